Background: an optimization exercise with open tools, aiming at small area and a short achievable clock period. Do not read the settings as production practice.
Where RTL was checked, it was by simulation tests only, not by an equivalence proof against the original.
Runs are listed by start time; runs that overlapped did not see each other's results, and the first one shown may already differ from the original design.
Some runs may be left out. An edit can pass the tests and still lose a function that they never use.
Only the layout flow was run in runs 6 to 13, 15, 16, 18 to 20 and 22; the RTL was not checked for function there.
No activity file was given, so power comes from the tool's default toggle rates.

<file path="design/flow/design.v">
`default_nettype none
package dma_iface_pkg;
   localparam int MEM_ADDR_BITS = 10;
   typedef logic [MEM_ADDR_BITS-1:0] mem_addr_t;
   typedef logic [31:0]              host_word_t;
   typedef logic [3:0]               byte_mask_t;
   typedef logic [1:0]               if_sel_t;
   typedef logic [3:0]               mem_sel_t;
   typedef logic [63:0]              dsc_word_t;
   localparam mem_sel_t MEM_CFG    = 4'd0;
   localparam mem_sel_t MEM_TX_DSC = 4'd1;
   localparam mem_addr_t CFG_TX_DSC_MASK  = 10'd0;
   localparam mem_addr_t CFG_RX_DSC_MASK  = 10'd1;
   localparam mem_addr_t CFG_RX_BYTE_WAIT = 10'd2;
   localparam mem_addr_t CFG_CONTROL      = 10'd3;
   localparam mem_addr_t CFG_PCIE_SIZES   = 10'd4;
   localparam host_word_t NO_DATA = 32'hdeadbeef;
   typedef struct packed {
      mem_addr_t  addr;
      host_word_t data;
      byte_mask_t mask;
      logic       en;
   } host_lane_t;
   typedef struct packed {
      if_sel_t    if_sel;
      mem_sel_t   mem_sel;
      host_lane_t hi;
      host_lane_t lo;
   } host_wr_t;
   typedef struct packed {
      if_sel_t   if_sel;
      mem_sel_t  mem_sel;
      mem_addr_t addr_hi;
      logic      en_hi;
      mem_addr_t addr_lo;
      logic      en_lo;
   } host_rd_t;
   typedef struct packed {
      host_word_t hi;
      host_word_t lo;
   } host_rd_data_t;
endpackage
`default_nettype wire
`default_nettype none
package dma_pcie_pkg;
   typedef logic [2:0] pcie_size_code_t;
   typedef logic [9:0] pcie_bytes_t;
   localparam pcie_size_code_t SIZE_32   = 3'd0;
   localparam pcie_size_code_t SIZE_64   = 3'd1;
   localparam pcie_size_code_t SIZE_128  = 3'd2;
   localparam pcie_size_code_t SIZE_256  = 3'd3;
   localparam pcie_size_code_t SIZE_512  = 3'd4;
   localparam pcie_size_code_t SIZE_1024 = 3'd5;
endpackage
`default_nettype wire
`timescale 1ns/100ps
`default_nettype none
module iface_rst_seq (
   input  logic pcie_clk,
   input  logic rst_n,
   input  logic soft_reset,
   output logic iface_rst_n,
   output logic iface_rdy
);
   typedef enum logic {
      RST_WAIT,
      RST_IDLE
   } rst_state_t;
   rst_state_t state;
   logic [3:0] cnt;
   always_ff @(posedge pcie_clk) begin
      if (!rst_n || soft_reset) begin
         state <= RST_WAIT;
         cnt   <= 4'd0;
      end else begin
         case (state)
            RST_WAIT: begin
               cnt <= cnt + 4'd1;
               if (cnt == 4'hf) begin
                  state <= RST_IDLE;
               end
            end
            RST_IDLE: begin
               state <= RST_IDLE;
            end
            default: begin
               state <= RST_WAIT;
            end
         endcase
      end
   end
   assign iface_rst_n = (state == RST_IDLE);
   assign iface_rdy   = iface_rst_n;
endmodule
`default_nettype wire
`timescale 1ns/100ps
`default_nettype none
module iface_access_mux #(
   parameter int IFACE_ID = 0
) (
   input  logic                         pcie_clk,
   input  logic                         iface_rst_n,
   input  logic                         iface_rdy,
   input  dma_iface_pkg::host_wr_t      host_wr,
   input  dma_iface_pkg::host_rd_t      host_rd,
   output dma_iface_pkg::host_wr_t      cfg_wr,
   output dma_iface_pkg::host_wr_t      dsc_wr,
   output dma_iface_pkg::host_rd_t      cfg_rd,
   input  dma_iface_pkg::host_rd_data_t cfg_rd_data,
   output dma_iface_pkg::host_rd_data_t host_rd_data
);
   localparam dma_iface_pkg::if_sel_t MY_IF = IFACE_ID[1:0];
   logic wr_here;
   logic rd_here;
   logic wr_cfg_sel;
   logic wr_dsc_sel;
   logic rd_cfg_sel;
   logic rd_cfg_hi_q;
   logic rd_cfg_lo_q;
   assign wr_here    = iface_rdy && (host_wr.if_sel == MY_IF);
   assign rd_here    = iface_rdy && (host_rd.if_sel == MY_IF);
   assign wr_cfg_sel = wr_here && (host_wr.mem_sel == dma_iface_pkg::MEM_CFG);
   assign wr_dsc_sel = wr_here && (host_wr.mem_sel == dma_iface_pkg::MEM_TX_DSC);
   assign rd_cfg_sel = rd_here && (host_rd.mem_sel == dma_iface_pkg::MEM_CFG);
   always_comb begin
      cfg_wr       = host_wr;
      cfg_wr.hi.en = host_wr.hi.en && wr_cfg_sel;
      cfg_wr.lo.en = host_wr.lo.en && wr_cfg_sel;
      dsc_wr       = host_wr;
      dsc_wr.hi.en = host_wr.hi.en && wr_dsc_sel;
      dsc_wr.lo.en = host_wr.lo.en && wr_dsc_sel;
      cfg_rd       = host_rd;
      cfg_rd.en_hi = host_rd.en_hi && rd_cfg_sel;
      cfg_rd.en_lo = host_rd.en_lo && rd_cfg_sel;
   end
   always_ff @(posedge pcie_clk) begin
      if (!iface_rst_n) begin
         rd_cfg_hi_q <= 1'b0;
         rd_cfg_lo_q <= 1'b0;
      end else begin
         if (host_rd.en_hi) begin
            rd_cfg_hi_q <= rd_cfg_sel;
         end
         if (host_rd.en_lo) begin
            rd_cfg_lo_q <= rd_cfg_sel;
         end
      end
   end
   assign host_rd_data.hi = rd_cfg_hi_q ? cfg_rd_data.hi : dma_iface_pkg::NO_DATA;
   assign host_rd_data.lo = rd_cfg_lo_q ? cfg_rd_data.lo : dma_iface_pkg::NO_DATA;
endmodule
`default_nettype wire
`timescale 1ns/100ps
`default_nettype none
module iface_cfg_regs (
   input  logic                         pcie_clk,
   input  logic                         iface_rst_n,
   input  dma_iface_pkg::host_wr_t      cfg_wr,
   input  dma_iface_pkg::host_rd_t      cfg_rd,
   output dma_iface_pkg::host_rd_data_t cfg_rd_data,
   input  dma_pcie_pkg::pcie_bytes_t    payload_bytes,
   input  dma_pcie_pkg::pcie_bytes_t    read_bytes,
   output dma_iface_pkg::dsc_word_t     tx_dsc_mask,
   output dma_iface_pkg::dsc_word_t     rx_dsc_mask,
   output logic [15:0]                  rx_byte_wait,
   output logic                         soft_reset
);
   dma_iface_pkg::host_word_t wait_merged;
   dma_iface_pkg::dsc_word_t  rd_word_hi;
   dma_iface_pkg::dsc_word_t  rd_word_lo;
   function automatic dma_iface_pkg::host_word_t merge(dma_iface_pkg::host_word_t old_word, dma_iface_pkg::host_word_t new_word,
                                        dma_iface_pkg::byte_mask_t mask);
      dma_iface_pkg::host_word_t res;
      res = old_word;
      for (int b = 0; b < 4; b++) begin
         if (mask[b]) begin
            res[8*b +: 8] = new_word[8*b +: 8];
         end
      end
      merge = res;
   endfunction
   function automatic dma_iface_pkg::dsc_word_t cfg_word(dma_iface_pkg::mem_addr_t idx);
      case (idx)
         dma_iface_pkg::CFG_TX_DSC_MASK:  cfg_word = tx_dsc_mask;
         dma_iface_pkg::CFG_RX_DSC_MASK:  cfg_word = rx_dsc_mask;
         dma_iface_pkg::CFG_RX_BYTE_WAIT: cfg_word = {48'd0, rx_byte_wait};
         dma_iface_pkg::CFG_PCIE_SIZES:   cfg_word = {22'd0, read_bytes, 22'd0, payload_bytes};
         default:          cfg_word = 64'd0;
      endcase
   endfunction
   assign wait_merged = merge({16'd0, rx_byte_wait}, cfg_wr.lo.data, cfg_wr.lo.mask);
   always_ff @(posedge pcie_clk) begin
      if (!iface_rst_n) begin
         tx_dsc_mask  <= '0;
         rx_dsc_mask  <= '0;
         rx_byte_wait <= '0;
         soft_reset   <= 1'b0;
      end else begin
         soft_reset <= 1'b0;
         if (cfg_wr.hi.en) begin
            case (cfg_wr.hi.addr)
               dma_iface_pkg::CFG_TX_DSC_MASK: tx_dsc_mask[63:32] <=
                  merge(tx_dsc_mask[63:32], cfg_wr.hi.data, cfg_wr.hi.mask);
               dma_iface_pkg::CFG_RX_DSC_MASK: rx_dsc_mask[63:32] <=
                  merge(rx_dsc_mask[63:32], cfg_wr.hi.data, cfg_wr.hi.mask);
               default: ;
            endcase
         end
         if (cfg_wr.lo.en) begin
            case (cfg_wr.lo.addr)
               dma_iface_pkg::CFG_TX_DSC_MASK: tx_dsc_mask[31:0] <=
                  merge(tx_dsc_mask[31:0], cfg_wr.lo.data, cfg_wr.lo.mask);
               dma_iface_pkg::CFG_RX_DSC_MASK: rx_dsc_mask[31:0] <=
                  merge(rx_dsc_mask[31:0], cfg_wr.lo.data, cfg_wr.lo.mask);
               dma_iface_pkg::CFG_RX_BYTE_WAIT: rx_byte_wait <= wait_merged[15:0];
               dma_iface_pkg::CFG_CONTROL: soft_reset <= cfg_wr.lo.data[0] && cfg_wr.lo.mask[0];
               default: ;
            endcase
         end
      end
   end
   always_comb begin
      rd_word_hi = cfg_word(cfg_rd.addr_hi);
      rd_word_lo = cfg_word(cfg_rd.addr_lo);
   end
   always_ff @(posedge pcie_clk) begin
      if (cfg_rd.en_hi) begin
         cfg_rd_data.hi <= rd_word_hi[63:32];
      end
      if (cfg_rd.en_lo) begin
         cfg_rd_data.lo <= rd_word_lo[31:0];
      end
   end
endmodule
`default_nettype wire
`timescale 1ns/100ps
`default_nettype none
module pcie_size_decode (
   input  logic                          pcie_clk,
   input  dma_pcie_pkg::pcie_size_code_t max_payload_size,
   input  dma_pcie_pkg::pcie_size_code_t max_read_req_size,
   output dma_pcie_pkg::pcie_bytes_t     payload_bytes,
   output dma_pcie_pkg::pcie_bytes_t     read_bytes
);
   function automatic dma_pcie_pkg::pcie_bytes_t size_bytes(dma_pcie_pkg::pcie_size_code_t code);
      case (code)
         dma_pcie_pkg::SIZE_32:   size_bytes = 10'd32;
         dma_pcie_pkg::SIZE_64:   size_bytes = 10'd64;
         dma_pcie_pkg::SIZE_128:  size_bytes = 10'd128;
         dma_pcie_pkg::SIZE_256:  size_bytes = 10'd256;
         dma_pcie_pkg::SIZE_512:  size_bytes = 10'd512;
         dma_pcie_pkg::SIZE_1024: size_bytes = 10'd0;
         default:   size_bytes = 10'd0;
      endcase
   endfunction
   always_ff @(posedge pcie_clk) begin
      payload_bytes <= size_bytes(max_payload_size);
      read_bytes    <= size_bytes(max_read_req_size);
   end
endmodule
`default_nettype wire
`timescale 1ns/100ps
`default_nettype none
module tx_dsc_mem #(
   parameter int DSC_DEPTH = 16
) (
   input  logic                         pcie_clk,
   input  logic                         iface_rst_n,
   input  dma_iface_pkg::host_wr_t      dsc_wr,
   input  logic [$clog2(DSC_DEPTH)-1:0] dsc_rd_addr,
   input  logic                         dsc_rd_en,
   output dma_iface_pkg::dsc_word_t     dsc_rd_data,
   output logic                         dsc_rd_valid,
   input  logic [$clog2(DSC_DEPTH)-1:0] dsc_clr_addr,
   input  logic                         dsc_clr_en
);
   localparam int IDX_BITS = $clog2(DSC_DEPTH);
   dma_iface_pkg::host_word_t           mem_hi [DSC_DEPTH];
   dma_iface_pkg::host_word_t           mem_lo [DSC_DEPTH];
   logic [DSC_DEPTH-1:0] valid;
   logic [IDX_BITS-1:0]  hi_idx;
   logic [IDX_BITS-1:0]  lo_idx;
   assign hi_idx = dsc_wr.hi.addr[IDX_BITS-1:0];
   assign lo_idx = dsc_wr.lo.addr[IDX_BITS-1:0];
   always_ff @(posedge pcie_clk) begin
      for (int b = 0; b < 4; b++) begin
         if (dsc_wr.hi.en && dsc_wr.hi.mask[b]) begin
            mem_hi[hi_idx][8*b +: 8] <= dsc_wr.hi.data[8*b +: 8];
         end
         if (dsc_wr.lo.en && dsc_wr.lo.mask[b]) begin
            mem_lo[lo_idx][8*b +: 8] <= dsc_wr.lo.data[8*b +: 8];
         end
      end
      if (dsc_rd_en) begin
         dsc_rd_data <= {mem_hi[dsc_rd_addr], mem_lo[dsc_rd_addr]};
      end
   end
   always_ff @(posedge pcie_clk) begin
      if (!iface_rst_n) begin
         valid        <= '0;
         dsc_rd_valid <= 1'b0;
      end else begin
         if (dsc_clr_en) begin
            valid[dsc_clr_addr] <= 1'b0;
         end
         if (dsc_wr.hi.en) begin
            valid[hi_idx] <= 1'b1;
         end
         if (dsc_rd_en) begin
            dsc_rd_valid <= valid[dsc_rd_addr];
         end
      end
   end
endmodule
`default_nettype wire
`timescale 1ns/100ps
`default_nettype none
module dma_iface #(
   parameter int IFACE_ID  = 0,
   parameter int DSC_DEPTH = 16
) (
   input  logic                          pcie_clk,
   input  logic                          rst_n,
   input  dma_iface_pkg::host_wr_t       host_wr,
   input  dma_iface_pkg::host_rd_t       host_rd,
   output dma_iface_pkg::host_rd_data_t  host_rd_data,
   input  dma_pcie_pkg::pcie_size_code_t max_payload_size,
   input  dma_pcie_pkg::pcie_size_code_t max_read_req_size,
   output logic                          iface_rdy,
   output dma_iface_pkg::dsc_word_t      tx_dsc_mask,
   output dma_iface_pkg::dsc_word_t      rx_dsc_mask,
   output logic [15:0]                   rx_byte_wait,
   input  logic [$clog2(DSC_DEPTH)-1:0]  dsc_rd_addr,
   input  logic                          dsc_rd_en,
   output dma_iface_pkg::dsc_word_t      dsc_rd_data,
   output logic                          dsc_rd_valid,
   input  logic [$clog2(DSC_DEPTH)-1:0]  dsc_clr_addr,
   input  logic                          dsc_clr_en
);
   logic          iface_rst_n;
   logic          soft_reset;
   dma_iface_pkg::host_wr_t      cfg_wr;
   dma_iface_pkg::host_wr_t      dsc_wr;
   dma_iface_pkg::host_rd_t      cfg_rd;
   dma_iface_pkg::host_rd_data_t cfg_rd_data;
   dma_pcie_pkg::pcie_bytes_t   payload_bytes;
   dma_pcie_pkg::pcie_bytes_t   read_bytes;
   iface_rst_seq u_rst_seq (
      .pcie_clk    (pcie_clk),
      .rst_n       (rst_n),
      .soft_reset  (soft_reset),
      .iface_rst_n (iface_rst_n),
      .iface_rdy   (iface_rdy)
   );
   iface_access_mux #(.IFACE_ID(IFACE_ID)) u_access_mux (
      .pcie_clk     (pcie_clk),
      .iface_rst_n  (iface_rst_n),
      .iface_rdy    (iface_rdy),
      .host_wr      (host_wr),
      .host_rd      (host_rd),
      .cfg_wr       (cfg_wr),
      .dsc_wr       (dsc_wr),
      .cfg_rd       (cfg_rd),
      .cfg_rd_data  (cfg_rd_data),
      .host_rd_data (host_rd_data)
   );
   iface_cfg_regs u_cfg_regs (
      .pcie_clk      (pcie_clk),
      .iface_rst_n   (iface_rst_n),
      .cfg_wr        (cfg_wr),
      .cfg_rd        (cfg_rd),
      .cfg_rd_data   (cfg_rd_data),
      .payload_bytes (payload_bytes),
      .read_bytes    (read_bytes),
      .tx_dsc_mask   (tx_dsc_mask),
      .rx_dsc_mask   (rx_dsc_mask),
      .rx_byte_wait  (rx_byte_wait),
      .soft_reset    (soft_reset)
   );
   pcie_size_decode u_size_decode (
      .pcie_clk          (pcie_clk),
      .max_payload_size  (max_payload_size),
      .max_read_req_size (max_read_req_size),
      .payload_bytes     (payload_bytes),
      .read_bytes        (read_bytes)
   );
   tx_dsc_mem #(.DSC_DEPTH(DSC_DEPTH)) u_tx_dsc_mem (
      .pcie_clk     (pcie_clk),
      .iface_rst_n  (iface_rst_n),
      .dsc_wr       (dsc_wr),
      .dsc_rd_addr  (dsc_rd_addr),
      .dsc_rd_en    (dsc_rd_en),
      .dsc_rd_data  (dsc_rd_data),
      .dsc_rd_valid (dsc_rd_valid),
      .dsc_clr_addr (dsc_clr_addr),
      .dsc_clr_en   (dsc_clr_en)
   );
endmodule
`default_nettype wire
`timescale 1ns/100ps
`default_nettype none
module dma_iface_top (
   input  logic        pcie_clk,
   input  logic        rst_n,
   input  logic [1:0]  host_wr_if_sel,
   input  logic [3:0]  host_wr_mem_sel,
   input  logic [9:0]  host_wr_hi_addr,
   input  logic [31:0] host_wr_hi_data,
   input  logic [3:0]  host_wr_hi_mask,
   input  logic        host_wr_hi_en,
   input  logic [9:0]  host_wr_lo_addr,
   input  logic [31:0] host_wr_lo_data,
   input  logic [3:0]  host_wr_lo_mask,
   input  logic        host_wr_lo_en,
   input  logic [1:0]  host_rd_if_sel,
   input  logic [3:0]  host_rd_mem_sel,
   input  logic [9:0]  host_rd_addr_hi,
   input  logic        host_rd_en_hi,
   input  logic [9:0]  host_rd_addr_lo,
   input  logic        host_rd_en_lo,
   output logic [31:0] host_rd_data_hi,
   output logic [31:0] host_rd_data_lo,
   input  logic [2:0]  max_payload_size,
   input  logic [2:0]  max_read_req_size,
   output logic        iface_rdy,
   output logic [63:0] tx_dsc_mask,
   output logic [63:0] rx_dsc_mask,
   output logic [15:0] rx_byte_wait,
   input  logic [3:0]  dsc_rd_addr,
   input  logic        dsc_rd_en,
   output logic [63:0] dsc_rd_data,
   output logic        dsc_rd_valid,
   input  logic [3:0]  dsc_clr_addr,
   input  logic        dsc_clr_en
);
   dma_iface_pkg::host_wr_t      host_wr;
   dma_iface_pkg::host_rd_t      host_rd;
   dma_iface_pkg::host_rd_data_t host_rd_data;
   assign host_wr.if_sel   = host_wr_if_sel;
   assign host_wr.mem_sel  = host_wr_mem_sel;
   assign host_wr.hi.addr  = host_wr_hi_addr;
   assign host_wr.hi.data  = host_wr_hi_data;
   assign host_wr.hi.mask  = host_wr_hi_mask;
   assign host_wr.hi.en    = host_wr_hi_en;
   assign host_wr.lo.addr  = host_wr_lo_addr;
   assign host_wr.lo.data  = host_wr_lo_data;
   assign host_wr.lo.mask  = host_wr_lo_mask;
   assign host_wr.lo.en    = host_wr_lo_en;
   assign host_rd.if_sel   = host_rd_if_sel;
   assign host_rd.mem_sel  = host_rd_mem_sel;
   assign host_rd.addr_hi  = host_rd_addr_hi;
   assign host_rd.en_hi    = host_rd_en_hi;
   assign host_rd.addr_lo  = host_rd_addr_lo;
   assign host_rd.en_lo    = host_rd_en_lo;
   assign host_rd_data_hi  = host_rd_data.hi;
   assign host_rd_data_lo  = host_rd_data.lo;
   dma_iface #(.IFACE_ID(0), .DSC_DEPTH(16)) u_dma_iface (
      .pcie_clk          (pcie_clk),
      .rst_n             (rst_n),
      .host_wr           (host_wr),
      .host_rd           (host_rd),
      .host_rd_data      (host_rd_data),
      .max_payload_size  (max_payload_size),
      .max_read_req_size (max_read_req_size),
      .iface_rdy         (iface_rdy),
      .tx_dsc_mask       (tx_dsc_mask),
      .rx_dsc_mask       (rx_dsc_mask),
      .rx_byte_wait      (rx_byte_wait),
      .dsc_rd_addr       (dsc_rd_addr),
      .dsc_rd_en         (dsc_rd_en),
      .dsc_rd_data       (dsc_rd_data),
      .dsc_rd_valid      (dsc_rd_valid),
      .dsc_clr_addr      (dsc_clr_addr),
      .dsc_clr_en        (dsc_clr_en)
   );
endmodule
`default_nettype wire
</file>
<file path="design/flow/run.sh">
#!/bin/bash
# synth_recipe.tcl (not shown) runs the flow's synth.tcl, then flattens the netlist and writes it again
# the make line also repeats each setting of config.mk as NAME=value (left out here)
make -C /OpenROAD-flow-scripts/flow DESIGN_CONFIG=/design/flow/config.mk WORK_HOME=/design/flow/orfs CLKGATE_MAP_FILE= SYNTH_SCRIPT=/design/flow/synth_recipe.tcl finish
</file>
<file path="design/flow/config.mk">
export PLATFORM = sky130hd
export DESIGN_NAME = dma_iface_top
export DESIGN_NICKNAME = dma_iface_top
export VERILOG_FILES = /design/flow/design.v
export SDC_FILE = /design/flow/constraint.sdc
export NUM_CORES = 4
export LEC_CHECK = 0
export CAP_MARGIN = 20
export CORE_MARGIN = 2
export CORE_UTILIZATION = 40
export SLEW_MARGIN = 20
</file>
<file path="design/flow/constraint.sdc">
create_clock -name core_clock -period 4.0 [get_ports {pcie_clk}]
set_input_delay 0.8000 -clock core_clock [delete_from_list [all_inputs] [get_ports {pcie_clk}]]
set_output_delay 0.8000 -clock core_clock [all_outputs]
set_load 0.01 [all_outputs]
</file>
==> flow_summary.yaml, run 1 <==
die:
  rows: 131
  start_util_pct: 40.33
  die_area_um2: 131500
  dieHeight_um: 362.6
  die_w_um: 362.6
  ios: 420
  coreArea_um2: 127500
global_routing:
  grt-ovfl-total: 0
  grt_pass1_wl_um: 204000
  grt_max_degree: 164
  antenna_found_initial: 15
  grt_pass1_vias: 29384
  grt_util_all_layers_pct: 21.57
critical_path:
  ff2ff_setup_slack_ns: 1.09
  critPathArrivalTime_ns: 2.58
  r2r-end: "u_dma_iface.u_tx_dsc_mem.mem_hi[1][8]$_DFFE_PP_"
  r2r_cells: 7
  crit_fanout: 25
  critPathLaunchType: "flip-flop"
  timing.rr.start: "u_dma_iface.u_rst_seq.state$_SDFF_PP0_"
  crit_type: "flip-flop to output pin"
  crit_required_ns: 3.20
  end_kind: "output pin"
sta:
  slew_violations: 0
  rsz0062_at_grt: "no"
  slew_headroom_pct: 30.07
  hold_viol: 0
  finalSetupViolCount: 0
  max_freq_mhz: 296.2
  min_period_ns: 3.377
  fin_crit_sh_pct: 84.42
  skew_ns: 0.02806
  worstMarginPinSlew_ns: 1.046
  tns_ns: 0
status:
  outcome: "complete, no violations"
synthesis:
  ys.flop_type: "edfxtp_1"
  synth_area_um2: 51430
  synthArstFlopShare_pct: 0
  syn_avg_cell_area_um2: 19.17
  seq_area_frac_synth_pct: 74.23
  netlist_instances: 2683
  yosysWarnings: 5
  synth_seq_cells: 1331
  synth_cell_types: 53
  synth_edf_count: 1152
finish:
  multiInputGateArea_um2: 12670
  fin_cells: 5095
  fillers: 10288
  syn2layout_area_growth_pct: 23.62
  layout.nets: 3476
  regArea_um2: 38180
  drive_gt1_share_pct: 22.96
run:
  cap_violations: 0
placed_design:
  io_buffers: 419
  gp_congestion: 0.8528
  hpwlAfterDp_um: 97660
  dp_cells: 4837
clock_tree:
  cts_buffers: 141
  tritoncts: "built"
  clock-root-buffer: "clkbuf_16"
  clk_pin_slew_ns: 0.06
  clockBufferDepth: 3
  numClockSinks: 1331
  clkLatencyLatePin_ns: 0.77
  post_cts_buffers: 0
  ctsResizeCount: 0
  htree_levels: 4
  ctsHoldBuffers: 0
routing:
  final_antenna_net_count: 0
  drtIter0Drc: 2741
  drcViolationCount: 0
  first_pass_iters: 8
  wl_um: 142400
  routed_via_density: 5.517
  via_count: 28111
  wire_per_inst_um: 27.95
hold_path:
  hold_path_startpoint: "u_dma_iface.u_cfg_regs.tx_dsc_mask[20]$_SDFFE_PN0P_"
  hold_end: "u_dma_iface.u_cfg_regs.tx_dsc_mask[20]$_SDFFE_PN0P_"
  hp-class: "flip-flop to flip-flop"
  holdPathStages: 2
power_and_ir_drop:
  power_density_nw_per_um2: 468.1
  vdd_drop_max_v: 0.0004545
  power.static_leakage_nw: 20.72
[Yosys cell counts, types with 2 or more instances]
master       n  area share, %
a221o_1      5          0.097
mux2i_1    163            3.2
or4_1        3          0.044
a211oi_1     3          0.044
nor3_1       6          0.058
mux4_2     322             14
buf_2       30           0.29
a222oi_1     5          0.097
and3_1       4          0.049
nand4_1      2          0.024
clkbuf_1    96           0.70
xor2_1       2          0.034
nand3_1     15           0.15
dfxtp_1    179            7.0
inv_1       13          0.095
o211ai_1    12           0.18
nor4_1       6          0.073
nand2_4      8           0.18
nand3_2      2          0.039
o31ai_1      2          0.029
a31oi_1      4          0.049
a32oi_1      2          0.034
ha_1        11           0.27
or2_2        4          0.049
or4b_1       3          0.058
nor2_8       2          0.078
nand2b_1    59           0.72
nor2_2      10           0.12
nor2_1     154            1.1
nand2_1    266            1.9
nor3b_1      9           0.13
edfxtp_1  1152             67
buf_1        8          0.058
o21ai_0     27           0.26
nor2b_1      8          0.097
and3b_1      2          0.034
and2_1      18           0.22
a31o_2       3          0.051
a21oi_1      7          0.068
a22o_1      43           0.73
[worst max-delay path by stage]
| stage | start | end | slack, ns | cells after the start |
|---|---|---|---|---|
| CTS | u_dma_iface.u_access_mux.rd_cfg_lo_q$_SDFFE_PN0P_ | host_rd_data_lo[10] | 0.49 | 3 |
| detailed placement | host_wr_if_sel[1] | u_dma_iface.u_tx_dsc_mem.mem_hi[1][11]$_DFFE_PP_ | 0.06 | 8 |
| global route | u_dma_iface.u_access_mux.rd_cfg_lo_q$_SDFFE_PN0P_ | host_rd_data_lo[10] | 0.44 | 3 |
| floorplan | host_wr_if_sel[1] | u_dma_iface.u_tx_dsc_mem.mem_hi[12][10]$_DFFE_PP_ | 1.00 | 7 |
| global placement | host_wr_if_sel[1] | u_dma_iface.u_tx_dsc_mem.mem_hi[0][11]$_DFFE_PP_ | 0.15 | 8 |
| finish | u_dma_iface.u_access_mux.rd_cfg_lo_q$_SDFFE_PN0P_ | host_rd_data_lo[10] | 0.62 | 3 |
[layer usage]
layer	wire length, um	vias up	global-route usage (%)
met5	61	-	0
met4	3315	10	6.672
met3	12360	192	5.910
met2	65730	1294	32.92
met1	60920	14634	30.22
li1	-	11981	-
[flip-flops by register name, indices dropped and copies added, names as in the netlist, 5 cells and up]
signal / cells
u_dma_iface.u_cfg_regs.rx_dsc_mask: 64
u_dma_iface.u_size_decode.read_bytes: 5
u_dma_iface.u_tx_dsc_mem.dsc_rd_data: 64
u_dma_iface.u_cfg_regs.rx_byte_wait: 16
u_dma_iface.u_tx_dsc_mem.mem_hi: 512
u_dma_iface.u_size_decode.payload_bytes: 5
u_dma_iface.u_cfg_regs.tx_dsc_mask: 64
u_dma_iface.u_cfg_regs.cfg_rd_data: 64
u_dma_iface.u_tx_dsc_mem.valid: 16
u_dma_iface.u_tx_dsc_mem.mem_lo: 512
[worst max-delay path, stage by stage (launching register included)]
cell             delay [ns]
dfxtp_1                0.96
buf_4                  0.28
nand2b_1               0.07
clkdlybuf4s50_1        0.51
[report_power, final]
group | switching [W] | internal [W]
Sequential | 0.0000252 | 0.0151
Combinational | 0.000765 | 0.000603
Clock | 0.00537 | 0.00786
Total | 0.00617 | 0.0236
[metrics by stage]
step	util (%)	hold WS [ns]	setup slack (ns)	total power (W)	cell area (um2)
floorplan	-	0.4530	1.005	0.01603	51430
global placement	46.15	0.4678	0.1549	0.01681	58850
detailed placement	46.15	0.4756	0.06205	0.01683	58850
CTS	49.82	0.4885	0.4870	0.03001	63540
global route	49.85	0.5000	0.4448	0.03062	63570
finish	49.86	0.4870	0.6234	0.02976	63580
[cell usage in the layout, fill, tap and decap left out, types with 6 or more instances in the layout]
cell type        instances
ha_1                    11
nor2b_1                  8
bufinv_16               17
and2_1                  18
clkbuf_16              148
buf_12                   9
clkinvlp_4               9
dfxtp_1                178
mux2i_1                163
nor4_1                   6
nor2_1                 154
a21oi_1                  7
buf_4                  200
nor3b_1                  8
o21ai_0                 27
inv_1                   13
clkinv_2                30
mux4_2                 322
inv_6                    6
a22o_1                  43
clkdlybuf4s50_1        414
nand2_1                266
clkbuf_1                13
nor2_2                  10
o211ai_1                12
diode_2                  6
clkinv_1                22
nand3_1                 15
nand2b_1                59
nand2_4                  8
edfxtp_1              1152
[cells by family (layout without fill, tap and decap cells)]
logic type | Yosys count | count (layout) | share of synthesized area (%)
xor+xnor | 3 | 3 | 0.05110
mux | 486 | 486 | 17.29
compound gates | 119 | 119 | 1.737
fa+ha+maj | 11 | 11 | 0.2676
flops | 1331 | 1331 | 74.23
other cells | 0 | 6 | 0
simple gates | 586 | 586 | 5.274
buf+inv | 147 | 891 | 1.146
[cell type report]
type / instances / area share [%]
inverters: 13 / 0.07675
well taps: 1662 / 3.271
multi-input cells: 1205 / 19.94
clock buffers: 163 / 5.945
repair buffers: 627 / 9.271
flip-flops and latches: 1331 / 60.05
clock inverters: 88 / 1.425
diodes: 6 / 0.02362
==> run 2, diff against run 1 <==
==> design/flow/design.v (replaced) <==
`default_nettype none
package dma_iface_pkg;
   localparam int MEM_ADDR_BITS = 10;
   typedef logic [MEM_ADDR_BITS-1:0] mem_addr_t;
   typedef logic [31:0]              host_word_t;
   typedef logic [3:0]               byte_mask_t;
   typedef logic [1:0]               if_sel_t;
   typedef logic [3:0]               mem_sel_t;
   typedef logic [63:0]              dsc_word_t;
   localparam mem_sel_t MEM_CFG    = 4'd0;
   localparam mem_sel_t MEM_TX_DSC = 4'd1;
   localparam mem_addr_t CFG_TX_DSC_MASK  = 10'd0;
   localparam mem_addr_t CFG_RX_DSC_MASK  = 10'd1;
   localparam mem_addr_t CFG_RX_BYTE_WAIT = 10'd2;
   localparam mem_addr_t CFG_CONTROL      = 10'd3;
   localparam mem_addr_t CFG_PCIE_SIZES   = 10'd4;
   localparam host_word_t NO_DATA = 32'hdeadbeef;
   typedef struct packed {
      mem_addr_t  addr;
      host_word_t data;
      byte_mask_t mask;
      logic       en;
   } host_lane_t;
   typedef struct packed {
      if_sel_t    if_sel;
      mem_sel_t   mem_sel;
      host_lane_t hi;
      host_lane_t lo;
   } host_wr_t;
   typedef struct packed {
      if_sel_t   if_sel;
      mem_sel_t  mem_sel;
      mem_addr_t addr_hi;
      logic      en_hi;
      mem_addr_t addr_lo;
      logic      en_lo;
   } host_rd_t;
   typedef struct packed {
      host_word_t hi;
      host_word_t lo;
   } host_rd_data_t;
endpackage
`default_nettype wire
`default_nettype none
package dma_pcie_pkg;
   typedef logic [2:0] pcie_size_code_t;
   typedef logic [9:0] pcie_bytes_t;
   localparam pcie_size_code_t SIZE_32   = 3'd0;
   localparam pcie_size_code_t SIZE_64   = 3'd1;
   localparam pcie_size_code_t SIZE_128  = 3'd2;
   localparam pcie_size_code_t SIZE_256  = 3'd3;
   localparam pcie_size_code_t SIZE_512  = 3'd4;
   localparam pcie_size_code_t SIZE_1024 = 3'd5;
endpackage
`default_nettype wire
`timescale 1ns/100ps
`default_nettype none
module dma_iface_top (
   input  logic        pcie_clk,
   input  logic        rst_n,
   input  logic [1:0]  host_wr_if_sel,
   input  logic [3:0]  host_wr_mem_sel,
   input  logic [9:0]  host_wr_hi_addr,
   input  logic [31:0] host_wr_hi_data,
   input  logic [3:0]  host_wr_hi_mask,
   input  logic        host_wr_hi_en,
   input  logic [9:0]  host_wr_lo_addr,
   input  logic [31:0] host_wr_lo_data,
   input  logic [3:0]  host_wr_lo_mask,
   input  logic        host_wr_lo_en,
   input  logic [1:0]  host_rd_if_sel,
   input  logic [3:0]  host_rd_mem_sel,
   input  logic [9:0]  host_rd_addr_hi,
   input  logic        host_rd_en_hi,
   input  logic [9:0]  host_rd_addr_lo,
   input  logic        host_rd_en_lo,
   output logic [31:0] host_rd_data_hi,
   output logic [31:0] host_rd_data_lo,
   input  logic [2:0]  max_payload_size,
   input  logic [2:0]  max_read_req_size,
   output logic        iface_rdy,
   output logic [63:0] tx_dsc_mask,
   output logic [63:0] rx_dsc_mask,
   output logic [15:0] rx_byte_wait,
   input  logic [3:0]  dsc_rd_addr,
   input  logic        dsc_rd_en,
   output logic [63:0] dsc_rd_data,
   output logic        dsc_rd_valid,
   input  logic [3:0]  dsc_clr_addr,
   input  logic        dsc_clr_en
);
   localparam logic [31:0] NO_DATA = 32'hdeadbeef;
   logic [4:0] rst_cnt;
   logic       soft_reset;
   always_ff @(posedge pcie_clk) begin
      if (!rst_n || soft_reset) begin
         rst_cnt <= 5'd0;
      end else if (!rst_cnt[4]) begin
         rst_cnt <= rst_cnt + 5'd1;
      end
   end
   assign iface_rdy = rst_cnt[4];
   logic wr_ok, wr_cfg, wr_dsc, rd_cfg;
   assign wr_ok  = iface_rdy && (host_wr_if_sel == 2'd0);
   assign wr_cfg = wr_ok && (host_wr_mem_sel == 4'd0);
   assign wr_dsc = wr_ok && (host_wr_mem_sel == 4'd1);
   assign rd_cfg = (host_rd_if_sel == 2'd0) && (host_rd_mem_sel == 4'd0);
   logic cfg_hi_en, cfg_lo_en;
   assign cfg_hi_en = wr_cfg && host_wr_hi_en;
   assign cfg_lo_en = wr_cfg && host_wr_lo_en;
   function automatic logic [31:0] merge(input logic [31:0] old_word,
                                         input logic [31:0] new_word,
                                         input logic [3:0]  mask);
      logic [31:0] res;
      for (int b = 0; b < 4; b++) begin
         res[8*b +: 8] = mask[b] ? new_word[8*b +: 8] : old_word[8*b +: 8];
      end
      merge = res;
   endfunction
   always_ff @(posedge pcie_clk) begin
      if (!iface_rdy) begin
         tx_dsc_mask  <= '0;
         rx_dsc_mask  <= '0;
         rx_byte_wait <= '0;
         soft_reset   <= 1'b0;
      end else begin
         soft_reset <= cfg_lo_en && (host_wr_lo_addr == 10'd3) &&
                       host_wr_lo_data[0] && host_wr_lo_mask[0];
         if (cfg_hi_en && host_wr_hi_addr == 10'd0)
            tx_dsc_mask[63:32] <= merge(tx_dsc_mask[63:32], host_wr_hi_data, host_wr_hi_mask);
         if (cfg_lo_en && host_wr_lo_addr == 10'd0)
            tx_dsc_mask[31:0] <= merge(tx_dsc_mask[31:0], host_wr_lo_data, host_wr_lo_mask);
         if (cfg_hi_en && host_wr_hi_addr == 10'd1)
            rx_dsc_mask[63:32] <= merge(rx_dsc_mask[63:32], host_wr_hi_data, host_wr_hi_mask);
         if (cfg_lo_en && host_wr_lo_addr == 10'd1)
            rx_dsc_mask[31:0] <= merge(rx_dsc_mask[31:0], host_wr_lo_data, host_wr_lo_mask);
         if (cfg_lo_en && host_wr_lo_addr == 10'd2) begin
            if (host_wr_lo_mask[0]) rx_byte_wait[7:0]  <= host_wr_lo_data[7:0];
            if (host_wr_lo_mask[1]) rx_byte_wait[15:8] <= host_wr_lo_data[15:8];
         end
      end
   end
   logic [2:0] mps_q, mrrs_q;
   always_ff @(posedge pcie_clk) begin
      mps_q  <= max_payload_size;
      mrrs_q <= max_read_req_size;
   end
   function automatic logic [9:0] size_bytes(input logic [2:0] code);
      logic [9:0] res;
      res = '0;
      for (int c = 0; c < 5; c++) res[5+c] = (code == 3'(c));
      size_bytes = res;
   endfunction
   logic [31:0] rd_word_hi, rd_word_lo;
   always_comb begin
      case (host_rd_addr_hi)
         10'd0:   rd_word_hi = tx_dsc_mask[63:32];
         10'd1:   rd_word_hi = rx_dsc_mask[63:32];
         10'd4:   rd_word_hi = {22'd0, size_bytes(mrrs_q)};
         default: rd_word_hi = 32'd0;
      endcase
      case (host_rd_addr_lo)
         10'd0:   rd_word_lo = tx_dsc_mask[31:0];
         10'd1:   rd_word_lo = rx_dsc_mask[31:0];
         10'd2:   rd_word_lo = {16'd0, rx_byte_wait};
         10'd4:   rd_word_lo = {22'd0, size_bytes(mps_q)};
         default: rd_word_lo = 32'd0;
      endcase
   end
   always_ff @(posedge pcie_clk) begin
      if (!iface_rdy) begin
         host_rd_data_hi <= NO_DATA;
         host_rd_data_lo <= NO_DATA;
      end else begin
         if (host_rd_en_hi) host_rd_data_hi <= rd_cfg ? rd_word_hi : NO_DATA;
         if (host_rd_en_lo) host_rd_data_lo <= rd_cfg ? rd_word_lo : NO_DATA;
      end
   end
   logic [63:0] mem [16];
   logic [3:0]  hi_idx, lo_idx;
   logic        dsc_hi_en, dsc_lo_en;
   assign hi_idx    = host_wr_hi_addr[3:0];
   assign lo_idx    = host_wr_lo_addr[3:0];
   assign dsc_hi_en = wr_dsc && host_wr_hi_en;
   assign dsc_lo_en = wr_dsc && host_wr_lo_en;
   always_ff @(posedge pcie_clk) begin
      for (int e = 0; e < 16; e++) begin
         for (int b = 0; b < 4; b++) begin
            if (dsc_hi_en && hi_idx == 4'(e) && host_wr_hi_mask[b])
               mem[e][32+8*b +: 8] <= host_wr_hi_data[8*b +: 8];
            if (dsc_lo_en && lo_idx == 4'(e) && host_wr_lo_mask[b])
               mem[e][8*b +: 8] <= host_wr_lo_data[8*b +: 8];
         end
      end
   end
   logic [15:0] rd_sel;
   logic [63:0] rd_next;
   always_comb begin
      for (int e = 0; e < 16; e++) rd_sel[e] = dsc_rd_en && (dsc_rd_addr == 4'(e));
      rd_next = dsc_rd_data & {64{!dsc_rd_en}};
      for (int e = 0; e < 16; e++) rd_next = rd_next | (mem[e] & {64{rd_sel[e]}});
   end
   always_ff @(posedge pcie_clk) begin
      dsc_rd_data <= rd_next;
   end
   logic [15:0] valid;
   always_ff @(posedge pcie_clk) begin
      if (!iface_rdy) begin
         valid        <= '0;
         dsc_rd_valid <= 1'b0;
      end else begin
         for (int e = 0; e < 16; e++) begin
            if (dsc_hi_en && hi_idx == 4'(e))
               valid[e] <= 1'b1;
            else if (dsc_clr_en && dsc_clr_addr == 4'(e))
               valid[e] <= 1'b0;
         end
         if (dsc_rd_en) dsc_rd_valid <= valid[dsc_rd_addr];
      end
   end
endmodule
`default_nettype wire
==> run 2 against run 1 <==
Clock power barely moved; highest routed layer unchanged; synthesized area fell by 3.6%; via count rose by 16%; still clean on timing, DRC and antenna.
==> flow_summary.yaml, run 2 <==
finish:
  drive_gt1_share_pct: 12.20
  top_register: "mem"
  syn2layout_area_growth_pct: 24.45
  largest_reg_flops: 1024
  regArea_um2: 36780
  multiInputGateArea_um2: 11990
  final_cell_mix: "edfxtp_1, clkdlybuf4s50_1, a22oi_1"
  fillers: 10388
  layout_commonest_cell: "edfxtp_1"
  layout.nets: 4081
routing:
  first_pass_iters: 6
  routed_via_density: 5.726
  final_antenna_net_count: 0
  drcViolationCount: 0
  via_count: 32624
  drtIter0Drc: 3584
  wire_per_inst_um: 28.27
  wl_um: 161100
critical_path:
  cp_cell_sequence: "buf_4 > clkdlybuf4s50_1"
  worst_path_max_delay_cell: "clkdlybuf4s50_1"
  worst-path-stages: 2
  timing.rr.start: "rst_cnt[4]$_SDFF_PP0_"
  crit_fanout: 62
  crit_path_start: "rst_cnt[4]$_SDFF_PP0_"
  crit_type: "flip-flop to output pin"
  critPathArrivalTime_ns: 2.45
  critical_path.endpoint: "iface_rdy"
  path_buf_inv: 2
  critPathLaunchType: "flip-flop"
  crit_required_ns: 3.20
  r2r_cells: 8
  critPathMaxStageDelay_ns: 0.66
  path_delay_family: "buffers and inverters"
  ff2ff_setup_slack_ns: 1.13
  end_kind: "output pin"
  r2r-end: "mem[1][35]$_DFFE_PP_"
clock_tree:
  clockBufferDepth: 3
  clk_pin_slew_ns: 0.06
  clkLatencyLatePin_ns: 0.75
  clock-root-buffer: "clkbuf_16"
  cts_buffers: 137
  ctsHoldBuffers: 0
  post_cts_buffers: 0
  tritoncts: "built"
  numClockSinks: 1325
  ctsResizeCount: 0
  htree_levels: 4
sta:
  slew_headroom_pct: 27.09
  worst_hold_slack_ns: 0.4388
  tns_ns: 0
  max_freq_mhz: 307.6
  fin_crit_sh_pct: 81.27
  rsz0062_at_grt: "no"
  finalSetupViolCount: 0
  slew_violations: 0
  skew_ns: 0.02201
  hold_viol: 0
  min_period_ns: 3.251
  worstMarginPinSlew_ns: 1.090
synthesis:
  netlist_instances: 3357
  synth_top_cell_by_area: "edfxtp_1"
  synthTopCellsByCount: "edfxtp_1, a22oi_1, dfxtp_1"
  yosysTopAreaCellShare_pct: 62.03
  synth.most_common_cell: "edfxtp_1"
  synth_cell_types: 60
  ys.flop_type: "edfxtp_1"
  synth_area_um2: 49570
  yosys-top-cells-area: "edfxtp_1, dfxtp_1, a22oi_1"
  syn_avg_cell_area_um2: 14.77
  synth_seq_cells: 1325
  seq_area_frac_synth_pct: 74.19
  synth_edf_count: 1024
  yosysWarnings: 2
  synthArstFlopShare_pct: 0
die:
  start_util_pct: 40.20
  rows: 129
  ios: 420
  dieHeight_um: 356.0
  die_w_um: 356.0
  coreArea_um2: 123300
  die_area_um2: 126800
global_routing:
  grt-ovfl-total: 0
  busiest_layer: "met2"
  grt_max_degree: 117
  grt_util_all_layers_pct: 24.80
  use_met1_pct: 34.67
  grt_pass1_vias: 31258
  grt_use_met2_pct: 40.41
  grt_pass1_wl_um: 226900
  use_met3_pct: 4.190
  antenna_found_initial: 16
hold_path:
  hp-class: "flip-flop to flip-flop"
status:
  outcome: "complete, no violations"
run:
  cap_violations: 0
power_and_ir_drop:
  power_density_nw_per_um2: 476.3
  vdd_drop_max_v: 0.0003940
  power.static_leakage_nw: 20.86
  finalPower_w: 0.02938
placed_design:
  hpwlAfterDp_um: 105000
  gp_congestion: 0.8673
  io_buffers: 419
## run 2: cell families (layout without fill, tap and decap cells)
logic type	count (synthesis)	count (layout)	share of synthesized area [%]
buffers and inverters	218	910	1.807
muxes	150	150	3.145
DFF	1325	1325	74.19
AOI/OAI and AO/OA	665	665	9.541
xor gates and xnor gates	3	3	0.05301
other	0	12	0
adders and majority gates	1	1	0.02524
and+or+nand+nor	995	995	11.24
## run 2: final cells by class
class | instances | area share, %
multi-input combinational | 1814 | 19.44
clock inverter | 58 | 1.201
antenna | 12 | 0.04868
sequential | 1325 | 59.62
tap | 1637 | 3.320
clock buffer | 196 | 6.290
inverter | 3 | 0.01825
timing repair buffer | 653 | 10.06
## run 2: routing by layer
layer | up-vias | share of wire [%]
li1 | 14226 | -
met1 | 16711 | 42
met2 | 1480 | 48
met3 | 203 | 7.6
met4 | 4 | 2.0
met5 | - | 0.016
## run 2: worst min-delay path by stage
stage                                     start  slack [ns]  cells after the start                       to
after floorplan            mem[3][11]$_DFFE_PP_        0.42                      2  dsc_rd_data[11]$_DFF_P_
after global placement    mem[14][36]$_DFFE_PP_        0.43                      2  dsc_rd_data[36]$_DFF_P_
after detailed placement   mem[10][9]$_DFFE_PP_        0.43                      2   dsc_rd_data[9]$_DFF_P_
after CTS                  mem[15][3]$_DFFE_PP_        0.45                      2   dsc_rd_data[3]$_DFF_P_
after global routing       mem[3][19]$_DFFE_PP_        0.47                      2  dsc_rd_data[19]$_DFF_P_
final                     mem[13][59]$_DFFE_PP_        0.44                      2  dsc_rd_data[59]$_DFF_P_
## run 2: tightest hold or removal path: stages (launching register included)
cell,delay [ns]
edfxtp_1,0.32
nand2_1,0.05
nand4_1,0.05
## run 2: where the power goes
group,switching (W),internal [W],leakage [nW],total [W]
clock network,0.00540,0.00767,2.26,0.0131
registers,0.000113,0.0149,11.7,0.0150
logic,0.000733,0.000546,6.95,0.00128
total,0.00625,0.0231,20.9,0.0294
## run 2: metrics by stage
step / util, % / setup WS, ns / cell area, um2 / std cells
after floorplan: - / 1.200 / 49570 / 3357
after global placement: 46.25 / 0.2061 / 57040 / 5432
after detailed placement: 46.25 / 0.2903 / 57040 / 5432
after CTS: 50.00 / 0.7347 / 61660 / 5686
after global routing: 50.02 / 0.6990 / 61680 / 5693
final: 50.03 / 0.7492 / 61690 / 5698
==> run 3, diff against run 2 <==
--- a/design/flow/config.mk
+++ b/design/flow/config.mk
@@ -8,4 +8,5 @@
 export CAP_MARGIN = 20
 export CORE_MARGIN = 2
 export CORE_UTILIZATION = 40
+export SETUP_SLACK_MARGIN = 1.9
 export SLEW_MARGIN = 20
==> run 3 against run 2 <==
Global-route usage is 0.49 points higher; synthesized cell count stayed put; worst setup slack better by 0.96 ns; sequential cell count stayed put; sequential power hardly changed; final cell count hardly changed; non-clock buffer count is 15 higher; routed wire length is 1.2% higher; critical endpoint is now mem[5][50]$_DFFE_PP_; design area is 1.7% higher; combinational power hardly changed.
==> flow_summary.yaml, run 3 <==
global_routing:
  grt-ovfl-total: 0
  grt_util_all_layers_pct: 25.29
  antenna_found_initial: 6
  grt_pass1_vias: 32354
  grt_pass1_wl_um: 230500
  grt_max_degree: 92
critical_path:
  crit_fanout: 8
  path_buf_inv: 3
  critPathMaxStageDelay_ns: 0.56
  ff2ff_setup_slack_ns: 1.74
  crit_type: "primary input to flip-flop"
  crit_required_ns: 4.42
  timing.rr.start: "rst_cnt[4]$_SDFF_PP0_"
  worst_path_max_delay_cell: "clkdlybuf4s50_1"
  path_delay_family: "buffers and inverters"
  critPathArrivalTime_ns: 2.71
  end_kind: "flip-flop"
  critPathLaunchType: "primary input"
  r2r-end: "mem[5][50]$_DFFE_PP_"
  cp_cell_sequence: "clkdlybuf4s50_1 > nor2b_1 > buf_4 > nand4_1 > buf_6 > nor2_4 > and2_4"
  r2r_cells: 7
hold_path:
  hold_end: "host_rd_data_lo[4]$_SDFFE_PN0P_"
  hold_path_startpoint: "host_rd_data_lo[4]$_SDFFE_PN0P_"
  hp-class: "flip-flop to flip-flop"
  holdPathStages: 2
clock_tree:
  clock-root-buffer: "clkbuf_16"
  ctsHoldBuffers: 0
  htree_levels: 4
  clk_pin_slew_ns: 0.06
  tritoncts: "built"
  cts_buffers: 137
  clkLatencyLatePin_ns: 0.76
  numClockSinks: 1325
  clockBufferDepth: 3
die:
  die_area_um2: 126800
  start_util_pct: 40.20
  ios: 420
  die_w_um: 356.0
  dieHeight_um: 356.0
  rows: 129
  coreArea_um2: 123300
routing:
  wl_um: 163100
  wire_per_inst_um: 28.59
  first_pass_iters: 8
  routed_via_density: 5.743
  via_count: 32752
  drtIter0Drc: 3907
  final_antenna_net_count: 0
  drcViolationCount: 0
synthesis:
  syn_avg_cell_area_um2: 14.77
  yosysTopAreaCellShare_pct: 62.03
  synth_seq_cells: 1325
  yosysWarnings: 2
  ys.flop_type: "edfxtp_1"
  synth_cell_types: 60
  seq_area_frac_synth_pct: 74.19
  synth.most_common_cell: "edfxtp_1"
  yosys-top-cells-area: "edfxtp_1, dfxtp_1, a22oi_1"
  synthArstFlopShare_pct: 0
  synthTopCellsByCount: "edfxtp_1, a22oi_1, dfxtp_1"
  synth_top_cell_by_area: "edfxtp_1"
  synth_area_um2: 49570
  netlist_instances: 3357
  synth_edf_count: 1024
sta:
  slew_headroom_pct: 24.03
  slew_violations: 0
  hold_viol: 0
  worstMarginPinSlew_ns: 1.138
  min_period_ns: 2.294
  skew_ns: 0.03071
  fin_crit_sh_pct: 57.36
  rsz0062_at_grt: "yes"
  max_freq_mhz: 435.8
  tns_ns: 0
  finalSetupViolCount: 0
placed_design:
  dpl_cell_area_um2: 57290
  gp_congestion: 0.8553
  dp_cells: 5304
  hpwlAfterDp_um: 101100
  io_buffers: 419
power_and_ir_drop:
  power.static_leakage_nw: 21.79
  power_density_nw_per_um2: 469.0
  vdd_drop_max_v: 0.0004366
finish:
  final_cell_mix: "edfxtp_1, a22oi_1, buf_2"
  final_util_pct: 50.88
  layout.nets: 4099
  final_area_um2: 62740
  largest_reg_flops: 1024
  syn2layout_area_growth_pct: 26.56
  top_register: "mem"
  layout_commonest_cell: "edfxtp_1"
  drive_gt1_share_pct: 30.78
  fin_cells: 5703
run:
  cap_violations: 0
status:
  outcome: "complete, no violations"
run 3: changes by cell type in the layout (fill, tap and decap cells not counted), sizes merged, moves of 2 or more:
cell | previous run | this run
clkdlybuf4s50 | 417 | 126
clkinvlp | 3 | 5
buf | 236 | 527
dlymetal6s2s | 0 | 2
inv | 14 | 11
dlygate4sd2 | 0 | 7
clkdlybuf4s15 | 0 | 2
diode | 12 | 2
run 3: cell type report:
class / instances / area, um2
multi-input combinational: 1817 / 13450
timing repair buffer: 668 / 5547
inverter: 3 / 11.26
clock buffer: 193 / 3822
antenna: 2 / 5.005
tap: 1637 / 2048
clock inverter: 58 / 779.5
fill: 10383 / 60580
sequential: 1325 / 37070
run 3: kinds of logic after synthesis:
family / Yosys count / share of synthesized area, %
flip-flops: 1325 / 74.19
AND/OR/NAND/NOR: 995 / 11.24
XOR/XNOR: 3 / 0.05301
AO/OA/AOI/OAI: 665 / 9.541
buffers and inverters: 218 / 1.807
multiplexers: 150 / 3.145
adder cells (fa/ha/maj): 1 / 0.02524
run 3: power breakdown:
part	switching (W)	internal, W
clock network	0.00546	0.00764
registers	0.000116	0.0149
logic	0.000771	0.000503
total	0.00635	0.0231
run 3: worst max-delay path by stage:
stage / cells past startpoint / from / slack, ns / endpoint
2_1_floorplan: 6 / host_wr_lo_addr[3] / 1.41 / tx_dsc_mask[16]$_SDFFE_PN0P_
3_3_place_gp: 7 / dsc_rd_addr[0] / 0.31 / dsc_rd_data[56]$_DFF_P_
3_5_place_dp: 7 / dsc_rd_addr[0] / 0.35 / dsc_rd_data[56]$_DFF_P_
4_1_cts: 2 / rst_cnt[4]$_SDFF_PP0_ / 1.72 / iface_rdy
5_1_grt: 7 / rst_cnt[4]$_SDFF_PP0_ / 1.65 / mem[5][53]$_DFFE_PP_
6_report: 7 / host_wr_hi_addr[0] / 1.71 / mem[5][50]$_DFFE_PP_
run 3: worst reg2reg max path, delay by kind of cell (launching register included):
family,cells,cell delay (ns)
buffers and inverters,2,0.33
flip-flops,1,0.42
AND/OR/NAND/NOR,5,1.19
run 3: stage by stage:
stage	total power, W	hold WS [ns]	setup slack [ns]
6_report	0.02942	0.4428	1.706
5_1_grt	0.03015	0.4577	1.653
4_1_cts	0.02950	0.4479	1.715
3_5_place_dp	0.01663	0.4378	0.3537
3_3_place_gp	0.01662	0.4298	0.3131
2_1_floorplan	0.01578	0.4206	1.409
run 3: per-layer routing:
metal,up-vias,global-route usage (%),wire [um]
met3,299,6.023,15460
met2,1652,39.75,76760
li1,14285,-,-
met1,16514,34.82,66270
met5,-,0,13
met4,2,7.671,4562
run 3: timing repair:
item,in CTS,in global routing
endpoints found under the hold margin,0,0
cloned,4,0
resized for setup,1443,47
pin swaps,40,23
endpoints found under the setup margin,1565,1122
setup buffers,134,8
==> run 4, diff against run 3 <==
==> design/flow/flow/run.sh (new file) <==
#!/bin/bash
# standard synthesis, then the standard layout with plain buffers on the ports
set -euo pipefail
bash standard.sh synth > synth.log 2>&1
bash standard.sh "BUFFER_PORTS_ARGS=-buffer_cell sky130_fd_sc_hd__buf_1" finish > layout.log 2>&1
==> design/flow/standard.sh (new file) <==
#!/bin/bash
# synth_recipe.tcl (not shown) runs the flow's synth.tcl, then flattens the netlist and writes it again
# the make line also repeats each setting of config.mk as NAME=value (left out here)
make -C /OpenROAD-flow-scripts/flow DESIGN_CONFIG=/design/flow/config.mk WORK_HOME=/design/flow/orfs CLKGATE_MAP_FILE= SYNTH_SCRIPT=/design/flow/synth_recipe.tcl "${@:-finish}"
removed: design/flow/run.sh
==> run 4 against run 3 <==
Worst hold slack got worse by 0.29 ns; worst setup slack got worse by 0.038 ns; largest cell class unchanged; die area did not move; sequential cell count did not move; clock skew fell by 0.010 ns; highest routed layer is now met4; sequential share of layout area rose by 1.2 points; clock-buffer cell count fell by 10; register-to-register slack got worse by 0.06 ns.
==> flow_summary.yaml, run 4 <==
sta:
  max_freq_mhz: 428.7
  rsz0062_at_grt: "yes"
  slew_violations: 0
  worstMarginPinSlew_ns: 1.167
  tns_ns: 0
  slew_headroom_pct: 22.22
  finalSetupViolCount: 0
  fin_crit_sh_pct: 58.31
  min_period_ns: 2.333
  hold_viol: 0
  skew_ns: 0.02065
clock_tree:
  htree_levels: 4
  clkLatencyLatePin_ns: 0.75
  clockBufferDepth: 3
  tritoncts: "built"
  clock-root-buffer: "clkbuf_16"
  numClockSinks: 1325
  cts_buffers: 135
  clk_pin_slew_ns: 0.06
die:
  coreArea_um2: 123300
  start_util_pct: 40.20
  ios: 420
  rows: 129
  die_area_um2: 126800
  die_w_um: 356.0
  dieHeight_um: 356.0
global_routing:
  grt-ovfl-total: 0
  grt_pass1_wl_um: 225100
  antenna_found_initial: 4
  grt_util_all_layers_pct: 24.72
  grt_max_degree: 90
  grt_pass1_vias: 31178
synthesis:
  synth_top_cell_by_area: "edfxtp_1"
  ys.flop_type: "edfxtp_1"
  synthTopCellsByCount: "edfxtp_1, a22oi_1, dfxtp_1"
  synthArstFlopShare_pct: 0
  synth_area_um2: 49570
  yosysWarnings: 2
  syn_avg_cell_area_um2: 14.77
  netlist_instances: 3357
  synth_seq_cells: 1325
  synth_cell_types: 60
  yosysTopAreaCellShare_pct: 62.03
  seq_area_frac_synth_pct: 74.19
  yosys-top-cells-area: "edfxtp_1, dfxtp_1, a22oi_1"
  synth.most_common_cell: "edfxtp_1"
  synth_edf_count: 1024
placed_design:
  io_buffers: 419
  dp_cells: 5281
  hpwlAfterDp_um: 97930
  gp_congestion: 0.8631
routing:
  routed_via_density: 5.804
  drcViolationCount: 0
  drtIter0Drc: 3849
  first_pass_iters: 6
  via_count: 32880
  final_antenna_net_count: 0
  wl_um: 162600
  wire_per_inst_um: 28.71
finish:
  final_cell_mix: "edfxtp_1, a22oi_1, buf_1"
  largest_reg_flops: 1024
  layout_commonest_cell: "edfxtp_1"
  layout.nets: 4066
  fillers: 10512
  drive_gt1_share_pct: 25.43
  syn2layout_area_growth_pct: 23.50
  fin_cells: 5665
  top_register: "mem"
critical_path:
  crit_required_ns: 3.20
  critPathLaunchType: "flip-flop"
  r2r-end: "mem[5][24]$_DFFE_PP_"
  end_kind: "output pin"
  crit_type: "flip-flop to output pin"
  timing.rr.start: "rst_cnt[4]$_SDFF_PP0_"
  crit_fanout: 3
  r2r_cells: 9
  ff2ff_setup_slack_ns: 1.68
  critPathArrivalTime_ns: 1.53
run:
  cap_violations: 0
power_and_ir_drop:
  power_density_nw_per_um2: 471.9
  power.static_leakage_nw: 20.88
  vdd_drop_max_v: 0.0004155
hold_path:
  hp-class: "primary input to flip-flop"
  hold_path_startpoint: "max_read_req_size[2]"
  holdPathStages: 1
  hold_end: "mrrs_q[2]$_DFF_P_"
status:
  outcome: "complete, no violations"
==> run 4: cell counts after synthesis <==
No cell type changed its count.
==> run 4: layout make-up <==
type	count	area, um2	share of cell area, %
flip-flops and latches	1325	36910	60.29
multi-input cells	1820	13420	21.92
repair buffers	634	4410	7.204
clock buffers	183	3776	6.168
well taps	1637	2048	3.346
clock inverters	62	639.4	1.044
inverters	3	11.26	0.01839
diodes	1	2.502	0.004088
==> run 4: routing by layer <==
| layer | global-route usage, % | part of all wire [%] | vias up |
|---|---|---|---|
| li1 | - | - | 14224 |
| met1 | 33.76 | 41 | 16855 |
| met2 | 39.76 | 48 | 1566 |
| met3 | 4.983 | 9.0 | 235 |
| met4 | 7.696 | 2.6 | 0 |
| met5 | 0 | 0 | - |
==> run 4: worst max path at each step <==
stage / slack, ns / endpoint / cells after the start / from
after CTS: 1.56 / iface_rdy / 3 / rst_cnt[4]$_SDFF_PP0_
after global routing: 1.57 / mem[0][24]$_DFFE_PP_ / 9 / rst_cnt[4]$_SDFF_PP0_
final: 1.67 / iface_rdy / 3 / rst_cnt[4]$_SDFF_PP0_
after floorplan: 1.41 / tx_dsc_mask[16]$_SDFFE_PN0P_ / 6 / host_wr_lo_addr[3]
after detailed placement: 0.63 / mem[8][25]$_DFFE_PP_ / 7 / host_wr_if_sel[1]
after global placement: 0.66 / mem[8][25]$_DFFE_PP_ / 7 / host_wr_if_sel[1]
==> run 4: what timing repair did <==
action / 4_1_cts / 5_1_grt
pin swaps: 42 / 30
endpoints found under the setup margin: 1447 / 1244
setup buffers: 84 / 40
gates cloned: 10 / 3
resized for setup: 325 / 75
hold buffers: 0 / 0
endpoints found under the hold margin: 0 / 0
==> run 4: kinds of logic (layout without fill, tap and decap cells) <==
family / count (synthesis) / after routing / synth area share, %
other: 0 / 1 / 0
and+or+nand+nor: 995 / 1001 / 11.24
xor gates and xnor gates: 3 / 3 / 0.05301
AOI/OAI and AO/OA: 665 / 665 / 9.541
buffers and inverters: 218 / 882 / 1.807
muxes: 150 / 150 / 3.145
adders and majority gates: 1 / 1 / 0.02524
DFF: 1325 / 1325 / 74.19
==> run 4: worst max-delay path, stage by stage (launching register included) <==
cell and delay (ns):
dfxtp_4 0.38, buf_12 0.14, buf_16 0.15, buf_6 0.12
==> run 4: where the power goes <==
group / internal [W] / switching [W] / total (W)
Combinational: 0.000404 / 0.000785 / 0.00119
Clock: 0.00730 / 0.00536 / 0.0127
Sequential: 0.0149 / 0.000108 / 0.0150
Total: 0.0226 / 0.00626 / 0.0289
==> run 4: per-stage QoR <==
step	area, um2	hold WS (ns)	util [%]	power (W)	setup slack (ns)
after global placement	54470	0.4312	44.17	0.01640	0.6639
after global routing	61220	0.1355	49.64	0.02961	1.570
final	61220	0.1533	49.64	0.02889	1.667
after floorplan	51430	0.4206	-	0.01578	1.409
after detailed placement	54470	0.4383	44.17	0.01641	0.6302
after CTS	60610	0.1226	49.15	0.02895	1.564
==> run 5, diff against run 4 <==
==> design/flow/flow/run.sh (replaced) <==
#!/bin/bash
# standard synthesis, then the standard layout with plain buffers on the ports
set -euo pipefail
bash standard.sh synth > synth.log 2>&1
bash standard.sh "BUFFER_PORTS_ARGS=-buffer_cell sky130_fd_sc_hd__buf_2" finish > layout.log 2>&1
==> run 5 against run 4 <==
Global-route usage shrank 0.17 points; final cell count shrank 0.78%; highest routed layer unchanged; register-to-register slack gained 0.07 ns; fmax grew 2.4%; utilization shrank 0.33 points; clock-buffer cell count grew 3; synthesized cell count is the same; first-iteration DRC count grew 4.1%; design area shrank 0.66%; non-clock buffer count shrank 44; critical path type unchanged; combinational power is essentially flat.
==> flow_summary.yaml, run 5 <==
clock_tree:
  ctsHoldBuffers: 0
  clockBufferDepth: 3
  clock-root-buffer: "clkbuf_16"
  numClockSinks: 1325
  clk_pin_slew_ns: 0.06
  tritoncts: "built"
  clkLatencyLatePin_ns: 0.75
  htree_levels: 4
  cts_buffers: 133
critical_path:
  critPathArrivalTime_ns: 1.48
  crit_fanout: 5
  critPathLaunchType: "flip-flop"
  crit_type: "flip-flop to output pin"
  worst-path-stages: 2
  critPathMaxStageDelay_ns: 0.43
  path_buf_inv: 2
  end_kind: "output pin"
  r2r_cells: 7
  crit_required_ns: 3.20
  cp_cell_sequence: "buf_16 > buf_2"
  worst_path_max_delay_cell: "dfxtp_4"
  path_delay_family: "flip-flops"
synthesis:
  synthArstFlopShare_pct: 0
  seq_area_frac_synth_pct: 74.19
  synth_cell_types: 60
  synth_top_cell_by_area: "edfxtp_1"
  ys.flop_type: "edfxtp_1"
  synth_seq_cells: 1325
  yosys-top-cells-area: "edfxtp_1, dfxtp_1, a22oi_1"
  synthTopCellsByCount: "edfxtp_1, a22oi_1, dfxtp_1"
  yosysTopAreaCellShare_pct: 62.03
  synth.most_common_cell: "edfxtp_1"
  synth_edf_count: 1024
  netlist_instances: 3357
  synth_area_um2: 49570
  syn_avg_cell_area_um2: 14.77
  yosysWarnings: 2
die:
  start_util_pct: 40.20
  rows: 129
  dieHeight_um: 356.0
  die_w_um: 356.0
  die_area_um2: 126800
  ios: 420
  coreArea_um2: 123300
sta:
  fin_crit_sh_pct: 56.97
  skew_ns: 0.02419
  hold_viol: 0
  finalSetupViolCount: 0
  rsz0062_at_grt: "yes"
  slew_violations: 0
  slew_headroom_pct: 18.27
  max_freq_mhz: 438.8
  tns_ns: 0
  worstMarginPinSlew_ns: 1.220
  min_period_ns: 2.279
power_and_ir_drop:
  switching_share_pct: 21.53
  pwr-share-comb_pct: 4.3
  power_frac_seq_pct: 52.8
  p_int_w: 0.02233
  clkPwrFrac_pct: 43.0
  power_density_nw_per_um2: 467.8
  power.static_leakage_nw: 21.15
  switching_power_w: 0.006126
  vdd_drop_max_v: 0.0004355
routing:
  final_antenna_net_count: 0
  drcViolationCount: 0
  drtIter0Drc: 4005
  wl_um: 159900
  wire_per_inst_um: 28.44
  first_pass_iters: 6
  routed_via_density: 5.785
  via_count: 32516
run:
  cap_violations: 0
status:
  outcome: "complete, no violations"
finish:
  layout_commonest_cell: "edfxtp_1"
  drive_gt1_share_pct: 30.46
  syn2layout_area_growth_pct: 22.69
  final_cell_mix: "edfxtp_1, buf_2, a22oi_1"
  layout.nets: 4021
  largest_reg_flops: 1024
  top_register: "mem"
  final_area_um2: 60820
  fin_cells: 5621
placed_design:
  dpl_cell_area_um2: 54880
  io_buffers: 419
  gp_congestion: 0.8513
  dp_cells: 5271
  hpwlAfterDp_um: 97790
global_routing:
  grt_max_degree: 97
  antenna_found_initial: 3
  grt-ovfl-total: 0
  grt_pass1_vias: 31199
  grt_util_all_layers_pct: 24.55
  grt_pass1_wl_um: 224600
hold_path:
  holdPathStages: 1
  hp-class: "primary input to flip-flop"
-- run 5: what timing repair did --
item / in CTS / in global routing
gates resized for setup: 162 / 65
pin swaps: 48 / 30
setup buffers: 69 / 26
setup endpoints to repair: 1391 / 1062
gates cloned: 7 / 3
-- run 5: kinds of logic after synthesis --
family | share of synthesized area (%)
flops | 74.19
simple gates | 11.24
compound gates | 9.541
buf+inv | 1.807
mux | 3.145
xor+xnor | 0.05301
fa+ha+maj | 0.02524
-- run 5: path summary, 6_finish.rpt --
| path | end | startpoint | slack (ns) |
|---|---|---|---|
| setup reg to reg | mem[8][21]$_DFFE_PP_ | rst_cnt[4]$_SDFF_PP0_ | 1.75 |
| hold reg to reg | host_rd_data_hi[14]$_SDFFE_PN0P_ | host_rd_data_hi[14]$_SDFFE_PN0P_ | 0.44 |
| setup / recovery | iface_rdy | rst_cnt[4]$_SDFF_PP0_ | 1.72 |
| hold / removal | mrrs_q[2]$_DFF_P_ | max_read_req_size[2] | 0.16 |
-- run 5: area by class of cell --
type | count | area, um2
Clock buffer | 186 | 3682
Antenna cell | 2 | 5.005
Clock inverter | 57 | 560.5
Timing Repair Buffer | 590 | 4168
Multi-Input combinational cell | 1821 | 13410
Inverter | 3 | 11.26
Fill cell | 10455 | 62500
Tap cell | 1637 | 2048
Sequential cell | 1325 | 36940
-- run 5: layer usage --
layer  up-vias  routed length [um]  track usage [%]
met5         -                   0                0
met4         0                3589            6.599
met3       235               13680            4.768
met2      1559               76800            39.60
met1     16616               65790            33.98
li1      14106                   -                -
-- run 5: metrics by stage --
step / hold slack [ns] / worst slack [ns] / util [%] / power [W]
3_5_place_dp: 0.4359 / 0.6327 / 44.50 / 0.01644
4_1_cts: 0.1224 / 1.573 / 48.94 / 0.02853
6_report: 0.1559 / 1.721 / 49.32 / 0.02845
2_1_floorplan: 0.4206 / 1.409 / - / 0.01578
5_1_grt: 0.1429 / 1.679 / 49.32 / 0.02920
3_3_place_gp: 0.4322 / 0.6717 / 44.50 / 0.01643
-- run 5: power groups by stage --
stage          combinational [W]  clock [W]  sequential (W)
5_1_grt                  0.00129     0.0129          0.0150
3_5_place_dp             0.00114          0          0.0153
6_report                 0.00121     0.0122          0.0150
3_3_place_gp             0.00112          0          0.0153
2_1_floorplan           0.000476          0          0.0153
4_1_cts                  0.00119     0.0123          0.0150
==> run 6, diff against run 5 <==
--- a/design/flow/design.v
+++ b/design/flow/design.v
@@ -90,55 +90,60 @@
    input  logic        dsc_clr_en
 );
    localparam logic [31:0] NO_DATA = 32'hdeadbeef;
-   logic [4:0] rst_cnt;
+   logic [3:0] rst_cnt;
    logic       soft_reset;
-   always_ff @(posedge pcie_clk) begin
-      if (!rst_n || soft_reset) begin
-         rst_cnt <= 5'd0;
-      end else if (!rst_cnt[4]) begin
-         rst_cnt <= rst_cnt + 5'd1;
-      end
-   end
-   assign iface_rdy = rst_cnt[4];
+   logic       restart;
+   logic       rdy_o, rdy_w, rdy_c;
+   assign restart = !rst_n || soft_reset;
+   always_ff @(posedge pcie_clk) begin
+      if (restart) begin
+         rst_cnt <= 4'd0;
+      end else if (!rdy_c) begin
+         rst_cnt <= rst_cnt + 4'd1;
+      end
+   end
+   always_ff @(posedge pcie_clk) begin
+      rdy_o <= !restart && (rdy_o || rst_cnt == 4'hf);
+      rdy_w <= !restart && (rdy_w || rst_cnt == 4'hf);
+      rdy_c <= !restart && (rdy_c || rst_cnt == 4'hf);
+   end
+   assign iface_rdy = rdy_o;
    logic wr_ok, wr_cfg, wr_dsc, rd_cfg;
-   assign wr_ok  = iface_rdy && (host_wr_if_sel == 2'd0);
+   assign wr_ok  = rdy_w && (host_wr_if_sel == 2'd0);
    assign wr_cfg = wr_ok && (host_wr_mem_sel == 4'd0);
    assign wr_dsc = wr_ok && (host_wr_mem_sel == 4'd1);
    assign rd_cfg = (host_rd_if_sel == 2'd0) && (host_rd_mem_sel == 4'd0);
    logic cfg_hi_en, cfg_lo_en;
    assign cfg_hi_en = wr_cfg && host_wr_hi_en;
    assign cfg_lo_en = wr_cfg && host_wr_lo_en;
-   function automatic logic [31:0] merge(input logic [31:0] old_word,
-                                         input logic [31:0] new_word,
-                                         input logic [3:0]  mask);
-      logic [31:0] res;
+   logic [31:0] hi_d, lo_d;
+   logic [3:0]  tx_hi_ld, tx_lo_ld, rx_hi_ld, rx_lo_ld;
+   logic [1:0]  wait_ld;
+   assign hi_d = host_wr_hi_data & {32{rdy_c}};
+   assign lo_d = host_wr_lo_data & {32{rdy_c}};
+   always_comb begin
       for (int b = 0; b < 4; b++) begin
-         res[8*b +: 8] = mask[b] ? new_word[8*b +: 8] : old_word[8*b +: 8];
-      end
-      merge = res;
-   endfunction
-   always_ff @(posedge pcie_clk) begin
-      if (!iface_rdy) begin
-         tx_dsc_mask  <= '0;
-         rx_dsc_mask  <= '0;
-         rx_byte_wait <= '0;
-         soft_reset   <= 1'b0;
-      end else begin
-         soft_reset <= cfg_lo_en && (host_wr_lo_addr == 10'd3) &&
-                       host_wr_lo_data[0] && host_wr_lo_mask[0];
-         if (cfg_hi_en && host_wr_hi_addr == 10'd0)
-            tx_dsc_mask[63:32] <= merge(tx_dsc_mask[63:32], host_wr_hi_data, host_wr_hi_mask);
-         if (cfg_lo_en && host_wr_lo_addr == 10'd0)
-            tx_dsc_mask[31:0] <= merge(tx_dsc_mask[31:0], host_wr_lo_data, host_wr_lo_mask);
-         if (cfg_hi_en && host_wr_hi_addr == 10'd1)
-            rx_dsc_mask[63:32] <= merge(rx_dsc_mask[63:32], host_wr_hi_data, host_wr_hi_mask);
-         if (cfg_lo_en && host_wr_lo_addr == 10'd1)
-            rx_dsc_mask[31:0] <= merge(rx_dsc_mask[31:0], host_wr_lo_data, host_wr_lo_mask);
-         if (cfg_lo_en && host_wr_lo_addr == 10'd2) begin
-            if (host_wr_lo_mask[0]) rx_byte_wait[7:0]  <= host_wr_lo_data[7:0];
-            if (host_wr_lo_mask[1]) rx_byte_wait[15:8] <= host_wr_lo_data[15:8];
-         end
-      end
+         tx_hi_ld[b] = !rdy_c || (cfg_hi_en && host_wr_hi_addr == 10'd0 && host_wr_hi_mask[b]);
+         tx_lo_ld[b] = !rdy_c || (cfg_lo_en && host_wr_lo_addr == 10'd0 && host_wr_lo_mask[b]);
+         rx_hi_ld[b] = !rdy_c || (cfg_hi_en && host_wr_hi_addr == 10'd1 && host_wr_hi_mask[b]);
+         rx_lo_ld[b] = !rdy_c || (cfg_lo_en && host_wr_lo_addr == 10'd1 && host_wr_lo_mask[b]);
+      end
+      for (int b = 0; b < 2; b++)
+         wait_ld[b] = !rdy_c || (cfg_lo_en && host_wr_lo_addr == 10'd2 && host_wr_lo_mask[b]);
+   end
+   always_ff @(posedge pcie_clk) begin
+      for (int b = 0; b < 4; b++) begin
+         if (tx_hi_ld[b]) tx_dsc_mask[32+8*b +: 8] <= hi_d[8*b +: 8];
+         if (tx_lo_ld[b]) tx_dsc_mask[8*b +: 8]    <= lo_d[8*b +: 8];
+         if (rx_hi_ld[b]) rx_dsc_mask[32+8*b +: 8] <= hi_d[8*b +: 8];
+         if (rx_lo_ld[b]) rx_dsc_mask[8*b +: 8]    <= lo_d[8*b +: 8];
+      end
+      for (int b = 0; b < 2; b++)
+         if (wait_ld[b]) rx_byte_wait[8*b +: 8] <= lo_d[8*b +: 8];
+   end
+   always_ff @(posedge pcie_clk) begin
+      soft_reset <= cfg_lo_en && (host_wr_lo_addr == 10'd3) &&
+                    host_wr_lo_data[0] && host_wr_lo_mask[0];
    end
    logic [2:0] mps_q, mrrs_q;
    always_ff @(posedge pcie_clk) begin
@@ -168,7 +173,7 @@
       endcase
    end
    always_ff @(posedge pcie_clk) begin
-      if (!iface_rdy) begin
+      if (!rdy_c) begin
          host_rd_data_hi <= NO_DATA;
          host_rd_data_lo <= NO_DATA;
       end else begin
@@ -205,7 +210,7 @@
    end
    logic [15:0] valid;
    always_ff @(posedge pcie_clk) begin
-      if (!iface_rdy) begin
+      if (!rdy_c) begin
          valid        <= '0;
          dsc_rd_valid <= 1'b0;
       end else begin
--- a/design/flow/config.mk
+++ b/design/flow/config.mk
@@ -7,6 +7,7 @@
 export LEC_CHECK = 0
 export CAP_MARGIN = 20
 export CORE_MARGIN = 2
-export CORE_UTILIZATION = 40
-export SETUP_SLACK_MARGIN = 1.9
+export CORE_UTILIZATION = 55
+export PLACE_DENSITY = 0.7
+export SETUP_SLACK_MARGIN = 2.2
 export SLEW_MARGIN = 20
==> run 6 against run 5 <==
Still clean; combinational power up 15%; register-to-register slack got worse by 0.16 ns; final cell count is 6.7% lower; synthesized cell count is 8.7% lower; sequential share of layout area decreased by 3.1 points; power increased by 2.3%; clock skew is 0.0019 ns higher; clock-buffer cell count shrank 13; worst setup slack got worse by 0.13 ns; critical path depth rose by 7; largest cell class unchanged.
==> flow_summary.yaml, run 6 <==
status:
  outcome: "complete, no violations"
routing:
  drtIter0Drc: 5646
  wire_per_inst_um: 32.71
  drcViolationCount: 0
  wl_um: 171400
  via_count: 34893
  routed_via_density: 6.656
  final_antenna_net_count: 0
  first_pass_iters: 6
sta:
  rsz0062_at_grt: "yes"
  finalSetupViolCount: 0
  fin_crit_sh_pct: 60.24
  slew_headroom_pct: 37.12
  max_freq_mhz: 415.0
  slew_violations: 0
  hold_viol: 0
  skew_ns: 0.02612
  worstMarginPinSlew_ns: 0.9373
  min_period_ns: 2.410
  tns_ns: 0
critical_path:
  crit_type: "flip-flop to flip-flop"
  path_buf_inv: 6
  crit_path_start: "rdy_w$_DFF_P_"
  r2r_cells: 9
  ff2ff_setup_slack_ns: 1.59
  crit_fanout: 5
  cp_cell_sequence: "nand4b_1 > buf_6 > buf_12 > nor3b_4 > clkinv_4 > buf_12 > buf_16 > nor3_4 > buf_6"
  critPathMaxStageDelay_ns: 0.34
  critPathLaunchType: "flip-flop"
  r2r-end: "mem[10][8]$_DFFE_PP_"
  critPathArrivalTime_ns: 2.85
  crit_required_ns: 4.44
  end_kind: "flip-flop"
  worst_path_max_delay_cell: "nor3b_4"
  timing.rr.start: "rdy_w$_DFF_P_"
  path_delay_family: "buffers and inverters"
finish:
  regArea_um2: 38460
  top_register: "mem"
  layout.nets: 4106
  layout_commonest_cell: "edfxtp_1"
  final_cell_mix: "edfxtp_1, buf_6, a22oi_1"
  largest_reg_flops: 1024
  multiInputGateArea_um2: 12720
  fillers: 4725
  drive_gt1_share_pct: 41.75
  syn2layout_area_growth_pct: 36.57
  final_util_pct: 75.61
power_and_ir_drop:
  switching_share_pct: 21.62
  power_frac_seq_pct: 52.4
  power_density_nw_per_um2: 436.4
  power.static_leakage_nw: 24.17
  finalPower_w: 0.02912
  pwr-share-comb_pct: 4.8
  vdd_drop_max_v: 0.0004208
  switching_power_w: 0.006296
  p_int_w: 0.02282
  clkPwrFrac_pct: 42.8
hold_path:
  hp-class: "primary input to flip-flop"
  holdPathStages: 1
  hold_path_startpoint: "max_read_req_size[1]"
  hold_end: "mrrs_q[1]$_DFF_P_"
synthesis:
  synthTopCellsByCount: "edfxtp_1, a22oi_1, dfxtp_1"
  synth_seq_cells: 1327
  yosysTopAreaCellShare_pct: 71.79
  yosys-top-cells-area: "edfxtp_1, dfxtp_1, a22oi_1"
  syn_avg_cell_area_um2: 15.94
  netlist_instances: 3064
  seq_area_frac_synth_pct: 78.31
  synth_top_cell_by_area: "edfxtp_1"
  ys.flop_type: "edfxtp_1"
  synth_area_um2: 48850
  synth_cell_types: 61
  synth_edf_count: 1168
  synthArstFlopShare_pct: 0
  synth.most_common_cell: "edfxtp_1"
  yosysWarnings: 2
die:
  start_util_pct: 55.36
  ios: 420
  rows: 109
  dieHeight_um: 302.0
  die_w_um: 302.0
  die_area_um2: 91230
  coreArea_um2: 88240
placed_design:
  gp_congestion: 0.9370
  hpwlAfterDp_um: 93820
  io_buffers: 419
clock_tree:
  clock-root-buffer: "clkbuf_16"
  cts_buffers: 131
  htree_levels: 4
  clkLatencyLatePin_ns: 0.74
  tritoncts: "built"
  numClockSinks: 1327
  clk_pin_slew_ns: 0.06
  clockBufferDepth: 3
global_routing:
  grt_pass1_wl_um: 232500
  grt_pass1_vias: 34207
  grt-ovfl-total: 0
  grt_max_degree: 50
  antenna_found_initial: 15
  grt_util_all_layers_pct: 35.88
run:
  cap_violations: 0
==> run 6: cell type report <==
cell class | count | area share, %
tap | 1165 | 2.185
clock buffer | 173 | 5.356
clock inverter | 68 | 1.084
timing repair buffer | 939 | 14.51
inverter | 21 | 0.1256
multi-input combinational | 1539 | 19.06
sequential | 1327 | 57.64
antenna | 10 | 0.03751
==> run 6: logic make-up (layout without fill, tap and decap cells) <==
kind of cell               Yosys count  after routing  share of synthesized area [%]
adders and majority gates            1              1                        0.02561
other                                0             10                              0
AOI/OAI and AO/OA                  621            621                          9.148
xor gates and xnor gates             3              3                        0.05379
muxes                               53             53                          1.273
DFF                               1327           1327                          78.31
and+or+nand+nor                    859            861                          9.563
buffers and inverters              200           1201                          1.626
==> run 6: worst max-delay path by stage <==
stage	end	depth (start not counted)
after floorplan	rx_dsc_mask[0]$_DFFE_PP_	4
after global placement	mem[8][62]$_DFFE_PP_	7
after detailed placement	mem[8][62]$_DFFE_PP_	7
after CTS	mem[8][61]$_DFFE_PP_	6
after global routing	mem[10][18]$_DFFE_PP_	9
final	mem[10][8]$_DFFE_PP_	9
==> run 6: what timing repair did <==
item,4_1_cts,5_1_grt
gates cloned,16,8
gates resized for setup,595,169
hold buffers,0,0
setup buffers,328,75
pin swaps,185,176
setup endpoints to repair,1643,1569
==> run 6: worst register-to-register path: stages (launching register included) <==
cell and delay (ns):
dfxtp_2 0.33, nand4b_1 0.21, buf_6 0.21, buf_12 0.13, nor3b_4 0.34, clkinv_4 0.16, buf_12 0.17, buf_16 0.15
nor3_4 0.24, buf_6 0.17
==> run 6: power groups by stage <==
stage	combinational (W)	sequential [W]	clock, W
2_1_floorplan	0.000478	0.0155	0
3_3_place_gp	0.00108	0.0155	0
3_5_place_dp	0.00110	0.0155	0
4_1_cts	0.00129	0.0153	0.0123
5_1_grt	0.00144	0.0153	0.0130
6_report	0.00139	0.0153	0.0125
==> run 6: metal layers <==
layer / routed length, um / up-vias / GRT usage [%] / part of all wire [%]
li1: - / 14022 / - / -
met5: 43 / - / 0 / 0.025
met1: 57390 / 17200 / 46.29 / 33
met3: 23090 / 667 / 9.761 / 13
met2: 80730 / 2998 / 55.72 / 47
met4: 10200 / 6 / 19.91 / 5.9
==> run 6: per-stage QoR <==
step	std cells	hold WS (ns)	area, um2	setup WS (ns)
CTS	5149	0.1451	65090	1.733
detailed placement	4564	0.4401	54530	0.6397
global route	5241	0.1650	66720	1.589
global placement	4564	0.4297	54530	0.6512
floorplan	3064	0.4207	51370	1.305
finish	5242	0.1760	66720	1.590
==> run 7, diff against run 6 <==
--- a/design/flow/config.mk
+++ b/design/flow/config.mk
@@ -8,6 +8,8 @@
 export CAP_MARGIN = 20
 export CORE_MARGIN = 2
 export CORE_UTILIZATION = 55
+export CTS_CLUSTER_DIAMETER = 100
+export CTS_CLUSTER_SIZE = 30
 export PLACE_DENSITY = 0.7
 export SETUP_SLACK_MARGIN = 2.2
 export SLEW_MARGIN = 20
==> run 7 against run 6 <==
Still clean; critical path depth grew 3; sequential power about the same; sequential cell count unchanged; synthesized cell count stayed put; power is 20% lower; combinational power is 4% higher; worst setup slack gained 0.046 ns; highest routed layer unchanged.
==> flow_summary.yaml, run 7 <==
status:
  outcome: "complete, no violations"
sta:
  skew_ns: 0.03772
  finalSetupViolCount: 0
  max_freq_mhz: 423.0
  slew_violations: 0
  min_period_ns: 2.364
  rsz0062_at_grt: "yes"
  hold_viol: 0
  worst_hold_slack_ns: 0.2456
  worstMarginPinSlew_ns: 0.9504
  tns_ns: 0
  fin_crit_sh_pct: 59.10
  slew_headroom_pct: 36.64
critical_path:
  timing.rr.start: "rdy_w$_DFF_P_"
  critPathArrivalTime_ns: 2.72
  end_kind: "flip-flop"
  crit_path_start: "host_wr_mem_sel[3]"
  crit_required_ns: 4.36
  crit_fanout: 10
  critPathLaunchType: "primary input"
  crit_type: "primary input to flip-flop"
synthesis:
  netlist_instances: 3064
  synth_top_cell_by_area: "edfxtp_1"
  yosysWarnings: 2
  yosysTopAreaCellShare_pct: 71.79
  synth.most_common_cell: "edfxtp_1"
  synth_cell_types: 61
  syn_avg_cell_area_um2: 15.94
  synth_area_um2: 48850
  ys.flop_type: "edfxtp_1"
  synthTopCellsByCount: "edfxtp_1, a22oi_1, dfxtp_1"
  synth_seq_cells: 1327
  synthArstFlopShare_pct: 0
  synth_edf_count: 1168
  yosys-top-cells-area: "edfxtp_1, dfxtp_1, a22oi_1"
  seq_area_frac_synth_pct: 78.31
finish:
  layout.nets: 4063
  fin_cells: 5129
  top_register: "mem"
  multiInputGateArea_um2: 13060
  fillers: 4977
  final_area_um2: 64800
  syn2layout_area_growth_pct: 32.64
  drive_gt1_share_pct: 41.38
  largest_reg_flops: 1024
  final_cell_mix: "edfxtp_1, buf_6, a22oi_1"
  layout_commonest_cell: "edfxtp_1"
  regArea_um2: 38460
power_and_ir_drop:
  power_frac_seq_pct: 65.8
  vdd_drop_max_v: 0.0002601
  switching_power_w: 0.004985
  power.static_leakage_nw: 23.07
  power_density_nw_per_um2: 357.6
  clkPwrFrac_pct: 28.0
  p_int_w: 0.01819
  switching_share_pct: 21.51
  pwr-share-comb_pct: 6.2
hold_path:
  hold_path_startpoint: "max_read_req_size[1]"
  hp-class: "primary input to flip-flop"
clock_tree:
  numClockSinks: 1327
  clkLatencyLatePin_ns: 0.67
  ctsHoldBuffers: 0
  clk_pin_slew_ns: 0.12
  cts_buffers: 50
  tritoncts: "built"
  htree_levels: 2
  clockBufferDepth: 3
  clock-root-buffer: "clkbuf_16"
global_routing:
  grt_pass1_wl_um: 224200
  grt_max_degree: 50
  grt_util_all_layers_pct: 34.35
  grt-ovfl-total: 0
  antenna_found_initial: 13
  grt_pass1_vias: 32696
die:
  rows: 109
  ios: 420
  coreArea_um2: 88240
  die_w_um: 302.0
  start_util_pct: 55.36
  dieHeight_um: 302.0
  die_area_um2: 91230
routing:
  final_antenna_net_count: 0
  routed_via_density: 6.679
  drtIter0Drc: 5791
  via_count: 34255
  first_pass_iters: 6
  drcViolationCount: 0
  wire_per_inst_um: 33.32
  wl_um: 170900
placed_design:
  dp_cells: 4564
  io_buffers: 419
  gp_congestion: 0.9370
  dpl_cell_area_um2: 54530
  hpwlAfterDp_um: 93820
run:
  cap_violations: 0
-- run 7: layer usage --
metal / share of wire (%) / wire [um] / track usage (%) / vias up
met5: 0.022 / 38 / 0 / -
met4: 6.0 / 10230 / 14.00 / 6
met3: 14 / 24030 / 8.109 / 607
met2: 46 / 79440 / 55.13 / 2909
met1: 33 / 57160 / 45.70 / 16897
li1: - / - / - / 13836
-- run 7: logic make-up after synthesis --
kind of cell	count (synthesis)	synth area share, %
buf+inv	200	1.626
compound gates	621	9.148
fa+ha+maj	1	0.02561
xor+xnor	3	0.05379
mux	53	1.273
simple gates	859	9.563
flops	1327	78.31
-- run 7: critical path, cell delays in order --
cell and delay [ns]:
buf_2 0.11, nor2_4 0.08, nand4b_1 0.22, buf_6 0.21, buf_12 0.13, buf_8 0.11
nor3b_4 0.28, clkinv_4 0.09, buf_12 0.16, buf_4 0.14, nor3_4 0.17, buf_6 0.20
-- run 7: cell type report --
cell class	instances	area share, %
flip-flops and latches	1327	59.35
multi-input cells	1540	20.16
repair buffers	976	15.84
well taps	1165	2.250
clock buffers	88	2.184
inverters	21	0.1313
clock inverters	4	0.05793
diodes	8	0.03090
-- run 7: final timing paths --
check / endpoint / cells after the start / slack, ns
worst max-delay path: mem[10][25]$_DFFE_PP_ / 12 / 1.64
worst min-delay path: mrrs_q[1]$_DFF_P_ / 1 / 0.25
worst max register to register: mem[10][25]$_DFFE_PP_ / 10 / 1.65
worst min register to register: host_rd_data_lo[24]$_SDFFE_PN0P_ / 2 / 0.47
-- run 7: power by group through the flow --
| stage | clock network [W] | registers, W | logic [W] |
|---|---|---|---|
| after floorplan | 0 | 0.0155 | 0.000478 |
| after global placement | 0 | 0.0155 | 0.00108 |
| after detailed placement | 0 | 0.0155 | 0.00110 |
| after CTS | 0.00646 | 0.0152 | 0.00132 |
| after global routing | 0.00691 | 0.0153 | 0.00150 |
| final | 0.00648 | 0.0153 | 0.00144 |
-- run 7: metrics by stage --
step           utilization [%]  setup slack, ns  total power (W)
2_1_floorplan                -            1.305          0.01601
3_3_place_gp             61.79           0.6512          0.01658
3_5_place_dp             61.79           0.6397          0.01661
4_1_cts                  70.77            1.663          0.02303
5_1_grt                  73.43            1.553          0.02367
6_report                 73.43            1.636          0.02317
-- run 7: timing repair --
| action | 4_1_cts | 5_1_grt |
|---|---|---|
| resized for setup | 612 | 231 |
| setup buffers | 334 | 98 |
| gates cloned | 17 | 16 |
| pin swaps | 204 | 226 |
| setup endpoints to repair | 1638 | 1550 |
==> run 8, diff against run 7 <==
==> design/flow/config.mk (replaced) <==
export PLATFORM = sky130hd
export DESIGN_NAME = dma_iface_top
export DESIGN_NICKNAME = dma_iface_top
export VERILOG_FILES = /design/flow/design.v
export SDC_FILE = /design/flow/constraint.sdc
export NUM_CORES = 4
export LEC_CHECK = 0
export CAP_MARGIN = 20
export CORE_MARGIN = 2
export CORE_UTILIZATION = 40
export SETUP_SLACK_MARGIN = 1.9
export SLEW_MARGIN = 20
==> run 8 against run 7 <==
Synthesized area did not move; die area increased by 37%; routed wire length fell by 9.0%; worst setup slack gained 0.15 ns; critical path type is now flip-flop to flip-flop; combinational power is 16% lower; sequential power is essentially flat; sequential share of layout area increased by 2.1 points; utilization decreased by 22 points; non-clock buffer count shrank 284; register-to-register slack better by 0.14 ns; first-iteration DRC count fell by 35%.
==> flow_summary.yaml, run 8 <==
sta:
  worstMarginPinSlew_ns: 1.040
  hold_viol: 0
  fin_crit_sh_pct: 55.23
  tns_ns: 0
  skew_ns: 0.02557
  slew_violations: 0
  slew_headroom_pct: 30.64
  max_freq_mhz: 452.6
  min_period_ns: 2.209
  rsz0062_at_grt: "yes"
  finalSetupViolCount: 0
global_routing:
  grt_pass1_vias: 30476
  antenna_found_initial: 14
  grt_max_degree: 65
  grt-ovfl-total: 0
  grt_pass1_wl_um: 221100
  grt_util_all_layers_pct: 24.40
critical_path:
  crit_type: "flip-flop to flip-flop"
  crit_required_ns: 4.42
  crit_fanout: 8
  cp_cell_sequence: "nand4b_1 > buf_6 > or4b_4 > or2_4 > nor2_4"
  worst_path_max_delay_cell: "or4b_4"
  critPathLaunchType: "flip-flop"
  end_kind: "flip-flop"
  critPathArrivalTime_ns: 2.63
  critPathMaxStageDelay_ns: 0.55
status:
  outcome: "complete, no violations"
power_and_ir_drop:
  power_density_nw_per_um2: 469.1
  pwr-share-comb_pct: 4.1
  power_frac_seq_pct: 52.1
  switching_power_w: 0.006305
  clkPwrFrac_pct: 43.8
  power.static_leakage_nw: 21.89
  vdd_drop_max_v: 0.0002988
  switching_share_pct: 21.55
  finalPower_w: 0.02926
  p_int_w: 0.02295
synthesis:
  synth_cell_types: 61
  ys.flop_type: "edfxtp_1"
  synth_top_cell_by_area: "edfxtp_1"
  synth_area_um2: 48850
  netlist_instances: 3064
  yosys-top-cells-area: "edfxtp_1, dfxtp_1, a22oi_1"
  synthTopCellsByCount: "edfxtp_1, a22oi_1, dfxtp_1"
  synth.most_common_cell: "edfxtp_1"
  syn_avg_cell_area_um2: 15.94
  seq_area_frac_synth_pct: 78.31
  synthArstFlopShare_pct: 0
  synth_seq_cells: 1327
  synth_edf_count: 1168
  yosysWarnings: 2
  yosysTopAreaCellShare_pct: 71.79
die:
  die_w_um: 353.5
  rows: 128
  dieHeight_um: 353.5
  coreArea_um2: 121600
  start_util_pct: 40.19
  die_area_um2: 124900
  ios: 420
finish:
  multiInputGateArea_um2: 11920
  syn2layout_area_growth_pct: 27.67
  fillers: 9929
  top_register: "mem"
  layout_commonest_cell: "edfxtp_1"
  largest_reg_flops: 1024
  drive_gt1_share_pct: 32.74
  regArea_um2: 38330
  fin_cells: 5467
  final_cell_mix: "edfxtp_1, buf_2, a22oi_1"
  layout.nets: 3865
clock_tree:
  clk_pin_slew_ns: 0.06
  htree_levels: 4
  clockBufferDepth: 3
  clkLatencyLatePin_ns: 0.76
  tritoncts: "built"
  numClockSinks: 1327
  clock-root-buffer: "clkbuf_16"
  cts_buffers: 137
routing:
  routed_via_density: 5.743
  via_count: 31399
  wl_um: 155500
  drtIter0Drc: 3748
  first_pass_iters: 6
  wire_per_inst_um: 28.45
  drcViolationCount: 0
  final_antenna_net_count: 0
placed_design:
  dp_cells: 5024
  gp_congestion: 0.8593
  io_buffers: 419
  hpwlAfterDp_um: 97220
run:
  cap_violations: 0
hold_path:
  hp-class: "primary input to flip-flop"
==> run 8: routing by layer <==
metal	up-vias	GRT usage, %	share of wire, %
met4	6	7.898	2.5
met2	1651	38.74	47
met5	-	0	0.026
li1	13537	-	-
met3	210	4.943	9.2
met1	15995	33.81	41
==> run 8: cells by family after synthesis <==
family	count (synthesis)	synth area share, %
and+or+nand+nor	859	9.563
xor gates and xnor gates	3	0.05379
DFF	1327	78.31
AOI/OAI and AO/OA	621	9.148
buffers and inverters	200	1.626
adders and majority gates	1	0.02561
muxes	53	1.273
==> run 8: what timing repair did <==
item	CTS	global route
setup buffers	115	63
gates resized for setup	81	46
cloned	1	1
pin swaps	69	39
endpoints found under the hold margin	0	0
endpoints found under the setup margin	1291	615
hold buffers	0	0
==> run 8: critical path, delay by kind of cell, from the launching register on <==
family | cells | cell delay (ns)
and+or+nand+nor | 4 | 1.33
DFF | 1 | 0.35
buffers and inverters | 1 | 0.20
==> run 8: stage by stage <==
step	area [um2]	hold slack [ns]	util, %	setup slack, ns
finish	62370	0.1401	51.31	1.791
global route	62360	0.1173	51.30	1.728
CTS	61500	0.1020	50.59	1.747
detailed placement	55240	0.4384	45.44	0.7374
global placement	55240	0.4267	45.44	0.7726
floorplan	51360	0.4207	-	1.305
==> run 8: area by class of cell <==
type	instances	share of cell area [%]
multi-input combinational	1539	19.12
clock buffer	190	6.078
antenna	9	0.03611
tap	1625	3.260
timing repair buffer	692	8.797
sequential	1327	61.45
clock inverter	64	1.127
inverter	21	0.1344
==> run 8: path summary, 6_finish.rpt <==
path	end	start	depth (start not counted)	slack, ns
max	mem[8][49]$_DFFE_PP_	rdy_w$_DFF_P_	5	1.79
min	mrrs_q[0]$_DFF_P_	max_read_req_size[0]	1	0.14
max reg2reg	mem[8][49]$_DFFE_PP_	rdy_w$_DFF_P_	5	1.79
min reg2reg	dsc_rd_data[26]$_DFF_P_	mem[14][26]$_DFFE_PP_	2	0.45
==> run 8: power by group through the flow <==
stage	clock network [W]	logic [W]	registers [W]
after CTS	0.0130	0.00120	0.0152
final	0.0128	0.00121	0.0152
after global routing	0.0135	0.00129	0.0152
after global placement	0	0.00116	0.0155
after detailed placement	0	0.00117	0.0155
after floorplan	0	0.000478	0.0155
==> run 9, diff against run 8 <==
--- a/design/flow/design.v
+++ b/design/flow/design.v
@@ -121,16 +121,21 @@
    logic [1:0]  wait_ld;
    assign hi_d = host_wr_hi_data & {32{rdy_c}};
    assign lo_d = host_wr_lo_data & {32{rdy_c}};
-   always_comb begin
-      for (int b = 0; b < 4; b++) begin
-         tx_hi_ld[b] = !rdy_c || (cfg_hi_en && host_wr_hi_addr == 10'd0 && host_wr_hi_mask[b]);
-         tx_lo_ld[b] = !rdy_c || (cfg_lo_en && host_wr_lo_addr == 10'd0 && host_wr_lo_mask[b]);
-         rx_hi_ld[b] = !rdy_c || (cfg_hi_en && host_wr_hi_addr == 10'd1 && host_wr_hi_mask[b]);
-         rx_lo_ld[b] = !rdy_c || (cfg_lo_en && host_wr_lo_addr == 10'd1 && host_wr_lo_mask[b]);
-      end
-      for (int b = 0; b < 2; b++)
-         wait_ld[b] = !rdy_c || (cfg_lo_en && host_wr_lo_addr == 10'd2 && host_wr_lo_mask[b]);
-   end
+   logic [1:0] cfg_hi_hit, cfg_lo_hit;
+   logic [3:0] cfg_hi_byte, cfg_lo_byte;
+   assign cfg_hi_hit  = {host_wr_hi_addr == 10'd1, host_wr_hi_addr == 10'd0};
+   assign cfg_lo_hit  = {host_wr_lo_addr == 10'd1, host_wr_lo_addr == 10'd0};
+   assign cfg_hi_byte = host_wr_hi_mask & {4{cfg_hi_en}};
+   assign cfg_lo_byte = host_wr_lo_mask & {4{cfg_lo_en}};
+   iface_ao_array #(.NA(2), .NB(4)) u_cfg_hi_ld (
+      .a (cfg_hi_hit), .b (cfg_hi_byte), .c (!rdy_c), .y ({rx_hi_ld, tx_hi_ld})
+   );
+   iface_ao_array #(.NA(2), .NB(4)) u_cfg_lo_ld (
+      .a (cfg_lo_hit), .b (cfg_lo_byte), .c (!rdy_c), .y ({rx_lo_ld, tx_lo_ld})
+   );
+   iface_ao_array #(.NA(1), .NB(2)) u_wait_ld (
+      .a (host_wr_lo_addr == 10'd2), .b (cfg_lo_byte[1:0]), .c (!rdy_c), .y (wait_ld)
+   );
    always_ff @(posedge pcie_clk) begin
       for (int b = 0; b < 4; b++) begin
          if (tx_hi_ld[b]) tx_dsc_mask[32+8*b +: 8] <= hi_d[8*b +: 8];
@@ -188,13 +193,24 @@
    assign lo_idx    = host_wr_lo_addr[3:0];
    assign dsc_hi_en = wr_dsc && host_wr_hi_en;
    assign dsc_lo_en = wr_dsc && host_wr_lo_en;
+   logic [15:0] hi_hit, lo_hit;
+   logic [3:0]  hi_byte, lo_byte;
+   logic [63:0] hi_we, lo_we;
+   always_comb begin
+      for (int e = 0; e < 16; e++) begin
+         hi_hit[e] = (hi_idx == 4'(e));
+         lo_hit[e] = (lo_idx == 4'(e));
+      end
+   end
+   assign hi_byte = host_wr_hi_mask & {4{dsc_hi_en}};
+   assign lo_byte = host_wr_lo_mask & {4{dsc_lo_en}};
+   iface_and_array #(.NA(16), .NB(4)) u_hi_we (.a (hi_hit), .b (hi_byte), .y (hi_we));
+   iface_and_array #(.NA(16), .NB(4)) u_lo_we (.a (lo_hit), .b (lo_byte), .y (lo_we));
    always_ff @(posedge pcie_clk) begin
       for (int e = 0; e < 16; e++) begin
          for (int b = 0; b < 4; b++) begin
-            if (dsc_hi_en && hi_idx == 4'(e) && host_wr_hi_mask[b])
-               mem[e][32+8*b +: 8] <= host_wr_hi_data[8*b +: 8];
-            if (dsc_lo_en && lo_idx == 4'(e) && host_wr_lo_mask[b])
-               mem[e][8*b +: 8] <= host_wr_lo_data[8*b +: 8];
+            if (hi_we[4*e+b]) mem[e][32+8*b +: 8] <= host_wr_hi_data[8*b +: 8];
+            if (lo_we[4*e+b]) mem[e][8*b +: 8]    <= host_wr_lo_data[8*b +: 8];
          end
       end
    end
@@ -215,7 +231,7 @@
          dsc_rd_valid <= 1'b0;
       end else begin
          for (int e = 0; e < 16; e++) begin
-            if (dsc_hi_en && hi_idx == 4'(e))
+            if (dsc_hi_en && hi_hit[e])
                valid[e] <= 1'b1;
             else if (dsc_clr_en && dsc_clr_addr == 4'(e))
                valid[e] <= 1'b0;
@@ -224,4 +240,33 @@
       end
    end
 endmodule
+module iface_and_array #(
+   parameter int NA = 16,
+   parameter int NB = 4
+) (
+   input  logic [NA-1:0]    a,
+   input  logic [NB-1:0]    b,
+   output logic [NA*NB-1:0] y
+);
+   always_comb begin
+      for (int i = 0; i < NA; i++)
+         for (int j = 0; j < NB; j++)
+            y[NB*i+j] = a[i] & b[j];
+   end
+endmodule
+module iface_ao_array #(
+   parameter int NA = 2,
+   parameter int NB = 4
+) (
+   input  logic [NA-1:0]    a,
+   input  logic [NB-1:0]    b,
+   input  logic             c,
+   output logic [NA*NB-1:0] y
+);
+   always_comb begin
+      for (int i = 0; i < NA; i++)
+         for (int j = 0; j < NB; j++)
+            y[NB*i+j] = c | (a[i] & b[j]);
+   end
+endmodule
 `default_nettype wire
--- a/design/flow/config.mk
+++ b/design/flow/config.mk
@@ -10,3 +10,4 @@
 export CORE_UTILIZATION = 40
 export SETUP_SLACK_MARGIN = 1.9
 export SLEW_MARGIN = 20
+export SYNTH_HIERARCHICAL = 1
==> run 9 against run 8 <==
Still clean; clock power about the same; design area down 3.3%; sequential share of layout area rose by 2.1 points; fmax shrank 7.3%.
==> flow_summary.yaml, run 9 <==
routing:
  via_count: 31044
  final_antenna_net_count: 0
  drtIter0Drc: 4192
  first_pass_iters: 8
  routed_via_density: 5.820
  wl_um: 159100
  wire_per_inst_um: 29.82
  drcViolationCount: 0
placed_design:
  hpwlAfterDp_um: 101500
  dpl_cell_area_um2: 54020
  gp_congestion: 0.8866
  io_buffers: 419
die:
  ios: 420
  rows: 128
  dieHeight_um: 354.3
  die_area_um2: 125500
  coreArea_um2: 121700
  start_util_pct: 40.33
  die_w_um: 354.3
run:
  cap_violations: 0
critical_path:
  crit_fanout: 16
  end_kind: "flip-flop"
  critPathArrivalTime_ns: 2.81
  crit_type: "flip-flop to flip-flop"
  crit_required_ns: 4.43
  critPathLaunchType: "flip-flop"
synthesis:
  synth_cell_types: 61
  synthArstFlopShare_pct: 0
  synth_top_cell_by_area: "edfxtp_1"
  yosys-top-cells-area: "edfxtp_1, dfxtp_1, a22oi_1"
  yosysTopAreaCellShare_pct: 71.46
  syn_avg_cell_area_um2: 16.29
  synth_seq_cells: 1327
  synthTopCellsByCount: "edfxtp_1, a22oi_1, and2_1"
  synth_area_um2: 49080
  netlist_instances: 3013
  ys.flop_type: "edfxtp_1"
  synth.most_common_cell: "edfxtp_1"
  yosysWarnings: 11
  seq_area_frac_synth_pct: 77.94
  synth_edf_count: 1168
clock_tree:
  tritoncts: "built"
  clock-root-buffer: "clkbuf_16"
  ctsHoldBuffers: 0
  clk_pin_slew_ns: 0.06
  cts_buffers: 139
  clockBufferDepth: 3
  htree_levels: 4
  numClockSinks: 1327
  clkLatencyLatePin_ns: 0.74
sta:
  max_freq_mhz: 419.7
  hold_viol: 0
  tns_ns: 0
  min_period_ns: 2.383
  slew_violations: 0
  skew_ns: 0.02240
  rsz0062_at_grt: "yes"
  worstMarginPinSlew_ns: 1.235
  finalSetupViolCount: 0
  slew_headroom_pct: 17.06
  fin_crit_sh_pct: 59.57
power_and_ir_drop:
  power_density_nw_per_um2: 486.0
  vdd_drop_max_v: 0.0004039
  power.static_leakage_nw: 21.35
  finalPower_w: 0.02932
hold_path:
  hp-class: "primary input to flip-flop"
global_routing:
  antenna_found_initial: 11
  grt_util_all_layers_pct: 24.71
  grt_max_degree: 56
  grt_pass1_vias: 30287
  grt_pass1_wl_um: 222800
  grt-ovfl-total: 0
finish:
  drive_gt1_share_pct: 30.68
  final_cell_mix: "edfxtp_1, a22oi_1, buf_2"
  layout.nets: 3741
  largest_reg_flops: 1024
  syn2layout_area_growth_pct: 22.90
  top_register: "mem"
  final_util_pct: 49.56
  final_area_um2: 60330
  layout_commonest_cell: "edfxtp_1"
  fillers: 10286
status:
  outcome: "complete, no violations"
[run 9: where the power goes]
part / internal [W] / leakage (nW) / switching (W)
registers: 0.0151 / 12.3 / 0.000110
clock network: 0.00753 / 2.24 / 0.00539
logic: 0.000388 / 6.82 / 0.000748
total: 0.0231 / 21.3 / 0.00625
[run 9: kinds of logic (layout without fill, tap and decap cells)]
kind of cell | after synthesis | after routing | share of synthesized area [%]
DFF | 1327 | 1327 | 77.94
buffers and inverters | 192 | 881 | 1.876
AOI/OAI and AO/OA | 640 | 640 | 9.885
adders and majority gates | 1 | 1 | 0.02549
and+or+nand+nor | 812 | 816 | 9.312
muxes | 38 | 38 | 0.9075
xor gates and xnor gates | 3 | 3 | 0.05354
other | 0 | 3 | 0
[run 9: final timing paths]
check	from	end	slack [ns]	depth (start not counted)
setup reg to reg	rdy_w$_DFF_P_	mem[7][59]$_DFFE_PP_	1.62	6
setup / recovery	rdy_w$_DFF_P_	mem[7][59]$_DFFE_PP_	1.62	6
hold reg to reg	host_rd_data_lo[29]$_SDFFE_PN0P_	host_rd_data_lo[29]$_SDFFE_PN0P_	0.45	2
hold / removal	max_payload_size[2]	mps_q[2]$_DFF_P_	0.16	1
[run 9: worst max-delay path, cell delays in order, from the launching register on]
cell	delay, ns
dfxtp_2	0.32
or4b_4	0.47
nor3_4	0.22
buf_6	0.21
and3_4	0.27
and2_4	0.27
and2_4	0.31
[run 9: what timing repair did]
item / in CTS / in global routing
cloned: 6 / 0
setup endpoints to repair: 1441 / 1396
pin swaps: 40 / 15
resized for setup: 201 / 48
setup buffers: 84 / 34
[run 9: metrics by stage]
step	hold WS, ns	setup WS (ns)	instances
after detailed placement	0.4391	0.2423	4954
final	0.1603	1.617	5334
after global routing	0.1347	1.545	5331
after CTS	0.1172	1.495	5297
after global placement	0.4277	0.3290	4952
after floorplan	0.4207	1.433	3013
[run 9: routing by layer]
metal / vias up / part of all wire [%] / track usage, %
met5: - / 0.019 / 0
met4: 6 / 3.1 / 8.102
met3: 282 / 9.9 / 5.419
met2: 1831 / 48 / 40.37
met1: 15697 / 39 / 32.85
li1: 13228 / - / -
[run 9: layout make-up]
| class | instances | area, um2 | share of cell area, % |
|---|---|---|---|
| Inverter | 11 | 41.29 | 0.06844 |
| Sequential cell | 1327 | 38340 | 63.55 |
| Antenna cell | 3 | 7.507 | 0.01244 |
| Multi-Input combinational cell | 1498 | 11060 | 18.33 |
| Clock inverter | 61 | 659.4 | 1.093 |
| Tap cell | 1625 | 2033 | 3.370 |
| Clock buffer | 192 | 3904 | 6.471 |
| Timing Repair Buffer | 617 | 4284 | 7.102 |
==> run 10, diff against run 9 <==
--- a/design/flow/design.v
+++ b/design/flow/design.v
@@ -116,35 +116,34 @@
    logic cfg_hi_en, cfg_lo_en;
    assign cfg_hi_en = wr_cfg && host_wr_hi_en;
    assign cfg_lo_en = wr_cfg && host_wr_lo_en;
-   logic [31:0] hi_d, lo_d;
-   logic [3:0]  tx_hi_ld, tx_lo_ld, rx_hi_ld, rx_lo_ld;
-   logic [1:0]  wait_ld;
-   assign hi_d = host_wr_hi_data & {32{rdy_c}};
-   assign lo_d = host_wr_lo_data & {32{rdy_c}};
-   logic [1:0] cfg_hi_hit, cfg_lo_hit;
-   logic [3:0] cfg_hi_byte, cfg_lo_byte;
-   assign cfg_hi_hit  = {host_wr_hi_addr == 10'd1, host_wr_hi_addr == 10'd0};
-   assign cfg_lo_hit  = {host_wr_lo_addr == 10'd1, host_wr_lo_addr == 10'd0};
-   assign cfg_hi_byte = host_wr_hi_mask & {4{cfg_hi_en}};
-   assign cfg_lo_byte = host_wr_lo_mask & {4{cfg_lo_en}};
-   iface_ao_array #(.NA(2), .NB(4)) u_cfg_hi_ld (
-      .a (cfg_hi_hit), .b (cfg_hi_byte), .c (!rdy_c), .y ({rx_hi_ld, tx_hi_ld})
-   );
-   iface_ao_array #(.NA(2), .NB(4)) u_cfg_lo_ld (
-      .a (cfg_lo_hit), .b (cfg_lo_byte), .c (!rdy_c), .y ({rx_lo_ld, tx_lo_ld})
-   );
-   iface_ao_array #(.NA(1), .NB(2)) u_wait_ld (
-      .a (host_wr_lo_addr == 10'd2), .b (cfg_lo_byte[1:0]), .c (!rdy_c), .y (wait_ld)
-   );
-   always_ff @(posedge pcie_clk) begin
+   function automatic logic [31:0] merge(input logic [31:0] old_word,
+                                         input logic [31:0] new_word,
+                                         input logic [3:0]  mask);
+      logic [31:0] res;
       for (int b = 0; b < 4; b++) begin
-         if (tx_hi_ld[b]) tx_dsc_mask[32+8*b +: 8] <= hi_d[8*b +: 8];
-         if (tx_lo_ld[b]) tx_dsc_mask[8*b +: 8]    <= lo_d[8*b +: 8];
-         if (rx_hi_ld[b]) rx_dsc_mask[32+8*b +: 8] <= hi_d[8*b +: 8];
-         if (rx_lo_ld[b]) rx_dsc_mask[8*b +: 8]    <= lo_d[8*b +: 8];
-      end
-      for (int b = 0; b < 2; b++)
-         if (wait_ld[b]) rx_byte_wait[8*b +: 8] <= lo_d[8*b +: 8];
+         res[8*b +: 8] = mask[b] ? new_word[8*b +: 8] : old_word[8*b +: 8];
+      end
+      merge = res;
+   endfunction
+   always_ff @(posedge pcie_clk) begin
+      if (!rdy_c) begin
+         tx_dsc_mask  <= '0;
+         rx_dsc_mask  <= '0;
+         rx_byte_wait <= '0;
+      end else begin
+         if (cfg_hi_en && host_wr_hi_addr == 10'd0)
+            tx_dsc_mask[63:32] <= merge(tx_dsc_mask[63:32], host_wr_hi_data, host_wr_hi_mask);
+         if (cfg_lo_en && host_wr_lo_addr == 10'd0)
+            tx_dsc_mask[31:0] <= merge(tx_dsc_mask[31:0], host_wr_lo_data, host_wr_lo_mask);
+         if (cfg_hi_en && host_wr_hi_addr == 10'd1)
+            rx_dsc_mask[63:32] <= merge(rx_dsc_mask[63:32], host_wr_hi_data, host_wr_hi_mask);
+         if (cfg_lo_en && host_wr_lo_addr == 10'd1)
+            rx_dsc_mask[31:0] <= merge(rx_dsc_mask[31:0], host_wr_lo_data, host_wr_lo_mask);
+         if (cfg_lo_en && host_wr_lo_addr == 10'd2) begin
+            if (host_wr_lo_mask[0]) rx_byte_wait[7:0]  <= host_wr_lo_data[7:0];
+            if (host_wr_lo_mask[1]) rx_byte_wait[15:8] <= host_wr_lo_data[15:8];
+         end
+      end
    end
    always_ff @(posedge pcie_clk) begin
       soft_reset <= cfg_lo_en && (host_wr_lo_addr == 10'd3) &&
@@ -193,19 +192,38 @@
    assign lo_idx    = host_wr_lo_addr[3:0];
    assign dsc_hi_en = wr_dsc && host_wr_hi_en;
    assign dsc_lo_en = wr_dsc && host_wr_lo_en;
-   logic [15:0] hi_hit, lo_hit;
-   logic [3:0]  hi_byte, lo_byte;
+   logic       sel_z;            
+   logic       hi_go_n, lo_go_n;
+   logic       hi_go, lo_go;
+   logic [3:0] hi_byte_n, lo_byte_n;
+   logic [3:0] hi_idx_n, lo_idx_n;
+   logic [15:0] hi_hit_n, lo_hit_n;
    logic [63:0] hi_we, lo_we;
-   always_comb begin
-      for (int e = 0; e < 16; e++) begin
-         hi_hit[e] = (hi_idx == 4'(e));
-         lo_hit[e] = (lo_idx == 4'(e));
-      end
-   end
-   assign hi_byte = host_wr_hi_mask & {4{dsc_hi_en}};
-   assign lo_byte = host_wr_lo_mask & {4{dsc_lo_en}};
-   iface_and_array #(.NA(16), .NB(4)) u_hi_we (.a (hi_hit), .b (hi_byte), .y (hi_we));
-   iface_and_array #(.NA(16), .NB(4)) u_lo_we (.a (lo_hit), .b (lo_byte), .y (lo_we));
+   iface_nor  #(.N(4)) u_sel_z (.a ({host_wr_if_sel, host_wr_mem_sel[3:2]}), .y (sel_z));
+   iface_nand #(.N(3)) u_hi_go_n (.a ({host_wr_mem_sel[0], host_wr_hi_en, rdy_w}), .y (hi_go_n));
+   iface_nand #(.N(3)) u_lo_go_n (.a ({host_wr_mem_sel[0], host_wr_lo_en, rdy_w}), .y (lo_go_n));
+   iface_nor  #(.N(2)) u_hi_go (.a ({hi_go_n, host_wr_mem_sel[1]}), .y (hi_go));
+   iface_nor  #(.N(2)) u_lo_go (.a ({lo_go_n, host_wr_mem_sel[1]}), .y (lo_go));
+   iface_nor  #(.N(1)) u_hi_idx_n [3:0] (.a (hi_idx), .y (hi_idx_n));
+   iface_nor  #(.N(1)) u_lo_idx_n [3:0] (.a (lo_idx), .y (lo_idx_n));
+   for (genvar b = 0; b < 4; b++) begin : g_byte
+      iface_nand #(.N(3)) u_hi (.a ({sel_z, hi_go, host_wr_hi_mask[b]}), .y (hi_byte_n[b]));
+      iface_nand #(.N(3)) u_lo (.a ({sel_z, lo_go, host_wr_lo_mask[b]}), .y (lo_byte_n[b]));
+   end
+   for (genvar e = 0; e < 16; e++) begin : g_entry
+      iface_nand #(.N(4)) u_hi_hit (
+         .a ({e[3] ? hi_idx[3] : hi_idx_n[3], e[2] ? hi_idx[2] : hi_idx_n[2],
+              e[1] ? hi_idx[1] : hi_idx_n[1], e[0] ? hi_idx[0] : hi_idx_n[0]}),
+         .y (hi_hit_n[e]));
+      iface_nand #(.N(4)) u_lo_hit (
+         .a ({e[3] ? lo_idx[3] : lo_idx_n[3], e[2] ? lo_idx[2] : lo_idx_n[2],
+              e[1] ? lo_idx[1] : lo_idx_n[1], e[0] ? lo_idx[0] : lo_idx_n[0]}),
+         .y (lo_hit_n[e]));
+      for (genvar b = 0; b < 4; b++) begin : g_we
+         iface_nor #(.N(2)) u_hi_we (.a ({hi_hit_n[e], hi_byte_n[b]}), .y (hi_we[4*e+b]));
+         iface_nor #(.N(2)) u_lo_we (.a ({lo_hit_n[e], lo_byte_n[b]}), .y (lo_we[4*e+b]));
+      end
+   end
    always_ff @(posedge pcie_clk) begin
       for (int e = 0; e < 16; e++) begin
          for (int b = 0; b < 4; b++) begin
@@ -231,7 +249,7 @@
          dsc_rd_valid <= 1'b0;
       end else begin
          for (int e = 0; e < 16; e++) begin
-            if (dsc_hi_en && hi_hit[e])
+            if (dsc_hi_en && hi_idx == 4'(e))
                valid[e] <= 1'b1;
             else if (dsc_clr_en && dsc_clr_addr == 4'(e))
                valid[e] <= 1'b0;
@@ -240,33 +258,20 @@
       end
    end
 endmodule
-module iface_and_array #(
-   parameter int NA = 16,
-   parameter int NB = 4
+module iface_nand #(
+   parameter int N = 2
 ) (
-   input  logic [NA-1:0]    a,
-   input  logic [NB-1:0]    b,
-   output logic [NA*NB-1:0] y
+   input  logic [N-1:0] a,
+   output logic         y
 );
-   always_comb begin
-      for (int i = 0; i < NA; i++)
-         for (int j = 0; j < NB; j++)
-            y[NB*i+j] = a[i] & b[j];
-   end
+   assign y = !(&a);
 endmodule
-module iface_ao_array #(
-   parameter int NA = 2,
-   parameter int NB = 4
+module iface_nor #(
+   parameter int N = 2
 ) (
-   input  logic [NA-1:0]    a,
-   input  logic [NB-1:0]    b,
-   input  logic             c,
-   output logic [NA*NB-1:0] y
+   input  logic [N-1:0] a,
+   output logic         y
 );
-   always_comb begin
-      for (int i = 0; i < NA; i++)
-         for (int j = 0; j < NB; j++)
-            y[NB*i+j] = c | (a[i] & b[j]);
-   end
+   assign y = !(|a);
 endmodule
 `default_nettype wire
==> run 10 against run 9 <==
Final cell count rose by 6.9%; sequential power barely moved; clock power fell by 3%; clock-buffer cell count fell by 10; register-to-register slack improved by 0.37 ns; worst hold slack improved by 0.0063 ns; utilization fell by 0.15 points; combinational power rose by 9%; fmax rose by 14%; sequential share of layout area fell by 2.8 points; sequential cell count did not move; clock skew rose by 0.0036 ns; highest routed layer unchanged.
==> flow_summary.yaml, run 10 <==
routing:
  dr_wl_met2_um: 75760
  highest_layer: "met5"
  wl_met3_um: 16480
  wl_um: 166300
  first_pass_iters: 6
  routed_via_density: 5.838
  wire_per_inst_um: 29.16
  final_antenna_net_count: 0
  drcViolationCount: 0
  via_count: 33296
  wl_met1_um: 69750
  drtIter0Drc: 4436
global_routing:
  grt_pass1_vias: 31847
  grt-ovfl-total: 0
  grt_max_degree: 85
  antenna_found_initial: 17
  grt_pass1_wl_um: 233500
  grt_util_all_layers_pct: 25.66
placed_design:
  hpwlAfterDp_um: 106600
  dpl_cell_area_um2: 55420
  gp_congestion: 0.8832
  io_buffers: 419
die:
  start_util_pct: 40.14
  coreArea_um2: 123300
  dieHeight_um: 355.8
  die_area_um2: 126600
  die_w_um: 355.8
  rows: 129
  ios: 420
critical_path:
  r2r-end: "mem[15][45]$_DFFE_PP_"
  timing.rr.start: "rdy_w$_DFF_P_"
  critPathArrivalTime_ns: 2.67
  crit_fanout: 16
  ff2ff_setup_slack_ns: 1.99
  crit_path_frequent_cell: "and3_1"
  critPathMaxStageDelay_ns: 0.57
  end_kind: "flip-flop"
  cp_cell_sequence: "buf_4 > and2_2 > and3_1 > a2111oi_0 > and3_1 > nand4_1"
  crit_required_ns: 4.59
  crit_type: "primary input to flip-flop"
  worst_path_max_delay_cell: "a2111oi_0"
  critPathLaunchType: "primary input"
  r2r_cells: 5
  crit_path_start: "dsc_rd_addr[2]"
finish:
  layout.nets: 4100
  final_area_um2: 60930
  layout_commonest_cell: "edfxtp_1"
  fillers: 10495
  largest_reg_flops: 1024
  drive_gt1_share_pct: 29.17
  syn2layout_area_growth_pct: 23.09
  final_cell_mix: "edfxtp_1, buf_2, a22oi_1"
  top_register: "mem"
status:
  outcome: "complete, no violations"
sta:
  fin_crit_sh_pct: 52.05
  max_freq_mhz: 480.3
  min_period_ns: 2.082
  worst_hold_slack_ns: 0.1666
  worstMarginPinSlew_ns: 1.107
  hold_viol: 0
  tns_ns: 0
  rsz0062_at_grt: "yes"
  slew_headroom_pct: 25.83
  slew_violations: 0
  finalSetupViolCount: 0
  skew_ns: 0.02600
power_and_ir_drop:
  vdd_drop_max_v: 0.0004109
  finalPower_w: 0.02882
  power.static_leakage_nw: 21.34
  power_density_nw_per_um2: 473.0
synthesis:
  synth_top_cell_by_area: "edfxtp_1"
  synthArstFlopShare_pct: 0
  synth_cell_types: 67
  netlist_instances: 3353
  synth_area_um2: 49500
  synth_comb_area_leader: "simple AND/OR/NAND/NOR gates"
  yosys-top-cells-area: "edfxtp_1, dfxtp_1, a22oi_1"
  ys.flop_type: "edfxtp_1"
  seq_area_frac_synth_pct: 74.37
  muxShareOfSynthArea_pct: 3.448
  synth_compound_area_share_pct: 9.188
  synth_xor_area_share_pct: 0.05308
  synth.most_common_cell: "edfxtp_1"
  yosysWarnings: 8
  synth_edf_count: 1024
  synthTopCellsByCount: "edfxtp_1, a22oi_1, dfxtp_1"
  synth_simple_gate_area_share_pct: 11.17
  synth_seq_cells: 1327
  synth_fa_ha_area_share_pct: 0.02528
  yosysTopAreaCellShare_pct: 62.12
  syn_avg_cell_area_um2: 14.76
clock_tree:
  clkLatencyLatePin_ns: 0.73
  ctsHoldBuffers: 0
  numClockSinks: 1327
  tritoncts: "built"
  clk_pin_slew_ns: 0.07
  clock-root-buffer: "clkbuf_16"
  clockBufferDepth: 3
  htree_levels: 4
  cts_buffers: 132
hold_path:
  holdPathStages: 1
  hold_end: "mps_q[0]$_DFF_P_"
  hp-class: "primary input to flip-flop"
  hold_path_startpoint: "max_payload_size[0]"
run:
  cap_violations: 0
run 10: cell count changes after synthesis, moves of 52 or more:
cell,change
nand2_1,+74
edfxtp_1,-144
and2_1,-202
a22oi_1,-63
and3_1,+52
nor2b_1,+138
mux2i_1,+126
nor2_1,+120
dfxtp_1,+144
run 10: critical path, delay by kind of cell:
family	cells	cell delay, ns
simple gates	4	1.05
buf+inv	1	0.22
compound gates	1	0.57
run 10: logic make-up after synthesis:
group / count (synthesis)
and+or+nand+nor: 1029
DFF: 1327
xor gates and xnor gates: 3
adders and majority gates: 1
muxes: 164
AOI/OAI and AO/OA: 622
buffers and inverters: 207
run 10: worst max-delay path by stage:
| stage | end | depth (start not counted) |
|---|---|---|
| floorplan | mem[0][0]$_DFFE_PP_ | 3 |
| global placement | dsc_rd_data[55]$_DFF_P_ | 8 |
| detailed placement | dsc_rd_data[53]$_DFF_P_ | 8 |
| CTS | tx_dsc_mask[60]$_SDFFE_PN0P_ | 5 |
| global route | mem[1][61]$_DFFE_PP_ | 5 |
| finish | dsc_rd_data[61]$_DFF_P_ | 6 |
run 10: cell type report:
cell class | instances | area, um2 | share of cell area (%)
timing repair buffer | 658 | 4434 | 7.278
clock inverter | 61 | 663.1 | 1.088
inverter | 10 | 37.54 | 0.06161
multi-input combinational | 1824 | 12970 | 21.29
antenna | 4 | 10.01 | 0.01643
tap | 1637 | 2048 | 3.362
clock buffer | 182 | 3731 | 6.124
sequential | 1327 | 37030 | 60.78
run 10: repair_timing:
action | in CTS | in global routing
setup buffers | 38 | 4
gates resized for setup | 204 | 68
setup endpoints to repair | 963 | 346
pin swaps | 16 | 2
gates cloned | 5 | 1
endpoints found under the hold margin | 0 | 0
run 10: stage by stage:
stage	cells	setup slack, ns	utilization [%]
finish	5703	1.918	49.41
global placement	5408	0.6206	44.95
floorplan	3353	1.532	-
global route	5703	1.844	49.41
detailed placement	5408	0.5148	44.95
CTS	5694	1.833	49.23
run 10: metal layers:
metal,vias up,GRT usage (%)
li1,14329,-
met1,16849,36.40
met2,1851,39.72
met3,255,5.844
met4,12,7.046
met5,-,0
run 10: report_power, final:
part	total [W]	switching, W	internal, W
clock	0.0125	0.00526	0.00728
combinational	0.00124	0.000831	0.000412
sequential	0.0150	0.0000985	0.0149
total	0.0288	0.00619	0.0226
==> run 11, diff against run 10 <==
--- a/design/flow/config.mk
+++ b/design/flow/config.mk
@@ -8,6 +8,8 @@
 export CAP_MARGIN = 20
 export CORE_MARGIN = 2
 export CORE_UTILIZATION = 40
+export CTS_CLUSTER_DIAMETER = 60
+export CTS_CLUSTER_SIZE = 24
 export SETUP_SLACK_MARGIN = 1.9
 export SLEW_MARGIN = 20
 export SYNTH_HIERARCHICAL = 1
==> run 11 against run 10 <==
Power fell by 12%; sequential power barely moved; critical endpoint is now mem[10][10]$_DFFE_PP_; final cell count fell by 1.7%; global-route usage fell by 0.28 points; clock skew barely moved; via count fell by 1.3%; first-iteration DRC count fell by 12%.
==> flow_summary.yaml, run 11 <==
sta:
  min_period_ns: 2.111
  rsz0062_at_grt: "yes"
  worst_hold_slack_ns: 0.2295
  worstMarginPinSlew_ns: 1.218
  slew_headroom_pct: 18.42
  skew_ns: 0.02642
  fin_crit_sh_pct: 52.77
  slew_violations: 0
  tns_ns: 0
  finalSetupViolCount: 0
  max_freq_mhz: 473.8
  hold_viol: 0
die:
  rows: 129
  ios: 420
  dieHeight_um: 355.8
  die_area_um2: 126600
  coreArea_um2: 123300
  die_w_um: 355.8
  start_util_pct: 40.14
routing:
  drtIter0Drc: 3910
  first_pass_iters: 8
  via_count: 32847
  drcViolationCount: 0
  routed_via_density: 5.858
  wl_um: 164800
  wire_per_inst_um: 29.38
  final_antenna_net_count: 0
critical_path:
  critPathLaunchType: "primary input"
  worst_path_max_delay_cell: "nand4_1"
  crit_type: "primary input to flip-flop"
  r2r_cells: 6
  critPathMaxStageDelay_ns: 0.57
  cp_cell_sequence: "buf_2 > inv_1 > nand4_1 > nor2_4"
  crit_required_ns: 4.32
  path_delay_family: "simple AND/OR/NAND/NOR gates"
  critPathArrivalTime_ns: 2.43
  ff2ff_setup_slack_ns: 2.01
  worst-path-stages: 4
  path_buf_inv: 2
  end_kind: "flip-flop"
  crit_fanout: 15
synthesis:
  synth_top_cell_by_area: "edfxtp_1"
  netlist_instances: 3353
  yosysWarnings: 8
  ys.flop_type: "edfxtp_1"
  seq_area_frac_synth_pct: 74.37
  synth_edf_count: 1024
  synthArstFlopShare_pct: 0
  synth_seq_cells: 1327
  synthTopCellsByCount: "edfxtp_1, a22oi_1, dfxtp_1"
  synth.most_common_cell: "edfxtp_1"
  yosys-top-cells-area: "edfxtp_1, dfxtp_1, a22oi_1"
  syn_avg_cell_area_um2: 14.76
  synth_area_um2: 49500
  yosysTopAreaCellShare_pct: 62.12
  synth_cell_types: 67
global_routing:
  antenna_found_initial: 17
  grt-ovfl-total: 0
  grt_pass1_vias: 31139
  grt_pass1_wl_um: 231200
  grt_util_all_layers_pct: 25.38
  grt_max_degree: 85
clock_tree:
  htree_levels: 3
  cts_buffers: 80
  clock-root-buffer: "clkbuf_16"
  numClockSinks: 1327
  clk_pin_slew_ns: 0.08
  tritoncts: "built"
  clockBufferDepth: 3
  clkLatencyLatePin_ns: 0.68
finish:
  regArea_um2: 36860
  final_cell_mix: "edfxtp_1, buf_2, a22oi_1"
  final_area_um2: 58960
  syn2layout_area_growth_pct: 19.10
  largest_reg_flops: 1024
  layout_commonest_cell: "edfxtp_1"
  drive_gt1_share_pct: 25.18
  layout.nets: 4044
  multiInputGateArea_um2: 12970
  top_register: "mem"
  fillers: 10703
placed_design:
  io_buffers: 419
  dpl_cell_area_um2: 55420
  hpwlAfterDp_um: 106600
  gp_congestion: 0.8832
power_and_ir_drop:
  power.static_leakage_nw: 20.40
  vdd_drop_max_v: 0.0003434
  power_density_nw_per_um2: 431.4
hold_path:
  hp-class: "primary input to flip-flop"
  holdPathStages: 1
status:
  outcome: "complete, no violations"
run:
  cap_violations: 0
[run 11: changes by cell type in the layout (fill, tap and decap cells not counted), moves of 17 or more]
cell	change
clkinv_2	-17
buf_4	-34
dfxtp_1	+114
buf_2	+39
dfxtp_2	-102
clkbuf_16	-54
[run 11: metal layers]
metal  up-vias  global-route usage [%]  share of wire (%)
li1      14171                       -                  -
met1     16640                   36.38                 42
met2      1781                   39.61                 45
met3       243                   5.357                9.9
met4        12                   6.017                2.5
met5         -                       0              0.048
[run 11: through the flow]
step	setup slack, ns	utilization [%]	power, W	cells
CTS	1.827	47.69	0.02555	5596
floorplan	1.532	-	0.01577	3353
detailed placement	0.5148	44.95	0.01649	5408
global route	1.872	47.80	0.02612	5604
finish	1.889	47.81	0.02543	5607
global placement	0.6206	44.95	0.01648	5408
[run 11: cells by family (layout without fill, tap and decap cells)]
logic type	after synthesis	count (layout)	share of synthesized area, %
AO/OA/AOI/OAI	622	622	9.188
multiplexers	164	164	3.448
other	0	7	0
XOR/XNOR	3	3	0.05309
adder cells (fa/ha/maj)	1	1	0.02527
AND/OR/NAND/NOR	1029	1034	11.17
buffers and inverters	207	812	1.742
flip-flops	1327	1327	74.37
[run 11: timing repair]
| action | in CTS | in global routing |
|---|---|---|
| setup endpoints to repair | 1055 | 208 |
| gates cloned | 6 | 0 |
| pin swaps | 15 | 2 |
| setup buffers | 34 | 4 |
| gates resized for setup | 79 | 27 |
| hold buffers | 0 | 0 |
[run 11: worst reg2reg max path, stage by stage, from the launching register on]
cell and delay, ns:
dfxtp_1 0.39, nand3_1 0.13, nor2_4 0.27, nand3_1 0.12, buf_4 0.22, nor2_2 0.35, buf_4 0.24
[run 11: power breakdown]
group	total, W	internal, W	switching, W
logic	0.00123	0.000394	0.000832
clock network	0.00920	0.00429	0.00491
registers	0.0150	0.0149	0.0000956
total	0.0254	0.0196	0.00583
[run 11: layout make-up]
cell class,count,share of cell area (%)
sequential,1327,62.52
timing repair buffer,654,7.262
inverter,10,0.06367
clock inverter,45,0.9529
antenna,7,0.02971
clock buffer,103,3.701
multi-input combinational,1824,22.00
tap,1637,3.474
[run 11: path summary, 6_finish.rpt]
kind | from | end
setup / recovery | host_wr_lo_addr[0] | mem[10][10]$_DFFE_PP_
hold / removal | max_read_req_size[0] | mrrs_q[0]$_DFF_P_
setup reg to reg | rdy_w$_DFF_P_ | mem[8][26]$_DFFE_PP_
hold reg to reg | host_rd_data_hi[24]$_SDFFE_PN0P_ | host_rd_data_hi[24]$_SDFFE_PN0P_
==> run 12, diff against run 11 <==
--- a/design/flow/config.mk
+++ b/design/flow/config.mk
@@ -10,6 +10,6 @@
 export CORE_UTILIZATION = 40
 export CTS_CLUSTER_DIAMETER = 60
 export CTS_CLUSTER_SIZE = 24
-export SETUP_SLACK_MARGIN = 1.9
+export SETUP_SLACK_MARGIN = 2.1
 export SLEW_MARGIN = 20
 export SYNTH_HIERARCHICAL = 1
==> run 12 against run 11 <==
Routed wire length grew 5.8%; worst hold slack lost 0.035 ns; die area is the same; critical path depth shrank 3; fmax grew 3.9%; utilization grew 4.4 points; non-clock buffer count grew 216; register-to-register slack gained 0.10 ns; clock power grew 14%; clock-buffer cell count shrank 2.
==> flow_summary.yaml, run 12 <==
power_and_ir_drop:
  vdd_drop_max_v: 0.0004295
  power_density_nw_per_um2: 418.4
  finalPower_w: 0.02694
  power.static_leakage_nw: 22.58
clock_tree:
  tritoncts: "built"
  clk_pin_slew_ns: 0.09
  htree_levels: 3
  clockBufferDepth: 3
  numClockSinks: 1327
  cts_buffers: 90
  clock-root-buffer: "clkbuf_16"
  clkLatencyLatePin_ns: 0.72
critical_path:
  crit_path_start: "dsc_rd_data[51]$_DFF_P_"
  critPathLaunchType: "flip-flop"
  critPathArrivalTime_ns: 1.23
  timing.rr.start: "rdy_w$_DFF_P_"
  end_kind: "output pin"
  worst-path-stages: 1
  crit_required_ns: 3.20
  crit_type: "flip-flop to output pin"
  r2r_cells: 7
  critPathMaxStageDelay_ns: 0.41
  path_delay_family: "flip-flops"
  r2r-end: "tx_dsc_mask[13]$_SDFFE_PN0P_"
  critical_path.endpoint: "dsc_rd_data[51]"
  path_buf_inv: 1
  ff2ff_setup_slack_ns: 2.11
  crit_fanout: 2
  worst_path_max_delay_cell: "dfxtp_4"
  cp_cell_sequence: "buf_6"
hold_path:
  hp-class: "primary input to flip-flop"
global_routing:
  grt_util_all_layers_pct: 26.48
  grt-ovfl-total: 0
  grt_max_degree: 93
  grt_pass1_vias: 32836
  antenna_found_initial: 14
  grt_pass1_wl_um: 242000
finish:
  layout.nets: 4271
  fillers: 10171
  syn2layout_area_growth_pct: 30.09
  top_register: "mem"
  fin_cells: 5841
  layout_commonest_cell: "edfxtp_1"
  drive_gt1_share_pct: 36.56
  largest_reg_flops: 1024
  final_cell_mix: "edfxtp_1, buf_4, buf_6"
synthesis:
  yosys-top-cells-area: "edfxtp_1, dfxtp_1, a22oi_1"
  ys.flop_type: "edfxtp_1"
  yosysWarnings: 8
  synthTopCellsByCount: "edfxtp_1, a22oi_1, dfxtp_1"
  seq_area_frac_synth_pct: 74.37
  synth_top_cell_by_area: "edfxtp_1"
  synth_cell_types: 67
  synth_seq_cells: 1327
  syn_avg_cell_area_um2: 14.76
  synth_compound_area_share_pct: 9.188
  synth_edf_count: 1024
  synth_xor_area_share_pct: 0.05308
  muxShareOfSynthArea_pct: 3.448
  synth_simple_gate_area_share_pct: 11.17
  synthArstFlopShare_pct: 0
  yosysTopAreaCellShare_pct: 62.12
  synth.most_common_cell: "edfxtp_1"
  synth_fa_ha_area_share_pct: 0.02528
  netlist_instances: 3353
  synth_comb_area_leader: "simple AND/OR/NAND/NOR gates"
  synth_area_um2: 49500
die:
  dieHeight_um: 355.8
  coreArea_um2: 123300
  rows: 129
  die_area_um2: 126600
  die_w_um: 355.8
  start_util_pct: 40.14
  ios: 420
routing:
  via_count: 34429
  wl_um: 174400
  drtIter0Drc: 4428
  routed_via_density: 5.894
  first_pass_iters: 8
  final_antenna_net_count: 0
  wire_per_inst_um: 29.85
  drcViolationCount: 0
placed_design:
  io_buffers: 419
  gp_congestion: 0.8529
  dp_cells: 5426
  hpwlAfterDp_um: 106300
sta:
  slew_headroom_pct: 33.01
  max_freq_mhz: 492.1
  fin_crit_sh_pct: 50.80
  hold_viol: 0
  rsz0062_at_grt: "yes"
  slew_violations: 0
  skew_ns: 0.03601
  min_period_ns: 2.032
  worst_hold_slack_ns: 0.1946
  worstMarginPinSlew_ns: 1.004
  tns_ns: 0
  finalSetupViolCount: 0
status:
  outcome: "complete, no violations"
run:
  cap_violations: 0
==> run 12: power breakdown <==
part	switching (W)	internal, W	total, W
Clock	0.00534	0.00515	0.0105
Sequential	0.000115	0.0149	0.0150
Combinational	0.000860	0.000576	0.00144
==> run 12: cells by family (layout without fill, tap and decap cells) <==
logic type,Yosys count,count (layout)
flip-flops,1327,1327
AND/OR/NAND/NOR,1029,1035
AO/OA/AOI/OAI,622,622
buffers and inverters,207,1049
multiplexers,164,164
XOR/XNOR,3,3
adder cells (fa/ha/maj),1,1
other,0,3
==> run 12: how the worst min path moves through the flow <==
stage	start	to	cells past startpoint
5_1_grt	max_payload_size[0]	mps_q[0]$_DFF_P_	1
3_5_place_dp	mem[4][7]$_DFFE_PP_	dsc_rd_data[7]$_DFF_P_	2
4_1_cts	max_payload_size[1]	mps_q[1]$_DFF_P_	1
2_1_floorplan	mem[12][24]$_DFFE_PP_	dsc_rd_data[24]$_DFF_P_	2
3_3_place_gp	mem[15][46]$_DFFE_PP_	dsc_rd_data[46]$_DFF_P_	2
6_report	max_payload_size[1]	mps_q[1]$_DFF_P_	1
==> run 12: through the flow <==
step / area [um2] / setup slack [ns] / util (%)
floorplan: 51010 / 1.532 / -
global placement: 55720 / 0.7488 / 45.19
detailed placement: 55730 / 0.7410 / 45.19
CTS: 63270 / 1.939 / 51.31
global route: 64390 / 1.950 / 52.22
finish: 64400 / 1.968 / 52.22
==> run 12: layout make-up <==
| cell class | instances | area (um2) | area share (%) |
|---|---|---|---|
| multi-input cells | 1825 | 13280 | 20.63 |
| inverters | 10 | 37.54 | 0.05829 |
| flip-flops and latches | 1327 | 37310 | 57.94 |
| repair buffers | 870 | 8359 | 12.98 |
| clock buffers | 101 | 2377 | 3.692 |
| diodes | 3 | 7.507 | 0.01166 |
| clock inverters | 68 | 972.2 | 1.510 |
| well taps | 1637 | 2048 | 3.181 |
==> run 12: what timing repair did <==
action / in CTS / in global routing
hold endpoints to repair: 0 / 0
pin swaps: 26 / 45
gates cloned: 14 / 7
hold buffers: 0 / 0
gates resized for setup: 745 / 110
setup buffers: 167 / 55
setup endpoints to repair: 1555 / 635
==> run 12: metal layers <==
metal  up-vias  routed length [um]  track usage [%]
met5         -                  57                0
li1      14657                   -                -
met4        10                4111            6.776
met3       244               18480            4.840
met1     17467               71300            37.89
met2      2051               80430            41.73
==> run 13, diff against run 12 <==
--- a/design/flow/config.mk
+++ b/design/flow/config.mk
@@ -7,9 +7,10 @@
 export LEC_CHECK = 0
 export CAP_MARGIN = 20
 export CORE_MARGIN = 2
-export CORE_UTILIZATION = 40
+export CORE_UTILIZATION = 50
 export CTS_CLUSTER_DIAMETER = 60
 export CTS_CLUSTER_SIZE = 24
-export SETUP_SLACK_MARGIN = 2.1
+export PLACE_DENSITY = 0.65
+export SETUP_SLACK_MARGIN = 1.9
 export SLEW_MARGIN = 20
 export SYNTH_HIERARCHICAL = 1
==> run 13 against run 12 <==
Global-route usage rose by 3.9 points; worst hold slack improved by 0.044 ns; critical endpoint is now dsc_rd_data[46]$_DFF_P_; design area fell by 9.5%; synthesized cell count unchanged; largest cell class unchanged; worst setup slack got worse by 0.047 ns; power fell by 6.6%; fmax shrank 2.3%; routed wire length is 11% lower; non-clock buffer count fell by 216; synthesized area is the same; still clean; first-iteration DRC count shrank 0.70%.
==> flow_summary.yaml, run 13 <==
status:
  outcome: "complete, no violations"
hold_path:
  hp-class: "primary input to flip-flop"
critical_path:
  crit_type: "primary input to flip-flop"
  critPathArrivalTime_ns: 2.61
  critPathLaunchType: "primary input"
  crit_required_ns: 4.53
  crit_fanout: 25
  end_kind: "flip-flop"
placed_design:
  hpwlAfterDp_um: 98900
  gp_congestion: 0.8777
  dpl_cell_area_um2: 54980
  io_buffers: 419
global_routing:
  grt_util_all_layers_pct: 30.38
  grt-ovfl-total: 0
  grt_pass1_wl_um: 224000
  antenna_found_initial: 8
  grt_pass1_vias: 31260
  grt_max_degree: 113
synthesis:
  yosysWarnings: 8
  netlist_instances: 3353
  syn_avg_cell_area_um2: 14.76
  synth.most_common_cell: "edfxtp_1"
  yosysTopAreaCellShare_pct: 62.12
  synthArstFlopShare_pct: 0
  seq_area_frac_synth_pct: 74.37
  synth_cell_types: 67
  ys.flop_type: "edfxtp_1"
  synth_top_cell_by_area: "edfxtp_1"
  synth_edf_count: 1024
  synth_area_um2: 49500
  synth_seq_cells: 1327
  yosys-top-cells-area: "edfxtp_1, dfxtp_1, a22oi_1"
  synthTopCellsByCount: "edfxtp_1, a22oi_1, dfxtp_1"
finish:
  syn2layout_area_growth_pct: 17.71
  layout.nets: 4040
  final_area_um2: 58270
  drive_gt1_share_pct: 24.62
  fillers: 7515
  final_cell_mix: "edfxtp_1, buf_2, a22oi_1"
  top_register: "mem"
  largest_reg_flops: 1024
  layout_commonest_cell: "edfxtp_1"
die:
  die_area_um2: 101500
  die_w_um: 318.6
  start_util_pct: 50.37
  dieHeight_um: 318.6
  coreArea_um2: 98280
  ios: 420
  rows: 115
routing:
  first_pass_iters: 6
  routed_via_density: 6.271
  drcViolationCount: 0
  wire_per_inst_um: 29.75
  wl_um: 156000
  drtIter0Drc: 4397
  final_antenna_net_count: 0
  via_count: 32883
sta:
  slew_violations: 0
  hold_viol: 0
  tns_ns: 0
  min_period_ns: 2.079
  skew_ns: 0.02161
  worstMarginPinSlew_ns: 1.131
  worst_hold_slack_ns: 0.2383
  max_freq_mhz: 481.0
  finalSetupViolCount: 0
  fin_crit_sh_pct: 51.97
  rsz0062_at_grt: "yes"
  slew_headroom_pct: 24.63
clock_tree:
  clockBufferDepth: 3
  tritoncts: "built"
  cts_buffers: 78
  clock-root-buffer: "clkbuf_16"
  numClockSinks: 1327
  ctsHoldBuffers: 0
  clk_pin_slew_ns: 0.09
  clkLatencyLatePin_ns: 0.67
  htree_levels: 3
run:
  cap_violations: 0
power_and_ir_drop:
  power.static_leakage_nw: 20.34
  power_density_nw_per_um2: 432.0
  vdd_drop_max_v: 0.0003255
## run 13: logic make-up (layout without fill, tap and decap cells)
family | after synthesis | after routing | share of synthesized area [%]
and+or+nand+nor | 1029 | 1032 | 11.17
adders and majority gates | 1 | 1 | 0.02527
muxes | 164 | 164 | 3.448
AOI/OAI and AO/OA | 622 | 622 | 9.188
other | 0 | 5 | 0
buffers and inverters | 207 | 803 | 1.742
xor gates and xnor gates | 3 | 3 | 0.05309
DFF | 1327 | 1327 | 74.37
## run 13: path summary, 6_finish.rpt
kind                                         start                               end  slack [ns]  cells past startpoint
setup / recovery                    dsc_rd_addr[2]           dsc_rd_data[46]$_DFF_P_        1.92                      7
hold / removal                max_read_req_size[2]                 mrrs_q[2]$_DFF_P_        0.24                      1
setup reg to reg                     rdy_w$_DFF_P_              mem[10][8]$_DFFE_PP_        1.93                      5
hold reg to reg   host_rd_data_hi[22]$_SDFFE_PN0P_  host_rd_data_hi[22]$_SDFFE_PN0P_        0.45                      2
## run 13: area by class of cell
class	instances	area [um2]	share of cell area [%]
inverters	10	37.54	0.06442
well taps	1287	1610	2.764
clock inverters	43	503.0	0.8632
clock buffers	96	2125	3.646
flip-flops and latches	1327	36840	63.23
multi-input cells	1822	12930	22.20
diodes	5	12.51	0.02147
repair buffers	654	4203	7.213
## run 13: report_power, final
| part | switching, W | internal [W] | leakage [nW] |
|---|---|---|---|
| logic | 0.000785 | 0.000386 | 7.38 |
| clock network | 0.00476 | 0.00423 | 1.28 |
| registers | 0.000102 | 0.0149 | 11.7 |
| total | 0.00565 | 0.0195 | 20.3 |
## run 13: stage by stage
| stage | setup WS [ns] | util, % | std cells | power, W |
|---|---|---|---|---|
| floorplan | 1.532 | - | 3353 | 0.01577 |
| global placement | 0.7960 | 55.95 | 5064 | 0.01644 |
| detailed placement | 0.7371 | 55.95 | 5064 | 0.01645 |
| CTS | 1.825 | 59.17 | 5237 | 0.02520 |
| global route | 1.778 | 59.28 | 5241 | 0.02582 |
| finish | 1.921 | 59.29 | 5244 | 0.02517 |
## run 13: what timing repair did
item                                    4_1_cts  5_1_grt
setup buffers                                30        2
gates cloned                                  4        0
endpoints found under the setup margin      486      287
gates resized for setup                      68       19
pin swaps                                    15        4
## run 13: critical path, cell delays in order
cell and delay [ns]:
buf_4 0.26, nor2_4 0.06, buf_4 0.24, and3_1 0.22, a2111oi_0 0.59, and3_1 0.29, nand4_1 0.12
## run 13: layer usage
| layer | share of wire [%] | up-vias | track usage (%) |
|---|---|---|---|
| met5 | 0.015 | - | 0 |
| met4 | 2.0 | 4 | 7.130 |
| met1 | 40 | 16572 | 44.58 |
| li1 | - | 14138 | - |
| met3 | 12 | 179 | 5.902 |
| met2 | 46 | 1990 | 47.01 |
==> run 14, diff against run 13 <==
--- a/design/flow/design.v
+++ b/design/flow/design.v
@@ -116,34 +116,48 @@
    logic cfg_hi_en, cfg_lo_en;
    assign cfg_hi_en = wr_cfg && host_wr_hi_en;
    assign cfg_lo_en = wr_cfg && host_wr_lo_en;
-   function automatic logic [31:0] merge(input logic [31:0] old_word,
-                                         input logic [31:0] new_word,
-                                         input logic [3:0]  mask);
-      logic [31:0] res;
+   logic [1:0] cfg_hi_hit, cfg_lo_hit;
+   logic [3:0] tx_hi_ld, tx_lo_ld, rx_hi_ld, rx_lo_ld;
+   logic [3:0] tx_hi_hold, tx_lo_hold, rx_hi_hold, rx_lo_hold;
+   logic [1:0] wait_ld, wait_hold;
+   logic [63:0] tx_next, rx_next;
+   logic [15:0] wait_next;
+   assign cfg_hi_hit = {host_wr_hi_addr == 10'd1, host_wr_hi_addr == 10'd0};
+   assign cfg_lo_hit = {host_wr_lo_addr == 10'd1, host_wr_lo_addr == 10'd0};
+   always_comb begin
       for (int b = 0; b < 4; b++) begin
-         res[8*b +: 8] = mask[b] ? new_word[8*b +: 8] : old_word[8*b +: 8];
-      end
-      merge = res;
-   endfunction
-   always_ff @(posedge pcie_clk) begin
-      if (!rdy_c) begin
-         tx_dsc_mask  <= '0;
-         rx_dsc_mask  <= '0;
-         rx_byte_wait <= '0;
-      end else begin
-         if (cfg_hi_en && host_wr_hi_addr == 10'd0)
-            tx_dsc_mask[63:32] <= merge(tx_dsc_mask[63:32], host_wr_hi_data, host_wr_hi_mask);
-         if (cfg_lo_en && host_wr_lo_addr == 10'd0)
-            tx_dsc_mask[31:0] <= merge(tx_dsc_mask[31:0], host_wr_lo_data, host_wr_lo_mask);
-         if (cfg_hi_en && host_wr_hi_addr == 10'd1)
-            rx_dsc_mask[63:32] <= merge(rx_dsc_mask[63:32], host_wr_hi_data, host_wr_hi_mask);
-         if (cfg_lo_en && host_wr_lo_addr == 10'd1)
-            rx_dsc_mask[31:0] <= merge(rx_dsc_mask[31:0], host_wr_lo_data, host_wr_lo_mask);
-         if (cfg_lo_en && host_wr_lo_addr == 10'd2) begin
-            if (host_wr_lo_mask[0]) rx_byte_wait[7:0]  <= host_wr_lo_data[7:0];
-            if (host_wr_lo_mask[1]) rx_byte_wait[15:8] <= host_wr_lo_data[15:8];
-         end
-      end
+         tx_hi_ld[b]   = cfg_hi_en && cfg_hi_hit[0] && host_wr_hi_mask[b];
+         tx_lo_ld[b]   = cfg_lo_en && cfg_lo_hit[0] && host_wr_lo_mask[b];
+         rx_hi_ld[b]   = cfg_hi_en && cfg_hi_hit[1] && host_wr_hi_mask[b];
+         rx_lo_ld[b]   = cfg_lo_en && cfg_lo_hit[1] && host_wr_lo_mask[b];
+         tx_hi_hold[b] = rdy_c && !tx_hi_ld[b];
+         tx_lo_hold[b] = rdy_c && !tx_lo_ld[b];
+         rx_hi_hold[b] = rdy_c && !rx_hi_ld[b];
+         rx_lo_hold[b] = rdy_c && !rx_lo_ld[b];
+      end
+      for (int b = 0; b < 2; b++) begin
+         wait_ld[b]   = cfg_lo_en && (host_wr_lo_addr == 10'd2) && host_wr_lo_mask[b];
+         wait_hold[b] = rdy_c && !wait_ld[b];
+      end
+   end
+   for (genvar i = 0; i < 32; i++) begin : g_cfg_bit
+      iface_ao22 u_tx_hi (.a1 (tx_hi_ld[i/8]), .a2 (host_wr_hi_data[i]),
+                          .b1 (tx_hi_hold[i/8]), .b2 (tx_dsc_mask[32+i]), .y (tx_next[32+i]));
+      iface_ao22 u_tx_lo (.a1 (tx_lo_ld[i/8]), .a2 (host_wr_lo_data[i]),
+                          .b1 (tx_lo_hold[i/8]), .b2 (tx_dsc_mask[i]), .y (tx_next[i]));
+      iface_ao22 u_rx_hi (.a1 (rx_hi_ld[i/8]), .a2 (host_wr_hi_data[i]),
+                          .b1 (rx_hi_hold[i/8]), .b2 (rx_dsc_mask[32+i]), .y (rx_next[32+i]));
+      iface_ao22 u_rx_lo (.a1 (rx_lo_ld[i/8]), .a2 (host_wr_lo_data[i]),
+                          .b1 (rx_lo_hold[i/8]), .b2 (rx_dsc_mask[i]), .y (rx_next[i]));
+      if (i < 16) begin : g_wait
+         iface_ao22 u_wait (.a1 (wait_ld[i/8]), .a2 (host_wr_lo_data[i]),
+                            .b1 (wait_hold[i/8]), .b2 (rx_byte_wait[i]), .y (wait_next[i]));
+      end
+   end
+   always_ff @(posedge pcie_clk) begin
+      tx_dsc_mask  <= tx_next;
+      rx_dsc_mask  <= rx_next;
+      rx_byte_wait <= wait_next;
    end
    always_ff @(posedge pcie_clk) begin
       soft_reset <= cfg_lo_en && (host_wr_lo_addr == 10'd3) &&
@@ -266,6 +280,15 @@
 );
    assign y = !(&a);
 endmodule
+module iface_ao22 (
+   input  logic a1,
+   input  logic a2,
+   input  logic b1,
+   input  logic b2,
+   output logic y
+);
+   assign y = (a1 & a2) | (b1 & b2);
+endmodule
 module iface_nor #(
    parameter int N = 2
 ) (
==> run 14 against run 13 <==
Synthesized cell count is 6.7% lower; register-to-register slack worse by 0.03 ns; sequential share of layout area up 0.63 points; clock skew grew 0.0048 ns; utilization increased by 1.2 points; sequential power is essentially flat; first-iteration DRC count decreased by 0.59%; sequential cell count unchanged; combinational power fell by 3%; clock power up 7.2%; via count shrank 1.9%.
==> flow_summary.yaml, run 14 <==
die:
  ios: 420
  coreArea_um2: 95290
  rows: 113
  start_util_pct: 50.63
  die_w_um: 314.6
  dieHeight_um: 314.6
  die_area_um2: 98990
synthesis:
  synth_edf_count: 1024
  syn_avg_cell_area_um2: 15.41
  synth_seq_cells: 1327
  yosysWarnings: 8
  synth_area_um2: 48250
  synth_cell_types: 69
  synth_top_cell_by_area: "edfxtp_1"
  seq_area_frac_synth_pct: 76.31
  yosysTopAreaCellShare_pct: 63.74
  synthTopCellsByCount: "edfxtp_1, a22oi_1, dfxtp_1"
  ys.flop_type: "edfxtp_1"
  netlist_instances: 3130
  synthArstFlopShare_pct: 0
  synth.most_common_cell: "edfxtp_1"
  yosys-top-cells-area: "edfxtp_1, dfxtp_1, a22oi_1"
finish:
  syn2layout_area_growth_pct: 19.55
  largest_reg_flops: 1024
  top_register: "mem"
  drive_gt1_share_pct: 27.01
  layout_commonest_cell: "edfxtp_1"
  layout.nets: 3853
  final_cell_mix: "edfxtp_1, buf_2, a22oi_1"
critical_path:
  crit_path_frequent_cell: "buf_12"
  critPathArrivalTime_ns: 2.47
  crit_fanout: 10
  crit_required_ns: 4.33
  cp_cell_sequence: "buf_2 > nand3_1 > nor2_2 > buf_6 > nand3_4 > buf_12 > buf_12 > nor2_4"
  worst_path_max_delay_cell: "nor2_4"
  critPathMaxStageDelay_ns: 0.33
  path_delay_family: "simple AND/OR/NAND/NOR gates"
  path_buf_inv: 4
  crit_type: "primary input to flip-flop"
  critPathLaunchType: "primary input"
  end_kind: "flip-flop"
clock_tree:
  clockBufferDepth: 3
  clkLatencyLatePin_ns: 0.68
  cts_buffers: 85
  numClockSinks: 1327
  htree_levels: 3
  clk_pin_slew_ns: 0.09
  clock-root-buffer: "clkbuf_16"
  tritoncts: "built"
  ctsHoldBuffers: 0
routing:
  drcViolationCount: 0
  drtIter0Drc: 4371
  first_pass_iters: 9
  routed_via_density: 6.395
  final_antenna_net_count: 0
  wire_per_inst_um: 29.50
  wl_um: 148700
  via_count: 32250
power_and_ir_drop:
  vdd_drop_max_v: 0.0003672
  clkPwrFrac_pct: 37.4
  power_density_nw_per_um2: 446.8
  p_int_w: 0.01991
  switching_share_pct: 22.75
  power.static_leakage_nw: 19.91
  pwr-share-comb_pct: 4.4
  finalPower_w: 0.02577
  switching_power_w: 0.005863
  power_frac_seq_pct: 58.2
sta:
  skew_ns: 0.02639
  fin_crit_sh_pct: 53.68
  finalSetupViolCount: 0
  max_freq_mhz: 465.8
  tns_ns: 0
  hold_viol: 0
  worstMarginPinSlew_ns: 0.9180
  rsz0062_at_grt: "yes"
  slew_headroom_pct: 38.24
  min_period_ns: 2.147
  slew_violations: 0
global_routing:
  grt_max_degree: 55
  grt_use_met2_pct: 47.26
  grt_pass1_vias: 31139
  grt_pass1_wl_um: 211500
  use_met1_pct: 41.40
  use_met3_pct: 4.888
  antenna_found_initial: 3
  grt_util_all_layers_pct: 29.36
  grt-ovfl-total: 0
  busiest_layer: "met2"
placed_design:
  hpwlAfterDp_um: 93580
  io_buffers: 419
  gp_congestion: 0.9327
run:
  cap_violations: 0
status:
  outcome: "complete, no violations"
hold_path:
  hp-class: "primary input to flip-flop"
-- run 14: changes by cell type after synthesis, moves of 10 or more --
| cell | before | now |
|---|---|---|
| a22o_1 | 9 | 158 |
| o21ai_0 | 36 | 46 |
| o21ai_1 | 23 | 6 |
| buf_2 | 50 | 24 |
| mux2i_1 | 148 | 15 |
| nor2b_1 | 149 | 72 |
| nand4_1 | 91 | 79 |
| a22oi_1 | 333 | 343 |
| nand2_1 | 174 | 94 |
| and3_1 | 188 | 142 |
| and2_1 | 7 | 22 |
-- run 14: worst paths after layout --
| check | startpoint | to | slack (ns) | cells after the start |
|---|---|---|---|---|
| worst min register to register | mem[13][37]$_DFFE_PP_ | dsc_rd_data[37]$_DFF_P_ | 0.45 | 2 |
| worst min-delay path | max_payload_size[0] | mps_q[0]$_DFF_P_ | 0.23 | 1 |
| worst max-delay path | host_wr_mem_sel[0] | mem[2][19]$_DFFE_PP_ | 1.85 | 8 |
| worst max register to register | rdy_w$_DFF_P_ | mem[2][19]$_DFFE_PP_ | 1.90 | 7 |
-- run 14: repair_timing --
item	4_1_cts	5_1_grt
setup buffers	36	15
endpoints found under the setup margin	1291	208
resized for setup	67	46
pin swaps	19	17
cloned	1	1
-- run 14: kinds of logic (layout without fill, tap and decap cells) --
family	Yosys count	count (layout)	synth area share (%)
AOI/OAI and AO/OA	779	779	12.26
xor gates and xnor gates	3	3	0.05447
adders and majority gates	2	2	0.04668
buffers and inverters	173	820	1.473
DFF	1327	1327	76.31
muxes	31	31	0.7780
other	0	1	0
and+or+nand+nor	815	815	9.080
-- run 14: layer usage --
metal / wire length [um] / vias up
li1: - / 13700
met1: 56570 / 16379
met2: 71510 / 1937
met3: 16340 / 234
met4: 4331 / 0
met5: 0 / -
-- run 14: Yosys stat by module, one instance, submodules excluded, a selection --
module	area, um2	cells inside	times used	flip-flops and latches
dma_iface_top	46200	2805	1	1327
iface_ao22	8.758	1	144	0
-- run 14: cell type report --
cell class	count	area, um2
fill	7196	37620
sequential	1327	36840
multi-input combinational	1630	11760
timing repair buffer	647	4409
clock buffer	98	2197
tap	1265	1583
clock inverter	60	832.0
inverter	15	57.56
antenna	1	2.502
-- run 14: per-stage QoR --
step           instances  cell area (um2)  hold slack (ns)  setup slack (ns)  utilization, %
2_1_floorplan       3130            49300           0.4207             1.408               -
3_3_place_gp        4831            53660           0.4257            0.6022           56.31
3_5_place_dp        4831            53660           0.4382            0.5752           56.31
4_1_cts             5026            57370           0.1949             1.902           60.20
5_1_grt             5043            57680           0.2116             1.840           60.52
6_report            5043            57680           0.2251             1.853           60.52
-- run 14: power by group through the flow --
stage | logic [W] | clock network, W | registers (W)
2_1_floorplan | 0.000420 | 0 | 0.0153
3_3_place_gp | 0.00107 | 0 | 0.0153
3_5_place_dp | 0.00109 | 0 | 0.0153
4_1_cts | 0.00111 | 0.00973 | 0.0150
5_1_grt | 0.00120 | 0.0102 | 0.0150
6_report | 0.00113 | 0.00964 | 0.0150
==> run 15, diff against run 14 <==
--- a/design/flow/design.v
+++ b/design/flow/design.v
@@ -247,11 +247,27 @@
       end
    end
    logic [15:0] rd_sel;
+   logic        rd_hold;
    logic [63:0] rd_next;
    always_comb begin
       for (int e = 0; e < 16; e++) rd_sel[e] = dsc_rd_en && (dsc_rd_addr == 4'(e));
-      rd_next = dsc_rd_data & {64{!dsc_rd_en}};
-      for (int e = 0; e < 16; e++) rd_next = rd_next | (mem[e] & {64{rd_sel[e]}});
+   end
+   assign rd_hold = !dsc_rd_en;
+   for (genvar i = 0; i < 64; i++) begin : g_rd_bit
+      logic [5:0] part_n;
+      logic [1:0] half;
+      for (genvar k = 0; k < 5; k++) begin : g_part
+         iface_aoi222 u_part (
+            .a1 (rd_sel[3*k]),   .a2 (mem[3*k][i]),
+            .b1 (rd_sel[3*k+1]), .b2 (mem[3*k+1][i]),
+            .c1 (rd_sel[3*k+2]), .c2 (mem[3*k+2][i]),
+            .y  (part_n[k]));
+      end
+      iface_aoi22 u_last (.a1 (rd_sel[15]), .a2 (mem[15][i]),
+                          .b1 (rd_hold), .b2 (dsc_rd_data[i]), .y (part_n[5]));
+      iface_nand #(.N(3)) u_half0 (.a (part_n[2:0]), .y (half[0]));
+      iface_nand #(.N(3)) u_half1 (.a (part_n[5:3]), .y (half[1]));
+      assign rd_next[i] = half[0] | half[1];
    end
    always_ff @(posedge pcie_clk) begin
       dsc_rd_data <= rd_next;
@@ -289,6 +305,26 @@
 );
    assign y = (a1 & a2) | (b1 & b2);
 endmodule
+module iface_aoi222 (
+   input  logic a1,
+   input  logic a2,
+   input  logic b1,
+   input  logic b2,
+   input  logic c1,
+   input  logic c2,
+   output logic y
+);
+   assign y = !((a1 & a2) | (b1 & b2) | (c1 & c2));
+endmodule
+module iface_aoi22 (
+   input  logic a1,
+   input  logic a2,
+   input  logic b1,
+   input  logic b2,
+   output logic y
+);
+   assign y = !((a1 & a2) | (b1 & b2));
+endmodule
 module iface_nor #(
    parameter int N = 2
 ) (
==> run 15 against run 14 <==
Sequential cell count is the same; routed wire length shrank 4.6%; critical path depth is 2 higher; worst hold slack gained 0.0018 ns; clock skew is 0.0018 ns lower; combinational power up 6%; via count is 4.9% lower; worst setup slack worse by 0.095 ns; sequential power hardly changed.
==> flow_summary.yaml, run 15 <==
status:
  outcome: "complete, no violations"
synthesis:
  netlist_instances: 2719
  ys.flop_type: "edfxtp_1"
  synthTopCellsByCount: "edfxtp_1, a222oi_1, dfxtp_1"
  synth_area_um2: 47030
  synth_top_cell_by_area: "edfxtp_1"
  synth_seq_cells: 1327
  yosys-top-cells-area: "edfxtp_1, dfxtp_1, a222oi_1"
  seq_area_frac_synth_pct: 78.28
  synth.most_common_cell: "edfxtp_1"
  yosysTopAreaCellShare_pct: 65.38
  synthArstFlopShare_pct: 0
  yosysWarnings: 9
  synth_edf_count: 1024
  syn_avg_cell_area_um2: 17.30
  synth_cell_types: 58
routing:
  final_antenna_net_count: 0
  via_count: 30656
  wl_um: 141900
  drcViolationCount: 0
  first_pass_iters: 9
  routed_via_density: 6.553
  wire_per_inst_um: 30.34
  drtIter0Drc: 4884
die:
  ios: 420
  rows: 112
  coreArea_um2: 93330
  start_util_pct: 50.39
  dieHeight_um: 310.7
  die_area_um2: 96530
  die_w_um: 310.7
global_routing:
  grt_util_all_layers_pct: 27.92
  antenna_found_initial: 2
  grt_max_degree: 65
  use_met1_pct: 36.75
  busiest_layer: "met2"
  grt-ovfl-total: 0
  grt_pass1_vias: 30046
  grt_use_met2_pct: 47.51
  use_met3_pct: 4.106
  grt_pass1_wl_um: 201200
sta:
  worst_hold_slack_ns: 0.2269
  skew_ns: 0.02461
  fin_crit_sh_pct: 56.04
  rsz0062_at_grt: "yes"
  hold_viol: 0
  min_period_ns: 2.242
  max_freq_mhz: 446.1
  slew_violations: 0
  worstMarginPinSlew_ns: 1.147
  finalSetupViolCount: 0
  slew_headroom_pct: 23.55
run:
  cap_violations: 0
critical_path:
  crit_required_ns: 4.56
  critPathArrivalTime_ns: 2.80
  end_kind: "flip-flop"
  crit_type: "primary input to flip-flop"
  crit_fanout: 8
  critPathLaunchType: "primary input"
power_and_ir_drop:
  power.static_leakage_nw: 19.26
  power_density_nw_per_um2: 452.2
  vdd_drop_max_v: 0.0003382
clock_tree:
  clock-root-buffer: "clkbuf_16"
  htree_levels: 3
  clockBufferDepth: 3
  clk_pin_slew_ns: 0.08
  cts_buffers: 87
  clkLatencyLatePin_ns: 0.68
  tritoncts: "built"
  numClockSinks: 1327
finish:
  top_register: "mem"
  layout_commonest_cell: "edfxtp_1"
  fillers: 6680
  layout.nets: 3494
  largest_reg_flops: 1024
  final_area_um2: 57250
  syn2layout_area_growth_pct: 21.73
  drive_gt1_share_pct: 32.03
  final_cell_mix: "edfxtp_1, buf_2, a222oi_1"
hold_path:
  hp-class: "primary input to flip-flop"
placed_design:
  io_buffers: 419
  dpl_cell_area_um2: 51960
  hpwlAfterDp_um: 87460
  gp_congestion: 0.9290
## run 15: power by group
group	internal (W)	leakage [nW]	switching, W
sequential	0.0149	11.7	0.000108
clock	0.00457	1.49	0.00510
combinational	0.000404	6.10	0.000793
total	0.0199	19.3	0.00600
## run 15: cell families after synthesis
kind of cell             after synthesis  synth area share (%)
adder cells (fa/ha/maj)                1               0.02660
multiplexers                          69                 1.556
AO/OA/AOI/OAI                        655                 13.16
buffers and inverters                 54                0.4735
AND/OR/NAND/NOR                      610                 6.446
XOR/XNOR                               3               0.05588
flip-flops                          1327                 78.28
## run 15: layout make-up
class                           instances  area (um2)  share of cell area, %
Clock inverter                         68       819.5                  1.431
Tap cell                             1254        1569                  2.741
Inverter                               14       56.30                0.09835
Clock buffer                           96        2253                  3.936
Timing Repair Buffer                  578        4200                  7.337
Multi-Input combinational cell       1339       11510                  20.11
Antenna cell                            2       5.005               0.008742
Sequential cell                      1327       36830                  64.34
## run 15: Yosys stat by module, one instance, submodules excluded, a selection
module,times used,flops+latches,cell area (um2),cells inside
iface_ao22,144,0,8.758,1
dma_iface_top,1,1327,40340,1882
iface_aoi22,64,0,12.51,1
iface_aoi222,320,0,10.01,1
## run 15: per-stage QoR
| stage | util, % | TNS, ns | total power (W) | std cells | worst slack (ns) |
|---|---|---|---|---|---|
| after floorplan | - | -14.54 | 0.01576 | 2719 | -0.2275 |
| after global placement | 55.67 | 0 | 0.01642 | 4415 | 0.7669 |
| after detailed placement | 55.67 | 0 | 0.01645 | 4415 | 0.6876 |
| after CTS | 60.62 | 0 | 0.02597 | 4637 | 1.740 |
| after global routing | 61.34 | 0 | 0.02656 | 4676 | 1.731 |
| final | 61.34 | 0 | 0.02589 | 4678 | 1.758 |
## run 15: worst paths after layout
path | endpoint | cells after the start | slack, ns | from
max | rx_dsc_mask[6]$_DFF_P_ | 10 | 1.76 | host_wr_if_sel[0]
min | mps_q[2]$_DFF_P_ | 1 | 0.23 | max_payload_size[2]
max reg2reg | rx_dsc_mask[6]$_DFF_P_ | 9 | 1.93 | rdy_w$_DFF_P_
min reg2reg | host_rd_data_lo[17]$_SDFFE_PN0P_ | 2 | 0.47 | host_rd_data_lo[17]$_SDFFE_PN0P_
## run 15: what timing repair did
item	4_1_cts	5_1_grt
hold buffers	0	0
pin swaps	47	62
resized for setup	196	65
setup buffers	52	33
cloned	6	6
setup endpoints to repair	960	906
## run 15: worst max-delay path, cell delays in order
cell	delay (ns)
buf_8	0.09
or4_4	0.52
or3_4	0.39
nor2_4	0.14
buf_12	0.14
buf_12	0.10
buf_16	0.10
buf_12	0.12
a31oi_4	0.14
a22o_1	0.23
## run 15: per-layer routing
metal | wire, um | vias to the layer above
met5 | 0 | -
met4 | 5070 | 0
met3 | 13490 | 230
met2 | 69850 | 1961
met1 | 53530 | 15491
li1 | - | 12974
==> run 16, diff against run 15 <==
--- a/design/flow/config.mk
+++ b/design/flow/config.mk
@@ -11,6 +11,6 @@
 export CTS_CLUSTER_DIAMETER = 60
 export CTS_CLUSTER_SIZE = 24
 export PLACE_DENSITY = 0.65
-export SETUP_SLACK_MARGIN = 1.9
+export SETUP_SLACK_MARGIN = 2.05
 export SLEW_MARGIN = 20
 export SYNTH_HIERARCHICAL = 1
==> run 16 against run 15 <==
Critical path type unchanged; clock skew up 0.013 ns; sequential share of layout area down 4.4 points; register-to-register slack better by 0.05 ns; worst hold slack worse by 0.0026 ns; highest routed layer unchanged; still clean on timing, DRC and antenna; global-route usage up 1.6 points; first-iteration DRC count up 6.2%; design area up 8.5%; die area unchanged.
==> flow_summary.yaml, run 16 <==
sta:
  slew_headroom_pct: 31.13
  hold_viol: 0
  worstMarginPinSlew_ns: 1.033
  tns_ns: 0
  max_freq_mhz: 452.1
  rsz0062_at_grt: "yes"
  skew_ns: 0.03799
  slew_violations: 0
  min_period_ns: 2.212
  fin_crit_sh_pct: 55.30
  setup_slack_ns: 1.788
  finalSetupViolCount: 0
  worst_hold_slack_ns: 0.2243
routing:
  first_pass_iters: 9
  drtIter0Drc: 5189
  wl_um: 149100
  dr_wl_met2_um: 74660
  routed_via_density: 6.522
  drcViolationCount: 0
  final_antenna_net_count: 0
  wire_per_inst_um: 30.15
  wl_met1_um: 54020
  wl_met3_um: 14520
  via_count: 32260
  highest_layer: "met4"
critical_path:
  crit_fanout: 8
  critPathLaunchType: "primary input"
  end_kind: "flip-flop"
  timing.rr.start: "rdy_w$_DFF_P_"
  crit_path_start: "host_wr_mem_sel[2]"
  crit_type: "primary input to flip-flop"
  crit_required_ns: 4.55
  critPathArrivalTime_ns: 2.76
  ff2ff_setup_slack_ns: 1.98
power_and_ir_drop:
  power.static_leakage_nw: 21.29
  power_density_nw_per_um2: 435.8
  clkPwrFrac_pct: 38.8
  switching_share_pct: 23.68
  power_frac_seq_pct: 55.5
  switching_power_w: 0.006414
  p_int_w: 0.02067
  vdd_drop_max_v: 0.0003342
  pwr-share-comb_pct: 5.7
synthesis:
  yosysWarnings: 9
  synth_comb_area_leader: "compound AO/OA/AOI/OAI gates"
  synth_top_cell_by_area: "edfxtp_1"
  yosysTopAreaCellShare_pct: 65.38
  synthTopCellsByCount: "edfxtp_1, a222oi_1, dfxtp_1"
  netlist_instances: 2719
  muxShareOfSynthArea_pct: 1.556
  synth.most_common_cell: "edfxtp_1"
  seq_area_frac_synth_pct: 78.28
  synth_seq_cells: 1327
  syn_avg_cell_area_um2: 17.30
  synth_simple_gate_area_share_pct: 6.446
  synthArstFlopShare_pct: 0
  synth_cell_types: 58
  yosys-top-cells-area: "edfxtp_1, dfxtp_1, a222oi_1"
  synth_fa_ha_area_share_pct: 0.02660
  synth_xor_area_share_pct: 0.05587
  ys.flop_type: "edfxtp_1"
  synth_area_um2: 47030
  synth_compound_area_share_pct: 13.16
  synth_edf_count: 1024
hold_path:
  hp-class: "primary input to flip-flop"
  hold_path_startpoint: "max_payload_size[1]"
die:
  start_util_pct: 50.39
  die_w_um: 310.7
  dieHeight_um: 310.7
  die_area_um2: 96530
  coreArea_um2: 93330
  rows: 112
  ios: 420
clock_tree:
  clockBufferDepth: 3
  ctsHoldBuffers: 0
  tritoncts: "built"
  clk_pin_slew_ns: 0.09
  cts_buffers: 96
  htree_levels: 3
  clock-root-buffer: "clkbuf_16"
  numClockSinks: 1327
  clkLatencyLatePin_ns: 0.69
global_routing:
  grt_util_all_layers_pct: 29.50
  grt_pass1_vias: 31885
  antenna_found_initial: 1
  grt-ovfl-total: 0
  grt_max_degree: 65
  grt_pass1_wl_um: 212100
finish:
  fillers: 6142
  final_util_pct: 66.58
  largest_reg_flops: 1024
  layout_commonest_cell: "edfxtp_1"
  top_register: "mem"
  syn2layout_area_growth_pct: 32.12
  final_cell_mix: "edfxtp_1, a222oi_1, buf_4"
  layout.nets: 3757
  regArea_um2: 37250
  n_antenna_cell: 0
  drive_gt1_share_pct: 44.39
  multiInputGateArea_um2: 11740
placed_design:
  io_buffers: 419
  pre_cts_ws_ns: 0.5321
  hpwlAfterDp_um: 89390
  gp_congestion: 0.9268
status:
  outcome: "complete, no violations"
run:
  cap_violations: 0
-- run 16: metal layers --
layer / GRT usage [%] / vias to the layer above
li1: - / 13486
met1: 37.96 / 16243
met2: 50.65 / 2205
met3: 4.725 / 326
met4: 10.90 / 0
met5: 0 / -
-- run 16: kinds of logic after synthesis --
logic type | after synthesis
adders and majority gates | 1
DFF | 1327
xor gates and xnor gates | 3
muxes | 69
AOI/OAI and AO/OA | 655
buffers and inverters | 54
and+or+nand+nor | 610
-- run 16: through the flow --
step | cell area (um2) | power (W) | cells
2_1_floorplan | 47780 | 0.01576 | 2719
3_3_place_gp | 51900 | 0.01641 | 4412
3_5_place_dp | 51920 | 0.01644 | 4413
4_1_cts | 61150 | 0.02707 | 4878
5_1_grt | 62140 | 0.02775 | 4946
6_report | 62140 | 0.02708 | 4946
-- run 16: modules after synthesis, one instance, submodules excluded, excerpt --
module | flops+latches | times used | cells | area [um2]
iface_aoi222 | 0 | 320 | 1 | 10.01
iface_aoi22 | 0 | 64 | 1 | 12.51
dma_iface_top | 1327 | 1 | 1882 | 40340
iface_ao22 | 0 | 144 | 1 | 8.758
-- run 16: path summary, 6_finish.rpt --
| kind | endpoint | cells past startpoint |
|---|---|---|
| worst max register to register | tx_dsc_mask[62]$_DFF_P_ | 8 |
| worst min-delay path | mps_q[1]$_DFF_P_ | 1 |
| worst max-delay path | tx_dsc_mask[62]$_DFF_P_ | 9 |
| worst min register to register | host_rd_data_hi[24]$_SDFFE_PN0P_ | 2 |
-- run 16: what timing repair did --
action	in CTS	in global routing
hold endpoints to repair	0	0
pin swaps	115	138
setup endpoints to repair	1482	1198
gates cloned	16	8
setup buffers	269	60
resized for setup	829	95
-- run 16: area by class of cell --
cell class	count	area share [%]
well taps	1254	2.525
multi-input cells	1341	18.89
clock inverters	74	1.557
clock buffers	106	4.031
inverters	14	0.09464
flip-flops and latches	1327	59.96
repair buffers	830	12.94
-- run 16: power by group through the flow --
stage               logic, W  registers [W]  clock network, W
floorplan           0.000405         0.0154                 0
global placement     0.00109         0.0153                 0
detailed placement   0.00112         0.0153                 0
CTS                  0.00145         0.0150            0.0106
global route         0.00162         0.0150            0.0111
finish               0.00155         0.0150            0.0105
-- run 16: worst max-delay path: stages --
cell and delay (ns):
buf_8 0.09, or4_4 0.53, or3_4 0.39, buf_12 0.16, buf_12 0.13, nor3_4 0.14, buf_12 0.17, a21oi_4 0.09
a22o_1 0.25
==> run 17, diff against run 16 <==
--- a/design/flow/design.v
+++ b/design/flow/design.v
@@ -247,27 +247,11 @@
       end
    end
    logic [15:0] rd_sel;
-   logic        rd_hold;
    logic [63:0] rd_next;
    always_comb begin
       for (int e = 0; e < 16; e++) rd_sel[e] = dsc_rd_en && (dsc_rd_addr == 4'(e));
-   end
-   assign rd_hold = !dsc_rd_en;
-   for (genvar i = 0; i < 64; i++) begin : g_rd_bit
-      logic [5:0] part_n;
-      logic [1:0] half;
-      for (genvar k = 0; k < 5; k++) begin : g_part
-         iface_aoi222 u_part (
-            .a1 (rd_sel[3*k]),   .a2 (mem[3*k][i]),
-            .b1 (rd_sel[3*k+1]), .b2 (mem[3*k+1][i]),
-            .c1 (rd_sel[3*k+2]), .c2 (mem[3*k+2][i]),
-            .y  (part_n[k]));
-      end
-      iface_aoi22 u_last (.a1 (rd_sel[15]), .a2 (mem[15][i]),
-                          .b1 (rd_hold), .b2 (dsc_rd_data[i]), .y (part_n[5]));
-      iface_nand #(.N(3)) u_half0 (.a (part_n[2:0]), .y (half[0]));
-      iface_nand #(.N(3)) u_half1 (.a (part_n[5:3]), .y (half[1]));
-      assign rd_next[i] = half[0] | half[1];
+      rd_next = dsc_rd_data & {64{!dsc_rd_en}};
+      for (int e = 0; e < 16; e++) rd_next = rd_next | (mem[e] & {64{rd_sel[e]}});
    end
    always_ff @(posedge pcie_clk) begin
       dsc_rd_data <= rd_next;
@@ -305,26 +289,6 @@
 );
    assign y = (a1 & a2) | (b1 & b2);
 endmodule
-module iface_aoi222 (
-   input  logic a1,
-   input  logic a2,
-   input  logic b1,
-   input  logic b2,
-   input  logic c1,
-   input  logic c2,
-   output logic y
-);
-   assign y = !((a1 & a2) | (b1 & b2) | (c1 & c2));
-endmodule
-module iface_aoi22 (
-   input  logic a1,
-   input  logic a2,
-   input  logic b1,
-   input  logic b2,
-   output logic y
-);
-   assign y = !((a1 & a2) | (b1 & b2));
-endmodule
 module iface_nor #(
    parameter int N = 2
 ) (
--- a/design/flow/config.mk
+++ b/design/flow/config.mk
@@ -11,6 +11,6 @@
 export CTS_CLUSTER_DIAMETER = 60
 export CTS_CLUSTER_SIZE = 24
 export PLACE_DENSITY = 0.65
-export SETUP_SLACK_MARGIN = 2.05
-export SLEW_MARGIN = 20
+export SETUP_SLACK_MARGIN = 1.9
+export SLEW_MARGIN = 50
 export SYNTH_HIERARCHICAL = 1
==> run 17 against run 16 <==
Still clean; die area increased by 2.5%; combinational power fell by 27%; worst hold slack better by 0.0083 ns; worst setup slack better by 0.083 ns; non-clock buffer count is 190 lower; clock-buffer cell count is 7 lower; utilization shrank 6.1 points; sequential power about the same; largest cell class unchanged.
==> flow_summary.yaml, run 17 <==
routing:
  wl_met3_um: 15270
  first_pass_iters: 6
  dr_wl_met2_um: 71650
  wl_um: 148800
  highest_layer: "met4"
  final_antenna_net_count: 0
  via_count: 32271
  drcViolationCount: 0
  routed_via_density: 6.404
  wire_per_inst_um: 29.54
  wl_met1_um: 57640
  drtIter0Drc: 4419
placed_design:
  gp_congestion: 0.9327
  hpwlAfterDp_um: 93630
  io_buffers: 419
sta:
  rsz0062_at_grt: "yes"
  skew_ns: 0.02712
  min_period_ns: 2.129
  slew_headroom_pct: 54.98
  tns_ns: 0
  max_freq_mhz: 469.8
  hold_viol: 0
  slew_violations: 0
  worst_hold_slack_ns: 0.2326
  finalSetupViolCount: 0
  fin_crit_sh_pct: 53.22
  worstMarginPinSlew_ns: 0.6732
synthesis:
  synth.most_common_cell: "edfxtp_1"
  synth_cell_types: 69
  synthArstFlopShare_pct: 0
  yosys-top-cells-area: "edfxtp_1, dfxtp_1, a22oi_1"
  yosysTopAreaCellShare_pct: 63.74
  syn_avg_cell_area_um2: 15.41
  seq_area_frac_synth_pct: 76.31
  synth_simple_gate_area_share_pct: 9.080
  synth_seq_cells: 1327
  ys.flop_type: "edfxtp_1"
  synth_edf_count: 1024
  netlist_instances: 3130
  yosysWarnings: 8
  synth_comb_area_leader: "compound AO/OA/AOI/OAI gates"
  synth_xor_area_share_pct: 0.05446
  synthTopCellsByCount: "edfxtp_1, a22oi_1, dfxtp_1"
  synth_area_um2: 48250
  synth_fa_ha_area_share_pct: 0.04668
  synth_compound_area_share_pct: 12.26
  synth_top_cell_by_area: "edfxtp_1"
  muxShareOfSynthArea_pct: 0.7780
die:
  rows: 113
  start_util_pct: 50.63
  die_area_um2: 98990
  dieHeight_um: 314.6
  die_w_um: 314.6
  ios: 420
  coreArea_um2: 95290
critical_path:
  crit_fanout: 8
  crit_type: "primary input to flip-flop"
  timing.rr.start: "rdy_w$_DFF_P_"
  path_buf_inv: 3
  cp_cell_sequence: "buf_2 > nand3_1 > nor2_2 > buf_6 > nand3_4 > buf_12 > nor2_4"
  crit_path_start: "host_wr_mem_sel[0]"
  worst_path_max_delay_cell: "nor2_4"
  end_kind: "flip-flop"
  crit_required_ns: 4.31
  critPathArrivalTime_ns: 2.44
  critPathMaxStageDelay_ns: 0.38
  path_delay_family: "simple AND/OR/NAND/NOR gates"
  critPathLaunchType: "primary input"
global_routing:
  grt_max_degree: 55
  antenna_found_initial: 4
  grt-ovfl-total: 0
  grt_pass1_wl_um: 212200
  grt_pass1_vias: 31179
  grt_util_all_layers_pct: 29.47
finish:
  largest_reg_flops: 1024
  top_register: "mem"
  layout.nets: 3848
  layout_commonest_cell: "edfxtp_1"
  drive_gt1_share_pct: 27.01
  syn2layout_area_growth_pct: 19.48
  final_cell_mix: "edfxtp_1, buf_2, a22oi_1"
clock_tree:
  clkLatencyLatePin_ns: 0.69
  htree_levels: 3
  tritoncts: "built"
  cts_buffers: 87
  clk_pin_slew_ns: 0.09
  clockBufferDepth: 3
  clock-root-buffer: "clkbuf_16"
  numClockSinks: 1327
  ctsHoldBuffers: 0
power_and_ir_drop:
  vdd_drop_max_v: 0.0003809
  power.static_leakage_nw: 19.89
  power_density_nw_per_um2: 448.7
hold_path:
  hold_path_startpoint: "max_read_req_size[0]"
  hp-class: "primary input to flip-flop"
status:
  outcome: "complete, no violations"
run:
  cap_violations: 0
-- run 17: cell types whose count changed after synthesis, sizes merged, moves of 74 or more --
cell    previous run  this run
a22oi             65       343
and3              13       142
clkbuf            29       121
nand3            153        61
a21oi             16        90
a222oi           320        23
-- run 17: worst register-to-register path: cells and delay by family, from the launching register on --
kind | cells | cell delay [ns]
AND/OR/NAND/NOR | 4 | 0.91
buffers and inverters | 2 | 0.39
flip-flops | 1 | 0.41
-- run 17: cell type report --
type | count | area (um2)
Multi-Input combinational cell | 1630 | 11790
Antenna cell | 2 | 5.005
Tap cell | 1265 | 1583
Timing Repair Buffer | 640 | 4298
Clock buffer | 99 | 2265
Clock inverter | 61 | 812.0
Sequential cell | 1327 | 36830
Fill cell | 7131 | 37650
Inverter | 15 | 57.56
-- run 17: metal layers --
layer  vias up  global-route usage (%)
li1      13712                       -
met1     16376                   41.85
met2      1920                   47.36
met3       263                   4.466
met4         0                   8.939
met5         -                       0
-- run 17: path summary, 6_finish.rpt --
check                           depth (start not counted)                 endpoint  slack, ns
worst min register to register                          2  dsc_rd_data[23]$_DFF_P_       0.45
worst min-delay path                                    1        mrrs_q[0]$_DFF_P_       0.23
worst max register to register                          6    mem[11][20]$_DFFE_PP_       1.92
worst max-delay path                                    7    mem[11][20]$_DFFE_PP_       1.87
-- run 17: where the power goes --
group | total, W | switching [W] | internal, W
clock | 0.00973 | 0.00517 | 0.00456
sequential | 0.0150 | 0.0000897 | 0.0149
combinational | 0.00113 | 0.000753 | 0.000377
-- run 17: per-stage QoR --
stage	power, W	utilization, %	std cells	setup slack [ns]	instance area (um2)
after floorplan	0.01575	-	3130	1.408	49300
after global placement	0.01638	56.31	4831	0.6022	53660
after detailed placement	0.01640	56.34	4831	0.6131	53690
after CTS	0.02594	60.22	5023	1.886	57390
after global routing	0.02653	60.49	5038	1.815	57640
final	0.02586	60.49	5039	1.871	57640
-- run 17: logic make-up after synthesis --
family          after synthesis
buf+inv                     173
simple gates                815
mux                          31
xor+xnor                      3
fa+ha+maj                     2
flops                      1327
compound gates              779
-- run 17: Yosys stat by module (local to each module, per instance), excerpt --
module,copies in the design,cells
dma_iface_top,1,2805
iface_ao22,144,1
-- run 17: timing repair --
action	in CTS	in global routing
resized for setup	67	43
setup buffers	31	14
pin swaps	22	14
cloned	1	0
setup endpoints to repair	1241	235
==> run 18, diff against run 17 <==
--- a/design/flow/design.v
+++ b/design/flow/design.v
@@ -116,28 +116,50 @@
    logic cfg_hi_en, cfg_lo_en;
    assign cfg_hi_en = wr_cfg && host_wr_hi_en;
    assign cfg_lo_en = wr_cfg && host_wr_lo_en;
-   logic [1:0] cfg_hi_hit, cfg_lo_hit;
    logic [3:0] tx_hi_ld, tx_lo_ld, rx_hi_ld, rx_lo_ld;
    logic [3:0] tx_hi_hold, tx_lo_hold, rx_hi_hold, rx_lo_hold;
    logic [1:0] wait_ld, wait_hold;
    logic [63:0] tx_next, rx_next;
    logic [15:0] wait_next;
-   assign cfg_hi_hit = {host_wr_hi_addr == 10'd1, host_wr_hi_addr == 10'd0};
-   assign cfg_lo_hit = {host_wr_lo_addr == 10'd1, host_wr_lo_addr == 10'd0};
-   always_comb begin
-      for (int b = 0; b < 4; b++) begin
-         tx_hi_ld[b]   = cfg_hi_en && cfg_hi_hit[0] && host_wr_hi_mask[b];
-         tx_lo_ld[b]   = cfg_lo_en && cfg_lo_hit[0] && host_wr_lo_mask[b];
-         rx_hi_ld[b]   = cfg_hi_en && cfg_hi_hit[1] && host_wr_hi_mask[b];
-         rx_lo_ld[b]   = cfg_lo_en && cfg_lo_hit[1] && host_wr_lo_mask[b];
-         tx_hi_hold[b] = rdy_c && !tx_hi_ld[b];
-         tx_lo_hold[b] = rdy_c && !tx_lo_ld[b];
-         rx_hi_hold[b] = rdy_c && !rx_hi_ld[b];
-         rx_lo_hold[b] = rdy_c && !rx_lo_ld[b];
-      end
-      for (int b = 0; b < 2; b++) begin
-         wait_ld[b]   = cfg_lo_en && (host_wr_lo_addr == 10'd2) && host_wr_lo_mask[b];
-         wait_hold[b] = rdy_c && !wait_ld[b];
+   logic       cfg_sel_z, cfg_ms_z, rdy_c_n;
+   logic       chi_za, chi_zb, clo_za, clo_zb;
+   logic       chi_p_n, chi_q_n, clo_p_n, clo_q_n, chi_go, clo_go;
+   logic       chi_a0_n, clo_a0_n, clo_a1_n;
+   logic [1:0] chi_lit;
+   logic [2:0] clo_lit;
+   iface_nor #(.N(4)) u_cfg_sel_z (.a ({host_wr_if_sel, host_wr_mem_sel[3:2]}), .y (cfg_sel_z));
+   iface_nor #(.N(2)) u_cfg_ms_z (.a (host_wr_mem_sel[1:0]), .y (cfg_ms_z));
+   iface_nor #(.N(1)) u_rdy_c_n (.a (rdy_c), .y (rdy_c_n));
+   iface_nor  #(.N(4)) u_chi_za (.a (host_wr_hi_addr[9:6]), .y (chi_za));
+   iface_nor  #(.N(4)) u_chi_zb (.a (host_wr_hi_addr[5:2]), .y (chi_zb));
+   iface_nor  #(.N(4)) u_clo_za (.a (host_wr_lo_addr[9:6]), .y (clo_za));
+   iface_nor  #(.N(4)) u_clo_zb (.a (host_wr_lo_addr[5:2]), .y (clo_zb));
+   iface_nand #(.N(3)) u_chi_p (.a ({host_wr_hi_en, rdy_w, cfg_ms_z}), .y (chi_p_n));
+   iface_nand #(.N(3)) u_clo_p (.a ({host_wr_lo_en, rdy_w, cfg_ms_z}), .y (clo_p_n));
+   iface_nand #(.N(3)) u_chi_q (.a ({chi_za, chi_zb, cfg_sel_z}), .y (chi_q_n));
+   iface_nand #(.N(3)) u_clo_q (.a ({clo_za, clo_zb, cfg_sel_z}), .y (clo_q_n));
+   iface_nor  #(.N(2)) u_chi_go (.a ({chi_p_n, chi_q_n}), .y (chi_go));
+   iface_nor  #(.N(2)) u_clo_go (.a ({clo_p_n, clo_q_n}), .y (clo_go));
+   iface_nor #(.N(1)) u_chi_a0_n (.a (host_wr_hi_addr[0]), .y (chi_a0_n));
+   iface_nor #(.N(1)) u_clo_a0_n (.a (host_wr_lo_addr[0]), .y (clo_a0_n));
+   iface_nor #(.N(1)) u_clo_a1_n (.a (host_wr_lo_addr[1]), .y (clo_a1_n));
+   iface_nor #(.N(2)) u_chi_lit0 (.a (host_wr_hi_addr[1:0]), .y (chi_lit[0]));
+   iface_nor #(.N(2)) u_chi_lit1 (.a ({host_wr_hi_addr[1], chi_a0_n}), .y (chi_lit[1]));
+   iface_nor #(.N(2)) u_clo_lit0 (.a (host_wr_lo_addr[1:0]), .y (clo_lit[0]));
+   iface_nor #(.N(2)) u_clo_lit1 (.a ({host_wr_lo_addr[1], clo_a0_n}), .y (clo_lit[1]));
+   iface_nor #(.N(2)) u_clo_lit2 (.a ({clo_a1_n, host_wr_lo_addr[0]}), .y (clo_lit[2]));
+   for (genvar b = 0; b < 4; b++) begin : g_cfg_byte
+      iface_and   #(.N(3)) u_tx_hi_ld (.a ({chi_go, chi_lit[0], host_wr_hi_mask[b]}), .y (tx_hi_ld[b]));
+      iface_and   #(.N(3)) u_tx_lo_ld (.a ({clo_go, clo_lit[0], host_wr_lo_mask[b]}), .y (tx_lo_ld[b]));
+      iface_and   #(.N(3)) u_rx_hi_ld (.a ({chi_go, chi_lit[1], host_wr_hi_mask[b]}), .y (rx_hi_ld[b]));
+      iface_and   #(.N(3)) u_rx_lo_ld (.a ({clo_go, clo_lit[1], host_wr_lo_mask[b]}), .y (rx_lo_ld[b]));
+      iface_aoi31 u_tx_hi_hold (.a ({chi_go, chi_lit[0], host_wr_hi_mask[b]}), .b (rdy_c_n), .y (tx_hi_hold[b]));
+      iface_aoi31 u_tx_lo_hold (.a ({clo_go, clo_lit[0], host_wr_lo_mask[b]}), .b (rdy_c_n), .y (tx_lo_hold[b]));
+      iface_aoi31 u_rx_hi_hold (.a ({chi_go, chi_lit[1], host_wr_hi_mask[b]}), .b (rdy_c_n), .y (rx_hi_hold[b]));
+      iface_aoi31 u_rx_lo_hold (.a ({clo_go, clo_lit[1], host_wr_lo_mask[b]}), .b (rdy_c_n), .y (rx_lo_hold[b]));
+      if (b < 2) begin : g_wait
+         iface_and   #(.N(3)) u_wait_ld (.a ({clo_go, clo_lit[2], host_wr_lo_mask[b]}), .y (wait_ld[b]));
+         iface_aoi31 u_wait_hold (.a ({clo_go, clo_lit[2], host_wr_lo_mask[b]}), .b (rdy_c_n), .y (wait_hold[b]));
       end
    end
    for (genvar i = 0; i < 32; i++) begin : g_cfg_bit
@@ -289,6 +311,21 @@
 );
    assign y = (a1 & a2) | (b1 & b2);
 endmodule
+module iface_and #(
+   parameter int N = 2
+) (
+   input  logic [N-1:0] a,
+   output logic         y
+);
+   assign y = &a;
+endmodule
+module iface_aoi31 (
+   input  logic [2:0] a,
+   input  logic       b,
+   output logic       y
+);
+   assign y = !((&a) | b);
+endmodule
 module iface_nor #(
    parameter int N = 2
 ) (
==> run 18 against run 17 <==
Still clean; sequential share of layout area is 1.3 points lower; design area is 2.0% higher; final cell count is 1.4% higher; synthesized area is 0.41% higher; routed wire length is 4.4% higher; non-clock buffer count is 42 higher; synthesized cell count is 0.99% higher; fmax is 2.0% lower; clock-buffer cell count is 5 higher; power is 1.2% lower.
==> flow_summary.yaml, run 18 <==
status:
  outcome: "complete, no violations"
global_routing:
  antenna_found_initial: 3
  grt_pass1_vias: 30557
  grt-ovfl-total: 0
  grt_max_degree: 52
  grt_pass1_wl_um: 217900
  grt_util_all_layers_pct: 30.47
finish:
  largest_reg_flops: 1024
  final_util_pct: 60.97
  syn2layout_area_growth_pct: 21.35
  drive_gt1_share_pct: 27.93
  layout.nets: 3915
  fillers: 7218
  final_cell_mix: "edfxtp_1, buf_2, dfxtp_1"
  top_register: "mem"
  layout_commonest_cell: "edfxtp_1"
synthesis:
  synth.most_common_cell: "edfxtp_1"
  synthTopCellsByCount: "edfxtp_1, a22oi_1, dfxtp_1"
  synth_top_cell_by_area: "edfxtp_1"
  netlist_instances: 3161
  ys.flop_type: "edfxtp_1"
  yosysTopAreaCellShare_pct: 63.47
  synthArstFlopShare_pct: 0
  seq_area_frac_synth_pct: 75.99
  yosys-top-cells-area: "edfxtp_1, dfxtp_1, a22oi_1"
  syn_avg_cell_area_um2: 15.33
  synth_area_um2: 48450
  synth_cell_types: 58
  synth_seq_cells: 1327
  yosysWarnings: 8
  synth_edf_count: 1024
sta:
  fin_crit_sh_pct: 54.30
  worstMarginPinSlew_ns: 0.7857
  hold_viol: 0
  setup_slack_ns: 1.828
  skew_ns: 0.02438
  slew_violations: 0
  finalSetupViolCount: 0
  tns_ns: 0
  min_period_ns: 2.172
  max_freq_mhz: 460.4
  rsz0062_at_grt: "yes"
  slew_headroom_pct: 47.54
clock_tree:
  clk_pin_slew_ns: 0.10
  clock-root-buffer: "clkbuf_16"
  htree_levels: 3
  clkLatencyLatePin_ns: 0.68
  tritoncts: "built"
  clockBufferDepth: 3
  ctsHoldBuffers: 0
  numClockSinks: 1327
  cts_buffers: 82
routing:
  drtIter0Drc: 4979
  routed_via_density: 6.415
  wire_per_inst_um: 30.41
  drcViolationCount: 0
  wl_um: 155500
  final_antenna_net_count: 0
  first_pass_iters: 6
  via_count: 32795
hold_path:
  hold_end: "mps_q[2]$_DFF_P_"
  hp-class: "primary input to flip-flop"
  holdPathStages: 1
  hold_path_startpoint: "max_payload_size[2]"
die:
  ios: 420
  coreArea_um2: 96420
  die_area_um2: 99400
  die_w_um: 315.3
  start_util_pct: 50.24
  rows: 114
  dieHeight_um: 315.3
critical_path:
  critPathArrivalTime_ns: 2.77
  end_kind: "flip-flop"
  critPathLaunchType: "primary input"
  timing.rr.start: "rdy_c$_DFF_P_"
  ff2ff_setup_slack_ns: 2.00
  crit_fanout: 5
  r2r-end: "host_rd_data_lo[14]$_SDFFE_PN0P_"
  r2r_cells: 5
  crit_required_ns: 4.60
  crit_type: "primary input to flip-flop"
power_and_ir_drop:
  power_density_nw_per_um2: 434.8
  finalPower_w: 0.02556
  p_int_w: 0.01972
  power_frac_seq_pct: 58.7
  switching_power_w: 0.005841
  pwr-share-comb_pct: 4.8
  switching_share_pct: 22.85
  power.static_leakage_nw: 20.39
  vdd_drop_max_v: 0.0003153
  clkPwrFrac_pct: 36.5
placed_design:
  hpwlAfterDp_um: 96350
  io_buffers: 419
  pre_cts_ws_ns: 0.8109
  gp_congestion: 0.9286
run:
  cap_violations: 0
-- run 18: worst max-delay path, cell delays in order --
cell and delay [ns]:
buf_6 0.09, or4_4 0.53, or4_4 0.49, or4b_4 0.59, o22ai_1 0.13, and2_1 0.14
-- run 18: layer usage --
| layer | wire length [um] | GRT usage (%) | vias to the layer above |
|---|---|---|---|
| met1 | 60760 | 43.68 | 16615 |
| met5 | 72 | 0.4836 | - |
| met2 | 72840 | 47.88 | 1960 |
| met4 | 4441 | 8.391 | 4 |
| li1 | - | - | 13953 |
| met3 | 17340 | 5.815 | 263 |
-- run 18: how the worst max path moves through the flow --
stage,endpoint,from,depth (start not counted)
global route,host_rd_data_lo[24]$_SDFFE_PN0P_,host_rd_addr_lo[5],6
CTS,dsc_rd_data[31]$_DFF_P_,dsc_rd_addr[3],7
finish,host_rd_data_lo[24]$_SDFFE_PN0P_,host_rd_addr_lo[5],6
detailed placement,dsc_rd_data[31]$_DFF_P_,dsc_rd_en,8
floorplan,host_rd_data_lo[17]$_SDFFE_PN0P_,host_rd_addr_lo[5],6
global placement,tx_dsc_mask[54]$_DFF_P_,host_wr_hi_addr[3],6
-- run 18: logic make-up after synthesis --
group           synth area share [%]
compound gates                 12.36
mux                           0.6689
fa+ha+maj                    0.04649
buf+inv                        1.508
simple gates                   9.367
flops                          75.99
xor+xnor                     0.05425
-- run 18: Yosys stat by module (local to each module, per instance), a selection --
module | area, um2 | times used | flops+latches
dma_iface_top | 46050 | 1 | 1327
iface_ao22 | 8.758 | 144 | 0
iface_aoi31 | 6.256 | 18 | 0
-- run 18: power by group through the flow --
stage / Sequential, W / Clock, W / Combinational, W
6_report: 0.0150 / 0.00933 / 0.00122
5_1_grt: 0.0150 / 0.00989 / 0.00129
4_1_cts: 0.0150 / 0.00939 / 0.00119
3_5_place_dp: 0.0153 / 0 / 0.00115
3_3_place_gp: 0.0153 / 0 / 0.00113
2_1_floorplan: 0.0153 / 0 / 0.000455
-- run 18: area by class of cell --
type / count / area [um2] / area share (%)
diodes: 1 / 2.502 / 0.004256
clock buffers: 104 / 2250 / 3.827
clock inverters: 47 / 593.1 / 1.009
inverters: 27 / 101.3 / 0.1724
multi-input cells: 1648 / 12390 / 21.08
flip-flops and latches: 1327 / 36830 / 62.65
well taps: 1276 / 1597 / 2.716
repair buffers: 682 / 5021 / 8.541
-- run 18: through the flow --
stage / hold slack [ns] / std cells / area [um2]
floorplan: 0.4206 / 3161 / 49720
global placement: 0.4302 / 4845 / 53810
detailed placement: 0.4308 / 4849 / 53950
CTS: 0.2013 / 5093 / 58290
global route: 0.2127 / 5112 / 58790
finish: 0.2272 / 5112 / 58790
-- run 18: repair_timing --
action | CTS | global route
gates cloned | 6 | 2
pin swaps | 49 | 18
endpoints found under the setup margin | 775 | 209
setup buffers | 87 | 14
resized for setup | 73 | 54
==> run 19, diff against run 18 <==
==> design/flow/flow/run.sh (replaced) <==
#!/bin/bash
# standard synthesis, then the standard layout with plain buffers on the ports
# and a clock tree without dummy balancing loads
set -euo pipefail
bash standard.sh synth > synth.log 2>&1
bash standard.sh "BUFFER_PORTS_ARGS=-buffer_cell sky130_fd_sc_hd__buf_2" \
   "CTS_ARGS=-sink_clustering_enable -repair_clock_nets -sink_clustering_size 24 -sink_clustering_max_diameter 60 -dont_use_dummy_load" \
   finish > layout.log 2>&1
==> run 19 against run 18 <==
Clock power is 16% lower; sequential power hardly changed; synthesized area stayed put; die area stayed put; combinational power hardly changed; via count is 0.46% higher; routed wire length is 0.65% higher; first-iteration DRC count is 3.7% lower; non-clock buffer count is 21 higher; critical path type unchanged; highest routed layer unchanged.
==> flow_summary.yaml, run 19 <==
synthesis:
  synth_top_cell_by_area: "edfxtp_1"
  synthArstFlopShare_pct: 0
  synth_cell_types: 58
  syn_avg_cell_area_um2: 15.33
  seq_area_frac_synth_pct: 75.99
  synth.most_common_cell: "edfxtp_1"
  ys.flop_type: "edfxtp_1"
  yosys-top-cells-area: "edfxtp_1, dfxtp_1, a22oi_1"
  yosysWarnings: 8
  yosysTopAreaCellShare_pct: 63.47
  synth_seq_cells: 1327
  synthTopCellsByCount: "edfxtp_1, a22oi_1, dfxtp_1"
  synth_area_um2: 48450
  netlist_instances: 3161
  synth_edf_count: 1024
sta:
  slew_headroom_pct: 49.54
  finalSetupViolCount: 0
  min_period_ns: 2.204
  worstMarginPinSlew_ns: 0.7559
  skew_ns: 0.05444
  rsz0062_at_grt: "yes"
  max_freq_mhz: 453.8
  fin_crit_sh_pct: 55.09
  slew_violations: 0
  hold_viol: 0
  tns_ns: 0
finish:
  layout_commonest_cell: "edfxtp_1"
  drive_gt1_share_pct: 27.91
  syn2layout_area_growth_pct: 20.45
  largest_reg_flops: 1024
  final_cell_mix: "edfxtp_1, buf_2, dfxtp_1"
  layout.nets: 3936
  top_register: "mem"
clock_tree:
  htree_levels: 3
  clock-root-buffer: "clkbuf_16"
  ctsHoldBuffers: 0
  cts_buffers: 82
  tritoncts: "built"
  clk_pin_slew_ns: 0.10
  numClockSinks: 1327
  clkLatencyLatePin_ns: 0.66
  clockBufferDepth: 3
global_routing:
  grt-ovfl-total: 0
  grt_pass1_vias: 30562
  grt_pass1_wl_um: 217500
  use_met1_pct: 43.79
  grt_util_all_layers_pct: 30.47
  antenna_found_initial: 5
  grt_use_met2_pct: 47.60
  grt_max_degree: 52
  use_met3_pct: 5.907
  busiest_layer: "met2"
run:
  cap_violations: 0
die:
  start_util_pct: 50.24
  dieHeight_um: 315.3
  die_area_um2: 99400
  die_w_um: 315.3
  ios: 420
  rows: 114
  coreArea_um2: 96420
placed_design:
  io_buffers: 419
  hpwlAfterDp_um: 96350
  gp_congestion: 0.9286
routing:
  drtIter0Drc: 4795
  first_pass_iters: 7
  drcViolationCount: 0
  wl_um: 156500
  final_antenna_net_count: 0
  wire_per_inst_um: 30.89
  via_count: 32946
  routed_via_density: 6.503
power_and_ir_drop:
  power_density_nw_per_um2: 412.7
  power.static_leakage_nw: 20.19
  finalPower_w: 0.02408
  vdd_drop_max_v: 0.0002855
critical_path:
  crit_fanout: 5
  crit_required_ns: 4.57
  critPathArrivalTime_ns: 2.77
  crit_type: "primary input to flip-flop"
  end_kind: "flip-flop"
  critPathLaunchType: "primary input"
  r2r_cells: 5
status:
  outcome: "complete, no violations"
hold_path:
  hp-class: "primary input to flip-flop"
  holdPathStages: 1
-- run 19: cell counts after synthesis --
No cell type changed its count.
-- run 19: worst paths after layout --
| check | from | endpoint | slack [ns] |
|---|---|---|---|
| worst max-delay path | host_rd_addr_lo[5] | host_rd_data_lo[29]$_SDFFE_PN0P_ | 1.80 |
| worst min-delay path | max_payload_size[2] | mps_q[2]$_DFF_P_ | 0.23 |
| worst max register to register | rdy_w$_DFF_P_ | valid[4]$_SDFFE_PN0P_ | 1.94 |
| worst min register to register | host_rd_data_lo[8]$_SDFFE_PN0P_ | host_rd_data_lo[8]$_SDFFE_PN0P_ | 0.44 |
-- run 19: per-layer routing --
layer	vias up	wire, um
li1	13910	-
met1	16791	60950
met2	1983	73430
met3	258	17510
met4	4	4550
met5	-	27
-- run 19: area by class of cell --
| type | count | area [um2] |
|---|---|---|
| Tap cell | 1276 | 1597 |
| Clock buffer | 82 | 2052 |
| Timing Repair Buffer | 703 | 5261 |
| Inverter | 27 | 101.3 |
| Multi-Input combinational cell | 1648 | 12500 |
| Antenna cell | 3 | 7.507 |
| Fill cell | 7229 | 38070 |
| Sequential cell | 1327 | 36830 |
-- run 19: kinds of logic (layout without fill, tap and decap cells) --
group	after synthesis	after routing	synth area share [%]
AOI/OAI and AO/OA	789	789	12.36
xor gates and xnor gates	3	3	0.05425
adders and majority gates	2	2	0.04649
buffers and inverters	191	812	1.508
DFF	1327	1327	75.99
muxes	27	27	0.6689
other	0	3	0
and+or+nand+nor	822	827	9.367
-- run 19: critical path, stage by stage --
cell	delay, ns
buf_6	0.09
or4_4	0.54
or4_4	0.49
or4b_4	0.59
o22ai_2	0.12
and2_1	0.14
-- run 19: per-stage QoR --
| stage | cell area (um2) | std cells | hold WS (ns) | setup WS, ns | utilization (%) |
|---|---|---|---|---|---|
| 3_3_place_gp | 53810 | 4845 | 0.4302 | 0.2577 | 55.81 |
| 3_5_place_dp | 53950 | 4849 | 0.4308 | 0.8109 | 55.95 |
| 6_report | 58350 | 5066 | 0.2304 | 1.796 | 60.52 |
| 2_1_floorplan | 49720 | 3161 | 0.4206 | 1.262 | - |
| 4_1_cts | 57650 | 5034 | 0.2022 | 1.870 | 59.79 |
| 5_1_grt | 58350 | 5064 | 0.2119 | 1.760 | 60.51 |
-- run 19: power breakdown --
part | internal (W) | total (W) | switching, W
combinational | 0.000427 | 0.00124 | 0.000811
clock | 0.00364 | 0.00783 | 0.00419
sequential | 0.0149 | 0.0150 | 0.0000972
total | 0.0190 | 0.0241 | 0.00510
-- run 19: per-module statistics from Yosys (local to each module, per instance), excerpt --
module,cells inside,copies in the design
iface_ao22,1,144
iface_aoi31,1,18
dma_iface_top,2779,1
-- run 19: timing repair --
item,in CTS,in global routing
pin swaps,56,30
setup endpoints to repair,774,249
setup buffers,97,25
resized for setup,84,80
cloned,6,4
==> run 20, diff against run 19 <==
--- a/design/flow/flow/run.sh
+++ b/design/flow/flow/run.sh
@@ -5,4 +5,4 @@
 bash standard.sh synth > synth.log 2>&1
 bash standard.sh "BUFFER_PORTS_ARGS=-buffer_cell sky130_fd_sc_hd__buf_2" \
    "CTS_ARGS=-sink_clustering_enable -repair_clock_nets -sink_clustering_size 24 -sink_clustering_max_diameter 60 -dont_use_dummy_load" \
-   finish > layout.log 2>&1
+   "REMOVE_ABC_BUFFERS=1" finish > layout.log 2>&1
==> run 20 against run 19 <==
Sequential share of layout area up 1.9 points; design area down 2.8%; fmax up 1.1%; power up 0.90%; clock power up 3.2%.
==> flow_summary.yaml, run 20 <==
global_routing:
  grt_util_all_layers_pct: 30.80
  grt_pass1_vias: 30800
  antenna_found_initial: 5
  grt_pass1_wl_um: 219700
  grt-ovfl-total: 0
  grt_max_degree: 47
clock_tree:
  numClockSinks: 1327
  clk_pin_slew_ns: 0.09
  tritoncts: "built"
  clkLatencyLatePin_ns: 0.68
  cts_buffers: 87
  clock-root-buffer: "clkbuf_16"
  clockBufferDepth: 3
  htree_levels: 3
synthesis:
  muxShareOfSynthArea_pct: 0.6689
  yosysWarnings: 8
  ys.flop_type: "edfxtp_1"
  synth_area_um2: 48450
  syn_avg_cell_area_um2: 15.33
  synth_edf_count: 1024
  synth_comb_area_leader: "compound AO/OA/AOI/OAI gates"
  yosysTopAreaCellShare_pct: 63.47
  synthArstFlopShare_pct: 0
  synth_simple_gate_area_share_pct: 9.367
  synth_compound_area_share_pct: 12.36
  synth_xor_area_share_pct: 0.05424
  yosys-top-cells-area: "edfxtp_1, dfxtp_1, a22oi_1"
  synth.most_common_cell: "edfxtp_1"
  synth_cell_types: 58
  seq_area_frac_synth_pct: 75.99
  synthTopCellsByCount: "edfxtp_1, a22oi_1, dfxtp_1"
  synth_fa_ha_area_share_pct: 0.04649
  netlist_instances: 3161
  synth_top_cell_by_area: "edfxtp_1"
  synth_seq_cells: 1327
die:
  die_w_um: 315.3
  start_util_pct: 50.24
  die_area_um2: 99400
  coreArea_um2: 96420
  ios: 420
  dieHeight_um: 315.3
  rows: 114
critical_path:
  critPathLaunchType: "primary input"
  path_delay_family: "simple AND/OR/NAND/NOR gates"
  crit_type: "primary input to flip-flop"
  crit_path_frequent_cell: "or4_4"
  end_kind: "flip-flop"
  crit_fanout: 7
  path_buf_inv: 3
  worst_path_max_delay_cell: "or4_4"
  critPathMaxStageDelay_ns: 0.55
  crit_required_ns: 4.59
  critPathArrivalTime_ns: 2.77
  cp_cell_sequence: "buf_6 > or4_4 > or4_4 > buf_4 > nor3b_4 > buf_2 > nand2_1 > a21oi_1"
finish:
  syn2layout_area_growth_pct: 17.06
  largest_reg_flops: 1024
  layout.nets: 3896
  fillers: 7418
  drive_gt1_share_pct: 24.61
  final_cell_mix: "edfxtp_1, buf_2, a22oi_1"
  final_util_pct: 58.81
  multiInputGateArea_um2: 11570
  top_register: "mem"
  final_area_um2: 56710
  layout_commonest_cell: "edfxtp_1"
  regArea_um2: 36850
routing:
  routed_via_density: 6.485
  via_count: 32599
  wl_um: 156900
  drtIter0Drc: 4135
  first_pass_iters: 6
  drcViolationCount: 0
  final_antenna_net_count: 0
  wire_per_inst_um: 31.20
placed_design:
  pre_cts_ws_ns: 0.8538
  hpwlAfterDp_um: 99040
  dpl_cell_area_um2: 53460
  gp_congestion: 0.9043
  io_buffers: 419
power_and_ir_drop:
  power.static_leakage_nw: 19.81
  power_density_nw_per_um2: 428.4
  vdd_drop_max_v: 0.0003084
  finalPower_w: 0.02430
sta:
  min_period_ns: 2.180
  setup_slack_ns: 1.820
  worstMarginPinSlew_ns: 0.6951
  slew_headroom_pct: 53.66
  slew_violations: 0
  hold_viol: 0
  rsz0062_at_grt: "yes"
  skew_ns: 0.06971
  finalSetupViolCount: 0
  fin_crit_sh_pct: 54.49
  max_freq_mhz: 458.8
status:
  outcome: "complete, no violations"
run:
  cap_violations: 0
hold_path:
  hp-class: "primary input to flip-flop"
==> run 20: cell types whose count changed in the layout (fill, tap and decap cells not counted), moves of 11 or more <==
| cell | before | now |
|---|---|---|
| a2111oi_1 | 4 | 15 |
| a22oi_2 | 18 | 5 |
| or2_4 | 12 | 0 |
| nor2_4 | 77 | 11 |
| or2_2 | 2 | 14 |
| nor2_1 | 133 | 197 |
| buf_12 | 63 | 23 |
| a22oi_1 | 290 | 303 |
| a2111oi_4 | 14 | 1 |
| dfxtp_2 | 10 | 27 |
| dfxtp_1 | 292 | 275 |
==> run 20: worst register-to-register path, cell delays in order (launching register included) <==
cell	delay, ns
dfxtp_4	0.41
nand3_1	0.11
nor2_2	0.36
nand3_2	0.39
nor2_1	0.20
buf_4	0.26
==> run 20: layout make-up <==
class                   instances  area share [%]
multi-input cells            1645           20.41
repair buffers                661           7.751
flip-flops and latches       1327           64.98
clock buffers                  87           3.839
inverters                      27          0.1831
well taps                    1276           2.815
diodes                          4         0.01765
==> run 20: cells by family after synthesis <==
family          count (synthesis)
compound gates                789
xor+xnor                        3
fa+ha+maj                       2
buf+inv                       191
flops                        1327
mux                            27
simple gates                  822
==> run 20: metrics by stage <==
stage | TNS (ns) | std cells | hold slack [ns]
floorplan | -51.30 | 2997 | 0.4207
global placement | 0 | 4893 | 0.4274
detailed placement | 0 | 4896 | 0.4384
CTS | 0 | 5015 | 0.2159
global route | 0 | 5025 | 0.2217
finish | 0 | 5027 | 0.2449
==> run 20: worst paths after layout <==
check                             from                              end  slack, ns  cells after the start
setup reg to reg         rdy_w$_DFF_P_             mem[3][25]$_DFFE_PP_       1.91                      5
setup / recovery    host_rd_addr_lo[6]  host_rd_data_lo[6]$_SDFFE_PN1P_       1.82                      8
hold reg to reg   mem[8][23]$_DFFE_PP_          dsc_rd_data[23]$_DFF_P_       0.44                      2
hold / removal     max_payload_size[0]                 mps_q[0]$_DFF_P_       0.24                      1
==> run 20: power breakdown <==
| group | total [W] | switching [W] | internal [W] |
|---|---|---|---|
| sequential | 0.0150 | 0.000109 | 0.0149 |
| combinational | 0.00119 | 0.000792 | 0.000394 |
| clock | 0.00808 | 0.00424 | 0.00384 |
==> run 20: routing by layer <==
metal  wire, um  GRT usage (%)
met5          0              0
met4       5097          9.748
met3      15800          5.440
met2      76390          52.26
met1      59570          40.47
==> run 20: timing repair <==
action | 4_1_cts | 5_1_grt
gates cloned | 4 | 4
resized for setup | 109 | 72
setup buffers | 28 | 4
endpoints found under the setup margin | 1215 | 407
pin swaps | 21 | 22
endpoints found under the hold margin | 0 | 0
hold buffers | 0 | 0
==> run 20: Yosys stat by module, one instance, submodules excluded, excerpt <==
module / cells / copies in the design / cell area (um2)
dma_iface_top: 2779 / 1 / 46050
iface_ao22: 1 / 144 / 8.758
iface_aoi31: 1 / 18 / 6.256
==> run 21, diff against run 20 <==
==> design/flow/design.v: back to that of run 14 <==
==> run 21 against run 20 <==
Still clean; global-route usage shrank 0.86 points; routed wire length shrank 2.7%; synthesized area shrank 0.41%; utilization grew 0.66 points; non-clock buffer count grew 20; combinational power is essentially flat; sequential cell count is the same; register-to-register slack gained 0.02 ns; sequential share of layout area is essentially flat; synthesized cell count shrank 0.98%; critical endpoint is now host_rd_data_lo[26]$_SDFFE_PN1P_; highest routed layer is now met5.
==> flow_summary.yaml, run 21 <==
clock_tree:
  clockBufferDepth: 3
  clkLatencyLatePin_ns: 0.69
  clk_pin_slew_ns: 0.06
  numClockSinks: 1327
  clock-root-buffer: "clkbuf_16"
  htree_levels: 3
  cts_buffers: 91
  tritoncts: "built"
global_routing:
  grt_util_all_layers_pct: 29.94
  grt_pass1_vias: 30825
  grt_max_degree: 61
  grt_pass1_wl_um: 214800
  grt-ovfl-total: 0
  antenna_found_initial: 8
die:
  dieHeight_um: 314.6
  die_w_um: 314.6
  ios: 420
  rows: 113
  start_util_pct: 50.63
  die_area_um2: 98990
  coreArea_um2: 95290
synthesis:
  synthArstFlopShare_pct: 0
  ys.flop_type: "edfxtp_1"
  muxShareOfSynthArea_pct: 0.7780
  syn_avg_cell_area_um2: 15.41
  yosysWarnings: 8
  synth_simple_gate_area_share_pct: 9.080
  synth.most_common_cell: "edfxtp_1"
  seq_area_frac_synth_pct: 76.31
  netlist_instances: 3130
  synthTopCellsByCount: "edfxtp_1, a22oi_1, dfxtp_1"
  synth_area_um2: 48250
  synth_edf_count: 1024
  synth_fa_ha_area_share_pct: 0.04668
  yosysTopAreaCellShare_pct: 63.74
  synth_cell_types: 69
  synth_top_cell_by_area: "edfxtp_1"
  synth_seq_cells: 1327
  synth_comb_area_leader: "compound AO/OA/AOI/OAI gates"
  synth_xor_area_share_pct: 0.05446
  yosys-top-cells-area: "edfxtp_1, dfxtp_1, a22oi_1"
  synth_compound_area_share_pct: 12.26
placed_design:
  gp_congestion: 0.9419
  hpwlAfterDp_um: 96840
  io_buffers: 419
  pre_cts_ws_ns: 0.3094
  dp_cells: 4861
  dpl_cell_area_um2: 53110
sta:
  tns_ns: 0
  rsz0062_at_grt: "yes"
  worstMarginPinSlew_ns: 0.7719
  slew_violations: 0
  finalSetupViolCount: 0
  hold_viol: 0
  min_period_ns: 2.130
  skew_ns: 0.06923
  max_freq_mhz: 469.5
  setup_slack_ns: 1.870
  fin_crit_sh_pct: 53.25
  slew_headroom_pct: 48.54
routing:
  highest_layer: "met5"
  first_pass_iters: 8
  final_antenna_net_count: 0
  dr_wl_met2_um: 73010
  drtIter0Drc: 4039
  wire_per_inst_um: 30.42
  routed_via_density: 6.464
  wl_met3_um: 15100
  drcViolationCount: 0
  wl_um: 152600
  wl_met1_um: 59410
  via_count: 32424
finish:
  layout_commonest_cell: "edfxtp_1"
  fillers: 7428
  top_register: "mem"
  largest_reg_flops: 1024
  final_area_um2: 56680
  final_cell_mix: "edfxtp_1, buf_2, a22oi_1"
  final_util_pct: 59.48
  syn2layout_area_growth_pct: 17.48
  regArea_um2: 36830
  fin_cells: 5016
  drive_gt1_share_pct: 25.15
  layout.nets: 3895
  multiInputGateArea_um2: 11440
critical_path:
  crit_type: "primary input to flip-flop"
  r2r-end: "tx_dsc_mask[11]$_DFF_P_"
  end_kind: "flip-flop"
  crit_fanout: 16
  critPathArrivalTime_ns: 2.66
  ff2ff_setup_slack_ns: 1.93
  r2r_cells: 7
  critPathLaunchType: "primary input"
  timing.rr.start: "rdy_w$_DFF_P_"
  crit_required_ns: 4.53
status:
  outcome: "complete, no violations"
power_and_ir_drop:
  power.static_leakage_nw: 19.60
  vdd_drop_max_v: 0.0002872
  power_density_nw_per_um2: 431.5
hold_path:
  holdPathStages: 1
  hp-class: "primary input to flip-flop"
  hold_end: "mps_q[2]$_DFF_P_"
  hold_path_startpoint: "max_payload_size[2]"
run:
  cap_violations: 0
[run 21: logic make-up after synthesis]
group | Yosys count
fa+ha+maj | 2
compound gates | 779
buf+inv | 173
mux | 31
flops | 1327
xor+xnor | 3
simple gates | 815
[run 21: layout make-up]
cell class	count	share of cell area [%]
Sequential cell	1327	64.98
Multi-Input combinational cell	1632	20.19
Timing Repair Buffer	681	7.892
Clock buffer	91	4.018
Tap cell	1265	2.792
Inverter	15	0.1015
Antenna cell	5	0.02208
[run 21: repair_timing]
| action | in CTS | in global routing |
|---|---|---|
| hold buffers | 0 | 0 |
| pin swaps | 23 | 57 |
| setup buffers | 34 | 19 |
| gates cloned | 2 | 4 |
| setup endpoints to repair | 1299 | 415 |
| gates resized for setup | 133 | 84 |
[run 21: worst max path at each step]
stage / startpoint / to / slack, ns / cells after the start
after floorplan: dsc_rd_addr[3] / dsc_rd_data[30]$_DFF_P_ / -0.64 / 5
after global placement: host_wr_mem_sel[1] / rx_dsc_mask[25]$_DFF_P_ / 0.34 / 7
after detailed placement: host_wr_mem_sel[1] / rx_dsc_mask[29]$_DFF_P_ / 0.31 / 7
after CTS: host_wr_if_sel[0] / rx_dsc_mask[53]$_DFF_P_ / 1.84 / 11
after global routing: host_wr_mem_sel[1] / tx_dsc_mask[25]$_DFF_P_ / 1.82 / 9
final: host_rd_mem_sel[1] / host_rd_data_lo[26]$_SDFFE_PN1P_ / 1.87 / 8
[run 21: stage by stage]
step	total power (W)	hold slack (ns)
after floorplan	0.01567	0.4207
after detailed placement	0.01641	0.4339
final	0.02446	0.2501
after global placement	0.01639	0.4244
after global routing	0.02504	0.2470
after CTS	0.02450	0.2270
[run 21: critical path, stage by stage]
cell      delay (ns)
buf_2           0.09
or4_1           0.53
nor3_2          0.15
buf_6           0.22
nand3_4         0.22
buf_4           0.25
a221oi_1        0.28
nor2_1          0.10
[run 21: power breakdown]
part | switching [W] | internal, W
Sequential | 0.0000788 | 0.0149
Clock | 0.00429 | 0.00401
Combinational | 0.000779 | 0.000383
[run 21: per-module statistics from Yosys, one instance, submodules excluded, excerpt]
module         area (um2)  copies in the design  flip-flops and latches
dma_iface_top       46200                     1                    1327
iface_ao22          8.758                   144                       0
[run 21: routing by layer]
metal / vias up / track usage (%)
met5: - / 0
met4: 4 / 9.264
met3: 309 / 4.697
met2: 2035 / 49.49
met1: 16372 / 41.03
li1: 13704 / -
==> run 22, diff against run 21 <==
--- a/design/flow/design.v
+++ b/design/flow/design.v
@@ -116,28 +116,50 @@
    logic cfg_hi_en, cfg_lo_en;
    assign cfg_hi_en = wr_cfg && host_wr_hi_en;
    assign cfg_lo_en = wr_cfg && host_wr_lo_en;
-   logic [1:0] cfg_hi_hit, cfg_lo_hit;
    logic [3:0] tx_hi_ld, tx_lo_ld, rx_hi_ld, rx_lo_ld;
    logic [3:0] tx_hi_hold, tx_lo_hold, rx_hi_hold, rx_lo_hold;
    logic [1:0] wait_ld, wait_hold;
    logic [63:0] tx_next, rx_next;
    logic [15:0] wait_next;
-   assign cfg_hi_hit = {host_wr_hi_addr == 10'd1, host_wr_hi_addr == 10'd0};
-   assign cfg_lo_hit = {host_wr_lo_addr == 10'd1, host_wr_lo_addr == 10'd0};
-   always_comb begin
-      for (int b = 0; b < 4; b++) begin
-         tx_hi_ld[b]   = cfg_hi_en && cfg_hi_hit[0] && host_wr_hi_mask[b];
-         tx_lo_ld[b]   = cfg_lo_en && cfg_lo_hit[0] && host_wr_lo_mask[b];
-         rx_hi_ld[b]   = cfg_hi_en && cfg_hi_hit[1] && host_wr_hi_mask[b];
-         rx_lo_ld[b]   = cfg_lo_en && cfg_lo_hit[1] && host_wr_lo_mask[b];
-         tx_hi_hold[b] = rdy_c && !tx_hi_ld[b];
-         tx_lo_hold[b] = rdy_c && !tx_lo_ld[b];
-         rx_hi_hold[b] = rdy_c && !rx_hi_ld[b];
-         rx_lo_hold[b] = rdy_c && !rx_lo_ld[b];
-      end
-      for (int b = 0; b < 2; b++) begin
-         wait_ld[b]   = cfg_lo_en && (host_wr_lo_addr == 10'd2) && host_wr_lo_mask[b];
-         wait_hold[b] = rdy_c && !wait_ld[b];
+   logic       cfg_sel_z, cfg_ms_z, rdy_c_n;
+   logic       chi_za, chi_zb, clo_za, clo_zb;
+   logic       chi_p_n, chi_q_n, clo_p_n, clo_q_n, chi_go, clo_go;
+   logic       chi_a0_n, clo_a0_n, clo_a1_n;
+   logic [1:0] chi_lit;
+   logic [2:0] clo_lit;
+   iface_nor #(.N(4)) u_cfg_sel_z (.a ({host_wr_if_sel, host_wr_mem_sel[3:2]}), .y (cfg_sel_z));
+   iface_nor #(.N(2)) u_cfg_ms_z (.a (host_wr_mem_sel[1:0]), .y (cfg_ms_z));
+   iface_nor #(.N(1)) u_rdy_c_n (.a (rdy_c), .y (rdy_c_n));
+   iface_nor  #(.N(4)) u_chi_za (.a (host_wr_hi_addr[9:6]), .y (chi_za));
+   iface_nor  #(.N(4)) u_chi_zb (.a (host_wr_hi_addr[5:2]), .y (chi_zb));
+   iface_nor  #(.N(4)) u_clo_za (.a (host_wr_lo_addr[9:6]), .y (clo_za));
+   iface_nor  #(.N(4)) u_clo_zb (.a (host_wr_lo_addr[5:2]), .y (clo_zb));
+   iface_nand #(.N(3)) u_chi_p (.a ({host_wr_hi_en, rdy_w, cfg_ms_z}), .y (chi_p_n));
+   iface_nand #(.N(3)) u_clo_p (.a ({host_wr_lo_en, rdy_w, cfg_ms_z}), .y (clo_p_n));
+   iface_nand #(.N(3)) u_chi_q (.a ({chi_za, chi_zb, cfg_sel_z}), .y (chi_q_n));
+   iface_nand #(.N(3)) u_clo_q (.a ({clo_za, clo_zb, cfg_sel_z}), .y (clo_q_n));
+   iface_nor  #(.N(2)) u_chi_go (.a ({chi_p_n, chi_q_n}), .y (chi_go));
+   iface_nor  #(.N(2)) u_clo_go (.a ({clo_p_n, clo_q_n}), .y (clo_go));
+   iface_nor #(.N(1)) u_chi_a0_n (.a (host_wr_hi_addr[0]), .y (chi_a0_n));
+   iface_nor #(.N(1)) u_clo_a0_n (.a (host_wr_lo_addr[0]), .y (clo_a0_n));
+   iface_nor #(.N(1)) u_clo_a1_n (.a (host_wr_lo_addr[1]), .y (clo_a1_n));
+   iface_nor #(.N(2)) u_chi_lit0 (.a (host_wr_hi_addr[1:0]), .y (chi_lit[0]));
+   iface_nor #(.N(2)) u_chi_lit1 (.a ({host_wr_hi_addr[1], chi_a0_n}), .y (chi_lit[1]));
+   iface_nor #(.N(2)) u_clo_lit0 (.a (host_wr_lo_addr[1:0]), .y (clo_lit[0]));
+   iface_nor #(.N(2)) u_clo_lit1 (.a ({host_wr_lo_addr[1], clo_a0_n}), .y (clo_lit[1]));
+   iface_nor #(.N(2)) u_clo_lit2 (.a ({clo_a1_n, host_wr_lo_addr[0]}), .y (clo_lit[2]));
+   for (genvar b = 0; b < 4; b++) begin : g_cfg_byte
+      iface_and   #(.N(3)) u_tx_hi_ld (.a ({chi_go, chi_lit[0], host_wr_hi_mask[b]}), .y (tx_hi_ld[b]));
+      iface_and   #(.N(3)) u_tx_lo_ld (.a ({clo_go, clo_lit[0], host_wr_lo_mask[b]}), .y (tx_lo_ld[b]));
+      iface_and   #(.N(3)) u_rx_hi_ld (.a ({chi_go, chi_lit[1], host_wr_hi_mask[b]}), .y (rx_hi_ld[b]));
+      iface_and   #(.N(3)) u_rx_lo_ld (.a ({clo_go, clo_lit[1], host_wr_lo_mask[b]}), .y (rx_lo_ld[b]));
+      iface_aoi31 u_tx_hi_hold (.a ({chi_go, chi_lit[0], host_wr_hi_mask[b]}), .b (rdy_c_n), .y (tx_hi_hold[b]));
+      iface_aoi31 u_tx_lo_hold (.a ({clo_go, clo_lit[0], host_wr_lo_mask[b]}), .b (rdy_c_n), .y (tx_lo_hold[b]));
+      iface_aoi31 u_rx_hi_hold (.a ({chi_go, chi_lit[1], host_wr_hi_mask[b]}), .b (rdy_c_n), .y (rx_hi_hold[b]));
+      iface_aoi31 u_rx_lo_hold (.a ({clo_go, clo_lit[1], host_wr_lo_mask[b]}), .b (rdy_c_n), .y (rx_lo_hold[b]));
+      if (b < 2) begin : g_wait
+         iface_and   #(.N(3)) u_wait_ld (.a ({clo_go, clo_lit[2], host_wr_lo_mask[b]}), .y (wait_ld[b]));
+         iface_aoi31 u_wait_hold (.a ({clo_go, clo_lit[2], host_wr_lo_mask[b]}), .b (rdy_c_n), .y (wait_hold[b]));
       end
    end
    for (genvar i = 0; i < 32; i++) begin : g_cfg_bit
@@ -174,31 +196,83 @@
       for (int c = 0; c < 5; c++) res[5+c] = (code == 3'(c));
       size_bytes = res;
    endfunction
-   logic [31:0] rd_word_hi, rd_word_lo;
+   logic       rd_sel_z, rd_ms_z, rd_cfg_n;
+   logic [4:0] sz_lo, sz_hi;
+   iface_nor  #(.N(4)) u_rd_sel_z (.a ({host_rd_if_sel, host_rd_mem_sel[3:2]}), .y (rd_sel_z));
+   iface_nor  #(.N(2)) u_rd_ms_z (.a (host_rd_mem_sel[1:0]), .y (rd_ms_z));
+   iface_nand #(.N(2)) u_rd_cfg_n (.a ({rd_sel_z, rd_ms_z}), .y (rd_cfg_n));
    always_comb begin
-      case (host_rd_addr_hi)
-         10'd0:   rd_word_hi = tx_dsc_mask[63:32];
-         10'd1:   rd_word_hi = rx_dsc_mask[63:32];
-         10'd4:   rd_word_hi = {22'd0, size_bytes(mrrs_q)};
-         default: rd_word_hi = 32'd0;
-      endcase
-      case (host_rd_addr_lo)
-         10'd0:   rd_word_lo = tx_dsc_mask[31:0];
-         10'd1:   rd_word_lo = rx_dsc_mask[31:0];
-         10'd2:   rd_word_lo = {16'd0, rx_byte_wait};
-         10'd4:   rd_word_lo = {22'd0, size_bytes(mps_q)};
-         default: rd_word_lo = 32'd0;
-      endcase
+      for (int c = 0; c < 5; c++) begin
+         sz_lo[c] = (mps_q == 3'(c));
+         sz_hi[c] = (mrrs_q == 3'(c));
+      end
    end
-   always_ff @(posedge pcie_clk) begin
-      if (!rdy_c) begin
-         host_rd_data_hi <= NO_DATA;
-         host_rd_data_lo <= NO_DATA;
-      end else begin
-         if (host_rd_en_hi) host_rd_data_hi <= rd_cfg ? rd_word_hi : NO_DATA;
-         if (host_rd_en_lo) host_rd_data_lo <= rd_cfg ? rd_word_lo : NO_DATA;
+   for (genvar L = 0; L < 2; L++) begin : g_rd_lane
+      logic [9:0]  addr;
+      logic        en;
+      logic        uza, uzb, p_n, q_n, go, hold, t_n, set;
+      logic [2:0]  a_n;
+      logic [4:0]  lit, s;
+      logic [31:0] q, nxt;
+      if (L == 0) begin : g_lo
+         assign addr = host_rd_addr_lo;
+         assign en   = host_rd_en_lo;
+         assign q    = host_rd_data_lo;
+      end else begin : g_hi
+         assign addr = host_rd_addr_hi;
+         assign en   = host_rd_en_hi;
+         assign q    = host_rd_data_hi;
+      end
+      iface_nor  #(.N(4)) u_uza (.a (addr[9:6]), .y (uza));
+      iface_nor  #(.N(3)) u_uzb (.a (addr[5:3]), .y (uzb));
+      iface_nand #(.N(3)) u_p (.a ({rdy_c, en, rd_ms_z}), .y (p_n));
+      iface_nand #(.N(3)) u_q (.a ({rd_sel_z, uza, uzb}), .y (q_n));
+      iface_nor  #(.N(2)) u_go (.a ({p_n, q_n}), .y (go));
+      iface_nor  #(.N(1)) u_a_n [2:0] (.a (addr[2:0]), .y (a_n));
+      iface_nor  #(.N(3)) u_lit0 (.a ({addr[2], addr[1], addr[0]}), .y (lit[0]));
+      iface_nor  #(.N(3)) u_lit1 (.a ({addr[2], addr[1], a_n[0]}), .y (lit[1]));
+      iface_nor  #(.N(3)) u_lit2 (.a ({addr[2], a_n[1], addr[0]}), .y (lit[2]));
+      iface_nor  #(.N(3)) u_lit4 (.a ({a_n[2], addr[1], addr[0]}), .y (lit[4]));
+      assign lit[3] = 1'b0;
+      for (genvar k = 0; k < 5; k++) begin : g_s
+         if (k != 3) begin : g_and
+            iface_and #(.N(2)) u_s (.a ({go, lit[k]}), .y (s[k]));
+         end else begin : g_none
+            assign s[k] = 1'b0;
+         end
+      end
+      iface_nor  #(.N(2)) u_hold (.a ({rdy_c_n, en}), .y (hold));
+      iface_nand #(.N(2)) u_t (.a ({en, rd_cfg_n}), .y (t_n));
+      iface_nand #(.N(2)) u_set (.a ({rdy_c, t_n}), .y (set));
+      for (genvar i = 0; i < 32; i++) begin : g_bit
+         localparam bit HAS_WAIT = (L == 0) && (i < 16);
+         localparam bit HAS_SIZE = (i >= 5) && (i <= 9);
+         localparam int NP = 3 + (HAS_WAIT ? 1 : 0) + (HAS_SIZE ? 1 : 0);
+         logic [NP-1:0] pa, pb;
+         assign pa[2:0] = {hold, s[1], s[0]};
+         assign pb[2:0] = {q[i], (L == 0) ? rx_dsc_mask[i] : rx_dsc_mask[32+i],
+                                 (L == 0) ? tx_dsc_mask[i] : tx_dsc_mask[32+i]};
+         if (HAS_WAIT && HAS_SIZE) begin : g_ws
+            assign pa[4:3] = {s[4], s[2]};
+            assign pb[4:3] = {sz_lo[i-5], rx_byte_wait[i]};
+         end else if (HAS_WAIT) begin : g_w
+            assign pa[3] = s[2];
+            assign pb[3] = rx_byte_wait[i];
+         end else if (HAS_SIZE) begin : g_s
+            assign pa[3] = s[4];
+            assign pb[3] = (L == 0) ? sz_lo[i-5] : sz_hi[i-5];
+         end
+         if (NO_DATA[i]) begin : g_one
+            iface_sopc #(.N(NP)) u_bit (.a (pa), .b (pb), .c (set), .y (nxt[i]));
+         end else begin : g_zero
+            iface_sop  #(.N(NP)) u_bit (.a (pa), .b (pb), .y (nxt[i]));
+         end
       end
    end
+   always_ff @(posedge pcie_clk) begin
+      host_rd_data_lo <= g_rd_lane[0].nxt;
+      host_rd_data_hi <= g_rd_lane[1].nxt;
+   end
    logic [63:0] mem [16];
    logic [3:0]  hi_idx, lo_idx;
    logic        dsc_hi_en, dsc_lo_en;
@@ -246,12 +320,31 @@
          end
       end
    end
-   logic [15:0] rd_sel;
+   logic [3:0]  rd_a_n;
+   logic        rd_en_n;
+   logic [15:0] rd_hit_n, rd_sel;
    logic [63:0] rd_next;
-   always_comb begin
-      for (int e = 0; e < 16; e++) rd_sel[e] = dsc_rd_en && (dsc_rd_addr == 4'(e));
-      rd_next = dsc_rd_data & {64{!dsc_rd_en}};
-      for (int e = 0; e < 16; e++) rd_next = rd_next | (mem[e] & {64{rd_sel[e]}});
+   iface_nor #(.N(1)) u_rd_a_n [3:0] (.a (dsc_rd_addr), .y (rd_a_n));
+   iface_nor #(.N(1)) u_rd_en_n (.a (dsc_rd_en), .y (rd_en_n));
+   for (genvar e = 0; e < 16; e++) begin : g_rd_sel
+      iface_nand #(.N(4)) u_hit (
+         .a ({e[3] ? dsc_rd_addr[3] : rd_a_n[3], e[2] ? dsc_rd_addr[2] : rd_a_n[2],
+              e[1] ? dsc_rd_addr[1] : rd_a_n[1], e[0] ? dsc_rd_addr[0] : rd_a_n[0]}),
+         .y (rd_hit_n[e]));
+      iface_nor #(.N(2)) u_sel (.a ({rd_hit_n[e], rd_en_n}), .y (rd_sel[e]));
+   end
+   for (genvar i = 0; i < 64; i++) begin : g_rd_bit
+      logic [8:0] part_n;
+      logic [2:0] third;
+      for (genvar k = 0; k < 8; k++) begin : g_part
+         iface_aoi22 u_part (.a1 (rd_sel[2*k]),   .a2 (mem[2*k][i]),
+                             .b1 (rd_sel[2*k+1]), .b2 (mem[2*k+1][i]), .y (part_n[k]));
+      end
+      iface_nand #(.N(2)) u_hold (.a ({rd_en_n, dsc_rd_data[i]}), .y (part_n[8]));
+      for (genvar k = 0; k < 3; k++) begin : g_third
+         iface_nand #(.N(3)) u_third (.a (part_n[3*k +: 3]), .y (third[k]));
+      end
+      assign rd_next[i] = |third;
    end
    always_ff @(posedge pcie_clk) begin
       dsc_rd_data <= rd_next;
@@ -289,6 +382,49 @@
 );
    assign y = (a1 & a2) | (b1 & b2);
 endmodule
+module iface_aoi22 (
+   input  logic a1,
+   input  logic a2,
+   input  logic b1,
+   input  logic b2,
+   output logic y
+);
+   assign y = !((a1 & a2) | (b1 & b2));
+endmodule
+module iface_sop #(
+   parameter int N = 3
+) (
+   input  logic [N-1:0] a,
+   input  logic [N-1:0] b,
+   output logic         y
+);
+   assign y = |(a & b);
+endmodule
+module iface_sopc #(
+   parameter int N = 3
+) (
+   input  logic [N-1:0] a,
+   input  logic [N-1:0] b,
+   input  logic         c,
+   output logic         y
+);
+   assign y = (|(a & b)) | c;
+endmodule
+module iface_and #(
+   parameter int N = 2
+) (
+   input  logic [N-1:0] a,
+   output logic         y
+);
+   assign y = &a;
+endmodule
+module iface_aoi31 (
+   input  logic [2:0] a,
+   input  logic       b,
+   output logic       y
+);
+   assign y = !((&a) | b);
+endmodule
 module iface_nor #(
    parameter int N = 2
 ) (
==> run 22 against run 21 <==
Design area increased by 2.1%; fmax shrank 0.51%; combinational power is 4% lower; still clean on timing, DRC and antenna; die area is 3.2% higher; worst hold slack improved by 0.0054 ns; worst setup slack got worse by 0.011 ns; utilization shrank 0.79 points; sequential cell count is the same; largest cell class unchanged; routed wire length fell by 7.0%; clock skew is 0.00083 ns lower.
==> flow_summary.yaml, run 22 <==
clock_tree:
  tritoncts: "built"
  clk_pin_slew_ns: 0.06
  numClockSinks: 1327
  clock-root-buffer: "clkbuf_16"
  clockBufferDepth: 3
  cts_buffers: 93
  clkLatencyLatePin_ns: 0.70
  htree_levels: 3
  ctsHoldBuffers: 0
routing:
  routed_via_density: 6.308
  wl_um: 141900
  first_pass_iters: 5
  drtIter0Drc: 3471
  via_count: 30722
  final_antenna_net_count: 0
  wire_per_inst_um: 29.13
  drcViolationCount: 0
synthesis:
  yosys-top-cells-area: "edfxtp_1, a22oi_2, dfxtp_1"
  synth_cell_types: 44
  synthTopCellsByCount: "edfxtp_1, a22oi_2, dfxtp_1"
  ys.flop_type: "edfxtp_1"
  netlist_instances: 2960
  synth_edf_count: 1024
  synth_top_cell_by_area: "edfxtp_1"
  syn_avg_cell_area_um2: 16.83
  synth_seq_cells: 1327
  synthArstFlopShare_pct: 0
  yosysTopAreaCellShare_pct: 61.71
  synth.most_common_cell: "edfxtp_1"
  seq_area_frac_synth_pct: 73.88
  synth_area_um2: 49830
  yosysWarnings: 9
critical_path:
  path_delay_family: "simple AND/OR/NAND/NOR gates"
  worst_path_max_delay_cell: "nand4_1"
  critPathLaunchType: "primary input"
  critPathMaxStageDelay_ns: 0.65
  worst-path-stages: 4
  path_buf_inv: 2
  crit_required_ns: 4.35
  end_kind: "flip-flop"
  crit_type: "primary input to flip-flop"
  critPathArrivalTime_ns: 2.49
  crit_fanout: 20
  r2r_cells: 8
  cp_cell_sequence: "buf_2 > nand4_1 > nor2_1 > buf_4"
sta:
  hold_viol: 0
  fin_crit_sh_pct: 53.52
  setup_slack_ns: 1.859
  finalSetupViolCount: 0
  slew_violations: 0
  worstMarginPinSlew_ns: 0.7153
  min_period_ns: 2.141
  worst_hold_slack_ns: 0.2554
  slew_headroom_pct: 52.17
  skew_ns: 0.06840
  max_freq_mhz: 467.1
  rsz0062_at_grt: "yes"
finish:
  layout_commonest_cell: "edfxtp_1"
  syn2layout_area_growth_pct: 16.09
  top_register: "mem"
  fin_cells: 4870
  final_util_pct: 58.69
  fillers: 7399
  largest_reg_flops: 1024
  drive_gt1_share_pct: 37.81
  layout.nets: 3730
  final_cell_mix: "edfxtp_1, a22oi_2, buf_2"
global_routing:
  grt_util_all_layers_pct: 27.32
  grt_max_degree: 65
  grt-ovfl-total: 0
  grt_pass1_wl_um: 206300
  antenna_found_initial: 9
  grt_pass1_vias: 30545
die:
  rows: 115
  start_util_pct: 50.56
  coreArea_um2: 98560
  die_area_um2: 102200
  ios: 420
  dieHeight_um: 319.7
  die_w_um: 319.7
run:
  cap_violations: 0
placed_design:
  gp_congestion: 0.9693
  io_buffers: 419
  hpwlAfterDp_um: 99950
  pre_cts_ws_ns: 0.7219
  dp_cells: 4753
status:
  outcome: "complete, no violations"
hold_path:
  hp-class: "primary input to flip-flop"
  holdPathStages: 1
power_and_ir_drop:
  power_density_nw_per_um2: 422.8
  vdd_drop_max_v: 0.0002724
  finalPower_w: 0.02446
  power.static_leakage_nw: 19.04
-- run 22: Yosys stat by module, one instance, submodules excluded, excerpt --
module         area (um2)  cells inside  flip-flops and latches
dma_iface_top       38310          1551                    1327
iface_ao22          8.758             1                       0
iface_aoi22         12.51             1                       0
iface_aoi31         6.256             1                       0
-- run 22: worst paths after layout --
kind	from	slack, ns	to
max	host_wr_hi_addr[0]	1.86	mem[15][47]$_DFFE_PP_
min reg2reg	valid[9]$_SDFFE_PN0P_	0.48	valid[9]$_SDFFE_PN0P_
min	max_payload_size[2]	0.26	mps_q[2]$_DFF_P_
max reg2reg	rdy_c$_DFF_P_	1.94	host_rd_data_hi[9]$_DFF_P_
-- run 22: worst reg2reg max path: cells and delay by family (launching register included) --
| family | cells | cell delay, ns |
|---|---|---|
| AO/OA/AOI/OAI | 1 | 0.59 |
| buffers and inverters | 3 | 0.50 |
| AND/OR/NAND/NOR | 4 | 0.45 |
| flip-flops | 1 | 0.37 |
-- run 22: per-stage QoR --
step | setup TNS [ns] | instance area, um2
global route | 0 | 57850
floorplan | -127.65 | 49550
finish | 0 | 57850
CTS | 0 | 57660
global placement | 0 | 54420
detailed placement | 0 | 54650
-- run 22: routing by layer --
metal  GRT usage, %  up-vias  routed length, um
met5              0        -                 80
met1          36.46    15633              56570
met2          46.20     1561              69970
li1               -    13285                  -
met4          8.071       12               3825
met3          4.483      231              11420
-- run 22: timing repair --
action	in CTS	in global routing
gates resized for setup	136	31
endpoints found under the hold margin	0	0
pin swaps	13	0
setup endpoints to repair	1094	338
setup buffers	18	2
-- run 22: cell type report --
| class | count | area, um2 | area share, % |
|---|---|---|---|
| diodes | 2 | 5.005 | 0.008652 |
| multi-input cells | 1559 | 13390 | 23.15 |
| clock buffers | 93 | 2327 | 4.023 |
| flip-flops and latches | 1327 | 36850 | 63.70 |
| repair buffers | 568 | 3528 | 6.099 |
| well taps | 1287 | 1610 | 2.784 |
| inverters | 34 | 136.4 | 0.2358 |
-- run 22: cell families after synthesis --
kind of cell	count (synthesis)	synth area share, %
and+or+nand+nor	717	7.234
DFF	1327	73.88
adders and majority gates	1	0.02510
buffers and inverters	74	0.8261
xor gates and xnor gates	3	0.05274
AOI/OAI and AO/OA	831	17.79
muxes	7	0.1908
-- run 22: where the power goes --
group	switching [W]	internal (W)	leakage [nW]	total, W
sequential	0.000116	0.0149	11.7	0.0150
combinational	0.000767	0.000340	6.22	0.00111
clock	0.00422	0.00409	1.15	0.00831
==> run 23, diff against run 22 <==
==> design/flow/design.v: back to that of run 14 <==
==> design/flow/flow/run.sh (replaced) <==
#!/bin/bash
# standard synthesis, then the standard layout with plain buffers on the ports
# and a clock tree without dummy balancing loads
set -euo pipefail
bash standard.sh synth > synth.log 2>&1
bash standard.sh "BUFFER_PORTS_ARGS=-buffer_cell sky130_fd_sc_hd__buf_2" \
   "CTS_ARGS=-sink_clustering_enable -repair_clock_nets -sink_clustering_size 24 -sink_clustering_max_diameter 60 -dont_use_dummy_load -buf_list {sky130_fd_sc_hd__clkbuf_4 sky130_fd_sc_hd__clkbuf_8 sky130_fd_sc_hd__clkbuf_16}" \
   "REMOVE_ABC_BUFFERS=1" finish > layout.log 2>&1
==> run 23 against run 22 <==
Via count is 5.5% higher; combinational power up 5%; non-clock buffer count rose by 113; power about the same; clock-buffer cell count shrank 2; critical endpoint is now host_rd_data_lo[26]$_SDFFE_PN1P_; largest power group unchanged; highest routed layer unchanged.
==> flow_summary.yaml, run 23 <==
status:
  outcome: "complete, no violations"
synthesis:
  synthTopCellsByCount: "edfxtp_1, a22oi_1, dfxtp_1"
  syn_avg_cell_area_um2: 15.41
  netlist_instances: 3130
  synth_area_um2: 48250
  synth_top_cell_by_area: "edfxtp_1"
  seq_area_frac_synth_pct: 76.31
  yosysWarnings: 8
  synth_seq_cells: 1327
  synth.most_common_cell: "edfxtp_1"
  synth_edf_count: 1024
  synthArstFlopShare_pct: 0
  yosys-top-cells-area: "edfxtp_1, dfxtp_1, a22oi_1"
  ys.flop_type: "edfxtp_1"
  yosysTopAreaCellShare_pct: 63.74
  synth_cell_types: 69
die:
  ios: 420
  die_w_um: 314.6
  coreArea_um2: 95290
  die_area_um2: 98990
  rows: 113
  start_util_pct: 50.63
  dieHeight_um: 314.6
clock_tree:
  numClockSinks: 1327
  ctsHoldBuffers: 0
  clk_pin_slew_ns: 0.06
  cts_buffers: 91
  htree_levels: 3
  clock-root-buffer: "clkbuf_16"
  clockBufferDepth: 3
  clkLatencyLatePin_ns: 0.69
  tritoncts: "built"
placed_design:
  dpl_cell_area_um2: 53110
  gp_congestion: 0.9419
  io_buffers: 419
  hpwlAfterDp_um: 96840
sta:
  worstMarginPinSlew_ns: 0.7719
  skew_ns: 0.06923
  rsz0062_at_grt: "yes"
  hold_viol: 0
  min_period_ns: 2.130
  slew_headroom_pct: 48.54
  slew_violations: 0
  finalSetupViolCount: 0
  fin_crit_sh_pct: 53.25
  max_freq_mhz: 469.5
critical_path:
  cp_cell_sequence: "buf_2 > or4_1 > nor3_2 > buf_6 > nand3_4 > buf_4 > a221oi_1 > nor2_1"
  worst_path_max_delay_cell: "or4_1"
  crit_required_ns: 4.53
  crit_fanout: 16
  path_delay_family: "simple AND/OR/NAND/NOR gates"
  crit_path_start: "host_rd_mem_sel[1]"
  critPathMaxStageDelay_ns: 0.53
  path_buf_inv: 3
  ff2ff_setup_slack_ns: 1.93
  crit_type: "primary input to flip-flop"
  critPathLaunchType: "primary input"
  timing.rr.start: "rdy_w$_DFF_P_"
  critPathArrivalTime_ns: 2.66
  end_kind: "flip-flop"
finish:
  final_cell_mix: "edfxtp_1, buf_2, a22oi_1"
  largest_reg_flops: 1024
  top_register: "mem"
  syn2layout_area_growth_pct: 17.48
  layout.nets: 3895
  final_area_um2: 56680
  drive_gt1_share_pct: 25.15
  layout_commonest_cell: "edfxtp_1"
  fillers: 7428
routing:
  drcViolationCount: 0
  highest_layer: "met5"
  dr_wl_met2_um: 73010
  wire_per_inst_um: 30.42
  first_pass_iters: 8
  wl_met3_um: 15100
  wl_met1_um: 59410
  routed_via_density: 6.464
  drtIter0Drc: 4039
  wl_um: 152600
  via_count: 32424
  final_antenna_net_count: 0
power_and_ir_drop:
  finalPower_w: 0.02446
  power_density_nw_per_um2: 431.5
  power.static_leakage_nw: 19.60
  vdd_drop_max_v: 0.0002872
global_routing:
  grt_util_all_layers_pct: 29.94
  grt_pass1_vias: 30825
  grt-ovfl-total: 0
  antenna_found_initial: 8
  grt_pass1_wl_um: 214800
  grt_max_degree: 61
hold_path:
  hold_path_startpoint: "max_payload_size[2]"
  hp-class: "primary input to flip-flop"
run:
  cap_violations: 0
[run 23: metrics by stage]
step / setup slack [ns] / TNS (ns) / hold slack [ns] / instances / utilization (%)
finish: 1.870 / 0 / 0.2501 / 5016 / 59.48
global route: 1.824 / 0 / 0.2470 / 5012 / 59.47
CTS: 1.840 / 0 / 0.2270 / 4988 / 58.91
detailed placement: 0.3094 / 0 / 0.4339 / 4861 / 55.74
global placement: 0.3355 / 0 / 0.4244 / 4858 / 55.67
floorplan: -0.6438 / -21.65 / 0.4207 / 2972 / -
[run 23: final cells by class]
type	instances	area [um2]	area share [%]
clock buffer	91	2277	4.018
timing repair buffer	681	4473	7.892
inverter	15	57.56	0.1015
tap	1265	1583	2.792
multi-input combinational	1632	11440	20.19
antenna	5	12.51	0.02208
sequential	1327	36830	64.98
[run 23: per-layer routing]
layer  global-route usage, %  up-vias
met4                   9.264        4
li1                        -    13704
met1                   41.03    16372
met5                       0        -
met3                   4.697      309
met2                   49.49     2035
[run 23: worst paths after layout]
kind,end,cells after the start
max,host_rd_data_lo[26]$_SDFFE_PN1P_,8
min,mps_q[2]$_DFF_P_,1
max reg2reg,tx_dsc_mask[11]$_DFF_P_,7
min reg2reg,dsc_rd_data[6]$_DFF_P_,2
[run 23: kinds of logic (layout without fill, tap and decap cells)]
group | Yosys count | count (layout) | synth area share, %
AOI/OAI and AO/OA | 779 | 779 | 12.26
xor gates and xnor gates | 3 | 3 | 0.05447
adders and majority gates | 2 | 2 | 0.04668
buffers and inverters | 173 | 787 | 1.473
DFF | 1327 | 1327 | 76.31
muxes | 31 | 31 | 0.7780
other | 0 | 5 | 0
and+or+nand+nor | 815 | 817 | 9.080
[run 23: repair_timing]
action,4_1_cts,5_1_grt
pin swaps,23,57
gates cloned,2,4
hold endpoints to repair,0,0
endpoints found under the setup margin,1299,415
setup buffers,34,19
resized for setup,133,84
[run 23: power breakdown]
part           switching [W]  leakage, nW  internal, W
sequential         0.0000788         11.7       0.0149
combinational       0.000779         6.81     0.000383
clock                0.00429         1.12      0.00401
[run 23: worst reg2reg max path, cell delays in order, from the launching register on]
cell      delay (ns)
dfxtp_4         0.45
nand3b_1        0.14
buf_6           0.18
or2_4           0.29
nor4_2          0.22
buf_4           0.26
a21oi_2         0.15
a22o_1          0.25
[run 23: modules after synthesis, one instance, submodules excluded, excerpt]
module	flip-flops and latches	cells
dma_iface_top	1327	2805
iface_ao22	0	1
==> run 24, diff against run 23 <==
==> design/flow/flow/run.sh (replaced) <==
#!/bin/bash
# standard synthesis, then the standard layout with plain buffers on the ports
# and a clock tree without dummy balancing loads
set -euo pipefail
bash standard.sh synth > synth.log 2>&1
bash standard.sh "BUFFER_PORTS_ARGS=-buffer_cell sky130_fd_sc_hd__buf_4" \
   "CTS_ARGS=-sink_clustering_enable -repair_clock_nets -sink_clustering_size 24 -sink_clustering_max_diameter 60 -dont_use_dummy_load" \
   "REMOVE_ABC_BUFFERS=1" finish > layout.log 2>&1
==> run 24 against run 23 <==
Still clean on timing, DRC and antenna; via count decreased by 0.64%; sequential share of layout area down 0.75 points; power up 0.89%; critical path depth unchanged; register-to-register slack got worse by 0.03 ns; clock-buffer cell count grew 3; utilization rose by 0.72 points; first-iteration DRC count is 11% higher; fmax decreased by 1.5%; largest cell class unchanged.
==> flow_summary.yaml, run 24 <==
hold_path:
  hp-class: "primary input to flip-flop"
  holdPathStages: 1
critical_path:
  crit_fanout: 8
  crit_path_frequent_cell: "buf_4"
  worst_path_max_delay_cell: "or4_4"
  path_delay_family: "simple AND/OR/NAND/NOR gates"
  critPathArrivalTime_ns: 2.68
  critPathLaunchType: "primary input"
  path_buf_inv: 3
  crit_type: "primary input to flip-flop"
  critPathMaxStageDelay_ns: 0.54
  r2r_cells: 7
  cp_cell_sequence: "buf_4 > or4_4 > nor3_4 > buf_12 > nand3_4 > buf_4 > a221oi_2 > a21oi_1"
  crit_required_ns: 4.52
  worst-path-stages: 8
  end_kind: "flip-flop"
die:
  rows: 113
  die_area_um2: 98990
  coreArea_um2: 95290
  ios: 420
  dieHeight_um: 314.6
  start_util_pct: 50.63
  die_w_um: 314.6
sta:
  min_period_ns: 2.162
  fin_crit_sh_pct: 54.04
  worstMarginPinSlew_ns: 0.7132
  slew_violations: 0
  worst_hold_slack_ns: 0.2317
  finalSetupViolCount: 0
  max_freq_mhz: 462.6
  slew_headroom_pct: 52.45
  skew_ns: 0.05462
  rsz0062_at_grt: "yes"
  hold_viol: 0
finish:
  layout.nets: 3856
  drive_gt1_share_pct: 24.47
  final_cell_mix: "edfxtp_1, buf_4, a22oi_1"
  final_util_pct: 60.20
  layout_commonest_cell: "edfxtp_1"
  top_register: "mem"
  largest_reg_flops: 1024
  syn2layout_area_growth_pct: 18.91
  n_antenna_cell: 0
  fin_cells: 4972
synthesis:
  netlist_instances: 3130
  yosysTopAreaCellShare_pct: 63.74
  seq_area_frac_synth_pct: 76.31
  synth_seq_cells: 1327
  synth_area_um2: 48250
  yosysWarnings: 8
  synthArstFlopShare_pct: 0
  synth_cell_types: 69
  yosys-top-cells-area: "edfxtp_1, dfxtp_1, a22oi_1"
  synth.most_common_cell: "edfxtp_1"
  synthTopCellsByCount: "edfxtp_1, a22oi_1, dfxtp_1"
  synth_edf_count: 1024
  syn_avg_cell_area_um2: 15.41
  ys.flop_type: "edfxtp_1"
  synth_top_cell_by_area: "edfxtp_1"
power_and_ir_drop:
  pwr-share-comb_pct: 4.9
  switching_power_w: 0.005159
  vdd_drop_max_v: 0.0003623
  power_density_nw_per_um2: 430.1
  p_int_w: 0.01952
  power_frac_seq_pct: 60.9
  power.static_leakage_nw: 19.68
  clkPwrFrac_pct: 34.2
  switching_share_pct: 20.91
global_routing:
  antenna_found_initial: 1
  grt-ovfl-total: 0
  grt_max_degree: 57
  grt_util_all_layers_pct: 30.32
  grt_pass1_wl_um: 217500
  grt_pass1_vias: 31379
routing:
  wl_um: 153900
  first_pass_iters: 6
  drcViolationCount: 0
  via_count: 32218
  routed_via_density: 6.480
  wire_per_inst_um: 30.95
  final_antenna_net_count: 0
  drtIter0Drc: 4478
clock_tree:
  cts_buffers: 94
  numClockSinks: 1327
  clockBufferDepth: 3
  clkLatencyLatePin_ns: 0.70
  htree_levels: 3
  tritoncts: "built"
  ctsHoldBuffers: 0
  clock-root-buffer: "clkbuf_16"
  clk_pin_slew_ns: 0.06
placed_design:
  io_buffers: 419
  hpwlAfterDp_um: 97490
  dp_cells: 4851
  gp_congestion: 0.9732
status:
  outcome: "complete, no violations"
run:
  cap_violations: 0
run 24: changes by cell type in the layout (fill, tap and decap cells not counted), moves of 6 or more:
cell,change
a221oi_1,-10
nor2_1,+6
dfxtp_2,+11
a221oi_2,+10
buf_6,-6
buf_2,-411
buf_4,+377
nor2_4,-11
dfxtp_1,-12
a2111oi_2,-7
run 24: through the flow:
step | TNS [ns] | setup slack, ns | instance area [um2] | power (W)
after floorplan | -21.65 | -0.6438 | 47590 | 0.01567
after global placement | 0 | 0.7550 | 54020 | 0.01647
after detailed placement | 0 | 0.6750 | 54050 | 0.01650
after CTS | 0 | 1.892 | 56880 | 0.02475
after global routing | 0 | 1.818 | 57370 | 0.02535
final | 0 | 1.838 | 57370 | 0.02467
run 24: worst paths after layout:
kind                                     end                  from  slack [ns]
max          host_rd_data_lo[5]$_SDFFE_PN1P_    host_rd_mem_sel[2]        1.84
max reg2reg          rx_byte_wait[6]$_DFF_P_         rdy_w$_DFF_P_        1.90
min reg2reg          dsc_rd_data[18]$_DFF_P_  mem[8][18]$_DFFE_PP_        0.44
min                         mps_q[2]$_DFF_P_   max_payload_size[2]        0.23
run 24: power by group through the flow:
stage | clock, W | sequential, W | combinational (W)
3_3_place_gp | 0 | 0.0153 | 0.00114
4_1_cts | 0.00854 | 0.0150 | 0.00118
6_report | 0.00844 | 0.0150 | 0.00120
3_5_place_dp | 0 | 0.0153 | 0.00116
5_1_grt | 0.00904 | 0.0150 | 0.00128
2_1_floorplan | 0 | 0.0153 | 0.000346
run 24: cell type report:
cell class | count | area, um2
Clock buffer | 94 | 2352
Timing Repair Buffer | 640 | 5141
Sequential cell | 1327 | 36850
Multi-Input combinational cell | 1631 | 11380
Fill cell | 7157 | 37930
Inverter | 15 | 61.31
Tap cell | 1265 | 1583
run 24: what timing repair did:
item / CTS / global route
pin swaps: 16 / 25
gates cloned: 0 / 3
setup endpoints to repair: 1278 / 395
setup buffers: 14 / 10
gates resized for setup: 107 / 88
run 24: logic make-up after synthesis:
group                    synth area share [%]
AND/OR/NAND/NOR                         9.080
flip-flops                              76.31
adder cells (fa/ha/maj)               0.04668
AO/OA/AOI/OAI                           12.26
XOR/XNOR                              0.05447
buffers and inverters                   1.473
multiplexers                           0.7780
run 24: per-module statistics from Yosys (local to each module, per instance), excerpt:
| module | flip-flops and latches | cell area, um2 |
|---|---|---|
| dma_iface_top | 1327 | 46200 |
| iface_ao22 | 0 | 8.758 |
run 24: layer usage:
layer | share of wire [%] | vias to the layer above | GRT usage [%]
met4 | 3.9 | 0 | 10.51
met2 | 48 | 2078 | 50.03
met3 | 10 | 330 | 5.257
met5 | 0 | - | 0
li1 | - | 13610 | -
met1 | 38 | 16200 | 40.82
==> run 25, diff against run 24 <==
--- a/design/flow/design.v
+++ b/design/flow/design.v
@@ -248,8 +248,19 @@
    end
    logic [15:0] rd_sel;
    logic [63:0] rd_next;
+   logic [3:0]  rd_a_n;
+   logic        rd_en_n;
+   logic [15:0] rd_hit_n;
+   iface_nor #(.N(1)) u_rd_a_n [3:0] (.a (dsc_rd_addr), .y (rd_a_n));
+   iface_nor #(.N(1)) u_rd_en_n (.a (dsc_rd_en), .y (rd_en_n));
+   for (genvar e = 0; e < 16; e++) begin : g_rd_sel
+      iface_nand #(.N(4)) u_hit (
+         .a ({e[3] ? dsc_rd_addr[3] : rd_a_n[3], e[2] ? dsc_rd_addr[2] : rd_a_n[2],
+              e[1] ? dsc_rd_addr[1] : rd_a_n[1], e[0] ? dsc_rd_addr[0] : rd_a_n[0]}),
+         .y (rd_hit_n[e]));
+      iface_nor #(.N(2)) u_sel (.a ({rd_hit_n[e], rd_en_n}), .y (rd_sel[e]));
+   end
    always_comb begin
-      for (int e = 0; e < 16; e++) rd_sel[e] = dsc_rd_en && (dsc_rd_addr == 4'(e));
       rd_next = dsc_rd_data & {64{!dsc_rd_en}};
       for (int e = 0; e < 16; e++) rd_next = rd_next | (mem[e] & {64{rd_sel[e]}});
    end
==> design/flow/flow/run.sh (replaced) <==
#!/bin/bash
# standard synthesis, then the standard layout with plain buffers on the ports
# and a clock tree without dummy balancing loads
set -euo pipefail
bash standard.sh synth > synth.log 2>&1
bash standard.sh "BUFFER_PORTS_ARGS=-buffer_cell sky130_fd_sc_hd__buf_2" \
   "CTS_ARGS=-sink_clustering_enable -repair_clock_nets -sink_clustering_size 24 -sink_clustering_max_diameter 60 -dont_use_dummy_load" \
   "REMOVE_ABC_BUFFERS=1" finish > layout.log 2>&1
--- a/design/flow/config.mk
+++ b/design/flow/config.mk
@@ -12,5 +12,5 @@
 export CTS_CLUSTER_SIZE = 24
 export PLACE_DENSITY = 0.65
 export SETUP_SLACK_MARGIN = 1.9
-export SLEW_MARGIN = 50
+export SLEW_MARGIN = 20
 export SYNTH_HIERARCHICAL = 1
==> run 25 against run 24 <==
Synthesized area decreased by 1.2%; critical path type unchanged; non-clock buffer count shrank 1; die area fell by 1.2%; worst setup slack got worse by 0.032 ns; clock skew grew 0.0026 ns; largest cell class unchanged; still clean on timing, DRC and antenna.
==> flow_summary.yaml, run 25 <==
critical_path:
  end_kind: "flip-flop"
  r2r_cells: 8
  r2r-end: "mem[1][4]$_DFFE_PP_"
  crit_path_start: "host_wr_mem_sel[2]"
  crit_path_frequent_cell: "buf_6"
  critPathLaunchType: "primary input"
  timing.rr.start: "rdy_w$_DFF_P_"
  critical_path.endpoint: "rx_dsc_mask[30]$_DFF_P_"
  crit_type: "primary input to flip-flop"
  worst_path_max_delay_cell: "or4_4"
  ff2ff_setup_slack_ns: 1.93
  crit_fanout: 8
  cp_cell_sequence: "buf_8 > or4_4 > nor3_4 > buf_6 > buf_6 > nand3_4 > o21a_4 > a22o_1"
  critPathArrivalTime_ns: 2.71
  critPathMaxStageDelay_ns: 0.57
  crit_required_ns: 4.52
power_and_ir_drop:
  vdd_drop_max_v: 0.0003001
  p_int_w: 0.01907
  switching_power_w: 0.005039
  pwr-share-comb_pct: 4.5
  power.static_leakage_nw: 18.99
  finalPower_w: 0.02411
  power_frac_seq_pct: 62.3
  switching_share_pct: 20.90
  power_density_nw_per_um2: 433.8
  clkPwrFrac_pct: 33.2
synthesis:
  yosysTopAreaCellShare_pct: 64.49
  synth_area_um2: 47680
  yosysWarnings: 8
  synth_cell_types: 60
  synth_seq_cells: 1327
  netlist_instances: 2973
  seq_area_frac_synth_pct: 77.21
  synth.most_common_cell: "edfxtp_1"
  synthTopCellsByCount: "edfxtp_1, dfxtp_1, nor2_1"
  syn_avg_cell_area_um2: 16.04
  synthArstFlopShare_pct: 0
  synth_top_cell_by_area: "edfxtp_1"
  ys.flop_type: "edfxtp_1"
  yosys-top-cells-area: "edfxtp_1, dfxtp_1, a22o_1"
  synth_edf_count: 1024
die:
  ios: 420
  coreArea_um2: 94730
  die_area_um2: 97840
  rows: 113
  die_w_um: 312.8
  dieHeight_um: 312.8
  start_util_pct: 50.33
finish:
  final_util_pct: 58.68
  final_cell_mix: "edfxtp_1, buf_2, dfxtp_1"
  drive_gt1_share_pct: 24.58
  layout_commonest_cell: "edfxtp_1"
  top_register: "mem"
  layout.nets: 3692
  largest_reg_flops: 1024
  syn2layout_area_growth_pct: 16.59
  final_area_um2: 55590
sta:
  slew_headroom_pct: 31.40
  rsz0062_at_grt: "yes"
  slew_violations: 0
  max_freq_mhz: 455.9
  skew_ns: 0.05723
  min_period_ns: 2.193
  finalSetupViolCount: 0
  hold_viol: 0
  tns_ns: 0
  worstMarginPinSlew_ns: 1.029
  fin_crit_sh_pct: 54.84
global_routing:
  grt_pass1_vias: 30953
  grt_util_all_layers_pct: 29.88
  antenna_found_initial: 4
  grt-ovfl-total: 0
  grt_max_degree: 65
  grt_pass1_wl_um: 213200
routing:
  routed_via_density: 6.555
  wire_per_inst_um: 31.48
  via_count: 31523
  first_pass_iters: 6
  drtIter0Drc: 4049
  wl_um: 151400
  final_antenna_net_count: 0
  drcViolationCount: 0
placed_design:
  dpl_cell_area_um2: 52520
  hpwlAfterDp_um: 96640
  gp_congestion: 0.9789
  io_buffers: 419
clock_tree:
  htree_levels: 3
  numClockSinks: 1327
  clock-root-buffer: "clkbuf_16"
  ctsHoldBuffers: 0
  clockBufferDepth: 3
  tritoncts: "built"
  clk_pin_slew_ns: 0.08
  cts_buffers: 86
  clkLatencyLatePin_ns: 0.67
hold_path:
  hp-class: "primary input to flip-flop"
run:
  cap_violations: 0
status:
  outcome: "complete, no violations"
-- run 25: changes by cell type in the layout (fill, tap and decap cells not counted), sizes merged, moves of 41 or more --
| cell | before | now |
|---|---|---|
| a21oi | 90 | 29 |
| a22o | 158 | 219 |
| a221oi | 34 | 140 |
| a222oi | 23 | 64 |
| and3 | 142 | 68 |
| a22oi | 343 | 237 |
| nor2b | 72 | 9 |
-- run 25: timing repair --
action	in CTS	in global routing
setup endpoints to repair	1111	233
pin swaps	26	48
setup buffers	18	9
cloned	0	4
resized for setup	98	67
-- run 25: cell families after synthesis --
group	Yosys count	share of synthesized area (%)
and+or+nand+nor	613	6.214
xor gates and xnor gates	3	0.05512
DFF	1327	77.21
AOI/OAI and AO/OA	785	13.55
adders and majority gates	1	0.02624
muxes	68	1.533
buffers and inverters	176	1.404
-- run 25: final cells by class --
cell class              instances  area (um2)
flip-flops and latches       1327       36840
fillers                      7222       39140
diodes                          1       2.502
multi-input cells            1470       10780
inverters                      21       90.09
repair buffers                639        4144
clock buffers                  86        2152
well taps                    1265        1583
-- run 25: how the worst min path moves through the flow --
stage                                                 from  cells past startpoint  slack [ns]                                to
after floorplan                       mem[14][0]$_DFFE_PP_                      2        0.44            dsc_rd_data[0]$_DFF_P_
after global placement    host_rd_data_hi[20]$_SDFFE_PN0P_                      2        0.43  host_rd_data_hi[20]$_SDFFE_PN0P_
after detailed placement   host_rd_data_hi[4]$_SDFFE_PN0P_                      2        0.44   host_rd_data_hi[4]$_SDFFE_PN0P_
after CTS                              max_payload_size[2]                      1        0.21                  mps_q[2]$_DFF_P_
after global routing                   max_payload_size[2]                      1        0.22                  mps_q[2]$_DFF_P_
final                                  max_payload_size[2]                      1        0.24                  mps_q[2]$_DFF_P_
-- run 25: per-layer routing --
layer	global-route usage, %	routed length [um]	part of all wire [%]	up-vias
met4	10.24	5165	3.4	0
met1	39.77	57030	38	15961
met5	0	0	0	-
li1	-	-	-	13227
met2	50.20	73960	49	2048
met3	4.863	15250	10	287
-- run 25: stage by stage --
stage	setup WS [ns]	hold WS [ns]	instances
detailed placement	0.5170	0.4398	4691
CTS	1.831	0.2137	4795
global placement	0.6128	0.4346	4691
finish	1.807	0.2394	4809
floorplan	0.1474	0.4405	2818
global route	1.804	0.2225	4809
-- run 25: modules after synthesis, one instance, submodules excluded, a selection --
module / cells inside / flops+latches
iface_ao22: 1 / 0
dma_iface_top: 2611 / 1327
-- run 25: critical path, delay by kind of cell --
kind                   cells  cell delay [ns]
buffers and inverters      3             0.42
AO/OA/AOI/OAI              2             0.51
AND/OR/NAND/NOR            3             0.96
-- run 25: power by group through the flow --
stage	combinational, W	clock (W)	sequential, W
after CTS	0.00105	0.00808	0.0150
after floorplan	0.000327	0	0.0153
after global routing	0.00114	0.00854	0.0150
after detailed placement	0.00103	0	0.0153
after global placement	0.00101	0	0.0153
final	0.00108	0.00801	0.0150
==> run 26, diff against run 25 <==
--- a/design/flow/design.v
+++ b/design/flow/design.v
@@ -248,19 +248,8 @@
    end
    logic [15:0] rd_sel;
    logic [63:0] rd_next;
-   logic [3:0]  rd_a_n;
-   logic        rd_en_n;
-   logic [15:0] rd_hit_n;
-   iface_nor #(.N(1)) u_rd_a_n [3:0] (.a (dsc_rd_addr), .y (rd_a_n));
-   iface_nor #(.N(1)) u_rd_en_n (.a (dsc_rd_en), .y (rd_en_n));
-   for (genvar e = 0; e < 16; e++) begin : g_rd_sel
-      iface_nand #(.N(4)) u_hit (
-         .a ({e[3] ? dsc_rd_addr[3] : rd_a_n[3], e[2] ? dsc_rd_addr[2] : rd_a_n[2],
-              e[1] ? dsc_rd_addr[1] : rd_a_n[1], e[0] ? dsc_rd_addr[0] : rd_a_n[0]}),
-         .y (rd_hit_n[e]));
-      iface_nor #(.N(2)) u_sel (.a ({rd_hit_n[e], rd_en_n}), .y (rd_sel[e]));
-   end
    always_comb begin
+      for (int e = 0; e < 16; e++) rd_sel[e] = dsc_rd_en && (dsc_rd_addr == 4'(e));
       rd_next = dsc_rd_data & {64{!dsc_rd_en}};
       for (int e = 0; e < 16; e++) rd_next = rd_next | (mem[e] & {64{rd_sel[e]}});
    end
==> run 26 against run 25 <==
Still clean on timing, DRC and antenna; synthesized area is 1.2% higher; sequential share of layout area fell by 1.2 points; synthesized cell count is 5.3% higher; critical path type unchanged.
==> flow_summary.yaml, run 26 <==
synthesis:
  synthArstFlopShare_pct: 0
  yosys-top-cells-area: "edfxtp_1, dfxtp_1, a22oi_1"
  synth_cell_types: 69
  synth.most_common_cell: "edfxtp_1"
  syn_avg_cell_area_um2: 15.41
  synth_top_cell_by_area: "edfxtp_1"
  synth_seq_cells: 1327
  synth_area_um2: 48250
  synthTopCellsByCount: "edfxtp_1, a22oi_1, dfxtp_1"
  netlist_instances: 3130
  yosysTopAreaCellShare_pct: 63.74
  synth_edf_count: 1024
  ys.flop_type: "edfxtp_1"
  seq_area_frac_synth_pct: 76.31
  yosysWarnings: 8
critical_path:
  crit_fanout: 15
  end_kind: "flip-flop"
  crit_path_start: "dsc_rd_addr[3]"
  crit_required_ns: 4.58
  path_buf_inv: 3
  critPathArrivalTime_ns: 2.71
  ff2ff_setup_slack_ns: 2.00
  r2r_cells: 7
  critPathMaxStageDelay_ns: 0.48
  worst-path-stages: 8
  critical_path.endpoint: "dsc_rd_data[27]$_DFF_P_"
  crit_type: "primary input to flip-flop"
  worst_path_max_delay_cell: "and2_4"
  timing.rr.start: "rdy_w$_DFF_P_"
  cp_cell_sequence: "buf_2 > buf_6 > nor3b_4 > and2_4 > buf_4 > a22oi_1 > and3_1 > nand4_1"
  critPathLaunchType: "primary input"
  path_delay_family: "simple AND/OR/NAND/NOR gates"
  r2r-end: "rx_byte_wait[0]$_DFF_P_"
sta:
  slew_headroom_pct: 45.37
  hold_viol: 0
  fin_crit_sh_pct: 53.15
  min_period_ns: 2.126
  skew_ns: 0.05356
  setup_slack_ns: 1.874
  max_freq_mhz: 470.4
  rsz0062_at_grt: "yes"
  worstMarginPinSlew_ns: 0.8195
  tns_ns: 0
  finalSetupViolCount: 0
  slew_violations: 0
die:
  die_w_um: 314.6
  die_area_um2: 98990
  start_util_pct: 50.63
  dieHeight_um: 314.6
  coreArea_um2: 95290
  rows: 113
  ios: 420
routing:
  drcViolationCount: 0
  drtIter0Drc: 4287
  wire_per_inst_um: 30.20
  wl_um: 151100
  first_pass_iters: 8
  via_count: 32041
  final_antenna_net_count: 0
  routed_via_density: 6.404
placed_design:
  pre_cts_ws_ns: 0.3007
  dpl_cell_area_um2: 53050
  io_buffers: 419
  hpwlAfterDp_um: 96240
  gp_congestion: 0.9419
clock_tree:
  clockBufferDepth: 3
  clk_pin_slew_ns: 0.08
  cts_buffers: 92
  numClockSinks: 1327
  tritoncts: "built"
  clock-root-buffer: "clkbuf_16"
  clkLatencyLatePin_ns: 0.67
  htree_levels: 3
power_and_ir_drop:
  vdd_drop_max_v: 0.0003279
  power.static_leakage_nw: 19.56
  power_density_nw_per_um2: 432.7
finish:
  final_util_pct: 59.44
  final_cell_mix: "edfxtp_1, buf_2, a22oi_1"
  multiInputGateArea_um2: 11450
  final_area_um2: 56640
  regArea_um2: 36840
  fillers: 7386
  largest_reg_flops: 1024
  syn2layout_area_growth_pct: 17.41
  layout_commonest_cell: "edfxtp_1"
  top_register: "mem"
  drive_gt1_share_pct: 25.03
  layout.nets: 3884
global_routing:
  grt_pass1_wl_um: 215300
  grt_util_all_layers_pct: 30.09
  antenna_found_initial: 7
  grt-ovfl-total: 0
  grt_max_degree: 61
  grt_pass1_vias: 30722
run:
  cap_violations: 0
status:
  outcome: "complete, no violations"
hold_path:
  hp-class: "primary input to flip-flop"
## run 26: cells by family (layout without fill, tap and decap cells)
logic type / Yosys count / in the layout / synth area share, %
other cells: 0 / 3 / 0
simple gates: 815 / 817 / 9.080
compound gates: 779 / 779 / 12.26
mux: 31 / 31 / 0.7780
flops: 1327 / 1327 / 76.31
xor+xnor: 3 / 3 / 0.05447
buf+inv: 173 / 776 / 1.473
fa+ha+maj: 2 / 2 / 0.04668
## run 26: layout make-up
type,count,share of cell area (%)
Inverter,15,0.1016
Antenna cell,3,0.01325
Tap cell,1265,2.794
Clock buffer,92,4.064
Multi-Input combinational cell,1632,20.21
Timing Repair Buffer,669,7.782
Sequential cell,1327,65.04
## run 26: modules after synthesis, one instance, submodules excluded, excerpt
module         times used  flip-flops and latches
iface_ao22            144                       0
dma_iface_top           1                    1327
## run 26: how the worst min path moves through the flow
stage | startpoint | endpoint | cells past startpoint
finish | max_read_req_size[0] | mrrs_q[0]$_DFF_P_ | 1
detailed placement | mem[8][42]$_DFFE_PP_ | dsc_rd_data[42]$_DFF_P_ | 2
CTS | max_read_req_size[0] | mrrs_q[0]$_DFF_P_ | 1
floorplan | mem[8][10]$_DFFE_PP_ | dsc_rd_data[10]$_DFF_P_ | 2
global placement | mem[7][23]$_DFFE_PP_ | dsc_rd_data[23]$_DFF_P_ | 2
global route | max_read_req_size[0] | mrrs_q[0]$_DFF_P_ | 1
## run 26: repair_timing
action	4_1_cts	5_1_grt
resized for setup	149	76
hold buffers	0	0
setup buffers	35	11
endpoints found under the setup margin	1311	375
pin swaps	19	34
cloned	4	0
## run 26: routing by layer
metal	track usage, %	share of wire, %
met5	0	0
met4	9.394	3.4
met3	5.013	10
met2	49.59	48
met1	41.11	39
## run 26: through the flow
step,hold slack [ns],cells,power [W]
final,0.2463,5003,0.02451
after global routing,0.2282,5000,0.02512
after CTS,0.2208,4989,0.02459
after detailed placement,0.4367,4858,0.01641
after global placement,0.4244,4858,0.01639
after floorplan,0.4207,2972,0.01567
## run 26: report_power, final
part / switching, W / internal (W) / leakage [nW]
combinational: 0.000775 / 0.000380 / 6.76
sequential: 0.0000788 / 0.0149 / 11.7
clock: 0.00431 / 0.00405 / 1.13
==> run 27, diff against run 26 <==
--- a/design/flow/config.mk
+++ b/design/flow/config.mk
@@ -11,6 +11,6 @@
 export CTS_CLUSTER_DIAMETER = 60
 export CTS_CLUSTER_SIZE = 24
 export PLACE_DENSITY = 0.65
-export SETUP_SLACK_MARGIN = 1.9
+export SETUP_SLACK_MARGIN = 2.0
 export SLEW_MARGIN = 20
 export SYNTH_HIERARCHICAL = 1
==> run 27 against run 26 <==
Still clean; design area is 3.6% higher; non-clock buffer count rose by 79; sequential share of layout area is 1.8 points lower; power up 0.37%; die area stayed put; register-to-register slack improved by 0.04 ns; final cell count grew 1.7%.
==> flow_summary.yaml, run 27 <==
status:
  outcome: "complete, no violations"
hold_path:
  hold_end: "mrrs_q[0]$_DFF_P_"
  holdPathStages: 1
  hp-class: "primary input to flip-flop"
  hold_path_startpoint: "max_read_req_size[0]"
placed_design:
  dpl_cell_area_um2: 53050
  hpwlAfterDp_um: 96240
  gp_congestion: 0.9419
  io_buffers: 419
die:
  start_util_pct: 50.63
  coreArea_um2: 95290
  die_w_um: 314.6
  die_area_um2: 98990
  dieHeight_um: 314.6
  rows: 113
  ios: 420
routing:
  final_antenna_net_count: 0
  drtIter0Drc: 4431
  via_count: 32825
  wl_um: 157200
  first_pass_iters: 8
  wire_per_inst_um: 30.92
  routed_via_density: 6.454
  drcViolationCount: 0
critical_path:
  end_kind: "flip-flop"
  r2r_cells: 7
  ff2ff_setup_slack_ns: 2.04
  crit_fanout: 7
  r2r-end: "rx_byte_wait[13]$_DFF_P_"
  crit_required_ns: 4.53
  critPathArrivalTime_ns: 2.62
  timing.rr.start: "rdy_w$_DFF_P_"
  critPathLaunchType: "primary input"
  crit_type: "primary input to flip-flop"
clock_tree:
  tritoncts: "built"
  cts_buffers: 92
  clockBufferDepth: 3
  clkLatencyLatePin_ns: 0.70
  numClockSinks: 1327
  ctsHoldBuffers: 0
  clk_pin_slew_ns: 0.08
  htree_levels: 3
  clock-root-buffer: "clkbuf_16"
synthesis:
  yosysTopAreaCellShare_pct: 63.74
  synth.most_common_cell: "edfxtp_1"
  synth_top_cell_by_area: "edfxtp_1"
  synth_cell_types: 69
  muxShareOfSynthArea_pct: 0.7780
  syn_avg_cell_area_um2: 15.41
  ys.flop_type: "edfxtp_1"
  yosys-top-cells-area: "edfxtp_1, dfxtp_1, a22oi_1"
  synth_seq_cells: 1327
  synthArstFlopShare_pct: 0
  synth_fa_ha_area_share_pct: 0.04668
  synth_xor_area_share_pct: 0.05446
  synth_area_um2: 48250
  synth_compound_area_share_pct: 12.26
  synth_simple_gate_area_share_pct: 9.080
  seq_area_frac_synth_pct: 76.31
  synth_comb_area_leader: "compound AO/OA/AOI/OAI gates"
  yosysWarnings: 8
  netlist_instances: 3130
  synth_edf_count: 1024
  synthTopCellsByCount: "edfxtp_1, a22oi_1, dfxtp_1"
global_routing:
  grt-ovfl-total: 0
  antenna_found_initial: 3
  grt_max_degree: 61
  grt_pass1_wl_um: 217500
  grt_pass1_vias: 31196
  grt_util_all_layers_pct: 30.42
sta:
  max_freq_mhz: 479.3
  tns_ns: 0
  finalSetupViolCount: 0
  skew_ns: 0.05513
  slew_violations: 0
  slew_headroom_pct: 57.96
  hold_viol: 0
  min_period_ns: 2.087
  fin_crit_sh_pct: 52.16
  rsz0062_at_grt: "yes"
  worstMarginPinSlew_ns: 0.6306
finish:
  top_register: "mem"
  drive_gt1_share_pct: 32.34
  fillers: 7113
  multiInputGateArea_um2: 11940
  regArea_um2: 37130
  layout.nets: 3965
  final_util_pct: 61.58
  largest_reg_flops: 1024
  final_cell_mix: "edfxtp_1, buf_2, a22oi_1"
  layout_commonest_cell: "edfxtp_1"
  final_area_um2: 58680
  syn2layout_area_growth_pct: 21.63
power_and_ir_drop:
  pwr-share-comb_pct: 5.0
  power.static_leakage_nw: 20.36
  finalPower_w: 0.02460
  power_density_nw_per_um2: 419.3
  vdd_drop_max_v: 0.0003261
  p_int_w: 0.01938
  clkPwrFrac_pct: 34.1
  switching_power_w: 0.005219
  power_frac_seq_pct: 60.9
  switching_share_pct: 21.21
run:
  cap_violations: 0
run 27: cell types whose count changed in the layout (fill, tap and decap cells not counted), moves of 10 or more:
cell and delta:
a221oi_1 -17, a221oi_2 +11, buf_2 -72, buf_4 +56
buf_6 +84, dfxtp_1 -163, dfxtp_2 +127, dfxtp_4 +36
nor2_1 -10, o21ai_0 -18, o21ai_1 +10
run 27: per-stage QoR:
stage / worst slack, ns / cells / hold slack, ns
final: 1.913 / 5086 / 0.2432
after global routing: 1.897 / 5081 / 0.2281
after CTS: 1.964 / 5020 / 0.2208
after detailed placement: 0.3007 / 4858 / 0.4367
after global placement: 0.3355 / 4858 / 0.4244
after floorplan: -0.6438 / 2972 / 0.4207
run 27: how the worst max path moves through the flow:
stage                             startpoint                                to  slack, ns  depth (start not counted)
after global routing      host_rd_mem_sel[1]  host_rd_data_lo[16]$_SDFFE_PN1P_       1.90                          9
after floorplan               dsc_rd_addr[3]           dsc_rd_data[30]$_DFF_P_      -0.64                          5
after global placement    host_wr_mem_sel[1]           rx_dsc_mask[25]$_DFF_P_       0.34                          7
after CTS                 host_rd_mem_sel[1]  host_rd_data_lo[14]$_SDFFE_PN0P_       1.96                          8
after detailed placement  host_wr_mem_sel[1]            rx_dsc_mask[5]$_DFF_P_       0.30                          7
final                     host_rd_mem_sel[1]   host_rd_data_lo[5]$_SDFFE_PN1P_       1.91                          9
run 27: layout make-up:
type	count	area share [%]
antenna	5	0.02132
tap	1265	2.697
inverter	15	0.1045
timing repair buffer	748	9.623
clock buffer	92	3.923
sequential	1327	63.28
multi-input combinational	1634	20.35
run 27: timing repair:
item / CTS / global route
gates cloned: 5 / 9
resized for setup: 425 / 230
setup buffers: 65 / 52
pin swaps: 62 / 81
endpoints found under the setup margin: 1464 / 544
run 27: metal layers:
layer	track usage (%)	part of all wire, %	up-vias
met5	0	0	-
met4	10.04	4.4	0
met3	5.534	11	360
met2	49.94	47	2096
met1	41.21	38	16495
li1	-	-	13874
run 27: kinds of logic after synthesis:
family	count (synthesis)
simple gates	815
flops	1327
buf+inv	173
compound gates	779
mux	31
xor+xnor	3
fa+ha+maj	2
run 27: power groups by stage:
| stage | clock [W] | combinational [W] | sequential, W |
|---|---|---|---|
| after floorplan | 0 | 0.000346 | 0.0153 |
| after global placement | 0 | 0.00108 | 0.0153 |
| after detailed placement | 0 | 0.00110 | 0.0153 |
| after CTS | 0.00845 | 0.00118 | 0.0150 |
| after global routing | 0.00889 | 0.00129 | 0.0150 |
| final | 0.00839 | 0.00122 | 0.0150 |
run 27: worst max-delay path: stages:
cell and delay [ns]:
buf_6 0.09, or4_4 0.53, nor3_4 0.15, buf_6 0.16
buf_12 0.14, nand3_4 0.20, buf_6 0.22, a221oi_4 0.22
a21oi_1 0.10
run 27: modules after synthesis (local to each module, per instance), a selection:
module | flops+latches | times used | cell area, um2
iface_ao22 | 0 | 144 | 8.758
dma_iface_top | 1327 | 1 | 46200
==> run 28, diff against run 27 <==
--- a/design/flow/design.v
+++ b/design/flow/design.v
@@ -116,28 +116,50 @@
    logic cfg_hi_en, cfg_lo_en;
    assign cfg_hi_en = wr_cfg && host_wr_hi_en;
    assign cfg_lo_en = wr_cfg && host_wr_lo_en;
-   logic [1:0] cfg_hi_hit, cfg_lo_hit;
    logic [3:0] tx_hi_ld, tx_lo_ld, rx_hi_ld, rx_lo_ld;
    logic [3:0] tx_hi_hold, tx_lo_hold, rx_hi_hold, rx_lo_hold;
    logic [1:0] wait_ld, wait_hold;
    logic [63:0] tx_next, rx_next;
    logic [15:0] wait_next;
-   assign cfg_hi_hit = {host_wr_hi_addr == 10'd1, host_wr_hi_addr == 10'd0};
-   assign cfg_lo_hit = {host_wr_lo_addr == 10'd1, host_wr_lo_addr == 10'd0};
-   always_comb begin
-      for (int b = 0; b < 4; b++) begin
-         tx_hi_ld[b]   = cfg_hi_en && cfg_hi_hit[0] && host_wr_hi_mask[b];
-         tx_lo_ld[b]   = cfg_lo_en && cfg_lo_hit[0] && host_wr_lo_mask[b];
-         rx_hi_ld[b]   = cfg_hi_en && cfg_hi_hit[1] && host_wr_hi_mask[b];
-         rx_lo_ld[b]   = cfg_lo_en && cfg_lo_hit[1] && host_wr_lo_mask[b];
-         tx_hi_hold[b] = rdy_c && !tx_hi_ld[b];
-         tx_lo_hold[b] = rdy_c && !tx_lo_ld[b];
-         rx_hi_hold[b] = rdy_c && !rx_hi_ld[b];
-         rx_lo_hold[b] = rdy_c && !rx_lo_ld[b];
-      end
-      for (int b = 0; b < 2; b++) begin
-         wait_ld[b]   = cfg_lo_en && (host_wr_lo_addr == 10'd2) && host_wr_lo_mask[b];
-         wait_hold[b] = rdy_c && !wait_ld[b];
+   logic       cfg_sel_z, cfg_ms_z, rdy_c_n;
+   logic       chi_za, chi_zb, clo_za, clo_zb;
+   logic       chi_p_n, chi_q_n, clo_p_n, clo_q_n, chi_go, clo_go;
+   logic       chi_a0_n, clo_a0_n, clo_a1_n;
+   logic [1:0] chi_lit;
+   logic [2:0] clo_lit;
+   iface_nor #(.N(4)) u_cfg_sel_z (.a ({host_wr_if_sel, host_wr_mem_sel[3:2]}), .y (cfg_sel_z));
+   iface_nor #(.N(2)) u_cfg_ms_z (.a (host_wr_mem_sel[1:0]), .y (cfg_ms_z));
+   iface_nor #(.N(1)) u_rdy_c_n (.a (rdy_c), .y (rdy_c_n));
+   iface_nor  #(.N(4)) u_chi_za (.a (host_wr_hi_addr[9:6]), .y (chi_za));
+   iface_nor  #(.N(4)) u_chi_zb (.a (host_wr_hi_addr[5:2]), .y (chi_zb));
+   iface_nor  #(.N(4)) u_clo_za (.a (host_wr_lo_addr[9:6]), .y (clo_za));
+   iface_nor  #(.N(4)) u_clo_zb (.a (host_wr_lo_addr[5:2]), .y (clo_zb));
+   iface_nand #(.N(3)) u_chi_p (.a ({host_wr_hi_en, rdy_w, cfg_ms_z}), .y (chi_p_n));
+   iface_nand #(.N(3)) u_clo_p (.a ({host_wr_lo_en, rdy_w, cfg_ms_z}), .y (clo_p_n));
+   iface_nand #(.N(3)) u_chi_q (.a ({chi_za, chi_zb, cfg_sel_z}), .y (chi_q_n));
+   iface_nand #(.N(3)) u_clo_q (.a ({clo_za, clo_zb, cfg_sel_z}), .y (clo_q_n));
+   iface_nor  #(.N(2)) u_chi_go (.a ({chi_p_n, chi_q_n}), .y (chi_go));
+   iface_nor  #(.N(2)) u_clo_go (.a ({clo_p_n, clo_q_n}), .y (clo_go));
+   iface_nor #(.N(1)) u_chi_a0_n (.a (host_wr_hi_addr[0]), .y (chi_a0_n));
+   iface_nor #(.N(1)) u_clo_a0_n (.a (host_wr_lo_addr[0]), .y (clo_a0_n));
+   iface_nor #(.N(1)) u_clo_a1_n (.a (host_wr_lo_addr[1]), .y (clo_a1_n));
+   iface_nor #(.N(2)) u_chi_lit0 (.a (host_wr_hi_addr[1:0]), .y (chi_lit[0]));
+   iface_nor #(.N(2)) u_chi_lit1 (.a ({host_wr_hi_addr[1], chi_a0_n}), .y (chi_lit[1]));
+   iface_nor #(.N(2)) u_clo_lit0 (.a (host_wr_lo_addr[1:0]), .y (clo_lit[0]));
+   iface_nor #(.N(2)) u_clo_lit1 (.a ({host_wr_lo_addr[1], clo_a0_n}), .y (clo_lit[1]));
+   iface_nor #(.N(2)) u_clo_lit2 (.a ({clo_a1_n, host_wr_lo_addr[0]}), .y (clo_lit[2]));
+   for (genvar b = 0; b < 4; b++) begin : g_cfg_byte
+      iface_and   #(.N(3)) u_tx_hi_ld (.a ({chi_go, chi_lit[0], host_wr_hi_mask[b]}), .y (tx_hi_ld[b]));
+      iface_and   #(.N(3)) u_tx_lo_ld (.a ({clo_go, clo_lit[0], host_wr_lo_mask[b]}), .y (tx_lo_ld[b]));
+      iface_and   #(.N(3)) u_rx_hi_ld (.a ({chi_go, chi_lit[1], host_wr_hi_mask[b]}), .y (rx_hi_ld[b]));
+      iface_and   #(.N(3)) u_rx_lo_ld (.a ({clo_go, clo_lit[1], host_wr_lo_mask[b]}), .y (rx_lo_ld[b]));
+      iface_aoi31 u_tx_hi_hold (.a ({chi_go, chi_lit[0], host_wr_hi_mask[b]}), .b (rdy_c_n), .y (tx_hi_hold[b]));
+      iface_aoi31 u_tx_lo_hold (.a ({clo_go, clo_lit[0], host_wr_lo_mask[b]}), .b (rdy_c_n), .y (tx_lo_hold[b]));
+      iface_aoi31 u_rx_hi_hold (.a ({chi_go, chi_lit[1], host_wr_hi_mask[b]}), .b (rdy_c_n), .y (rx_hi_hold[b]));
+      iface_aoi31 u_rx_lo_hold (.a ({clo_go, clo_lit[1], host_wr_lo_mask[b]}), .b (rdy_c_n), .y (rx_lo_hold[b]));
+      if (b < 2) begin : g_wait
+         iface_and   #(.N(3)) u_wait_ld (.a ({clo_go, clo_lit[2], host_wr_lo_mask[b]}), .y (wait_ld[b]));
+         iface_aoi31 u_wait_hold (.a ({clo_go, clo_lit[2], host_wr_lo_mask[b]}), .b (rdy_c_n), .y (wait_hold[b]));
       end
    end
    for (genvar i = 0; i < 32; i++) begin : g_cfg_bit
@@ -248,8 +270,19 @@
    end
    logic [15:0] rd_sel;
    logic [63:0] rd_next;
+   logic [3:0]  rd_a_n;
+   logic        rd_en_n;
+   logic [15:0] rd_hit_n;
+   iface_nor #(.N(1)) u_rd_a_n [3:0] (.a (dsc_rd_addr), .y (rd_a_n));
+   iface_nor #(.N(1)) u_rd_en_n (.a (dsc_rd_en), .y (rd_en_n));
+   for (genvar e = 0; e < 16; e++) begin : g_rd_sel
+      iface_nand #(.N(4)) u_hit (
+         .a ({e[3] ? dsc_rd_addr[3] : rd_a_n[3], e[2] ? dsc_rd_addr[2] : rd_a_n[2],
+              e[1] ? dsc_rd_addr[1] : rd_a_n[1], e[0] ? dsc_rd_addr[0] : rd_a_n[0]}),
+         .y (rd_hit_n[e]));
+      iface_nor #(.N(2)) u_sel (.a ({rd_hit_n[e], rd_en_n}), .y (rd_sel[e]));
+   end
    always_comb begin
-      for (int e = 0; e < 16; e++) rd_sel[e] = dsc_rd_en && (dsc_rd_addr == 4'(e));
       rd_next = dsc_rd_data & {64{!dsc_rd_en}};
       for (int e = 0; e < 16; e++) rd_next = rd_next | (mem[e] & {64{rd_sel[e]}});
    end
@@ -289,6 +322,21 @@
 );
    assign y = (a1 & a2) | (b1 & b2);
 endmodule
+module iface_and #(
+   parameter int N = 2
+) (
+   input  logic [N-1:0] a,
+   output logic         y
+);
+   assign y = &a;
+endmodule
+module iface_aoi31 (
+   input  logic [2:0] a,
+   input  logic       b,
+   output logic       y
+);
+   assign y = !((&a) | b);
+endmodule
 module iface_nor #(
    parameter int N = 2
 ) (
--- a/design/flow/config.mk
+++ b/design/flow/config.mk
@@ -11,6 +11,6 @@
 export CTS_CLUSTER_DIAMETER = 60
 export CTS_CLUSTER_SIZE = 24
 export PLACE_DENSITY = 0.65
-export SETUP_SLACK_MARGIN = 2.0
+export SETUP_SLACK_MARGIN = 1.9
 export SLEW_MARGIN = 20
 export SYNTH_HIERARCHICAL = 1
==> run 28 against run 27 <==
Still clean on timing, DRC and antenna; worst setup slack worse by 0.11 ns; sequential cell count did not move; power shrank 2.0%; critical endpoint is now dsc_rd_data[2]$_DFF_P_; largest power group unchanged; highest routed layer is now met5.
==> flow_summary.yaml, run 28 <==
status:
  outcome: "complete, no violations"
finish:
  drive_gt1_share_pct: 24.70
  fillers: 7150
  layout_commonest_cell: "edfxtp_1"
  largest_reg_flops: 1024
  layout.nets: 3683
  syn2layout_area_growth_pct: 16.28
  top_register: "mem"
  final_cell_mix: "edfxtp_1, buf_2, dfxtp_1"
critical_path:
  r2r_cells: 5
  r2r-end: "mem[7][30]$_DFFE_PP_"
  crit_required_ns: 4.51
  crit_fanout: 63
  timing.rr.start: "rdy_w$_DFF_P_"
  crit_type: "primary input to flip-flop"
  end_kind: "flip-flop"
  critPathLaunchType: "primary input"
  ff2ff_setup_slack_ns: 1.94
  critPathArrivalTime_ns: 2.70
sta:
  worstMarginPinSlew_ns: 0.9153
  fin_crit_sh_pct: 54.87
  finalSetupViolCount: 0
  slew_headroom_pct: 38.91
  min_period_ns: 2.195
  rsz0062_at_grt: "yes"
  hold_viol: 0
  slew_violations: 0
  tns_ns: 0
  max_freq_mhz: 455.7
  skew_ns: 0.07359
synthesis:
  synthArstFlopShare_pct: 0
  synth_edf_count: 1024
  synth_top_cell_by_area: "edfxtp_1"
  synth.most_common_cell: "edfxtp_1"
  synthTopCellsByCount: "edfxtp_1, dfxtp_1, a22oi_1"
  syn_avg_cell_area_um2: 16.09
  yosys-top-cells-area: "edfxtp_1, dfxtp_1, a22o_1"
  netlist_instances: 2970
  ys.flop_type: "edfxtp_1"
  synth_cell_types: 57
  yosysTopAreaCellShare_pct: 64.34
  synth_seq_cells: 1327
  synth_area_um2: 47790
  yosysWarnings: 8
  seq_area_frac_synth_pct: 77.03
power_and_ir_drop:
  power_density_nw_per_um2: 433.9
  vdd_drop_max_v: 0.0002943
  finalPower_w: 0.02411
  power.static_leakage_nw: 18.91
run:
  cap_violations: 0
routing:
  routed_via_density: 6.700
  first_pass_iters: 8
  drtIter0Drc: 4840
  drcViolationCount: 0
  final_antenna_net_count: 0
  wl_um: 155900
  wire_per_inst_um: 32.47
  via_count: 32167
clock_tree:
  ctsHoldBuffers: 0
  numClockSinks: 1327
  tritoncts: "built"
  htree_levels: 3
  clkLatencyLatePin_ns: 0.68
  clk_pin_slew_ns: 0.09
  clockBufferDepth: 3
  cts_buffers: 85
  clock-root-buffer: "clkbuf_16"
hold_path:
  hp-class: "primary input to flip-flop"
  holdPathStages: 1
  hold_end: "mrrs_q[0]$_DFF_P_"
  hold_path_startpoint: "max_read_req_size[0]"
die:
  ios: 420
  rows: 113
  die_w_um: 313.2
  die_area_um2: 98070
  dieHeight_um: 313.2
  start_util_pct: 50.38
  coreArea_um2: 94870
placed_design:
  io_buffers: 419
  hpwlAfterDp_um: 99570
  gp_congestion: 0.9693
global_routing:
  grt_max_degree: 65
  antenna_found_initial: 6
  grt_util_all_layers_pct: 30.74
  grt_pass1_wl_um: 217900
  grt_pass1_vias: 31096
  grt-ovfl-total: 0
run 28: cell count changes in the layout (fill, tap and decap cells not counted), moves of 66 or more:
| cell | change |
|---|---|
| buf_4 | -93 |
| a221oi_1 | +103 |
| a22oi_1 | -100 |
| dfxtp_2 | -130 |
| dfxtp_1 | +166 |
| a21oi_1 | -66 |
| buf_2 | +71 |
| buf_6 | -89 |
run 28: layout make-up:
class	instances	area [um2]	share of cell area [%]
Sequential cell	1327	36840	66.29
Inverter	26	112.6	0.2026
Tap cell	1265	1583	2.848
Clock buffer	85	2127	3.828
Multi-Input combinational cell	1466	10830	19.49
Antenna cell	2	5.005	0.009006
Timing Repair Buffer	630	4076	7.335
run 28: cell families after synthesis:
| kind of cell | Yosys count | share of synthesized area [%] |
|---|---|---|
| flops | 1327 | 77.03 |
| compound gates | 794 | 13.69 |
| simple gates | 601 | 6.265 |
| buf+inv | 179 | 1.464 |
| mux | 65 | 1.469 |
| xor+xnor | 3 | 0.05499 |
| fa+ha+maj | 1 | 0.02618 |
run 28: how the worst max path moves through the flow:
stage	from	endpoint	slack, ns	depth (start not counted)
finish	dsc_rd_addr[3]	dsc_rd_data[2]$_DFF_P_	1.81	9
global route	dsc_rd_addr[3]	dsc_rd_data[8]$_DFF_P_	1.81	9
detailed placement	dsc_rd_en	dsc_rd_data[26]$_DFF_P_	0.64	9
floorplan	dsc_rd_addr[2]	dsc_rd_data[63]$_DFF_P_	0.15	7
CTS	rdy_w$_DFF_P_	mem[13][47]$_DFFE_PP_	1.75	6
global placement	host_wr_mem_sel[1]	valid[4]$_SDFFE_PN0P_	0.60	5
run 28: Yosys stat by module, one instance, submodules excluded, a selection:
module / cells inside / cell area [um2] / flip-flops and latches / times used
iface_aoi31: 1 / 6.256 / 0 / 18
dma_iface_top: 2551 / 45220 / 1327 / 1
iface_ao22: 1 / 8.758 / 0 / 144
run 28: power breakdown:
group          switching, W  internal, W
clock network       0.00422      0.00376
logic              0.000738     0.000355
registers          0.000121       0.0149
total               0.00508       0.0190
run 28: metrics by stage:
stage | utilization, % | cells | hold slack, ns | area [um2] | worst slack, ns
global route | 58.57 | 4800 | 0.2160 | 55570 | 1.809
global placement | 55.43 | 4684 | 0.4375 | 52580 | 0.5992
floorplan | - | 2817 | 0.4405 | 47190 | 0.1483
finish | 58.58 | 4801 | 0.2302 | 55570 | 1.805
CTS | 58.12 | 4786 | 0.2073 | 55130 | 1.751
detailed placement | 55.44 | 4684 | 0.4447 | 52590 | 0.6392
run 28: worst max-delay path, stage by stage:
cell,delay [ns]
buf_6,0.16
clkinvlp_4,0.18
nand4_1,0.19
nor2_4,0.07
buf_12,0.19
a22o_1,0.33
a221o_1,0.27
a221oi_1,0.21
nand3_1,0.11
run 28: what timing repair did:
action                     4_1_cts  5_1_grt
setup endpoints to repair      937      649
gates cloned                     1        4
pin swaps                        4        7
setup buffers                   16        9
gates resized for setup         71       68
run 28: routing by layer:
layer	global-route usage [%]	wire length, um
met4	11.70	6049
met5	0	27
met1	39.85	56090
met3	7.053	19060
met2	50.68	74680
==> run 29, diff against run 28 <==
--- a/design/flow/config.mk
+++ b/design/flow/config.mk
@@ -7,10 +7,10 @@
 export LEC_CHECK = 0
 export CAP_MARGIN = 20
 export CORE_MARGIN = 2
-export CORE_UTILIZATION = 50
+export CORE_UTILIZATION = 60
 export CTS_CLUSTER_DIAMETER = 60
 export CTS_CLUSTER_SIZE = 24
-export PLACE_DENSITY = 0.65
+export PLACE_DENSITY = 0.72
 export SETUP_SLACK_MARGIN = 1.9
 export SLEW_MARGIN = 20
 export SYNTH_HIERARCHICAL = 1
==> run 29 against run 28 <==
Largest power group unchanged; still clean; critical endpoint is now rx_dsc_mask[44]$_DFF_P_; fmax is 2.5% higher; worst hold slack gained 0.020 ns; global-route usage grew 5.1 points; synthesized cell count stayed put.
==> flow_summary.yaml, run 29 <==
status:
  outcome: "complete, no violations"
finish:
  layout_commonest_cell: "edfxtp_1"
  fillers: 5140
  regArea_um2: 36830
  drive_gt1_share_pct: 24.11
  syn2layout_area_growth_pct: 15.49
  final_cell_mix: "edfxtp_1, buf_2, dfxtp_1"
  multiInputGateArea_um2: 10810
  final_area_um2: 55200
  top_register: "mem"
  final_util_pct: 69.98
  largest_reg_flops: 1024
  layout.nets: 3679
clock_tree:
  tritoncts: "built"
  clkLatencyLatePin_ns: 0.66
  clock-root-buffer: "clkbuf_16"
  cts_buffers: 81
  clockBufferDepth: 3
  htree_levels: 3
  clk_pin_slew_ns: 0.09
  numClockSinks: 1327
critical_path:
  ff2ff_setup_slack_ns: 1.93
  end_kind: "flip-flop"
  r2r_cells: 5
  crit_fanout: 8
  path_delay_family: "simple AND/OR/NAND/NOR gates"
  path_buf_inv: 2
  crit_type: "primary input to flip-flop"
  timing.rr.start: "rdy_w$_DFF_P_"
  critPathMaxStageDelay_ns: 0.66
  worst-path-stages: 7
  critPathArrivalTime_ns: 2.71
  critPathLaunchType: "primary input"
  crit_required_ns: 4.57
  r2r-end: "mem[8][30]$_DFFE_PP_"
  worst_path_max_delay_cell: "nor4_4"
  cp_cell_sequence: "buf_2 > nor4_4 > nand3_2 > nor2_4 > buf_4 > and3_2 > a22o_1"
power_and_ir_drop:
  pwr-share-comb_pct: 4.5
  power_density_nw_per_um2: 432.5
  power.static_leakage_nw: 18.87
  vdd_drop_max_v: 0.0003145
  p_int_w: 0.01887
  power_frac_seq_pct: 63.0
  clkPwrFrac_pct: 32.5
  switching_share_pct: 20.97
  switching_power_w: 0.005006
global_routing:
  grt-ovfl-total: 0
  grt_pass1_wl_um: 212300
  grt_max_degree: 65
  grt_util_all_layers_pct: 35.82
  grt_pass1_vias: 31284
  antenna_found_initial: 7
routing:
  final_antenna_net_count: 0
  wire_per_inst_um: 33.26
  wl_um: 152400
  drcViolationCount: 0
  drtIter0Drc: 4282
  first_pass_iters: 9
  via_count: 32204
  routed_via_density: 7.025
sta:
  tns_ns: 0
  slew_headroom_pct: 30.73
  skew_ns: 0.05724
  hold_viol: 0
  finalSetupViolCount: 0
  rsz0062_at_grt: "yes"
  fin_crit_sh_pct: 53.51
  max_freq_mhz: 467.2
  worstMarginPinSlew_ns: 1.037
  slew_violations: 0
  min_period_ns: 2.140
hold_path:
  holdPathStages: 1
  hold_end: "mrrs_q[0]$_DFF_P_"
  hold_path_startpoint: "max_read_req_size[0]"
  hp-class: "primary input to flip-flop"
die:
  dieHeight_um: 286.2
  die_w_um: 286.2
  die_area_um2: 81920
  coreArea_um2: 78870
  rows: 103
  ios: 420
  start_util_pct: 60.59
placed_design:
  hpwlAfterDp_um: 95110
  dpl_cell_area_um2: 52220
  io_buffers: 419
  gp_congestion: 0.9639
synthesis:
  ys.flop_type: "edfxtp_1"
  yosys-top-cells-area: "edfxtp_1, dfxtp_1, a22o_1"
  synth_seq_cells: 1327
  synthArstFlopShare_pct: 0
  synth_area_um2: 47790
  seq_area_frac_synth_pct: 77.03
  netlist_instances: 2970
  synth_cell_types: 57
  syn_avg_cell_area_um2: 16.09
  synthTopCellsByCount: "edfxtp_1, dfxtp_1, a22oi_1"
  synth.most_common_cell: "edfxtp_1"
  yosysWarnings: 8
  synth_edf_count: 1024
  yosysTopAreaCellShare_pct: 64.34
  synth_top_cell_by_area: "edfxtp_1"
run:
  cap_violations: 0
==> run 29: cell counts after synthesis <==
No cell type changed its count.
==> run 29: power groups by stage <==
stage                     registers (W)  logic, W  clock network [W]
after floorplan                  0.0153  0.000327                  0
after detailed placement         0.0153   0.00101                  0
after CTS                        0.0150   0.00104            0.00777
final                            0.0150   0.00108            0.00775
after global routing             0.0150   0.00114            0.00826
after global placement           0.0153  0.000973                  0
==> run 29: timing repair <==
action / 4_1_cts / 5_1_grt
gates resized for setup: 70 / 55
pin swaps: 9 / 10
cloned: 2 / 6
hold buffers: 0 / 0
hold endpoints to repair: 0 / 0
endpoints found under the setup margin: 1103 / 1055
setup buffers: 25 / 9
==> run 29: routing by layer <==
layer  up-vias  part of all wire, %  track usage, %
li1      13262                    -               -
met3       374                   13           6.017
met4         0                  4.8           15.16
met2      2540                   48           59.29
met1     16028                   35           47.46
met5         -                    0               0
==> run 29: worst register-to-register path, stage by stage (launching register included) <==
cell	delay, ns
dfxtp_1	0.42
nand3_1	0.12
nor2_2	0.35
nand3_4	0.38
nor2_1	0.25
buf_4	0.27
==> run 29: worst max-delay path by stage <==
stage / startpoint / end / slack (ns)
global placement: dsc_rd_en / dsc_rd_data[39]$_DFF_P_ / 0.75
floorplan: dsc_rd_addr[2] / dsc_rd_data[63]$_DFF_P_ / 0.15
global route: host_wr_if_sel[0] / mem[4][12]$_DFFE_PP_ / 1.79
finish: host_wr_hi_addr[7] / rx_dsc_mask[44]$_DFF_P_ / 1.86
detailed placement: dsc_rd_en / dsc_rd_data[34]$_DFF_P_ / 0.59
CTS: rdy_w$_DFF_P_ / mem[6][5]$_DFFE_PP_ / 1.80
==> run 29: kinds of logic (layout without fill, tap and decap cells) <==
logic type | Yosys count | after routing | share of synthesized area (%)
buffers and inverters | 179 | 737 | 1.464
flip-flops | 1327 | 1327 | 77.03
other | 0 | 4 | 0
multiplexers | 65 | 65 | 1.469
AND/OR/NAND/NOR | 601 | 603 | 6.265
adder cells (fa/ha/maj) | 1 | 1 | 0.02618
XOR/XNOR | 3 | 3 | 0.05499
AO/OA/AOI/OAI | 794 | 794 | 13.69
==> run 29: cell type report <==
| type | count | share of cell area, % |
|---|---|---|
| timing repair buffer | 630 | 7.417 |
| tap | 1050 | 2.380 |
| clock buffer | 81 | 3.672 |
| antenna | 4 | 0.01813 |
| multi-input combinational | 1466 | 19.59 |
| sequential | 1327 | 66.72 |
| inverter | 26 | 0.1972 |
==> run 29: modules after synthesis, one instance, submodules excluded, excerpt <==
| module | copies in the design | area (um2) | cells inside | flops+latches |
|---|---|---|---|---|
| iface_ao22 | 144 | 8.758 | 1 | 0 |
| iface_aoi31 | 18 | 6.256 | 1 | 0 |
| dma_iface_top | 1 | 45220 | 2551 | 1327 |
==> run 29: metrics by stage <==
step | hold slack [ns] | power [W] | setup WS (ns) | std cells
after floorplan | 0.4405 | 0.01566 | 0.1483 | 2817
after global placement | 0.4350 | 0.01632 | 0.7527 | 4457
after detailed placement | 0.4386 | 0.01635 | 0.5871 | 4457
after CTS | 0.2339 | 0.02384 | 1.796 | 4565
after global routing | 0.2424 | 0.02444 | 1.786 | 4584
final | 0.2501 | 0.02387 | 1.860 | 4584
==> run 30, diff against run 29 <==
--- a/design/flow/config.mk
+++ b/design/flow/config.mk
@@ -7,10 +7,10 @@
 export LEC_CHECK = 0
 export CAP_MARGIN = 20
 export CORE_MARGIN = 2
-export CORE_UTILIZATION = 60
+export CORE_UTILIZATION = 66
 export CTS_CLUSTER_DIAMETER = 60
 export CTS_CLUSTER_SIZE = 24
-export PLACE_DENSITY = 0.72
+export PLACE_DENSITY = 0.78
 export SETUP_SLACK_MARGIN = 1.9
 export SLEW_MARGIN = 20
 export SYNTH_HIERARCHICAL = 1
==> run 30 against run 29 <==
Combinational power increased by 4%; worst hold slack improved by 0.021 ns; sequential power about the same; final cell count decreased by 1.9%; fmax decreased by 3.7%; critical endpoint is now dsc_rd_data[14]$_DFF_P_; critical path type unchanged; clock power decreased by 5.5%; utilization increased by 7.2 points; synthesized cell count unchanged.
==> flow_summary.yaml, run 30 <==
status:
  outcome: "complete, no violations"
clock_tree:
  clockBufferDepth: 3
  ctsHoldBuffers: 0
  tritoncts: "built"
  clkLatencyLatePin_ns: 0.65
  cts_buffers: 74
  clock-root-buffer: "clkbuf_16"
  clk_pin_slew_ns: 0.09
  htree_levels: 3
  numClockSinks: 1327
global_routing:
  grt-ovfl-total: 0
  grt_pass1_wl_um: 210900
  grt_util_all_layers_pct: 39.02
  grt_max_degree: 65
  antenna_found_initial: 8
  grt_pass1_vias: 31994
finish:
  top_register: "mem"
  syn2layout_area_growth_pct: 15.68
  layout_commonest_cell: "edfxtp_1"
  drive_gt1_share_pct: 25.49
  layout.nets: 3691
  largest_reg_flops: 1024
  final_cell_mix: "edfxtp_1, buf_2, dfxtp_1"
power_and_ir_drop:
  switching_power_w: 0.004904
  switching_share_pct: 20.88
  power.static_leakage_nw: 18.90
  p_int_w: 0.01859
  power_density_nw_per_um2: 424.9
  clkPwrFrac_pct: 31.2
  power_frac_seq_pct: 64.1
  vdd_drop_max_v: 0.0003132
  pwr-share-comb_pct: 4.8
critical_path:
  end_kind: "flip-flop"
  crit_path_frequent_cell: "buf_4"
  critPathLaunchType: "primary input"
  critPathArrivalTime_ns: 2.81
  crit_required_ns: 4.59
  worst_path_max_delay_cell: "nor2_4"
  critPathMaxStageDelay_ns: 0.46
  crit_fanout: 29
  crit_type: "primary input to flip-flop"
  cp_cell_sequence: "buf_2 > clkinvlp_4 > buf_4 > buf_4 > nor2_4 > buf_12 > a22o_1 > a221oi_2 > and3_1 > nand3_1"
synthesis:
  synth_top_cell_by_area: "edfxtp_1"
  synth_edf_count: 1024
  syn_avg_cell_area_um2: 16.09
  netlist_instances: 2970
  synth_area_um2: 47790
  yosysWarnings: 8
  synth_cell_types: 57
  yosysTopAreaCellShare_pct: 64.34
  synthTopCellsByCount: "edfxtp_1, dfxtp_1, a22oi_1"
  ys.flop_type: "edfxtp_1"
  synthArstFlopShare_pct: 0
  yosys-top-cells-area: "edfxtp_1, dfxtp_1, a22o_1"
  synth.most_common_cell: "edfxtp_1"
  seq_area_frac_synth_pct: 77.03
  synth_seq_cells: 1327
routing:
  drtIter0Drc: 5010
  via_count: 32744
  wire_per_inst_um: 33.09
  first_pass_iters: 7
  final_antenna_net_count: 0
  wl_um: 148800
  drcViolationCount: 0
  routed_via_density: 7.280
sta:
  finalSetupViolCount: 0
  skew_ns: 0.04290
  tns_ns: 0
  min_period_ns: 2.223
  slew_headroom_pct: 24.56
  rsz0062_at_grt: "yes"
  max_freq_mhz: 449.8
  hold_viol: 0
  setup_slack_ns: 1.777
  worstMarginPinSlew_ns: 1.129
  slew_violations: 0
  fin_crit_sh_pct: 55.58
die:
  dieHeight_um: 273.1
  coreArea_um2: 71610
  die_area_um2: 74580
  start_util_pct: 66.74
  ios: 420
  rows: 98
  die_w_um: 273.1
placed_design:
  gp_congestion: 0.9627
  hpwlAfterDp_um: 94720
  io_buffers: 419
  pre_cts_ws_ns: 0.6776
run:
  cap_violations: 0
hold_path:
  hp-class: "primary input to flip-flop"
==> run 30: cell counts after synthesis <==
Identical to the previous run, type by type.
==> run 30: modules after synthesis (local to each module, per instance), excerpt <==
module	flops+latches	times used	cells inside
dma_iface_top	1327	1	2551
iface_ao22	0	144	1
iface_aoi31	0	18	1
==> run 30: cell type report <==
cell class	count	area, um2
Sequential cell	1327	36830
Inverter	26	111.4
Tap cell	950	1189
Multi-Input combinational cell	1470	11070
Antenna cell	6	15.01
Fill cell	4009	16320
Timing Repair Buffer	645	4215
Clock buffer	74	1852
==> run 30: cells by family (layout without fill, tap and decap cells) <==
kind of cell / after synthesis / in the layout / share of synthesized area, %
flip-flops: 1327 / 1327 / 77.03
multiplexers: 65 / 65 / 1.469
buffers and inverters: 179 / 745 / 1.464
XOR/XNOR: 3 / 3 / 0.05499
other: 0 / 6 / 0
adder cells (fa/ha/maj): 1 / 1 / 0.02618
AO/OA/AOI/OAI: 794 / 794 / 13.69
AND/OR/NAND/NOR: 601 / 607 / 6.265
==> run 30: worst paths after layout <==
path              depth (start not counted)                       to  slack [ns]                   from
setup reg to reg                          6     mem[5][38]$_DFFE_PP_        1.90          rdy_w$_DFF_P_
hold / removal                            1        mrrs_q[0]$_DFF_P_        0.27   max_read_req_size[0]
setup / recovery                         10  dsc_rd_data[14]$_DFF_P_        1.78              dsc_rd_en
hold reg to reg                           2  dsc_rd_data[20]$_DFF_P_        0.44  mem[15][20]$_DFFE_PP_
==> run 30: per-stage QoR <==
step	total power, W	utilization [%]	instances	hold WS [ns]	area, um2
2_1_floorplan	0.01566	-	2817	0.4405	47190
3_3_place_gp	0.01632	72.76	4360	0.4301	52110
3_5_place_dp	0.01636	72.76	4360	0.4477	52110
4_1_cts	0.02340	76.17	4470	0.2538	54550
5_1_grt	0.02397	77.20	4496	0.2536	55280
6_report	0.02349	77.21	4498	0.2709	55290
==> run 30: repair_timing <==
item                                   CTS  global route
gates resized for setup                 74           109
setup endpoints to repair              769           680
gates cloned                             4             5
endpoints found under the hold margin    0             0
setup buffers                           32            17
pin swaps                               13            27
==> run 30: worst max-delay path, delay by kind of cell <==
family / cells / cell delay, ns
buf+inv: 5 / 0.93
simple gates: 3 / 0.72
compound gates: 2 / 0.32
==> run 30: power groups by stage <==
stage / Clock [W] / Combinational, W / Sequential [W]
after floorplan: 0 / 0.000327 / 0.0153
after global placement: 0 / 0.000971 / 0.0153
after detailed placement: 0 / 0.00101 / 0.0153
after CTS: 0.00731 / 0.00105 / 0.0150
after global routing: 0.00776 / 0.00116 / 0.0151
final: 0.00732 / 0.00112 / 0.0150
==> run 30: per-layer routing <==
metal / vias to the layer above / global-route usage [%] / wire length (um)
met5: - / 0 / 16
met2: 3018 / 63.23 / 70900
met4: 2 / 20.09 / 7960
met1: 15897 / 49.99 / 49010
li1: 13300 / - / -
met3: 527 / 8.734 / 20940
==> run 31, diff against run 30 <==
--- a/design/flow/config.mk
+++ b/design/flow/config.mk
@@ -7,10 +7,10 @@
 export LEC_CHECK = 0
 export CAP_MARGIN = 20
 export CORE_MARGIN = 2
-export CORE_UTILIZATION = 66
+export CORE_UTILIZATION = 60
 export CTS_CLUSTER_DIAMETER = 60
 export CTS_CLUSTER_SIZE = 24
-export PLACE_DENSITY = 0.78
-export SETUP_SLACK_MARGIN = 1.9
+export PLACE_DENSITY = 0.72
+export SETUP_SLACK_MARGIN = 2.0
 export SLEW_MARGIN = 20
 export SYNTH_HIERARCHICAL = 1
==> run 31 against run 30 <==
Worst setup slack improved by 0.14 ns; global-route usage down 2.5 points; clock-buffer cell count is 7 higher; clock skew increased by 0.0095 ns; non-clock buffer count grew 9; critical path type unchanged; largest power group unchanged.
==> flow_summary.yaml, run 31 <==
status:
  outcome: "complete, no violations"
finish:
  final_cell_mix: "edfxtp_1, buf_2, a22oi_1"
  layout_commonest_cell: "edfxtp_1"
  layout.nets: 3703
  top_register: "mem"
  regArea_um2: 37030
  final_area_um2: 56140
  multiInputGateArea_um2: 11030
  largest_reg_flops: 1024
  fillers: 5015
  drive_gt1_share_pct: 28.67
  fin_cells: 4608
  syn2layout_area_growth_pct: 17.47
critical_path:
  ff2ff_setup_slack_ns: 1.94
  path_buf_inv: 2
  crit_required_ns: 4.51
  cp_cell_sequence: "buf_6 > nor4_4 > nand3_2 > nor2_4 > buf_8 > a31oi_4 > a22o_1"
  crit_fanout: 8
  critPathLaunchType: "primary input"
  r2r_cells: 4
  worst_path_max_delay_cell: "nor4_4"
  critPathMaxStageDelay_ns: 0.65
  timing.rr.start: "rdy_c$_DFF_P_"
  critPathArrivalTime_ns: 2.59
  r2r-end: "valid[0]$_SDFFE_PN0P_"
  end_kind: "flip-flop"
  path_delay_family: "simple AND/OR/NAND/NOR gates"
  crit_path_start: "host_wr_hi_addr[7]"
  crit_type: "primary input to flip-flop"
synthesis:
  synth.most_common_cell: "edfxtp_1"
  synthTopCellsByCount: "edfxtp_1, dfxtp_1, a22oi_1"
  synth_edf_count: 1024
  synth_top_cell_by_area: "edfxtp_1"
  synth_cell_types: 57
  synth_xor_area_share_pct: 0.05498
  synth_fa_ha_area_share_pct: 0.02618
  yosys-top-cells-area: "edfxtp_1, dfxtp_1, a22o_1"
  synth_comb_area_leader: "compound AO/OA/AOI/OAI gates"
  synth_area_um2: 47790
  ys.flop_type: "edfxtp_1"
  syn_avg_cell_area_um2: 16.09
  yosysTopAreaCellShare_pct: 64.34
  yosysWarnings: 8
  synth_simple_gate_area_share_pct: 6.265
  muxShareOfSynthArea_pct: 1.469
  synthArstFlopShare_pct: 0
  seq_area_frac_synth_pct: 77.03
  synth_seq_cells: 1327
  netlist_instances: 2970
  synth_compound_area_share_pct: 13.69
placed_design:
  dp_cells: 4457
  io_buffers: 419
  dpl_cell_area_um2: 52220
  hpwlAfterDp_um: 95110
  gp_congestion: 0.9639
die:
  start_util_pct: 60.59
  rows: 103
  die_w_um: 286.2
  dieHeight_um: 286.2
  ios: 420
  coreArea_um2: 78870
  die_area_um2: 81920
hold_path:
  hold_path_startpoint: "max_read_req_size[0]"
  hp-class: "primary input to flip-flop"
  holdPathStages: 1
  hold_end: "mrrs_q[0]$_DFF_P_"
sta:
  min_period_ns: 2.083
  slew_headroom_pct: 29.70
  hold_viol: 0
  rsz0062_at_grt: "yes"
  finalSetupViolCount: 0
  fin_crit_sh_pct: 52.08
  tns_ns: 0
  max_freq_mhz: 480.0
  worstMarginPinSlew_ns: 1.051
  skew_ns: 0.05237
  slew_violations: 0
clock_tree:
  clockBufferDepth: 3
  clkLatencyLatePin_ns: 0.66
  clock-root-buffer: "clkbuf_16"
  htree_levels: 3
  numClockSinks: 1327
  clk_pin_slew_ns: 0.09
  cts_buffers: 81
  tritoncts: "built"
power_and_ir_drop:
  vdd_drop_max_v: 0.0003112
  power_density_nw_per_um2: 426.5
  power.static_leakage_nw: 19.16
run:
  cap_violations: 0
global_routing:
  grt_pass1_vias: 31652
  grt_pass1_wl_um: 215900
  grt_use_met2_pct: 60.28
  grt_max_degree: 65
  grt-ovfl-total: 0
  antenna_found_initial: 3
  use_met1_pct: 47.86
  grt_util_all_layers_pct: 36.54
  busiest_layer: "met2"
  use_met3_pct: 6.494
routing:
  wl_um: 157800
  drtIter0Drc: 4478
  drcViolationCount: 0
  final_antenna_net_count: 0
  routed_via_density: 7.077
  wire_per_inst_um: 34.25
  via_count: 32611
  first_pass_iters: 9
==> run 31: changes by cell type in the layout (fill, tap and decap cells not counted), sizes merged <==
cell    previous run  this run
buf              641       648
clkbuf            78        87
diode              6         4
nor2             235       231
==> run 31: timing repair <==
item / CTS / global route
pin swaps: 65 / 21
gates resized for setup: 259 / 108
setup buffers: 35 / 15
gates cloned: 6 / 10
hold buffers: 0 / 0
endpoints found under the hold margin: 0 / 0
setup endpoints to repair: 1358 / 612
==> run 31: routing by layer <==
layer  share of wire (%)  wire, um
met2                  48     75160
met5                   0         0
met3                  13     20800
met1                  34     53530
met4                 5.3      8346
==> run 31: how the worst max path moves through the flow <==
| stage | end | slack (ns) | cells past startpoint |
|---|---|---|---|
| 2_1_floorplan | dsc_rd_data[63]$_DFF_P_ | 0.15 | 7 |
| 3_3_place_gp | dsc_rd_data[39]$_DFF_P_ | 0.75 | 9 |
| 3_5_place_dp | dsc_rd_data[34]$_DFF_P_ | 0.59 | 9 |
| 4_1_cts | dsc_rd_data[24]$_DFF_P_ | 1.94 | 11 |
| 5_1_grt | dsc_rd_data[24]$_DFF_P_ | 1.89 | 11 |
| 6_report | tx_dsc_mask[46]$_DFF_P_ | 1.92 | 7 |
==> run 31: modules after synthesis (local to each module, per instance), excerpt <==
module,flip-flops and latches,cell area (um2),cells
dma_iface_top,1327,45220,2551
iface_aoi31,0,6.256,1
iface_ao22,0,8.758,1
==> run 31: per-stage QoR <==
step	setup slack [ns]	hold WS (ns)	total power [W]	util, %
final	1.917	0.2473	0.02395	71.18
after global routing	1.885	0.2410	0.02451	71.18
after CTS	1.940	0.2339	0.02388	70.38
after detailed placement	0.5871	0.4386	0.01635	66.21
after global placement	0.7527	0.4350	0.01632	66.21
after floorplan	0.1483	0.4405	0.01566	-
==> run 31: cell type report <==
| cell class | count | share of cell area, % |
|---|---|---|
| Inverter | 26 | 0.1984 |
| Timing Repair Buffer | 654 | 8.226 |
| Clock buffer | 81 | 3.610 |
| Sequential cell | 1327 | 65.96 |
| Tap cell | 1050 | 2.340 |
| Multi-Input combinational cell | 1466 | 19.65 |
| Antenna cell | 4 | 0.01783 |
==> run 31: power breakdown <==
| group | internal (W) | switching [W] | leakage (nW) |
|---|---|---|---|
| sequential | 0.0149 | 0.000129 | 11.7 |
| clock | 0.00359 | 0.00417 | 0.998 |
| combinational | 0.000388 | 0.000745 | 6.44 |
==> run 31: cell families (layout without fill, tap and decap cells) <==
kind of cell / Yosys count / count (layout)
adder cells (fa/ha/maj): 1 / 1
buffers and inverters: 179 / 761
AO/OA/AOI/OAI: 794 / 794
other: 0 / 4
AND/OR/NAND/NOR: 601 / 603
multiplexers: 65 / 65
XOR/XNOR: 3 / 3
flip-flops: 1327 / 1327

-- static timing again, ports no longer ideal --
In the flow no input, the clock included, has a driving cell. The finished layouts below were timed again as built, in two steps.
Step 1 (the two cells are an assumption about what drives the block):
set clk [get_ports {pcie_clk}]
set_driving_cell -lib_cell sky130_fd_sc_hd__clkbuf_16 $clk
set_driving_cell -lib_cell sky130_fd_sc_hd__buf_2 [delete_from_list [all_inputs] $clk]
Step 2 moves the port delays by t, midway between the first and last clock arrival at a register: inputs arrive t later, outputs are due t later. That takes back most of the time a late clock gives input paths.
a / b / c = no drivers / after step 1 / after step 2; a / b = the first two.
| run | t, ns | setup WS [ns] | worst setup path after step 2 | worst slew at a driven data input, ns |
|---|---|---|---|---|
| run 1 | 0.831 | 0.623 / 0.550 / 0.151 | input to register | 0.14 |
| run 2 | 0.816 | 0.749 / 0.671 / 0.163 | input to register | 0.24 |
| run 3 | 0.825 | 1.706 / 1.709 / 0.932 | input to register | 0.08 |
| run 4 | 0.818 | 1.667 / 1.587 / 1.103 | input to register | 0.08 |
| run 5 | 0.814 | 1.721 / 1.645 / 1.137 | input to register | 0.08 |
| run 6 | 0.802 | 1.590 / 1.590 / 0.862 | input to register | 0.32 |
| run 7 | 0.714 | 1.636 / 1.654 / 0.955 | input to register | 0.32 |
| run 8 | 0.826 | 1.791 / 1.742 / 1.075 | input to register | 0.14 |
| run 9 | 0.806 | 1.617 / 1.617 / 0.827 | input to register | 0.25 |
| run 10 | 0.782 | 1.918 / 1.857 / 1.076 | input to register | 0.15 |
| run 11 | 0.728 | 1.889 / 1.803 / 1.075 | input to register | 0.19 |
| run 12 | 0.764 | 1.968 / 1.838 / 1.073 | input to register | 0.38 |
| run 13 | 0.734 | 1.921 / 1.850 / 1.196 | input to register | 0.09 |
| run 14 | 0.736 | 1.853 / 1.855 / 1.131 | input to register | 0.12 |
| run 15 | 0.739 | 1.758 / 1.785 / 1.046 | input to register | 0.11 |
| run 16 | 0.747 | 1.788 / 1.820 / 1.073 | input to register | 0.11 |
| run 17 | 0.744 | 1.871 / 1.816 / 1.071 | input to register | 0.14 |
| run 18 | 0.723 | 1.828 / 1.836 / 1.113 | input to register | 0.14 |
| run 19 | 0.699 | 1.796 / 1.820 / 1.121 | input to register | 0.14 |
| run 20 | 0.719 | 1.820 / 1.812 / 1.094 | input to register | 0.16 |
| run 21 | 0.729 | 1.870 / 1.832 / 1.182 | input to register | 0.12 |
| run 22 | 0.719 | 1.859 / 1.838 / 1.119 | input to register | 0.14 |
| run 23 | 0.729 | 1.870 / 1.832 / 1.182 | input to register | 0.12 |
| run 24 | 0.738 | 1.838 / 1.828 / 1.149 | input to register | 0.15 |
| run 25 | 0.709 | 1.807 / 1.831 / 1.123 | input to register | 0.10 |
| run 26 | 0.728 | 1.874 / 1.841 / 1.187 | input to register | 0.12 |
| run 27 | 0.734 | 1.913 / 1.939 / 1.220 | input to register | 0.13 |
| run 28 | 0.720 | 1.805 / 1.828 / 1.108 | input to register | 0.12 |
| run 29 | 0.704 | 1.860 / 1.824 / 1.200 | input to register | 0.10 |
| run 30 | 0.695 | 1.777 / 1.809 / 1.129 | input to register | 0.10 |
| run 31 | 0.706 | 1.917 / 1.925 / 1.245 | input to register | 0.10 |
After both steps every run listed still meets setup and hold. For run 12, which loses most, drivers alone change the setup slack by -0.130 ns; drivers and shift together by -0.895 ns.
